Context: an optimization exercise on an open-source flow, tuned for small area. The choices shown serve that exercise and are no tape-out recipe. The RTL was checked by simulation tests, not by an equivalence proof against the original design. Order is by start time. A run may have started before the one above it ended, and the first run may already hold edits. The series may have gaps, and a smaller design here may also do less where the tests do not look. No activity file was given, so power comes from the tool's default toggle rates.

==> flow/design.v <==
package blackjackPkg;
    typedef logic [4-1:0] cardValue_t;     
    typedef logic [7-1:0] handTotal_t;
    typedef struct packed {
        handTotal_t player;
        handTotal_t dealer;
    } handTotals_t;
    typedef enum logic [1:0] {
        verdictNone,
        verdictWin,
        verdictLoss,
        verdictPush
    } verdict_t;
    typedef enum logic [3:0] {
        idle,
        dealPlayerFirst,
        dealDealerFirst,
        dealDealerSecond,
        dealPlayerSecond,
        playerTurn,
        playerHit,
        dealerTurn,
        dealerHit,
        settle,
        verdictHold
    } tableState_t;
    typedef struct packed {
        logic [7-1:0] tens;
        logic [7-1:0] ones;
    } digitPair_t;
endpackage
`timescale 1ns/10ps
module cardDeck (
    input  logic                     clock,
    input  logic                     resetar,
    input  logic                     dealCard,
    input  logic [6-1:0]  shuffleSeed,
    output blackjackPkg::cardValue_t topCard,
    output logic                     deckReady
);
    blackjackPkg::cardValue_t deck [0:52-1];
    logic [6-1:0] shuffleIndex;
    logic [6-1:0] dealPointer;
    logic [6-1:0] partner;
    logic [6-1:0] lfsr;   
    function automatic logic [4-1:0] rankValue(input int position);
        int rank;
        rank = position % 13;
        if (rank < 9) begin
            rankValue = rank + 1;
        end else begin
            rankValue = 10;   
        end
    endfunction
    assign partner = (lfsr < 52) ? lfsr : lfsr - 52;
    assign topCard = deck[dealPointer];
    always_ff @(posedge clock) begin
        if (resetar) begin
            for (int i = 0; i < 52; i++) begin
                deck[i] <= rankValue(i);
            end
        end else if (!deckReady) begin
            deck[shuffleIndex] <= deck[partner];
            deck[partner]      <= deck[shuffleIndex];
        end
    end
    always_ff @(posedge clock) begin
        if (resetar) begin
            lfsr <= (shuffleSeed == '0) ? 6'b001011 : shuffleSeed;   
        end else if (!deckReady) begin
            lfsr <= {lfsr[4:0], lfsr[5] ^ lfsr[4]};
        end
    end
    always_ff @(posedge clock) begin
        if (resetar) begin
            shuffleIndex <= '0;
            deckReady    <= 1'b0;
            dealPointer  <= '0;
        end else begin
            if (!deckReady) begin
                shuffleIndex <= shuffleIndex + 1'b1;
                if (shuffleIndex == 52 - 1) begin
                    deckReady <= 1'b1;   
                end
            end
            if (dealCard) begin
                dealPointer <= dealPointer + 1'b1;
            end
        end
    end
endmodule
`timescale 1ns/10ps
module blackjackTable (
    input  logic                      clock,
    input  logic                      resetar,
    input  logic                      hitCard,
    input  logic                      standHand,
    input  logic                      deckReady,
    input  blackjackPkg::cardValue_t  topCard,
    output logic                      dealCard,
    output logic                      tableReady,
    output blackjackPkg::verdict_t    verdict,
    output blackjackPkg::handTotals_t shownTotals
);
    blackjackPkg::tableState_t state;
    blackjackPkg::tableState_t nextState;
    blackjackPkg::handTotal_t  playerTotal;
    blackjackPkg::handTotal_t  dealerTotal;
    blackjackPkg::verdict_t    settleResult;
    logic        toPlayer;
    logic        toDealer;
    assign toPlayer = (state == blackjackPkg::dealPlayerFirst) || (state == blackjackPkg::dealPlayerSecond) ||
                      (state == blackjackPkg::playerHit);
    assign toDealer = (state == blackjackPkg::dealDealerFirst) || (state == blackjackPkg::dealDealerSecond) ||
                      (state == blackjackPkg::dealerHit);
    assign dealCard = toPlayer || toDealer;
    assign tableReady = (state == blackjackPkg::idle) && deckReady;
    assign shownTotals.player = playerTotal;
    assign shownTotals.dealer = (state == blackjackPkg::verdictHold) ? dealerTotal : '0;   
    always_comb begin
        if (playerTotal > 21) begin
            settleResult = blackjackPkg::verdictLoss;
        end else if (dealerTotal > 21) begin
            settleResult = blackjackPkg::verdictWin;
        end else if (playerTotal > dealerTotal) begin
            settleResult = blackjackPkg::verdictWin;
        end else if (playerTotal < dealerTotal) begin
            settleResult = blackjackPkg::verdictLoss;
        end else begin
            settleResult = blackjackPkg::verdictPush;
        end
    end
    always_comb begin
        nextState = state;
        case (state)
            blackjackPkg::idle: begin
                if (deckReady) begin
                    nextState = blackjackPkg::dealPlayerFirst;
                end
            end
            blackjackPkg::dealPlayerFirst:  nextState = blackjackPkg::dealDealerFirst;
            blackjackPkg::dealDealerFirst:  nextState = blackjackPkg::dealDealerSecond;
            blackjackPkg::dealDealerSecond: nextState = blackjackPkg::dealPlayerSecond;
            blackjackPkg::dealPlayerSecond: nextState = blackjackPkg::playerTurn;
            blackjackPkg::playerTurn: begin
                if (playerTotal > 21) begin
                    nextState = blackjackPkg::verdictHold;
                end else if (hitCard) begin
                    nextState = blackjackPkg::playerHit;
                end else if (standHand) begin
                    nextState = blackjackPkg::dealerTurn;
                end
            end
            blackjackPkg::playerHit: nextState = blackjackPkg::playerTurn;
            blackjackPkg::dealerTurn: begin
                if (dealerTotal < 17) begin
                    nextState = blackjackPkg::dealerHit;
                end else begin
                    nextState = blackjackPkg::settle;
                end
            end
            blackjackPkg::dealerHit:   nextState = blackjackPkg::dealerTurn;
            blackjackPkg::settle:      nextState = blackjackPkg::verdictHold;
            blackjackPkg::verdictHold: nextState = blackjackPkg::verdictHold;   
            default:     nextState = blackjackPkg::idle;
        endcase
    end
    always_ff @(posedge clock) begin
        if (resetar) begin
            state       <= blackjackPkg::idle;
            playerTotal <= '0;
            dealerTotal <= '0;
            verdict     <= blackjackPkg::verdictNone;
        end else begin
            state <= nextState;
            if (toPlayer) begin
                playerTotal <= playerTotal + {{(7-4){1'b0}}, topCard};
            end
            if (toDealer) begin
                dealerTotal <= dealerTotal + {{(7-4){1'b0}}, topCard};
            end
            if (state == blackjackPkg::playerTurn && playerTotal > 21) begin
                verdict <= blackjackPkg::verdictLoss;   
            end else if (state == blackjackPkg::settle) begin
                verdict <= settleResult;
            end
        end
    end
endmodule
`timescale 1ns/10ps
module scoreDisplay (
    input  blackjackPkg::handTotal_t total,
    output blackjackPkg::digitPair_t digits
);
    blackjackPkg::handTotal_t tensValue;
    blackjackPkg::handTotal_t onesValue;
    function automatic logic [7-1:0] segmentPattern(input logic [7-1:0] digit);
        case (digit)
            7'd0:    segmentPattern = 7'b1000000;
            7'd1:    segmentPattern = 7'b1111001;
            7'd2:    segmentPattern = 7'b0100100;
            7'd3:    segmentPattern = 7'b0110000;
            7'd4:    segmentPattern = 7'b0011001;
            7'd5:    segmentPattern = 7'b0010010;
            7'd6:    segmentPattern = 7'b0000010;
            7'd7:    segmentPattern = 7'b1111000;
            7'd8:    segmentPattern = 7'b0000000;
            7'd9:    segmentPattern = 7'b0010000;
            default: segmentPattern = 7'b1111111;
        endcase
    endfunction
    assign tensValue = total / 7'd10;
    assign onesValue = total % 7'd10;
    always_comb begin
        if (total > 7'd99) begin
            digits.tens = '1;   
            digits.ones = '1;
        end else begin
            digits.tens = segmentPattern(tensValue);
            digits.ones = segmentPattern(onesValue);
        end
    end
endmodule
`timescale 1ns/10ps
module blackjackTop (
    input  logic                     clock,
    input  logic                     resetar,
    input  logic                     hitCard,
    input  logic                     standHand,
    input  logic [5:0]               shuffleSeed,
    output logic                     tableReady,
    output logic                     winLed,
    output logic                     lossLed,
    output logic                     pushLed,
    output logic [13:0]              playerDigits,
    output logic [13:0]              dealerDigits
);
    blackjackPkg::cardValue_t  topCard;
    logic        deckReady;
    logic        dealCard;
    blackjackPkg::verdict_t    verdict;
    blackjackPkg::handTotals_t shownTotals;
    cardDeck deck (
        .clock     (clock),
        .resetar   (resetar),
        .dealCard  (dealCard),
        .shuffleSeed (shuffleSeed),
        .topCard   (topCard),
        .deckReady (deckReady)
    );
    blackjackTable table0 (
        .clock       (clock),
        .resetar     (resetar),
        .hitCard     (hitCard),
        .standHand   (standHand),
        .deckReady   (deckReady),
        .topCard     (topCard),
        .dealCard    (dealCard),
        .tableReady  (tableReady),
        .verdict     (verdict),
        .shownTotals (shownTotals)
    );
    scoreDisplay playerDisplay (.total(shownTotals.player), .digits(playerDigits));
    scoreDisplay dealerDisplay (.total(shownTotals.dealer), .digits(dealerDigits));
    assign winLed  = (verdict == blackjackPkg::verdictWin);
    assign lossLed = (verdict == blackjackPkg::verdictLoss);
    assign pushLed = (verdict == blackjackPkg::verdictPush);
endmodule
==> flow/run.sh <==
#!/bin/bash
# synth_recipe.tcl (not shown) runs the flow's synth.tcl, then flattens the netlist and writes it again
# the make line also repeats each setting of config.mk as NAME=value (left out here)
make -C /OpenROAD-flow-scripts/flow DESIGN_CONFIG=/design/flow/config.mk WORK_HOME=/design/flow/orfs CLKGATE_MAP_FILE= SYNTH_SCRIPT=/design/flow/synth_recipe.tcl finish
==> flow/config.mk <==
export PLATFORM = sky130hd
export DESIGN_NAME = blackjackTop
export DESIGN_NICKNAME = blackjackTop
export VERILOG_FILES = /design/flow/design.v
export SDC_FILE = /design/flow/constraint.sdc
export NUM_CORES = 4
export LEC_CHECK = 0
export CAP_MARGIN = 20
export CORE_MARGIN = 2
export CORE_UTILIZATION = 40
export SLEW_MARGIN = 20
==> flow/constraint.sdc <==
create_clock -name core_clock -period 12.0 [get_ports {clock}]
set_input_delay 2.4000 -clock core_clock [delete_from_list [all_inputs] [get_ports {clock}]]
set_output_delay 2.4000 -clock core_clock [all_outputs]
set_load 0.01 [all_outputs]
==> impl_metrics.csv, run 1 <==
group,metric,value,unit
synth,syn_area_per_cell,9.96,um2
synth,synth.distinct_cells,91,
worst_setup_path,cp-start-kind,"register",
power_and_ir_drop,power_density,158,nW/um2
placed_design,post-place-ws,2.85,ns
finish,area_growth,9.50,%
global_route,grt_overflow_total,0,
clock_tree,post-cts-setup-buffer-count,0,
die,die_w,243,um
timing,slew_violations,0,
worst_setup_path,cp_top_family,"compound AO/OA/AOI/OAI gates",
die,start_util,40.5,%
route,first_pass_iters,7,
worst_setup_path,critPathMostFrequentCell,"ha_1",
worst_setup_path,r2r_start,"deck.lfsr[2]",
clock_tree,cts_hold_buf,0,
synth,seq_area_frac_synth,38.4,%
placed_design,hpwlAfterDp,58.1,mm
global_route,grt_pass1_vias,19300,
timing,rsz0062_at_grt,"no",
die,fp.coreArea,56400,um2
clock_tree,cts_resized,0,
synth,synth_largest_area_cell,"edfxtp_1",
finish,final_cells,3011,
timing,fin_ws,2.15,ns
timing,tightestPinTransition,1.31,ns
route,routed_wl,87.3,mm
die,die-area,59000,um2
route,wire_per_inst,29.0,um
timing,setup_viol_count_final,0,
global_route,grt_pass1_wl,128,mm
synth,synth-edff-count,262,
clock_tree,clock_latency,0.58,ns
finish,utilization,44.3,%
die,num_rows,87,
worst_setup_path,critPathBufInv,3,
worst_setup_path,crit_type,"reg2out",
finish,drive_gt1_share,14.8,%
clock_tree,cts.htree.levels,2,
worst_setup_path,rr_worst_depth,14,
outcome,status,"complete, no violations",
power_and_ir_drop,ir_drop,128,uV
hold_path,hold_class,"reg2reg",
placed_design,dp_cells,2942,
synth,synthFlopType,"edfxtp_1",
clock_tree,numCtsBuffers,38,
timing,min_period,9.85,ns
placed_design,gp_congestion,0.948,
timing,whs,0.499,ns
worst_setup_path,r2r_end,"deck.deck[21][0]",
worst_setup_path,critPathSlowestCell,"dfxtp_1",
worst_setup_path,arrival,7.45,ns
global_route,grt_util_all_layers,28.9,%
route,drtIter0Drc,3031,
global_route,grt_max_degree,79,
route,via_count,20600,
synth,yosys_warnings,3,
finish,nets,2286,
synth,netlist_instances,2291,
clock_tree,clock_path_buffers,3,
synth,synth_top_area_share,34.5,%
placed_design,io_buffers,41,
hold_path,holdPathStages,2,
power_and_ir_drop,p_leak,7.94,nW
worst_setup_path,r2r_setup_slack,5.79,ns
die,pin_count,42,
timing,fmax,0.102,GHz
route,drc,0,
hold_path,worst_hold_startpoint,"deck.dealPointer[1]",
synth,ys_seq_elements,307,
synth,synth_async_sr_flop_share,0,%
die,dieHeight,243,um
worst_setup_path,crit_required,9.60,ns
finish,antenna_cells,0,
timing,maxSlewHeadroom,12.4,%
finish,fill_cells,5392,
clock_tree,cts.reportedPaths.clkPinSlew,0.06,ns
clock_tree,cts_tree,"built",
timing,skew,0.0391,ns
clock_tree,cts_root_buf,"clkbuf_16",
run,maxCapViolations,0,
global_route,grt_antenna_before_repair,1,
synth,syn_area,22800,um2
clock_tree,cts.sinks,307,
timing,finalCritPeriodShare,82.1,%
timing,final_hold_viol_count,0,
synth,synth_most_common_cell,"nor2_1",
synth,synth.area.top_cells,"edfxtp_1 34%, mux4_2 17%, nor2_1 5.3%, nand2_1 5.2%, dfxtp_1 3.9%",
route,vias_per_cell,6.85,
timing,setup_tns,0,ns
synth,synth_top_cells_by_count,"320 x nor2_1, 316 x nand2_1, 262 x edfxtp_1",
worst_setup_path,critPathMaxStageDelay,0.62,ns
worst_setup_path,worstPathMaxFanout,15,
worst_setup_path,endpoint_kind,"primary output",
route,final_antenna_net_count,0,
## worst max path at each step
stage | from | to | slack [ns] | cells after the start
2_1_floorplan | table0.state[1] | dealerDigits[6] | 4.34 | 27
5_1_grt | table0.state[3] | dealerDigits[6] | 1.61 | 25
3_5_place_dp | table0.state[3] | dealerDigits[6] | 2.85 | 25
6_report | table0.state[3] | dealerDigits[6] | 2.15 | 25
4_1_cts | table0.state[3] | dealerDigits[6] | 2.22 | 25
3_3_place_gp | table0.state[3] | dealerDigits[6] | 2.96 | 25
## worst register-to-register path, cell delays in order, from the launching register on
cell and delay, ns:
edfxtp_1 0.50, inv_2 0.17, ha_1 0.16, nand2b_1 0.43, xnor2_4 0.16, buf_4 0.56, buf_4 0.69, nor2_1 0.37
a21oi_1 0.22, o221ai_1 0.13, a21oi_1 0.29, o22ai_1 0.31, nor4_4 0.97, buf_4 0.72, a22oi_1 0.23
## flip-flops by register name, summed over array words and instances (netlist names), named ones only
| name | flops |
|---|---|
| table0.dealerTotal | 7 |
| table0.playerTotal | 7 |
| deck.shuffleIndex | 6 |
| table0.verdict | 2 |
| deck.deck | 256 |
| deck.lfsr | 6 |
| deck.dealPointer | 6 |
| deck.deckReady | 1 |
| table0.state | 4 |
## area by class of cell
class                   count  area [um2]  share of cell area (%)
clock buffers              51        1050                    4.21
clock inverters            18         220                   0.881
inverters                  51         191                   0.766
multi-input cells        1742       13100                    52.3
flip-flops and latches    307        8780                    35.1
well taps                 756         946                    3.78
repair buffers             86         746                    2.98
## power breakdown
group | switching [W] | internal [W]
sequential | 0.0000846 | 0.00123
combinational | 0.000946 | 0.000489
clock | 0.000487 | 0.000707
total | 0.00152 | 0.00242
## routing by layer
metal | vias to the layer above | GRT usage [%] | part of all wire, %
met3 | 366 | 6.78 | 13
met1 | 10000 | 37.5 | 36
met2 | 1615 | 44.0 | 44
met4 | 2 | 17.1 | 7.0
met5 | - | 0 | 0.017
li1 | 8648 | - | -
## stage by stage
stage / instance area (um2) / power, W
2_1_floorplan: 22800 / 0.00220
5_1_grt: 25000 / 0.00404
6_report: 25000 / 0.00394
3_5_place_dp: 23700 / 0.00271
4_1_cts: 25000 / 0.00389
3_3_place_gp: 23700 / 0.00269
## logic make-up after synthesis
kind of cell	synth area share, %
and+or+nand+nor	15.4
muxes	20.2
DFF	38.4
buffers and inverters	4.57
adders and majority gates	2.81
xor gates and xnor gates	1.49
AOI/OAI and AO/OA	17.2
## placed cells by master, fill, tap and decap left out, types with 6 or more instances in the layout
cell               n
o41ai_1           16
a21o_1            14
nand3_1           24
a22o_1             9
clkbuf_16         40
o211ai_1           6
a21oi_1          147
o21ai_1           12
nand3b_1           6
xor2_1             9
a211oi_1          11
nand2b_1          12
nor2b_1           10
xnor2_1           26
a31oi_1           70
and2_1             7
clkdlybuf4s50_1   40
a22oi_1           41
o31ai_1           14
nand2_1          316
buf_4             46
dfxtp_1           41
nand4_1            7
mux4_2           177
mux2_2             6
clkbuf_1          10
ha_1              48
a221oi_1          15
mux2i_1           53
o21ai_0           91
inv_1             46
nor2_1           320
edfxtp_1         262
o221ai_1           8
nor3_1            39
o22ai_1           92
or2_2              6
clkinv_1           6
or3_1             36
==> run 2, diff against run 1 <==
==> flow/design.v (replaced) <==
package blackjackPkg;
    typedef logic [4-1:0] cardValue_t;     
    typedef logic [5-1:0] handTotal_t;
endpackage
`timescale 1ns/10ps
module cardDeck (
    input  logic                     clock,
    input  logic                     resetar,
    input  logic                     dealCard,
    input  logic [5:0]               shuffleSeed,
    output blackjackPkg::cardValue_t topCard,
    output logic                     deckReady
);
    logic [5:0] seed;
    logic [5:0] count;    
    logic [9:0] a;
    logic [3:0] card;     
    always_ff @(posedge clock) begin
        if (resetar) seed <= (shuffleSeed == 6'd0) ? 6'b001011 : shuffleSeed;
    end
    always_ff @(posedge clock) begin
        if (resetar) begin
            count     <= 6'd12;
            deckReady <= 1'b0;
        end else begin
            if (!deckReady || dealCard) count <= count + 1'b1;
            if (!deckReady && count == 6'd63) deckReady <= 1'b1;
        end
    end
    assign a = {seed, count[3:0]};
    assign card[0] = (a[9] & a[8] & ~a[5] & a[4] & a[2] & ~a[1])
                   | (~a[8] & ~a[6] & ~a[5] & ~a[4] & ~a[1] & a[0])
                   | (a[9] & ~a[6] & a[5] & ~a[4] & a[1] & ~a[0])
                   | (~a[9] & ~a[7] & ~a[5] & a[4] & a[1] & a[0])
                   | (~a[7] & a[6] & a[5] & a[4] & a[1] & ~a[0])
                   | (a[9] & ~a[7] & a[5] & a[4] & a[1] & a[0])
                   | (~a[9] & ~a[8] & ~a[6] & ~a[5] & a[4] & a[1])
                   | (~a[7] & ~a[6] & ~a[5] & a[4] & ~a[2] & ~a[1] & a[0])
                   | (a[8] & a[6] & ~a[5] & ~a[4] & ~a[2] & ~a[1] & ~a[0])
                   | (a[9] & a[7] & a[6] & a[5] & a[4] & ~a[2] & a[0])
                   | (~a[9] & a[8] & a[5] & ~a[4] & ~a[2] & a[1] & ~a[0])
                   | (~a[9] & ~a[8] & a[6] & a[4] & ~a[2] & ~a[1] & a[0])
                   | (a[9] & ~a[8] & a[6] & ~a[5] & a[2] & ~a[1] & ~a[0])
                   | (~a[9] & a[8] & ~a[6] & ~a[5] & ~a[4] & ~a[2] & a[1])
                   | (~a[9] & ~a[8] & ~a[7] & a[6] & ~a[4] & ~a[2] & a[1])
                   | (~a[9] & a[8] & ~a[7] & ~a[5] & a[4] & ~a[3] & ~a[1] & ~a[0])
                   | (~a[8] & a[7] & ~a[5] & ~a[4] & a[2] & a[0])
                   | (~a[8] & ~a[7] & a[6] & a[5] & a[4] & a[2])
                   | (a[9] & ~a[7] & ~a[5] & a[4] & a[2] & a[0])
                   | (a[9] & a[8] & a[7] & ~a[6] & a[2] & a[0])
                   | (~a[9] & a[7] & ~a[6] & ~a[5] & ~a[4] & ~a[2] & ~a[1])
                   | (a[9] & a[8] & a[6] & ~a[5] & ~a[4] & a[1] & ~a[0])
                   | (a[9] & a[8] & ~a[7] & ~a[5] & ~a[2] & ~a[1] & a[0])
                   | (a[9] & a[8] & a[7] & a[6] & a[4] & ~a[3] & ~a[1] & ~a[0])
                   | (~a[9] & a[6] & ~a[5] & a[4] & a[1] & a[0])
                   | (a[9] & ~a[7] & ~a[6] & a[5] & a[1] & a[0])
                   | (~a[9] & ~a[8] & a[7] & ~a[6] & a[4] & a[1])
                   | (a[8] & a[7] & a[6] & ~a[5] & ~a[4] & ~a[1] & ~a[0])
                   | (a[8] & a[7] & a[6] & ~a[5] & ~a[4] & a[1] & a[0])
                   | (a[9] & ~a[7] & a[6] & ~a[4] & a[2] & ~a[1] & a[0])
                   | (a[9] & a[7] & ~a[6] & ~a[4] & ~a[2] & a[1] & ~a[0])
                   | (~a[9] & a[7] & ~a[6] & a[5] & a[4] & a[2] & ~a[0])
                   | (a[9] & ~a[8] & ~a[6] & a[5] & ~a[2] & a[1] & ~a[0])
                   | (~a[9] & ~a[8] & a[6] & a[5] & ~a[4] & ~a[1] & a[0])
                   | (~a[9] & a[8] & ~a[7] & a[6] & ~a[5] & a[2] & ~a[0])
                   | (a[9] & a[8] & a[7] & ~a[6] & a[5] & ~a[4] & a[0])
                   | (a[9] & ~a[8] & a[7] & a[6] & ~a[5] & ~a[4] & ~a[1])
                   | (~a[9] & a[7] & ~a[6] & a[5] & a[4] & ~a[2] & ~a[1] & a[0])
                   | (a[9] & ~a[7] & ~a[6] & ~a[5] & ~a[4] & a[2] & ~a[1] & ~a[0])
                   | (a[9] & ~a[7] & a[6] & a[5] & ~a[4] & ~a[2] & ~a[1] & ~a[0])
                   | (~a[9] & ~a[8] & a[7] & ~a[6] & ~a[4] & a[2] & ~a[1] & ~a[0])
                   | (a[9] & a[8] & ~a[7] & ~a[6] & a[5] & a[4] & ~a[1] & ~a[0])
                   | (~a[9] & ~a[8] & a[7] & a[6] & a[5] & a[4] & ~a[2] & ~a[0])
                   | (~a[9] & a[2] & a[1] & a[0])
                   | (a[7] & ~a[6] & a[4] & a[2] & a[1])
                   | (~a[8] & ~a[7] & a[5] & a[4] & a[2] & a[0])
                   | (~a[9] & a[8] & a[5] & ~a[4] & a[2] & a[0])
                   | (a[9] & ~a[8] & ~a[6] & ~a[5] & a[2] & a[1])
                   | (a[9] & a[8] & ~a[7] & a[5] & a[1] & a[0])
                   | (~a[9] & ~a[8] & ~a[7] & a[6] & a[5] & a[2])
                   | (~a[8] & ~a[7] & a[6] & a[5] & ~a[2] & a[1] & ~a[0])
                   | (~a[8] & ~a[7] & ~a[6] & ~a[5] & a[4] & a[1] & a[0])
                   | (~a[8] & a[7] & a[6] & ~a[5] & a[4] & a[1] & a[0])
                   | (a[8] & ~a[7] & ~a[6] & ~a[5] & ~a[4] & a[1] & a[0])
                   | (a[8] & ~a[7] & a[6] & ~a[5] & a[4] & a[1] & a[0])
                   | (~a[9] & a[7] & ~a[6] & ~a[5] & a[4] & a[1] & ~a[0])
                   | (a[9] & a[8] & ~a[6] & ~a[5] & a[4] & ~a[1] & a[0])
                   | (~a[9] & a[8] & ~a[7] & a[5] & ~a[2] & a[1] & ~a[0])
                   | (~a[9] & a[8] & ~a[7] & a[5] & ~a[4] & ~a[1] & a[0])
                   | (a[9] & ~a[8] & ~a[7] & a[6] & a[4] & a[1] & ~a[0])
                   | (~a[9] & a[8] & a[7] & a[6] & ~a[4] & a[2] & ~a[0])
                   | (~a[9] & ~a[8] & a[7] & ~a[6] & a[5] & a[1] & a[0])
                   | (~a[9] & a[8] & ~a[7] & ~a[6] & a[5] & ~a[4] & a[2])
                   | (~a[8] & a[7] & a[6] & ~a[5] & a[4] & a[2] & ~a[1] & ~a[0])
                   | (a[9] & ~a[8] & a[6] & a[5] & ~a[4] & ~a[2] & ~a[1] & ~a[0])
                   | (~a[9] & ~a[8] & ~a[7] & ~a[6] & ~a[4] & ~a[2] & ~a[1] & ~a[0])
                   | (~a[9] & a[8] & ~a[7] & a[6] & a[4] & ~a[2] & ~a[1] & ~a[0])
                   | (a[9] & ~a[8] & ~a[7] & ~a[6] & ~a[4] & ~a[2] & ~a[1] & a[0])
                   | (a[9] & a[8] & ~a[7] & ~a[6] & a[4] & ~a[2] & ~a[1] & a[0])
                   | (~a[9] & a[8] & a[7] & ~a[6] & a[5] & a[4] & ~a[1] & ~a[0])
                   | (a[9] & ~a[8] & ~a[7] & ~a[6] & ~a[5] & a[4] & ~a[2] & ~a[1]);
    assign card[1] = (a[9] & a[8] & a[5] & a[4] & ~a[0])
                   | (a[9] & ~a[8] & ~a[6] & ~a[5] & a[1])
                   | (a[6] & a[5] & ~a[4] & a[1] & a[0])
                   | (~a[8] & a[6] & a[4] & a[2] & a[0])
                   | (a[8] & a[7] & a[4] & a[1] & ~a[0])
                   | (~a[8] & ~a[6] & a[5] & ~a[2] & ~a[1] & a[0])
                   | (a[9] & ~a[8] & a[5] & ~a[4] & a[2] & ~a[1])
                   | (a[7] & ~a[6] & ~a[5] & ~a[4] & a[2] & ~a[0])
                   | (a[8] & a[7] & a[6] & ~a[4] & ~a[1] & a[0])
                   | (a[9] & a[6] & a[4] & ~a[2] & ~a[1] & ~a[0])
                   | (~a[9] & a[8] & a[4] & a[2] & ~a[1] & a[0])
                   | (a[9] & a[8] & ~a[6] & ~a[2] & ~a[1] & ~a[0])
                   | (~a[9] & ~a[7] & ~a[5] & ~a[4] & ~a[1] & a[0])
                   | (~a[9] & a[6] & a[2] & a[1] & ~a[0])
                   | (~a[7] & ~a[6] & a[5] & a[4] & a[2] & ~a[0])
                   | (a[8] & a[7] & ~a[5] & a[4] & ~a[2] & a[1])
                   | (~a[9] & a[6] & ~a[4] & ~a[2] & a[1] & a[0])
                   | (a[9] & a[8] & a[6] & a[5] & a[4] & ~a[1])
                   | (a[8] & a[6] & ~a[5] & ~a[4] & a[2] & ~a[1] & ~a[0])
                   | (~a[8] & a[7] & ~a[5] & a[4] & ~a[2] & ~a[1] & a[0])
                   | (~a[9] & ~a[7] & a[6] & ~a[5] & a[4] & ~a[2] & ~a[0])
                   | (~a[9] & ~a[7] & a[6] & a[5] & ~a[4] & ~a[2] & ~a[0])
                   | (a[9] & a[8] & ~a[6] & ~a[5] & a[2] & ~a[1] & a[0])
                   | (~a[9] & a[8] & ~a[6] & a[5] & ~a[4] & ~a[2] & ~a[0])
                   | (~a[9] & a[8] & ~a[7] & a[5] & a[4] & ~a[2] & ~a[1])
                   | (a[9] & ~a[6] & a[5] & a[2] & ~a[1] & ~a[0])
                   | (a[9] & a[7] & a[5] & ~a[4] & a[1] & a[0])
                   | (a[9] & ~a[8] & ~a[7] & a[4] & a[1] & a[0])
                   | (a[9] & a[8] & ~a[7] & a[6] & a[4] & ~a[0])
                   | (a[9] & ~a[8] & a[7] & a[6] & a[5] & ~a[4])
                   | (~a[8] & ~a[7] & ~a[5] & ~a[4] & ~a[2] & ~a[1] & ~a[0])
                   | (a[9] & a[6] & ~a[5] & ~a[4] & ~a[2] & ~a[1] & a[0])
                   | (~a[9] & a[7] & a[6] & ~a[5] & ~a[4] & ~a[1] & ~a[0])
                   | (~a[9] & a[7] & ~a[6] & ~a[5] & a[4] & ~a[2] & ~a[1])
                   | (~a[8] & ~a[6] & ~a[5] & ~a[4] & a[1])
                   | (~a[8] & a[6] & ~a[4] & a[2] & a[1] & ~a[0])
                   | (a[8] & a[7] & ~a[6] & a[4] & ~a[2] & a[1])
                   | (~a[8] & ~a[7] & a[6] & ~a[5] & a[4] & a[2])
                   | (a[9] & a[5] & a[4] & ~a[2] & ~a[1] & ~a[0])
                   | (a[9] & a[6] & a[5] & a[4] & ~a[2] & ~a[0])
                   | (~a[9] & ~a[7] & a[5] & ~a[4] & a[1] & a[0])
                   | (~a[9] & ~a[7] & ~a[6] & ~a[5] & ~a[4] & ~a[1])
                   | (~a[9] & ~a[8] & a[6] & a[5] & a[1] & a[0])
                   | (~a[9] & a[8] & a[6] & ~a[5] & ~a[1] & a[0])
                   | (~a[9] & a[8] & a[7] & a[6] & a[4] & a[2])
                   | (a[8] & ~a[7] & a[6] & ~a[4] & a[2] & ~a[1] & ~a[0])
                   | (~a[9] & ~a[8] & ~a[5] & a[4] & ~a[2] & ~a[1] & ~a[0])
                   | (~a[9] & ~a[8] & ~a[6] & a[5] & a[4] & a[1] & ~a[0])
                   | (~a[9] & a[8] & a[7] & ~a[4] & ~a[2] & ~a[1] & a[0])
                   | (~a[9] & ~a[8] & a[7] & a[5] & a[4] & ~a[1] & a[0])
                   | (a[9] & a[8] & ~a[7] & a[6] & ~a[2] & a[1] & ~a[0])
                   | (a[9] & ~a[8] & ~a[7] & ~a[6] & ~a[4] & ~a[2] & ~a[0])
                   | (a[9] & ~a[8] & a[7] & a[6] & ~a[5] & a[4] & ~a[0])
                   | (a[9] & ~a[7] & ~a[6] & a[2] & a[1])
                   | (~a[8] & a[7] & ~a[5] & ~a[4] & a[1] & a[0])
                   | (~a[8] & a[7] & ~a[6] & ~a[5] & a[1] & a[0])
                   | (a[8] & a[7] & ~a[6] & a[5] & a[1] & ~a[0])
                   | (a[9] & ~a[6] & ~a[5] & ~a[4] & a[2] & a[0])
                   | (a[9] & a[7] & ~a[6] & a[5] & a[4] & ~a[1])
                   | (~a[9] & a[8] & a[6] & ~a[4] & ~a[2] & a[0])
                   | (~a[9] & a[8] & a[7] & ~a[6] & a[1] & ~a[0])
                   | (a[9] & a[8] & a[7] & ~a[6] & ~a[1] & ~a[0])
                   | (a[8] & ~a[7] & ~a[5] & ~a[4] & ~a[2] & ~a[1] & a[0])
                   | (~a[8] & a[7] & ~a[6] & a[5] & a[4] & ~a[2] & ~a[1])
                   | (a[9] & ~a[6] & ~a[5] & ~a[4] & ~a[2] & ~a[1] & ~a[0])
                   | (a[9] & a[7] & a[6] & a[5] & ~a[2] & ~a[1] & ~a[0])
                   | (a[9] & ~a[7] & ~a[6] & ~a[5] & ~a[4] & a[1] & ~a[0])
                   | (a[9] & ~a[7] & a[6] & a[5] & a[4] & ~a[1] & a[0])
                   | (~a[9] & a[8] & ~a[5] & a[4] & ~a[2] & a[1] & ~a[0])
                   | (~a[9] & ~a[8] & a[6] & ~a[4] & ~a[2] & ~a[1] & ~a[0])
                   | (a[9] & ~a[8] & ~a[6] & a[4] & ~a[2] & ~a[1] & a[0])
                   | (~a[9] & a[8] & ~a[6] & a[5] & a[4] & a[1] & a[0])
                   | (a[9] & a[8] & a[6] & ~a[5] & a[4] & ~a[2] & a[1])
                   | (a[9] & ~a[8] & ~a[7] & ~a[5] & a[4] & a[2] & ~a[0])
                   | (~a[9] & a[8] & ~a[7] & ~a[6] & a[4] & a[2] & ~a[1]);
    assign card[2] = (a[9] & a[8] & a[6] & a[5] & a[1] & a[0])
                   | (a[9] & ~a[8] & a[7] & ~a[6] & ~a[5] & a[2])
                   | (~a[9] & a[8] & ~a[7] & ~a[6] & ~a[2] & ~a[1] & ~a[0])
                   | (~a[8] & ~a[7] & ~a[6] & a[2] & a[0])
                   | (a[8] & a[6] & ~a[5] & ~a[4] & a[2] & ~a[1] & ~a[0])
                   | (a[8] & a[7] & ~a[6] & ~a[5] & ~a[4] & ~a[2] & a[0])
                   | (~a[9] & ~a[8] & ~a[5] & a[4] & ~a[2] & a[1] & ~a[0])
                   | (a[9] & a[8] & ~a[7] & ~a[6] & ~a[5] & a[2] & ~a[1])
                   | (~a[8] & ~a[7] & ~a[6] & ~a[4] & a[1] & ~a[0])
                   | (~a[8] & a[7] & a[6] & a[5] & a[4] & a[2] & ~a[0])
                   | (a[9] & a[8] & ~a[6] & ~a[5] & ~a[4] & ~a[2] & a[1])
                   | (a[9] & a[8] & ~a[7] & ~a[5] & a[4] & a[1] & a[0])
                   | (~a[9] & ~a[8] & a[7] & ~a[5] & ~a[4] & a[2] & ~a[0])
                   | (~a[9] & ~a[8] & a[7] & a[6] & ~a[5] & ~a[2] & a[1])
                   | (~a[9] & ~a[6] & a[5] & ~a[4] & a[2] & a[0])
                   | (~a[9] & a[8] & a[4] & a[2] & a[1] & ~a[0])
                   | (~a[8] & a[7] & ~a[6] & a[5] & a[4] & a[1] & ~a[0])
                   | (a[8] & ~a[7] & a[6] & a[5] & a[4] & a[1] & ~a[0])
                   | (~a[9] & a[7] & a[6] & ~a[5] & a[4] & a[2] & a[0])
                   | (~a[9] & a[8] & a[6] & ~a[5] & ~a[4] & a[1] & ~a[0])
                   | (a[9] & ~a[8] & ~a[7] & a[5] & a[4] & a[1] & a[0])
                   | (a[9] & a[8] & a[7] & a[5] & ~a[4] & a[1] & ~a[0])
                   | (a[9] & a[8] & a[7] & a[6] & a[5] & ~a[2] & a[0])
                   | (~a[8] & ~a[7] & a[6] & ~a[5] & ~a[4] & ~a[2] & a[1] & a[0])
                   | (~a[8] & a[7] & a[6] & ~a[5] & ~a[4] & ~a[2] & ~a[1] & a[0])
                   | (~a[8] & a[7] & a[6] & a[5] & a[4] & ~a[2] & ~a[1] & a[0])
                   | (~a[9] & a[7] & a[6] & a[5] & a[4] & ~a[2] & ~a[1] & ~a[0])
                   | (a[9] & ~a[8] & a[6] & a[5] & ~a[4] & a[2] & ~a[1] & ~a[0])
                   | (a[9] & ~a[8] & a[7] & a[5] & ~a[4] & ~a[2] & ~a[1] & ~a[0])
                   | (~a[9] & a[8] & a[7] & ~a[6] & a[4] & ~a[2] & ~a[1] & a[0])
                   | (~a[9] & a[8] & ~a[7] & a[6] & a[5] & a[2] & ~a[1] & ~a[0])
                   | (a[9] & ~a[8] & ~a[7] & ~a[6] & ~a[5] & a[4] & ~a[2] & ~a[1])
                   | (~a[8] & ~a[6] & ~a[4] & a[2] & a[1] & ~a[0])
                   | (a[9] & ~a[8] & ~a[5] & ~a[4] & a[2] & a[0])
                   | (~a[8] & ~a[7] & a[6] & ~a[5] & a[4] & a[1] & ~a[0])
                   | (a[8] & a[7] & a[6] & a[5] & a[4] & a[2] & a[0])
                   | (a[8] & ~a[7] & a[6] & ~a[5] & ~a[4] & a[2] & ~a[1])
                   | (a[9] & ~a[6] & ~a[5] & a[4] & a[2] & ~a[1] & a[0])
                   | (~a[9] & ~a[7] & ~a[6] & a[5] & ~a[4] & a[1] & ~a[0])
                   | (~a[9] & a[7] & ~a[6] & ~a[5] & a[4] & a[1] & ~a[0])
                   | (a[9] & a[8] & ~a[5] & ~a[4] & a[2] & ~a[1] & ~a[0])
                   | (a[9] & ~a[8] & ~a[7] & a[5] & ~a[4] & ~a[1] & a[0])
                   | (a[9] & a[8] & ~a[7] & a[5] & a[4] & a[1] & ~a[0])
                   | (a[9] & a[8] & a[7] & ~a[5] & ~a[4] & a[1] & a[0])
                   | (~a[9] & ~a[8] & a[7] & a[5] & a[4] & a[2] & ~a[0])
                   | (~a[9] & a[8] & a[7] & ~a[6] & ~a[4] & a[2] & a[0])
                   | (~a[9] & ~a[8] & ~a[7] & ~a[6] & ~a[5] & a[1] & a[0])
                   | (~a[9] & ~a[8] & ~a[7] & ~a[6] & ~a[5] & a[2] & ~a[1])
                   | (~a[9] & ~a[8] & ~a[7] & a[6] & a[5] & ~a[4] & a[0])
                   | (a[8] & ~a[7] & a[6] & ~a[5] & ~a[4] & ~a[2] & a[1] & ~a[0])
                   | (~a[9] & ~a[7] & ~a[6] & a[5] & a[4] & ~a[2] & ~a[1] & ~a[0])
                   | (~a[9] & ~a[8] & a[6] & a[5] & ~a[4] & ~a[2] & ~a[1] & a[0])
                   | (~a[9] & a[8] & ~a[6] & a[5] & a[4] & ~a[2] & ~a[1] & ~a[0])
                   | (~a[9] & ~a[8] & ~a[7] & ~a[5] & ~a[4] & ~a[2] & ~a[1] & ~a[0])
                   | (a[9] & ~a[8] & ~a[7] & a[5] & ~a[4] & ~a[2] & a[1] & ~a[0])
                   | (a[9] & ~a[8] & a[7] & a[5] & a[4] & ~a[2] & ~a[1] & a[0])
                   | (a[9] & a[8] & a[7] & a[5] & ~a[4] & ~a[2] & ~a[1] & a[0])
                   | (~a[9] & ~a[8] & a[7] & a[6] & a[4] & a[2] & ~a[1] & ~a[0])
                   | (~a[9] & a[8] & a[7] & a[6] & a[4] & ~a[2] & ~a[1] & ~a[0])
                   | (a[9] & ~a[8] & a[7] & a[6] & ~a[4] & ~a[2] & ~a[1] & ~a[0])
                   | (a[9] & a[8] & ~a[7] & ~a[6] & a[4] & a[2] & ~a[1] & ~a[0])
                   | (~a[9] & a[8] & a[7] & a[6] & a[5] & ~a[2] & ~a[1] & ~a[0])
                   | (a[9] & a[8] & a[7] & a[6] & ~a[5] & a[2] & ~a[1] & ~a[0])
                   | (~a[9] & a[8] & ~a[7] & ~a[6] & a[5] & ~a[4] & ~a[1] & a[0])
                   | (~a[9] & a[8] & a[7] & ~a[6] & a[5] & a[4] & a[1] & a[0])
                   | (~a[9] & a[8] & a[7] & ~a[6] & a[5] & ~a[4] & a[2] & ~a[1])
                   | (~a[9] & a[8] & ~a[7] & a[6] & ~a[5] & a[4] & ~a[2] & ~a[1] & a[0])
                   | (a[9] & ~a[8] & ~a[7] & a[6] & a[5] & a[4] & ~a[2] & ~a[1] & ~a[0])
                   | (a[9] & a[8] & ~a[7] & ~a[6] & a[5] & a[4] & ~a[2] & ~a[1] & a[0])
                   | (a[9] & a[8] & a[7] & ~a[6] & ~a[5] & a[4] & ~a[2] & ~a[1] & ~a[0]);
    assign card[3] = (a[9] & a[8] & a[5] & ~a[4] & a[2])
                   | (~a[8] & ~a[7] & ~a[6] & ~a[4] & ~a[1] & ~a[0])
                   | (~a[8] & a[7] & a[6] & a[5] & a[2] & a[0])
                   | (~a[9] & a[8] & a[6] & a[5] & a[4] & a[0])
                   | (a[9] & ~a[8] & a[7] & ~a[5] & a[4] & a[0])
                   | (a[8] & ~a[6] & ~a[4] & a[2] & a[1])
                   | (~a[9] & ~a[7] & ~a[6] & a[5] & a[1] & a[0])
                   | (~a[9] & a[7] & a[6] & a[5] & ~a[4] & a[1])
                   | (~a[9] & a[7] & ~a[6] & ~a[5] & a[4] & a[2])
                   | (~a[9] & a[8] & ~a[7] & ~a[5] & a[2] & a[0])
                   | (a[9] & a[8] & ~a[7] & a[5] & ~a[4] & ~a[0])
                   | (~a[8] & ~a[7] & a[5] & a[4] & ~a[2] & ~a[1] & a[0])
                   | (~a[8] & a[7] & ~a[5] & a[4] & ~a[2] & ~a[1] & ~a[0])
                   | (a[9] & ~a[6] & ~a[5] & a[4] & ~a[2] & a[1] & ~a[0])
                   | (a[9] & a[7] & ~a[6] & a[5] & a[4] & ~a[1] & ~a[0])
                   | (~a[7] & a[5] & a[2] & a[1])
                   | (~a[9] & ~a[7] & ~a[6] & a[5] & a[2])
                   | (a[9] & ~a[7] & a[6] & a[5] & a[4] & a[2])
                   | (~a[9] & ~a[8] & a[5] & a[4] & a[1] & a[0])
                   | (~a[9] & ~a[8] & a[5] & ~a[4] & a[2] & ~a[0])
                   | (~a[9] & a[8] & ~a[7] & ~a[4] & a[1] & a[0])
                   | (~a[9] & ~a[8] & ~a[6] & ~a[4] & ~a[2] & ~a[1] & a[0])
                   | (a[9] & ~a[8] & a[7] & ~a[6] & a[5] & a[1] & a[0])
                   | (a[9] & a[8] & a[7] & a[6] & ~a[5] & a[1] & ~a[0])
                   | (a[9] & ~a[8] & ~a[7] & a[6] & ~a[5] & ~a[4] & ~a[0])
                   | (a[6] & ~a[4] & a[2] & a[1] & a[0])
                   | (~a[8] & ~a[5] & a[4] & a[2] & a[1])
                   | (a[8] & ~a[6] & a[5] & a[4] & a[2] & a[0])
                   | (~a[8] & ~a[7] & ~a[6] & ~a[5] & ~a[4] & a[0])
                   | (a[9] & ~a[7] & a[4] & a[2] & a[1] & ~a[0])
                   | (~a[9] & ~a[7] & ~a[6] & a[5] & a[4] & a[1])
                   | (a[9] & a[8] & ~a[7] & a[5] & ~a[4] & ~a[1])
                   | (~a[9] & a[8] & a[7] & a[6] & a[5] & a[2])
                   | (~a[8] & ~a[7] & a[6] & a[4] & ~a[2] & ~a[1] & a[0])
                   | (a[8] & a[7] & ~a[6] & a[5] & a[4] & a[1] & ~a[0])
                   | (a[9] & a[7] & ~a[5] & a[4] & ~a[2] & ~a[1] & a[0])
                   | (~a[9] & a[8] & ~a[6] & ~a[5] & ~a[4] & a[2] & ~a[0])
                   | (~a[9] & ~a[8] & ~a[6] & ~a[5] & ~a[4] & ~a[2] & a[1])
                   | (~a[9] & a[8] & a[7] & a[6] & ~a[2] & ~a[1] & a[0])
                   | (~a[9] & ~a[8] & a[7] & ~a[6] & a[5] & ~a[4] & ~a[0])
                   | (~a[9] & ~a[8] & ~a[7] & a[6] & ~a[5] & a[4] & a[2])
                   | (~a[9] & ~a[8] & ~a[7] & a[6] & a[5] & a[4] & ~a[2])
                   | (~a[9] & ~a[7] & a[6] & a[5] & ~a[4] & ~a[2] & ~a[1] & ~a[0])
                   | (a[9] & ~a[7] & a[6] & ~a[5] & a[4] & ~a[2] & ~a[1] & ~a[0])
                   | (a[9] & a[8] & ~a[6] & ~a[5] & ~a[4] & ~a[2] & ~a[1] & ~a[0])
                   | (a[9] & ~a[8] & a[7] & a[6] & ~a[4] & ~a[2] & a[1] & ~a[0])
                   | (a[5] & a[3])
                   | (a[8] & a[7] & a[6] & ~a[4] & a[2] & a[0])
                   | (~a[9] & a[7] & a[6] & ~a[4] & a[2] & a[0])
                   | (~a[9] & a[8] & a[5] & ~a[4] & a[1] & a[0])
                   | (~a[9] & a[8] & a[7] & a[6] & a[5] & a[1])
                   | (~a[7] & a[6] & a[5] & a[4] & ~a[2] & ~a[1] & a[0])
                   | (~a[8] & ~a[7] & ~a[5] & ~a[4] & a[2] & ~a[1] & ~a[0])
                   | (~a[8] & a[7] & ~a[6] & a[4] & ~a[2] & ~a[1] & ~a[0])
                   | (~a[8] & a[7] & ~a[6] & ~a[5] & a[4] & ~a[1] & a[0])
                   | (a[8] & ~a[7] & ~a[6] & a[5] & a[4] & a[1] & a[0])
                   | (a[8] & ~a[7] & a[6] & ~a[5] & ~a[4] & a[1] & a[0])
                   | (a[9] & a[7] & a[6] & ~a[5] & a[4] & a[1] & a[0])
                   | (a[9] & ~a[8] & a[6] & ~a[5] & a[4] & a[1] & a[0])
                   | (~a[9] & a[8] & a[7] & ~a[5] & a[4] & a[2] & ~a[0])
                   | (a[9] & ~a[8] & ~a[7] & ~a[6] & ~a[5] & a[2] & ~a[0])
                   | (a[9] & a[8] & a[7] & ~a[6] & a[5] & a[4] & ~a[1])
                   | (~a[8] & a[7] & ~a[6] & a[5] & ~a[4] & ~a[2] & ~a[1] & a[0])
                   | (~a[9] & ~a[7] & a[6] & ~a[5] & ~a[4] & ~a[2] & ~a[1] & a[0])
                   | (~a[9] & a[7] & ~a[6] & a[5] & ~a[4] & ~a[2] & ~a[1] & ~a[0])
                   | (~a[9] & ~a[8] & ~a[6] & ~a[5] & a[4] & ~a[2] & ~a[1] & ~a[0])
                   | (a[9] & ~a[8] & ~a[6] & a[5] & a[4] & ~a[2] & ~a[1] & ~a[0])
                   | (a[9] & ~a[8] & a[6] & ~a[5] & ~a[4] & a[2] & ~a[1] & ~a[0])
                   | (a[9] & a[8] & ~a[7] & ~a[5] & a[4] & ~a[2] & ~a[1] & ~a[0])
                   | (~a[9] & a[8] & ~a[7] & a[6] & ~a[4] & ~a[2] & ~a[1] & ~a[0])
                   | (a[9] & ~a[8] & a[7] & a[6] & a[5] & ~a[2] & a[1] & ~a[0])
                   | (~a[9] & a[8] & a[7] & ~a[6] & ~a[5] & a[4] & a[1] & a[0])
                   | (a[9] & ~a[8] & ~a[7] & a[6] & a[5] & ~a[4] & a[1] & a[0])
                   | (~a[9] & a[8] & ~a[7] & a[6] & ~a[5] & a[4] & ~a[2] & a[1] & ~a[0]);
    assign topCard = card;
endmodule
`timescale 1ns/10ps
module blackjackTable (
    input  logic                      clock,
    input  logic                      resetar,
    input  logic                      hitCard,
    input  logic                      standHand,
    input  logic                      deckReady,
    input  blackjackPkg::cardValue_t  topCard,
    output logic                      dealCard,
    output logic                      tableReady,
    output logic                      winLed,
    output logic                      lossLed,
    output logic                      pushLed,
    output blackjackPkg::handTotal_t  playerTotal,
    output blackjackPkg::handTotal_t  dealerShown
);
    localparam logic [3:0] IDLE = 4'd0, DPF = 4'd1, DDF = 4'd2, DDS = 4'd3, DPS = 4'd4,
                           PTURN = 4'd5, PHIT = 4'd6, DTURN = 4'd7, DHIT = 4'd8,
                           SETTLE = 4'd9, HOLD = 4'd10;
    logic [3:0] state, nextState;
    blackjackPkg::handTotal_t dealerTotal;
    logic [1:0] verdict, settleResult;    
    logic toPlayer, toDealer;
    assign toPlayer = (state == DPF) || (state == DPS) || (state == PHIT);
    assign toDealer = (state == DDF) || (state == DDS) || (state == DHIT);
    assign dealCard = toPlayer || toDealer;
    assign tableReady = (state == IDLE) && deckReady;
    assign dealerShown = (state == HOLD) ? dealerTotal : '0;
    always_comb begin
        if (playerTotal > 21)      settleResult = 2'd2;
        else if (dealerTotal > 21) settleResult = 2'd1;
        else if (playerTotal > dealerTotal) settleResult = 2'd1;
        else if (playerTotal < dealerTotal) settleResult = 2'd2;
        else                                settleResult = 2'd3;
    end
    always_comb begin
        nextState = state;
        case (state)
            IDLE:   if (deckReady) nextState = DPF;
            DPF:    nextState = DDF;
            DDF:    nextState = DDS;
            DDS:    nextState = DPS;
            DPS:    nextState = PTURN;
            PTURN: begin
                if (playerTotal > 21) nextState = HOLD;
                else if (hitCard)              nextState = PHIT;
                else if (standHand)            nextState = DTURN;
            end
            PHIT:   nextState = PTURN;
            DTURN:  nextState = (dealerTotal < 17) ? DHIT : SETTLE;
            DHIT:   nextState = DTURN;
            SETTLE: nextState = HOLD;
            HOLD:   nextState = HOLD;
            default: nextState = IDLE;
        endcase
    end
    always_ff @(posedge clock) begin
        if (resetar) begin
            state       <= IDLE;
            playerTotal <= '0;
            dealerTotal <= '0;
            verdict     <= 2'd0;
        end else begin
            state <= nextState;
            if (toPlayer) playerTotal <= playerTotal + {1'b0, topCard};
            if (toDealer) dealerTotal <= dealerTotal + {1'b0, topCard};
            if (state == PTURN && playerTotal > 21) verdict <= 2'd2;
            else if (state == SETTLE) verdict <= settleResult;
        end
    end
    assign winLed  = (verdict == 2'd1);
    assign lossLed = (verdict == 2'd2);
    assign pushLed = (verdict == 2'd3);
endmodule
`timescale 1ns/10ps
module scoreDisplay (
    input  blackjackPkg::handTotal_t total,
    output logic [13:0]              digits
);
    assign digits[0] = (~total[4] & ~total[3] & ~total[2] & ~total[1] & total[0]) | (~total[4] & ~total[3] & total[2] & ~total[1] & ~total[0]) | (~total[4] & total[3] & ~total[2] & total[1] & total[0]) | (~total[4] & total[3] & total[2] & total[1] & ~total[0]) | (total[4] & ~total[3] & total[2] & ~total[1] & total[0]) | (total[4] & total[3] & ~total[2] & ~total[1] & ~total[0]) | (total[4] & total[3] & total[2] & total[1] & total[0]);
    assign digits[1] = (~total[4] & ~total[3] & total[2] & ~total[1] & total[0]) | (~total[4] & ~total[3] & total[2] & total[1] & ~total[0]) | (~total[4] & total[3] & total[2] & total[1] & total[0]) | (total[4] & ~total[3] & ~total[2] & ~total[1] & ~total[0]) | (total[4] & total[3] & ~total[2] & ~total[1] & total[0]) | (total[4] & total[3] & ~total[2] & total[1] & ~total[0]);
    assign digits[2] = (~total[4] & ~total[3] & ~total[2] & total[1] & ~total[0]) | (~total[4] & total[3] & total[2] & ~total[1] & ~total[0]) | (total[4] & ~total[3] & total[2] & total[1] & ~total[0]);
    assign digits[3] = (~total[3] & ~total[2] & ~total[1] & total[0]) | (total[3] & ~total[2] & total[1] & total[0]) | (total[4] & ~total[3] & ~total[1] & total[0]) | (total[4] & total[3] & total[1] & total[0]) | (~total[4] & ~total[3] & total[2] & ~total[1] & ~total[0]) | (~total[4] & ~total[3] & total[2] & total[1] & total[0]) | (~total[4] & total[3] & total[2] & total[1] & ~total[0]) | (total[4] & total[3] & ~total[2] & ~total[1] & ~total[0]);
    assign digits[4] = (total[0]) | (~total[4] & ~total[3] & total[2] & ~total[1]) | (~total[4] & total[3] & total[2] & total[1]) | (total[4] & total[3] & ~total[2] & ~total[1]);
    assign digits[5] = (~total[3] & ~total[2] & ~total[1] & total[0]) | (~total[3] & total[2] & total[1] & total[0]) | (total[3] & ~total[2] & total[1] & total[0]) | (~total[4] & ~total[3] & ~total[2] & total[1]) | (~total[4] & total[3] & total[2] & ~total[1]) | (total[4] & total[2] & total[1] & total[0]) | (total[4] & ~total[3] & ~total[1] & total[0]) | (total[4] & ~total[3] & total[2] & total[1]);
    assign digits[6] = (~total[3] & ~total[2] & ~total[1] & total[0]) | (total[3] & ~total[2] & total[1] & total[0]) | (total[4] & ~total[3] & total[2] & ~total[1]) | (total[4] & total[3] & total[2] & total[1]) | (~total[4] & ~total[3] & ~total[2] & ~total[1]) | (~total[4] & total[3] & ~total[2] & total[1]) | (~total[4] & ~total[3] & total[2] & total[1] & total[0]);
    assign digits[7] = (~total[4] & total[3] & total[1]) | (total[4] & ~total[3] & ~total[2]) | (~total[4] & total[3] & total[2]);
    assign digits[8] = 1'b0;
    assign digits[9] = (total[4] & total[2] & ~total[1]) | (total[4] & total[3] & ~total[2]) | (total[4] & ~total[3] & total[2]);
    assign digits[10] = (~total[4] & total[3] & total[1]) | (total[4] & ~total[3] & ~total[2]) | (~total[4] & total[3] & total[2]);
    assign digits[11] = (total[3] & total[2] & total[1]) | (total[4] & ~total[3] & ~total[2]) | (~total[4] & total[3] & total[1]) | (~total[4] & total[3] & total[2]);
    assign digits[12] = (total[4]) | (total[3] & total[1]) | (total[3] & total[2]);
    assign digits[13] = (~total[4]) | (~total[3] & ~total[2]);
endmodule
`timescale 1ns/10ps
module blackjackTop (
    input  logic                     clock,
    input  logic                     resetar,
    input  logic                     hitCard,
    input  logic                     standHand,
    input  logic [5:0]               shuffleSeed,
    output logic                     tableReady,
    output logic                     winLed,
    output logic                     lossLed,
    output logic                     pushLed,
    output logic [13:0]              playerDigits,
    output logic [13:0]              dealerDigits
);
    blackjackPkg::cardValue_t  topCard;
    blackjackPkg::handTotal_t  playerTotal;
    blackjackPkg::handTotal_t  dealerShown;
    logic        deckReady;
    logic        dealCard;
    cardDeck deck (
        .clock       (clock),
        .resetar     (resetar),
        .dealCard    (dealCard),
        .shuffleSeed (shuffleSeed),
        .topCard     (topCard),
        .deckReady   (deckReady)
    );
    blackjackTable table0 (
        .clock       (clock),
        .resetar     (resetar),
        .hitCard     (hitCard),
        .standHand   (standHand),
        .deckReady   (deckReady),
        .topCard     (topCard),
        .dealCard    (dealCard),
        .tableReady  (tableReady),
        .winLed      (winLed),
        .lossLed     (lossLed),
        .pushLed     (pushLed),
        .playerTotal (playerTotal),
        .dealerShown (dealerShown)
    );
    scoreDisplay playerDisplay (.total(playerTotal), .digits(playerDigits));
    scoreDisplay dealerDisplay (.total(dealerShown), .digits(dealerDigits));
endmodule
==> run 2 against run 1 <==
Sequential share of layout area is 24 points lower. Highest routed layer is now met4. Synthesized cell count is 64% lower. Largest cell class unchanged. Clock skew is 0.033 ns lower. Still clean on timing, DRC and antenna. Clock power is 89% lower. Total power is 80% lower. Maximum frequency is 95% higher. First-iteration DRC count is 46% lower. Register-to-register slack better by 1.8 ns. Cell count is 68% lower. Count of clock-buffer cells in the layout is 44 lower. Largest power group unchanged. Die area is 75% lower. Non-clock buffer count is 37 lower.
==> impl_metrics.csv, run 2 <==
group,metric,value,unit
die,fp.coreArea,13200,um2
power_and_ir_drop,p_leak,1.90,nW
synth,yosys_warnings,2,
clock_tree,clock_latency,0.27,ns
clock_tree,cts_root_buf,"clkbuf_16",
global_route,grt_util_all_layers,29.1,%
synth,synth_top_cells_by_count,"83 x nor2_1, 66 x nand2_1, 46 x clkbuf_1, 46 x o21ai_0, 40 x a21oi_1",
die,pin_count,42,
route,vias_per_cell,7.10,
timing,slew_violations,0,
synth,ys_seq_elements,29,
route,via_count,6756,
worst_setup_path,crit_required,9.60,ns
route,drc,0,
worst_setup_path,arrival,2.65,ns
timing,setup_viol_count_final,0,
synth,syn_area,5410,um2
global_route,grt_pass1_vias,5921,
power_and_ir_drop,power_density,135,nW/um2
clock_tree,cts.reportedPaths.clkPinSlew,0.05,ns
timing,tightestPinTransition,0.910,ns
placed_design,postPlaceCellArea,5610,um2
finish,area_growth,6.45,%
timing,rsz0062_at_grt,"no",
worst_setup_path,worstPathMaxFanout,12,
clock_tree,cts.sinks,29,
synth,synth_largest_area_cell,"dfxtp_1",
hold_path,hold_class,"reg2reg",
finish,mostFrequentLayoutCells,"83 x nor2_1, 66 x nand2_1, 46 x o21ai_0",
timing,min_period,5.05,ns
clock_tree,cts_tree,"built",
worst_setup_path,endpoint_kind,"primary output",
global_route,grt_pass1_wl,33.6,mm
clock_tree,post-cts-setup-buffer-count,0,
clock_tree,cts_resized,0,
die,die_w,120,um
timing,whs,0.486,ns
global_route,grt_overflow_total,0,
timing,fmax,0.198,GHz
synth,synth_comb_area_leader,"compound AO/OA/AOI/OAI gates",
synth,synth_simple_gate_area_share,33.8,%
synth,yosys.area_share.xor_xnor,2.91,%
placed_design,io_buffers,39,
route,final_antenna_net_count,0,
timing,skew,0.00611,ns
finish,antenna_cells,0,
hold_path,worst_hold_startpoint,"table0.verdict[0]",
synth,synth_mux_area_share,1.87,%
timing,maxSlewHeadroom,39.2,%
synth,synth.distinct_cells,76,
synth,synth_top_area_share,8.51,%
synth,synthFlopType,"dfxtp_1",
finish,utilization,43.5,%
worst_setup_path,r2r_start,"deck.seed[1]",
timing,final_hold_viol_count,0,
die,num_rows,42,
worst_setup_path,cp-start-kind,"register",
worst_setup_path,startpoint,"table0.state[1]",
finish,nets,800,
clock_tree,clock_path_buffers,2,
power_and_ir_drop,finalPower,0.000776,W
die,dieHeight,120,um
synth,synth_most_common_cell,"nor2_1",
synth,seq_area_frac_synth,11.8,%
clock_tree,cts_hold_buf,0,
timing,finalCritPeriodShare,42.1,%
placed_design,gp_congestion,1.03,
finish,fin_area,5760,um2
die,die-area,14500,um2
run,maxCapViolations,0,
synth,synth-edff-count,6,
outcome,status,"complete, no violations",
worst_setup_path,crit_type,"reg2out",
timing,setup_tns,0,ns
clock_tree,numCtsBuffers,5,
synth,synth_async_sr_flop_share,0,%
finish,layout_commonest_cell,"nor2_1",
synth,synth_fa_ha_area_share,3.98,%
synth,netlist_instances,819,
route,wire_per_inst,22.9,um
clock_tree,cts.htree.levels,2,
placed_design,hpwlAfterDp,14.3,mm
power_and_ir_drop,ir_drop,87.0,uV
route,first_pass_iters,10,
synth,syn_area_per_cell,6.60,um2
route,routed_wl,21.8,mm
finish,largestRegisters,"deck.count x6, deck.seed x6",
synth,synth.area.top_cells,"dfxtp_1 8.5%, nor2_1 5.8%, nand2_1 4.6%, nand2b_1 4.4%, o21ai_0 4.3%",
finish,fill_cells,1389,
global_route,grt_max_degree,67,
finish,drive_gt1_share,4.90,%
global_route,grt_antenna_before_repair,0,
synth,synth_compound_area_share,35.2,%
route,drtIter0Drc,1630,
die,start_util,40.8,%
-- run 2: worst paths after layout --
path	cells after the start	endpoint	slack (ns)
worst max-delay path	5	dealerDigits[9]	6.95
worst min-delay path	2	table0.verdict[0]	0.49
worst max register to register	13	table0.dealerTotal[4]	7.55
worst min register to register	2	table0.verdict[0]	0.49
-- run 2: layer usage --
layer	track usage [%]	wire length, um
met5	0	0
met4	12.2	1100
met3	7.45	2990
met2	40.3	8820
met1	42.2	8880
-- run 2: stage by stage --
stage          setup slack [ns]  std cells
6_report                   6.95        951
3_5_place_dp               7.29        943
3_3_place_gp               7.34        943
2_1_floorplan              7.70        820
4_1_cts                    6.99        951
5_1_grt                    6.87        951
-- run 2: worst max-delay path, stage by stage, from the launching register on --
cell and delay [ns]:
dfxtp_1 0.53, inv_1 0.17, or3_1 0.51, or3_1 0.42
a31oi_1 0.18, clkdlybuf4s50_1 0.56
-- run 2: power by group --
part,internal (W),switching [W]
Clock,0.0000877,0.0000430
Sequential,0.000117,0.0000618
Combinational,0.000188,0.000279
-- run 2: logic make-up after synthesis --
family	Yosys count
XOR/XNOR	18
buffers and inverters	119
flip-flops	29
multiplexers	10
AND/OR/NAND/NOR	353
other	1
AO/OA/AOI/OAI	273
adder cells (fa/ha/maj)	16
-- run 2: cell type report --
| cell class | count | area, um2 | area share (%) |
|---|---|---|---|
| multi-input cells | 672 | 4220 | 73.2 |
| flip-flops and latches | 29 | 641 | 11.1 |
| repair buffers | 49 | 460 | 8.00 |
| well taps | 176 | 220 | 3.82 |
| clock buffers | 7 | 153 | 2.65 |
| inverters | 17 | 63.8 | 1.11 |
| clock inverters | 1 | 5.00 | 0.0869 |
==> run 3, diff against run 2 <==
==> flow/design.v (replaced) <==
package blackjackPkg;
    typedef logic [4-1:0] cardValue_t;     
    typedef logic [6-1:0] handTotal_t;
endpackage
`timescale 1ns/10ps
module cardDeck (
    input  logic                     clock,
    input  logic                     resetar,
    input  logic                     advance,
    input  logic [5:0]               shuffleSeed,
    output logic [5:0]               dealIndex,
    output blackjackPkg::cardValue_t topCard     
);
    logic [5:0] seed;
    logic [9:0] addr;
    logic [3:0] card;
    always_ff @(posedge clock) begin
        if (resetar) seed <= (shuffleSeed == 6'd0) ? 6'b001011 : shuffleSeed;
    end
    always_ff @(posedge clock) begin
        if (resetar)      dealIndex <= 6'd11;
        else if (advance) dealIndex <= dealIndex + 1'b1;
    end
    assign addr = {seed, dealIndex[3:0]};
    logic n15, n16, n17, n18, n19, n20, n21, n22, n23, n24, n25, n26, n27, n28, n29, n30, n31, n32, n33, n34, n35, n36, n37, n38, n39, n40, n41, n42, n43, n44, n45, n46, n47, n48, n49, n50, n51, n52, n53, n54, n55, n56, n57, n58, n59, n60, n61, n62, n63, n64, n65, n66, n67, n68, n69, n70, n71, n72, n73, n74, n75, n76, n77, n78, n79, n80, n81, n82, n83, n84, n85, n86, n87, n88, n89, n90, n91, n92, n93, n94, n95, n96, n97, n98, n99, n100, n101, n102, n103, n104, n105, n106, n107, n108, n109, n110, n111, n112, n113, n114, n115, n116, n117, n118, n119, n120, n121, n122, n123, n124, n125, n126, n127, n128, n129, n130, n131, n132, n133, n134, n135, n136, n137, n138, n139, n140, n141, n142, n143, n144, n145, n146, n147, n148, n149, n150, n151, n152, n153, n154, n155, n156, n157, n158, n159, n160, n161, n162, n163, n164, n165, n166, n167, n168, n169, n170, n171, n172, n173, n174, n175, n176, n177, n178, n179, n180, n181, n182, n183, n184, n185, n186, n187, n188, n189, n190, n191, n192, n193, n194, n195, n196, n197, n198, n199, n200, n201, n202, n203, n204, n205, n206, n207, n208, n209, n210, n211, n212, n213, n214, n215, n216, n217, n218, n219, n220, n221, n222, n223, n224, n225, n226, n227, n228, n229, n230, n231, n232, n233, n234, n235, n236, n237, n238, n239, n240, n241, n242, n243, n244, n245, n246, n247, n248, n249, n250, n251, n252, n253, n254, n255, n256, n257, n258, n259, n260, n261, n262, n263, n264, n265, n266, n267, n269, n270, n271, n272, n273, n274, n275, n276, n277, n278, n279, n280, n281, n282, n283, n284, n285, n286, n287, n288, n289, n290, n291, n292, n293, n294, n295, n296, n297, n298, n299, n300, n301, n302, n303, n304, n305, n306, n307, n308, n309, n310, n311, n312, n313, n314, n315, n316, n317, n318, n319, n320, n321, n322, n323, n324, n325, n326, n327, n328, n329, n330, n331, n332, n333, n334, n335, n336, n337, n338, n339, n340, n341, n342, n343, n344, n345, n346, n347, n348, n349, n350, n351, n352, n353, n354, n355, n356, n357, n358, n359, n360, n361, n362, n363, n364, n365, n366, n367, n368, n369, n370, n371, n372, n373, n374, n375, n376, n377, n378, n379, n380, n381, n382, n383, n384, n385, n386, n387, n388, n389, n390, n391, n392, n393, n394, n395, n396, n397, n398, n399, n400, n401, n402, n403, n404, n405, n406, n407, n408, n409, n410, n411, n412, n413, n414, n415, n416, n417, n418, n419, n420, n421, n422, n423, n424, n425, n426, n427, n428, n429, n430, n431, n432, n433, n434, n435, n437, n438, n439, n440, n441, n442, n443, n444, n445, n446, n447, n448, n449, n450, n451, n452, n453, n454, n455, n456, n457, n458, n459, n460, n461, n462, n463, n464, n465, n466, n467, n468, n469, n470, n471, n472, n473, n474, n475, n476, n477, n478, n479, n480, n481, n482, n483, n484, n485, n486, n487, n488, n489, n490, n491, n492, n493, n494, n495, n496, n497, n498, n499, n500, n501, n502, n503, n504, n505, n506, n507, n508, n509, n510, n511, n512, n513, n514, n515, n516, n517, n518, n519, n520, n521, n522, n523, n524, n525, n526, n527, n528, n529, n530, n531, n532, n533, n534, n535, n536, n537, n538, n539, n540, n541, n542, n543, n544, n545, n546, n547, n548, n549, n550, n551, n552, n553, n554, n555, n556, n557, n558, n559, n560, n561, n562, n563, n564, n565, n566, n567, n568, n569, n570, n571, n572, n573, n574, n575, n576, n577, n578, n579, n580, n581, n582, n583, n584, n586, n587, n588, n589, n590, n591, n592, n593, n594, n595, n596, n597, n598, n599, n600, n601, n602, n603, n604, n605, n606, n607, n608, n609, n610, n611, n612, n613, n614, n615, n616, n617, n618, n619, n620, n621, n622, n623, n624, n625, n626, n627, n628, n629, n630, n631, n632, n633, n634, n635, n636, n637, n638, n639, n640, n641, n642, n643, n644, n645, n646, n647, n648, n649, n650, n651, n652, n653, n654, n655, n656, n657, n658, n659, n660, n661, n662, n663;
    assign n15 = addr[6] & ~addr[7];
    assign n16 = addr[8] & n15;
    assign n17 = ~addr[0] & addr[2];
    assign n18 = n16 & n17;
    assign n19 = addr[4] & addr[5];
    assign n20 = addr[1] & n15;
    assign n21 = addr[2] & ~addr[6];
    assign n22 = addr[1] & addr[7];
    assign n23 = n21 & n22;
    assign n24 = ~n20 & ~n23;
    assign n25 = n19 & ~n24;
    assign n26 = addr[0] & ~addr[7];
    assign n27 = ~addr[6] & addr[8];
    assign n28 = ~addr[4] & n27;
    assign n29 = ~addr[4] & ~addr[5];
    assign n30 = addr[6] & addr[8];
    assign n31 = ~addr[6] & ~addr[8];
    assign n32 = ~n30 & ~n31;
    assign n33 = ~n29 & ~n32;
    assign n34 = ~n28 & ~n33;
    assign n35 = n26 & ~n34;
    assign n36 = n29 & n30;
    assign n37 = ~n26 & n36;
    assign n38 = ~addr[0] & addr[7];
    assign n39 = ~n26 & ~n38;
    assign n40 = addr[6] & ~addr[8];
    assign n41 = addr[4] & n40;
    assign n42 = ~addr[5] & n41;
    assign n43 = n39 & n42;
    assign n44 = ~n37 & ~n43;
    assign n45 = ~n35 & n44;
    assign n46 = addr[1] & ~n45;
    assign n47 = ~n25 & ~n46;
    assign n48 = addr[5] & n47;
    assign n49 = n18 & ~n48;
    assign n50 = ~addr[1] & ~addr[4];
    assign n51 = ~addr[1] & ~addr[8];
    assign n52 = ~n50 & ~n51;
    assign n53 = addr[1] & ~addr[5];
    assign n54 = ~addr[0] & ~n53;
    assign n55 = n52 & n54;
    assign n56 = ~addr[4] & ~addr[8];
    assign n57 = addr[1] & n56;
    assign n58 = addr[0] & addr[5];
    assign n59 = ~n52 & n58;
    assign n60 = ~n57 & ~n59;
    assign n61 = ~n55 & n60;
    assign n62 = ~addr[4] & n31;
    assign n63 = n61 & ~n62;
    assign n64 = ~addr[6] & ~n61;
    assign n65 = ~addr[7] & ~n64;
    assign n66 = ~n63 & n65;
    assign n67 = ~addr[5] & ~addr[8];
    assign n68 = addr[0] & n67;
    assign n69 = ~n45 & n68;
    assign n70 = ~addr[6] & addr[7];
    assign n71 = addr[1] & ~n67;
    assign n72 = ~addr[0] & addr[5];
    assign n73 = addr[0] & addr[8];
    assign n74 = ~n72 & ~n73;
    assign n75 = n71 & n74;
    assign n76 = ~addr[1] & n29;
    assign n77 = ~n75 & ~n76;
    assign n78 = n70 & ~n77;
    assign n79 = addr[1] & ~addr[8];
    assign n80 = n19 & n38;
    assign n81 = n79 & n80;
    assign n82 = ~addr[2] & ~n81;
    assign n83 = ~n78 & n82;
    assign n84 = ~n69 & n83;
    assign n85 = ~n66 & n84;
    assign n86 = addr[0] & ~addr[8];
    assign n87 = ~addr[7] & n86;
    assign n88 = n19 & n87;
    assign n89 = ~addr[8] & n15;
    assign n90 = addr[5] & n89;
    assign n91 = addr[2] & ~n90;
    assign n92 = ~n88 & n91;
    assign n93 = n31 & n38;
    assign n94 = ~addr[1] & ~addr[5];
    assign n95 = addr[4] & ~n94;
    assign n96 = ~n50 & ~n95;
    assign n97 = n93 & ~n96;
    assign n98 = ~addr[0] & ~addr[4];
    assign n99 = addr[0] & addr[4];
    assign n100 = ~n98 & ~n99;
    assign n101 = ~addr[8] & n94;
    assign n102 = addr[6] & addr[7];
    assign n103 = n101 & n102;
    assign n104 = n100 & n103;
    assign n105 = ~n97 & ~n104;
    assign n106 = n92 & n105;
    assign n107 = ~n85 & ~n106;
    assign n108 = addr[5] & ~addr[9];
    assign n109 = addr[1] & addr[8];
    assign n110 = addr[0] & addr[7];
    assign n111 = ~addr[4] & n110;
    assign n112 = n109 & n111;
    assign n113 = ~addr[9] & ~n112;
    assign n114 = ~n108 & ~n113;
    assign n115 = ~n107 & ~n114;
    assign n116 = ~n49 & n115;
    assign n117 = ~addr[4] & n30;
    assign n118 = ~n41 & ~n117;
    assign n119 = addr[2] & ~addr[7];
    assign n120 = ~n118 & n119;
    assign n121 = ~addr[2] & addr[4];
    assign n122 = addr[7] & n27;
    assign n123 = ~addr[2] & ~addr[7];
    assign n124 = n31 & n123;
    assign n125 = ~n122 & ~n124;
    assign n126 = ~n121 & ~n125;
    assign n127 = ~n120 & ~n126;
    assign n128 = n58 & ~n127;
    assign n129 = addr[1] & ~addr[6];
    assign n130 = n30 & n94;
    assign n131 = ~n129 & ~n130;
    assign n132 = n98 & ~n131;
    assign n133 = ~addr[2] & addr[7];
    assign n134 = n132 & n133;
    assign n135 = ~addr[6] & ~addr[7];
    assign n136 = ~addr[2] & ~addr[4];
    assign n137 = addr[2] & addr[4];
    assign n138 = ~n136 & ~n137;
    assign n139 = n135 & n138;
    assign n140 = ~n102 & ~n139;
    assign n141 = addr[4] & addr[7];
    assign n142 = n101 & ~n141;
    assign n143 = n58 & n121;
    assign n144 = ~n87 & n143;
    assign n145 = ~n142 & ~n144;
    assign n146 = ~n140 & ~n145;
    assign n147 = addr[4] & ~addr[6];
    assign n148 = addr[7] & ~n147;
    assign n149 = n73 & n94;
    assign n150 = ~n21 & n149;
    assign n151 = ~n148 & n150;
    assign n152 = addr[9] & ~n151;
    assign n153 = ~n146 & n152;
    assign n154 = ~n134 & n153;
    assign n155 = ~n128 & n154;
    assign n156 = n47 & n155;
    assign n157 = ~n116 & ~n156;
    assign n158 = ~addr[7] & addr[9];
    assign n159 = ~addr[0] & n158;
    assign n160 = ~addr[1] & ~n159;
    assign n161 = ~addr[0] & addr[1];
    assign n162 = addr[5] & n22;
    assign n163 = ~n161 & ~n162;
    assign n164 = ~n160 & n163;
    assign n165 = addr[2] & n164;
    assign n166 = ~addr[7] & n108;
    assign n167 = n161 & n166;
    assign n168 = ~addr[2] & n167;
    assign n169 = ~addr[1] & addr[9];
    assign n170 = addr[2] & ~addr[5];
    assign n171 = n169 & n170;
    assign n172 = ~n110 & n171;
    assign n173 = ~addr[1] & ~addr[2];
    assign n174 = addr[5] & n173;
    assign n175 = addr[7] & ~addr[9];
    assign n176 = n174 & n175;
    assign n177 = ~addr[2] & ~addr[5];
    assign n178 = n26 & n177;
    assign n179 = ~addr[9] & n178;
    assign n180 = ~n176 & ~n179;
    assign n181 = ~n172 & n180;
    assign n182 = ~n168 & n181;
    assign n183 = ~n165 & n182;
    assign n184 = addr[4] & ~n183;
    assign n185 = ~addr[7] & ~addr[9];
    assign n186 = ~addr[4] & n185;
    assign n187 = ~addr[2] & n53;
    assign n188 = n186 & n187;
    assign n189 = addr[2] & ~addr[4];
    assign n190 = n94 & n159;
    assign n191 = ~addr[5] & addr[9];
    assign n192 = ~n108 & ~n191;
    assign n193 = ~n38 & ~n158;
    assign n194 = ~n192 & n193;
    assign n195 = ~n190 & ~n194;
    assign n196 = n189 & ~n195;
    assign n197 = ~n188 & ~n196;
    assign n198 = ~n184 & n197;
    assign n199 = n32 & ~n198;
    assign n200 = n38 & n169;
    assign n201 = addr[6] & n200;
    assign n202 = ~addr[0] & ~addr[7];
    assign n203 = ~addr[1] & ~addr[9];
    assign n204 = n202 & n203;
    assign n205 = ~addr[5] & n204;
    assign n206 = ~n201 & ~n205;
    assign n207 = ~addr[3] & ~n206;
    assign n208 = ~n171 & ~n207;
    assign n209 = addr[4] & ~n208;
    assign n210 = ~addr[4] & addr[6];
    assign n211 = ~n147 & ~n210;
    assign n212 = addr[5] & n158;
    assign n213 = ~addr[0] & n173;
    assign n214 = n212 & n213;
    assign n215 = ~n53 & n192;
    assign n216 = addr[2] & addr[7];
    assign n217 = ~addr[0] & n216;
    assign n218 = ~n215 & n217;
    assign n219 = ~n214 & ~n218;
    assign n220 = ~n211 & ~n219;
    assign n221 = n136 & n161;
    assign n222 = addr[0] & n189;
    assign n223 = ~n221 & ~n222;
    assign n224 = n108 & ~n223;
    assign n225 = ~n220 & ~n224;
    assign n226 = ~n209 & n225;
    assign n227 = addr[8] & ~n226;
    assign n228 = ~addr[6] & n67;
    assign n229 = ~n31 & n166;
    assign n230 = ~n228 & ~n229;
    assign n231 = addr[0] & n50;
    assign n232 = ~n230 & n231;
    assign n233 = n132 & n215;
    assign n234 = addr[0] & ~addr[6];
    assign n235 = ~addr[9] & ~n234;
    assign n236 = addr[0] & ~addr[5];
    assign n237 = n235 & n236;
    assign n238 = ~n228 & ~n237;
    assign n239 = ~addr[4] & ~addr[9];
    assign n240 = ~addr[2] & addr[9];
    assign n241 = addr[1] & ~n240;
    assign n242 = ~n239 & n241;
    assign n243 = ~n238 & n242;
    assign n244 = ~n233 & ~n243;
    assign n245 = ~n232 & n244;
    assign n246 = ~addr[6] & n79;
    assign n247 = n72 & n246;
    assign n248 = addr[5] & addr[8];
    assign n249 = ~n67 & ~n248;
    assign n250 = addr[6] & n98;
    assign n251 = ~n22 & n250;
    assign n252 = n249 & n251;
    assign n253 = ~n247 & ~n252;
    assign n254 = n240 & ~n253;
    assign n255 = ~addr[1] & n119;
    assign n256 = addr[9] & n255;
    assign n257 = ~n176 & ~n256;
    assign n258 = n86 & ~n211;
    assign n259 = ~n257 & n258;
    assign n260 = addr[1] & ~addr[9];
    assign n261 = addr[0] & addr[2];
    assign n262 = n260 & n261;
    assign n263 = ~n259 & ~n262;
    assign n264 = ~n254 & n263;
    assign n265 = n245 & n264;
    assign n266 = ~n227 & n265;
    assign n267 = ~n199 & n266;
    assign card[0] = n157 | ~n267;
    assign n269 = n58 & n123;
    assign n270 = n30 & n269;
    assign n271 = ~n18 & ~n270;
    assign n272 = n67 & n217;
    assign n273 = ~n133 & ~n177;
    assign n274 = n27 & ~n38;
    assign n275 = ~n273 & n274;
    assign n276 = ~addr[0] & addr[6];
    assign n277 = n177 & n276;
    assign n278 = ~n16 & n277;
    assign n279 = ~n275 & ~n278;
    assign n280 = ~n272 & n279;
    assign n281 = n271 & n280;
    assign n282 = ~addr[9] & ~n281;
    assign n283 = addr[8] & n170;
    assign n284 = addr[5] & n40;
    assign n285 = ~n283 & ~n284;
    assign n286 = ~n123 & n276;
    assign n287 = ~n285 & n286;
    assign n288 = ~n31 & n178;
    assign n289 = ~n287 & ~n288;
    assign n290 = addr[2] & addr[5];
    assign n291 = n38 & ~n40;
    assign n292 = ~n290 & n291;
    assign n293 = ~n249 & n292;
    assign n294 = ~n216 & ~n269;
    assign n295 = n31 & ~n294;
    assign n296 = ~n293 & ~n295;
    assign n297 = n289 & n296;
    assign n298 = addr[9] & ~n297;
    assign n299 = addr[2] & ~addr[8];
    assign n300 = n26 & n299;
    assign n301 = ~addr[1] & ~n300;
    assign n302 = ~n298 & n301;
    assign n303 = ~n282 & n302;
    assign n304 = addr[7] & addr[9];
    assign n305 = ~n276 & n304;
    assign n306 = addr[9] & n73;
    assign n307 = n15 & n306;
    assign n308 = ~n305 & ~n307;
    assign n309 = n248 & ~n308;
    assign n310 = addr[8] & n185;
    assign n311 = ~n299 & ~n310;
    assign n312 = n237 & n311;
    assign n313 = n40 & n166;
    assign n314 = addr[1] & ~n313;
    assign n315 = ~n312 & n314;
    assign n316 = ~n185 & ~n248;
    assign n317 = ~n108 & ~n316;
    assign n318 = addr[8] & ~addr[9];
    assign n319 = ~n158 & ~n318;
    assign n320 = ~addr[0] & ~addr[6];
    assign n321 = ~addr[2] & n320;
    assign n322 = ~n319 & n321;
    assign n323 = ~n317 & n322;
    assign n324 = ~n17 & ~n305;
    assign n325 = n67 & ~n324;
    assign n326 = ~n323 & ~n325;
    assign n327 = n315 & n326;
    assign n328 = ~n309 & n327;
    assign n329 = ~addr[4] & ~n328;
    assign n330 = ~n303 & n329;
    assign n331 = n54 & n123;
    assign n332 = n192 & n331;
    assign n333 = ~n119 & ~n283;
    assign n334 = n260 & ~n333;
    assign n335 = ~n109 & n191;
    assign n336 = addr[8] & n304;
    assign n337 = n17 & ~n336;
    assign n338 = n335 & n337;
    assign n339 = ~n334 & ~n338;
    assign n340 = ~n332 & n339;
    assign n341 = addr[4] & ~n340;
    assign n342 = addr[0] & n304;
    assign n343 = ~n53 & n342;
    assign n344 = ~n167 & ~n343;
    assign n345 = n136 & ~n344;
    assign n346 = ~addr[3] & ~n79;
    assign n347 = ~n299 & n346;
    assign n348 = n80 & n347;
    assign n349 = ~n300 & ~n348;
    assign n350 = addr[9] & ~n349;
    assign n351 = ~n345 & ~n350;
    assign n352 = ~n341 & n351;
    assign n353 = addr[6] & ~n352;
    assign n354 = ~addr[8] & n175;
    assign n355 = addr[8] & n158;
    assign n356 = ~n354 & ~n355;
    assign n357 = addr[1] & addr[9];
    assign n358 = ~n203 & ~n357;
    assign n359 = addr[6] & ~n358;
    assign n360 = ~n273 & n359;
    assign n361 = ~n356 & n360;
    assign n362 = n174 & n310;
    assign n363 = n170 & n175;
    assign n364 = ~addr[1] & n363;
    assign n365 = ~n362 & ~n364;
    assign n366 = ~addr[2] & ~addr[6];
    assign n367 = addr[2] & addr[6];
    assign n368 = ~n366 & ~n367;
    assign n369 = ~n365 & ~n368;
    assign n370 = n79 & n363;
    assign n371 = n212 & n246;
    assign n372 = ~n370 & ~n371;
    assign n373 = ~n369 & n372;
    assign n374 = ~n361 & n373;
    assign n375 = ~n100 & ~n374;
    assign n376 = addr[4] & n177;
    assign n377 = addr[8] & n234;
    assign n378 = ~addr[8] & n276;
    assign n379 = ~n377 & ~n378;
    assign n380 = n304 & ~n379;
    assign n381 = addr[9] & ~n70;
    assign n382 = ~n32 & ~n381;
    assign n383 = ~n93 & n175;
    assign n384 = n382 & n383;
    assign n385 = ~n380 & ~n384;
    assign n386 = addr[1] & ~n385;
    assign n387 = ~n89 & ~n336;
    assign n388 = ~addr[9] & n161;
    assign n389 = ~n200 & ~n388;
    assign n390 = ~n387 & ~n389;
    assign n391 = ~addr[1] & n175;
    assign n392 = ~n388 & ~n391;
    assign n393 = n27 & ~n392;
    assign n394 = n16 & ~n358;
    assign n395 = addr[9] & n86;
    assign n396 = n135 & n395;
    assign n397 = ~n394 & ~n396;
    assign n398 = ~n393 & n397;
    assign n399 = ~n390 & n398;
    assign n400 = ~n386 & n399;
    assign n401 = n376 & ~n400;
    assign n402 = n26 & n203;
    assign n403 = ~n159 & ~n402;
    assign n404 = addr[8] & ~n403;
    assign n405 = ~addr[6] & ~n362;
    assign n406 = n161 & n354;
    assign n407 = ~addr[1] & addr[8];
    assign n408 = ~n79 & n110;
    assign n409 = ~n407 & n408;
    assign n410 = ~n406 & ~n409;
    assign n411 = n405 & n410;
    assign n412 = ~n404 & n411;
    assign n413 = n86 & ~n173;
    assign n414 = ~n260 & n413;
    assign n415 = addr[8] & n213;
    assign n416 = n15 & ~n415;
    assign n417 = ~n414 & n416;
    assign n418 = ~addr[1] & n306;
    assign n419 = n102 & ~n418;
    assign n420 = n19 & ~n419;
    assign n421 = ~n417 & n420;
    assign n422 = ~n412 & n421;
    assign n423 = n27 & ~n202;
    assign n424 = n171 & n423;
    assign n425 = n17 & n147;
    assign n426 = ~addr[1] & ~addr[7];
    assign n427 = ~n67 & n426;
    assign n428 = n192 & n427;
    assign n429 = ~n22 & ~n428;
    assign n430 = n425 & ~n429;
    assign n431 = ~n424 & ~n430;
    assign n432 = ~n422 & n431;
    assign n433 = ~n401 & n432;
    assign n434 = ~n375 & n433;
    assign n435 = ~n353 & n434;
    assign card[1] = n330 | ~n435;
    assign n437 = n109 & n304;
    assign n438 = ~n122 & ~n437;
    assign n439 = ~addr[5] & ~n438;
    assign n440 = ~n313 & ~n439;
    assign n441 = ~addr[0] & n440;
    assign n442 = ~n47 & n441;
    assign n443 = addr[0] & ~n440;
    assign n444 = n79 & n158;
    assign n445 = ~n437 & ~n444;
    assign n446 = n72 & ~n445;
    assign n447 = n246 & n317;
    assign n448 = n136 & ~n447;
    assign n449 = ~n446 & n448;
    assign n450 = ~n443 & n449;
    assign n451 = n276 & n391;
    assign n452 = n185 & n234;
    assign n453 = ~n342 & ~n452;
    assign n454 = ~n129 & ~n453;
    assign n455 = ~n451 & ~n454;
    assign n456 = n248 & ~n455;
    assign n457 = addr[7] & n237;
    assign n458 = n206 & ~n457;
    assign n459 = ~addr[8] & ~n458;
    assign n460 = ~n456 & ~n459;
    assign n461 = n450 & n460;
    assign n462 = ~n442 & n461;
    assign n463 = ~n228 & ~n437;
    assign n464 = ~n191 & ~n463;
    assign n465 = n94 & n355;
    assign n466 = n169 & n284;
    assign n467 = n67 & n175;
    assign n468 = ~n246 & ~n467;
    assign n469 = ~n466 & n468;
    assign n470 = ~n465 & n469;
    assign n471 = ~n464 & n470;
    assign n472 = addr[0] & ~n30;
    assign n473 = ~n471 & ~n472;
    assign n474 = ~n86 & ~n129;
    assign n475 = ~n135 & ~n191;
    assign n476 = n86 & ~n475;
    assign n477 = ~n166 & ~n476;
    assign n478 = ~n474 & ~n477;
    assign n479 = n175 & n377;
    assign n480 = n189 & ~n479;
    assign n481 = ~n478 & n480;
    assign n482 = ~n473 & n481;
    assign n483 = n38 & n290;
    assign n484 = ~n176 & ~n483;
    assign n485 = ~n175 & ~n202;
    assign n486 = n53 & ~n216;
    assign n487 = ~n485 & n486;
    assign n488 = ~n214 & ~n364;
    assign n489 = ~n487 & n488;
    assign n490 = n484 & n489;
    assign n491 = n40 & ~n490;
    assign n492 = n135 & n173;
    assign n493 = ~n102 & ~n492;
    assign n494 = addr[5] & ~n493;
    assign n495 = ~n20 & ~n494;
    assign n496 = n306 & ~n495;
    assign n497 = addr[0] & n335;
    assign n498 = n26 & n191;
    assign n499 = ~n87 & ~n498;
    assign n500 = ~n465 & n499;
    assign n501 = ~n497 & n500;
    assign n502 = n21 & ~n501;
    assign n503 = n255 & n320;
    assign n504 = ~n161 & ~n216;
    assign n505 = ~n21 & ~n38;
    assign n506 = ~n504 & n505;
    assign n507 = ~n503 & ~n506;
    assign n508 = n192 & ~n249;
    assign n509 = ~n507 & n508;
    assign n510 = ~addr[5] & ~n235;
    assign n511 = addr[2] & n109;
    assign n512 = ~n485 & n511;
    assign n513 = ~n510 & n512;
    assign n514 = addr[4] & ~n513;
    assign n515 = ~n509 & n514;
    assign n516 = ~n502 & n515;
    assign n517 = ~n496 & n516;
    assign n518 = ~n491 & n517;
    assign n519 = ~n482 & ~n518;
    assign n520 = ~n462 & n519;
    assign n521 = addr[4] & n175;
    assign n522 = ~n54 & n521;
    assign n523 = ~n164 & n522;
    assign n524 = ~n96 & n204;
    assign n525 = n96 & n200;
    assign n526 = addr[1] & n99;
    assign n527 = n498 & n526;
    assign n528 = ~addr[4] & n53;
    assign n529 = n342 & n528;
    assign n530 = ~n527 & ~n529;
    assign n531 = ~n525 & n530;
    assign n532 = ~n524 & n531;
    assign n533 = ~n523 & n532;
    assign n534 = addr[8] & ~n533;
    assign n535 = ~n81 & ~n534;
    assign n536 = ~n368 & ~n535;
    assign n537 = ~addr[8] & n147;
    assign n538 = n56 & n368;
    assign n539 = ~n537 & ~n538;
    assign n540 = n53 & ~n539;
    assign n541 = ~addr[1] & n28;
    assign n542 = ~n537 & ~n541;
    assign n543 = n290 & ~n542;
    assign n544 = n130 & n138;
    assign n545 = ~addr[9] & ~n544;
    assign n546 = ~n543 & n545;
    assign n547 = ~n540 & n546;
    assign n548 = addr[2] & n228;
    assign n549 = addr[9] & ~n548;
    assign n550 = n28 & n187;
    assign n551 = n56 & n174;
    assign n552 = ~n550 & ~n551;
    assign n553 = n549 & n552;
    assign n554 = n50 & ~n285;
    assign n555 = ~n117 & ~n537;
    assign n556 = addr[1] & addr[5];
    assign n557 = ~n555 & n556;
    assign n558 = ~n554 & ~n557;
    assign n559 = n553 & n558;
    assign n560 = ~n39 & ~n559;
    assign n561 = ~n547 & n560;
    assign n562 = ~addr[0] & n318;
    assign n563 = ~n395 & ~n562;
    assign n564 = n141 & n174;
    assign n565 = ~n19 & ~n29;
    assign n566 = n20 & ~n565;
    assign n567 = ~n564 & ~n566;
    assign n568 = n367 & n528;
    assign n569 = n376 & n492;
    assign n570 = ~n568 & ~n569;
    assign n571 = n567 & n570;
    assign n572 = ~n563 & ~n571;
    assign n573 = n111 & ~n366;
    assign n574 = ~addr[6] & ~n50;
    assign n575 = n202 & n574;
    assign n576 = ~n573 & ~n575;
    assign n577 = ~n173 & ~n234;
    assign n578 = ~n407 & ~n577;
    assign n579 = ~n221 & ~n578;
    assign n580 = ~n192 & ~n579;
    assign n581 = ~n576 & n580;
    assign n582 = ~n572 & ~n581;
    assign n583 = ~n561 & n582;
    assign n584 = ~n536 & n583;
    assign card[2] = n520 | ~n584;
    assign n586 = ~n186 & ~n306;
    assign n587 = n21 & ~n586;
    assign n588 = addr[8] & n216;
    assign n589 = ~n175 & ~n588;
    assign n590 = ~n27 & n98;
    assign n591 = ~n173 & n590;
    assign n592 = ~n589 & n591;
    assign n593 = n382 & n526;
    assign n594 = ~n592 & ~n593;
    assign n595 = ~n587 & n594;
    assign n596 = n121 & ~n387;
    assign n597 = n203 & n596;
    assign n598 = n21 & n109;
    assign n599 = n185 & n598;
    assign n600 = addr[2] & n158;
    assign n601 = n41 & n600;
    assign n602 = addr[5] & ~n262;
    assign n603 = ~n601 & n602;
    assign n604 = ~n599 & n603;
    assign n605 = ~n597 & n604;
    assign n606 = ~addr[2] & n117;
    assign n607 = ~n73 & ~n606;
    assign n608 = n50 & n158;
    assign n609 = ~n50 & n175;
    assign n610 = n211 & n609;
    assign n611 = ~n608 & ~n610;
    assign n612 = ~n607 & ~n611;
    assign n613 = n40 & n222;
    assign n614 = ~n100 & n129;
    assign n615 = ~n613 & ~n614;
    assign n616 = ~n356 & ~n615;
    assign n617 = ~n612 & ~n616;
    assign n618 = n605 & n617;
    assign n619 = n595 & n618;
    assign n620 = n216 & n537;
    assign n621 = n56 & ~n304;
    assign n622 = n366 & n621;
    assign n623 = ~n620 & ~n622;
    assign n624 = ~n596 & n623;
    assign n625 = addr[0] & ~n624;
    assign n626 = ~n425 & ~n613;
    assign n627 = n175 & ~n626;
    assign n628 = ~n17 & ~n21;
    assign n629 = n56 & ~n70;
    assign n630 = ~n175 & n629;
    assign n631 = ~n628 & n630;
    assign n632 = n94 & ~n631;
    assign n633 = ~n627 & n632;
    assign n634 = ~n625 & n633;
    assign n635 = n240 & n276;
    assign n636 = ~n355 & n635;
    assign n637 = ~n307 & ~n452;
    assign n638 = ~n636 & n637;
    assign n639 = ~addr[4] & ~n638;
    assign n640 = n321 & n355;
    assign n641 = n40 & n342;
    assign n642 = addr[8] & ~n175;
    assign n643 = n21 & ~n642;
    assign n644 = ~n641 & ~n643;
    assign n645 = ~n640 & n644;
    assign n646 = addr[4] & ~n645;
    assign n647 = n53 & ~n262;
    assign n648 = ~n646 & n647;
    assign n649 = ~n639 & n648;
    assign n650 = ~n634 & ~n649;
    assign n651 = ~n619 & n650;
    assign n652 = addr[4] & n304;
    assign n653 = n228 & n652;
    assign n654 = n36 & n185;
    assign n655 = n62 & n108;
    assign n656 = ~n654 & ~n655;
    assign n657 = ~n653 & n656;
    assign n658 = n213 & ~n657;
    assign n659 = ~addr[4] & n17;
    assign n660 = ~n184 & ~n659;
    assign n661 = n32 & n166;
    assign n662 = ~n660 & n661;
    assign n663 = ~n658 & ~n662;
    assign card[3] = n651 | ~n663;
    assign topCard = card;
endmodule
`timescale 1ns/10ps
module blackjackTable (
    input  logic                      clock,
    input  logic                      resetar,
    input  logic                      hitCard,
    input  logic                      standHand,
    input  logic [5:0]                dealIndex,
    input  blackjackPkg::cardValue_t  topCard,
    output logic                      advance,       
    output logic                      tableReady,
    output logic                      winLed,
    output logic                      lossLed,
    output logic                      pushLed,
    output blackjackPkg::handTotal_t  playerTotal,
    output blackjackPkg::handTotal_t  dealerShown
);
    localparam logic [3:0] AUTO = 4'b0000, PTURN = 4'b0001, PHIT = 4'b0011, DTURN = 4'b0100,
                           DHIT = 4'b0110, SETTLE = 4'b0101,
                           HOLDWIN = 4'b1001, HOLDLOSS = 4'b1010, HOLDPUSH = 4'b1100;
    logic [3:0] state, nextState;
    blackjackPkg::handTotal_t dealerTotal;
    logic       hold, autoRun, hit, firstDeal, toPlayer, toDealer, playerBust, dealerBust, dealerDraws;
    logic       playerAhead, dealerAhead;
    assign hold      = state[3];
    assign autoRun   = (state == AUTO);
    assign firstDeal = autoRun && (dealIndex[5:2] == 4'd0);
    assign hit       = !state[3] && state[1];   
    assign toPlayer  = (firstDeal && (dealIndex[1] == dealIndex[0])) || (hit && !state[2]);
    assign toDealer  = (firstDeal && (dealIndex[1] != dealIndex[0])) || (hit && state[2]);
    assign advance   = autoRun || hit;
    assign tableReady = autoRun && (dealIndex == 6'd63);
    assign playerBust  = (playerTotal[5:4] == 2'd3) || (playerTotal[5:4] == 2'd2 && playerTotal[3:0] >= 4'd2);
    assign dealerBust  = (dealerTotal[5:4] == 2'd3) || (dealerTotal[5:4] == 2'd2 && dealerTotal[3:0] >= 4'd2);
    assign dealerDraws = (dealerTotal[5:4] == 2'd0) || (dealerTotal[5:4] == 2'd1 && dealerTotal[3:0] < 4'd7);
    assign playerAhead = playerTotal > dealerTotal;
    assign dealerAhead = playerTotal < dealerTotal;
    blackjackPkg::handTotal_t addIn, addOut;
    logic [4:0] onesSum;
    logic       carry;
    assign addIn   = toPlayer ? playerTotal : dealerTotal;
    assign onesSum = {1'b0, addIn[3:0]} + {1'b0, topCard};
    assign carry   = (onesSum >= 5'd10) || (topCard == 4'd0);
    assign addOut[3:0] = (onesSum >= 5'd10) ? 4'(onesSum - 5'd10) : onesSum[3:0];
    assign addOut[5:4] = addIn[5:4] + {1'b0, carry};
    always_comb begin
        nextState = state;
        case (state)
            AUTO:   if (dealIndex == 6'd3) nextState = PTURN;
            PTURN: begin
                if (playerBust)     nextState = HOLDLOSS;
                else if (hitCard)   nextState = PHIT;
                else if (standHand) nextState = DTURN;
            end
            PHIT:   nextState = PTURN;
            DTURN:  nextState = dealerDraws ? DHIT : SETTLE;
            DHIT:   nextState = DTURN;
            SETTLE: begin
                if (dealerBust || playerAhead) nextState = HOLDWIN;
                else if (dealerAhead)          nextState = HOLDLOSS;
                else                           nextState = HOLDPUSH;
            end
            default: nextState = state;   
        endcase
    end
    always_ff @(posedge clock) begin
        if (resetar) begin
            state       <= AUTO;
            playerTotal <= '0;
            dealerTotal <= '0;
        end else begin
            state <= nextState;
            if (toPlayer) playerTotal <= addOut;
            if (toDealer) dealerTotal <= addOut;
        end
    end
    assign dealerShown = hold ? dealerTotal : '0;
    assign winLed  = hold && state[0];
    assign lossLed = hold && state[1];
    assign pushLed = hold && state[2];
endmodule
`timescale 1ns/10ps
module scoreDisplay (
    input  blackjackPkg::handTotal_t total,
    output logic [13:0]              digits
);
    logic [1:0] tens;
    logic [3:0] ones;
    assign tens = total[5:4];
    assign ones = total[3:0];
    assign digits[0] = (ones[2] & ~ones[1] & ~ones[0]) | (~ones[3] & ~ones[2] & ~ones[1] & ones[0]);
    assign digits[1] = (ones[2] & ~ones[1] & ones[0]) | (ones[2] & ones[1] & ~ones[0]);
    assign digits[2] = (~ones[2] & ones[1] & ~ones[0]);
    assign digits[3] = (ones[2] & ~ones[1] & ~ones[0]) | (ones[2] & ones[1] & ones[0]) | (~ones[3] & ~ones[2] & ~ones[1] & ones[0]);
    assign digits[4] = (ones[0]) | (ones[2] & ~ones[1]);
    assign digits[5] = (ones[1] & ones[0]) | (~ones[2] & ones[1]) | (~ones[3] & ~ones[2] & ones[0]);
    assign digits[6] = (~ones[3] & ~ones[2] & ~ones[1]) | (ones[2] & ones[1] & ones[0]);
    assign digits[7] = (~tens[1] & tens[0]);
    assign digits[8] = 1'b0;
    assign digits[9] = (tens[1] & ~tens[0]);
    assign digits[10] = (~tens[1] & tens[0]);
    assign digits[11] = (tens[0]);
    assign digits[12] = (tens[0]) | (tens[1]);
    assign digits[13] = (~tens[1]);
endmodule
`timescale 1ns/10ps
module blackjackTop (
    input  logic                     clock,
    input  logic                     resetar,
    input  logic                     hitCard,
    input  logic                     standHand,
    input  logic [5:0]               shuffleSeed,
    output logic                     tableReady,
    output logic                     winLed,
    output logic                     lossLed,
    output logic                     pushLed,
    output logic [13:0]              playerDigits,
    output logic [13:0]              dealerDigits
);
    blackjackPkg::cardValue_t  topCard;
    blackjackPkg::handTotal_t  playerTotal;
    blackjackPkg::handTotal_t  dealerShown;
    logic [5:0]  dealIndex;
    logic        advance;
    cardDeck deck (
        .clock       (clock),
        .resetar     (resetar),
        .advance     (advance),
        .shuffleSeed (shuffleSeed),
        .dealIndex   (dealIndex),
        .topCard     (topCard)
    );
    blackjackTable table0 (
        .clock       (clock),
        .resetar     (resetar),
        .hitCard     (hitCard),
        .standHand   (standHand),
        .dealIndex   (dealIndex),
        .topCard     (topCard),
        .advance     (advance),
        .tableReady  (tableReady),
        .winLed      (winLed),
        .lossLed     (lossLed),
        .pushLed     (pushLed),
        .playerTotal (playerTotal),
        .dealerShown (dealerShown)
    );
    scoreDisplay playerDisplay (.total(playerTotal), .digits(playerDigits));
    scoreDisplay dealerDisplay (.total(dealerShown), .digits(dealerDigits));
endmodule
--- a/flow/config.mk
+++ b/flow/config.mk
@@ -5,6 +5,7 @@
 export SDC_FILE = /design/flow/constraint.sdc
 export NUM_CORES = 4
 export LEC_CHECK = 0
+export ABC_AREA = 1
 export CAP_MARGIN = 20
 export CORE_MARGIN = 2
 export CORE_UTILIZATION = 40
==> run 3 against run 2 <==
Via count fell by 6.0%. Setup slack better by 0.015 ns. Synthesized cell count is 9.4% higher. Global-route usage increased by 1.0 points. Non-clock buffer count fell by 2. Flip-flop and latch count is 1 lower. Final area fell by 7.7%. First-iteration DRC count down 41%. Maximum frequency up 0.29%.
==> impl_metrics.csv, run 3 <==
group,metric,value,unit
outcome,status,"complete, no violations",
die,start_util,40.5,%
finish,mostFrequentLayoutCells,"270 x nand2_1, 117 x nor2_1, 107 x inv_1",
hold_path,worst_hold_startpoint,"deck.dealIndex[5]",
worst_setup_path,r2r_end,"table0.playerTotal[4]",
clock_tree,cts.sinks,28,
placed_design,hpwlAfterDp,14.7,mm
power_and_ir_drop,power_density,184,nW/um2
route,drc,0,
clock_tree,cts_tree,"built",
synth,synth_top_cells_by_count,"270 x nand2_1, 117 x nor2_1, 107 x inv_1",
synth,synth_async_sr_flop_share,0,%
hold_path,holdPathStages,2,
clock_tree,clock_path_buffers,2,
worst_setup_path,cp-start-kind,"register",
placed_design,gp_congestion,1.14,
worst_setup_path,critPathMaxStageDelay,0.70,ns
worst_setup_path,crit_type,"reg2reg",
finish,area_growth,10.7,%
route,first_pass_iters,9,
global_route,grt_max_degree,30,
finish,fin_area,5310,um2
clock_tree,post-cts-setup-buffer-count,0,
synth,synthFlopType,"dfxtp_1",
placed_design,postPlaceCellArea,5240,um2
worst_setup_path,critPathSlowestCell,"edfxtp_1",
synth,synth-edff-count,6,
synth,seq_area_frac_synth,12.9,%
route,via_count,6350,
finish,drive_gt1_share,2.31,%
die,num_rows,40,
finish,layout_commonest_cell,"nand2_1",
placed_design,io_buffers,39,
clock_tree,cts.reportedPaths.clkPinSlew,0.07,ns
die,pin_count,42,
die,fp.coreArea,11900,um2
synth,syn_area,4800,um2
hold_path,hold_class,"reg2reg",
clock_tree,numCtsBuffers,3,
clock_tree,clock_latency,0.27,ns
worst_setup_path,rr_worst_depth,28,
timing,maxSlewHeadroom,51.9,%
global_route,grt_pass1_wl,30.6,mm
synth,synth_largest_area_cell,"nand2_1",
clock_tree,cts_hold_buf,0,
timing,tightestPinTransition,0.714,ns
run,maxCapViolations,0,
route,vias_per_cell,6.00,
synth,ys_seq_elements,28,
synth,yosys_warnings,2,
timing,fmax,0.199,GHz
timing,min_period,5.04,ns
die,die-area,12900,um2
power_and_ir_drop,ir_drop,137,uV
synth,synth.distinct_cells,38,
clock_tree,cts_root_buf,"clkbuf_16",
clock_tree,cts.htree.levels,1,
worst_setup_path,worstPathMaxFanout,14,
worst_setup_path,r2r_setup_slack,6.96,ns
timing,slew_violations,0,
synth,syn_area_per_cell,5.36,um2
timing,finalCritPeriodShare,42.0,%
die,dieHeight,114,um
worst_setup_path,crit_required,12.16,ns
hold_path,min_to,"deck.dealIndex[5]",
global_route,grt_overflow_total,0,
worst_setup_path,arrival,5.19,ns
timing,rsz0062_at_grt,"no",
power_and_ir_drop,finalPower,0.000978,W
worst_setup_path,critPathMostFrequentCell,"nand2_1",
worst_setup_path,r2r_start,"deck.seed[5]",
clock_tree,cts_resized,0,
timing,skew,0.00242,ns
timing,final_hold_viol_count,0,
power_and_ir_drop,p_leak,2.74,nW
die,die_w,114,um
synth,synth.area.top_cells,"nand2_1 21%, ha_1 11%, nand3_1 10%, dfxtp_1 9.2%, nor2_1 9.2%",
worst_setup_path,endpoint_kind,"register",
route,drtIter0Drc,955,
route,routed_wl,20.0,mm
synth,netlist_instances,896,
timing,setup_viol_count_final,0,
synth,synth_most_common_cell,"nand2_1",
global_route,grt_util_all_layers,30.1,%
timing,setup_tns,0,ns
route,final_antenna_net_count,0,
route,wire_per_inst,18.9,um
synth,synth_top_area_share,21.1,%
finish,nets,967,
global_route,grt_antenna_before_repair,0,
global_route,grt_pass1_vias,5651,
finish,antenna_cells,0,
==> run 3: how the worst max path moves through the flow <==
| stage | startpoint | endpoint | slack, ns | cells after the start |
|---|---|---|---|---|
| 6_report | deck.seed[5] | table0.playerTotal[4] | 6.96 | 28 |
| 3_3_place_gp | deck.seed[5] | table0.dealerTotal[4] | 7.16 | 28 |
| 2_1_floorplan | deck.seed[4] | table0.dealerTotal[4] | 7.90 | 26 |
| 5_1_grt | deck.seed[2] | table0.playerTotal[4] | 6.63 | 26 |
| 3_5_place_dp | deck.seed[2] | table0.playerTotal[4] | 7.12 | 26 |
| 4_1_cts | deck.seed[2] | table0.playerTotal[4] | 7.10 | 26 |
==> run 3: layout make-up <==
| class | instances | area, um2 |
|---|---|---|
| fill | 1318 | 6550 |
| multi-input combinational | 720 | 3560 |
| inverter | 112 | 420 |
| clock buffer | 4 | 78.8 |
| tap | 147 | 184 |
| timing repair buffer | 47 | 450 |
| sequential | 28 | 621 |
==> run 3: metal layers <==
metal | vias up | part of all wire, % | track usage (%)
li1 | 2939 | - | -
met1 | 2737 | 40 | 40.5
met2 | 527 | 39 | 42.6
met3 | 147 | 13 | 6.48
met4 | 0 | 8.1 | 20.9
met5 | - | 0 | 0
==> run 3: logic make-up (layout without fill, tap and decap cells) <==
| kind of cell | after synthesis | after routing | share of synthesized area (%) |
|---|---|---|---|
| adders and majority gates | 45 | 45 | 11.9 |
| and+or+nand+nor | 530 | 530 | 46.0 |
| buffers and inverters | 149 | 163 | 13.0 |
| xor gates and xnor gates | 3 | 3 | 0.548 |
| other | 1 | 2 | 0.0782 |
| AOI/OAI and AO/OA | 140 | 140 | 15.6 |
| DFF | 28 | 28 | 12.9 |
==> run 3: worst max-delay path: cells and delay by family, from the launching register on <==
| family | cells | cell delay [ns] |
|---|---|---|
| simple gates | 12 | 1.34 |
| fa+ha+maj | 5 | 1.29 |
| buf+inv | 7 | 1.05 |
| flops | 1 | 0.70 |
| compound gates | 4 | 0.54 |
==> run 3: per-stage QoR <==
step                      instances  setup WS, ns  util, %  hold WS (ns)
after floorplan                 897          7.90        -         0.464
after global placement         1054          7.16     44.1         0.483
after detailed placement       1054          7.12     44.1         0.500
after CTS                      1058          7.10     44.8         0.510
after global routing           1058          6.63     44.8         0.544
final                          1058          6.96     44.8         0.504
==> run 3: power breakdown <==
part           internal, W  leakage (nW)  switching (W)
registers         0.000120         0.238      0.0000303
logic             0.000244          2.46       0.000505
clock network    0.0000456        0.0382      0.0000329
==> run 4, diff against run 3 <==
==> flow/design.v (replaced) <==
package blackjackPkg;
    typedef logic [4-1:0] cardValue_t;     
    typedef logic [6-1:0] handTotal_t;
endpackage
`timescale 1ns/10ps
module cardDeck (
    input  logic                     clock,
    input  logic                     resetar,
    input  logic                     advance,
    input  logic [5:0]               shuffleSeed,
    output logic [5:0]               dealIndex,
    output blackjackPkg::cardValue_t topCard     
);
    logic [5:0] seed;
    logic [9:0] addr;
    logic [3:0] card;
    always_ff @(posedge clock) begin
        if (resetar) seed <= (shuffleSeed == 6'd0) ? 6'b001011 : shuffleSeed;
    end
    always_ff @(posedge clock) begin
        if (resetar)      dealIndex <= 6'd11;
        else if (advance) dealIndex <= dealIndex + 1'b1;
    end
    assign addr = {seed, dealIndex[3:0]};
    logic n15, n16, n17, n18, n19, n20, n21, n22, n23, n24, n25, n26, n27, n28, n29, n30, n31, n32, n33, n34, n35, n36, n37, n38, n39, n40, n41, n42, n43, n44, n45, n46, n47, n48, n49, n50, n51, n52, n53, n54, n55, n56, n57, n58, n59, n60, n61, n62, n63, n64, n65, n66, n67, n68, n69, n70, n71, n72, n73, n74, n75, n76, n77, n78, n79, n80, n81, n82, n83, n84, n85, n86, n87, n88, n89, n90, n91, n92, n93, n94, n95, n96, n97, n98, n99, n100, n101, n102, n103, n104, n105, n106, n107, n108, n109, n110, n111, n112, n113, n114, n115, n116, n117, n118, n119, n120, n121, n122, n123, n124, n125, n126, n127, n128, n129, n130, n131, n132, n133, n134, n135, n136, n137, n138, n139, n140, n141, n142, n143, n144, n145, n146, n147, n148, n149, n150, n151, n152, n153, n154, n155, n156, n157, n158, n159, n160, n161, n162, n163, n164, n165, n166, n167, n168, n169, n170, n171, n172, n173, n174, n175, n176, n177, n178, n179, n180, n181, n182, n183, n184, n185, n186, n187, n188, n189, n190, n191, n192, n193, n194, n195, n196, n197, n198, n199, n200, n201, n202, n203, n204, n205, n206, n207, n208, n209, n210, n211, n212, n213, n214, n215, n216, n217, n218, n219, n220, n221, n222, n223, n224, n225, n226, n227, n228, n229, n230, n231, n232, n233, n234, n235, n236, n237, n238, n239, n240, n241, n242, n243, n244, n245, n246, n247, n248, n249, n250, n251, n252, n253, n254, n255, n256, n257, n258, n259, n260, n261, n262, n263, n264, n265, n266, n267, n268, n269, n270, n271, n272, n273, n274, n275, n276, n277, n278, n279, n280, n281, n282, n283, n284, n285, n286, n287, n288, n289, n290, n291, n292, n293, n294, n295, n296, n297, n298, n299, n300, n301, n302, n303, n304, n305, n306, n307, n308, n309, n310, n311, n312, n313, n314, n315, n316, n317, n318, n319, n320, n321, n322, n323, n324, n325, n326, n327, n328, n329, n330, n331, n332, n333, n334, n335, n336, n337, n338, n339, n340, n341, n342, n343, n344, n345, n346, n347, n348, n349, n350, n351, n352, n353, n354, n355, n356, n357, n358, n359, n360, n361, n362, n363, n364, n365, n366, n367, n368, n369, n370, n371, n372, n373, n374, n375, n376, n377, n378, n379, n380, n381, n382, n383, n384, n385, n386, n387, n388, n389, n390, n391, n392, n393, n394, n395, n396, n397, n398, n399, n400, n401, n402, n403, n405, n406, n407, n408, n409, n410, n411, n412, n413, n414, n415, n416, n417, n418, n419, n420, n421, n422, n423, n424, n425, n426, n427, n428, n429, n430, n431, n433, n434, n435, n436, n437, n438, n439, n440, n441, n442, n443, n444, n445, n446, n447, n448, n449, n450, n451, n452, n453, n454, n455, n456, n457, n458, n459, n460, n461, n462, n463, n464, n465, n466, n467, n468, n469, n470, n471, n472, n473, n474, n475, n476, n477, n478, n479, n480, n481, n482, n483, n484, n485, n486, n487, n488, n489, n490, n491, n492, n493, n494, n495, n496, n497, n498, n499, n500, n501, n502, n503, n504, n505, n506, n507, n508, n509, n510, n511, n512, n513, n514, n516, n517, n518, n519, n520, n521, n522, n523, n524, n525, n526, n527, n528, n529, n530, n531, n532, n533, n534, n535, n536, n537, n538, n539, n540, n541, n542, n543, n544, n545, n546, n547, n548, n549, n550, n551, n552, n553, n554, n555, n556, n557, n558, n559, n560, n561;
    assign n15 = addr[0] & addr[8];
    assign n16 = ~addr[0] & addr[2];
    assign n17 = ~n15 & ~n16;
    assign n18 = ~addr[7] & addr[8];
    assign n19 = addr[0] & addr[7];
    assign n20 = ~addr[5] & addr[8];
    assign n21 = addr[5] & ~addr[8];
    assign n22 = ~n20 & ~n21;
    assign n23 = addr[9] & ~n22;
    assign n24 = addr[2] & ~addr[6];
    assign n25 = ~addr[2] & addr[6];
    assign n26 = ~n24 & ~n25;
    assign n27 = addr[5] & ~n26;
    assign n28 = n23 & ~n27;
    assign n29 = ~addr[1] & n28;
    assign n30 = ~addr[6] & ~addr[8];
    assign n31 = ~addr[0] & ~addr[1];
    assign n32 = n30 & ~n31;
    assign n33 = addr[7] & ~addr[9];
    assign n34 = ~addr[8] & n33;
    assign n35 = ~addr[5] & n34;
    assign n36 = ~n32 & ~n35;
    assign n37 = ~n29 & n36;
    assign n38 = ~n19 & ~n37;
    assign n39 = ~n18 & n38;
    assign n40 = addr[6] & ~addr[7];
    assign n41 = addr[1] & n40;
    assign n42 = addr[1] & ~addr[6];
    assign n43 = n19 & n42;
    assign n44 = addr[9] & ~n43;
    assign n45 = ~n41 & n44;
    assign n46 = ~n39 & n45;
    assign n47 = ~addr[1] & ~addr[6];
    assign n48 = addr[8] & n47;
    assign n49 = addr[7] & n48;
    assign n50 = ~addr[6] & addr[8];
    assign n51 = ~addr[0] & addr[1];
    assign n52 = addr[0] & ~addr[4];
    assign n53 = ~n51 & ~n52;
    assign n54 = ~addr[1] & ~addr[4];
    assign n55 = n15 & ~n54;
    assign n56 = ~n53 & ~n55;
    assign n57 = n50 & n56;
    assign n58 = ~addr[0] & ~addr[8];
    assign n59 = ~addr[9] & n40;
    assign n60 = n58 & n59;
    assign n61 = ~n57 & ~n60;
    assign n62 = ~n49 & n61;
    assign n63 = addr[6] & n18;
    assign n64 = ~addr[9] & ~n63;
    assign n65 = ~addr[1] & ~n64;
    assign n66 = addr[9] & n18;
    assign n67 = ~n34 & ~n66;
    assign n68 = ~n15 & ~n58;
    assign n69 = ~addr[1] & addr[4];
    assign n70 = n40 & n69;
    assign n71 = addr[7] & n42;
    assign n72 = ~n22 & n71;
    assign n73 = ~n70 & ~n72;
    assign n74 = n68 & ~n73;
    assign n75 = n67 & ~n74;
    assign n76 = addr[2] & ~addr[4];
    assign n77 = n19 & n76;
    assign n78 = ~addr[4] & addr[6];
    assign n79 = addr[7] & ~n15;
    assign n80 = n78 & n79;
    assign n81 = n77 & n80;
    assign n82 = ~addr[0] & addr[4];
    assign n83 = ~n52 & ~n82;
    assign n84 = n42 & n83;
    assign n85 = ~n81 & ~n84;
    assign n86 = ~n75 & ~n85;
    assign n87 = ~n23 & ~n86;
    assign n88 = ~n65 & n87;
    assign n89 = n62 & n88;
    assign n90 = ~addr[2] & ~n89;
    assign n91 = ~n46 & n90;
    assign n92 = addr[1] & addr[7];
    assign n93 = ~addr[2] & ~n92;
    assign n94 = ~addr[0] & ~addr[7];
    assign n95 = n48 & ~n94;
    assign n96 = addr[8] & ~addr[9];
    assign n97 = ~n95 & ~n96;
    assign n98 = addr[6] & ~addr[8];
    assign n99 = addr[0] & ~addr[6];
    assign n100 = addr[0] & n18;
    assign n101 = ~n99 & ~n100;
    assign n102 = addr[5] & ~addr[7];
    assign n103 = ~addr[6] & ~addr[7];
    assign n104 = ~addr[8] & n103;
    assign n105 = addr[4] & n104;
    assign n106 = ~n102 & ~n105;
    assign n107 = ~n101 & ~n106;
    assign n108 = addr[7] & n24;
    assign n109 = addr[4] & n108;
    assign n110 = ~n19 & ~n94;
    assign n111 = ~addr[4] & ~addr[8];
    assign n112 = ~addr[5] & addr[6];
    assign n113 = addr[4] & addr[8];
    assign n114 = n112 & ~n113;
    assign n115 = ~n111 & n114;
    assign n116 = ~n110 & n115;
    assign n117 = ~n109 & ~n116;
    assign n118 = ~n107 & n117;
    assign n119 = addr[4] & addr[5];
    assign n120 = addr[7] & n119;
    assign n121 = ~addr[0] & addr[6];
    assign n122 = addr[9] & n121;
    assign n123 = ~n94 & ~n122;
    assign n124 = addr[2] & ~n123;
    assign n125 = ~addr[1] & n24;
    assign n126 = ~addr[1] & n18;
    assign n127 = addr[6] & addr[8];
    assign n128 = ~addr[7] & ~n127;
    assign n129 = addr[9] & ~n121;
    assign n130 = n22 & n129;
    assign n131 = ~n128 & n130;
    assign n132 = ~n66 & ~n131;
    assign n133 = ~n126 & ~n132;
    assign n134 = ~n125 & ~n133;
    assign n135 = ~n99 & ~n121;
    assign n136 = ~addr[4] & ~addr[5];
    assign n137 = addr[1] & ~addr[7];
    assign n138 = n136 & n137;
    assign n139 = n50 & n138;
    assign n140 = addr[1] & addr[8];
    assign n141 = addr[5] & addr[6];
    assign n142 = ~addr[4] & n141;
    assign n143 = n140 & n142;
    assign n144 = ~n139 & ~n143;
    assign n145 = addr[2] & ~addr[5];
    assign n146 = n30 & n145;
    assign n147 = addr[9] & ~n146;
    assign n148 = n144 & n147;
    assign n149 = addr[0] & ~addr[5];
    assign n150 = n148 & ~n149;
    assign n151 = ~n135 & n150;
    assign n152 = n134 & ~n151;
    assign n153 = n32 & n152;
    assign n154 = n54 & ~n153;
    assign n155 = ~n86 & n154;
    assign n156 = ~n124 & n155;
    assign n157 = ~n120 & ~n156;
    assign n158 = n64 & n157;
    assign n159 = ~n30 & ~n158;
    assign n160 = n118 & n159;
    assign n161 = n98 & n160;
    assign n162 = n97 & ~n161;
    assign n163 = ~n93 & ~n162;
    assign n164 = ~addr[7] & addr[9];
    assign n165 = ~addr[3] & ~n164;
    assign n166 = ~n102 & n165;
    assign n167 = ~n123 & n166;
    assign n168 = n47 & n167;
    assign n169 = addr[1] & addr[6];
    assign n170 = ~addr[9] & ~n169;
    assign n171 = ~n168 & n170;
    assign n172 = n163 & ~n171;
    assign n173 = addr[4] & ~addr[5];
    assign n174 = ~n172 & n173;
    assign n175 = ~n91 & n174;
    assign n176 = addr[0] & ~addr[2];
    assign n177 = n17 & ~n176;
    assign n178 = addr[0] & ~addr[9];
    assign n179 = ~n58 & ~n178;
    assign n180 = ~n177 & ~n179;
    assign n181 = ~addr[6] & n96;
    assign n182 = addr[7] & n181;
    assign n183 = ~addr[5] & ~n66;
    assign n184 = ~n182 & n183;
    assign n185 = ~addr[2] & ~n184;
    assign n186 = ~n180 & ~n185;
    assign n187 = addr[5] & ~n59;
    assign n188 = ~n181 & n187;
    assign n189 = ~n186 & ~n188;
    assign n190 = n101 & n189;
    assign n191 = addr[1] & ~addr[4];
    assign n192 = ~n131 & n191;
    assign n193 = ~n190 & n192;
    assign n194 = ~addr[0] & ~addr[2];
    assign n195 = n64 & n112;
    assign n196 = ~addr[0] & addr[7];
    assign n197 = ~addr[1] & ~addr[9];
    assign n198 = n196 & ~n197;
    assign n199 = addr[5] & ~n30;
    assign n200 = n198 & n199;
    assign n201 = ~n195 & ~n200;
    assign n202 = n194 & ~n201;
    assign n203 = addr[0] & ~addr[7];
    assign n204 = ~addr[2] & ~n203;
    assign n205 = ~n135 & ~n204;
    assign n206 = n23 & n205;
    assign n207 = ~n202 & ~n206;
    assign n208 = ~addr[5] & ~n24;
    assign n209 = n103 & n208;
    assign n210 = addr[6] & n176;
    assign n211 = ~n102 & n210;
    assign n212 = ~n103 & n176;
    assign n213 = ~n211 & n212;
    assign n214 = ~n209 & ~n213;
    assign n215 = n96 & ~n214;
    assign n216 = n177 & n203;
    assign n217 = ~addr[5] & addr[7];
    assign n218 = ~addr[6] & n217;
    assign n219 = ~addr[2] & ~addr[9];
    assign n220 = n58 & ~n219;
    assign n221 = n218 & n220;
    assign n222 = ~addr[1] & n96;
    assign n223 = ~n173 & n222;
    assign n224 = ~addr[5] & ~addr[9];
    assign n225 = addr[5] & addr[9];
    assign n226 = ~n224 & ~n225;
    assign n227 = addr[1] & ~n226;
    assign n228 = n22 & n227;
    assign n229 = ~n223 & ~n228;
    assign n230 = n94 & ~n229;
    assign n231 = ~addr[2] & ~addr[8];
    assign n232 = n51 & n231;
    assign n233 = n16 & n30;
    assign n234 = ~n232 & ~n233;
    assign n235 = ~n157 & ~n234;
    assign n236 = addr[1] & addr[9];
    assign n237 = n20 & ~n236;
    assign n238 = n198 & n237;
    assign n239 = addr[1] & addr[4];
    assign n240 = ~addr[9] & n239;
    assign n241 = addr[2] & addr[9];
    assign n242 = ~n54 & ~n241;
    assign n243 = ~n240 & n242;
    assign n244 = ~addr[5] & ~n243;
    assign n245 = n15 & n33;
    assign n246 = ~n244 & n245;
    assign n247 = ~n238 & ~n246;
    assign n248 = ~n235 & n247;
    assign n249 = ~n230 & n248;
    assign n250 = ~addr[4] & ~n126;
    assign n251 = n26 & ~n250;
    assign n252 = ~n249 & n251;
    assign n253 = n54 & ~n252;
    assign n254 = ~n221 & n253;
    assign n255 = ~n216 & n254;
    assign n256 = ~n215 & n255;
    assign n257 = n207 & n256;
    assign n258 = ~addr[7] & n98;
    assign n259 = ~n216 & ~n236;
    assign n260 = n258 & ~n259;
    assign n261 = ~addr[1] & n127;
    assign n262 = addr[9] & n261;
    assign n263 = ~n47 & ~n50;
    assign n264 = ~n48 & ~n263;
    assign n265 = ~n262 & ~n264;
    assign n266 = n19 & ~n265;
    assign n267 = ~n30 & ~n127;
    assign n268 = n240 & ~n267;
    assign n269 = n252 & n268;
    assign n270 = n126 & n194;
    assign n271 = n119 & ~n270;
    assign n272 = ~n269 & n271;
    assign n273 = ~n266 & n272;
    assign n274 = ~n260 & n273;
    assign n275 = ~n257 & ~n274;
    assign n276 = ~n193 & n275;
    assign n277 = ~n175 & n276;
    assign n278 = addr[0] & n277;
    assign n279 = n17 & ~n278;
    assign n280 = ~n119 & n203;
    assign n281 = n127 & ~n280;
    assign n282 = ~addr[1] & ~n281;
    assign n283 = ~n279 & n282;
    assign n284 = n19 & ~n69;
    assign n285 = addr[8] & addr[9];
    assign n286 = addr[7] & n285;
    assign n287 = addr[5] & n286;
    assign n288 = n284 & n287;
    assign n289 = n94 & n136;
    assign n290 = n54 & n66;
    assign n291 = ~addr[2] & ~n290;
    assign n292 = ~n208 & ~n291;
    assign n293 = ~n173 & ~n203;
    assign n294 = ~n292 & ~n293;
    assign n295 = ~n289 & ~n294;
    assign n296 = ~n288 & n295;
    assign n297 = n283 & ~n296;
    assign n298 = addr[4] & ~addr[6];
    assign n299 = ~n78 & ~n298;
    assign n300 = ~addr[2] & ~addr[4];
    assign n301 = n196 & n300;
    assign n302 = addr[5] & n84;
    assign n303 = ~n100 & ~n302;
    assign n304 = ~n301 & n303;
    assign n305 = n299 & ~n304;
    assign n306 = n118 & ~n305;
    assign n307 = addr[1] & ~n306;
    assign n308 = ~n80 & ~n105;
    assign n309 = ~addr[1] & n208;
    assign n310 = ~n308 & n309;
    assign n311 = n120 & n210;
    assign n312 = n41 & n119;
    assign n313 = addr[9] & ~n312;
    assign n314 = ~n311 & n313;
    assign n315 = ~n310 & n314;
    assign n316 = ~n307 & n315;
    assign n317 = ~n297 & n316;
    assign n318 = addr[5] & n40;
    assign n319 = ~n53 & n318;
    assign n320 = ~n74 & ~n319;
    assign n321 = ~addr[2] & n144;
    assign n322 = ~n320 & n321;
    assign n323 = ~n102 & ~n217;
    assign n324 = ~addr[8] & ~n323;
    assign n325 = n69 & n324;
    assign n326 = ~n268 & ~n325;
    assign n327 = addr[2] & addr[8];
    assign n328 = ~n98 & ~n327;
    assign n329 = ~n279 & ~n328;
    assign n330 = ~n326 & n329;
    assign n331 = ~n98 & ~n103;
    assign n332 = n173 & n176;
    assign n333 = ~n331 & n332;
    assign n334 = ~addr[9] & ~n333;
    assign n335 = ~n235 & n334;
    assign n336 = n19 & n136;
    assign n337 = ~addr[1] & ~n111;
    assign n338 = ~n231 & ~n337;
    assign n339 = n336 & n338;
    assign n340 = n54 & n204;
    assign n341 = ~n104 & ~n218;
    assign n342 = n340 & ~n341;
    assign n343 = ~n339 & ~n342;
    assign n344 = n335 & n343;
    assign n345 = ~n330 & n344;
    assign n346 = ~n322 & n345;
    assign n347 = ~n317 & ~n346;
    assign n348 = ~addr[4] & ~addr[9];
    assign n349 = n102 & n348;
    assign n350 = n283 & n349;
    assign n351 = n93 & n120;
    assign n352 = ~n138 & ~n351;
    assign n353 = n219 & ~n352;
    assign n354 = ~addr[0] & n164;
    assign n355 = n69 & n354;
    assign n356 = n226 & n284;
    assign n357 = ~n355 & ~n356;
    assign n358 = addr[2] & ~n357;
    assign n359 = ~n353 & ~n358;
    assign n360 = ~n350 & n359;
    assign n361 = n267 & ~n360;
    assign n362 = ~n167 & ~n244;
    assign n363 = n69 & ~n362;
    assign n364 = ~n275 & n344;
    assign n365 = n21 & n197;
    assign n366 = n69 & n198;
    assign n367 = ~n365 & ~n366;
    assign n368 = ~n364 & n367;
    assign n369 = n194 & ~n368;
    assign n370 = ~n160 & n369;
    assign n371 = ~n363 & ~n370;
    assign n372 = addr[8] & ~n371;
    assign n373 = n33 & n68;
    assign n374 = ~n177 & n373;
    assign n375 = n66 & n194;
    assign n376 = ~n216 & ~n375;
    assign n377 = ~n374 & n376;
    assign n378 = ~addr[1] & addr[5];
    assign n379 = ~n299 & n378;
    assign n380 = ~n377 & n379;
    assign n381 = addr[2] & n178;
    assign n382 = addr[5] & n219;
    assign n383 = ~addr[0] & n382;
    assign n384 = ~n381 & ~n383;
    assign n385 = ~n151 & n384;
    assign n386 = ~addr[4] & n140;
    assign n387 = ~n385 & n386;
    assign n388 = n23 & n194;
    assign n389 = ~n381 & ~n388;
    assign n390 = n25 & n54;
    assign n391 = ~n159 & n227;
    assign n392 = ~n390 & ~n391;
    assign n393 = ~n319 & n392;
    assign n394 = ~n389 & ~n393;
    assign n395 = addr[6] & n96;
    assign n396 = ~n56 & n395;
    assign n397 = ~n32 & ~n396;
    assign n398 = n244 & ~n397;
    assign n399 = ~n394 & ~n398;
    assign n400 = ~n387 & n399;
    assign n401 = ~n380 & n400;
    assign n402 = ~n372 & n401;
    assign n403 = ~n361 & n402;
    assign card[0] = n347 | ~n403;
    assign n405 = ~n163 & n167;
    assign n406 = ~n375 & ~n405;
    assign n407 = n119 & ~n406;
    assign n408 = ~addr[1] & n98;
    assign n409 = addr[7] & n408;
    assign n410 = n48 & n102;
    assign n411 = ~n409 & ~n410;
    assign n412 = n219 & ~n411;
    assign n413 = n104 & n236;
    assign n414 = addr[6] & n145;
    assign n415 = n33 & ~n51;
    assign n416 = n414 & n415;
    assign n417 = ~n413 & ~n416;
    assign n418 = ~n412 & n417;
    assign n419 = n83 & ~n418;
    assign n420 = ~n108 & ~n211;
    assign n421 = n54 & ~n199;
    assign n422 = ~n142 & ~n421;
    assign n423 = addr[9] & ~n422;
    assign n424 = ~n420 & n423;
    assign n425 = ~n27 & ~n414;
    assign n426 = n355 & ~n425;
    assign n427 = n51 & n109;
    assign n428 = ~n426 & ~n427;
    assign n429 = ~n424 & n428;
    assign n430 = ~n419 & n429;
    assign n431 = ~n407 & n430;
    assign card[1] = n277 | ~n431;
    assign n433 = ~n76 & ~n336;
    assign n434 = n19 & n181;
    assign n435 = ~n38 & ~n434;
    assign n436 = ~n433 & ~n435;
    assign n437 = n114 & n193;
    assign n438 = n69 & n209;
    assign n439 = ~n312 & ~n351;
    assign n440 = ~n438 & n439;
    assign n441 = ~n437 & n440;
    assign n442 = n179 & ~n285;
    assign n443 = ~n441 & n442;
    assign n444 = ~n134 & ~n385;
    assign n445 = n15 & ~n444;
    assign n446 = ~n152 & n445;
    assign n447 = ~addr[6] & n203;
    assign n448 = n141 & n196;
    assign n449 = ~n447 & ~n448;
    assign n450 = addr[2] & ~n449;
    assign n451 = ~n416 & ~n450;
    assign n452 = n98 & n204;
    assign n453 = ~n33 & ~n164;
    assign n454 = ~n244 & ~n378;
    assign n455 = ~n453 & ~n454;
    assign n456 = n452 & n455;
    assign n457 = n24 & n197;
    assign n458 = ~n169 & ~n457;
    assign n459 = n22 & n94;
    assign n460 = ~n458 & n459;
    assign n461 = ~n456 & ~n460;
    assign n462 = n451 & n461;
    assign n463 = ~n327 & ~n462;
    assign n464 = ~addr[1] & ~n361;
    assign n465 = addr[8] & n16;
    assign n466 = ~n236 & n465;
    assign n467 = ~n464 & n466;
    assign n468 = ~n463 & ~n467;
    assign n469 = ~n446 & n468;
    assign n470 = addr[4] & ~n469;
    assign n471 = n188 & n222;
    assign n472 = n405 & n408;
    assign n473 = n23 & n137;
    assign n474 = ~n210 & ~n473;
    assign n475 = ~n472 & n474;
    assign n476 = ~n471 & n475;
    assign n477 = ~addr[9] & n324;
    assign n478 = addr[0] & ~n287;
    assign n479 = ~n477 & n478;
    assign n480 = ~n476 & ~n479;
    assign n481 = n57 & n453;
    assign n482 = ~n215 & n481;
    assign n483 = ~n480 & ~n482;
    assign n484 = n300 & ~n483;
    assign n485 = ~n54 & ~n239;
    assign n486 = n21 & ~n485;
    assign n487 = ~n125 & n486;
    assign n488 = n148 & ~n487;
    assign n489 = addr[4] & ~n328;
    assign n490 = n110 & ~n489;
    assign n491 = ~n488 & n490;
    assign n492 = ~n339 & ~n491;
    assign n493 = n222 & ~n425;
    assign n494 = addr[1] & n25;
    assign n495 = n348 & ~n494;
    assign n496 = ~n493 & n495;
    assign n497 = ~n47 & ~n140;
    assign n498 = n224 & ~n497;
    assign n499 = ~n382 & ~n498;
    assign n500 = ~n496 & n499;
    assign n501 = ~n492 & n500;
    assign n502 = n19 & n98;
    assign n503 = n340 & n502;
    assign n504 = n94 & n194;
    assign n505 = n485 & n504;
    assign n506 = ~n77 & ~n505;
    assign n507 = n30 & ~n506;
    assign n508 = ~n503 & ~n507;
    assign n509 = n226 & ~n508;
    assign n510 = ~n252 & ~n509;
    assign n511 = ~n501 & n510;
    assign n512 = ~n484 & n511;
    assign n513 = ~n470 & n512;
    assign n514 = ~n443 & n513;
    assign card[2] = n436 | ~n514;
    assign n516 = ~n130 & n437;
    assign n517 = n317 & n516;
    assign n518 = addr[4] & n502;
    assign n519 = n82 & n103;
    assign n520 = n189 & n519;
    assign n521 = n348 & n447;
    assign n522 = addr[1] & ~n381;
    assign n523 = ~n521 & n522;
    assign n524 = ~n520 & n523;
    assign n525 = ~n518 & ~n524;
    assign n526 = ~n189 & n518;
    assign n527 = ~n525 & ~n526;
    assign n528 = ~n517 & n527;
    assign n529 = ~n258 & ~n286;
    assign n530 = n176 & ~n529;
    assign n531 = n337 & ~n530;
    assign n532 = ~n156 & ~n531;
    assign n533 = ~n528 & n532;
    assign n534 = ~addr[9] & ~n15;
    assign n535 = n109 & n534;
    assign n536 = ~addr[5] & ~n535;
    assign n537 = ~n533 & n536;
    assign n538 = addr[2] & n308;
    assign n539 = n261 & ~n538;
    assign n540 = n330 & n361;
    assign n541 = ~n58 & ~n103;
    assign n542 = n348 & ~n541;
    assign n543 = n99 & n285;
    assign n544 = ~n176 & ~n543;
    assign n545 = ~n542 & n544;
    assign n546 = ~n540 & n545;
    assign n547 = ~n539 & n546;
    assign n548 = n158 & n408;
    assign n549 = ~n268 & n291;
    assign n550 = ~n548 & n549;
    assign n551 = ~n547 & ~n550;
    assign n552 = n51 & n78;
    assign n553 = n55 & n299;
    assign n554 = ~n552 & ~n553;
    assign n555 = n33 & ~n554;
    assign n556 = addr[5] & ~n555;
    assign n557 = ~n86 & n556;
    assign n558 = ~n551 & n557;
    assign n559 = ~n537 & ~n558;
    assign n560 = n30 & n119;
    assign n561 = n370 & ~n560;
    assign card[3] = n559 | n561;
    assign topCard = card;
endmodule
`timescale 1ns/10ps
module blackjackTable (
    input  logic                      clock,
    input  logic                      resetar,
    input  logic                      hitCard,
    input  logic                      standHand,
    input  logic [5:0]                dealIndex,
    input  blackjackPkg::cardValue_t  topCard,
    output logic                      advance,       
    output logic                      tableReady,
    output logic                      winLed,
    output logic                      lossLed,
    output logic                      pushLed,
    output blackjackPkg::handTotal_t  playerTotal,
    output blackjackPkg::handTotal_t  dealerShown
);
    localparam logic [3:0] AUTO = 4'b0000, PTURN = 4'b0001, PHIT = 4'b0011, DTURN = 4'b0100,
                           DHIT = 4'b0110, SETTLE = 4'b0101,
                           HOLDWIN = 4'b1001, HOLDLOSS = 4'b1010, HOLDPUSH = 4'b1100;
    logic [3:0] state, nextState;
    blackjackPkg::handTotal_t dealerTotal;
    logic       hold, autoRun, hit, firstDeal, toPlayer, toDealer;
    logic       playerBust, dealerBust, dealerDraws, playerAhead, dealerAhead;
    assign hold      = state[3];
    assign autoRun   = (state == AUTO);
    assign hit       = !state[3] && state[1];   
    assign firstDeal = autoRun && (dealIndex[5:2] == 4'd0);
    assign toPlayer  = (firstDeal && (dealIndex[1] == dealIndex[0])) || (hit && !state[2]);
    assign toDealer  = (firstDeal && (dealIndex[1] != dealIndex[0])) || (hit && state[2]);
    assign advance   = autoRun || hit;
    assign tableReady = autoRun && (dealIndex == 6'd63);
    assign playerBust  = playerTotal[5] && (playerTotal[4] || playerTotal[3] || playerTotal[2] || playerTotal[1]);
    assign dealerDraws = !dealerTotal[5] && (!dealerTotal[4] || (!dealerTotal[3] && !(dealerTotal[2] && dealerTotal[1] && dealerTotal[0])));
    assign dealerBust  = dealerTotal[5] && (dealerTotal[3] || dealerTotal[2] || dealerTotal[1]);
    function automatic logic greater(input logic [5:0] a, input logic [5:0] b);
        logic g, e;
        g = 1'b0;
        e = 1'b1;
        for (int i = 5; i >= 0; i--) begin
            g = g | (e & a[i] & ~b[i]);
            e = e & ~(a[i] ^ b[i]);
        end
        greater = g;
    endfunction
    assign playerAhead = greater(playerTotal, dealerTotal);
    assign dealerAhead = greater(dealerTotal, playerTotal);
    blackjackPkg::handTotal_t addIn, addOut;
    logic carry;
    assign addIn = toPlayer ? playerTotal : dealerTotal;
    logic a14, a15, a17, a18, a19, a20, a21, a22, a23, a24, a25, a26;
    logic a27, a28, a29, a30, a31, a32, a33, a34, a35, a36, a37, a38;
    logic a39, a40, a41, a42, a43, a45, a46, a49, a50, a51, a52, a53;
    logic a54, a55;
    assign a14 = addIn[0] & topCard[0];
    assign a15 = ~addIn[0] & ~topCard[0];
    assign addOut[0] = ~a14 & ~a15;
    assign a17 = addIn[1] & topCard[1];
    assign a18 = addIn[2] & topCard[2];
    assign a19 = ~addIn[3] & ~topCard[3];
    assign a20 = ~a18 & a19;
    assign a21 = ~addIn[1] & ~topCard[1];
    assign a22 = ~a17 & ~a21;
    assign a23 = ~a20 & a22;
    assign a24 = a20 & ~a22;
    assign a25 = ~a23 & ~a24;
    assign a26 = ~a17 & ~a25;
    assign a27 = ~addIn[2] & ~topCard[2];
    assign a28 = a17 & a27;
    assign a29 = a14 & ~a28;
    assign a30 = ~a26 & a29;
    assign a31 = ~a18 & ~a27;
    assign a32 = ~a20 & a21;
    assign a33 = ~a31 & a32;
    assign a34 = a31 & ~a32;
    assign a35 = ~a33 & ~a34;
    assign a36 = a30 & ~a35;
    assign a37 = ~a17 & a34;
    assign a38 = addIn[3] & topCard[3];
    assign a39 = ~a28 & ~a38;
    assign a40 = ~a37 & a39;
    assign a41 = a36 & ~a40;
    assign a42 = ~a30 & a40;
    assign a43 = ~a35 & a42;
    assign addOut[3] = a41 | a43;
    assign a45 = ~a14 & ~a25;
    assign a46 = ~a30 & ~a45;
    assign addOut[1] = ~addOut[3] & a46;
    assign addOut[2] = ~a36 & ~a42;
    assign a49 = a20 & ~a36;
    assign a50 = ~addOut[3] & ~a49;
    assign a51 = ~topCard[1] & ~addOut[3];
    assign a52 = ~addIn[3] & ~a51;
    assign a53 = topCard[0] & ~topCard[3];
    assign a54 = ~topCard[2] & ~a53;
    assign a55 = ~a52 & a54;
    assign carry = a50 | a55;
    assign addOut[4] = addIn[4] ^ carry;
    assign addOut[5] = addIn[5] ^ (addIn[4] & carry);
    always_comb begin
        nextState = state;
        case (state)
            AUTO:   if (dealIndex == 6'd3) nextState = PTURN;
            PTURN: begin
                if (playerBust)     nextState = HOLDLOSS;
                else if (hitCard)   nextState = PHIT;
                else if (standHand) nextState = DTURN;
            end
            PHIT:   nextState = PTURN;
            DTURN:  nextState = dealerDraws ? DHIT : SETTLE;
            DHIT:   nextState = DTURN;
            SETTLE: begin
                if (dealerBust || playerAhead) nextState = HOLDWIN;
                else if (dealerAhead)          nextState = HOLDLOSS;
                else                           nextState = HOLDPUSH;
            end
            default: nextState = state;   
        endcase
    end
    always_ff @(posedge clock) begin
        if (resetar) begin
            state       <= AUTO;
            playerTotal <= '0;
            dealerTotal <= '0;
        end else begin
            state <= nextState;
            if (toPlayer) playerTotal <= addOut;
            if (toDealer) dealerTotal <= addOut;
        end
    end
    assign dealerShown = hold ? dealerTotal : '0;
    assign winLed  = hold && state[0];
    assign lossLed = hold && state[1];
    assign pushLed = hold && state[2];
endmodule
`timescale 1ns/10ps
module scoreDisplay (
    input  blackjackPkg::handTotal_t total,
    output logic [13:0]              digits
);
    logic [1:0] tens;
    logic [3:0] ones;
    assign tens = total[5:4];
    assign ones = total[3:0];
    assign digits[0] = (ones[2] & ~ones[1] & ~ones[0]) | (~ones[3] & ~ones[2] & ~ones[1] & ones[0]);
    assign digits[1] = (ones[2] & ~ones[1] & ones[0]) | (ones[2] & ones[1] & ~ones[0]);
    assign digits[2] = (~ones[2] & ones[1] & ~ones[0]);
    assign digits[3] = (ones[2] & ~ones[1] & ~ones[0]) | (ones[2] & ones[1] & ones[0]) | (~ones[3] & ~ones[2] & ~ones[1] & ones[0]);
    assign digits[4] = (ones[0]) | (ones[2] & ~ones[1]);
    assign digits[5] = (ones[1] & ones[0]) | (~ones[2] & ones[1]) | (~ones[3] & ~ones[2] & ones[0]);
    assign digits[6] = (~ones[3] & ~ones[2] & ~ones[1]) | (ones[2] & ones[1] & ones[0]);
    assign digits[7] = (~tens[1] & tens[0]);
    assign digits[8] = 1'b0;
    assign digits[9] = (tens[1] & ~tens[0]);
    assign digits[10] = (~tens[1] & tens[0]);
    assign digits[11] = (tens[0]);
    assign digits[12] = (tens[0]) | (tens[1]);
    assign digits[13] = (~tens[1]);
endmodule
`timescale 1ns/10ps
module blackjackTop (
    input  logic                     clock,
    input  logic                     resetar,
    input  logic                     hitCard,
    input  logic                     standHand,
    input  logic [5:0]               shuffleSeed,
    output logic                     tableReady,
    output logic                     winLed,
    output logic                     lossLed,
    output logic                     pushLed,
    output logic [13:0]              playerDigits,
    output logic [13:0]              dealerDigits
);
    blackjackPkg::cardValue_t  topCard;
    blackjackPkg::handTotal_t  playerTotal;
    blackjackPkg::handTotal_t  dealerShown;
    logic [5:0]  dealIndex;
    logic        advance;
    cardDeck deck (
        .clock       (clock),
        .resetar     (resetar),
        .advance     (advance),
        .shuffleSeed (shuffleSeed),
        .dealIndex   (dealIndex),
        .topCard     (topCard)
    );
    blackjackTable table0 (
        .clock       (clock),
        .resetar     (resetar),
        .hitCard     (hitCard),
        .standHand   (standHand),
        .dealIndex   (dealIndex),
        .topCard     (topCard),
        .advance     (advance),
        .tableReady  (tableReady),
        .winLed      (winLed),
        .lossLed     (lossLed),
        .pushLed     (pushLed),
        .playerTotal (playerTotal),
        .dealerShown (dealerShown)
    );
    scoreDisplay playerDisplay (.total(playerTotal), .digits(playerDigits));
    scoreDisplay dealerDisplay (.total(dealerShown), .digits(dealerDigits));
endmodule
==> run 4 against run 3 <==
Still clean on timing, DRC and antenna. Cell count fell by 14%. Maximum frequency down 17%. Combinational power up 3.2%. Register-to-register slack worse by 1.1 ns. Count of clock-buffer cells in the layout is 1 lower. Hold slack is essentially flat. Clock power shrank 28%. Die area decreased by 7.8%. Critical endpoint is now table0.dealerTotal[5]. Largest power group unchanged. Highest routed layer unchanged.
==> impl_metrics.csv, run 4 <==
group,metric,value,unit
outcome,status,"complete, no violations",
timing,setup_viol_count_final,0,
worst_setup_path,critPathSlowestCell,"dfxtp_1",
synth,synth_top_area_share,14.0,%
synth,netlist_instances,754,
timing,min_period,6.10,ns
timing,final_hold_viol_count,0,
finish,final_cells,908,
worst_setup_path,cp-start-kind,"register",
synth,synth_async_sr_flop_share,0,%
route,routed_wl,19.5,mm
route,drc,0,
worst_setup_path,crit_required,12.20,ns
global_route,grt_overflow_total,0,
die,die_w,109,um
clock_tree,numCtsBuffers,3,
die,num_rows,38,
finish,antenna_cells,0,
synth,syn_area,4410,um2
die,die-area,11900,um2
timing,skew,0.00442,ns
power_and_ir_drop,p_switching,0.000600,W
power_and_ir_drop,internal_power,0.000399,W
clock_tree,cts_resized,0,
timing,slew_violations,0,
synth,synth_most_common_cell,"nand2_1",
clock_tree,cts.reportedPaths.clkPinSlew,0.10,ns
run,maxCapViolations,0,
die,start_util,40.9,%
synth,syn_area_per_cell,5.85,um2
finish,nets,818,
synth,synth.area.top_cells,"nand2_1 14%, ha_1 11%, inv_1 10%, dfxtp_1 10%, nand3_1 6.7%",
route,via_count,5696,
placed_design,io_buffers,39,
finish,area_growth,10.0,%
die,pin_count,42,
power_and_ir_drop,p_leak,2.29,nW
route,final_antenna_net_count,0,
placed_design,hpwlAfterDp,15.2,mm
clock_tree,cts.htree.levels,1,
global_route,grt_pass1_wl,30.0,mm
clock_tree,cts_tree,"built",
placed_design,gp_congestion,1.11,
synth,synthFlopType,"dfxtp_1",
finish,drive_gt1_share,5.73,%
timing,fmax,0.164,GHz
die,fp.coreArea,10800,um2
clock_tree,post-cts-setup-buffer-count,0,
worst_setup_path,worstPathMaxFanout,23,
synth,ys_seq_elements,28,
power_and_ir_drop,comb_power_share,77.4,%
route,drtIter0Drc,964,
timing,rsz0062_at_grt,"no",
synth,seq_area_frac_synth,14.1,%
finish,fill_cells,1154,
clock_tree,clock_latency,0.29,ns
timing,finalCritPeriodShare,50.8,%
worst_setup_path,endpoint_kind,"register",
synth,synth_largest_area_cell,"nand2_1",
finish,multi_input_area,3120,um2
clock_tree,cts.sinks,28,
global_route,grt_pass1_vias,5317,
global_route,grt_max_degree,24,
die,dieHeight,109,um
worst_setup_path,critPathMostFrequentCell,"nand2_1",
synth,synth-edff-count,6,
power_and_ir_drop,ir_drop,148,uV
worst_setup_path,critPathMaxStageDelay,0.93,ns
finish,mostFrequentLayoutCells,"165 x nand2_1, 118 x inv_1, 72 x nor2_1",
route,wire_per_inst,21.5,um
global_route,grt_util_all_layers,33.7,%
clock_tree,cts_root_buf,"clkbuf_8",
clock_tree,clock_path_buffers,2,
power_and_ir_drop,swShare,60.0,%
synth,yosys_warnings,2,
finish,layout_commonest_cell,"nand2_1",
worst_setup_path,arrival,6.29,ns
power_and_ir_drop,finalPower,0.000999,W
route,vias_per_cell,6.27,
power_and_ir_drop,power_density,206,nW/um2
synth,synth_top_cells_by_count,"165 x nand2_1, 118 x inv_1, 72 x nor2_1",
synth,synth.distinct_cells,56,
global_route,grt_antenna_before_repair,0,
timing,setup_tns,0,ns
worst_setup_path,crit_type,"reg2reg",
finish,ff_latch_area,621,um2
route,first_pass_iters,7,
clock_tree,cts_hold_buf,0,
timing,tightestPinTransition,0.894,ns
power_and_ir_drop,power.share.clock,5.7,%
power_and_ir_drop,power_frac_seq,16.9,%
hold_path,hold_class,"reg2reg",
timing,maxSlewHeadroom,38.9,%
placed_design,dp_cells,904,
[run 4: changes by cell type after synthesis, sizes merged, moves of 9 or more]
cell,delta
nor2,-40
nand2,-100
buf,-9
inv,+15
nand3,-30
o211ai,+10
o21ai,-18
[run 4: cell families (layout without fill, tap and decap cells)]
| kind of cell | Yosys count | count (layout) | share of synthesized area [%] |
|---|---|---|---|
| buffers and inverters | 160 | 173 | 15.2 |
| DFF | 28 | 28 | 14.1 |
| AOI/OAI and AO/OA | 168 | 168 | 23.2 |
| other | 1 | 2 | 0.0850 |
| xor gates and xnor gates | 1 | 1 | 0.199 |
| and+or+nand+nor | 357 | 357 | 36.2 |
| adders and majority gates | 39 | 39 | 11.1 |
[run 4: worst max-delay path: cells and delay by family (launching register included)]
family	cells	cell delay, ns
AOI/OAI and AO/OA	5	0.71
xor gates and xnor gates	1	0.15
adders and majority gates	4	1.14
buffers and inverters	5	0.98
DFF	1	0.93
and+or+nand+nor	20	2.09
[run 4: final timing paths]
path	start	end	slack [ns]	depth (start not counted)
setup / recovery	deck.dealIndex[2]	table0.dealerTotal[5]	5.90	35
hold / removal	deck.dealIndex[5]	deck.dealIndex[5]	0.50	2
setup reg to reg	deck.dealIndex[2]	table0.dealerTotal[5]	5.90	35
hold reg to reg	deck.dealIndex[5]	deck.dealIndex[5]	0.50	2
[run 4: layer usage]
metal	wire length (um)	vias to the layer above	GRT usage [%]	share of wire (%)
met3	2400	114	8.49	12
met5	0	-	0	0
met4	1240	0	20.2	6.3
li1	-	2545	-	-
met1	7820	2584	44.9	40
met2	8030	453	48.6	41
[run 4: stage by stage]
step	instance area, um2	hold WS (ns)	util (%)	worst slack (ns)
floorplan	4420	0.459	-	7.54
global placement	4810	0.475	44.6	6.06
detailed placement	4810	0.490	44.6	6.10
CTS	4850	0.503	45.0	6.09
global route	4850	0.536	45.0	5.40
finish	4850	0.504	45.0	5.90
[run 4: layout make-up]
class	instances	share of cell area, %
clock inverter	1	0.0773
clock buffer	3	0.851
inverter	127	9.82
tap	140	3.61
multi-input combinational	567	64.4
timing repair buffer	42	8.51
sequential	28	12.8
[run 4: power by group through the flow]
| stage | clock (W) | combinational, W | sequential, W |
|---|---|---|---|
| 2_1_floorplan | 0 | 0.000525 | 0.000141 |
| 3_3_place_gp | 0 | 0.000745 | 0.000168 |
| 3_5_place_dp | 0 | 0.000738 | 0.000168 |
| 4_1_cts | 0.0000578 | 0.000743 | 0.000166 |
| 5_1_grt | 0.0000618 | 0.000840 | 0.000173 |
| 6_report | 0.0000566 | 0.000774 | 0.000169 |
==> run 5, diff against run 4 <==
==> flow/design.v (replaced) <==
package blackjackPkg;
    typedef logic [4-1:0] cardValue_t;     
    typedef logic [6-1:0] handTotal_t;
endpackage
`timescale 1ns/10ps
module cardDeck (
    input  logic                     clock,
    input  logic                     resetar,
    input  logic                     advance,
    input  logic [5:0]               shuffleSeed,
    output logic [5:0]               dealIndex,
    output blackjackPkg::cardValue_t topCard     
);
    logic [5:0] seed;
    logic [9:0] addr;
    logic [3:0] card;
    always_ff @(posedge clock) begin
        if (resetar) seed <= (shuffleSeed == 6'd0) ? 6'b001011 : shuffleSeed;
    end
    always_ff @(posedge clock) begin
        if (resetar)      dealIndex <= 6'd11;
        else if (advance) dealIndex <= dealIndex + 1'b1;
    end
    assign addr = {seed, dealIndex[3:0]};
    logic n15, n16, n17, n18, n19, n20, n21, n22, n23, n24, n25, n26;
    logic n27, n28, n29, n30, n31, n32, n33, n34, n35, n36, n37, n38;
    logic n39, n40, n41, n42, n43, n44, n45, n46, n47, n48, n49, n50;
    logic n51, n52, n53, n54, n55, n56, n57, n58, n59, n60, n61, n62;
    logic n63, n64, n65, n66, n67, n68, n69, n70, n71, n72, n73, n74;
    logic n75, n76, n77, n78, n79, n80, n81, n82, n83, n84, n85, n86;
    logic n87, n88, n89, n90, n91, n92, n93, n94, n95, n96, n97, n98;
    logic n99, n100, n101, n102, n103, n104, n105, n106, n107, n108, n109, n110;
    logic n111, n112, n113, n114, n115, n116, n117, n118, n119, n120, n121, n122;
    logic n123, n124, n125, n126, n127, n128, n129, n130, n131, n132, n133, n134;
    logic n135, n136, n137, n138, n139, n140, n141, n142, n143, n144, n145, n146;
    logic n147, n148, n149, n150, n151, n152, n153, n154, n155, n156, n157, n158;
    logic n159, n160, n161, n162, n163, n164, n165, n166, n167, n168, n169, n170;
    logic n171, n172, n173, n174, n175, n176, n177, n178, n179, n180, n181, n182;
    logic n183, n184, n185, n186, n187, n188, n189, n190, n191, n192, n193, n194;
    logic n195, n196, n197, n198, n199, n200, n201, n202, n203, n204, n205, n206;
    logic n207, n208, n209, n210, n211, n212, n213, n214, n215, n216, n217, n218;
    logic n219, n220, n221, n222, n223, n224, n225, n226, n227, n228, n229, n230;
    logic n231, n232, n233, n234, n235, n236, n237, n238, n239, n240, n241, n242;
    logic n243, n244, n245, n246, n247, n248, n249, n250, n251, n252, n253, n254;
    logic n255, n256, n257, n258, n259, n260, n261, n262, n263, n264, n265, n266;
    logic n267, n268, n269, n270, n271, n272, n273, n274, n275, n276, n277, n278;
    logic n279, n280, n281, n282, n283, n284, n285, n286, n287, n288, n289, n290;
    logic n291, n292, n294, n295, n296, n297, n298, n299, n300, n301, n302, n303;
    logic n304, n305, n306, n307, n308, n309, n310, n311, n312, n313, n314, n315;
    logic n316, n317, n318, n319, n320, n321, n322, n323, n324, n325, n326, n327;
    logic n328, n329, n330, n331, n332, n333, n334, n335, n336, n337, n338, n339;
    logic n340, n341, n342, n343, n344, n345, n346, n347, n348, n349, n350, n351;
    logic n352, n353, n354, n355, n356, n357, n358, n359, n360, n361, n362, n363;
    logic n364, n365, n366, n367, n368, n369, n370, n371, n372, n373, n374, n375;
    logic n376, n377, n378, n379, n380, n381, n382, n383, n384, n385, n386, n387;
    logic n388, n389, n390, n391, n392, n393, n394, n395, n396, n397, n398, n399;
    logic n400, n401, n402, n403, n404, n405, n406, n407, n408, n409, n410, n412;
    logic n413, n414, n415, n416, n417, n418, n419, n420, n421, n422, n423, n424;
    logic n425, n426, n427, n428, n429, n430, n431, n432, n433, n434, n435, n436;
    logic n437, n438, n439, n440, n441, n442, n443, n444, n445, n446, n447, n448;
    logic n449, n450, n451, n452, n453, n454, n455, n456, n457, n458, n459, n460;
    logic n461, n462, n463, n464, n465, n466, n467, n468, n469, n470, n471, n472;
    logic n473, n474, n475, n476, n477, n478, n479, n480, n481, n482, n483, n484;
    logic n486, n487, n488, n489, n490, n491, n492, n493, n494, n495, n496, n497;
    logic n498, n499, n500, n501, n502, n503, n504, n505, n506, n507, n508, n509;
    assign n15 = ~addr[4] & addr[6];
    assign n16 = addr[0] & ~addr[1];
    assign n17 = ~addr[7] & addr[9];
    assign n18 = addr[7] & ~addr[8];
    assign n19 = ~n17 & ~n18;
    assign n20 = n16 & ~n19;
    assign n21 = ~addr[0] & addr[2];
    assign n22 = addr[6] & addr[8];
    assign n23 = ~addr[1] & ~addr[4];
    assign n24 = n22 & ~n23;
    assign n25 = n21 & n24;
    assign n26 = addr[7] & addr[8];
    assign n27 = addr[0] & addr[1];
    assign n28 = n26 & n27;
    assign n29 = ~addr[0] & ~addr[1];
    assign n30 = addr[7] & addr[9];
    assign n31 = n29 & n30;
    assign n32 = ~n28 & ~n31;
    assign n33 = ~n25 & n32;
    assign n34 = ~n20 & n33;
    assign n35 = n15 & ~n34;
    assign n36 = addr[1] & ~addr[6];
    assign n37 = ~addr[7] & addr[8];
    assign n38 = ~addr[0] & n30;
    assign n39 = ~n37 & ~n38;
    assign n40 = n36 & ~n39;
    assign n41 = ~addr[2] & ~addr[4];
    assign n42 = ~addr[6] & ~addr[9];
    assign n43 = ~addr[7] & ~addr[8];
    assign n44 = ~n26 & ~n43;
    assign n45 = n42 & ~n44;
    assign n46 = n41 & ~n45;
    assign n47 = ~n40 & n46;
    assign n48 = addr[6] & addr[7];
    assign n49 = ~addr[6] & ~addr[7];
    assign n50 = ~n48 & ~n49;
    assign n51 = addr[8] & ~addr[9];
    assign n52 = n50 & n51;
    assign n53 = addr[0] & addr[8];
    assign n54 = ~n26 & ~n53;
    assign n55 = n52 & n54;
    assign n56 = addr[4] & ~addr[6];
    assign n57 = ~n15 & ~n56;
    assign n58 = n29 & n57;
    assign n59 = ~addr[8] & ~n50;
    assign n60 = n58 & n59;
    assign n61 = addr[0] & ~addr[6];
    assign n62 = n30 & n61;
    assign n63 = addr[2] & ~n62;
    assign n64 = ~n60 & n63;
    assign n65 = ~n55 & n64;
    assign n66 = ~n47 & ~n65;
    assign n67 = ~n35 & ~n66;
    assign n68 = ~addr[6] & ~addr[8];
    assign n69 = ~n22 & ~n68;
    assign n70 = addr[9] & ~n18;
    assign n71 = ~n69 & ~n70;
    assign n72 = n58 & n71;
    assign n73 = addr[8] & addr[9];
    assign n74 = addr[0] & n73;
    assign n75 = ~addr[6] & n74;
    assign n76 = ~n72 & ~n75;
    assign n77 = ~addr[2] & ~n76;
    assign n78 = ~addr[8] & ~addr[9];
    assign n79 = ~addr[0] & ~addr[2];
    assign n80 = ~n78 & ~n79;
    assign n81 = n15 & ~n73;
    assign n82 = ~n80 & n81;
    assign n83 = ~n74 & ~n82;
    assign n84 = addr[1] & ~n83;
    assign n85 = ~addr[2] & addr[4];
    assign n86 = ~addr[1] & ~n54;
    assign n87 = n85 & n86;
    assign n88 = ~addr[6] & n27;
    assign n89 = addr[9] & n88;
    assign n90 = addr[2] & ~n23;
    assign n91 = ~addr[1] & ~addr[8];
    assign n92 = n90 & n91;
    assign n93 = addr[6] & n92;
    assign n94 = ~n89 & ~n93;
    assign n95 = ~n87 & n94;
    assign n96 = ~n84 & n95;
    assign n97 = ~n77 & n96;
    assign n98 = n43 & ~n97;
    assign n99 = ~n73 & ~n78;
    assign n100 = addr[2] & ~n99;
    assign n101 = ~addr[1] & ~addr[2];
    assign n102 = addr[0] & ~n101;
    assign n103 = addr[7] & ~addr[9];
    assign n104 = ~n79 & n103;
    assign n105 = ~n102 & n104;
    assign n106 = addr[0] & ~addr[2];
    assign n107 = addr[9] & ~n106;
    assign n108 = ~addr[0] & ~addr[8];
    assign n109 = ~addr[1] & ~addr[7];
    assign n110 = ~n108 & n109;
    assign n111 = n107 & n110;
    assign n112 = ~n105 & ~n111;
    assign n113 = n100 & ~n112;
    assign n114 = ~addr[1] & n21;
    assign n115 = ~addr[5] & ~addr[7];
    assign n116 = n114 & n115;
    assign n117 = addr[5] & ~addr[7];
    assign n118 = ~n97 & n117;
    assign n119 = addr[2] & ~addr[7];
    assign n120 = addr[1] & addr[4];
    assign n121 = ~addr[7] & n120;
    assign n122 = ~n119 & ~n121;
    assign n123 = ~addr[8] & addr[9];
    assign n124 = addr[5] & n123;
    assign n125 = ~n122 & n124;
    assign n126 = n118 & n125;
    assign n127 = ~addr[0] & addr[1];
    assign n128 = n48 & ~n127;
    assign n129 = n34 & n128;
    assign n130 = addr[7] & n57;
    assign n131 = ~n22 & ~n130;
    assign n132 = ~n53 & n103;
    assign n133 = ~addr[1] & addr[4];
    assign n134 = n108 & ~n133;
    assign n135 = ~n132 & ~n134;
    assign n136 = ~n23 & ~n56;
    assign n137 = ~addr[5] & ~n136;
    assign n138 = ~n135 & n137;
    assign n139 = n131 & n138;
    assign n140 = ~n129 & n139;
    assign n141 = ~addr[2] & n133;
    assign n142 = addr[5] & addr[7];
    assign n143 = n141 & n142;
    assign n144 = ~addr[4] & addr[5];
    assign n145 = n119 & n144;
    assign n146 = ~n143 & ~n145;
    assign n147 = ~addr[9] & ~n146;
    assign n148 = n83 & ~n147;
    assign n149 = addr[5] & ~n22;
    assign n150 = ~n148 & n149;
    assign n151 = ~n15 & n101;
    assign n152 = n123 & ~n151;
    assign n153 = n142 & ~n152;
    assign n154 = n15 & n114;
    assign n155 = ~n134 & ~n154;
    assign n156 = n153 & ~n155;
    assign n157 = ~addr[9] & n27;
    assign n158 = addr[2] & ~n157;
    assign n159 = ~n156 & n158;
    assign n160 = ~n150 & n159;
    assign n161 = ~n140 & n160;
    assign n162 = ~n126 & n161;
    assign n163 = addr[5] & ~n162;
    assign n164 = addr[1] & ~addr[4];
    assign n165 = n79 & n164;
    assign n166 = n119 & n133;
    assign n167 = ~n165 & ~n166;
    assign n168 = ~n163 & ~n167;
    assign n169 = ~n116 & ~n168;
    assign n170 = ~n17 & ~n103;
    assign n171 = ~n169 & ~n170;
    assign n172 = n115 & n157;
    assign n173 = ~n147 & ~n172;
    assign n174 = ~n171 & n173;
    assign n175 = n69 & ~n174;
    assign n176 = n113 & n175;
    assign n177 = addr[4] & addr[7];
    assign n178 = n59 & n177;
    assign n179 = ~n141 & ~n178;
    assign n180 = n78 & ~n179;
    assign n181 = ~n45 & ~n73;
    assign n182 = n121 & ~n181;
    assign n183 = ~n180 & ~n182;
    assign n184 = ~n176 & n183;
    assign n185 = addr[1] & addr[6];
    assign n186 = ~n184 & n185;
    assign n187 = addr[5] & addr[6];
    assign n188 = ~addr[5] & ~addr[6];
    assign n189 = ~n187 & ~n188;
    assign n190 = ~addr[1] & addr[2];
    assign n191 = addr[9] & n190;
    assign n192 = ~n82 & ~n191;
    assign n193 = ~addr[4] & addr[8];
    assign n194 = addr[0] & ~n193;
    assign n195 = ~n44 & n194;
    assign n196 = ~n192 & n195;
    assign n197 = ~addr[0] & n43;
    assign n198 = n141 & n197;
    assign n199 = n18 & n21;
    assign n200 = n27 & n193;
    assign n201 = ~n199 & ~n200;
    assign n202 = ~n198 & n201;
    assign n203 = addr[9] & ~n202;
    assign n204 = ~n196 & ~n203;
    assign n205 = ~n189 & ~n204;
    assign n206 = ~addr[7] & ~n127;
    assign n207 = addr[7] & ~n16;
    assign n208 = ~n206 & ~n207;
    assign n209 = n42 & n208;
    assign n210 = addr[6] & n27;
    assign n211 = ~n70 & n210;
    assign n212 = n16 & n43;
    assign n213 = n85 & ~n212;
    assign n214 = ~n211 & n213;
    assign n215 = ~n209 & n214;
    assign n216 = ~n205 & n215;
    assign n217 = ~n186 & n216;
    assign n218 = ~addr[5] & ~n217;
    assign n219 = ~n98 & ~n218;
    assign n220 = ~n67 & ~n219;
    assign n221 = addr[4] & ~addr[5];
    assign n222 = ~addr[2] & n51;
    assign n223 = ~n100 & ~n222;
    assign n224 = n42 & ~n85;
    assign n225 = ~n223 & n224;
    assign n226 = ~n191 & ~n225;
    assign n227 = ~n91 & ~n226;
    assign n228 = ~addr[2] & ~n109;
    assign n229 = ~n78 & n228;
    assign n230 = n27 & ~n229;
    assign n231 = ~n227 & ~n230;
    assign n232 = n221 & ~n231;
    assign n233 = addr[1] & addr[9];
    assign n234 = n21 & n233;
    assign n235 = ~n107 & n137;
    assign n236 = ~n234 & ~n235;
    assign n237 = ~addr[4] & n68;
    assign n238 = ~n236 & n237;
    assign n239 = addr[4] & addr[8];
    assign n240 = ~addr[3] & n29;
    assign n241 = n239 & n240;
    assign n242 = ~n48 & ~n115;
    assign n243 = n170 & ~n242;
    assign n244 = n241 & n243;
    assign n245 = addr[0] & addr[6];
    assign n246 = n23 & n245;
    assign n247 = addr[5] & ~addr[9];
    assign n248 = n246 & n247;
    assign n249 = ~n244 & ~n248;
    assign n250 = ~n238 & n249;
    assign n251 = ~n74 & ~n177;
    assign n252 = n36 & ~n251;
    assign n253 = ~addr[2] & addr[6];
    assign n254 = n29 & n253;
    assign n255 = n123 & n254;
    assign n256 = ~n252 & ~n255;
    assign n257 = ~addr[2] & ~n144;
    assign n258 = ~n256 & ~n257;
    assign n259 = addr[4] & addr[5];
    assign n260 = n106 & n259;
    assign n261 = addr[9] & n260;
    assign n262 = n95 & n261;
    assign n263 = ~n258 & ~n262;
    assign n264 = n250 & n263;
    assign n265 = addr[5] & n112;
    assign n266 = n73 & n208;
    assign n267 = n22 & n29;
    assign n268 = ~addr[5] & ~n212;
    assign n269 = ~n267 & n268;
    assign n270 = ~n266 & n269;
    assign n271 = ~n57 & ~n100;
    assign n272 = ~n270 & n271;
    assign n273 = ~n265 & n272;
    assign n274 = n233 & n253;
    assign n275 = ~addr[8] & n120;
    assign n276 = ~addr[0] & ~n275;
    assign n277 = ~n274 & n276;
    assign n278 = ~n225 & n277;
    assign n279 = addr[2] & ~addr[6];
    assign n280 = n193 & n279;
    assign n281 = ~addr[8] & n36;
    assign n282 = n102 & ~n281;
    assign n283 = ~n280 & n282;
    assign n284 = ~n123 & n151;
    assign n285 = n153 & ~n284;
    assign n286 = ~n283 & n285;
    assign n287 = ~n278 & n286;
    assign n288 = ~n273 & ~n287;
    assign n289 = n264 & n288;
    assign n290 = ~n118 & n289;
    assign n291 = ~n232 & n290;
    assign n292 = ~n175 & n291;
    assign card[0] = n220 | ~n292;
    assign n294 = ~n169 & ~n239;
    assign n295 = ~addr[4] & ~addr[8];
    assign n296 = n169 & ~n295;
    assign n297 = n21 & ~n296;
    assign n298 = ~n294 & n297;
    assign n299 = n232 & n252;
    assign n300 = ~n128 & ~n254;
    assign n301 = ~n87 & n300;
    assign n302 = ~n299 & n301;
    assign n303 = ~n298 & n302;
    assign n304 = ~n37 & ~n177;
    assign n305 = ~addr[0] & ~n304;
    assign n306 = ~n275 & ~n305;
    assign n307 = addr[6] & ~n306;
    assign n308 = ~addr[5] & ~n246;
    assign n309 = ~n307 & n308;
    assign n310 = ~n303 & n309;
    assign n311 = ~n18 & n88;
    assign n312 = addr[6] & n240;
    assign n313 = ~n269 & n312;
    assign n314 = ~n311 & ~n313;
    assign n315 = ~n37 & n85;
    assign n316 = ~n314 & n315;
    assign n317 = ~n92 & ~n316;
    assign n318 = n61 & n142;
    assign n319 = ~n317 & n318;
    assign n320 = n117 & n195;
    assign n321 = ~n121 & ~n320;
    assign n322 = ~n85 & ~n321;
    assign n323 = ~addr[2] & n23;
    assign n324 = n18 & n323;
    assign n325 = ~n322 & ~n324;
    assign n326 = addr[6] & ~n325;
    assign n327 = addr[5] & addr[8];
    assign n328 = ~n193 & ~n327;
    assign n329 = n49 & n101;
    assign n330 = ~n194 & n329;
    assign n331 = ~n328 & n330;
    assign n332 = ~addr[9] & ~n331;
    assign n333 = ~n326 & n332;
    assign n334 = ~n319 & n333;
    assign n335 = ~n310 & n334;
    assign n336 = ~n55 & ~n209;
    assign n337 = n23 & ~n327;
    assign n338 = ~n336 & n337;
    assign n339 = n73 & n188;
    assign n340 = addr[8] & n142;
    assign n341 = ~n17 & ~n340;
    assign n342 = n15 & ~n341;
    assign n343 = ~n339 & ~n342;
    assign n344 = n16 & ~n343;
    assign n345 = addr[5] & ~n48;
    assign n346 = n78 & n345;
    assign n347 = n58 & n346;
    assign n348 = ~addr[2] & ~n347;
    assign n349 = ~n344 & n348;
    assign n350 = ~n338 & n349;
    assign n351 = n144 & n350;
    assign n352 = ~n41 & n188;
    assign n353 = ~n106 & n352;
    assign n354 = ~n351 & ~n353;
    assign n355 = ~n205 & n354;
    assign n356 = n86 & ~n355;
    assign n357 = n73 & ~n190;
    assign n358 = n117 & n357;
    assign n359 = n241 & n358;
    assign n360 = ~addr[5] & ~addr[8];
    assign n361 = n106 & n360;
    assign n362 = addr[5] & n21;
    assign n363 = ~n361 & ~n362;
    assign n364 = n49 & n133;
    assign n365 = ~n363 & n364;
    assign n366 = n21 & n360;
    assign n367 = n136 & n366;
    assign n368 = addr[9] & ~n367;
    assign n369 = ~n365 & n368;
    assign n370 = ~n359 & n369;
    assign n371 = n101 & ~n189;
    assign n372 = ~n210 & ~n371;
    assign n373 = ~addr[4] & n18;
    assign n374 = ~n372 & n373;
    assign n375 = ~addr[1] & n361;
    assign n376 = ~n327 & ~n360;
    assign n377 = addr[0] & n164;
    assign n378 = ~n376 & n377;
    assign n379 = ~n375 & ~n378;
    assign n380 = ~n131 & ~n379;
    assign n381 = ~n116 & ~n142;
    assign n382 = n25 & ~n381;
    assign n383 = ~n380 & ~n382;
    assign n384 = ~n374 & n383;
    assign n385 = n370 & n384;
    assign n386 = addr[4] & ~addr[9];
    assign n387 = addr[6] & ~addr[7];
    assign n388 = ~n386 & n387;
    assign n389 = n194 & n388;
    assign n390 = n214 & n389;
    assign n391 = ~n154 & ~n390;
    assign n392 = n376 & ~n391;
    assign n393 = ~n316 & ~n392;
    assign n394 = n385 & n393;
    assign n395 = ~n356 & n394;
    assign n396 = ~n335 & ~n395;
    assign n397 = n127 & n177;
    assign n398 = n23 & n123;
    assign n399 = ~n34 & n398;
    assign n400 = ~n397 & ~n399;
    assign n401 = n279 & ~n400;
    assign n402 = addr[6] & n105;
    assign n403 = n20 & n402;
    assign n404 = ~n55 & ~n389;
    assign n405 = n90 & ~n123;
    assign n406 = ~n229 & ~n323;
    assign n407 = ~n405 & n406;
    assign n408 = ~n404 & n407;
    assign n409 = ~n403 & ~n408;
    assign n410 = ~n401 & n409;
    assign card[1] = n396 | ~n410;
    assign n412 = ~n50 & ~n362;
    assign n413 = ~n223 & n412;
    assign n414 = ~n273 & n413;
    assign n415 = n52 & n362;
    assign n416 = ~n131 & n415;
    assign n417 = ~n414 & ~n416;
    assign n418 = ~n176 & n417;
    assign n419 = ~addr[1] & ~n418;
    assign n420 = addr[8] & n386;
    assign n421 = ~n237 & ~n420;
    assign n422 = ~n287 & n421;
    assign n423 = n90 & ~n241;
    assign n424 = ~n422 & n423;
    assign n425 = addr[5] & n30;
    assign n426 = ~n243 & ~n425;
    assign n427 = n295 & ~n426;
    assign n428 = n177 & n339;
    assign n429 = n45 & n259;
    assign n430 = ~n428 & ~n429;
    assign n431 = ~n427 & n430;
    assign n432 = n101 & ~n431;
    assign n433 = ~addr[0] & ~n432;
    assign n434 = ~n424 & n433;
    assign n435 = ~n419 & n434;
    assign n436 = n118 & card[1];
    assign n437 = ~n52 & ~n178;
    assign n438 = ~n436 & n437;
    assign n439 = addr[5] & n101;
    assign n440 = ~n438 & n439;
    assign n441 = ~addr[5] & ~n184;
    assign n442 = ~n26 & ~n144;
    assign n443 = ~n101 & ~n442;
    assign n444 = ~n163 & n443;
    assign n445 = ~n319 & ~n444;
    assign n446 = n42 & ~n133;
    assign n447 = ~n221 & n446;
    assign n448 = ~n445 & n447;
    assign n449 = ~addr[4] & ~addr[5];
    assign n450 = n26 & n233;
    assign n451 = ~n402 & ~n450;
    assign n452 = n449 & ~n451;
    assign n453 = n99 & n308;
    assign n454 = ~n52 & ~n453;
    assign n455 = ~n69 & ~n119;
    assign n456 = ~n228 & n455;
    assign n457 = ~n454 & n456;
    assign n458 = addr[0] & ~n125;
    assign n459 = ~n457 & n458;
    assign n460 = ~n452 & n459;
    assign n461 = ~n448 & n460;
    assign n462 = ~n441 & n461;
    assign n463 = ~n440 & n462;
    assign n464 = ~n435 & ~n463;
    assign n465 = n114 & card[1];
    assign n466 = ~n113 & ~n465;
    assign n467 = n449 & ~n466;
    assign n468 = n212 & ~n354;
    assign n469 = n129 & n259;
    assign n470 = n245 & n449;
    assign n471 = n30 & n470;
    assign n472 = ~n469 & ~n471;
    assign n473 = ~n468 & n472;
    assign n474 = n91 & ~n473;
    assign n475 = n41 & n360;
    assign n476 = addr[5] & n73;
    assign n477 = ~n475 & ~n476;
    assign n478 = n210 & ~n477;
    assign n479 = n473 & n478;
    assign n480 = n124 & n154;
    assign n481 = ~n205 & ~n480;
    assign n482 = ~n479 & n481;
    assign n483 = ~n474 & n482;
    assign n484 = ~n467 & n483;
    assign card[2] = n464 | ~n484;
    assign n486 = addr[1] & n71;
    assign n487 = n292 & n371;
    assign n488 = ~n486 & ~n487;
    assign n489 = n260 & ~n488;
    assign n490 = n29 & n68;
    assign n491 = ~n129 & ~n490;
    assign n492 = n30 & n221;
    assign n493 = ~n491 & n492;
    assign n494 = n350 & ~n493;
    assign n495 = ~n162 & ~n494;
    assign n496 = ~addr[8] & n143;
    assign n497 = ~n115 & ~n340;
    assign n498 = n164 & ~n497;
    assign n499 = ~n496 & ~n498;
    assign n500 = addr[0] & n42;
    assign n501 = ~n499 & n500;
    assign n502 = n88 & n259;
    assign n503 = n23 & n187;
    assign n504 = ~n470 & ~n503;
    assign n505 = ~n502 & n504;
    assign n506 = ~addr[7] & n357;
    assign n507 = ~n505 & n506;
    assign n508 = ~n501 & ~n507;
    assign n509 = ~n495 & n508;
    assign card[3] = n489 | ~n509;
    assign topCard = card;
endmodule
`timescale 1ns/10ps
module blackjackTable (
    input  logic                      clock,
    input  logic                      resetar,
    input  logic                      hitCard,
    input  logic                      standHand,
    input  logic [5:0]                dealIndex,
    input  blackjackPkg::cardValue_t  topCard,
    output logic                      advance,       
    output logic                      tableReady,
    output logic                      winLed,
    output logic                      lossLed,
    output logic                      pushLed,
    output blackjackPkg::handTotal_t  playerTotal,
    output blackjackPkg::handTotal_t  dealerTotal,
    output logic                      hold
);
    localparam logic [3:0] AUTO = 4'b0000, PTURN = 4'b0001, PHIT = 4'b0011, DTURN = 4'b0100,
                           DHIT = 4'b0110, SETTLE = 4'b0101,
                           HOLDWIN = 4'b1001, HOLDLOSS = 4'b1010, HOLDPUSH = 4'b1100;
    logic [3:0] state, nextState;
    logic       autoRun, hit, firstDeal, toPlayer, toDealer;
    logic       playerBust, dealerDraws;
    assign hold      = state[3];
    assign autoRun   = (state == AUTO);
    assign hit       = !state[3] && state[1];   
    assign firstDeal = autoRun && (dealIndex[5:2] == 4'd0);
    assign toPlayer  = (firstDeal && (dealIndex[1] == dealIndex[0])) || (hit && !state[2]);
    assign toDealer  = (firstDeal && (dealIndex[1] != dealIndex[0])) || (hit && state[2]);
    assign advance   = autoRun || hit;
    assign tableReady = autoRun && (dealIndex == 6'd63);
    assign playerBust  = playerTotal[5] && (playerTotal[4] || playerTotal[3] || playerTotal[2] || playerTotal[1]);
    assign dealerDraws = !dealerTotal[5] && (!dealerTotal[4] || (!dealerTotal[3] && !(dealerTotal[2] && dealerTotal[1] && dealerTotal[0])));
    logic settleWin, settleLoss;
    logic s15, s16, s17, s18, s19, s20, s21, s22, s23, s24, s26, s27;
    logic s28, s29, s30, s31;
    assign s15 = ~dealerTotal[1] & ~dealerTotal[2];
    assign s16 = ~dealerTotal[3] & s15;
    assign s17 = playerTotal[3] & playerTotal[4];
    assign s18 = dealerTotal[4] & ~s17;
    assign s19 = ~s16 & ~s18;
    assign s20 = ~playerTotal[5] & ~s19;
    assign s21 = playerTotal[4] & dealerTotal[3];
    assign s22 = ~s16 & ~s21;
    assign s23 = playerTotal[0] & ~dealerTotal[0];
    assign s24 = ~s22 & ~s23;
    assign settleWin = ~s20 & ~s24;
    assign s26 = ~playerTotal[0] & dealerTotal[0];
    assign s27 = playerTotal[1] & playerTotal[2];
    assign s28 = playerTotal[4] & s27;
    assign s29 = s22 & s28;
    assign s30 = s20 & ~s29;
    assign s31 = ~s26 & ~s30;
    assign settleLoss = ~settleWin & ~s31;
    blackjackPkg::handTotal_t addIn, addOut;
    logic carry;
    assign addIn = toPlayer ? playerTotal : dealerTotal;
    logic a14, a15, a17, a18, a19, a20, a21, a22, a23, a24, a25, a26;
    logic a27, a28, a29, a30, a31, a32, a33, a34, a35, a36, a37, a38;
    logic a39, a40, a41, a42, a43, a45, a46, a49, a50, a51, a52, a53;
    logic a54, a55;
    assign a14 = addIn[0] & topCard[0];
    assign a15 = ~addIn[0] & ~topCard[0];
    assign addOut[0] = ~a14 & ~a15;
    assign a17 = addIn[1] & topCard[1];
    assign a18 = addIn[2] & topCard[2];
    assign a19 = ~addIn[3] & ~topCard[3];
    assign a20 = ~a18 & a19;
    assign a21 = ~addIn[1] & ~topCard[1];
    assign a22 = ~a17 & ~a21;
    assign a23 = ~a20 & a22;
    assign a24 = a20 & ~a22;
    assign a25 = ~a23 & ~a24;
    assign a26 = ~a17 & ~a25;
    assign a27 = ~addIn[2] & ~topCard[2];
    assign a28 = a17 & a27;
    assign a29 = a14 & ~a28;
    assign a30 = ~a26 & a29;
    assign a31 = ~a18 & ~a27;
    assign a32 = ~a20 & a21;
    assign a33 = ~a31 & a32;
    assign a34 = a31 & ~a32;
    assign a35 = ~a33 & ~a34;
    assign a36 = a30 & ~a35;
    assign a37 = ~a17 & a34;
    assign a38 = addIn[3] & topCard[3];
    assign a39 = ~a28 & ~a38;
    assign a40 = ~a37 & a39;
    assign a41 = a36 & ~a40;
    assign a42 = ~a30 & a40;
    assign a43 = ~a35 & a42;
    assign addOut[3] = a41 | a43;
    assign a45 = ~a14 & ~a25;
    assign a46 = ~a30 & ~a45;
    assign addOut[1] = ~addOut[3] & a46;
    assign addOut[2] = ~a36 & ~a42;
    assign a49 = a20 & ~a36;
    assign a50 = ~addOut[3] & ~a49;
    assign a51 = ~topCard[1] & ~addOut[3];
    assign a52 = ~addIn[3] & ~a51;
    assign a53 = topCard[0] & ~topCard[3];
    assign a54 = ~topCard[2] & ~a53;
    assign a55 = ~a52 & a54;
    assign carry = a50 | a55;
    assign addOut[4] = addIn[4] ^ carry;
    assign addOut[5] = addIn[5] ^ (addIn[4] & carry);
    always_comb begin
        nextState = state;
        case (state)
            AUTO:   if (dealIndex == 6'd3) nextState = PTURN;
            PTURN: begin
                if (playerBust)     nextState = HOLDLOSS;
                else if (hitCard)   nextState = PHIT;
                else if (standHand) nextState = DTURN;
            end
            PHIT:   nextState = PTURN;
            DTURN:  nextState = dealerDraws ? DHIT : SETTLE;
            DHIT:   nextState = DTURN;
            SETTLE: begin
                if (settleWin)       nextState = HOLDWIN;
                else if (settleLoss) nextState = HOLDLOSS;
                else                 nextState = HOLDPUSH;
            end
            default: nextState = state;   
        endcase
    end
    always_ff @(posedge clock) begin
        if (resetar) begin
            state       <= AUTO;
            playerTotal <= '0;
            dealerTotal <= '0;
        end else begin
            state <= nextState;
            if (toPlayer) playerTotal <= addOut;
            if (toDealer) dealerTotal <= addOut;
        end
    end
    assign winLed  = hold && state[0];
    assign lossLed = hold && state[1];
    assign pushLed = hold && state[2];
endmodule
`timescale 1ns/10ps
module scoreDisplay (
    input  blackjackPkg::handTotal_t total,
    output logic [13:0]              digits
);
    logic n22, n23, n24, n26, n27, n28, n29;
    assign n22 = ~total[0] & ~total[1];
    assign n23 = total[0] & total[1];
    assign n24 = total[2] & ~n23;
    assign digits[1] = ~n22 & n24;
    assign n26 = ~total[3] & ~digits[1];
    assign n27 = total[1] & ~total[2];
    assign n28 = n26 & ~n27;
    assign n29 = ~total[1] & total[2];
    assign digits[4] = total[0] | n29;
    assign digits[3] = n28 & digits[4];
    assign digits[0] = ~total[1] & digits[3];
    assign digits[2] = ~total[0] & n27;
    assign digits[5] = ~n22 & n26;
    assign digits[6] = n28 & ~n29;
    assign digits[7] = total[4] & ~total[5];
    assign digits[9] = ~total[4] & total[5];
    assign digits[12] = total[4] | total[5];
    assign digits[8] = 1'b0;
    assign digits[13] = ~total[5];
    assign digits[10] = digits[7];
    assign digits[11] = total[4];
endmodule
module dealerDisplay (
    input  blackjackPkg::handTotal_t total,
    input  logic                     shown,
    output logic [13:0]              digits
);
    logic n23, n24, n26, n27, n28, n29, n30, n31, n34, n36, n38;
    assign n23 = ~total[1] & total[2];
    assign n24 = ~total[0] & ~n23;
    assign digits[4] = shown & ~n24;
    assign n26 = total[1] & ~total[2];
    assign n27 = ~total[2] & ~total[3];
    assign n28 = total[0] & total[1];
    assign n29 = ~n27 & ~n28;
    assign n30 = ~n26 & ~n29;
    assign n31 = total[0] & ~n30;
    assign digits[3] = digits[4] & ~n31;
    assign digits[0] = ~total[1] & digits[3];
    assign n34 = total[2] & shown;
    assign digits[1] = ~digits[3] & n34;
    assign n36 = shown & n26;
    assign digits[2] = ~total[0] & n36;
    assign n38 = ~n23 & digits[3];
    assign digits[5] = n36 | n38;
    assign digits[6] = ~shown | n30;
    assign digits[7] = total[4] & shown;
    assign digits[9] = total[5] & shown;
    assign digits[12] = digits[7] | digits[9];
    assign digits[8] = 1'b0;
    assign digits[13] = ~digits[9];
    assign digits[10] = digits[7];
    assign digits[11] = digits[7];
endmodule
`timescale 1ns/10ps
module blackjackTop (
    input  logic                     clock,
    input  logic                     resetar,
    input  logic                     hitCard,
    input  logic                     standHand,
    input  logic [5:0]               shuffleSeed,
    output logic                     tableReady,
    output logic                     winLed,
    output logic                     lossLed,
    output logic                     pushLed,
    output logic [13:0]              playerDigits,
    output logic [13:0]              dealerDigits
);
    blackjackPkg::cardValue_t  topCard;
    blackjackPkg::handTotal_t  playerTotal;
    blackjackPkg::handTotal_t  dealerTotal;
    logic        hold;
    logic [5:0]  dealIndex;
    logic        advance;
    cardDeck deck (
        .clock       (clock),
        .resetar     (resetar),
        .advance     (advance),
        .shuffleSeed (shuffleSeed),
        .dealIndex   (dealIndex),
        .topCard     (topCard)
    );
    blackjackTable table0 (
        .clock       (clock),
        .resetar     (resetar),
        .hitCard     (hitCard),
        .standHand   (standHand),
        .dealIndex   (dealIndex),
        .topCard     (topCard),
        .advance     (advance),
        .tableReady  (tableReady),
        .winLed      (winLed),
        .lossLed     (lossLed),
        .pushLed     (pushLed),
        .playerTotal (playerTotal),
        .dealerTotal (dealerTotal),
        .hold        (hold)
    );
    scoreDisplay playerDisplay (.total(playerTotal), .digits(playerDigits));
    dealerDisplay dealerDisplay0 (.total(dealerTotal), .shown(hold), .digits(dealerDigits));
endmodule
==> flow/flow/run.sh (new file) <==
#!/bin/bash
# Own layout flow: the standard synthesis, then the combinational logic is
# mapped again for area (flow/resynth.tcl; the flip-flops keep their names and
# cells), then the standard layout from the floorplan on.
set -euo pipefail
W=$PWD
R=$W/orfs/results/$FLOW_PLATFORM/blackjackTop/base
YOSYS=$(command -v yosys || echo "$FLOW_HOME/../tools/install/yosys/bin/yosys")

bash standard.sh synth > $W/synth.log 2>&1
cp $R/1_2_yosys.v $W/standard_synth.v

LIBERTY=$FLOW_HOME/platforms/$FLOW_PLATFORM/lib/sky130_fd_sc_hd__tt_025C_1v80.lib \
NETLIST_IN=$W/standard_synth.v NETLIST_OUT=$W/resynth.v TOP=$FLOW_TOP \
ABC_SCRIPT=$W/flow/area.script \
  $YOSYS -c $W/flow/resynth.tcl > $W/resynth.log 2>&1

cp $W/resynth.v $R/1_2_yosys.v
rm -f $R/1_synth.odb $R/1_synth.sdc
bash standard.sh finish > $W/layout.log 2>&1
==> flow/flow/area.script (new file) <==
strash; dch; amap; topo
==> flow/flow/resynth.tcl (new file) <==
# Re-map the standard synthesis's combinational logic for area. The
# flip-flop instances (their names and cell types) stay exactly as they are.
yosys -import
set lib $::env(LIBERTY)
read_liberty -ignore_miss_func $lib
read_verilog $::env(NETLIST_IN)
hierarchy -top $::env(TOP)
set seq {}
foreach m [tee -q -s result.string select -list-mod A:*] { }
foreach m [split [tee -q -s result.string ls] "\n"] {
  set m [string trim $m]
  if {[regexp {^sky130_fd_sc_hd__(df|edf|sdf|sedf|dl|sdl|einv|ebuf)} $m]} { lappend seq $m }
}
puts "sequential/kept cell modules: $seq"
foreach m $seq { setattr -mod -set keep_hierarchy 1 $m }
flatten
opt_clean
stat
abc -liberty $lib -dont_use *lpflow* -dont_use *probe* -script $::env(ABC_SCRIPT)
splitnets
opt_clean -purge
hilomap -singleton -hicell sky130_fd_sc_hd__conb_1 HI -locell sky130_fd_sc_hd__conb_1 LO
insbuf -buf sky130_fd_sc_hd__buf_1 A X
setattr -mod -unset keep_hierarchy
foreach m $seq { blackbox $m }
select blackjackTop
stat -liberty $lib
write_verilog -noattr -noexpr -nohex -nodec -selected $::env(NETLIST_OUT)
==> flow/standard.sh (new file) <==
#!/bin/bash
# synth_recipe.tcl (not shown) runs the flow's synth.tcl, then flattens the netlist and writes it again
# the make line also repeats each setting of config.mk as NAME=value (left out here)
make -C /OpenROAD-flow-scripts/flow DESIGN_CONFIG=/design/flow/config.mk WORK_HOME=/design/flow/orfs CLKGATE_MAP_FILE= SYNTH_SCRIPT=/design/flow/synth_recipe.tcl "${@:-finish}"
--- a/flow/config.mk
+++ b/flow/config.mk
@@ -7,6 +7,7 @@
 export LEC_CHECK = 0
 export ABC_AREA = 1
 export CAP_MARGIN = 20
+export CELL_PAD_IN_SITES_DETAIL_PLACEMENT = 1
 export CORE_MARGIN = 2
-export CORE_UTILIZATION = 40
+export CORE_UTILIZATION = 25
 export SLEW_MARGIN = 20
removed: flow/run.sh
==> run 5 against run 4 <==
Still clean. Sequential share of layout area rose by 3.0 points. Sequential power rose by 8%. Non-clock buffer count did not move. Die area rose by 16%. Cell count fell by 17%. Core utilization fell by 14 points. Critical endpoint is now table0.playerTotal[5]. Hold slack got worse by 0.011 ns. Maximum frequency fell by 25%.
==> impl_metrics.csv, run 5 <==
group,metric,value,unit
outcome,status,"complete, no violations",
worst_setup_path,critPathMostFrequentCell,"nor2_1",
run,maxCapViolations,0,
timing,finalCritPeriodShare,67.8,%
global_route,grt_antenna_before_repair,0,
finish,drive_gt1_share,1.20,%
global_route,grt_max_degree,23,
synth,netlist_instances,543,
die,fp.coreArea,12600,um2
placed_design,io_buffers,39,
finish,nets,595,
route,drtIter0Drc,450,
timing,setup_tns,0,ns
global_route,grt_pass1_wl,26.1,mm
finish,area_growth,22.3,%
power_and_ir_drop,power_density,230,nW/um2
synth,yosys_warnings,2,
worst_setup_path,crit_required,12.20,ns
hold_path,hold_class,"reg2reg",
clock_tree,clock_path_buffers,2,
synth,syn_area_per_cell,5.90,um2
synth,syn_area,3210,um2
worst_setup_path,crit_type,"reg2reg",
finish,layout_commonest_cell,"nor2_1",
power_and_ir_drop,ir_drop,122,uV
die,die_w,117,um
placed_design,hpwlAfterDp,12.7,mm
die,die-area,13700,um2
die,num_rows,41,
global_route,grt_pass1_vias,4613,
timing,tightestPinTransition,1.02,ns
global_route,grt_overflow_total,0,
clock_tree,clock_latency,0.27,ns
timing,maxSlewHeadroom,30.4,%
worst_setup_path,critPathSlowestCell,"a2111oi_0",
clock_tree,cts_tree,"built",
die,start_util,25.5,%
clock_tree,cts_resized,0,
clock_tree,numCtsBuffers,3,
timing,fin_ws,3.86,ns
timing,final_hold_viol_count,0,
route,drc,0,
timing,min_period,8.14,ns
clock_tree,cts_hold_buf,0,
timing,slew_violations,0,
placed_design,gp_congestion,1.03,
timing,fmax,0.123,GHz
route,first_pass_iters,7,
timing,setup_viol_count_final,0,
clock_tree,cts_root_buf,"clkbuf_16",
worst_setup_path,worstPathMaxFanout,15,
finish,mostFrequentLayoutCells,"143 x nor2_1, 61 x clkinv_1, 44 x o21ai_0",
clock_tree,cts.htree.levels,1,
route,routed_wl,16.7,mm
clock_tree,cts.reportedPaths.clkPinSlew,0.07,ns
timing,rsz0062_at_grt,"no",
clock_tree,cts.sinks,28,
route,final_antenna_net_count,0,
worst_setup_path,cp-start-kind,"register",
power_and_ir_drop,p_leak,1.19,nW
route,wire_per_inst,22.1,um
clock_tree,post-cts-setup-buffer-count,0,
worst_setup_path,arrival,8.34,ns
placed_design,post-place-ws,4.17,ns
worst_setup_path,critPathMaxStageDelay,0.79,ns
route,vias_per_cell,6.11,
die,pin_count,42,
finish,antenna_cells,0,
route,via_count,4619,
worst_setup_path,endpoint_kind,"register",
timing,skew,0.00193,ns
die,dieHeight,117,um
global_route,grt_util_all_layers,24.8,%
[run 5: routing by layer]
layer	vias up	global-route usage, %	wire (um)
met5	-	0	0
met4	0	16.0	1210
met3	107	5.30	1650
met2	307	38.1	7080
met1	2126	31.4	6770
li1	2079	-	-
[run 5: worst paths after layout]
kind / endpoint / cells after the start / slack [ns] / from
setup / recovery: table0.playerTotal[5] / 34 / 3.86 / deck.seed[5]
hold / removal: table0.dealerTotal[5] / 2 / 0.49 / table0.dealerTotal[5]
setup reg to reg: table0.playerTotal[5] / 34 / 3.86 / deck.seed[5]
hold reg to reg: table0.dealerTotal[5] / 2 / 0.49 / table0.dealerTotal[5]
[run 5: power breakdown]
| group | switching (W) | total, W | internal [W] |
|---|---|---|---|
| Sequential | 0.0000578 | 0.000182 | 0.000125 |
| Clock | 0.0000358 | 0.000102 | 0.0000666 |
| Combinational | 0.000400 | 0.000616 | 0.000216 |
| Total | 0.000493 | 0.000900 | 0.000407 |
[run 5: through the flow]
stage          std cells  total power, W  hold slack (ns)  cell area [um2]  util, %
2_1_floorplan        544        0.000556            0.445             3210        -
3_3_place_gp         752        0.000781            0.483             3810     30.4
3_5_place_dp         752        0.000777            0.482             3810     30.4
4_1_cts              756        0.000885            0.493             3920     31.2
5_1_grt              756        0.000964            0.531             3920     31.2
6_report             756        0.000900            0.493             3920     31.2
[run 5: critical path: cells and delay by family, from the launching register on]
kind	cells	cell delay (ns)
AND/OR/NAND/NOR	9	1.64
buffers and inverters	3	1.03
flip-flops	1	0.74
AO/OA/AOI/OAI	22	4.65
[run 5: area by class of cell]
type	count	area, um2
Fill cell	1626	8650
Multi-Input combinational cell	449	2340
Sequential cell	28	621
Timing Repair Buffer	42	413
Inverter	61	229
Tap cell	172	215
Clock buffer	3	75.1
Clock inverter	1	30.0
==> run 6, diff against run 5 <==
==> flow/run.sh (new file) <==
#!/bin/bash
# synth_recipe.tcl (not shown) runs the flow's synth.tcl, then flattens the netlist and writes it again
# the make line also repeats each setting of config.mk as NAME=value (left out here)
make -C /OpenROAD-flow-scripts/flow DESIGN_CONFIG=/design/flow/config.mk WORK_HOME=/design/flow/orfs CLKGATE_MAP_FILE= SYNTH_SCRIPT=/design/flow/synth_recipe.tcl finish
--- a/flow/config.mk
+++ b/flow/config.mk
@@ -7,7 +7,6 @@
 export LEC_CHECK = 0
 export ABC_AREA = 1
 export CAP_MARGIN = 20
-export CELL_PAD_IN_SITES_DETAIL_PLACEMENT = 1
 export CORE_MARGIN = 2
 export CORE_UTILIZATION = 25
 export SLEW_MARGIN = 20
removed: flow/flow/run.sh
removed: flow/flow/area.script
removed: flow/flow/resynth.tcl
removed: flow/standard.sh
==> run 6 against run 5 <==
Flip-flop and latch count did not move. Largest power group unchanged. Die area grew 23%. Largest cell class unchanged. Synthesized cell count up 24%.
==> impl_metrics.csv, run 6 <==
group,metric,value,unit
outcome,status,"complete, no violations",
route,wl_met2,6.98,mm
synth,yosys_warnings,2,
finish,nets,733,
finish,ff_latch_area,621,um2
clock_tree,cts_root_buf,"clkbuf_16",
placed_design,hpwlAfterDp,12.3,mm
clock_tree,cts.htree.levels,1,
finish,mostFrequentLayoutCells,"145 x nand2_1, 95 x inv_1, 67 x nor2_1",
power_and_ir_drop,ir_drop,95.8,uV
worst_setup_path,cp-start-kind,"register",
route,highest_layer,"met4",
global_route,grt_pass1_wl,25.6,mm
synth,syn_area_per_cell,5.90,um2
timing,finalCritPeriodShare,48.5,%
clock_tree,cts_tree,"built",
clock_tree,cts.reportedPaths.clkPinSlew,0.07,ns
synth,synth_async_sr_flop_share,0,%
finish,layout_commonest_cell,"nand2_1",
synth,synthFlopType,"dfxtp_1",
power_and_ir_drop,power_density,202,nW/um2
power_and_ir_drop,power_frac_seq,18.2,%
worst_setup_path,worstPathMaxFanout,14,
timing,fmax,0.172,GHz
die,num_rows,46,
clock_tree,cts_resized,0,
timing,whs,0.503,ns
worst_setup_path,arrival,5.98,ns
power_and_ir_drop,power.share.clock,8.1,%
run,maxCapViolations,0,
die,fp.coreArea,15700,um2
route,final_antenna_net_count,0,
finish,fill_cells,1780,
worst_setup_path,r2r_end,"table0.playerTotal[5]",
global_route,grt_util_all_layers,19.3,%
clock_tree,clock_path_buffers,2,
timing,min_period,5.82,ns
synth,synth.area.top_cells,"nand2_1 14%, dfxtp_1 11%, ha_1 10%, inv_1 9.0%, o21ai_0 6.5%",
timing,rsz0062_at_grt,"no",
die,pin_count,42,
die,start_util,25.3,%
worst_setup_path,critPathSlowestCell,"edfxtp_1",
global_route,grt_max_degree,22,
clock_tree,cts_hold_buf,0,
worst_setup_path,crit_type,"reg2reg",
power_and_ir_drop,p_leak,2.13,nW
finish,drive_gt1_share,5.65,%
timing,tightestPinTransition,0.775,ns
worst_setup_path,crit_required,12.16,ns
synth,ys_seq_elements,28,
route,wire_per_inst,17.7,um
finish,fin_area,4570,um2
power_and_ir_drop,comb_power_share,73.6,%
power_and_ir_drop,swShare,57.0,%
clock_tree,cts.sinks,28,
synth,synth_most_common_cell,"nand2_1",
hold_path,min_to,"deck.dealIndex[5]",
timing,setup_viol_count_final,0,
hold_path,holdPathStages,2,
worst_setup_path,critPathMostFrequentCell,"nand2_1",
route,wl_met3,1.65,mm
route,drc,0,
clock_tree,clock_latency,0.26,ns
hold_path,worst_hold_startpoint,"deck.dealIndex[5]",
timing,final_hold_viol_count,0,
finish,utilization,29.1,%
route,first_pass_iters,6,
finish,area_growth,14.7,%
timing,maxSlewHeadroom,47.8,%
timing,slew_violations,0,
placed_design,io_buffers,39,
placed_design,dp_cells,902,
power_and_ir_drop,p_switching,0.000525,W
die,die_w,130,um
finish,final_cells,906,
synth,synth_top_area_share,13.7,%
worst_setup_path,r2r_start,"deck.seed[5]",
route,drtIter0Drc,499,
clock_tree,post-cts-setup-buffer-count,0,
route,vias_per_cell,5.31,
timing,setup_tns,0,ns
finish,antenna_cells,0,
power_and_ir_drop,internal_power,0.000397,W
worst_setup_path,critPathMaxStageDelay,0.77,ns
placed_design,postPlaceCellArea,4490,um2
placed_design,gp_congestion,1.05,
worst_setup_path,endpoint_kind,"register",
worst_setup_path,r2r_setup_slack,6.18,ns
worst_setup_path,rr_worst_depth,35,
synth,syn_area,3980,um2
timing,skew,0.00511,ns
synth,synth.distinct_cells,55,
synth,seq_area_frac_synth,15.6,%
global_route,grt_pass1_vias,4761,
global_route,grt_antenna_before_repair,0,
finish,multi_input_area,2800,um2
route,via_count,4813,
synth,netlist_instances,674,
synth,synth_largest_area_cell,"nand2_1",
synth,synth_top_cells_by_count,"145 x nand2_1, 95 x inv_1, 67 x nor2_1",
global_route,grt_overflow_total,0,
die,die-area,16900,um2
route,wl_met1,6.35,mm
synth,synth-edff-count,6,
route,routed_wl,16.0,mm
hold_path,hold_class,"reg2reg",
die,dieHeight,130,um
clock_tree,numCtsBuffers,3,
run 6: changes by cell type in the layout (fill, tap and decap cells not counted), sizes merged, moves of 20 or more:
cell and delta:
ha +32, nor3 -20, clkinv -59, nand2 +112
nor2 -72, inv +101, nand3 +40
run 6: cell type report:
class,instances,area share [%]
Multi-Input combinational cell,514,61.3
Tap cell,216,5.92
Clock inverter,1,0.0822
Inverter,102,8.44
Timing Repair Buffer,42,9.04
Sequential cell,28,13.6
Clock buffer,3,1.64
run 6: cell families after synthesis:
group           after synthesis  synth area share, %
fa+ha+maj                    32                 10.1
flops                        28                 15.6
other cells                   1               0.0942
buf+inv                     133                 14.2
xor+xnor                      1                0.220
compound gates              155                 23.3
simple gates                324                 36.5
run 6: worst max-delay path, delay by kind of cell (launching register included):
kind | cells | cell delay (ns)
XOR/XNOR | 1 | 0.13
buffers and inverters | 3 | 0.64
AO/OA/AOI/OAI | 5 | 0.92
flip-flops | 1 | 0.77
AND/OR/NAND/NOR | 22 | 2.12
adder cells (fa/ha/maj) | 4 | 1.11
run 6: routing by layer:
layer | track usage, % | up-vias
li1 | - | 2284
met1 | 24.1 | 2127
met2 | 31.4 | 312
met3 | 2.87 | 90
met4 | 11.6 | 0
met5 | 0 | -
run 6: through the flow:
| step | power [W] | setup WS [ns] |
|---|---|---|
| after floorplan | 0.000622 | 7.57 |
| final | 0.000922 | 6.18 |
| after global routing | 0.00100 | 5.57 |
| after CTS | 0.000906 | 6.32 |
| after detailed placement | 0.000827 | 6.37 |
| after global placement | 0.000845 | 6.10 |
run 6: power groups by stage:
stage	Sequential [W]	Clock, W	Combinational (W)
global placement	0.000170	0	0.000675
floorplan	0.000144	0	0.000478
global route	0.000173	0.0000827	0.000749
finish	0.000168	0.0000751	0.000679
CTS	0.000167	0.0000779	0.000662
detailed placement	0.000168	0	0.000658
run 6: worst max-delay path by stage:
stage | startpoint | endpoint | slack, ns | cells past startpoint
5_1_grt | deck.seed[4] | table0.playerTotal[5] | 5.57 | 35
4_1_cts | deck.seed[4] | table0.playerTotal[5] | 6.32 | 35
2_1_floorplan | deck.seed[4] | table0.dealerTotal[5] | 7.57 | 41
3_3_place_gp | deck.seed[4] | table0.playerTotal[5] | 6.10 | 35
6_report | deck.seed[5] | table0.playerTotal[5] | 6.18 | 35
3_5_place_dp | deck.seed[4] | table0.dealerTotal[5] | 6.37 | 35
==> run 7, diff against run 6 <==
==> flow/design.v (replaced) <==
package blackjackPkg;
    typedef logic [4-1:0] cardValue_t;     
    typedef logic [6-1:0] handTotal_t;
endpackage
`timescale 1ns/10ps
module cardDeck (
    input  logic                     clock,
    input  logic                     resetar,
    input  logic                     advance,
    input  logic [5:0]               shuffleSeed,
    output logic [5:0]               dealIndex,
    output blackjackPkg::cardValue_t topCard     
);
    logic [5:0] seed;
    logic [9:0] addr;
    logic [3:0] card;
    always_ff @(posedge clock) begin
        if (resetar) seed <= (shuffleSeed == 6'd0) ? 6'b001011 : shuffleSeed;
    end
    always_ff @(posedge clock) begin
        if (resetar)      dealIndex <= 6'd11;
        else if (advance) dealIndex <= dealIndex + 1'b1;
    end
    assign addr = {seed, dealIndex[3:0]};
    logic n15, n16, n17, n18, n19, n20, n21, n22, n23, n24, n25, n26;
    logic n27, n28, n29, n30, n31, n32, n33, n34, n35, n36, n37, n38;
    logic n39, n40, n41, n42, n43, n44, n45, n46, n47, n48, n49, n50;
    logic n51, n52, n53, n54, n55, n56, n57, n58, n59, n60, n61, n62;
    logic n63, n64, n65, n66, n67, n68, n69, n70, n71, n72, n73, n74;
    logic n75, n76, n77, n78, n79, n80, n81, n82, n83, n84, n85, n86;
    logic n87, n88, n89, n90, n91, n92, n93, n94, n95, n96, n97, n98;
    logic n99, n100, n101, n102, n103, n104, n105, n106, n107, n108, n109, n110;
    logic n111, n112, n113, n114, n115, n116, n117, n118, n119, n120, n121, n122;
    logic n123, n124, n125, n126, n127, n128, n129, n130, n131, n132, n133, n134;
    logic n135, n136, n137, n138, n139, n140, n141, n142, n143, n144, n145, n146;
    logic n147, n148, n149, n150, n151, n152, n153, n154, n155, n156, n157, n158;
    logic n159, n160, n161, n162, n163, n164, n165, n166, n167, n168, n169, n170;
    logic n171, n172, n173, n174, n175, n176, n177, n178, n179, n180, n181, n182;
    logic n183, n184, n185, n186, n187, n188, n189, n190, n191, n192, n193, n194;
    logic n195, n196, n197, n198, n199, n200, n201, n202, n203, n204, n205, n206;
    logic n207, n208, n209, n210, n211, n212, n213, n214, n215, n216, n217, n218;
    logic n219, n220, n221, n222, n223, n224, n225, n226, n227, n228, n229, n230;
    logic n231, n232, n233, n234, n235, n236, n237, n238, n239, n240, n241, n242;
    logic n243, n244, n245, n246, n247, n248, n249, n250, n251, n252, n253, n254;
    logic n255, n256, n257, n258, n259, n260, n261, n262, n263, n264, n265, n266;
    logic n267, n268, n269, n270, n271, n272, n273, n274, n275, n276, n277, n278;
    logic n279, n280, n281, n282, n283, n284, n285, n286, n287, n288, n289, n290;
    logic n291, n292, n293, n294, n295, n296, n297, n298, n299, n300, n301, n302;
    logic n303, n304, n305, n306, n307, n308, n309, n310, n311, n312, n313, n314;
    logic n315, n316, n317, n318, n319, n320, n321, n322, n323, n324, n325, n326;
    logic n327, n328, n329, n330, n331, n332, n333, n334, n335, n336, n337, n338;
    logic n339, n341, n342, n343, n344, n345, n346, n347, n348, n349, n350, n351;
    logic n352, n353, n354, n355, n356, n357, n358, n359, n360, n361, n362, n363;
    logic n364, n365, n366, n367, n368, n369, n370, n371, n372, n373, n374, n375;
    logic n376, n377, n378, n379, n380, n381, n382, n383, n384, n385, n386, n387;
    logic n388, n389, n390, n391, n392, n393, n394, n395, n396, n397, n398, n399;
    logic n400, n401, n402, n403, n404, n405, n406, n407, n408, n409, n410, n411;
    logic n412, n413, n414, n415, n416, n417, n418, n419, n420, n421, n422, n423;
    logic n424, n425, n426, n427, n428, n429, n430, n431, n432, n433, n434, n435;
    logic n436, n437, n438, n439, n440, n441, n443, n444, n445, n446, n447, n448;
    logic n449, n450, n451, n452, n453, n454, n455, n456, n457, n458, n459, n460;
    logic n461, n462, n463, n464, n465, n466, n467, n468, n469, n470, n471, n472;
    logic n473, n474, n475, n476, n477, n478, n479, n480, n481, n482, n483, n484;
    logic n486, n487, n488, n489, n490, n491, n492, n493, n494, n495, n496, n497;
    logic n498, n499, n500, n501, n502, n503, n504, n505, n506, n507, n508, n509;
    logic n510, n511, n512;
    assign n15 = ~addr[5] & addr[6];
    assign n16 = ~addr[4] & ~addr[7];
    assign n17 = addr[4] & addr[5];
    assign n18 = addr[4] & addr[7];
    assign n19 = ~addr[6] & ~addr[8];
    assign n20 = addr[6] & addr[8];
    assign n21 = ~n19 & ~n20;
    assign n22 = n18 & ~n21;
    assign n23 = addr[7] & ~addr[9];
    assign n24 = ~addr[1] & addr[8];
    assign n25 = addr[0] & ~addr[8];
    assign n26 = ~n24 & ~n25;
    assign n27 = n23 & n26;
    assign n28 = ~n22 & n27;
    assign n29 = addr[0] & addr[1];
    assign n30 = ~addr[7] & ~addr[8];
    assign n31 = addr[9] & n30;
    assign n32 = n29 & n31;
    assign n33 = ~n28 & ~n32;
    assign n34 = n17 & ~n33;
    assign n35 = addr[4] & ~addr[6];
    assign n36 = ~addr[1] & addr[2];
    assign n37 = n35 & n36;
    assign n38 = ~addr[7] & n37;
    assign n39 = addr[4] & addr[6];
    assign n40 = ~addr[6] & n16;
    assign n41 = ~n39 & ~n40;
    assign n42 = addr[1] & ~n41;
    assign n43 = ~n38 & ~n42;
    assign n44 = addr[7] & addr[8];
    assign n45 = ~n30 & ~n44;
    assign n46 = addr[7] & addr[9];
    assign n47 = ~addr[7] & ~addr[9];
    assign n48 = ~n46 & ~n47;
    assign n49 = ~addr[0] & ~addr[5];
    assign n50 = addr[0] & addr[5];
    assign n51 = ~n49 & ~n50;
    assign n52 = n48 & n51;
    assign n53 = n45 & n52;
    assign n54 = ~n43 & n53;
    assign n55 = ~n34 & ~n54;
    assign n56 = addr[1] & ~addr[8];
    assign n57 = ~addr[9] & ~n56;
    assign n58 = ~addr[4] & addr[5];
    assign n59 = addr[1] & addr[8];
    assign n60 = n58 & ~n59;
    assign n61 = addr[5] & ~addr[6];
    assign n62 = ~addr[0] & ~addr[2];
    assign n63 = n61 & n62;
    assign n64 = ~n60 & n63;
    assign n65 = n57 & n64;
    assign n66 = addr[0] & ~addr[6];
    assign n67 = ~addr[4] & ~addr[9];
    assign n68 = addr[2] & n67;
    assign n69 = n66 & n68;
    assign n70 = ~addr[4] & ~addr[5];
    assign n71 = ~n17 & ~n70;
    assign n72 = addr[6] & addr[9];
    assign n73 = n29 & n72;
    assign n74 = ~n71 & n73;
    assign n75 = ~n69 & ~n74;
    assign n76 = ~n65 & n75;
    assign n77 = ~n45 & ~n76;
    assign n78 = ~addr[0] & addr[6];
    assign n79 = ~n66 & ~n78;
    assign n80 = addr[8] & n18;
    assign n81 = ~n16 & ~n80;
    assign n82 = ~n45 & n81;
    assign n83 = ~n79 & n82;
    assign n84 = ~addr[4] & addr[6];
    assign n85 = n25 & n84;
    assign n86 = ~n83 & ~n85;
    assign n87 = ~addr[5] & ~addr[9];
    assign n88 = ~addr[2] & n87;
    assign n89 = addr[1] & n88;
    assign n90 = ~n86 & n89;
    assign n91 = ~n77 & ~n90;
    assign n92 = n55 & n91;
    assign n93 = addr[8] & ~addr[9];
    assign n94 = ~addr[1] & n93;
    assign n95 = ~n17 & n56;
    assign n96 = ~n94 & ~n95;
    assign n97 = ~addr[7] & ~n96;
    assign n98 = addr[5] & ~addr[8];
    assign n99 = ~addr[5] & addr[8];
    assign n100 = ~n98 & ~n99;
    assign n101 = ~addr[1] & n46;
    assign n102 = n71 & n101;
    assign n103 = ~n100 & n102;
    assign n104 = ~n97 & ~n103;
    assign n105 = ~addr[6] & ~n104;
    assign n106 = ~addr[1] & n70;
    assign n107 = ~n20 & ~n106;
    assign n108 = ~n24 & n47;
    assign n109 = ~n107 & n108;
    assign n110 = ~addr[2] & ~addr[9];
    assign n111 = ~addr[4] & ~addr[8];
    assign n112 = ~n110 & n111;
    assign n113 = addr[5] & addr[9];
    assign n114 = addr[1] & n113;
    assign n115 = n112 & ~n114;
    assign n116 = ~n17 & ~n87;
    assign n117 = n56 & ~n116;
    assign n118 = ~n70 & n94;
    assign n119 = ~n117 & ~n118;
    assign n120 = ~n115 & n119;
    assign n121 = addr[6] & addr[7];
    assign n122 = addr[4] & ~addr[8];
    assign n123 = ~addr[5] & n122;
    assign n124 = ~n121 & ~n123;
    assign n125 = ~n120 & ~n124;
    assign n126 = ~n109 & ~n125;
    assign n127 = ~n105 & n126;
    assign n128 = n29 & n127;
    assign n129 = n92 & n128;
    assign n130 = addr[2] & ~addr[7];
    assign n131 = ~addr[0] & ~n130;
    assign n132 = addr[9] & ~n131;
    assign n133 = ~addr[0] & ~addr[1];
    assign n134 = ~n47 & ~n133;
    assign n135 = ~n132 & n134;
    assign n136 = addr[6] & n135;
    assign n137 = addr[2] & ~addr[8];
    assign n138 = n133 & n137;
    assign n139 = ~n136 & ~n138;
    assign n140 = ~n129 & n139;
    assign n141 = n16 & ~n140;
    assign n142 = ~addr[5] & ~n141;
    assign n143 = ~n15 & ~n142;
    assign n144 = ~addr[8] & n23;
    assign n145 = ~addr[2] & ~n144;
    assign n146 = addr[7] & ~addr[8];
    assign n147 = addr[2] & addr[9];
    assign n148 = ~n146 & n147;
    assign n149 = ~n29 & ~n148;
    assign n150 = addr[4] & ~n149;
    assign n151 = ~n145 & n150;
    assign n152 = ~addr[4] & n23;
    assign n153 = addr[8] & addr[9];
    assign n154 = ~n152 & ~n153;
    assign n155 = n62 & ~n154;
    assign n156 = n23 & n24;
    assign n157 = n155 & n156;
    assign n158 = ~addr[1] & addr[7];
    assign n159 = ~n130 & ~n158;
    assign n160 = n24 & n159;
    assign n161 = n132 & n160;
    assign n162 = ~n157 & ~n161;
    assign n163 = ~n151 & n162;
    assign n164 = ~n143 & n163;
    assign n165 = ~addr[0] & addr[4];
    assign n166 = ~n24 & n165;
    assign n167 = ~addr[5] & ~n166;
    assign n168 = addr[0] & addr[2];
    assign n169 = ~n31 & ~n156;
    assign n170 = n168 & ~n169;
    assign n171 = ~addr[2] & ~n29;
    assign n172 = n135 & n171;
    assign n173 = ~n170 & ~n172;
    assign n174 = n122 & ~n173;
    assign n175 = ~n167 & ~n174;
    assign n176 = ~n164 & ~n175;
    assign n177 = ~addr[6] & ~addr[7];
    assign n178 = addr[9] & n177;
    assign n179 = ~n165 & ~n178;
    assign n180 = ~n46 & ~n121;
    assign n181 = ~n179 & n180;
    assign n182 = ~n111 & ~n181;
    assign n183 = ~addr[2] & ~addr[8];
    assign n184 = ~n15 & ~n61;
    assign n185 = n23 & ~n184;
    assign n186 = ~n183 & n185;
    assign n187 = ~n182 & n186;
    assign n188 = addr[1] & n46;
    assign n189 = n58 & ~n159;
    assign n190 = n57 & ~n189;
    assign n191 = ~n188 & ~n190;
    assign n192 = n111 & ~n191;
    assign n193 = addr[1] & ~addr[5];
    assign n194 = n80 & n193;
    assign n195 = ~n192 & ~n194;
    assign n196 = ~n187 & n195;
    assign n197 = ~addr[0] & ~n196;
    assign n198 = ~addr[4] & addr[7];
    assign n199 = ~addr[1] & n198;
    assign n200 = ~addr[0] & n24;
    assign n201 = ~n58 & ~n200;
    assign n202 = ~n199 & n201;
    assign n203 = ~n60 & n132;
    assign n204 = ~n202 & n203;
    assign n205 = ~addr[2] & addr[7];
    assign n206 = n70 & n205;
    assign n207 = ~n189 & ~n206;
    assign n208 = n93 & ~n133;
    assign n209 = ~n207 & n208;
    assign n210 = n29 & n98;
    assign n211 = n48 & n210;
    assign n212 = ~addr[2] & n47;
    assign n213 = addr[0] & ~addr[5];
    assign n214 = n212 & n213;
    assign n215 = ~addr[6] & ~n214;
    assign n216 = ~n211 & n215;
    assign n217 = ~n209 & n216;
    assign n218 = ~n204 & n217;
    assign n219 = ~n197 & n218;
    assign n220 = ~n44 & ~n110;
    assign n221 = ~addr[0] & addr[1];
    assign n222 = ~n220 & ~n221;
    assign n223 = ~addr[2] & n133;
    assign n224 = n220 & ~n223;
    assign n225 = ~n222 & ~n224;
    assign n226 = addr[0] & ~n81;
    assign n227 = ~n120 & n226;
    assign n228 = ~n225 & ~n227;
    assign n229 = n58 & ~n228;
    assign n230 = ~addr[4] & n72;
    assign n231 = ~n130 & ~n226;
    assign n232 = n98 & ~n231;
    assign n233 = addr[6] & ~n232;
    assign n234 = ~n230 & ~n233;
    assign n235 = ~n29 & ~n177;
    assign n236 = addr[4] & addr[9];
    assign n237 = ~n68 & ~n236;
    assign n238 = ~n235 & ~n237;
    assign n239 = ~addr[0] & ~addr[9];
    assign n240 = n45 & n239;
    assign n241 = ~n238 & ~n240;
    assign n242 = ~addr[2] & n17;
    assign n243 = ~n241 & n242;
    assign n244 = ~n18 & n93;
    assign n245 = ~addr[9] & n85;
    assign n246 = ~n25 & ~n239;
    assign n247 = n35 & ~n246;
    assign n248 = ~n245 & ~n247;
    assign n249 = addr[2] & ~addr[5];
    assign n250 = ~n114 & ~n249;
    assign n251 = ~n248 & ~n250;
    assign n252 = ~addr[9] & n19;
    assign n253 = addr[2] & n20;
    assign n254 = ~n252 & ~n253;
    assign n255 = ~addr[0] & n58;
    assign n256 = ~n254 & n255;
    assign n257 = n73 & n123;
    assign n258 = ~n256 & ~n257;
    assign n259 = ~n251 & n258;
    assign n260 = addr[7] & ~n259;
    assign n261 = ~addr[6] & addr[7];
    assign n262 = ~n18 & ~n19;
    assign n263 = ~n261 & ~n262;
    assign n264 = addr[4] & addr[8];
    assign n265 = ~addr[2] & n264;
    assign n266 = addr[4] & n137;
    assign n267 = ~n155 & ~n266;
    assign n268 = addr[1] & ~addr[6];
    assign n269 = ~n267 & n268;
    assign n270 = n142 & ~n269;
    assign n271 = n16 & n78;
    assign n272 = ~addr[4] & ~n62;
    assign n273 = addr[1] & ~n272;
    assign n274 = ~n182 & n273;
    assign n275 = addr[6] & ~addr[8];
    assign n276 = ~n24 & ~n275;
    assign n277 = n205 & ~n276;
    assign n278 = n132 & ~n277;
    assign n279 = n238 & ~n278;
    assign n280 = ~n72 & n168;
    assign n281 = n198 & n280;
    assign n282 = ~n279 & ~n281;
    assign n283 = ~n274 & n282;
    assign n284 = n100 & ~n283;
    assign n285 = n47 & n111;
    assign n286 = addr[1] & n285;
    assign n287 = ~n18 & n29;
    assign n288 = n153 & n287;
    assign n289 = ~n286 & ~n288;
    assign n290 = n284 & ~n289;
    assign n291 = ~n271 & ~n290;
    assign n292 = ~n135 & n183;
    assign n293 = ~n93 & ~n147;
    assign n294 = ~n292 & n293;
    assign n295 = ~n291 & n294;
    assign n296 = addr[1] & ~addr[9];
    assign n297 = ~n66 & ~n121;
    assign n298 = n184 & ~n297;
    assign n299 = ~n29 & ~n298;
    assign n300 = addr[8] & ~n58;
    assign n301 = ~n299 & n300;
    assign n302 = n39 & n301;
    assign n303 = ~n22 & ~n83;
    assign n304 = ~n302 & n303;
    assign n305 = n296 & ~n304;
    assign n306 = n40 & n93;
    assign n307 = n84 & n144;
    assign n308 = ~n306 & ~n307;
    assign n309 = n68 & ~n308;
    assign n310 = ~n111 & n147;
    assign n311 = n30 & ~n35;
    assign n312 = n310 & n311;
    assign n313 = addr[5] & ~n312;
    assign n314 = ~n309 & n313;
    assign n315 = ~n305 & n314;
    assign n316 = ~n295 & n315;
    assign n317 = ~n270 & ~n316;
    assign n318 = addr[5] & n212;
    assign n319 = n39 & n318;
    assign n320 = n230 & n249;
    assign n321 = ~addr[2] & n236;
    assign n322 = ~addr[5] & n261;
    assign n323 = n321 & n322;
    assign n324 = ~n320 & ~n323;
    assign n325 = ~n256 & n324;
    assign n326 = ~n319 & n325;
    assign n327 = ~addr[8] & n133;
    assign n328 = ~n326 & n327;
    assign n329 = addr[8] & n113;
    assign n330 = ~n296 & ~n329;
    assign n331 = n280 & ~n330;
    assign n332 = ~n70 & n188;
    assign n333 = n47 & n106;
    assign n334 = ~n332 & ~n333;
    assign n335 = n20 & n62;
    assign n336 = ~n334 & n335;
    assign n337 = ~n331 & ~n336;
    assign n338 = ~n328 & n337;
    assign n339 = ~n260 & n338;
    assign card[3] = n317 | ~n339;
    assign n341 = n265 & ~card[3];
    assign n342 = ~n112 & n261;
    assign n343 = ~n341 & n342;
    assign n344 = n49 & ~n343;
    assign n345 = ~addr[3] & n113;
    assign n346 = n104 & ~n345;
    assign n347 = n223 & ~n346;
    assign n348 = n130 & n296;
    assign n349 = ~n170 & ~n348;
    assign n350 = ~n347 & n349;
    assign n351 = n39 & ~n350;
    assign n352 = ~addr[1] & addr[6];
    assign n353 = ~n80 & n310;
    assign n354 = ~addr[9] & ~n18;
    assign n355 = ~addr[7] & ~n183;
    assign n356 = n354 & ~n355;
    assign n357 = ~n353 & ~n356;
    assign n358 = n352 & ~n357;
    assign n359 = n56 & ~n237;
    assign n360 = n265 & n296;
    assign n361 = n37 & n93;
    assign n362 = ~n261 & ~n361;
    assign n363 = ~n360 & n362;
    assign n364 = ~n359 & n363;
    assign n365 = ~n358 & n364;
    assign n366 = n344 & ~n365;
    assign n367 = addr[9] & n36;
    assign n368 = ~n185 & ~n367;
    assign n369 = n301 & ~n368;
    assign n370 = n62 & ~n308;
    assign n371 = ~n369 & ~n370;
    assign n372 = n19 & n46;
    assign n373 = n20 & n240;
    assign n374 = ~n372 & ~n373;
    assign n375 = ~addr[4] & n36;
    assign n376 = ~n374 & n375;
    assign n377 = n124 & n311;
    assign n378 = ~addr[1] & n137;
    assign n379 = ~n354 & n378;
    assign n380 = n185 & n379;
    assign n381 = ~n377 & ~n380;
    assign n382 = addr[0] & n378;
    assign n383 = ~n381 & n382;
    assign n384 = ~n376 & ~n383;
    assign n385 = n371 & n384;
    assign n386 = ~n366 & n385;
    assign n387 = ~n351 & n386;
    assign n388 = n344 & ~n387;
    assign n389 = ~n263 & ~n388;
    assign n390 = n24 & n165;
    assign n391 = n57 & ~n390;
    assign n392 = ~n389 & n391;
    assign n393 = ~addr[0] & ~n35;
    assign n394 = n44 & ~n393;
    assign n395 = n39 & ~n44;
    assign n396 = addr[9] & ~n26;
    assign n397 = ~n395 & n396;
    assign n398 = ~n394 & n397;
    assign n399 = ~n392 & ~n398;
    assign n400 = n249 & ~n399;
    assign n401 = ~n260 & ~n400;
    assign n402 = n244 & ~n401;
    assign n403 = ~n243 & ~n402;
    assign n404 = ~n234 & n403;
    assign n405 = ~n229 & n404;
    assign n406 = ~n16 & n193;
    assign n407 = ~n332 & n406;
    assign n408 = ~n49 & ~n407;
    assign n409 = n230 & n344;
    assign n410 = n155 & n409;
    assign n411 = ~n301 & ~n379;
    assign n412 = ~n347 & n411;
    assign n413 = ~n410 & n412;
    assign n414 = ~n408 & ~n413;
    assign n415 = addr[7] & n137;
    assign n416 = addr[1] & ~addr[7];
    assign n417 = ~n158 & ~n416;
    assign n418 = n278 & n417;
    assign n419 = ~n415 & ~n418;
    assign n420 = ~addr[4] & n213;
    assign n421 = ~n419 & n420;
    assign n422 = ~n414 & ~n421;
    assign n423 = n405 & n422;
    assign n424 = ~n219 & ~n423;
    assign n425 = ~n68 & ~n88;
    assign n426 = n275 & ~n425;
    assign n427 = addr[2] & addr[5];
    assign n428 = ~n35 & n153;
    assign n429 = ~n427 & n428;
    assign n430 = n184 & n429;
    assign n431 = ~n426 & ~n430;
    assign n432 = addr[0] & ~n431;
    assign n433 = ~n409 & ~n432;
    assign n434 = ~n417 & ~n433;
    assign n435 = ~addr[3] & ~n48;
    assign n436 = ~n72 & ~n87;
    assign n437 = n390 & ~n436;
    assign n438 = n435 & n437;
    assign n439 = ~n434 & ~n438;
    assign n440 = ~n284 & n439;
    assign n441 = ~n424 & n440;
    assign card[0] = n176 | ~n441;
    assign n443 = ~n55 & n321;
    assign n444 = ~n249 & n285;
    assign n445 = ~n204 & ~n444;
    assign n446 = ~n443 & n445;
    assign n447 = addr[6] & ~n446;
    assign n448 = ~addr[6] & n67;
    assign n449 = ~n39 & ~n448;
    assign n450 = n407 & n449;
    assign n451 = ~n230 & ~n450;
    assign n452 = n146 & ~n451;
    assign n453 = n31 & n35;
    assign n454 = ~n70 & n153;
    assign n455 = ~n249 & n261;
    assign n456 = n454 & n455;
    assign n457 = addr[0] & ~n456;
    assign n458 = ~n453 & n457;
    assign n459 = ~n452 & n458;
    assign n460 = ~n447 & n459;
    assign n461 = n48 & n395;
    assign n462 = n62 & ~n461;
    assign n463 = ~addr[0] & addr[2];
    assign n464 = ~n394 & n463;
    assign n465 = addr[1] & ~n464;
    assign n466 = ~n462 & n465;
    assign n467 = ~n460 & n466;
    assign n468 = ~n43 & n148;
    assign n469 = addr[4] & ~n160;
    assign n470 = ~n468 & n469;
    assign n471 = addr[6] & n378;
    assign n472 = ~addr[4] & ~n277;
    assign n473 = ~n471 & n472;
    assign n474 = ~n269 & n473;
    assign n475 = n113 & ~n474;
    assign n476 = ~n470 & n475;
    assign n477 = n46 & n249;
    assign n478 = ~n318 & ~n477;
    assign n479 = ~n122 & ~n352;
    assign n480 = ~n276 & n479;
    assign n481 = ~n478 & n480;
    assign n482 = ~n476 & ~n481;
    assign n483 = ~addr[0] & ~n482;
    assign n484 = n387 & ~n483;
    assign card[1] = n467 | ~n484;
    assign n486 = n268 & n463;
    assign n487 = n45 & n486;
    assign n488 = n141 & n483;
    assign n489 = ~n487 & ~n488;
    assign n490 = ~n153 & ~n489;
    assign n491 = n62 & ~n127;
    assign n492 = n31 & n165;
    assign n493 = n292 & n492;
    assign n494 = n226 & n367;
    assign n495 = n246 & n415;
    assign n496 = n289 & ~n495;
    assign n497 = ~n494 & n496;
    assign n498 = ~n493 & n497;
    assign n499 = n184 & ~n498;
    assign n500 = n97 & n373;
    assign n501 = ~addr[0] & ~n222;
    assign n502 = n448 & ~n501;
    assign n503 = n144 & n165;
    assign n504 = n30 & n66;
    assign n505 = ~n503 & ~n504;
    assign n506 = ~n502 & n505;
    assign n507 = ~n500 & n506;
    assign n508 = n427 & ~n507;
    assign n509 = ~n499 & ~n508;
    assign n510 = n92 & n509;
    assign n511 = ~n491 & n510;
    assign n512 = ~n490 & n511;
    assign card[2] = n400 | ~n512;
    assign topCard = card;
endmodule
`timescale 1ns/10ps
module blackjackTable (
    input  logic                      clock,
    input  logic                      resetar,
    input  logic                      hitCard,
    input  logic                      standHand,
    input  logic [5:0]                dealIndex,
    input  blackjackPkg::cardValue_t  topCard,
    output logic                      advance,       
    output logic                      tableReady,
    output logic                      winLed,
    output logic                      lossLed,
    output logic                      pushLed,
    output blackjackPkg::handTotal_t  playerTotal,
    output blackjackPkg::handTotal_t  dealerTotal,
    output logic                      hold
);
    localparam logic [3:0] AUTO = 4'b0000, PTURN = 4'b0001, PHIT = 4'b0011, DTURN = 4'b0100,
                           DHIT = 4'b0110, SETTLE = 4'b0101,
                           HOLDWIN = 4'b1001, HOLDLOSS = 4'b1010, HOLDPUSH = 4'b1100;
    logic [3:0] state, nextState;
    logic       autoRun, hit, firstDeal, toPlayer, toDealer;
    logic       playerBust, dealerDraws;
    assign hold      = state[3];
    assign autoRun   = (state == AUTO);
    assign hit       = !state[3] && state[1];   
    assign firstDeal = autoRun && (dealIndex[5:2] == 4'd0);
    assign toPlayer  = (firstDeal && (dealIndex[1] == dealIndex[0])) || (hit && !state[2]);
    assign toDealer  = (firstDeal && (dealIndex[1] != dealIndex[0])) || (hit && state[2]);
    assign advance   = autoRun || hit;
    assign tableReady = autoRun && (dealIndex == 6'd63);
    assign playerBust  = playerTotal[5] && (playerTotal[4] || playerTotal[3] || playerTotal[2] || playerTotal[1]);
    assign dealerDraws = !dealerTotal[5] && (!dealerTotal[4] || (!dealerTotal[3] && !(dealerTotal[2] && dealerTotal[1] && dealerTotal[0])));
    logic settleWin, settleLoss;
    logic s15, s16, s17, s18, s19, s20, s21, s22, s23, s24, s26, s27;
    logic s28, s29, s30, s31;
    assign s15 = ~dealerTotal[1] & ~dealerTotal[2];
    assign s16 = ~dealerTotal[3] & s15;
    assign s17 = playerTotal[3] & playerTotal[4];
    assign s18 = dealerTotal[4] & ~s17;
    assign s19 = ~s16 & ~s18;
    assign s20 = ~playerTotal[5] & ~s19;
    assign s21 = playerTotal[4] & dealerTotal[3];
    assign s22 = ~s16 & ~s21;
    assign s23 = playerTotal[0] & ~dealerTotal[0];
    assign s24 = ~s22 & ~s23;
    assign settleWin = ~s20 & ~s24;
    assign s26 = ~playerTotal[0] & dealerTotal[0];
    assign s27 = playerTotal[1] & playerTotal[2];
    assign s28 = playerTotal[4] & s27;
    assign s29 = s22 & s28;
    assign s30 = s20 & ~s29;
    assign s31 = ~s26 & ~s30;
    assign settleLoss = ~settleWin & ~s31;
    blackjackPkg::handTotal_t addIn, addOut;
    logic carry;
    assign addIn = toPlayer ? playerTotal : dealerTotal;
    logic a14, a15, a17, a18, a19, a20, a21, a22, a23, a24, a25, a26;
    logic a27, a28, a29, a30, a31, a32, a33, a34, a35, a36, a37, a38;
    logic a39, a40, a41, a42, a43, a45, a46, a49, a50, a51, a52, a53;
    logic a54, a55;
    assign a14 = addIn[0] & topCard[0];
    assign a15 = ~addIn[0] & ~topCard[0];
    assign addOut[0] = ~a14 & ~a15;
    assign a17 = addIn[1] & topCard[1];
    assign a18 = addIn[2] & topCard[2];
    assign a19 = ~addIn[3] & ~topCard[3];
    assign a20 = ~a18 & a19;
    assign a21 = ~addIn[1] & ~topCard[1];
    assign a22 = ~a17 & ~a21;
    assign a23 = ~a20 & a22;
    assign a24 = a20 & ~a22;
    assign a25 = ~a23 & ~a24;
    assign a26 = ~a17 & ~a25;
    assign a27 = ~addIn[2] & ~topCard[2];
    assign a28 = a17 & a27;
    assign a29 = a14 & ~a28;
    assign a30 = ~a26 & a29;
    assign a31 = ~a18 & ~a27;
    assign a32 = ~a20 & a21;
    assign a33 = ~a31 & a32;
    assign a34 = a31 & ~a32;
    assign a35 = ~a33 & ~a34;
    assign a36 = a30 & ~a35;
    assign a37 = ~a17 & a34;
    assign a38 = addIn[3] & topCard[3];
    assign a39 = ~a28 & ~a38;
    assign a40 = ~a37 & a39;
    assign a41 = a36 & ~a40;
    assign a42 = ~a30 & a40;
    assign a43 = ~a35 & a42;
    assign addOut[3] = a41 | a43;
    assign a45 = ~a14 & ~a25;
    assign a46 = ~a30 & ~a45;
    assign addOut[1] = ~addOut[3] & a46;
    assign addOut[2] = ~a36 & ~a42;
    assign a49 = a20 & ~a36;
    assign a50 = ~addOut[3] & ~a49;
    assign a51 = ~topCard[1] & ~addOut[3];
    assign a52 = ~addIn[3] & ~a51;
    assign a53 = topCard[0] & ~topCard[3];
    assign a54 = ~topCard[2] & ~a53;
    assign a55 = ~a52 & a54;
    assign carry = a50 | a55;
    assign addOut[4] = addIn[4] ^ carry;
    assign addOut[5] = addIn[5] ^ (addIn[4] & carry);
    always_comb begin
        nextState = state;
        case (state)
            AUTO:   if (dealIndex == 6'd3) nextState = PTURN;
            PTURN: begin
                if (playerBust)     nextState = HOLDLOSS;
                else if (hitCard)   nextState = PHIT;
                else if (standHand) nextState = DTURN;
            end
            PHIT:   nextState = PTURN;
            DTURN:  nextState = dealerDraws ? DHIT : SETTLE;
            DHIT:   nextState = DTURN;
            SETTLE: begin
                if (settleWin)       nextState = HOLDWIN;
                else if (settleLoss) nextState = HOLDLOSS;
                else                 nextState = HOLDPUSH;
            end
            default: nextState = state;   
        endcase
    end
    always_ff @(posedge clock) begin
        if (resetar) begin
            state       <= AUTO;
            playerTotal <= '0;
            dealerTotal <= '0;
        end else begin
            state <= nextState;
            if (toPlayer) playerTotal <= addOut;
            if (toDealer) dealerTotal <= addOut;
        end
    end
    assign winLed  = hold && state[0];
    assign lossLed = hold && state[1];
    assign pushLed = hold && state[2];
endmodule
`timescale 1ns/10ps
module scoreDisplay (
    input  blackjackPkg::handTotal_t total,
    output logic [13:0]              digits
);
    logic n22, n23, n24, n26, n27, n28, n29;
    assign n22 = ~total[0] & ~total[1];
    assign n23 = total[0] & total[1];
    assign n24 = total[2] & ~n23;
    assign digits[1] = ~n22 & n24;
    assign n26 = ~total[3] & ~digits[1];
    assign n27 = total[1] & ~total[2];
    assign n28 = n26 & ~n27;
    assign n29 = ~total[1] & total[2];
    assign digits[4] = total[0] | n29;
    assign digits[3] = n28 & digits[4];
    assign digits[0] = ~total[1] & digits[3];
    assign digits[2] = ~total[0] & n27;
    assign digits[5] = ~n22 & n26;
    assign digits[6] = n28 & ~n29;
    assign digits[7] = total[4] & ~total[5];
    assign digits[9] = ~total[4] & total[5];
    assign digits[12] = total[4] | total[5];
    assign digits[8] = 1'b0;
    assign digits[13] = ~total[5];
    assign digits[10] = digits[7];
    assign digits[11] = total[4];
endmodule
module dealerDisplay (
    input  blackjackPkg::handTotal_t total,
    input  logic                     shown,
    output logic [13:0]              digits
);
    logic n23, n24, n26, n27, n28, n29, n30, n31, n34, n36, n38;
    assign n23 = ~total[1] & total[2];
    assign n24 = ~total[0] & ~n23;
    assign digits[4] = shown & ~n24;
    assign n26 = total[1] & ~total[2];
    assign n27 = ~total[2] & ~total[3];
    assign n28 = total[0] & total[1];
    assign n29 = ~n27 & ~n28;
    assign n30 = ~n26 & ~n29;
    assign n31 = total[0] & ~n30;
    assign digits[3] = digits[4] & ~n31;
    assign digits[0] = ~total[1] & digits[3];
    assign n34 = total[2] & shown;
    assign digits[1] = ~digits[3] & n34;
    assign n36 = shown & n26;
    assign digits[2] = ~total[0] & n36;
    assign n38 = ~n23 & digits[3];
    assign digits[5] = n36 | n38;
    assign digits[6] = ~shown | n30;
    assign digits[7] = total[4] & shown;
    assign digits[9] = total[5] & shown;
    assign digits[12] = digits[7] | digits[9];
    assign digits[8] = 1'b0;
    assign digits[13] = ~digits[9];
    assign digits[10] = digits[7];
    assign digits[11] = digits[7];
endmodule
`timescale 1ns/10ps
module blackjackTop (
    input  logic                     clock,
    input  logic                     resetar,
    input  logic                     hitCard,
    input  logic                     standHand,
    input  logic [5:0]               shuffleSeed,
    output logic                     tableReady,
    output logic                     winLed,
    output logic                     lossLed,
    output logic                     pushLed,
    output logic [13:0]              playerDigits,
    output logic [13:0]              dealerDigits
);
    blackjackPkg::cardValue_t  topCard;
    blackjackPkg::handTotal_t  playerTotal;
    blackjackPkg::handTotal_t  dealerTotal;
    logic        hold;
    logic [5:0]  dealIndex;
    logic        advance;
    cardDeck deck (
        .clock       (clock),
        .resetar     (resetar),
        .advance     (advance),
        .shuffleSeed (shuffleSeed),
        .dealIndex   (dealIndex),
        .topCard     (topCard)
    );
    blackjackTable table0 (
        .clock       (clock),
        .resetar     (resetar),
        .hitCard     (hitCard),
        .standHand   (standHand),
        .dealIndex   (dealIndex),
        .topCard     (topCard),
        .advance     (advance),
        .tableReady  (tableReady),
        .winLed      (winLed),
        .lossLed     (lossLed),
        .pushLed     (pushLed),
        .playerTotal (playerTotal),
        .dealerTotal (dealerTotal),
        .hold        (hold)
    );
    scoreDisplay playerDisplay (.total(playerTotal), .digits(playerDigits));
    dealerDisplay dealerDisplay0 (.total(dealerTotal), .shown(hold), .digits(dealerDigits));
endmodule
==> flow/flow/run.sh (new file) <==
#!/bin/bash
# Own layout flow: the standard synthesis, then the combinational logic is
# mapped again for area (flow/resynth.tcl; the flip-flops keep their names and
# cells), then the standard layout from the floorplan on.
set -euo pipefail
W=$PWD
R=$W/orfs/results/$FLOW_PLATFORM/blackjackTop/base
YOSYS=$(command -v yosys || echo "$FLOW_HOME/../tools/install/yosys/bin/yosys")

bash standard.sh synth > $W/synth.log 2>&1
cp $R/1_2_yosys.v $W/standard_synth.v

LIBERTY=$FLOW_HOME/platforms/$FLOW_PLATFORM/lib/sky130_fd_sc_hd__tt_025C_1v80.lib \
NETLIST_IN=$W/standard_synth.v NETLIST_OUT=$W/resynth.v TOP=$FLOW_TOP \
ABC_SCRIPT=$W/flow/area.script \
  $YOSYS -c $W/flow/resynth.tcl > $W/resynth.log 2>&1

cp $W/resynth.v $R/1_2_yosys.v
rm -f $R/1_synth.odb $R/1_synth.sdc
# Port buffers: the smallest buffer (the ports see light loads and the
# timing has slack to spare). Clock tree: small clock buffers, no dummy loads.
bash standard.sh \
  "BUFFER_PORTS_ARGS=-buffer_cell sky130_fd_sc_hd__buf_1" \
  "CTS_ARGS=-sink_clustering_enable -repair_clock_nets -buf_list sky130_fd_sc_hd__clkbuf_8 -dont_use_dummy_load" \
  finish > $W/layout.log 2>&1
==> flow/flow/area.script (new file) <==
strash; dch; amap; mfs2 -a; strash; dch; amap; topo
==> flow/flow/resynth.tcl (new file) <==
# Re-map the standard synthesis's combinational logic for area. The
# flip-flop instances (their names and cell types) stay exactly as they are.
yosys -import
set lib $::env(LIBERTY)
read_liberty -ignore_miss_func $lib
read_verilog $::env(NETLIST_IN)
hierarchy -top $::env(TOP)
set seq {}
foreach m [tee -q -s result.string select -list-mod A:*] { }
foreach m [split [tee -q -s result.string ls] "\n"] {
  set m [string trim $m]
  if {[regexp {^sky130_fd_sc_hd__(df|edf|sdf|sedf|dl|sdl|einv|ebuf)} $m]} { lappend seq $m }
}
puts "sequential/kept cell modules: $seq"
foreach m $seq { setattr -mod -set keep_hierarchy 1 $m }
flatten
opt_clean
stat
abc -liberty $lib -dont_use *lpflow* -dont_use *probe* -script $::env(ABC_SCRIPT)
splitnets
opt_clean -purge
hilomap -singleton -hicell sky130_fd_sc_hd__conb_1 HI -locell sky130_fd_sc_hd__conb_1 LO
insbuf -buf sky130_fd_sc_hd__buf_1 A X
setattr -mod -unset keep_hierarchy
foreach m $seq { blackbox $m }
select blackjackTop
stat -liberty $lib
write_verilog -noattr -noexpr -nohex -nodec -selected $::env(NETLIST_OUT)
==> flow/standard.sh (new file) <==
#!/bin/bash
# synth_recipe.tcl (not shown) runs the flow's synth.tcl, then flattens the netlist and writes it again
# the make line also repeats each setting of config.mk as NAME=value (left out here)
make -C /OpenROAD-flow-scripts/flow DESIGN_CONFIG=/design/flow/config.mk WORK_HOME=/design/flow/orfs CLKGATE_MAP_FILE= SYNTH_SCRIPT=/design/flow/synth_recipe.tcl "${@:-finish}"
--- a/flow/config.mk
+++ b/flow/config.mk
@@ -7,6 +7,7 @@
 export LEC_CHECK = 0
 export ABC_AREA = 1
 export CAP_MARGIN = 20
+export CELL_PAD_IN_SITES_DETAIL_PLACEMENT = 1
 export CORE_MARGIN = 2
 export CORE_UTILIZATION = 25
 export SLEW_MARGIN = 20
removed: flow/run.sh
==> run 7 against run 6 <==
Combinational power decreased by 13%. Non-clock buffer count increased by 5. Sequential share of layout area increased by 3.4 points. Core utilization about the same. Count of clock-buffer cells in the layout unchanged. Clock skew decreased by 0.0013 ns. Setup slack got worse by 2.0 ns. Wire length increased by 2.0%. First-iteration DRC count increased by 6.4%. Critical path depth decreased by 3. Global-route usage increased by 3.7 points.
==> impl_metrics.csv, run 7 <==
group,metric,value,unit
run,maxCapViolations,0,
clock_tree,clock_latency,0.27,ns
finish,nets,606,
timing,finalCritPeriodShare,65.1,%
clock_tree,post-cts-setup-buffer-count,0,
hold_path,holdPathStages,1,
synth,syn_area,3210,um2
clock_tree,cts.htree.levels,1,
die,pin_count,42,
route,vias_per_cell,6.16,
timing,setup_tns,0,ns
worst_setup_path,critPathSlowestCell,"nor2_1",
worst_setup_path,critPathMaxStageDelay,0.75,ns
global_route,grt_pass1_vias,4591,
die,num_rows,41,
hold_path,worst_hold_startpoint,"deck.dealIndex[4]",
synth,yosys_warnings,2,
outcome,status,"complete, no violations",
die,start_util,25.5,%
worst_setup_path,crit_required,12.16,ns
global_route,grt_antenna_before_repair,0,
placed_design,postPlaceCellArea,3610,um2
clock_tree,cts_tree,"built",
placed_design,io_buffers,39,
placed_design,dp_cells,763,
hold_path,hold_class,"reg2reg",
die,fp.coreArea,12600,um2
clock_tree,cts.sinks,28,
worst_setup_path,r2r_end,"table0.playerTotal[5]",
finish,layout_commonest_cell,"nor2_1",
clock_tree,cts.reportedPaths.clkPinSlew,0.09,ns
worst_setup_path,r2r_start,"deck.dealIndex[0]",
finish,area_growth,13.8,%
timing,maxSlewHeadroom,27.5,%
global_route,grt_util_all_layers,23.0,%
global_route,grt_max_degree,22,
power_and_ir_drop,power_density,218,nW/um2
timing,rsz0062_at_grt,"no",
timing,slew_violations,0,
power_and_ir_drop,p_leak,1.09,nW
worst_setup_path,worstPathMaxFanout,17,
worst_setup_path,crit_type,"reg2reg",
finish,fill_cells,1687,
finish,fin_area,3650,um2
clock_tree,cts_hold_buf,0,
die,die_w,117,um
clock_tree,cts_root_buf,"clkbuf_8",
timing,fin_ws,4.19,ns
placed_design,gp_congestion,1.08,
power_and_ir_drop,ir_drop,110,uV
finish,mostFrequentLayoutCells,"132 x nor2_1, 67 x clkinv_1, 53 x o21ai_0",
die,die-area,13800,um2
clock_tree,clock_path_buffers,2,
worst_setup_path,endpoint_kind,"register",
route,first_pass_iters,5,
worst_setup_path,rr_worst_depth,32,
power_and_ir_drop,finalPower,0.000797,W
global_route,grt_pass1_wl,25.4,mm
die,dieHeight,117,um
clock_tree,cts_resized,0,
timing,final_hold_viol_count,0,
hold_path,min_to,"deck.dealIndex[4]",
timing,min_period,7.81,ns
route,final_antenna_net_count,0,
route,wire_per_inst,21.4,um
timing,skew,0.00376,ns
route,drc,0,
finish,final_cells,766,
worst_setup_path,arrival,7.97,ns
synth,netlist_instances,549,
timing,setup_viol_count_final,0,
route,drtIter0Drc,531,
worst_setup_path,r2r_setup_slack,4.19,ns
route,via_count,4716,
finish,drive_gt1_share,1.85,%
timing,fmax,0.128,GHz
global_route,grt_overflow_total,0,
finish,antenna_cells,0,
placed_design,hpwlAfterDp,12.5,mm
synth,syn_area_per_cell,5.85,um2
placed_design,post-place-ws,4.42,ns
worst_setup_path,cp-start-kind,"register",
route,routed_wl,16.4,mm
timing,tightestPinTransition,1.08,ns
clock_tree,numCtsBuffers,3,
run 7: stage by stage:
stage	hold WS, ns	util (%)
final	0.487	29.1
after global routing	0.510	29.1
after CTS	0.491	29.1
after detailed placement	0.473	28.8
after global placement	0.462	28.8
after floorplan	0.438	-
run 7: metal layers:
metal / routed length, um / vias to the layer above / global-route usage (%)
met5: 0 / - / 0
met4: 1100 / 0 / 13.7
met3: 1740 / 99 / 4.18
met2: 6970 / 345 / 35.1
met1: 6550 / 2187 / 30.2
li1: - / 2085 / -
run 7: worst max-delay path: cells and delay by family (launching register included):
family	cells	cell delay, ns
AOI/OAI and AO/OA	17	3.25
buffers and inverters	3	1.18
and+or+nand+nor	12	2.94
DFF	1	0.34
run 7: worst max path at each step:
stage	from	to	slack [ns]	cells after the start
3_3_place_gp	deck.seed[3]	table0.dealerTotal[5]	4.60	38
6_report	deck.dealIndex[0]	table0.playerTotal[5]	4.19	32
4_1_cts	deck.seed[3]	table0.playerTotal[5]	4.39	38
3_5_place_dp	deck.seed[3]	table0.playerTotal[5]	4.42	38
5_1_grt	deck.seed[3]	table0.playerTotal[5]	3.28	38
2_1_floorplan	deck.seed[3]	table0.playerTotal[5]	5.87	37
run 7: final cells by class:
cell class	instances	area [um2]	area share (%)
multi-input combinational	449	2320	63.5
sequential	28	621	17.0
tap	172	215	5.89
timing repair buffer	47	206	5.65
inverter	67	251	6.88
clock buffer	3	41.3	1.13
run 7: where the power goes:
| group | leakage [nW] | switching, W | internal [W] |
|---|---|---|---|
| logic | 0.833 | 0.000424 | 0.000170 |
| clock network | 0.0216 | 0.0000275 | 0.0000225 |
| registers | 0.239 | 0.0000316 | 0.000122 |
==> run 8, diff against run 7 <==
--- a/flow/config.mk
+++ b/flow/config.mk
@@ -10,4 +10,5 @@
 export CELL_PAD_IN_SITES_DETAIL_PLACEMENT = 1
 export CORE_MARGIN = 2
 export CORE_UTILIZATION = 25
+export GPL_TIMING_DRIVEN = 0
 export SLEW_MARGIN = 20
==> run 8 against run 7 <==
Still clean on timing, DRC and antenna. First-iteration DRC count shrank 29%. Count of clock-buffer cells in the layout is the same. Combinational power shrank 8.8%. Synthesized cell count is the same. Clock skew shrank 0.0022 ns. Highest routed layer unchanged.
==> impl_metrics.csv, run 8 <==
group,metric,value,unit
global_route,grt_pass1_vias,4582,
timing,skew,0.00153,ns
power_and_ir_drop,power_density,217,nW/um2
finish,drive_gt1_share,0.676,%
finish,ff_latch_area,621,um2
timing,final_hold_viol_count,0,
die,dieHeight,117,um
worst_setup_path,arrival,9.55,ns
finish,multi_input_area,2330,um2
placed_design,dp_cells,761,
power_and_ir_drop,ir_drop,94.4,uV
finish,layout_commonest_cell,"nor2_1",
finish,mostFrequentLayoutCells,"132 x nor2_1, 67 x clkinv_1, 53 x o21ai_0",
timing,setup_viol_count_final,0,
placed_design,hpwlAfterDp,11.6,mm
clock_tree,cts_resized,0,
route,final_antenna_net_count,0,
finish,final_cells,764,
die,start_util,25.5,%
global_route,grt_antenna_before_repair,0,
worst_setup_path,worstPathMaxFanout,22,
timing,maxSlewHeadroom,31.2,%
worst_setup_path,crit_required,12.17,ns
worst_setup_path,endpoint_kind,"register",
synth,netlist_instances,549,
clock_tree,cts_tree,"built",
worst_setup_path,cp-start-kind,"register",
clock_tree,cts_hold_buf,0,
placed_design,gp_congestion,1.10,
synth,yosys_warnings,2,
hold_path,hold_class,"reg2reg",
route,routed_wl,15.5,mm
route,wire_per_inst,20.3,um
clock_tree,numCtsBuffers,3,
outcome,status,"complete, no violations",
synth,syn_area_per_cell,5.85,um2
die,pin_count,42,
worst_setup_path,critPathMaxStageDelay,1.01,ns
clock_tree,cts_root_buf,"clkbuf_8",
clock_tree,cts.reportedPaths.clkPinSlew,0.09,ns
worst_setup_path,cp_top_family,"compound AO/OA/AOI/OAI gates",
worst_setup_path,critPathSlowestCell,"dfxtp_1",
timing,rsz0062_at_grt,"no",
finish,area_growth,12.9,%
die,num_rows,41,
run,maxCapViolations,0,
global_route,grt_pass1_wl,24.6,mm
timing,fmax,0.107,GHz
clock_tree,post-cts-setup-buffer-count,0,
route,vias_per_cell,6.04,
clock_tree,cts.htree.levels,1,
worst_setup_path,crit_type,"reg2reg",
timing,setup_tns,0,ns
clock_tree,cts.sinks,28,
clock_tree,clock_latency,0.28,ns
die,die-area,13800,um2
die,fp.coreArea,12600,um2
timing,min_period,9.38,ns
clock_tree,clock_path_buffers,2,
placed_design,io_buffers,39,
finish,antenna_cells,0,
route,first_pass_iters,5,
route,via_count,4613,
synth,syn_area,3210,um2
route,drc,0,
die,die_w,117,um
power_and_ir_drop,p_leak,1.07,nW
global_route,grt_util_all_layers,21.8,%
global_route,grt_max_degree,23,
finish,nets,604,
timing,finalCritPeriodShare,78.1,%
finish,fill_cells,1689,
worst_setup_path,critPathBufInv,3,
route,drtIter0Drc,376,
timing,slew_violations,0,
timing,tightestPinTransition,1.03,ns
global_route,grt_overflow_total,0,
run 8: worst paths after layout:
kind / startpoint / to / slack [ns] / cells past startpoint
setup / recovery: deck.dealIndex[1] / table0.dealerTotal[5] / 2.62 / 32
hold / removal: deck.dealIndex[4] / deck.dealIndex[4] / 0.50 / 1
setup reg to reg: deck.dealIndex[1] / table0.dealerTotal[5] / 2.62 / 32
hold reg to reg: deck.dealIndex[4] / deck.dealIndex[4] / 0.50 / 1
run 8: per-stage QoR:
| step | hold WS, ns | setup slack, ns | utilization (%) | cell area [um2] | power [W] |
|---|---|---|---|---|---|
| after CTS | 0.500 | 3.02 | 28.8 | 3620 | 0.000765 |
| after floorplan | 0.438 | 5.87 | - | 3210 | 0.000530 |
| after global routing | 0.536 | 2.13 | 28.8 | 3620 | 0.000846 |
| after global placement | 0.463 | 3.15 | 28.5 | 3580 | 0.000702 |
| final | 0.497 | 2.62 | 28.8 | 3620 | 0.000785 |
| after detailed placement | 0.488 | 3.05 | 28.5 | 3580 | 0.000711 |
run 8: layout make-up:
cell class / count / area share, %
Multi-Input combinational cell: 449 / 64.2
Sequential cell: 28 / 17.1
Inverter: 67 / 6.94
Tap cell: 172 / 5.94
Timing Repair Buffer: 39 / 4.04
Clock buffer: 3 / 1.14
Buffer: 6 / 0.621
run 8: power by group:
part	total [W]	switching, W	internal, W
logic	0.000542	0.000379	0.000163
clock network	0.0000522	0.0000296	0.0000226
registers	0.000191	0.0000688	0.000122
run 8: routing by layer:
| layer | track usage [%] | wire, um | vias to the layer above |
|---|---|---|---|
| li1 | - | - | 2092 |
| met4 | 12.5 | 1000 | 0 |
| met2 | 34.8 | 6740 | 283 |
| met5 | 0 | 0 | - |
| met1 | 28.2 | 6350 | 2152 |
| met3 | 2.77 | 1410 | 86 |
==> run 9, diff against run 8 <==
--- a/flow/flow/run.sh
+++ b/flow/flow/run.sh
@@ -21,5 +21,5 @@
 # timing has slack to spare). Clock tree: small clock buffers, no dummy loads.
 bash standard.sh \
   "BUFFER_PORTS_ARGS=-buffer_cell sky130_fd_sc_hd__buf_1" \
-  "CTS_ARGS=-sink_clustering_enable -repair_clock_nets -buf_list sky130_fd_sc_hd__clkbuf_8 -dont_use_dummy_load" \
+  "CTS_ARGS=-sink_clustering_enable -repair_clock_nets -buf_list sky130_fd_sc_hd__clkbuf_16 -sink_clustering_size 30 -sink_clustering_max_diameter 500 -dont_use_dummy_load" \
   finish > $W/layout.log 2>&1
==> run 9 against run 8 <==
Combinational power hardly changed. Clock power is 48% higher. Via count is 0.95% higher. Critical path type unchanged. Flip-flop and latch count stayed put. Die area stayed put. Still clean on timing, DRC and antenna. Synthesized cell count stayed put. Total power is 3.3% higher. Non-clock buffer count stayed put. Clock skew hardly changed. Wire length is 0.85% higher.
==> impl_metrics.csv, run 9 <==
group,metric,value,unit
outcome,status,"complete, no violations",
global_route,grt_util_all_layers,22.0,%
global_route,grt_antenna_before_repair,0,
finish,layout_commonest_cell,"nor2_1",
global_route,grt_pass1_wl,24.8,mm
global_route,grt_max_degree,23,
power_and_ir_drop,p_leak,1.08,nW
timing,finalCritPeriodShare,78.3,%
global_route,grt_pass1_vias,4586,
timing,final_hold_viol_count,0,
die,num_rows,41,
worst_setup_path,crit_required,12.16,ns
power_and_ir_drop,ir_drop,121,uV
route,drtIter0Drc,538,
die,start_util,25.5,%
worst_setup_path,endpoint_kind,"register",
finish,utilization,29.1,%
route,wire_per_inst,20.5,um
timing,setup_viol_count_final,0,
worst_setup_path,r2r_setup_slack,2.60,ns
power_and_ir_drop,power_density,222,nW/um2
clock_tree,cts_hold_buf,0,
finish,nets,604,
worst_setup_path,critPathSlowestCell,"dfxtp_1",
timing,setup_tns,0,ns
worst_setup_path,cp.depth,32,
timing,slew_violations,0,
timing,rsz0062_at_grt,"no",
finish,drive_gt1_share,0.676,%
timing,fmax,0.106,GHz
worst_setup_path,critPathMaxStageDelay,1.01,ns
hold_path,hold_class,"reg2reg",
route,via_count,4657,
clock_tree,cts.sinks,28,
clock_tree,cts_tree,"built",
clock_tree,clock_path_buffers,2,
clock_tree,post-cts-setup-buffer-count,0,
worst_setup_path,cp_top_family,"compound AO/OA/AOI/OAI gates",
die,pin_count,42,
die,fp.coreArea,12600,um2
clock_tree,cts_root_buf,"clkbuf_16",
synth,netlist_instances,549,
synth,syn_area,3210,um2
timing,tightestPinTransition,1.04,ns
placed_design,gp_congestion,1.10,
placed_design,post-place-ws,3.05,ns
worst_setup_path,crit_type,"reg2reg",
power_and_ir_drop,finalPower,0.000811,W
worst_setup_path,cp-start-kind,"register",
timing,skew,0.00160,ns
worst_setup_path,rr_worst_depth,32,
timing,fin_ws,2.60,ns
worst_setup_path,r2r_start,"deck.dealIndex[1]",
placed_design,hpwlAfterDp,11.6,mm
clock_tree,cts_resized,0,
worst_setup_path,arrival,9.56,ns
synth,yosys_warnings,2,
route,routed_wl,15.6,mm
placed_design,io_buffers,39,
clock_tree,numCtsBuffers,3,
global_route,grt_overflow_total,0,
timing,min_period,9.40,ns
clock_tree,clock_latency,0.27,ns
finish,mostFrequentLayoutCells,"132 x nor2_1, 67 x clkinv_1, 53 x o21ai_0",
worst_setup_path,r2r_end,"table0.dealerTotal[5]",
die,dieHeight,117,um
run,maxCapViolations,0,
worst_setup_path,crit_end,"table0.dealerTotal[5]",
die,die_w,117,um
die,die-area,13800,um2
clock_tree,cts.reportedPaths.clkPinSlew,0.07,ns
route,vias_per_cell,6.10,
worst_setup_path,startpoint,"deck.dealIndex[1]",
route,first_pass_iters,5,
route,final_antenna_net_count,0,
finish,fill_cells,1691,
finish,area_growth,14.0,%
finish,antenna_cells,0,
clock_tree,cts.htree.levels,1,
synth,syn_area_per_cell,5.85,um2
route,drc,0,
worst_setup_path,critPathBufInv,3,
worst_setup_path,worstPathMaxFanout,22,
timing,maxSlewHeadroom,30.3,%
## run 9: cell count changes in the layout (fill, tap and decap cells not counted)
cell	before	now
clkbuf_8	3	0
clkbuf_16	0	3
## run 9: how the worst min path moves through the flow
stage | startpoint | end | slack [ns] | cells past startpoint
2_1_floorplan | deck.dealIndex[4] | deck.dealIndex[4] | 0.44 | 1
3_3_place_gp | deck.dealIndex[4] | deck.dealIndex[4] | 0.46 | 1
3_5_place_dp | deck.dealIndex[4] | deck.dealIndex[4] | 0.49 | 1
4_1_cts | deck.dealIndex[4] | deck.dealIndex[4] | 0.50 | 1
5_1_grt | deck.dealIndex[5] | deck.dealIndex[5] | 0.53 | 2
6_report | deck.dealIndex[4] | deck.dealIndex[4] | 0.49 | 1
## run 9: area by class of cell
class | count | area (um2) | share of cell area [%]
Buffer | 6 | 22.5 | 0.616
Clock buffer | 3 | 75.1 | 2.05
Tap cell | 172 | 215 | 5.88
Multi-Input combinational cell | 449 | 2330 | 63.6
Timing Repair Buffer | 39 | 146 | 4.00
Inverter | 67 | 251 | 6.87
Sequential cell | 28 | 621 | 17.0
## run 9: report_power, final
group | total (W) | switching, W | internal, W
Combinational | 0.000542 | 0.000379 | 0.000163
Sequential | 0.000191 | 0.0000694 | 0.000122
Clock | 0.0000771 | 0.0000327 | 0.0000444
Total | 0.000811 | 0.000481 | 0.000329
## run 9: metal layers
metal / global-route usage (%) / vias up / wire length, um
li1: - / 2084 / -
met1: 28.2 / 2177 / 6230
met2: 35.3 / 321 / 6850
met3: 2.72 / 75 / 1620
met4: 13.6 / 0 / 926
met5: 0 / - / 0
## run 9: stage by stage
step                cell area (um2)  hold slack (ns)  cells
floorplan                      3210            0.438    550
global placement               3580            0.463    761
detailed placement             3580            0.488    761
CTS                            3650            0.496    764
global route                   3660            0.531    764
finish                         3660            0.494    764
==> run 10, diff against run 9 <==
==> flow/design.v (replaced) <==
package blackjackPkg;
    typedef logic [4-1:0] cardValue_t;     
    typedef logic [6-1:0] handTotal_t;
endpackage
`timescale 1ns/10ps
module cardDeck (
    input  logic                     clock,
    input  logic                     resetar,
    input  logic                     advance,
    input  logic [5:0]               shuffleSeed,
    output logic [5:0]               dealIndex,
    output blackjackPkg::cardValue_t topCard     
);
    logic [5:0] seed;
    logic [9:0] addr;
    logic [3:0] card;
    always_ff @(posedge clock) begin
        if (resetar) seed <= (shuffleSeed == 6'd0) ? 6'b001011 : shuffleSeed;
    end
    always_ff @(posedge clock) begin
        if (resetar)      dealIndex <= 6'd11;
        else if (advance) dealIndex <= dealIndex + 1'b1;
    end
    assign addr = {seed, dealIndex[3:0]};
    logic n15, n16, n17, n18, n19, n20, n21, n22, n23, n24, n25, n26;
    logic n27, n28, n29, n30, n31, n32, n33, n34, n35, n36, n37, n38;
    logic n39, n40, n41, n42, n43, n44, n45, n46, n47, n48, n49, n50;
    logic n51, n52, n53, n54, n55, n56, n57, n58, n59, n60, n61, n62;
    logic n63, n64, n65, n66, n67, n68, n69, n70, n71, n72, n73, n74;
    logic n75, n76, n77, n78, n79, n80, n81, n82, n83, n84, n85, n86;
    logic n87, n88, n89, n90, n91, n92, n93, n94, n95, n96, n97, n98;
    logic n99, n100, n101, n102, n103, n104, n105, n106, n107, n108, n109, n110;
    logic n111, n112, n113, n114, n115, n116, n117, n118, n119, n120, n121, n122;
    logic n123, n124, n125, n126, n127, n128, n129, n130, n131, n132, n133, n134;
    logic n135, n136, n137, n138, n139, n140, n141, n142, n143, n144, n145, n146;
    logic n147, n148, n149, n150, n151, n152, n153, n154, n155, n156, n157, n158;
    logic n159, n160, n161, n162, n163, n164, n165, n166, n167, n168, n169, n170;
    logic n171, n172, n173, n174, n175, n176, n177, n178, n179, n180, n181, n182;
    logic n183, n184, n185, n186, n187, n188, n189, n190, n191, n192, n193, n194;
    logic n195, n196, n197, n198, n199, n200, n201, n202, n203, n204, n205, n206;
    logic n207, n208, n209, n210, n211, n212, n213, n214, n215, n216, n217, n218;
    logic n219, n220, n221, n222, n223, n224, n225, n226, n227, n228, n229, n230;
    logic n231, n232, n233, n234, n235, n236, n237, n238, n239, n240, n241, n242;
    logic n243, n244, n245, n246, n247, n248, n249, n250, n251, n252, n253, n254;
    logic n255, n256, n257, n258, n259, n260, n261, n262, n263, n265, n266, n267;
    logic n268, n269, n270, n271, n272, n273, n274, n275, n276, n277, n278, n279;
    logic n280, n281, n282, n283, n284, n285, n286, n287, n288, n289, n290, n291;
    logic n292, n293, n294, n295, n296, n297, n298, n299, n300, n301, n302, n303;
    logic n304, n305, n306, n307, n308, n309, n310, n311, n312, n313, n314, n315;
    logic n316, n317, n318, n319, n320, n321, n322, n323, n324, n325, n326, n327;
    logic n328, n329, n330, n331, n332, n333, n334, n335, n336, n337, n338, n339;
    logic n340, n341, n342, n343, n344, n345, n346, n347, n348, n349, n350, n351;
    logic n352, n353, n354, n355, n356, n357, n358, n359, n360, n361, n362, n363;
    logic n364, n365, n366, n367, n368, n369, n370, n371, n372, n373, n374, n376;
    logic n377, n378, n379, n380, n381, n382, n383, n384, n385, n386, n387, n388;
    logic n389, n390, n391, n392, n393, n394, n395, n396, n397, n398, n399, n400;
    logic n401, n402, n403, n404, n405, n406, n407, n408, n409, n410, n411, n412;
    logic n413, n414, n415, n416, n417, n418, n419, n420, n421, n422, n423, n424;
    logic n425, n426, n427, n428, n429, n430, n431, n432, n433, n434, n435, n436;
    logic n437, n438, n439, n440, n441, n443, n444, n445, n446, n447, n448, n449;
    logic n450, n451, n452, n453, n454, n455, n456, n457, n458, n459, n460, n461;
    logic n462, n463, n464, n465, n466, n467, n468, n469, n470, n471, n472, n473;
    logic n474, n475, n476, n477, n478, n479, n480, n481, n482, n483, n484, n485;
    logic n486;
    assign n15 = ~addr[6] & ~addr[9];
    assign n16 = ~addr[1] & ~addr[4];
    assign n17 = ~addr[7] & ~addr[9];
    assign n18 = ~addr[2] & addr[4];
    assign n19 = ~n17 & n18;
    assign n20 = addr[0] & addr[1];
    assign n21 = ~addr[8] & ~n20;
    assign n22 = n19 & n21;
    assign n23 = ~addr[2] & addr[8];
    assign n24 = ~addr[4] & ~addr[6];
    assign n25 = ~n23 & n24;
    assign n26 = addr[0] & ~n25;
    assign n27 = ~n22 & n26;
    assign n28 = ~addr[4] & addr[7];
    assign n29 = addr[6] & ~addr[8];
    assign n30 = n28 & n29;
    assign n31 = addr[7] & addr[8];
    assign n32 = addr[9] & ~n31;
    assign n33 = addr[4] & n32;
    assign n34 = ~addr[4] & addr[8];
    assign n35 = addr[5] & addr[9];
    assign n36 = ~addr[7] & addr[8];
    assign n37 = addr[7] & ~addr[8];
    assign n38 = ~n36 & ~n37;
    assign n39 = ~addr[0] & ~addr[9];
    assign n40 = ~n38 & n39;
    assign n41 = ~n35 & ~n40;
    assign n42 = n34 & ~n41;
    assign n43 = ~addr[0] & addr[7];
    assign n44 = addr[0] & ~addr[7];
    assign n45 = ~addr[1] & ~n44;
    assign n46 = ~n43 & ~n45;
    assign n47 = ~n42 & n46;
    assign n48 = ~addr[0] & ~addr[2];
    assign n49 = n32 & n48;
    assign n50 = ~n47 & ~n49;
    assign n51 = n16 & ~n50;
    assign n52 = addr[9] & n20;
    assign n53 = ~n40 & ~n52;
    assign n54 = n18 & ~n53;
    assign n55 = addr[2] & ~addr[8];
    assign n56 = ~addr[7] & n55;
    assign n57 = addr[1] & ~addr[4];
    assign n58 = ~n56 & ~n57;
    assign n59 = addr[0] & addr[7];
    assign n60 = ~n36 & ~n59;
    assign n61 = ~n32 & n60;
    assign n62 = ~addr[4] & ~n61;
    assign n63 = ~n58 & ~n62;
    assign n64 = ~n54 & ~n63;
    assign n65 = ~n51 & n64;
    assign n66 = ~addr[5] & ~addr[6];
    assign n67 = addr[5] & addr[6];
    assign n68 = ~n66 & ~n67;
    assign n69 = ~n65 & n68;
    assign n70 = n33 & n69;
    assign n71 = addr[0] & ~addr[6];
    assign n72 = n56 & n71;
    assign n73 = n70 & n72;
    assign n74 = addr[0] & ~addr[9];
    assign n75 = ~addr[1] & ~n74;
    assign n76 = n22 & ~n75;
    assign n77 = addr[5] & ~n76;
    assign n78 = ~n73 & n77;
    assign n79 = addr[8] & addr[9];
    assign n80 = addr[1] & addr[6];
    assign n81 = n28 & n80;
    assign n82 = ~addr[1] & addr[4];
    assign n83 = addr[2] & n82;
    assign n84 = ~n81 & ~n83;
    assign n85 = n79 & ~n84;
    assign n86 = addr[4] & addr[7];
    assign n87 = ~addr[9] & ~n86;
    assign n88 = addr[6] & ~n87;
    assign n89 = ~addr[1] & addr[2];
    assign n90 = ~addr[0] & ~addr[8];
    assign n91 = n89 & n90;
    assign n92 = n88 & n91;
    assign n93 = addr[4] & n20;
    assign n94 = addr[2] & n93;
    assign n95 = ~addr[5] & ~n94;
    assign n96 = ~n92 & n95;
    assign n97 = ~n85 & n96;
    assign n98 = addr[7] & addr[9];
    assign n99 = n93 & ~n98;
    assign n100 = ~addr[1] & n48;
    assign n101 = ~n19 & n100;
    assign n102 = ~n99 & ~n101;
    assign n103 = addr[6] & addr[8];
    assign n104 = ~n102 & n103;
    assign n105 = ~addr[1] & ~addr[7];
    assign n106 = addr[9] & n105;
    assign n107 = addr[4] & ~addr[8];
    assign n108 = ~n34 & ~n107;
    assign n109 = addr[1] & addr[7];
    assign n110 = ~addr[9] & n109;
    assign n111 = ~n108 & n110;
    assign n112 = ~n106 & ~n111;
    assign n113 = n27 & ~n112;
    assign n114 = ~n104 & ~n113;
    assign n115 = n97 & n114;
    assign n116 = ~n78 & ~n115;
    assign n117 = ~addr[4] & ~addr[5];
    assign n118 = ~addr[7] & ~n117;
    assign n119 = ~addr[1] & ~n118;
    assign n120 = ~n116 & n119;
    assign n121 = ~n33 & ~n34;
    assign n122 = addr[1] & ~addr[6];
    assign n123 = ~addr[2] & ~addr[9];
    assign n124 = ~addr[0] & addr[6];
    assign n125 = ~n123 & ~n124;
    assign n126 = ~n122 & n125;
    assign n127 = ~n121 & n126;
    assign n128 = addr[9] & ~n18;
    assign n129 = ~n44 & ~n128;
    assign n130 = n127 & n129;
    assign n131 = ~n120 & n130;
    assign n132 = ~n28 & ~n131;
    assign n133 = ~addr[1] & addr[8];
    assign n134 = ~n132 & n133;
    assign n135 = ~n30 & ~n134;
    assign n136 = ~addr[2] & ~n135;
    assign n137 = n27 & n136;
    assign n138 = ~addr[2] & ~n38;
    assign n139 = ~n56 & n90;
    assign n140 = ~n138 & n139;
    assign n141 = ~n137 & ~n140;
    assign n142 = n16 & ~n141;
    assign n143 = ~addr[0] & ~n28;
    assign n144 = ~addr[2] & ~addr[5];
    assign n145 = ~n59 & n144;
    assign n146 = ~n143 & n145;
    assign n147 = ~n142 & ~n146;
    assign n148 = n15 & ~n147;
    assign n149 = addr[1] & addr[4];
    assign n150 = ~n16 & ~n149;
    assign n151 = ~addr[6] & ~n150;
    assign n152 = addr[2] & ~addr[6];
    assign n153 = ~n149 & ~n152;
    assign n154 = ~addr[0] & addr[5];
    assign n155 = ~n153 & n154;
    assign n156 = ~n151 & n155;
    assign n157 = ~n17 & ~n66;
    assign n158 = n20 & n157;
    assign n159 = n116 & n158;
    assign n160 = ~n156 & ~n159;
    assign n161 = ~n17 & ~n98;
    assign n162 = ~n38 & n161;
    assign n163 = ~n160 & n162;
    assign n164 = ~addr[4] & addr[5];
    assign n165 = ~n43 & ~n164;
    assign n166 = ~addr[1] & ~n165;
    assign n167 = n128 & ~n166;
    assign n168 = ~n47 & n167;
    assign n169 = n65 & n168;
    assign n170 = ~n31 & ~n98;
    assign n171 = n158 & n170;
    assign n172 = ~addr[0] & addr[8];
    assign n173 = ~n35 & n172;
    assign n174 = ~addr[1] & ~addr[5];
    assign n175 = n86 & ~n174;
    assign n176 = n173 & n175;
    assign n177 = ~n171 & ~n176;
    assign n178 = ~n169 & n177;
    assign n179 = ~n163 & n178;
    assign n180 = ~addr[6] & ~n179;
    assign n181 = ~addr[5] & ~addr[8];
    assign n182 = addr[5] & addr[8];
    assign n183 = ~n181 & ~n182;
    assign n184 = ~n15 & n46;
    assign n185 = ~n88 & n184;
    assign n186 = ~n81 & ~n185;
    assign n187 = n48 & ~n186;
    assign n188 = addr[0] & addr[2];
    assign n189 = ~addr[4] & n188;
    assign n190 = addr[7] & ~n88;
    assign n191 = n189 & n190;
    assign n192 = addr[7] & ~n15;
    assign n193 = ~n74 & n149;
    assign n194 = ~n192 & n193;
    assign n195 = ~n127 & n194;
    assign n196 = ~n191 & ~n195;
    assign n197 = ~n187 & n196;
    assign n198 = ~n131 & n197;
    assign n199 = ~n183 & ~n198;
    assign n200 = n15 & n164;
    assign n201 = ~addr[6] & addr[7];
    assign n202 = addr[6] & ~addr[7];
    assign n203 = ~n201 & ~n202;
    assign n204 = ~addr[5] & ~addr[9];
    assign n205 = n203 & n204;
    assign n206 = addr[5] & ~n203;
    assign n207 = ~n205 & ~n206;
    assign n208 = addr[2] & ~n66;
    assign n209 = n107 & n208;
    assign n210 = addr[1] & n31;
    assign n211 = ~n164 & n210;
    assign n212 = ~n209 & ~n211;
    assign n213 = ~n207 & ~n212;
    assign n214 = n92 & n213;
    assign n215 = ~n200 & ~n214;
    assign n216 = ~addr[7] & ~n215;
    assign n217 = addr[8] & ~n203;
    assign n218 = n66 & n86;
    assign n219 = ~n164 & ~n218;
    assign n220 = n61 & ~n219;
    assign n221 = ~n217 & n220;
    assign n222 = addr[5] & ~addr[7];
    assign n223 = ~addr[9] & n172;
    assign n224 = ~n222 & n223;
    assign n225 = n59 & n181;
    assign n226 = ~n224 & ~n225;
    assign n227 = n218 & ~n226;
    assign n228 = ~addr[1] & ~n30;
    assign n229 = n74 & ~n228;
    assign n230 = ~n227 & ~n229;
    assign n231 = ~n221 & n230;
    assign n232 = ~n216 & n231;
    assign n233 = n189 & ~n232;
    assign n234 = ~addr[4] & n124;
    assign n235 = ~addr[5] & addr[9];
    assign n236 = n234 & n235;
    assign n237 = ~addr[9] & n29;
    assign n238 = ~addr[6] & n34;
    assign n239 = ~n237 & ~n238;
    assign n240 = ~addr[5] & ~n239;
    assign n241 = n35 & n103;
    assign n242 = ~n240 & ~n241;
    assign n243 = addr[0] & ~addr[2];
    assign n244 = ~n242 & n243;
    assign n245 = ~n236 & ~n244;
    assign n246 = ~n233 & n245;
    assign n247 = ~n105 & ~n109;
    assign n248 = ~n246 & n247;
    assign n249 = ~n65 & n67;
    assign n250 = addr[2] & addr[6];
    assign n251 = ~n86 & n250;
    assign n252 = ~n226 & n251;
    assign n253 = ~n201 & ~n222;
    assign n254 = n82 & n253;
    assign n255 = ~n161 & n172;
    assign n256 = ~addr[3] & n255;
    assign n257 = n254 & n256;
    assign n258 = ~n252 & ~n257;
    assign n259 = ~n249 & n258;
    assign n260 = ~n248 & n259;
    assign n261 = ~n116 & n260;
    assign n262 = ~n199 & n261;
    assign n263 = ~n180 & n262;
    assign card[0] = n148 | ~n263;
    assign n265 = addr[2] & addr[7];
    assign n266 = addr[4] & ~n265;
    assign n267 = ~n29 & ~n266;
    assign n268 = addr[4] & addr[6];
    assign n269 = n89 & ~n268;
    assign n270 = ~n267 & n269;
    assign n271 = addr[2] & n86;
    assign n272 = n103 & n271;
    assign n273 = addr[5] & ~n272;
    assign n274 = ~n270 & n273;
    assign n275 = ~n136 & n274;
    assign n276 = ~n18 & ~n254;
    assign n277 = addr[9] & ~n153;
    assign n278 = ~n276 & ~n277;
    assign n279 = ~n152 & n254;
    assign n280 = n278 & ~n279;
    assign n281 = n173 & ~n280;
    assign n282 = n76 & n203;
    assign n283 = ~n123 & ~n165;
    assign n284 = n25 & n283;
    assign n285 = ~n35 & ~n172;
    assign n286 = ~n284 & n285;
    assign n287 = ~n282 & n286;
    assign n288 = ~n281 & ~n287;
    assign n289 = ~n275 & n288;
    assign n290 = n123 & n222;
    assign n291 = n235 & n265;
    assign n292 = ~n290 & ~n291;
    assign n293 = ~addr[8] & n57;
    assign n294 = n17 & ~n68;
    assign n295 = ~n155 & ~n294;
    assign n296 = ~n244 & n295;
    assign n297 = addr[7] & n235;
    assign n298 = n296 & ~n297;
    assign n299 = n293 & ~n298;
    assign n300 = ~addr[6] & n133;
    assign n301 = ~n299 & ~n300;
    assign n302 = ~n292 & ~n301;
    assign n303 = ~n56 & n87;
    assign n304 = ~n36 & n303;
    assign n305 = addr[2] & ~n121;
    assign n306 = ~n304 & ~n305;
    assign n307 = addr[6] & n174;
    assign n308 = ~n306 & n307;
    assign n309 = ~n42 & ~n271;
    assign n310 = n122 & ~n309;
    assign n311 = ~n37 & n123;
    assign n312 = n80 & ~n128;
    assign n313 = ~n311 & n312;
    assign n314 = ~n283 & n313;
    assign n315 = ~addr[0] & ~n314;
    assign n316 = ~n310 & n315;
    assign n317 = ~n308 & n316;
    assign n318 = ~n302 & n317;
    assign n319 = ~n289 & n318;
    assign n320 = n66 & n89;
    assign n321 = ~n181 & ~n283;
    assign n322 = addr[1] & ~n321;
    assign n323 = addr[7] & n322;
    assign n324 = ~n320 & ~n323;
    assign n325 = n79 & ~n324;
    assign n326 = ~addr[2] & n154;
    assign n327 = n150 & n326;
    assign n328 = ~n189 & ~n327;
    assign n329 = n15 & ~n328;
    assign n330 = addr[1] & ~addr[5];
    assign n331 = ~n150 & ~n330;
    assign n332 = ~n117 & ~n331;
    assign n333 = addr[6] & n52;
    assign n334 = ~n332 & n333;
    assign n335 = ~n329 & ~n334;
    assign n336 = n38 & ~n335;
    assign n337 = n194 & n336;
    assign n338 = n111 & n218;
    assign n339 = n150 & ~n266;
    assign n340 = n241 & n339;
    assign n341 = addr[0] & ~n340;
    assign n342 = ~n338 & n341;
    assign n343 = ~n213 & n342;
    assign n344 = ~n337 & n343;
    assign n345 = ~n325 & n344;
    assign n346 = ~n299 & n345;
    assign n347 = ~n319 & ~n346;
    assign n348 = ~n87 & n97;
    assign n349 = ~n38 & ~n105;
    assign n350 = ~n339 & ~n349;
    assign n351 = addr[8] & ~n350;
    assign n352 = ~n56 & ~n351;
    assign n353 = addr[0] & ~n352;
    assign n354 = n348 & n353;
    assign n355 = ~n35 & ~n255;
    assign n356 = ~addr[3] & n100;
    assign n357 = ~n355 & n356;
    assign n358 = ~n354 & ~n357;
    assign n359 = n268 & ~n358;
    assign n360 = ~addr[6] & n38;
    assign n361 = n266 & n360;
    assign n362 = ~n30 & ~n361;
    assign n363 = n52 & ~n362;
    assign n364 = n138 & n203;
    assign n365 = n36 & n250;
    assign n366 = ~n364 & ~n365;
    assign n367 = n39 & ~n366;
    assign n368 = addr[9] & n201;
    assign n369 = ~n44 & ~n368;
    assign n370 = n55 & ~n369;
    assign n371 = ~n367 & ~n370;
    assign n372 = n16 & ~n371;
    assign n373 = ~n363 & ~n372;
    assign n374 = ~n359 & n373;
    assign card[1] = n347 | ~n374;
    assign n376 = ~addr[1] & ~n59;
    assign n377 = addr[8] & ~n376;
    assign n378 = n235 & ~n377;
    assign n379 = n37 & ~n332;
    assign n380 = addr[9] & ~n379;
    assign n381 = ~n120 & ~n349;
    assign n382 = ~n380 & ~n381;
    assign n383 = n200 & n382;
    assign n384 = ~n378 & ~n383;
    assign n385 = ~n29 & ~n217;
    assign n386 = addr[4] & ~n385;
    assign n387 = ~n90 & ~n386;
    assign n388 = ~n384 & n387;
    assign n389 = n37 & n39;
    assign n390 = ~n348 & n389;
    assign n391 = n133 & n234;
    assign n392 = ~n390 & ~n391;
    assign n393 = ~addr[5] & ~n392;
    assign n394 = n149 & n223;
    assign n395 = n126 & n205;
    assign n396 = ~n303 & n395;
    assign n397 = ~n394 & ~n396;
    assign n398 = ~n393 & n397;
    assign n399 = ~n388 & n398;
    assign n400 = addr[2] & ~n399;
    assign n401 = n108 & ~n219;
    assign n402 = n357 & n401;
    assign n403 = n201 & ~n402;
    assign n404 = ~n199 & n403;
    assign n405 = addr[6] & ~n382;
    assign n406 = n87 & n133;
    assign n407 = n170 & ~n202;
    assign n408 = ~n406 & n407;
    assign n409 = ~n322 & n408;
    assign n410 = n48 & ~n409;
    assign n411 = ~n405 & n410;
    assign n412 = ~n404 & n411;
    assign n413 = ~n71 & ~n124;
    assign n414 = ~n70 & ~n234;
    assign n415 = ~n123 & n222;
    assign n416 = ~n414 & n415;
    assign n417 = n92 & n416;
    assign n418 = ~n293 & n330;
    assign n419 = n304 & n418;
    assign n420 = ~n417 & ~n419;
    assign n421 = ~n413 & ~n420;
    assign n422 = n367 & n406;
    assign n423 = n161 & n361;
    assign n424 = ~n389 & ~n423;
    assign n425 = ~n93 & ~n268;
    assign n426 = ~n424 & ~n425;
    assign n427 = ~n72 & ~n426;
    assign n428 = ~n422 & n427;
    assign n429 = addr[5] & ~n428;
    assign n430 = ~n82 & ~n265;
    assign n431 = n140 & ~n430;
    assign n432 = ~n353 & ~n431;
    assign n433 = addr[9] & ~n68;
    assign n434 = ~n432 & n433;
    assign n435 = n293 & ~n296;
    assign n436 = ~n336 & ~n435;
    assign n437 = ~n434 & n436;
    assign n438 = ~n429 & n437;
    assign n439 = ~n421 & n438;
    assign n440 = ~n163 & n439;
    assign n441 = ~n412 & n440;
    assign card[2] = n400 | ~n441;
    assign n443 = ~n23 & ~n327;
    assign n444 = n416 & ~n443;
    assign n445 = ~n103 & ~n204;
    assign n446 = n48 & ~n445;
    assign n447 = ~n278 & n446;
    assign n448 = ~n69 & n447;
    assign n449 = ~n172 & n200;
    assign n450 = ~addr[8] & ~n413;
    assign n451 = n449 & ~n450;
    assign n452 = ~n70 & ~n451;
    assign n453 = ~n448 & n452;
    assign n454 = n109 & ~n453;
    assign n455 = n107 & ~n253;
    assign n456 = ~n298 & n455;
    assign n457 = n117 & n202;
    assign n458 = n256 & n457;
    assign n459 = ~n449 & ~n458;
    assign n460 = ~n456 & n459;
    assign n461 = n100 & ~n460;
    assign n462 = n186 & n353;
    assign n463 = ~n91 & ~n462;
    assign n464 = n117 & ~n190;
    assign n465 = ~n463 & n464;
    assign n466 = addr[2] & ~n232;
    assign n467 = ~addr[6] & addr[8];
    assign n468 = ~n457 & ~n467;
    assign n469 = ~n188 & ~n330;
    assign n470 = ~addr[5] & ~n48;
    assign n471 = addr[9] & ~n470;
    assign n472 = ~n469 & n471;
    assign n473 = ~n468 & n472;
    assign n474 = ~n104 & ~n450;
    assign n475 = n290 & ~n474;
    assign n476 = addr[5] & addr[7];
    assign n477 = n385 & n476;
    assign n478 = ~n56 & ~n477;
    assign n479 = ~addr[9] & ~n478;
    assign n480 = ~n475 & ~n479;
    assign n481 = n149 & ~n480;
    assign n482 = ~n473 & ~n481;
    assign n483 = ~n466 & n482;
    assign n484 = ~n465 & n483;
    assign n485 = ~n461 & n484;
    assign n486 = ~n454 & n485;
    assign card[3] = n444 | ~n486;
    assign topCard = card;
endmodule
`timescale 1ns/10ps
module blackjackTable (
    input  logic                      clock,
    input  logic                      resetar,
    input  logic                      hitCard,
    input  logic                      standHand,
    input  logic [5:0]                dealIndex,
    input  blackjackPkg::cardValue_t  topCard,
    output logic                      advance,       
    output logic                      tableReady,
    output logic                      winLed,
    output logic                      lossLed,
    output logic                      pushLed,
    output blackjackPkg::handTotal_t  playerTotal,
    output blackjackPkg::handTotal_t  dealerTotal,
    output logic                      hold
);
    localparam logic [3:0] AUTO = 4'b0000, PTURN = 4'b0001, PHIT = 4'b0011, DTURN = 4'b0100,
                           DHIT = 4'b0110, SETTLE = 4'b0101,
                           HOLDWIN = 4'b1001, HOLDLOSS = 4'b1010, HOLDPUSH = 4'b1100;
    logic [3:0] state, nextState;
    logic       autoRun, hit, firstDeal, toPlayer, toDealer;
    logic       playerBust, dealerDraws;
    assign hold      = state[3];
    assign autoRun   = (state == AUTO);
    assign hit       = !state[3] && state[1];   
    assign firstDeal = autoRun && (dealIndex[5:2] == 4'd0);
    assign toPlayer  = (firstDeal && (dealIndex[1] == dealIndex[0])) || (hit && !state[2]);
    assign toDealer  = (firstDeal && (dealIndex[1] != dealIndex[0])) || (hit && state[2]);
    assign advance   = autoRun || hit;
    assign tableReady = autoRun && (dealIndex == 6'd63);
    assign playerBust  = playerTotal[5] && (playerTotal[4] || playerTotal[3] || playerTotal[2] || playerTotal[1]);
    assign dealerDraws = !dealerTotal[5] && (!dealerTotal[4] || (!dealerTotal[3] && !(dealerTotal[2] && dealerTotal[1] && dealerTotal[0])));
    logic settleWin, settleLoss;
    logic s15, s16, s17, s18, s19, s20, s21, s22, s23, s24, s26, s27;
    logic s28, s29, s30, s31;
    assign s15 = ~dealerTotal[1] & ~dealerTotal[2];
    assign s16 = ~dealerTotal[3] & s15;
    assign s17 = playerTotal[3] & playerTotal[4];
    assign s18 = dealerTotal[4] & ~s17;
    assign s19 = ~s16 & ~s18;
    assign s20 = ~playerTotal[5] & ~s19;
    assign s21 = playerTotal[4] & dealerTotal[3];
    assign s22 = ~s16 & ~s21;
    assign s23 = playerTotal[0] & ~dealerTotal[0];
    assign s24 = ~s22 & ~s23;
    assign settleWin = ~s20 & ~s24;
    assign s26 = ~playerTotal[0] & dealerTotal[0];
    assign s27 = playerTotal[1] & playerTotal[2];
    assign s28 = playerTotal[4] & s27;
    assign s29 = s22 & s28;
    assign s30 = s20 & ~s29;
    assign s31 = ~s26 & ~s30;
    assign settleLoss = ~settleWin & ~s31;
    blackjackPkg::handTotal_t addIn, addOut;
    logic carry;
    assign addIn = toPlayer ? playerTotal : dealerTotal;
    logic a14, a15, a17, a18, a19, a20, a21, a22, a23, a24, a25, a26;
    logic a27, a28, a29, a30, a31, a32, a33, a34, a35, a36, a37, a38;
    logic a39, a40, a41, a42, a43, a45, a46, a49, a50, a51, a52, a53;
    logic a54, a55;
    assign a14 = addIn[0] & topCard[0];
    assign a15 = ~addIn[0] & ~topCard[0];
    assign addOut[0] = ~a14 & ~a15;
    assign a17 = addIn[1] & topCard[1];
    assign a18 = addIn[2] & topCard[2];
    assign a19 = ~addIn[3] & ~topCard[3];
    assign a20 = ~a18 & a19;
    assign a21 = ~addIn[1] & ~topCard[1];
    assign a22 = ~a17 & ~a21;
    assign a23 = ~a20 & a22;
    assign a24 = a20 & ~a22;
    assign a25 = ~a23 & ~a24;
    assign a26 = ~a17 & ~a25;
    assign a27 = ~addIn[2] & ~topCard[2];
    assign a28 = a17 & a27;
    assign a29 = a14 & ~a28;
    assign a30 = ~a26 & a29;
    assign a31 = ~a18 & ~a27;
    assign a32 = ~a20 & a21;
    assign a33 = ~a31 & a32;
    assign a34 = a31 & ~a32;
    assign a35 = ~a33 & ~a34;
    assign a36 = a30 & ~a35;
    assign a37 = ~a17 & a34;
    assign a38 = addIn[3] & topCard[3];
    assign a39 = ~a28 & ~a38;
    assign a40 = ~a37 & a39;
    assign a41 = a36 & ~a40;
    assign a42 = ~a30 & a40;
    assign a43 = ~a35 & a42;
    assign addOut[3] = a41 | a43;
    assign a45 = ~a14 & ~a25;
    assign a46 = ~a30 & ~a45;
    assign addOut[1] = ~addOut[3] & a46;
    assign addOut[2] = ~a36 & ~a42;
    assign a49 = a20 & ~a36;
    assign a50 = ~addOut[3] & ~a49;
    assign a51 = ~topCard[1] & ~addOut[3];
    assign a52 = ~addIn[3] & ~a51;
    assign a53 = topCard[0] & ~topCard[3];
    assign a54 = ~topCard[2] & ~a53;
    assign a55 = ~a52 & a54;
    assign carry = a50 | a55;
    assign addOut[4] = addIn[4] ^ carry;
    assign addOut[5] = addIn[5] ^ (addIn[4] & carry);
    always_comb begin
        nextState = state;
        case (state)
            AUTO:   if (dealIndex == 6'd3) nextState = PTURN;
            PTURN: begin
                if (playerBust)     nextState = HOLDLOSS;
                else if (hitCard)   nextState = PHIT;
                else if (standHand) nextState = DTURN;
            end
            PHIT:   nextState = PTURN;
            DTURN:  nextState = dealerDraws ? DHIT : SETTLE;
            DHIT:   nextState = DTURN;
            SETTLE: begin
                if (settleWin)       nextState = HOLDWIN;
                else if (settleLoss) nextState = HOLDLOSS;
                else                 nextState = HOLDPUSH;
            end
            default: nextState = state;   
        endcase
    end
    always_ff @(posedge clock) begin
        if (resetar) begin
            state       <= AUTO;
            playerTotal <= '0;
            dealerTotal <= '0;
        end else begin
            state <= nextState;
            if (toPlayer) playerTotal <= addOut;
            if (toDealer) dealerTotal <= addOut;
        end
    end
    assign winLed  = hold && state[0];
    assign lossLed = hold && state[1];
    assign pushLed = hold && state[2];
endmodule
`timescale 1ns/10ps
module scoreDisplay (
    input  blackjackPkg::handTotal_t total,
    output logic [13:0]              digits
);
    logic n22, n23, n24, n26, n27, n28, n29;
    assign n22 = ~total[0] & ~total[1];
    assign n23 = total[0] & total[1];
    assign n24 = total[2] & ~n23;
    assign digits[1] = ~n22 & n24;
    assign n26 = ~total[3] & ~digits[1];
    assign n27 = total[1] & ~total[2];
    assign n28 = n26 & ~n27;
    assign n29 = ~total[1] & total[2];
    assign digits[4] = total[0] | n29;
    assign digits[3] = n28 & digits[4];
    assign digits[0] = ~total[1] & digits[3];
    assign digits[2] = ~total[0] & n27;
    assign digits[5] = ~n22 & n26;
    assign digits[6] = n28 & ~n29;
    assign digits[7] = total[4] & ~total[5];
    assign digits[9] = ~total[4] & total[5];
    assign digits[12] = total[4] | total[5];
    assign digits[8] = 1'b0;
    assign digits[13] = ~total[5];
    assign digits[10] = digits[7];
    assign digits[11] = total[4];
endmodule
module dealerDisplay (
    input  blackjackPkg::handTotal_t total,
    input  logic                     shown,
    output logic [13:0]              digits
);
    logic n23, n24, n26, n27, n28, n29, n30, n31, n34, n36, n38;
    assign n23 = ~total[1] & total[2];
    assign n24 = ~total[0] & ~n23;
    assign digits[4] = shown & ~n24;
    assign n26 = total[1] & ~total[2];
    assign n27 = ~total[2] & ~total[3];
    assign n28 = total[0] & total[1];
    assign n29 = ~n27 & ~n28;
    assign n30 = ~n26 & ~n29;
    assign n31 = total[0] & ~n30;
    assign digits[3] = digits[4] & ~n31;
    assign digits[0] = ~total[1] & digits[3];
    assign n34 = total[2] & shown;
    assign digits[1] = ~digits[3] & n34;
    assign n36 = shown & n26;
    assign digits[2] = ~total[0] & n36;
    assign n38 = ~n23 & digits[3];
    assign digits[5] = n36 | n38;
    assign digits[6] = ~shown | n30;
    assign digits[7] = total[4] & shown;
    assign digits[9] = total[5] & shown;
    assign digits[12] = digits[7] | digits[9];
    assign digits[8] = 1'b0;
    assign digits[13] = ~digits[9];
    assign digits[10] = digits[7];
    assign digits[11] = digits[7];
endmodule
`timescale 1ns/10ps
module blackjackTop (
    input  logic                     clock,
    input  logic                     resetar,
    input  logic                     hitCard,
    input  logic                     standHand,
    input  logic [5:0]               shuffleSeed,
    output logic                     tableReady,
    output logic                     winLed,
    output logic                     lossLed,
    output logic                     pushLed,
    output logic [13:0]              playerDigits,
    output logic [13:0]              dealerDigits
);
    blackjackPkg::cardValue_t  topCard;
    blackjackPkg::handTotal_t  playerTotal;
    blackjackPkg::handTotal_t  dealerTotal;
    logic        hold;
    logic [5:0]  dealIndex;
    logic        advance;
    cardDeck deck (
        .clock       (clock),
        .resetar     (resetar),
        .advance     (advance),
        .shuffleSeed (shuffleSeed),
        .dealIndex   (dealIndex),
        .topCard     (topCard)
    );
    blackjackTable table0 (
        .clock       (clock),
        .resetar     (resetar),
        .hitCard     (hitCard),
        .standHand   (standHand),
        .dealIndex   (dealIndex),
        .topCard     (topCard),
        .advance     (advance),
        .tableReady  (tableReady),
        .winLed      (winLed),
        .lossLed     (lossLed),
        .pushLed     (pushLed),
        .playerTotal (playerTotal),
        .dealerTotal (dealerTotal),
        .hold        (hold)
    );
    scoreDisplay playerDisplay (.total(playerTotal), .digits(playerDigits));
    dealerDisplay dealerDisplay0 (.total(dealerTotal), .shown(hold), .digits(dealerDigits));
endmodule
--- a/flow/flow/run.sh
+++ b/flow/flow/run.sh
@@ -21,5 +21,5 @@
 # timing has slack to spare). Clock tree: small clock buffers, no dummy loads.
 bash standard.sh \
   "BUFFER_PORTS_ARGS=-buffer_cell sky130_fd_sc_hd__buf_1" \
-  "CTS_ARGS=-sink_clustering_enable -repair_clock_nets -buf_list sky130_fd_sc_hd__clkbuf_16 -sink_clustering_size 30 -sink_clustering_max_diameter 500 -dont_use_dummy_load" \
+  "CTS_ARGS=-sink_clustering_enable -repair_clock_nets -buf_list sky130_fd_sc_hd__clkbuf_8 -dont_use_dummy_load" \
   finish > $W/layout.log 2>&1
==> run 10 against run 9 <==
Sequential power is 3% lower. Maximum frequency grew 8.9%. Synthesized cell count is 0.73% lower. Register-to-register slack better by 0.77 ns. Largest cell class unchanged.
==> impl_metrics.csv, run 10 <==
group,metric,value,unit
clock_tree,clock_latency,0.30,ns
timing,setup_viol_count_final,0,
die,pin_count,42,
finish,fill_cells,1720,
finish,nets,600,
worst_setup_path,cp-start-kind,"register",
placed_design,io_buffers,39,
power_and_ir_drop,finalPower,0.000807,W
power_and_ir_drop,comb_power_share,70.1,%
die,die-area,13600,um2
clock_tree,cts_resized,0,
die,num_rows,41,
worst_setup_path,critPathMaxStageDelay,0.92,ns
timing,maxSlewHeadroom,25.3,%
route,drc,0,
worst_setup_path,r2r_setup_slack,3.37,ns
synth,syn_area,3170,um2
worst_setup_path,endpoint_kind,"register",
timing,tightestPinTransition,1.09,ns
timing,fmax,0.116,GHz
worst_setup_path,arrival,8.85,ns
clock_tree,numCtsBuffers,3,
die,dieHeight,117,um
worst_setup_path,crit_required,12.22,ns
worst_setup_path,startpoint,"deck.seed[4]",
timing,min_period,8.63,ns
power_and_ir_drop,swShare,59.7,%
finish,drive_gt1_share,0.850,%
synth,syn_area_per_cell,5.81,um2
finish,layout_commonest_cell,"nor2_1",
clock_tree,cts_tree,"built",
die,fp.coreArea,12500,um2
clock_tree,cts.htree.levels,1,
global_route,grt_antenna_before_repair,0,
route,routed_wl,15.2,mm
route,drtIter0Drc,599,
global_route,grt_max_degree,29,
timing,finalCritPeriodShare,71.9,%
synth,netlist_instances,545,
route,via_count,4511,
finish,antenna_cells,0,
power_and_ir_drop,internal_power,0.000325,W
power_and_ir_drop,power.share.clock,6.8,%
power_and_ir_drop,p_switching,0.000482,W
timing,rsz0062_at_grt,"no",
clock_tree,cts_root_buf,"clkbuf_8",
timing,fin_ws,3.37,ns
outcome,status,"complete, no violations",
timing,slew_violations,0,
worst_setup_path,r2r_start,"deck.seed[4]",
power_and_ir_drop,p_leak,1.12,nW
worst_setup_path,crit_end,"table0.dealerTotal[5]",
finish,mostFrequentLayoutCells,"162 x nor2_1, 60 x clkinv_1, 47 x nor3_1",
placed_design,gp_congestion,1.07,
finish,final_cells,760,
route,first_pass_iters,7,
timing,setup_tns,0,ns
finish,multi_input_area,2310,um2
timing,final_hold_viol_count,0,
placed_design,hpwlAfterDp,11.5,mm
timing,whs,0.532,ns
run,maxCapViolations,0,
route,vias_per_cell,5.94,
global_route,grt_overflow_total,0,
worst_setup_path,crit_type,"reg2reg",
worst_setup_path,critPathMostFrequentCell,"nor2_1",
timing,skew,0.0159,ns
worst_setup_path,rr_worst_depth,35,
worst_setup_path,worstPathMaxFanout,21,
global_route,grt_util_all_layers,21.9,%
finish,area_growth,13.1,%
power_and_ir_drop,ir_drop,147,uV
clock_tree,cts.sinks,28,
route,final_antenna_net_count,0,
clock_tree,cts.reportedPaths.clkPinSlew,0.11,ns
route,wire_per_inst,20.0,um
placed_design,post-place-ws,3.42,ns
die,start_util,25.3,%
global_route,grt_pass1_vias,4254,
worst_setup_path,r2r_end,"table0.dealerTotal[5]",
clock_tree,clock_path_buffers,2,
worst_setup_path,critPathSlowestCell,"o22ai_1",
synth,yosys_warnings,2,
global_route,grt_pass1_wl,23.1,mm
die,die_w,117,um
finish,ff_latch_area,621,um2
power_and_ir_drop,power_density,225,nW/um2
placed_design,dp_cells,757,
clock_tree,cts_hold_buf,0,
hold_path,hold_class,"reg2reg",
clock_tree,post-cts-setup-buffer-count,0,
power_and_ir_drop,power_frac_seq,23.0,%
-- run 10: critical path: cells and delay by family (launching register included) --
kind            cells  cell delay [ns]
flops               1             0.71
buf+inv             4             1.24
simple gates       18             2.95
compound gates     13             3.67
-- run 10: metal layers --
| metal | vias up | share of wire (%) | GRT usage [%] |
|---|---|---|---|
| met5 | - | 0 | 0 |
| met4 | 0 | 5.8 | 11.8 |
| met3 | 74 | 10 | 4.31 |
| met2 | 320 | 43 | 34.1 |
| met1 | 2069 | 41 | 28.6 |
| li1 | 2048 | - | - |
-- run 10: cell type report --
cell class / instances / share of cell area, %
plain buffers: 6 / 0.629
clock buffers: 3 / 1.15
inverters: 60 / 6.29
multi-input cells: 452 / 64.5
flip-flops and latches: 28 / 17.3
well taps: 172 / 6.01
repair buffers: 39 / 4.12
-- run 10: stage by stage --
| stage | cell area (um2) | utilization, % |
|---|---|---|
| 2_1_floorplan | 3170 | - |
| 3_3_place_gp | 3530 | 28.2 |
| 3_5_place_dp | 3530 | 28.2 |
| 4_1_cts | 3580 | 28.6 |
| 5_1_grt | 3580 | 28.6 |
| 6_report | 3580 | 28.6 |
-- run 10: how the worst min path moves through the flow --
stage | cells past startpoint | end | startpoint
floorplan | 2 | table0.dealerTotal[3] | table0.dealerTotal[3]
global placement | 2 | table0.dealerTotal[3] | table0.dealerTotal[3]
detailed placement | 2 | table0.dealerTotal[3] | table0.dealerTotal[3]
CTS | 2 | table0.dealerTotal[3] | table0.dealerTotal[3]
global route | 2 | deck.dealIndex[4] | deck.dealIndex[4]
finish | 2 | table0.dealerTotal[3] | table0.dealerTotal[3]
-- run 10: power groups by stage --
stage	Clock (W)	Combinational, W	Sequential [W]
3_5_place_dp	0	0.000551	0.000183
6_report	0.0000551	0.000566	0.000186
4_1_cts	0.0000579	0.000554	0.000182
5_1_grt	0.0000615	0.000620	0.000188
3_3_place_gp	0	0.000547	0.000184
2_1_floorplan	0	0.000399	0.000161
==> run 11, diff against run 10 <==
==> flow/flow/area.script (replaced) <==
strash; dch -f; amap; mfs -a -e; strash; dch -f; amap; mfs2 -a; strash; dch; amap; topo
==> run 11 against run 10 <==
Synthesized cell count shrank 2.0%. Wire length grew 0.13%. Still clean on timing, DRC and antenna. Clock power shrank 4.2%.
==> impl_metrics.csv, run 11 <==
group,metric,value,unit
outcome,status,"complete, no violations",
synth,yosys_warnings,2,
worst_setup_path,cp-start-kind,"register",
timing,rsz0062_at_grt,"no",
run,maxCapViolations,0,
die,die_w,116,um
timing,skew,0.0176,ns
power_and_ir_drop,power_density,217,nW/um2
route,via_count,4450,
finish,ff_latch_area,621,um2
timing,tightestPinTransition,1.13,ns
timing,setup_tns,0,ns
clock_tree,numCtsBuffers,3,
timing,final_hold_viol_count,0,
timing,maxSlewHeadroom,24.7,%
power_and_ir_drop,power.share.clock,6.9,%
clock_tree,cts.htree.levels,1,
worst_setup_path,critPathMaxStageDelay,0.86,ns
finish,fill_cells,1656,
worst_setup_path,worstPathMaxFanout,20,
global_route,grt_antenna_before_repair,0,
synth,netlist_instances,534,
worst_setup_path,endpoint_kind,"register",
power_and_ir_drop,power_frac_seq,23.2,%
finish,drive_gt1_share,0.520,%
global_route,grt_max_degree,24,
synth,syn_area_per_cell,5.82,um2
timing,finalCritPeriodShare,73.3,%
power_and_ir_drop,internal_power,0.000308,W
placed_design,hpwlAfterDp,11.8,mm
die,num_rows,40,
clock_tree,clock_path_buffers,2,
timing,fmax,0.114,GHz
clock_tree,cts.sinks,28,
route,vias_per_cell,5.97,
worst_setup_path,arrival,9.02,ns
worst_setup_path,crit_required,12.22,ns
placed_design,postPlaceCellArea,3470,um2
worst_setup_path,critPathMostFrequentCell,"a21oi_1",
global_route,grt_pass1_wl,23.9,mm
timing,min_period,8.79,ns
finish,antenna_cells,0,
route,final_antenna_net_count,0,
placed_design,io_buffers,39,
worst_setup_path,crit_type,"reg2reg",
power_and_ir_drop,swShare,59.5,%
route,routed_wl,15.2,mm
clock_tree,cts_hold_buf,0,
clock_tree,clock_latency,0.29,ns
finish,area_growth,13.0,%
die,dieHeight,116,um
worst_setup_path,r2r_setup_slack,3.21,ns
worst_setup_path,critPathSlowestCell,"o22ai_1",
die,pin_count,42,
placed_design,dp_cells,742,
power_and_ir_drop,p_leak,1.10,nW
clock_tree,cts.reportedPaths.clkPinSlew,0.10,ns
finish,final_cells,745,
synth,syn_area,3110,um2
global_route,grt_util_all_layers,22.9,%
timing,whs,0.501,ns
timing,setup_viol_count_final,0,
global_route,grt_pass1_vias,4400,
finish,nets,589,
route,drc,0,
power_and_ir_drop,comb_power_share,69.9,%
clock_tree,post-cts-setup-buffer-count,0,
die,fp.coreArea,12100,um2
finish,mostFrequentLayoutCells,"150 x nor2_1, 56 x clkinv_1, 47 x nand2_1",
clock_tree,cts_tree,"built",
timing,slew_violations,0,
route,wire_per_inst,20.4,um
placed_design,gp_congestion,1.07,
finish,layout_commonest_cell,"nor2_1",
hold_path,hold_class,"reg2reg",
finish,fin_area,3510,um2
clock_tree,cts_resized,0,
global_route,grt_overflow_total,0,
route,first_pass_iters,5,
route,drtIter0Drc,512,
die,die-area,13400,um2
power_and_ir_drop,p_switching,0.000453,W
power_and_ir_drop,ir_drop,90.1,uV
clock_tree,cts_root_buf,"clkbuf_8",
die,start_util,25.8,%
finish,multi_input_area,2260,um2
run 11: layout make-up:
cell class | count | share of cell area [%]
Clock buffer | 3 | 1.18
Tap cell | 168 | 5.98
Multi-Input combinational cell | 445 | 64.4
Inverter | 56 | 5.98
Sequential cell | 28 | 17.7
Buffer | 6 | 0.641
Timing Repair Buffer | 39 | 4.17
run 11: power by group through the flow:
stage               combinational [W]  clock (W)  sequential, W
floorplan                    0.000364          0       0.000156
global placement             0.000512          0       0.000176
detailed placement           0.000518          0       0.000176
CTS                          0.000520  0.0000542       0.000174
global route                 0.000585  0.0000569       0.000179
finish                       0.000532  0.0000528       0.000176
run 11: routing by layer:
metal	GRT usage (%)	wire length, um	up-vias
met4	14.5	1010	0
met5	0	0	-
met2	35.3	6530	289
li1	-	-	2042
met3	2.30	1510	90
met1	30.6	6160	2029
run 11: per-stage QoR:
stage / utilization [%] / total power, W / worst slack (ns)
after floorplan: - / 0.000520 / 6.00
after global placement: 28.8 / 0.000689 / 3.39
after detailed placement: 28.8 / 0.000694 / 3.52
after CTS: 29.1 / 0.000748 / 3.48
after global routing: 29.1 / 0.000821 / 2.77
final: 29.1 / 0.000761 / 3.21
run 11: critical path, delay by kind of cell (launching register included):
kind / cells / cell delay [ns]
DFF: 1 / 0.77
and+or+nand+nor: 12 / 2.83
AOI/OAI and AO/OA: 17 / 4.17
buffers and inverters: 2 / 0.96
run 11: path summary, 6_finish.rpt:
kind | start | end | cells past startpoint
worst min-delay path | deck.dealIndex[5] | deck.dealIndex[5] | 1
worst max register to register | deck.seed[3] | table0.playerTotal[5] | 31
worst max-delay path | deck.seed[3] | table0.playerTotal[5] | 31
worst min register to register | deck.dealIndex[5] | deck.dealIndex[5] | 1
==> run 12, diff against run 11 <==
==> flow/design.v (replaced) <==
package blackjackPkg;
    typedef logic [4-1:0] cardValue_t;     
    typedef logic [6-1:0] handTotal_t;
endpackage
`timescale 1ns/10ps
module cardDeck (
    input  logic                     clock,
    input  logic                     resetar,
    input  logic                     advance,
    input  logic [5:0]               shuffleSeed,
    output logic [5:0]               dealIndex,
    output blackjackPkg::cardValue_t topCard     
);
    logic [5:0] seed;
    logic [9:0] addr;
    logic [3:0] card;
    always_ff @(posedge clock) begin
        if (resetar) seed <= (shuffleSeed == 6'd0) ? 6'b001011 : shuffleSeed;
    end
    always_ff @(posedge clock) begin
        if (resetar)      dealIndex <= 6'd11;
        else if (advance) dealIndex <= dealIndex + 1'b1;
    end
    assign addr = {seed, dealIndex[3:0]};
    logic n15, n16, n17, n18, n19, n20, n21, n22, n23, n24, n25, n26;
    logic n27, n28, n29, n30, n31, n32, n33, n34, n35, n36, n37, n38;
    logic n39, n40, n41, n42, n43, n44, n45, n46, n47, n48, n49, n50;
    logic n51, n52, n53, n54, n55, n56, n57, n58, n59, n60, n61, n62;
    logic n63, n64, n65, n66, n67, n68, n69, n70, n71, n72, n73, n74;
    logic n75, n76, n77, n78, n79, n80, n81, n82, n83, n84, n85, n86;
    logic n87, n88, n89, n90, n91, n92, n93, n94, n95, n96, n97, n98;
    logic n99, n100, n101, n102, n103, n104, n105, n106, n107, n108, n109, n110;
    logic n111, n112, n113, n114, n115, n116, n117, n118, n119, n120, n121, n122;
    logic n123, n124, n125, n126, n127, n128, n129, n130, n131, n132, n133, n134;
    logic n135, n136, n137, n138, n139, n140, n141, n142, n143, n144, n145, n146;
    logic n147, n148, n149, n150, n151, n152, n153, n154, n155, n156, n157, n158;
    logic n159, n160, n161, n162, n163, n164, n165, n166, n167, n168, n169, n170;
    logic n171, n172, n173, n174, n175, n176, n177, n178, n179, n180, n181, n182;
    logic n183, n184, n185, n186, n187, n188, n189, n190, n191, n192, n193, n194;
    logic n195, n196, n197, n198, n199, n200, n201, n202, n203, n204, n205, n206;
    logic n207, n208, n209, n210, n211, n212, n213, n214, n215, n216, n217, n218;
    logic n219, n220, n221, n222, n223, n224, n225, n226, n227, n228, n229, n230;
    logic n231, n232, n233, n234, n235, n236, n237, n238, n239, n240, n241, n242;
    logic n243, n244, n245, n246, n247, n248, n249, n250, n251, n252, n253, n254;
    logic n255, n256, n257, n258, n259, n260, n261, n262, n263, n264, n265, n266;
    logic n267, n268, n269, n270, n271, n272, n273, n274, n275, n276, n277, n278;
    logic n279, n280, n281, n282, n283, n285, n286, n287, n288, n289, n290, n291;
    logic n292, n293, n294, n295, n296, n297, n298, n299, n300, n301, n302, n303;
    logic n304, n305, n306, n307, n308, n309, n310, n311, n312, n313, n314, n315;
    logic n316, n317, n318, n319, n320, n321, n322, n323, n324, n325, n326, n327;
    logic n328, n329, n330, n331, n332, n333, n334, n335, n336, n337, n338, n339;
    logic n340, n341, n342, n343, n344, n345, n346, n347, n348, n349, n350, n351;
    logic n352, n353, n354, n355, n356, n357, n358, n359, n360, n361, n362, n363;
    logic n364, n365, n366, n367, n368, n369, n370, n371, n372, n373, n374, n375;
    logic n376, n377, n378, n379, n380, n381, n382, n383, n384, n385, n386, n387;
    logic n388, n389, n390, n391, n392, n394, n395, n396, n397, n398, n399, n400;
    logic n401, n402, n403, n404, n405, n406, n407, n408, n409, n410, n411, n412;
    logic n413, n414, n415, n416, n417, n418, n419, n420, n421, n422, n423, n425;
    logic n426, n427, n428, n429, n430, n431, n432, n433, n434, n435, n436, n437;
    logic n438, n439, n440, n441, n442, n443, n444, n445, n446, n447, n448, n449;
    logic n450, n451, n452, n453, n454, n455, n456, n457, n458, n459, n460, n461;
    logic n462, n463, n464, n465, n466, n467, n468, n469, n470, n471, n472, n473;
    logic n474, n475, n476, n477, n478, n479, n480, n481, n482, n483, n484, n485;
    logic n486, n487;
    assign n15 = ~addr[5] & ~addr[8];
    assign n16 = addr[5] & addr[8];
    assign n17 = ~n15 & ~n16;
    assign n18 = addr[6] & addr[9];
    assign n19 = ~addr[4] & addr[7];
    assign n20 = addr[0] & n19;
    assign n21 = addr[2] & n20;
    assign n22 = ~n18 & n21;
    assign n23 = addr[1] & addr[4];
    assign n24 = ~addr[0] & n23;
    assign n25 = ~addr[0] & addr[9];
    assign n26 = ~addr[1] & ~addr[4];
    assign n27 = n25 & ~n26;
    assign n28 = addr[4] & addr[8];
    assign n29 = ~addr[9] & n28;
    assign n30 = ~addr[4] & ~addr[8];
    assign n31 = ~addr[6] & n30;
    assign n32 = ~addr[4] & ~addr[6];
    assign n33 = addr[5] & ~addr[7];
    assign n34 = n32 & n33;
    assign n35 = addr[1] & ~n34;
    assign n36 = ~n31 & n35;
    assign n37 = ~n29 & n36;
    assign n38 = ~addr[2] & addr[6];
    assign n39 = addr[0] & ~n28;
    assign n40 = n38 & ~n39;
    assign n41 = addr[0] & ~addr[8];
    assign n42 = addr[4] & ~n38;
    assign n43 = n41 & n42;
    assign n44 = ~n40 & ~n43;
    assign n45 = addr[1] & ~n44;
    assign n46 = n37 & n45;
    assign n47 = ~n27 & ~n46;
    assign n48 = ~addr[7] & addr[9];
    assign n49 = addr[6] & n48;
    assign n50 = ~addr[2] & ~n49;
    assign n51 = ~n47 & n50;
    assign n52 = ~n24 & ~n51;
    assign n53 = addr[4] & addr[7];
    assign n54 = ~addr[6] & addr[7];
    assign n55 = ~n53 & ~n54;
    assign n56 = ~n52 & n55;
    assign n57 = ~n22 & ~n56;
    assign n58 = ~n17 & ~n57;
    assign n59 = addr[1] & addr[9];
    assign n60 = ~addr[1] & ~addr[9];
    assign n61 = ~addr[0] & ~n60;
    assign n62 = ~n59 & n61;
    assign n63 = ~addr[2] & n62;
    assign n64 = addr[8] & addr[9];
    assign n65 = addr[0] & ~addr[7];
    assign n66 = ~addr[1] & n65;
    assign n67 = ~n64 & n66;
    assign n68 = ~n63 & ~n67;
    assign n69 = ~addr[4] & addr[5];
    assign n70 = addr[7] & addr[8];
    assign n71 = n69 & ~n70;
    assign n72 = ~n68 & n71;
    assign n73 = addr[4] & addr[5];
    assign n74 = ~addr[7] & ~addr[8];
    assign n75 = addr[2] & ~n74;
    assign n76 = n73 & ~n75;
    assign n77 = ~n70 & ~n74;
    assign n78 = ~addr[0] & ~addr[9];
    assign n79 = n77 & n78;
    assign n80 = addr[0] & addr[1];
    assign n81 = addr[9] & n80;
    assign n82 = ~addr[2] & ~n81;
    assign n83 = ~n79 & n82;
    assign n84 = n76 & ~n83;
    assign n85 = ~addr[9] & n33;
    assign n86 = ~addr[0] & ~addr[2];
    assign n87 = n85 & ~n86;
    assign n88 = addr[0] & addr[2];
    assign n89 = ~addr[5] & n88;
    assign n90 = addr[7] & n89;
    assign n91 = ~n87 & ~n90;
    assign n92 = n30 & ~n91;
    assign n93 = ~addr[9] & ~n53;
    assign n94 = ~n33 & n93;
    assign n95 = ~addr[0] & addr[2];
    assign n96 = addr[8] & n95;
    assign n97 = n94 & n96;
    assign n98 = ~n92 & ~n97;
    assign n99 = ~n84 & n98;
    assign n100 = ~n72 & n99;
    assign n101 = addr[6] & ~n100;
    assign n102 = ~addr[2] & n64;
    assign n103 = ~n92 & ~n102;
    assign n104 = addr[0] & addr[6];
    assign n105 = ~addr[0] & ~addr[6];
    assign n106 = ~n104 & ~n105;
    assign n107 = ~n103 & n106;
    assign n108 = ~addr[4] & ~addr[5];
    assign n109 = ~addr[7] & n108;
    assign n110 = n107 & n109;
    assign n111 = addr[4] & ~addr[7];
    assign n112 = ~n64 & n111;
    assign n113 = addr[6] & n80;
    assign n114 = addr[2] & addr[4];
    assign n115 = n18 & n114;
    assign n116 = addr[9] & n23;
    assign n117 = ~n115 & ~n116;
    assign n118 = n95 & n117;
    assign n119 = ~n113 & ~n118;
    assign n120 = ~n112 & ~n119;
    assign n121 = ~n80 & ~n120;
    assign n122 = ~addr[7] & ~n121;
    assign n123 = ~n20 & ~n122;
    assign n124 = ~addr[6] & addr[9];
    assign n125 = addr[1] & addr[5];
    assign n126 = addr[7] & ~addr[8];
    assign n127 = n125 & ~n126;
    assign n128 = ~addr[1] & ~n69;
    assign n129 = ~n127 & ~n128;
    assign n130 = n124 & ~n129;
    assign n131 = ~n123 & n130;
    assign n132 = addr[5] & n102;
    assign n133 = addr[2] & ~addr[9];
    assign n134 = n30 & n133;
    assign n135 = ~addr[2] & ~addr[9];
    assign n136 = n15 & n135;
    assign n137 = addr[0] & ~n136;
    assign n138 = ~n134 & n137;
    assign n139 = ~n132 & n138;
    assign n140 = addr[1] & addr[7];
    assign n141 = ~addr[1] & ~addr[7];
    assign n142 = ~n140 & ~n141;
    assign n143 = ~addr[3] & n18;
    assign n144 = n108 & n143;
    assign n145 = ~n104 & ~n144;
    assign n146 = n142 & ~n145;
    assign n147 = ~n139 & n146;
    assign n148 = n64 & n108;
    assign n149 = ~addr[1] & ~n148;
    assign n150 = ~addr[0] & ~n149;
    assign n151 = ~addr[5] & n53;
    assign n152 = ~addr[6] & addr[8];
    assign n153 = n151 & n152;
    assign n154 = addr[9] & n126;
    assign n155 = n32 & n154;
    assign n156 = ~n153 & ~n155;
    assign n157 = n150 & ~n156;
    assign n158 = ~n147 & ~n157;
    assign n159 = n53 & n143;
    assign n160 = ~addr[3] & addr[4];
    assign n161 = n94 & n160;
    assign n162 = ~n159 & ~n161;
    assign n163 = ~addr[0] & addr[8];
    assign n164 = ~addr[1] & n163;
    assign n165 = ~n162 & n164;
    assign n166 = ~n48 & ~n126;
    assign n167 = addr[1] & n86;
    assign n168 = ~n166 & n167;
    assign n169 = ~addr[2] & ~addr[8];
    assign n170 = n111 & n169;
    assign n171 = addr[9] & ~n32;
    assign n172 = n66 & n171;
    assign n173 = ~n170 & n172;
    assign n174 = n67 & n173;
    assign n175 = addr[0] & ~n140;
    assign n176 = n126 & n135;
    assign n177 = n175 & n176;
    assign n178 = ~n174 & ~n177;
    assign n179 = ~n168 & n178;
    assign n180 = n73 & ~n179;
    assign n181 = ~n165 & ~n180;
    assign n182 = n158 & n181;
    assign n183 = ~n131 & n182;
    assign n184 = ~n110 & n183;
    assign n185 = ~n101 & n184;
    assign n186 = ~n58 & n185;
    assign n187 = ~addr[1] & n64;
    assign n188 = ~n80 & ~n187;
    assign n189 = ~n73 & ~n108;
    assign n190 = ~addr[5] & ~addr[6];
    assign n191 = ~n53 & ~n190;
    assign n192 = n189 & n191;
    assign n193 = n36 & n192;
    assign n194 = ~n103 & n193;
    assign n195 = addr[4] & addr[6];
    assign n196 = ~addr[9] & n195;
    assign n197 = ~n114 & ~n196;
    assign n198 = ~n194 & n197;
    assign n199 = ~n188 & ~n198;
    assign n200 = ~n41 & n69;
    assign n201 = n124 & n151;
    assign n202 = n85 & n195;
    assign n203 = ~addr[6] & ~addr[9];
    assign n204 = n69 & n203;
    assign n205 = ~n202 & ~n204;
    assign n206 = ~n201 & n205;
    assign n207 = addr[2] & ~n190;
    assign n208 = addr[4] & ~n207;
    assign n209 = ~n86 & ~n208;
    assign n210 = n206 & ~n209;
    assign n211 = ~n200 & ~n210;
    assign n212 = addr[6] & n81;
    assign n213 = ~n189 & n212;
    assign n214 = ~n41 & ~n163;
    assign n215 = ~addr[9] & ~n38;
    assign n216 = n214 & ~n215;
    assign n217 = ~addr[1] & ~addr[2];
    assign n218 = addr[7] & ~n88;
    assign n219 = ~n217 & n218;
    assign n220 = addr[4] & n135;
    assign n221 = addr[6] & n108;
    assign n222 = ~n220 & ~n221;
    assign n223 = n219 & n222;
    assign n224 = ~n216 & n223;
    assign n225 = ~n213 & n224;
    assign n226 = ~n211 & n225;
    assign n227 = addr[0] & n226;
    assign n228 = addr[8] & n221;
    assign n229 = ~n175 & n228;
    assign n230 = ~n62 & n229;
    assign n231 = ~addr[8] & n23;
    assign n232 = n203 & n231;
    assign n233 = ~addr[1] & ~addr[8];
    assign n234 = addr[2] & n233;
    assign n235 = ~addr[0] & addr[6];
    assign n236 = ~n93 & n235;
    assign n237 = n234 & n236;
    assign n238 = ~n232 & ~n237;
    assign n239 = ~n173 & n238;
    assign n240 = ~n230 & n239;
    assign n241 = ~n227 & n240;
    assign n242 = ~n199 & n241;
    assign n243 = ~addr[5] & ~n242;
    assign n244 = ~n34 & ~n80;
    assign n245 = ~n147 & n244;
    assign n246 = n133 & ~n245;
    assign n247 = n86 & n233;
    assign n248 = ~n206 & n247;
    assign n249 = n59 & n86;
    assign n250 = ~n231 & ~n249;
    assign n251 = ~n169 & n190;
    assign n252 = ~n250 & n251;
    assign n253 = n76 & n115;
    assign n254 = n152 & n207;
    assign n255 = n216 & n254;
    assign n256 = ~n253 & ~n255;
    assign n257 = ~n252 & n256;
    assign n258 = ~n248 & n257;
    assign n259 = ~n246 & n258;
    assign n260 = ~addr[7] & ~n92;
    assign n261 = ~n259 & n260;
    assign n262 = addr[5] & addr[7];
    assign n263 = ~addr[8] & ~n121;
    assign n264 = ~addr[0] & n28;
    assign n265 = ~n263 & ~n264;
    assign n266 = n262 & ~n265;
    assign n267 = addr[1] & ~n169;
    assign n268 = ~addr[4] & n15;
    assign n269 = ~n267 & n268;
    assign n270 = ~addr[0] & n269;
    assign n271 = ~addr[2] & ~addr[4];
    assign n272 = n70 & n271;
    assign n273 = ~addr[0] & addr[5];
    assign n274 = ~n125 & ~n273;
    assign n275 = n272 & n274;
    assign n276 = ~addr[2] & ~addr[5];
    assign n277 = n65 & n276;
    assign n278 = ~n275 & ~n277;
    assign n279 = ~n270 & n278;
    assign n280 = ~n266 & n279;
    assign n281 = ~n261 & n280;
    assign n282 = n203 & ~n281;
    assign n283 = ~n243 & ~n282;
    assign card[0] = ~n186 | ~n283;
    assign n285 = ~addr[1] & n73;
    assign n286 = n86 & n285;
    assign n287 = ~n21 & ~n286;
    assign n288 = n203 & ~n287;
    assign n289 = ~n213 & ~n288;
    assign n290 = ~n77 & ~n289;
    assign n291 = n48 & n125;
    assign n292 = n290 & n291;
    assign n293 = addr[7] & n60;
    assign n294 = n195 & ~n293;
    assign n295 = ~n41 & ~n60;
    assign n296 = ~n66 & n295;
    assign n297 = ~n294 & ~n296;
    assign n298 = addr[1] & ~addr[9];
    assign n299 = ~addr[5] & n298;
    assign n300 = ~n38 & ~n53;
    assign n301 = n299 & ~n300;
    assign n302 = n297 & n301;
    assign n303 = ~n234 & ~n267;
    assign n304 = addr[5] & addr[6];
    assign n305 = ~n190 & ~n304;
    assign n306 = ~n191 & ~n305;
    assign n307 = addr[7] & ~n18;
    assign n308 = ~n30 & ~n69;
    assign n309 = n307 & n308;
    assign n310 = ~n306 & n309;
    assign n311 = ~n303 & n310;
    assign n312 = addr[2] & n187;
    assign n313 = n306 & n312;
    assign n314 = addr[0] & ~n313;
    assign n315 = ~n311 & n314;
    assign n316 = ~n302 & n315;
    assign n317 = ~n194 & n316;
    assign n318 = ~n292 & n317;
    assign n319 = addr[8] & ~n141;
    assign n320 = ~n117 & ~n319;
    assign n321 = ~n54 & ~n320;
    assign n322 = n38 & n111;
    assign n323 = n114 & n152;
    assign n324 = ~n322 & ~n323;
    assign n325 = n60 & ~n324;
    assign n326 = n321 & ~n325;
    assign n327 = n54 & ~n312;
    assign n328 = ~n326 & ~n327;
    assign n329 = n28 & n135;
    assign n330 = n30 & ~n135;
    assign n331 = ~n329 & ~n330;
    assign n332 = ~n328 & n331;
    assign n333 = ~n267 & n326;
    assign n334 = ~addr[5] & ~n333;
    assign n335 = ~n332 & n334;
    assign n336 = ~addr[7] & addr[8];
    assign n337 = ~n143 & ~n336;
    assign n338 = ~addr[4] & n203;
    assign n339 = ~n285 & ~n338;
    assign n340 = ~n337 & ~n339;
    assign n341 = n23 & ~n50;
    assign n342 = n151 & n187;
    assign n343 = ~n341 & ~n342;
    assign n344 = ~n340 & n343;
    assign n345 = n101 & n193;
    assign n346 = addr[2] & ~n54;
    assign n347 = ~n345 & n346;
    assign n348 = ~n344 & ~n347;
    assign n349 = ~addr[0] & ~n348;
    assign n350 = ~n335 & n349;
    assign n351 = ~n318 & ~n350;
    assign n352 = ~n293 & ~n312;
    assign n353 = n108 & ~n352;
    assign n354 = addr[1] & n74;
    assign n355 = ~n291 & ~n354;
    assign n356 = ~n73 & ~n355;
    assign n357 = addr[5] & n298;
    assign n358 = n356 & n357;
    assign n359 = ~n136 & ~n176;
    assign n360 = ~n142 & ~n359;
    assign n361 = ~n358 & ~n360;
    assign n362 = ~n353 & n361;
    assign n363 = n235 & ~n362;
    assign n364 = n114 & n321;
    assign n365 = ~n169 & ~n217;
    assign n366 = n19 & ~n365;
    assign n367 = addr[1] & n32;
    assign n368 = ~n366 & ~n367;
    assign n369 = ~n364 & n368;
    assign n370 = ~n81 & ~n273;
    assign n371 = ~n25 & ~n30;
    assign n372 = ~n31 & ~n371;
    assign n373 = ~n370 & n372;
    assign n374 = ~n369 & n373;
    assign n375 = ~addr[7] & ~n152;
    assign n376 = ~n214 & n375;
    assign n377 = n18 & n273;
    assign n378 = ~n155 & ~n377;
    assign n379 = ~n376 & n378;
    assign n380 = addr[2] & n26;
    assign n381 = ~n64 & n380;
    assign n382 = ~n379 & n381;
    assign n383 = ~addr[2] & n81;
    assign n384 = ~n104 & ~n383;
    assign n385 = n42 & ~n77;
    assign n386 = ~n384 & n385;
    assign n387 = n162 & n386;
    assign n388 = ~n382 & ~n387;
    assign n389 = ~n374 & n388;
    assign n390 = ~n363 & n389;
    assign n391 = ~n351 & n390;
    assign n392 = n335 & n367;
    assign card[1] = ~n391 | n392;
    assign n394 = n214 & ~n391;
    assign n395 = addr[4] & ~addr[8];
    assign n396 = ~n54 & n395;
    assign n397 = ~addr[9] & ~n396;
    assign n398 = ~n394 & n397;
    assign n399 = ~addr[5] & ~n398;
    assign n400 = ~n89 & ~n357;
    assign n401 = n53 & ~n385;
    assign n402 = ~n400 & n401;
    assign n403 = n398 & n402;
    assign n404 = n45 & n185;
    assign n405 = ~n100 & n107;
    assign n406 = ~n185 & n405;
    assign n407 = ~n404 & ~n406;
    assign n408 = n33 & ~n407;
    assign n409 = n152 & n273;
    assign n410 = n226 & ~n409;
    assign n411 = n95 & ~n307;
    assign n412 = n269 & n411;
    assign n413 = ~n64 & ~n203;
    assign n414 = n80 & ~n413;
    assign n415 = ~n249 & ~n414;
    assign n416 = ~n124 & ~n415;
    assign n417 = ~addr[2] & n230;
    assign n418 = ~n416 & ~n417;
    assign n419 = n109 & ~n418;
    assign n420 = ~n412 & ~n419;
    assign n421 = n259 & n420;
    assign n422 = ~n410 & n421;
    assign n423 = ~n408 & n422;
    assign card[3] = n403 | ~n423;
    assign n425 = ~n206 & ~card[3];
    assign n426 = ~n399 & ~n425;
    assign n427 = ~n165 & ~n297;
    assign n428 = ~n426 & ~n427;
    assign n429 = ~n37 & n150;
    assign n430 = n79 & ~n152;
    assign n431 = ~n174 & ~n430;
    assign n432 = n73 & ~n431;
    assign n433 = ~n429 & ~n432;
    assign n434 = ~n428 & n433;
    assign n435 = addr[2] & ~n434;
    assign n436 = n235 & n293;
    assign n437 = n23 & ~n216;
    assign n438 = card[1] & n437;
    assign n439 = ~n436 & ~n438;
    assign n440 = ~n189 & n369;
    assign n441 = ~n439 & n440;
    assign n442 = n175 & ~n242;
    assign n443 = ~n391 & n442;
    assign n444 = ~n142 & n395;
    assign n445 = n63 & n444;
    assign n446 = n95 & n154;
    assign n447 = addr[8] & ~n53;
    assign n448 = n81 & n447;
    assign n449 = ~n446 & ~n448;
    assign n450 = ~n358 & n449;
    assign n451 = ~n445 & n450;
    assign n452 = ~n443 & n451;
    assign n453 = ~n305 & ~n452;
    assign n454 = n109 & n363;
    assign n455 = addr[4] & ~n125;
    assign n456 = n154 & ~n455;
    assign n457 = ~n193 & n456;
    assign n458 = ~n108 & n293;
    assign n459 = addr[6] & ~n458;
    assign n460 = ~n126 & ~n459;
    assign n461 = ~n262 & n298;
    assign n462 = n77 & n461;
    assign n463 = ~n460 & ~n462;
    assign n464 = ~n457 & n463;
    assign n465 = n72 & n155;
    assign n466 = n60 & n336;
    assign n467 = n262 & n298;
    assign n468 = ~addr[6] & ~n467;
    assign n469 = ~n466 & n468;
    assign n470 = ~n342 & n469;
    assign n471 = ~n356 & n470;
    assign n472 = ~n465 & n471;
    assign n473 = ~n464 & ~n472;
    assign n474 = ~n454 & ~n473;
    assign n475 = n86 & ~n474;
    assign n476 = ~n170 & ~n272;
    assign n477 = n299 & ~n476;
    assign n478 = ~addr[7] & n382;
    assign n479 = ~n477 & ~n478;
    assign n480 = n106 & ~n479;
    assign n481 = ~n111 & ~n136;
    assign n482 = n120 & ~n481;
    assign n483 = ~n290 & ~n482;
    assign n484 = ~n480 & n483;
    assign n485 = ~n475 & n484;
    assign n486 = ~n453 & n485;
    assign n487 = ~n441 & n486;
    assign card[2] = n435 | ~n487;
    assign topCard = card;
endmodule
`timescale 1ns/10ps
module blackjackTable (
    input  logic                      clock,
    input  logic                      resetar,
    input  logic                      hitCard,
    input  logic                      standHand,
    input  logic [5:0]                dealIndex,
    input  blackjackPkg::cardValue_t  topCard,
    output logic                      advance,       
    output logic                      tableReady,
    output logic                      winLed,
    output logic                      lossLed,
    output logic                      pushLed,
    output blackjackPkg::handTotal_t  playerTotal,
    output blackjackPkg::handTotal_t  dealerTotal,
    output logic                      hold
);
    localparam logic [3:0] AUTO = 4'b0000, PTURN = 4'b0001, PHIT = 4'b0011, DTURN = 4'b0100,
                           DHIT = 4'b0110, SETTLE = 4'b0101,
                           HOLDWIN = 4'b1001, HOLDLOSS = 4'b1010, HOLDPUSH = 4'b1100;
    logic [3:0] state, nextState;
    logic       autoRun, hit, firstDeal, toPlayer, toDealer;
    logic       playerBust, dealerDraws;
    assign hold      = state[3];
    assign autoRun   = (state == AUTO);
    assign hit       = !state[3] && state[1];   
    assign firstDeal = autoRun && (dealIndex[5:2] == 4'd0);
    assign toPlayer  = (firstDeal && (dealIndex[1] == dealIndex[0])) || (hit && !state[2]);
    assign toDealer  = (firstDeal && (dealIndex[1] != dealIndex[0])) || (hit && state[2]);
    assign advance   = autoRun || hit;
    assign tableReady = autoRun && (dealIndex == 6'd63);
    assign playerBust  = playerTotal[5] && (playerTotal[4] || playerTotal[3] || playerTotal[2] || playerTotal[1]);
    assign dealerDraws = !dealerTotal[5] && (!dealerTotal[4] || (!dealerTotal[3] && !(dealerTotal[2] && dealerTotal[1] && dealerTotal[0])));
    logic settleWin, settleLoss;
    logic s15, s16, s17, s18, s19, s20, s21, s22, s23, s24, s26, s27;
    logic s28, s29, s30, s31;
    assign s15 = ~dealerTotal[1] & ~dealerTotal[2];
    assign s16 = ~dealerTotal[3] & s15;
    assign s17 = playerTotal[3] & playerTotal[4];
    assign s18 = dealerTotal[4] & ~s17;
    assign s19 = ~s16 & ~s18;
    assign s20 = ~playerTotal[5] & ~s19;
    assign s21 = playerTotal[4] & dealerTotal[3];
    assign s22 = ~s16 & ~s21;
    assign s23 = playerTotal[0] & ~dealerTotal[0];
    assign s24 = ~s22 & ~s23;
    assign settleWin = ~s20 & ~s24;
    assign s26 = ~playerTotal[0] & dealerTotal[0];
    assign s27 = playerTotal[1] & playerTotal[2];
    assign s28 = playerTotal[4] & s27;
    assign s29 = s22 & s28;
    assign s30 = s20 & ~s29;
    assign s31 = ~s26 & ~s30;
    assign settleLoss = ~settleWin & ~s31;
    blackjackPkg::handTotal_t addIn, addOut;
    logic carry;
    assign addIn = toPlayer ? playerTotal : dealerTotal;
    logic a14, a15, a17, a18, a19, a20, a21, a22, a23, a24, a25, a26;
    logic a27, a28, a29, a30, a31, a32, a33, a34, a35, a36, a37, a38;
    logic a39, a40, a41, a42, a43, a45, a46, a49, a50, a51, a52, a53;
    logic a54, a55;
    assign a14 = addIn[0] & topCard[0];
    assign a15 = ~addIn[0] & ~topCard[0];
    assign addOut[0] = ~a14 & ~a15;
    assign a17 = addIn[1] & topCard[1];
    assign a18 = addIn[2] & topCard[2];
    assign a19 = ~addIn[3] & ~topCard[3];
    assign a20 = ~a18 & a19;
    assign a21 = ~addIn[1] & ~topCard[1];
    assign a22 = ~a17 & ~a21;
    assign a23 = ~a20 & a22;
    assign a24 = a20 & ~a22;
    assign a25 = ~a23 & ~a24;
    assign a26 = ~a17 & ~a25;
    assign a27 = ~addIn[2] & ~topCard[2];
    assign a28 = a17 & a27;
    assign a29 = a14 & ~a28;
    assign a30 = ~a26 & a29;
    assign a31 = ~a18 & ~a27;
    assign a32 = ~a20 & a21;
    assign a33 = ~a31 & a32;
    assign a34 = a31 & ~a32;
    assign a35 = ~a33 & ~a34;
    assign a36 = a30 & ~a35;
    assign a37 = ~a17 & a34;
    assign a38 = addIn[3] & topCard[3];
    assign a39 = ~a28 & ~a38;
    assign a40 = ~a37 & a39;
    assign a41 = a36 & ~a40;
    assign a42 = ~a30 & a40;
    assign a43 = ~a35 & a42;
    assign addOut[3] = a41 | a43;
    assign a45 = ~a14 & ~a25;
    assign a46 = ~a30 & ~a45;
    assign addOut[1] = ~addOut[3] & a46;
    assign addOut[2] = ~a36 & ~a42;
    assign a49 = a20 & ~a36;
    assign a50 = ~addOut[3] & ~a49;
    assign a51 = ~topCard[1] & ~addOut[3];
    assign a52 = ~addIn[3] & ~a51;
    assign a53 = topCard[0] & ~topCard[3];
    assign a54 = ~topCard[2] & ~a53;
    assign a55 = ~a52 & a54;
    assign carry = a50 | a55;
    assign addOut[4] = addIn[4] ^ carry;
    assign addOut[5] = addIn[5] ^ (addIn[4] & carry);
    always_comb begin
        nextState = state;
        case (state)
            AUTO:   if (dealIndex == 6'd3) nextState = PTURN;
            PTURN: begin
                if (playerBust)     nextState = HOLDLOSS;
                else if (hitCard)   nextState = PHIT;
                else if (standHand) nextState = DTURN;
            end
            PHIT:   nextState = PTURN;
            DTURN:  nextState = dealerDraws ? DHIT : SETTLE;
            DHIT:   nextState = DTURN;
            SETTLE: begin
                if (settleWin)       nextState = HOLDWIN;
                else if (settleLoss) nextState = HOLDLOSS;
                else                 nextState = HOLDPUSH;
            end
            default: nextState = state;   
        endcase
    end
    always_ff @(posedge clock) begin
        if (resetar) begin
            state       <= AUTO;
            playerTotal <= '0;
            dealerTotal <= '0;
        end else begin
            state <= nextState;
            if (toPlayer) playerTotal <= addOut;
            if (toDealer) dealerTotal <= addOut;
        end
    end
    assign winLed  = hold && state[0];
    assign lossLed = hold && state[1];
    assign pushLed = hold && state[2];
endmodule
`timescale 1ns/10ps
module scoreDisplay (
    input  blackjackPkg::handTotal_t total,
    output logic [13:0]              digits
);
    logic n22, n23, n24, n26, n27, n28, n29;
    assign n22 = ~total[0] & ~total[1];
    assign n23 = total[0] & total[1];
    assign n24 = total[2] & ~n23;
    assign digits[1] = ~n22 & n24;
    assign n26 = ~total[3] & ~digits[1];
    assign n27 = total[1] & ~total[2];
    assign n28 = n26 & ~n27;
    assign n29 = ~total[1] & total[2];
    assign digits[4] = total[0] | n29;
    assign digits[3] = n28 & digits[4];
    assign digits[0] = ~total[1] & digits[3];
    assign digits[2] = ~total[0] & n27;
    assign digits[5] = ~n22 & n26;
    assign digits[6] = n28 & ~n29;
    assign digits[7] = total[4] & ~total[5];
    assign digits[9] = ~total[4] & total[5];
    assign digits[12] = total[4] | total[5];
    assign digits[8] = 1'b0;
    assign digits[13] = ~total[5];
    assign digits[10] = digits[7];
    assign digits[11] = total[4];
endmodule
module dealerDisplay (
    input  blackjackPkg::handTotal_t total,
    input  logic                     shown,
    output logic [13:0]              digits
);
    logic n23, n24, n26, n27, n28, n29, n30, n31, n34, n36, n38;
    assign n23 = ~total[1] & total[2];
    assign n24 = ~total[0] & ~n23;
    assign digits[4] = shown & ~n24;
    assign n26 = total[1] & ~total[2];
    assign n27 = ~total[2] & ~total[3];
    assign n28 = total[0] & total[1];
    assign n29 = ~n27 & ~n28;
    assign n30 = ~n26 & ~n29;
    assign n31 = total[0] & ~n30;
    assign digits[3] = digits[4] & ~n31;
    assign digits[0] = ~total[1] & digits[3];
    assign n34 = total[2] & shown;
    assign digits[1] = ~digits[3] & n34;
    assign n36 = shown & n26;
    assign digits[2] = ~total[0] & n36;
    assign n38 = ~n23 & digits[3];
    assign digits[5] = n36 | n38;
    assign digits[6] = ~shown | n30;
    assign digits[7] = total[4] & shown;
    assign digits[9] = total[5] & shown;
    assign digits[12] = digits[7] | digits[9];
    assign digits[8] = 1'b0;
    assign digits[13] = ~digits[9];
    assign digits[10] = digits[7];
    assign digits[11] = digits[7];
endmodule
`timescale 1ns/10ps
module blackjackTop (
    input  logic                     clock,
    input  logic                     resetar,
    input  logic                     hitCard,
    input  logic                     standHand,
    input  logic [5:0]               shuffleSeed,
    output logic                     tableReady,
    output logic                     winLed,
    output logic                     lossLed,
    output logic                     pushLed,
    output logic [13:0]              playerDigits,
    output logic [13:0]              dealerDigits
);
    blackjackPkg::cardValue_t  topCard;
    blackjackPkg::handTotal_t  playerTotal;
    blackjackPkg::handTotal_t  dealerTotal;
    logic        hold;
    logic [5:0]  dealIndex;
    logic        advance;
    cardDeck deck (
        .clock       (clock),
        .resetar     (resetar),
        .advance     (advance),
        .shuffleSeed (shuffleSeed),
        .dealIndex   (dealIndex),
        .topCard     (topCard)
    );
    blackjackTable table0 (
        .clock       (clock),
        .resetar     (resetar),
        .hitCard     (hitCard),
        .standHand   (standHand),
        .dealIndex   (dealIndex),
        .topCard     (topCard),
        .advance     (advance),
        .tableReady  (tableReady),
        .winLed      (winLed),
        .lossLed     (lossLed),
        .pushLed     (pushLed),
        .playerTotal (playerTotal),
        .dealerTotal (dealerTotal),
        .hold        (hold)
    );
    scoreDisplay playerDisplay (.total(playerTotal), .digits(playerDigits));
    dealerDisplay dealerDisplay0 (.total(dealerTotal), .shown(hold), .digits(dealerDigits));
endmodule
==> run 12 against run 11 <==
Largest power group unchanged. Non-clock buffer count unchanged. Wire length decreased by 0.80%. Global-route usage increased by 0.071 points. First-iteration DRC count decreased by 20%. Flip-flop and latch count unchanged. Still clean. Synthesized area decreased by 1.1%. Final area decreased by 1.7%.
==> impl_metrics.csv, run 12 <==
group,metric,value,unit
outcome,status,"complete, no violations",
die,fp.coreArea,12000,um2
worst_setup_path,crit_type,"reg2reg",
worst_setup_path,critPathMaxStageDelay,0.86,ns
global_route,grt_max_degree,22,
die,num_rows,40,
clock_tree,numCtsBuffers,3,
clock_tree,cts_hold_buf,0,
route,vias_per_cell,6.10,
die,dieHeight,115,um
run,maxCapViolations,0,
synth,netlist_instances,524,
finish,fill_cells,1658,
timing,setup_viol_count_final,0,
hold_path,hold_class,"reg2reg",
route,wire_per_inst,21.1,um
worst_setup_path,critPathSlowestCell,"edfxtp_1",
worst_setup_path,crit_required,12.21,ns
route,drc,0,
finish,drive_gt1_share,0.529,%
timing,rsz0062_at_grt,"no",
die,pin_count,42,
worst_setup_path,endpoint_kind,"register",
timing,final_hold_viol_count,0,
power_and_ir_drop,power_density,232,nW/um2
placed_design,post-place-ws,3.18,ns
die,start_util,25.6,%
synth,syn_area,3080,um2
clock_tree,cts_root_buf,"clkbuf_8",
finish,layout_commonest_cell,"nor2_1",
finish,mostFrequentLayoutCells,"139 x nor2_1, 60 x clkinv_1, 47 x o21ai_0",
placed_design,hpwlAfterDp,11.6,mm
power_and_ir_drop,finalPower,0.000801,W
clock_tree,post-cts-setup-buffer-count,0,
worst_setup_path,critPathMostFrequentCell,"nor2_1",
worst_setup_path,worstPathMaxFanout,19,
power_and_ir_drop,p_leak,1.05,nW
clock_tree,cts_tree,"built",
clock_tree,cts.reportedPaths.clkPinSlew,0.09,ns
clock_tree,cts.sinks,28,
finish,antenna_cells,0,
die,die-area,13200,um2
route,final_antenna_net_count,0,
synth,yosys_warnings,2,
global_route,grt_pass1_vias,4341,
clock_tree,cts.htree.levels,1,
placed_design,io_buffers,39,
placed_design,gp_congestion,1.00,
timing,min_period,9.16,ns
die,die_w,115,um
timing,tightestPinTransition,0.949,ns
route,first_pass_iters,5,
synth,syn_area_per_cell,5.87,um2
global_route,grt_util_all_layers,23.0,%
route,routed_wl,15.1,mm
timing,finalCritPeriodShare,76.4,%
finish,area_growth,12.2,%
placed_design,dp_cells,711,
timing,fmax,0.109,GHz
clock_tree,clock_latency,0.28,ns
clock_tree,cts_resized,0,
worst_setup_path,arrival,9.37,ns
clock_tree,clock_path_buffers,2,
route,drtIter0Drc,411,
finish,nets,579,
timing,skew,0.00243,ns
global_route,grt_overflow_total,0,
finish,final_cells,714,
timing,slew_violations,0,
timing,maxSlewHeadroom,36.8,%
worst_setup_path,cp-start-kind,"register",
global_route,grt_pass1_wl,23.9,mm
route,via_count,4355,
power_and_ir_drop,ir_drop,133,uV
global_route,grt_antenna_before_repair,0,
timing,fin_ws,2.84,ns
timing,setup_tns,0,ns
## run 12: layout make-up
cell class	count	area (um2)	area share, %
buffer	6	22.5	0.652
sequential	28	621	18.0
clock buffer	3	41.3	1.20
timing repair buffer	39	146	4.24
tap	147	184	5.33
multi-input combinational	431	2210	64.1
inverter	60	225	6.52
## run 12: worst paths after layout
path / from / to / slack (ns) / cells after the start
max reg2reg: deck.seed[4] / table0.playerTotal[5] / 2.84 / 32
min: deck.dealIndex[5] / deck.dealIndex[5] / 0.48 / 1
max: deck.seed[4] / table0.playerTotal[5] / 2.84 / 32
min reg2reg: deck.dealIndex[5] / deck.dealIndex[5] / 0.48 / 1
## run 12: metal layers
layer	global-route usage [%]	vias up	share of wire (%)
li1	-	1995	-
met2	36.4	247	43
met1	29.6	2044	42
met4	13.0	0	5.8
met5	0	-	0
met3	3.90	69	9.2
## run 12: stage by stage
| step | cell area [um2] | util [%] | hold WS, ns |
|---|---|---|---|
| floorplan | 3080 | - | 0.425 |
| global placement | 3410 | 28.4 | 0.443 |
| detailed placement | 3410 | 28.4 | 0.474 |
| CTS | 3450 | 28.7 | 0.489 |
| global route | 3450 | 28.7 | 0.515 |
| finish | 3450 | 28.7 | 0.481 |
## run 12: critical path, delay by kind of cell, from the launching register on
kind | cells | cell delay (ns)
flip-flops | 1 | 0.86
buffers and inverters | 3 | 0.98
AO/OA/AOI/OAI | 17 | 4.29
AND/OR/NAND/NOR | 12 | 2.94
## run 12: report_power, final
part | switching, W | internal [W] | total (W)
clock network | 0.0000303 | 0.0000227 | 0.0000530
logic | 0.000390 | 0.000174 | 0.000564
registers | 0.0000615 | 0.000123 | 0.000184

## port drivers added, routing unchanged
How much do the figures lean on ideal ports? The routed layouts below were timed once more, with nothing changed but the port constraints.
Step 1, drivers: a clkbuf_16 drives clock and a buf_2 each remaining input, both assumed.
Step 2 also shifts input and output timing later by t, the mid clock arrival at the registers, as if the neighbouring blocks saw the same clock.
a / b / c = no drivers / after step 1 / after step 2; a / b = the first two.
run | shift t [ns] | setup slack, ns | hold WS [ns] | worst data-port slew with drivers (ns)
run 1 | 0.620 | 2.152 / 2.095 / 2.715 | 0.499 / 0.499 / 0.499 | 0.06
run 2 | 0.305 | 6.950 / 6.915 / 7.220 | 0.486 / 0.486 / 0.486 | 0.03
run 3 | 0.299 | 6.964 / 6.964 / 6.964 | 0.504 / 0.504 / 0.504 | 0.03
run 4 | 0.326 | 5.902 / 5.902 / 5.902 | 0.504 / 0.504 / 0.504 | 0.04
run 5 | 0.305 | 3.864 / 3.864 / 3.864 | 0.493 / 0.493 / 0.493 | 0.04
run 6 | 0.295 | 6.180 / 6.180 / 6.180 | 0.503 / 0.503 / 0.503 | 0.04
run 7 | 0.296 | 4.187 / 4.187 / 4.187 | 0.487 / 0.487 / 0.487 | 0.03
run 8 | 0.306 | 2.623 / 2.623 / 2.623 | 0.497 / 0.497 / 0.497 | 0.03
run 9 | 0.299 | 2.600 / 2.600 / 2.600 | 0.494 / 0.494 / 0.494 | 0.03
run 10 | 0.316 | 3.371 / 3.371 / 3.371 | 0.532 / 0.532 / 0.532 | 0.03
run 11 | 0.313 | 3.205 / 3.205 / 3.205 | 0.501 / 0.501 / 0.501 | 0.03
run 12 | 0.311 | 2.838 / 2.838 / 2.838 | 0.481 / 0.481 / 0.481 | 0.04
After both steps every run listed still meets setup and hold.
